This is an optimization exercise on Yosys and OpenROAD, whose aim is small area, a short achievable clock period and few clock cycles, not a production implementation. RTL that was checked went through simulation tests only; none was proved equivalent to the original. Runs are listed by start time; runs that overlapped did not see each other's results, and the first one shown may already differ from the original design. Some runs may be left out. An edit can pass the tests and still lose a function that they never use. For runs 2, 5, 7, 8, 10 to 12, 14 to 16, 20 to 24 and 27, only the layout was checked, not whether the RTL still works.

`flow/design.v`:
```
package rvCorePkg;
    typedef logic [32-1:0] word_t;
    typedef logic [$clog2(32)-1:0] regIdx_t;
    typedef logic [4-1:0] strb_t;
    typedef struct packed {
        word_t paddr;
        logic  psel;
        logic  penable;
        logic  pwrite;
        word_t pwdata;
        strb_t pstrb;
    } apbReq_t;
    typedef struct packed {
        word_t prdata;
        logic  pready;
    } apbResp_t;
    typedef struct packed {
        logic  valid;   
        logic  write;
        word_t addr;
        word_t wdata;
        strb_t strb;
    } memReq_t;
    typedef struct packed {
        logic  done;   
        word_t rdata;
    } memResp_t;
    typedef enum logic [2:0] {
        ALU_ADD,
        ALU_SUB,
        ALU_AND,
        ALU_OR,
        ALU_XOR,
        ALU_SLT,
        ALU_PASSB
    } aluOp_e;
    typedef struct packed {
        aluOp_e     aluOp;
        logic       useImm;
        logic       regWrite;
        logic       memRead;
        logic       memWrite;
        logic       branch;
        logic [1:0] branchCond;   
        logic [1:0] memSize;      
        logic       memUnsigned;
        regIdx_t    rd;
        regIdx_t    rs1;
        regIdx_t    rs2;
        word_t      imm;
    } ctrl_t;
    typedef enum logic [1:0] {
        STAGE_FETCH,
        STAGE_EXEC,
        STAGE_MEM,
        STAGE_WB
    } stage_e;
endpackage
`timescale 1ns/1ps
module coreSequencer (
    input  logic clk,
    input  logic reset,
    input  logic isMem,
    input  logic fetchDone,
    input  logic memDone,
    output logic fetchStart,
    output logic latchExec,
    output logic memStart,
    output logic regWriteEn,
    output logic pcUpdate
);
    rvCorePkg::stage_e stage, stageNext;
    logic booted;   
    always_comb begin
        stageNext = stage;
        case (stage)
            rvCorePkg::STAGE_FETCH: if (fetchDone) stageNext = rvCorePkg::STAGE_EXEC;
            rvCorePkg::STAGE_EXEC:  stageNext = isMem ? rvCorePkg::STAGE_MEM : rvCorePkg::STAGE_WB;
            rvCorePkg::STAGE_MEM:   if (memDone) stageNext = rvCorePkg::STAGE_WB;
            default:                stageNext = rvCorePkg::STAGE_FETCH;
        endcase
    end
    always_ff @(posedge clk) begin
        if (reset) begin
            stage  <= rvCorePkg::STAGE_FETCH;
            booted <= 1'b0;
        end else begin
            stage  <= stageNext;
            booted <= 1'b1;
        end
    end
    assign fetchStart = ~booted | (stage == rvCorePkg::STAGE_WB);
    assign latchExec  = (stage == rvCorePkg::STAGE_EXEC);
    assign memStart   = (stage == rvCorePkg::STAGE_EXEC) & isMem;
    assign regWriteEn = (stage == rvCorePkg::STAGE_WB);
    assign pcUpdate   = (stage == rvCorePkg::STAGE_WB);
endmodule
`timescale 1ns/1ps
module fetchUnit (
    input  logic                clk,
    input  logic                reset,
    input  logic                fetchStart,
    input  logic                pcUpdate,
    input  logic                branchTaken,
    input  rvCorePkg::word_t    branchTarget,
    output rvCorePkg::memReq_t  fetchReq,
    input  rvCorePkg::memResp_t fetchResp,
    output logic                fetchDone,
    output rvCorePkg::word_t    pc,
    output rvCorePkg::word_t    instr
);
    logic reqValid;
    always_ff @(posedge clk) begin
        if (reset) begin
            pc       <= 32'h0000_0000;
            reqValid <= 1'b0;
        end else begin
            if (pcUpdate) pc <= branchTaken ? branchTarget : pc + 32'(4);
            if (fetchStart) reqValid <= 1'b1;
            else if (fetchResp.done) reqValid <= 1'b0;
        end
    end
    always_ff @(posedge clk) begin
        if (fetchResp.done) instr <= fetchResp.rdata;   
    end
    assign fetchReq.valid = reqValid;
    assign fetchReq.write = 1'b0;
    assign fetchReq.addr  = pc;
    assign fetchReq.wdata = '0;
    assign fetchReq.strb  = '0;
    assign fetchDone = fetchResp.done & reqValid;
endmodule
`timescale 1ns/1ps
module decoder (
    input  rvCorePkg::word_t instr,
    output rvCorePkg::ctrl_t ctrl,
    output logic             isMem
);
    localparam logic [6:0] OP_LUI    = 7'b0110111;
    localparam logic [6:0] OP_IMM    = 7'b0010011;
    localparam logic [6:0] OP_REG    = 7'b0110011;
    localparam logic [6:0] OP_LOAD   = 7'b0000011;
    localparam logic [6:0] OP_STORE  = 7'b0100011;
    localparam logic [6:0] OP_BRANCH = 7'b1100011;
    rvCorePkg::word_t immI, immS, immB, immU;
    logic [2:0] funct3;
    function automatic rvCorePkg::aluOp_e aluSelect(input logic [2:0] f3, input logic subtract);
        case (f3)
            3'b000:  aluSelect = subtract ? rvCorePkg::ALU_SUB : rvCorePkg::ALU_ADD;
            3'b010:  aluSelect = rvCorePkg::ALU_SLT;
            3'b100:  aluSelect = rvCorePkg::ALU_XOR;
            3'b110:  aluSelect = rvCorePkg::ALU_OR;
            3'b111:  aluSelect = rvCorePkg::ALU_AND;
            default: aluSelect = rvCorePkg::ALU_ADD;
        endcase
    endfunction
    assign funct3 = instr[14:12];
    assign immI = {{(32-12){instr[31]}}, instr[31:20]};
    assign immS = {{(32-12){instr[31]}}, instr[31:25], instr[11:7]};
    assign immB = {{(32-13){instr[31]}}, instr[31], instr[7], instr[30:25],
                   instr[11:8], 1'b0};
    assign immU = {instr[31:12], 12'b0};
    always_comb begin
        ctrl             = '0;   
        ctrl.aluOp       = rvCorePkg::ALU_ADD;
        ctrl.rd          = instr[11:7];
        ctrl.rs1         = instr[19:15];
        ctrl.rs2         = instr[24:20];
        ctrl.memSize     = funct3[1:0];
        ctrl.memUnsigned = funct3[2];
        ctrl.branchCond  = {funct3[2], funct3[0]};
        case (instr[6:0])
            OP_LUI: begin
                ctrl.regWrite = 1'b1;
                ctrl.useImm   = 1'b1;
                ctrl.aluOp    = rvCorePkg::ALU_PASSB;
                ctrl.imm      = immU;
            end
            OP_IMM: begin
                ctrl.regWrite = 1'b1;
                ctrl.useImm   = 1'b1;
                ctrl.aluOp    = aluSelect(funct3, 1'b0);
                ctrl.imm      = immI;
            end
            OP_REG: begin
                ctrl.regWrite = 1'b1;
                ctrl.aluOp    = aluSelect(funct3, instr[30]);
            end
            OP_LOAD: begin
                ctrl.regWrite = 1'b1;
                ctrl.memRead  = 1'b1;
                ctrl.useImm   = 1'b1;
                ctrl.imm      = immI;
            end
            OP_STORE: begin
                ctrl.memWrite = 1'b1;
                ctrl.useImm   = 1'b1;
                ctrl.imm      = immS;
            end
            OP_BRANCH: begin
                ctrl.branch = 1'b1;
                ctrl.aluOp  = rvCorePkg::ALU_SUB;   
                ctrl.imm    = immB;
            end
            default: ;
        endcase
    end
    assign isMem = ctrl.memRead | ctrl.memWrite;
endmodule
`timescale 1ns/1ps
module regFile (
    input  logic               clk,
    input  logic               reset,
    input  rvCorePkg::regIdx_t rs1,
    input  rvCorePkg::regIdx_t rs2,
    output rvCorePkg::word_t   rdata1,
    output rvCorePkg::word_t   rdata2,
    input  logic               writeEn,
    input  rvCorePkg::regIdx_t rd,
    input  rvCorePkg::word_t   wdata
);
    rvCorePkg::word_t regs [32];
    always_ff @(posedge clk) begin
        if (reset) begin
            for (int i = 0; i < 32; i++) regs[i] <= '0;
        end else if (writeEn && rd != '0) begin   
            regs[rd] <= wdata;
        end
    end
    assign rdata1 = regs[rs1];
    assign rdata2 = regs[rs2];
endmodule
`timescale 1ns/1ps
module execUnit (
    input  logic             clk,
    input  logic             reset,
    input  logic             latchExec,
    input  rvCorePkg::ctrl_t ctrl,
    input  rvCorePkg::word_t pc,
    input  rvCorePkg::word_t rdata1,
    input  rvCorePkg::word_t rdata2,
    output rvCorePkg::word_t result,
    output rvCorePkg::word_t storeData,
    output logic             branchTaken,
    output rvCorePkg::word_t branchTarget
);
    rvCorePkg::word_t opB, aluOut;
    logic isZero, isLess, condMet;
    assign opB    = ctrl.useImm ? ctrl.imm : rdata2;
    assign isLess = $signed(rdata1) < $signed(opB);
    assign isZero = (aluOut == '0);
    always_comb begin
        case (ctrl.aluOp)
            rvCorePkg::ALU_SUB:   aluOut = rdata1 - opB;
            rvCorePkg::ALU_AND:   aluOut = rdata1 & opB;
            rvCorePkg::ALU_OR:    aluOut = rdata1 | opB;
            rvCorePkg::ALU_XOR:   aluOut = rdata1 ^ opB;
            rvCorePkg::ALU_SLT:   aluOut = rvCorePkg::word_t'(isLess);
            rvCorePkg::ALU_PASSB: aluOut = opB;   
            default:              aluOut = rdata1 + opB;
        endcase
    end
    always_comb begin
        case (ctrl.branchCond)
            2'b00:   condMet = isZero;
            2'b01:   condMet = ~isZero;
            2'b10:   condMet = isLess;
            default: condMet = ~isLess;
        endcase
    end
    always_ff @(posedge clk) begin
        if (reset) branchTaken <= 1'b0;
        else if (latchExec) branchTaken <= ctrl.branch & condMet;
    end
    always_ff @(posedge clk) begin
        if (latchExec) begin
            result       <= aluOut;
            storeData    <= rdata2;
            branchTarget <= pc + ctrl.imm;
        end
    end
endmodule
`timescale 1ns/1ps
module loadStoreUnit (
    input  logic                clk,
    input  logic                reset,
    input  logic                memStart,
    input  rvCorePkg::ctrl_t    ctrl,
    input  rvCorePkg::word_t    addr,
    input  rvCorePkg::word_t    storeData,
    output rvCorePkg::memReq_t  dataReq,
    input  rvCorePkg::memResp_t dataResp,
    output logic                memDone,
    output rvCorePkg::word_t    wbData
);
    logic reqValid;
    logic [1:0] byteOff;
    rvCorePkg::strb_t sizeMask;
    rvCorePkg::word_t laneData, extended, loadData;
    assign byteOff = addr[1:0];
    always_comb begin
        case (ctrl.memSize)
            2'b00:   sizeMask = rvCorePkg::strb_t'(1);
            2'b01:   sizeMask = rvCorePkg::strb_t'(3);
            default: sizeMask = '1;
        endcase
    end
    always_ff @(posedge clk) begin
        if (reset) reqValid <= 1'b0;
        else if (memStart) reqValid <= 1'b1;
        else if (dataResp.done) reqValid <= 1'b0;
    end
    assign dataReq.valid = reqValid;
    assign dataReq.write = ctrl.memWrite;
    assign dataReq.addr  = {addr[32-1:2], 2'b00};
    assign dataReq.wdata = storeData << {byteOff, 3'b000};
    assign dataReq.strb  = sizeMask << byteOff;
    assign memDone = dataResp.done & reqValid;
    assign laneData = dataResp.rdata >> {byteOff, 3'b000};
    always_comb begin
        case (ctrl.memSize)
            2'b00:   extended = {{(32-8){laneData[7] & ~ctrl.memUnsigned}}, laneData[7:0]};
            2'b01:   extended = {{(32-16){laneData[15] & ~ctrl.memUnsigned}},
                                 laneData[15:0]};
            default: extended = laneData;
        endcase
    end
    always_ff @(posedge clk) begin
        if (dataResp.done) loadData <= extended;
    end
    assign wbData = ctrl.memRead ? loadData : addr;   
endmodule
`timescale 1ns/1ps
module busArbiter (
    input  logic                clk,
    input  logic                reset,
    input  rvCorePkg::memReq_t  fetchReq,
    input  rvCorePkg::memReq_t  dataReq,
    output rvCorePkg::memResp_t fetchResp,
    output rvCorePkg::memResp_t dataResp,
    output rvCorePkg::apbReq_t  apbReq,
    input  rvCorePkg::apbResp_t apbResp
);
    typedef enum logic [1:0] {
        APB_IDLE,
        APB_SETUP,
        APB_ACCESS
    } apbPhase_e;
    apbPhase_e phase;
    logic grantData;   
    logic xferDone;
    rvCorePkg::memReq_t granted;
    always_ff @(posedge clk) begin
        if (reset) begin
            phase     <= APB_IDLE;
            grantData <= 1'b0;
        end else begin
            case (phase)
                APB_IDLE: begin
                    if (dataReq.valid) begin   
                        grantData <= 1'b1;
                        phase     <= APB_SETUP;
                    end else if (fetchReq.valid) begin
                        grantData <= 1'b0;
                        phase     <= APB_SETUP;
                    end
                end
                APB_SETUP: phase <= APB_ACCESS;
                default:   if (apbResp.pready) phase <= APB_IDLE;   
            endcase
        end
    end
    assign granted  = grantData ? dataReq : fetchReq;
    assign xferDone = (phase == APB_ACCESS) & apbResp.pready;
    assign apbReq.paddr   = granted.addr;
    assign apbReq.psel    = phase != APB_IDLE;
    assign apbReq.penable = phase == APB_ACCESS;
    assign apbReq.pwrite  = granted.write;
    assign apbReq.pwdata  = granted.wdata;
    assign apbReq.pstrb   = granted.write ? granted.strb : '0;
    assign fetchResp.done  = xferDone & ~grantData;
    assign fetchResp.rdata = apbResp.prdata;
    assign dataResp.done   = xferDone & grantData;
    assign dataResp.rdata  = apbResp.prdata;
endmodule
`timescale 1ns/1ps
module rvCore (
    input  logic               clk,
    input  logic               reset,
    output rvCorePkg::apbReq_t apbReq,
    input  rvCorePkg::apbResp_t apbResp
);
    logic fetchStart, latchExec, memStart, regWriteEn, pcUpdate;
    logic fetchDone, memDone, isMem, branchTaken;
    rvCorePkg::ctrl_t ctrl;
    rvCorePkg::word_t pc, instr, rdata1, rdata2;
    rvCorePkg::word_t result, storeData, branchTarget, wbData;
    rvCorePkg::memReq_t fetchReq, dataReq;
    rvCorePkg::memResp_t fetchResp, dataResp;
    coreSequencer uSequencer (
        .clk(clk), .reset(reset), .isMem(isMem), .fetchDone(fetchDone), .memDone(memDone),
        .fetchStart(fetchStart), .latchExec(latchExec), .memStart(memStart),
        .regWriteEn(regWriteEn), .pcUpdate(pcUpdate)
    );
    fetchUnit uFetch (
        .clk(clk), .reset(reset), .fetchStart(fetchStart), .pcUpdate(pcUpdate),
        .branchTaken(branchTaken), .branchTarget(branchTarget),
        .fetchReq(fetchReq), .fetchResp(fetchResp), .fetchDone(fetchDone),
        .pc(pc), .instr(instr)
    );
    decoder uDecoder (.instr(instr), .ctrl(ctrl), .isMem(isMem));
    regFile uRegs (
        .clk(clk), .reset(reset), .rs1(ctrl.rs1), .rs2(ctrl.rs2),
        .rdata1(rdata1), .rdata2(rdata2),
        .writeEn(regWriteEn & ctrl.regWrite), .rd(ctrl.rd), .wdata(wbData)
    );
    execUnit uExec (
        .clk(clk), .reset(reset), .latchExec(latchExec), .ctrl(ctrl), .pc(pc),
        .rdata1(rdata1), .rdata2(rdata2), .result(result), .storeData(storeData),
        .branchTaken(branchTaken), .branchTarget(branchTarget)
    );
    loadStoreUnit uLsu (
        .clk(clk), .reset(reset), .memStart(memStart), .ctrl(ctrl), .addr(result),
        .storeData(storeData), .dataReq(dataReq), .dataResp(dataResp),
        .memDone(memDone), .wbData(wbData)
    );
    busArbiter uArbiter (
        .clk(clk), .reset(reset), .fetchReq(fetchReq), .dataReq(dataReq),
        .fetchResp(fetchResp), .dataResp(dataResp), .apbReq(apbReq), .apbResp(apbResp)
    );
endmodule
`timescale 1ns/1ps
module rvCoreTop (
    input  logic        clk,
    input  logic        reset,
    output logic [31:0] paddr,
    output logic        psel,
    output logic        penable,
    output logic        pwrite,
    output logic [31:0] pwdata,
    output logic [3:0]  pstrb,
    input  logic [31:0] prdata,
    input  logic        pready
);
    rvCorePkg::apbReq_t  apbReq;
    rvCorePkg::apbResp_t apbResp;
    rvCore uCore (.clk(clk), .reset(reset), .apbReq(apbReq), .apbResp(apbResp));
    assign paddr   = apbReq.paddr;
    assign psel    = apbReq.psel;
    assign penable = apbReq.penable;
    assign pwrite  = apbReq.pwrite;
    assign pwdata  = apbReq.pwdata;
    assign pstrb   = apbReq.pstrb;
    assign apbResp.prdata = prdata;
    assign apbResp.pready = pready;
endmodule
```
`flow/run.sh`:
```
#!/bin/bash
# synth_recipe.tcl (not shown) runs the flow's synth.tcl, then flattens the netlist and writes it again
# the make line also repeats each setting of config.mk as NAME=value (left out here)
make -C /OpenROAD-flow-scripts/flow DESIGN_CONFIG=/design/flow/config.mk WORK_HOME=/design/flow/orfs CLKGATE_MAP_FILE= SYNTH_SCRIPT=/design/flow/synth_recipe.tcl finish
```
`flow/config.mk`:
```
export PLATFORM = sky130hd
export DESIGN_NAME = rvCoreTop
export DESIGN_NICKNAME = rvCoreTop
export VERILOG_FILES = /design/flow/design.v
export SDC_FILE = /design/flow/constraint.sdc
export NUM_CORES = 4
export LEC_CHECK = 0
export CAP_MARGIN = 20
export CORE_MARGIN = 2
export CORE_UTILIZATION = 40
export PLACE_DENSITY = 0.6
export SLEW_MARGIN = 20
```
`flow/constraint.sdc`:
```
create_clock -name core_clock -period 10.0 [get_ports {clk}]
set_input_delay 2.0000 -clock core_clock [delete_from_list [all_inputs] [get_ports {clk}]]
set_output_delay 2.0000 -clock core_clock [all_outputs]
set_load 0.01 [all_outputs]
```
==> results.py, run 1 <==
metrics = {
    "cts": {
        "clk_pin_slew_worst_paths_ns": 0.06,
        "cts-root-to-sink-buffers": 3,
        "clk_latency_ns": 0.79,
        "clock_tree.root_cell": "clkbuf_16",
        "post_cts.repair.setup_buffers": 0,
        "hold_buffers": 0,
        "clock_tree_from_tritoncts": "built",
        "clock_sink_count": 1235,
        "ctsHtreeMaxLevel": 4,
        "numCtsBuffers": 135,
        "cts_repair_resize_count": 0,
    },
    "sta": {
        "max_freq_ghz": 0.1341,
        "maxSlewViolCount": 0,
        "hold_violations": 0,
        "period_needed_ns": 7.455,
        "final_count_of_negative_setup_slack_endpoints": 0,
        "timing.setup.tns_ns": 0,
        "maxSlewHeadroom": 0.2385,
        "clock-skew-final_ns": 0.03123,
        "unrepaired_setup_endpoints_after_global_routing": "false",
        "tightestPinTransition_ns": 1.142,
        "final.period_utilization": 0.7455,
    },
    "worst_hold_path": {
        "min_path_type": "reg -> reg",
        "whs_path_depth": 1,
        "hold_path.startpoint": "uCore.uSequencer.booted$_DFF_P_",
        "worst_hold_path.endpoint": "uCore.uFetch.reqValid$_SDFFE_PP0P_",
    },
    "synthesis": {
        "cell_variety_after_synth": 99,
        "synth_enable_flop_cells": 1184,
        "synth_top_flop_cell": "edfxtp_1",
        "ys_top_cells_by_area": "edfxtp_1 52%, mux4_2 21%, nor2_1 6.6%",
        "async_flop_share": 0,
        "synth.largest_area_cell": "edfxtp_1",
        "synth.ff_latch_count": 1235,
        "syn_area_mm2": 0.06849,
        "synth_top_area_share": 0.5191,
        "synth-seq-area-share": 0.5340,
        "syn-mean-instance-area_um2": 13.33,
        "ys_warn_count": 7,
        "mapped_cells": 5138,
    },
    "worst_setup_path": {
        "timing.rr.end": "uCore.uExec.branchTaken$_SDFFE_PP0N_",
        "critical_path.n_buffers_inverters": 2,
        "cp_data_required_time_ns": 10.62,
        "cp_max_fo": 36,
        "timing.critical_path.max_delay_family": "compound AO/OA/AOI/OAI gates",
        "timing.critical_path.slowest_stage_cell": "dfxtp_4",
        "critical_path.cell_chain": "buf_12 > buf_4 > mux4_2 > mux4_2 > mux2_2 > o21ai_0 > ha_1 > nor4_1 > nand3_1 > a211oi_1 > nor4b_2 > o41ai_1 > a221oi_1 > and4_1 > a211oi_1 > nand3_1 > nor4_2 > or4_1 > o311ai_1",
        "crit_path_start_kind": "flip-flop",
        "cp_data_arrival_time_ns": 8.07,
        "reg2reg_depth": 19,
        "critical_path.endpoint_type": "flip-flop",
        "crit_path_largest_cell_delay_ns": 0.88,
        "worstSetupPathType": "reg -> reg",
        "timing.reg2reg.setup_slack_ns": 2.55,
    },
    "placed_design": {
        "placedCellCount": 7184,
        "dp_hpwl_um": 150600,
        "routabilityCongestion": 0.9562,
        "placement.io_buffers": 105,
        "dpl-instance-area_mm2": 0.07280,
    },
    "die": {
        "dieHeight_um": 417.8,
        "core_area_mm2": 0.1697,
        "fp.dieArea_mm2": 0.1746,
        "floorplan.initialDensity": 0.4037,
        "io_pins": 106,
        "dieWidth_um": 417.8,
        "placement_rows": 151,
    },
    "cells_and_area": {
        "layout-drive-gt1-share": 0.2372,
        "commonest_non_fill_non_tap_cell_in_the_layout": "nor2_1",
        "cell_area_after_layout_mm2": 0.07715,
        "fin_util": 0.4547,
        "layout_common_cells": "1207 x nor2_1, 1184 x edfxtp_1, 640 x mux4_2, 155 x nand2_1, 148 x a21oi_1",
        "finalNonFillerCells": 7435,
        "final_net_count": 5277,
        "syn_to_final_growth_pct": 12.64,
    },
    "global_routing": {
        "grt_pass1_wl_um": 344300,
        "largest_net_degree_at_the_start_of_global_routing": 120,
        "first_global_vias": 46600,
        "grt_antenna_before_repair": 6,
        "grt-ovfl-total": 0,
        "gr-usage-all-layers": 0.2781,
    },
    "flow_run": {
        "max_cap_viol_count": 0,
    },
    "detailed_routing": {
        "route.detailed.drc": 0,
        "vias": 47640,
        "first_pass_iters": 8,
        "ant_nets": 0,
        "routed_wirelength_um": 244200,
        "viasPerCell": 6.408,
        "routedWlPerCell_um": 32.85,
        "initialDrtViolationCount": 6891,
    },
    "run_status": {
        "run_status": "finished clean",
    },
}
-- layer usage --
layer	track usage	routed length, um
met1	0.3661	91110
met2	0.4291	111300
met3	0.07257	29040
met4	0.1344	12730
met5	0	62
-- per-stage QoR --
| stage | hold slack (ns) | setup slack, ns |
|---|---|---|
| after global placement | 0.4098 | 2.741 |
| after floorplan | 0.4080 | 4.011 |
| after CTS | 0.4240 | 2.685 |
| final | 0.4206 | 2.545 |
| after global routing | 0.4426 | 2.174 |
| after detailed placement | 0.4211 | 2.732 |
-- worst max-delay path by stage --
stage,depth (start not counted),endpoint,slack [ns],start
floorplan,22,uCore.uExec.branchTaken$_SDFFE_PP0N_,4.01,flip-flop
global placement,19,uCore.uExec.branchTaken$_SDFFE_PP0N_,2.74,flip-flop
global route,19,uCore.uExec.branchTaken$_SDFFE_PP0N_,2.17,flip-flop
finish,19,uCore.uExec.branchTaken$_SDFFE_PP0N_,2.55,flip-flop
CTS,19,uCore.uExec.branchTaken$_SDFFE_PP0N_,2.69,flip-flop
detailed placement,19,uCore.uExec.branchTaken$_SDFFE_PP0N_,2.73,flip-flop
-- layout make-up --
type | count | area, um2
flip-flops and latches | 1235 | 36610
clock inverters | 70 | 651.9
multi-input cells | 3335 | 30330
clock buffers | 174 | 3610
inverters | 136 | 510.5
well taps | 2218 | 2775
diodes | 3 | 7.507
fillers | 14990 | 92510
repair buffers | 264 | 2660
-- cell usage after synthesis (all sizes together), types with 11 or more instances --
library cell / number
nand2b: 23
edfxtp: 1184
and2: 35
a211oi: 38
a31oi: 33
o221ai: 11
o21a: 12
nor3: 48
nor2b: 25
a21o: 31
nand2: 218
o21bai: 14
xnor2: 36
nor4: 33
or3: 19
dfxtp: 51
mux4: 640
and3: 24
ha: 132
nor2: 1210
o211ai: 19
nand3: 40
nor3b: 14
o21ai: 114
inv: 134
o31ai: 21
mux2i: 75
a21oi: 152
buf: 98
a221oi: 22
mux2: 114
clkbuf: 365
-- state kept, by name, indices dropped and copies added, names as in the netlist, named ones only --
register                  flops
uCore.uSequencer.booted       1
uCore.uExec.branchTaken       1
uCore.uFetch.pc              32
uCore.uFetch.instr           32
uCore.uExec.storeData        32
uCore.uSequencer.stage        2
uCore.uExec.result           32
uCore.uArbiter.grantData      1
uCore.uLsu.reqValid           1
uCore.uFetch.reqValid         1
uCore.uArbiter.phase          2
uCore.uRegs.regs           1024
uCore.uExec.branchTarget     32
uCore.uLsu.loadData          32
-- cells by family (layout without fill, tap and decap cells) --
family | after synthesis | count (layout) | synth area share
AND/OR/NAND/NOR | 1739 | 1739 | 0.1074
adder cells (fa/ha/maj) | 135 | 135 | 0.02499
multiplexers | 829 | 829 | 0.2401
flip-flops | 1235 | 1235 | 0.5340
AO/OA/AOI/OAI | 556 | 556 | 0.05422
other | 1 | 35 | 0.00005475
buffers and inverters | 599 | 644 | 0.03358
XOR/XNOR | 44 | 44 | 0.005626
Testbench counts, summed over its fixed seeds: cycles 129,079.
Power of run 1 is not shown: the default activity estimate is doubtful for this run.
==> run 2, diff against run 1 <==
==> flow/design.v (replaced) <==
`timescale 1ns/1ps
module rvCoreTop (
    input  logic        clk,
    input  logic        reset,
    output logic [31:0] paddr,
    output logic        psel,
    output logic        penable,
    output logic        pwrite,
    output logic [31:0] pwdata,
    output logic [3:0]  pstrb,
    input  logic [31:0] prdata,
    input  logic        pready
);
    localparam logic [6:0] OP_LUI    = 7'b0110111;
    localparam logic [6:0] OP_IMM    = 7'b0010011;
    localparam logic [6:0] OP_REG    = 7'b0110011;
    localparam logic [6:0] OP_LOAD   = 7'b0000011;
    localparam logic [6:0] OP_STORE  = 7'b0100011;
    localparam logic [6:0] OP_BRANCH = 7'b1100011;
    localparam logic [2:0] X_IDLE  = 3'd0;   
    localparam logic [2:0] X_R2    = 3'd1;   
    localparam logic [2:0] X_ALU   = 3'd2;   
    localparam logic [2:0] X_BR    = 3'd3;   
    localparam logic [2:0] X_LD    = 3'd4;   
    localparam logic [2:0] X_ST    = 3'd5;   
    localparam logic [2:0] X_LWAIT = 3'd6;   
    localparam logic [2:0] X_LW    = 3'd7;   
    logic        pselQ, penQ, busData, kill;
    logic [31:2] paddrQ;
    logic        pwriteQ;
    logic [31:0] pwdataQ;
    logic [3:0]  pstrbQ;
    logic [31:2] fpc;        
    logic        irV;
    logic [31:0] ir;
    logic [31:2] irPc;
    logic [2:0]  xs;
    logic [31:0] opA, opB;
    logic [31:2] btgt;
    logic [4:0]  xRd, xRs2;
    logic [2:0]  xF3;
    logic        xInv, xBr;
    logic [1:0]  xOff;
    logic [31:0] regs [1:31];
    assign paddr   = {paddrQ, 2'b00};
    assign psel    = pselQ;
    assign penable = penQ;
    assign pwrite  = pwriteQ;
    assign pwdata  = pwdataQ;
    assign pstrb   = pstrbQ;
    logic busFree, xferDone, landing, dataDone;
    assign xferDone = pselQ & penQ & pready;
    assign busFree  = ~pselQ | xferDone;
    assign landing  = xferDone & ~busData & ~kill;
    assign dataDone = xferDone & busData;
    logic [6:0] op;
    logic isLui, isOpi, isOp, isLd, isSt, isBr;
    logic [31:0] immI, immS, immB, immU;
    assign op    = ir[6:0];
    assign isLui = op == OP_LUI;
    assign isOpi = op == OP_IMM;
    assign isOp  = op == OP_REG;
    assign isLd  = op == OP_LOAD;
    assign isSt  = op == OP_STORE;
    assign isBr  = op == OP_BRANCH;
    assign immI  = {{20{ir[31]}}, ir[31:20]};
    assign immS  = {{20{ir[31]}}, ir[31:25], ir[11:7]};
    assign immB  = {{19{ir[31]}}, ir[31], ir[7], ir[30:25], ir[11:8], 1'b0};
    assign immU  = {ir[31:12], 12'b0};
    logic [4:0]  rIdx;
    logic [31:0] rData;
    assign rIdx  = (xs == X_R2 || xs == X_ST) ? xRs2 : ir[19:15];
    assign rData = (rIdx == 5'd0) ? 32'd0 : regs[rIdx];
    logic [31:0] sum, aluOut;
    logic        lt, eq, taken;
    assign sum = opA + (opB ^ {32{xInv}}) + {31'd0, xInv};
    assign lt  = (opA[31] ^ opB[31]) ? opA[31] : sum[31];
    assign eq  = opA == opB;
    always_comb begin
        case (xF3)
            3'b010:  aluOut = {31'd0, lt};
            3'b100:  aluOut = opA ^ opB;
            3'b110:  aluOut = opA | opB;
            3'b111:  aluOut = opA & opB;
            default: aluOut = sum;
        endcase
    end
    always_comb begin
        case ({xF3[2], xF3[0]})
            2'b00:   taken = eq;
            2'b01:   taken = ~eq;
            2'b10:   taken = lt;
            default: taken = ~lt;
        endcase
    end
    logic redirect;
    assign redirect = (xs == X_BR) & taken;
    logic [31:0] lane, ldVal;
    assign lane = opB >> {xOff, 3'b000};
    always_comb begin
        case (xF3[1:0])
            2'b00:   ldVal = {{24{lane[7] & ~xF3[2]}}, lane[7:0]};
            2'b01:   ldVal = {{16{lane[15] & ~xF3[2]}}, lane[15:0]};
            default: ldVal = lane;
        endcase
    end
    logic xAccept, s1, dataReq, dataGo, fetchGo, fetchOk, irVNext;
    logic [2:0] xsNext, s1State;
    assign xAccept = (xs == X_IDLE) | (xs == X_ALU) | (xs == X_BR);
    assign s1      = irV & xAccept;
    assign dataReq = (xs == X_LD) | (xs == X_ST);
    assign dataGo  = busFree & dataReq;
    always_comb begin
        if (isLui | isOpi) s1State = X_ALU;
        else if (isOp | isBr) s1State = X_R2;
        else if (isLd) s1State = X_LD;
        else if (isSt) s1State = X_ST;
        else s1State = X_IDLE;
    end
    always_comb begin
        xsNext = xs;
        case (xs)
            X_IDLE, X_ALU, X_BR: xsNext = (s1 & ~redirect) ? s1State : X_IDLE;
            X_R2:    xsNext = xBr ? X_BR : X_ALU;
            X_LD:    if (busFree) xsNext = X_LWAIT;
            X_ST:    if (busFree) xsNext = X_IDLE;
            X_LWAIT: if (dataDone) xsNext = X_LW;
            default: xsNext = X_IDLE;
        endcase
    end
    assign irVNext = (landing & ~redirect) | (irV & ~s1 & ~redirect);
    assign fetchOk = ~irVNext | ~((xsNext == X_LD) | (xsNext == X_ST));
    assign fetchGo = busFree & ~dataReq & fetchOk;
    always_ff @(posedge clk) begin
        if (reset) begin
            pselQ   <= 1'b0;
            penQ    <= 1'b0;
            busData <= 1'b0;
            kill    <= 1'b0;
            fpc     <= '0;
            irV     <= 1'b0;
            xs      <= X_IDLE;
        end else begin
            if (busFree) begin
                pselQ   <= dataGo | fetchGo;
                penQ    <= 1'b0;
                busData <= dataGo;
            end else if (~penQ) begin
                penQ <= 1'b1;
            end
            kill <= pselQ & ~busData & ~xferDone & (kill | redirect);
            if (redirect) fpc <= btgt;
            else if (pselQ & ~penQ & ~busData) fpc <= paddrQ + 30'd1;
            irV <= irVNext;
            xs  <= xsNext;
        end
    end
    always_ff @(posedge clk) begin
        if (dataGo) begin
            paddrQ  <= sum[31:2];
            pwriteQ <= xs == X_ST;
            pstrbQ  <= (xs == X_ST) ?
                       4'((xF3[1] ? 4'b1111 : xF3[0] ? 4'b0011 : 4'b0001) << sum[1:0]) : 4'b0000;
            if (xs == X_ST) pwdataQ <= rData << {sum[1:0], 3'b000};
        end else if (fetchGo) begin
            paddrQ  <= redirect ? btgt : fpc;
            pwriteQ <= 1'b0;
            pstrbQ  <= 4'b0000;
        end
    end
    always_ff @(posedge clk) begin
        if (landing) begin
            ir   <= prdata;
            irPc <= paddrQ;
        end
    end
    logic bypass;
    assign bypass = (xs == X_ALU) && (xRd != 5'd0) && (xRd == ir[19:15]);
    always_ff @(posedge clk) begin
        if (s1) begin
            opA  <= isLui ? 32'd0 : bypass ? aluOut : rData;
            opB  <= isSt ? immS : isLui ? immU : immI;
            btgt <= irPc + immB[31:2];
            xRd  <= ir[11:7];
            xRs2 <= ir[24:20];
            xF3  <= isLui ? 3'b000 : ir[14:12];
            xInv <= isBr | ((isOp | isOpi) & (ir[14:12] == 3'b010)) |
                    (isOp & (ir[14:12] == 3'b000) & ir[30]);
            xBr  <= isBr;
        end else if (xs == X_R2) begin
            opB <= rData;
        end else if (xs == X_LWAIT && dataDone) begin
            opB <= prdata;
        end
        if (xs == X_LD && busFree) xOff <= sum[1:0];
    end
    logic        wEn;
    logic [31:0] wData;
    assign wEn   = ((xs == X_ALU) | (xs == X_LW)) & (xRd != 5'd0);
    assign wData = (xs == X_LW) ? ldVal : aluOut;
    always_ff @(posedge clk) begin
        for (int r = 1; r < 32; r++) begin
            if (reset) regs[r] <= '0;
            else if (wEn && xRd == 5'(r)) regs[r] <= wData;
        end
    end
endmodule
==> results.py, run 2 <==
metrics = {
    "run_status": {
        "run_status": "finished clean",
    },
    "synthesis": {
        "ys_top_cells_by_count": "1468 x nand2_1, 1030 x dfxtp_1, 863 x a21oi_1",
        "synth_most_common_cell": "nand2_1",
        "syn-mean-instance-area_um2": 8.377,
        "cell_variety_after_synth": 95,
        "syn_area_mm2": 0.05945,
        "synth.ff_latch_count": 1270,
        "async_flop_share": 0,
        "ys_warn_count": 34,
        "synth.largest_area_cell": "dfxtp_1",
        "synth_enable_flop_cells": 240,
        "synth_top_flop_cell": "dfxtp_1",
        "synth_top_area_share": 0.3469,
        "synth-seq-area-share": 0.4681,
        "ys_top_cells_by_area": "dfxtp_1 35%, edfxtp_1 12%, nand2_1 9.3%",
        "mapped_cells": 7096,
    },
    "die": {
        "fp.dieArea_mm2": 0.1517,
        "floorplan.initialDensity": 0.4026,
        "dieWidth_um": 389.5,
        "dieHeight_um": 389.5,
        "core_area_mm2": 0.1477,
        "placement_rows": 141,
        "io_pins": 106,
    },
    "cells_and_area": {
        "commonest_non_fill_non_tap_cell_in_the_layout": "nand2_1",
        "largest_register_ff_count": 992,
        "layout_common_cells": "1466 x nand2_1, 1030 x dfxtp_1, 839 x a21oi_1, 542 x nor2_1, 402 x a22oi_1",
        "layout-drive-gt1-share": 0.09083,
        "final_net_count": 7077,
        "largest_register": "regs",
        "filler_cell_count": 14210,
        "syn_to_final_growth_pct": 13.49,
    },
    "global_routing": {
        "grt-ovfl-total": 0,
        "grt_antenna_before_repair": 16,
        "largest_net_degree_at_the_start_of_global_routing": 192,
        "first_global_vias": 52320,
        "grt_pass1_wl_um": 386300,
        "gr-usage-all-layers": 0.3508,
    },
    "sta": {
        "clock-skew-final_ns": 0.06021,
        "maxSlewViolCount": 0,
        "unrepaired_setup_endpoints_after_global_routing": "false",
        "period_needed_ns": 5.926,
        "hold-worst-slack_ns": 0.4539,
        "final.period_utilization": 0.5926,
        "tightestPinTransition_ns": 1.252,
        "max_freq_ghz": 0.1687,
        "maxSlewHeadroom": 0.1651,
        "hold_violations": 0,
        "final_count_of_negative_setup_slack_endpoints": 0,
        "finalWorstSetupSlack_ns": 4.074,
        "timing.setup.tns_ns": 0,
    },
    "worst_setup_path": {
        "crit_path_start_kind": "flip-flop",
        "critical_path.endpoint_type": "flip-flop",
        "cp_max_fo": 24,
        "worstSetupPathType": "reg -> reg",
        "cp_data_required_time_ns": 10.44,
        "cp_data_arrival_time_ns": 6.37,
    },
    "placed_design": {
        "routabilityCongestion": 0.9818,
        "dp_hpwl_um": 166500,
        "preCtsSetupSlack_ns": 4.719,
        "placement.io_buffers": 103,
    },
    "detailed_routing": {
        "vias": 57870,
        "viasPerCell": 6.457,
        "routedWlPerCell_um": 30.83,
        "routed_wirelength_um": 276300,
        "first_pass_iters": 8,
        "initialDrtViolationCount": 9003,
        "route.detailed.drc": 0,
        "ant_nets": 0,
    },
    "cts": {
        "cts-root-to-sink-buffers": 3,
        "clock_sink_count": 1270,
        "cts_repair_resize_count": 0,
        "numCtsBuffers": 140,
        "post_cts.repair.setup_buffers": 0,
        "clk_pin_slew_worst_paths_ns": 0.07,
        "ctsHtreeMaxLevel": 4,
        "hold_buffers": 0,
        "clock_tree.root_cell": "clkbuf_16",
        "clock_tree_from_tritoncts": "built",
        "clk_latency_ns": 0.82,
    },
    "worst_hold_path": {
        "min_path_type": "reg -> reg",
    },
    "flow_run": {
        "max_cap_viol_count": 0,
    },
}
## run 2: changes by cell type after synthesis, moves of 87 or more
cell	change
nand2_1	+1251
dfxtp_1	+979
edfxtp_1	-944
a21oi_1	+715
mux4_2	-640
nor2_1	-635
a22oi_1	+397
a211oi_1	+238
clkbuf_1	+114
mux2_2	-105
nand3_1	+99
o22ai_1	+87
## run 2: worst max-delay path, cell delays in order (launching register included)
cell	delay, ns
dfxtp_1	0.73
nand2b_1	0.29
buf_4	0.31
mux2_2	0.57
nor3_4	1.00
buf_4	0.53
a22oi_1	0.23
nand4_1	0.16
nor4_1	0.09
buf_4	0.18
or2_1	0.48
o21ai_0	0.97
## run 2: cells by family after synthesis
kind of cell               share of synthesized area
adders and majority gates                    0.02698
other                                     0.00006308
muxes                                        0.01339
buffers and inverters                        0.05066
xor gates and xnor gates                     0.01732
and+or+nand+nor                               0.1877
AOI/OAI and AO/OA                             0.2358
DFF                                           0.4681
## run 2: path summary, 6_finish.rpt
| kind | start | endpoint | slack [ns] | cells after the start |
|---|---|---|---|---|
| hold / removal | regs[14][13]$_SDFFE_PP0P_ | regs[14][13]$_SDFFE_PP0P_ | 0.45 | 2 |
| hold reg to reg | regs[14][13]$_SDFFE_PP0P_ | regs[14][13]$_SDFFE_PP0P_ | 0.45 | 2 |
| setup / recovery | xs[0]$_SDFF_PP0_ | opB[23]$_DFFE_PP_ | 4.07 | 11 |
| setup reg to reg | xs[0]$_SDFF_PP0_ | opB[23]$_DFFE_PP_ | 4.07 | 11 |
## run 2: routing by layer
layer | routed length, um | part of all wire | track usage | vias up
met3 | 35520 | 0.13 | 0.1020 | 1126
li1 | - | - | - | 24900
met5 | 59 | 0.00021 | 0 | -
met1 | 100900 | 0.37 | 0.4373 | 27590
met4 | 22400 | 0.081 | 0.2398 | 10
met2 | 117400 | 0.42 | 0.5228 | 4236
## run 2: cell type report
| type | count | area, um2 | share of cell area |
|---|---|---|---|
| diodes | 7 | 17.52 | 0.0002596 |
| clock buffers | 212 | 4188 | 0.06207 |
| clock inverters | 39 | 538.0 | 0.007974 |
| inverters | 104 | 391.6 | 0.005805 |
| multi-input cells | 5074 | 29300 | 0.4343 |
| flip-flops and latches | 1270 | 27830 | 0.4124 |
| well taps | 1930 | 2415 | 0.03579 |
| repair buffers | 325 | 2791 | 0.04137 |
## run 2: through the flow
step / utilization / instances / instance area, um2
final: 0.4569 / 8961 / 67470
after global routing: 0.4568 / 8956 / 67450
after CTS: 0.4563 / 8950 / 67370
after detailed placement: 0.4243 / 8699 / 62650
after global placement: 0.4240 / 8698 / 62610
after floorplan: - / 7097 / 59450
Power of run 2 is not shown: the default activity estimate is doubtful for this run.
==> run 3, diff against run 2 <==
==> flow/design.v (replaced) <==
`timescale 1ns/1ps
module rvCoreTop (
    input  logic        clk,
    input  logic        reset,
    output logic [31:0] paddr,
    output logic        psel,
    output logic        penable,
    output logic        pwrite,
    output logic [31:0] pwdata,
    output logic [3:0]  pstrb,
    input  logic [31:0] prdata,
    input  logic        pready
);
    localparam logic [6:0] OP_LUI    = 7'b0110111;
    localparam logic [6:0] OP_IMM    = 7'b0010011;
    localparam logic [6:0] OP_REG    = 7'b0110011;
    localparam logic [6:0] OP_LOAD   = 7'b0000011;
    localparam logic [6:0] OP_STORE  = 7'b0100011;
    localparam logic [6:0] OP_BRANCH = 7'b1100011;
    logic        pselQ, penQ, busData, kill;
    logic [31:2] paddrQ;
    logic        pwriteQ;
    logic [31:0] pwdataQ;
    logic [3:0]  pstrbQ;
    logic [31:2] fpc;
    logic        irAhead;
    logic        irV;
    logic [31:0] ir;
    logic xR2;      
    logic xAlu;     
    logic xBr;      
    logic xLd;      
    logic xSt;      
    logic xLwait;   
    logic xLw;      
    logic [31:0] opA, opB;
    logic [4:0]  xRd, xRs2;
    logic [6:0]  xImmHi;
    logic [2:0]  xF3;
    logic        xInv, xBrF;
    logic [1:0]  xAhead;   
    logic [1:0]  xOff;
    logic [4:0]  rIdxQ;
    logic [31:0] regs [1:31];
    assign paddr   = {paddrQ, 2'b00};
    assign psel    = pselQ;
    assign penable = penQ;
    assign pwrite  = pwriteQ;
    assign pwdata  = pwdataQ;
    assign pstrb   = pstrbQ;
    logic busFree, xferDone, landing, dataDone, fetchSetup;
    assign xferDone   = pselQ & penQ & pready;
    assign busFree    = ~pselQ | xferDone;
    assign landing    = xferDone & ~busData & ~kill;
    assign dataDone   = xferDone & busData;
    assign fetchSetup = pselQ & ~penQ & ~busData;
    logic [6:0] op;
    logic isLui, isOpi, isOp, isLd, isSt, isBr;
    logic [31:0] immI, immS, immU;
    assign op    = ir[6:0];
    assign isLui = op == OP_LUI;
    assign isOpi = op == OP_IMM;
    assign isOp  = op == OP_REG;
    assign isLd  = op == OP_LOAD;
    assign isSt  = op == OP_STORE;
    assign isBr  = op == OP_BRANCH;
    assign immI  = {{20{ir[31]}}, ir[31:20]};
    assign immS  = {{20{ir[31]}}, ir[31:25], ir[11:7]};
    assign immU  = {ir[31:12], 12'b0};
    logic [31:0] rSel, rData;
    always_comb begin
        rSel = 32'd0;
        rSel[rIdxQ] = 1'b1;
        rData = 32'd0;
        for (int r = 1; r < 32; r++) rData = rData | (regs[r] & {32{rSel[r]}});
    end
    logic [31:0] sum, aluOut;
    logic        lt, eq, taken;
    assign sum = opA + (opB ^ {32{xInv}}) + {31'd0, xInv};
    assign lt  = (opA[31] ^ opB[31]) ? opA[31] : sum[31];
    assign eq  = opA == opB;
    always_comb begin
        case (xF3)
            3'b010:  aluOut = {31'd0, lt};
            3'b100:  aluOut = opA ^ opB;
            3'b110:  aluOut = opA | opB;
            3'b111:  aluOut = opA & opB;
            default: aluOut = sum;
        endcase
    end
    always_comb begin
        case ({xF3[2], xF3[0]})
            2'b00:   taken = eq;
            2'b01:   taken = ~eq;
            2'b10:   taken = lt;
            default: taken = ~lt;
        endcase
    end
    logic        redirect;
    logic [11:0] brOff;
    logic [31:2] target;
    assign redirect = xBr & taken;
    assign brOff  = {xImmHi[6], xImmHi[6], xRd[0], xImmHi[5:0], xRd[4:2]} - {10'd0, xAhead} - 12'd1;
    assign target = fpc + {{18{brOff[11]}}, brOff};
    logic [31:0] lane, ldVal;
    assign lane = opB >> {xOff, 3'b000};
    always_comb begin
        case (xF3[1:0])
            2'b00:   ldVal = {{24{lane[7] & ~xF3[2]}}, lane[7:0]};
            2'b01:   ldVal = {{16{lane[15] & ~xF3[2]}}, lane[15:0]};
            default: ldVal = lane;
        endcase
    end
    logic s1, s1Go, dataReq, dataGo, fetchGo, fetchOk, irVNext;
    logic xR2N, xAluN, xBrN, xLdN, xStN, xLwaitN, xLwN;
    assign s1      = irV & ~(xR2 | xLd | xSt | xLwait | xLw);
    assign s1Go    = s1 & ~redirect;
    assign dataReq = xLd | xSt;
    assign dataGo  = busFree & dataReq;
    assign xR2N    = s1Go & (isOp | isBr);
    assign xAluN   = (s1Go & (isLui | isOpi)) | (xR2 & ~xBrF);
    assign xBrN    = xR2 & xBrF;
    assign xLdN    = (s1Go & isLd) | (xLd & ~busFree);
    assign xStN    = (s1Go & isSt) | (xSt & ~busFree);
    assign xLwaitN = (xLd & busFree) | (xLwait & ~dataDone);
    assign xLwN    = xLwait & dataDone;
    assign irVNext = (landing & ~redirect) | (irV & ~s1 & ~redirect);
    assign fetchOk = ~irVNext | ~(xLdN | xStN);
    assign fetchGo = busFree & ~dataReq & fetchOk;
    always_ff @(posedge clk) begin
        if (reset) begin
            pselQ   <= 1'b0;
            penQ    <= 1'b0;
            busData <= 1'b0;
            kill    <= 1'b0;
            fpc     <= '0;
            irV     <= 1'b0;
            xR2     <= 1'b0;
            xAlu    <= 1'b0;
            xBr     <= 1'b0;
            xLd     <= 1'b0;
            xSt     <= 1'b0;
            xLwait  <= 1'b0;
            xLw     <= 1'b0;
        end else begin
            if (busFree) begin
                pselQ   <= dataGo | fetchGo;
                penQ    <= 1'b0;
                busData <= dataGo;
            end else if (~penQ) begin
                penQ <= 1'b1;
            end
            kill <= pselQ & ~busData & ~xferDone & (kill | redirect);
            if (redirect) fpc <= target;
            else if (fetchSetup) fpc <= paddrQ + 30'd1;
            irV    <= irVNext;
            xR2    <= xR2N;
            xAlu   <= xAluN;
            xBr    <= xBrN;
            xLd    <= xLdN;
            xSt    <= xStN;
            xLwait <= xLwaitN;
            xLw    <= xLwN;
        end
    end
    always_ff @(posedge clk) begin
        if (landing) irAhead <= 1'b0;
        else if (fetchSetup) irAhead <= 1'b1;
        xAhead <= (s1 ? {1'b0, irAhead} : xAhead) + {1'b0, fetchSetup};
    end
    always_ff @(posedge clk) begin
        if (dataGo) begin
            paddrQ  <= sum[31:2];
            pwriteQ <= xSt;
            pstrbQ  <= xSt ?
                       4'((xF3[1] ? 4'b1111 : xF3[0] ? 4'b0011 : 4'b0001) << sum[1:0]) : 4'b0000;
            if (xSt) pwdataQ <= rData << {sum[1:0], 3'b000};
        end else if (fetchGo) begin
            paddrQ  <= redirect ? target : fpc;
            pwriteQ <= 1'b0;
            pstrbQ  <= 4'b0000;
        end
    end
    always_ff @(posedge clk) begin
        if (landing) ir <= prdata;
    end
    always_ff @(posedge clk) begin
        if (xR2N | xStN) rIdxQ <= s1 ? ir[24:20] : xRs2;
        else rIdxQ <= landing ? prdata[19:15] : ir[19:15];
    end
    logic bypass;
    assign bypass = xAlu && (xRd != 5'd0) && (xRd == ir[19:15]);
    always_ff @(posedge clk) begin
        if (s1) begin
            opA    <= isLui ? 32'd0 : bypass ? aluOut : rData;
            opB    <= isSt ? immS : isLui ? immU : immI;
            xRd    <= ir[11:7];
            xRs2   <= ir[24:20];
            xImmHi <= ir[31:25];
            xF3    <= isLui ? 3'b000 : ir[14:12];
            xInv   <= isBr | ((isOp | isOpi) & (ir[14:12] == 3'b010)) |
                      (isOp & (ir[14:12] == 3'b000) & ir[30]);
            xBrF   <= isBr;
        end else if (xR2) begin
            opB <= rData;
        end else if (xLwait & dataDone) begin
            opB <= prdata;
        end
        if (xLd & busFree) xOff <= sum[1:0];
    end
    logic        wEn;
    logic [31:0] wData, wDataG;
    assign wEn    = (xAlu | xLw) & (xRd != 5'd0);
    assign wData  = xLw ? ldVal : aluOut;
    assign wDataG = wData & {32{~reset}};
    always_ff @(posedge clk) begin
        for (int r = 1; r < 32; r++) begin
            if (reset | (wEn & (xRd == 5'(r)))) regs[r] <= wDataG;
        end
    end
endmodule
--- a/flow/config.mk
+++ b/flow/config.mk
@@ -9,4 +9,5 @@
 export CORE_MARGIN = 2
 export CORE_UTILIZATION = 40
 export PLACE_DENSITY = 0.6
+export SETUP_SLACK_MARGIN = 5
 export SLEW_MARGIN = 20
==> results.py, run 3 <==
metrics = {
    "placed_design": {
        "placedCellCount": 5811,
        "placement.io_buffers": 103,
        "dp_hpwl_um": 122800,
        "routabilityCongestion": 1.011,
    },
    "cells_and_area": {
        "largest_register": "regs",
        "commonest_non_fill_non_tap_cell_in_the_layout": "edfxtp_1",
        "final_net_count": 4367,
        "syn_to_final_growth_pct": 16.13,
        "finalNonFillerCells": 6070,
        "layout_common_cells": "1174 x edfxtp_1, 376 x nand2_1, 276 x a22oi_1, 182 x nor2_1, 177 x a21oi_1",
        "largest_register_ff_count": 992,
        "layout-drive-gt1-share": 0.1218,
    },
    "cts": {
        "numCtsBuffers": 131,
        "clk_latency_ns": 0.79,
        "ctsHtreeMaxLevel": 4,
        "clock_sink_count": 1229,
        "clock_tree_from_tritoncts": "built",
        "cts-root-to-sink-buffers": 3,
        "clk_pin_slew_worst_paths_ns": 0.06,
        "clock_tree.root_cell": "clkbuf_16",
        "hold_buffers": 0,
    },
    "global_routing": {
        "grt_antenna_before_repair": 4,
        "largest_net_degree_at_the_start_of_global_routing": 60,
        "globalRoute.busiestLayer": "met2",
        "grt_use_met1": 0.3823,
        "gr-usage-all-layers": 0.2824,
        "grt-ovfl-total": 0,
        "first_global_vias": 36370,
        "grtUsageMet3": 0.06732,
        "grt_pass1_wl_um": 275400,
        "grt_met2_usage": 0.4327,
    },
    "detailed_routing": {
        "vias": 38640,
        "ant_nets": 0,
        "route.detailed.drc": 0,
        "first_pass_iters": 8,
        "initialDrtViolationCount": 6313,
        "routed_wirelength_um": 197900,
        "viasPerCell": 6.365,
        "routedWlPerCell_um": 32.61,
    },
    "synthesis": {
        "syn-mean-instance-area_um2": 13.35,
        "synth.largest_area_cell": "edfxtp_1",
        "ys_warn_count": 2,
        "synth.ff_latch_count": 1229,
        "ys_top_cells_by_area": "edfxtp_1 65%, a22oi_1 3.8%, ha_1 3.0%",
        "synth_most_common_cell": "edfxtp_1",
        "synth_top_area_share": 0.6542,
        "synth-seq-area-share": 0.6746,
        "async_flop_share": 0,
        "syn_area_mm2": 0.05389,
        "cell_variety_after_synth": 85,
        "synth_top_flop_cell": "edfxtp_1",
        "mapped_cells": 4036,
        "synth_enable_flop_cells": 1174,
        "ys_top_cells_by_count": "1174 x edfxtp_1, 407 x nand2_1, 276 x a22oi_1",
    },
    "sta": {
        "maxSlewHeadroom": 0.1642,
        "hold_violations": 0,
        "final_count_of_negative_setup_slack_endpoints": 0,
        "clock-skew-final_ns": 0.05464,
        "period_needed_ns": 4.924,
        "final.period_utilization": 0.4924,
        "timing.setup.tns_ns": 0,
        "max_freq_ghz": 0.2031,
        "unrepaired_setup_endpoints_after_global_routing": "false",
        "hold-worst-slack_ns": 0.4438,
        "tightestPinTransition_ns": 1.245,
        "maxSlewViolCount": 0,
    },
    "worst_hold_path": {
        "min_path_type": "reg -> reg",
        "worst_hold_path.endpoint": "xRs2[0]$_DFF_P_",
        "hold_path.startpoint": "xRs2[0]$_DFF_P_",
        "whs_path_depth": 2,
    },
    "die": {
        "fp.dieArea_mm2": 0.1377,
        "io_pins": 106,
        "core_area_mm2": 0.1336,
        "placement_rows": 134,
        "dieWidth_um": 371.1,
        "dieHeight_um": 371.1,
        "floorplan.initialDensity": 0.4033,
    },
    "worst_setup_path": {
        "worstSetupStartpoint": "rIdxQ[0]$_DFF_P_",
        "timing.rr.end": "opB[14]$_DFFE_PP_",
        "reg2reg_depth": 13,
        "crit_path_start_kind": "flip-flop",
        "timing.reg2reg.setup_slack_ns": 5.08,
        "critical_path.endpoint_type": "flip-flop",
        "worstSetupPathType": "reg -> reg",
        "cp_data_required_time_ns": 10.43,
        "cp_max_fo": 15,
        "cp_data_arrival_time_ns": 5.35,
        "regToRegStartpoint": "rIdxQ[0]$_DFF_P_",
    },
    "run_status": {
        "run_status": "finished clean",
    },
    "flow_run": {
        "max_cap_viol_count": 0,
    },
}
run 3: layout make-up:
class,instances,area (um2)
Sequential cell,1229,36360
Tap cell,1768,2212
Multi-Input combinational cell,2471,17160
Timing Repair Buffer,258,2230
Fill cell,11720,71040
Inverter,108,409.1
Clock inverter,74,754.5
Antenna cell,1,2.502
Clock buffer,161,3463
run 3: worst max path at each step:
| stage | endpoint | cells after the start |
|---|---|---|
| finish | opB[14]$_DFFE_PP_ | 13 |
| global route | regs[2][29]$_DFFE_PP_ | 13 |
| CTS | pwdataQ[24]$_DFFE_PP_ | 13 |
| detailed placement | pwdataQ[29]$_DFFE_PP_ | 12 |
| global placement | pwdataQ[9]$_SDFFCE_PN0P_ | 12 |
| floorplan | paddrQ[10]$_DFFE_PP_ | 14 |
run 3: cells by family (layout without fill, tap and decap cells):
| family | after synthesis | count (layout) | share of synthesized area |
|---|---|---|---|
| AOI/OAI and AO/OA | 1115 | 1118 | 0.1465 |
| xor gates and xnor gates | 125 | 125 | 0.02031 |
| adders and majority gates | 133 | 133 | 0.03130 |
| buffers and inverters | 341 | 601 | 0.02487 |
| DFF | 1229 | 1229 | 0.6746 |
| muxes | 70 | 71 | 0.01379 |
| other | 1 | 3 | 0.00006958 |
| and+or+nand+nor | 1022 | 1022 | 0.08860 |
run 3: repair_timing:
action,CTS,global route
setup buffers,6,13
endpoints found under the setup margin,262,233
gates resized for setup,33,21
gates cloned,2,2
pin swaps,4,8
run 3: per-layer routing:
metal / vias to the layer above / wire length [um]
met2: 2603 / 89110
met3: 409 / 23720
met1: 19400 / 75660
met5: - / 0
li1: 16220 / -
met4: 0 / 9460
run 3: per-stage QoR:
stage	cell area, um2	worst slack (ns)	util
after floorplan	54020	4.829	-
after global placement	57870	4.239	0.4331
after detailed placement	57900	4.218	0.4333
after CTS	62340	5.007	0.4665
after global routing	62580	5.009	0.4683
final	62580	5.076	0.4684
run 3: worst max-delay path: stages (launching register included):
cell and delay, ns:
dfxtp_2 0.37, inv_1 0.21, ha_2 0.36, o21ba_2 0.20, o21ai_0 0.22, a21o_2 0.39, a21oi_2 0.33, buf_4 0.39
a22oi_1 0.43, nand4_1 0.42, a2111oi_2 0.47, nand3_2 0.40, nand2_1 0.17, o221ai_1 0.18
Testbench counts for the RTL of run 3, summed over its fixed seeds: cycles 75,271.
Power of run 3 is not shown: the default activity estimate is doubtful for this run.
==> run 4, diff against run 3 <==
--- a/flow/design.v
+++ b/flow/design.v
@@ -40,7 +40,8 @@
     logic        xInv, xBrF;
     logic [1:0]  xAhead;   
     logic [1:0]  xOff;
-    logic [4:0]  rIdxQ;
+    logic [31:1] rSelQ;    
+    logic        resetQ;   
     logic [31:0] regs [1:31];
     assign paddr   = {paddrQ, 2'b00};
     assign psel    = pselQ;
@@ -67,17 +68,15 @@
     assign immI  = {{20{ir[31]}}, ir[31:20]};
     assign immS  = {{20{ir[31]}}, ir[31:25], ir[11:7]};
     assign immU  = {ir[31:12], 12'b0};
-    logic [31:0] rSel, rData;
-    always_comb begin
-        rSel = 32'd0;
-        rSel[rIdxQ] = 1'b1;
+    logic [31:0] rData;
+    always_comb begin
         rData = 32'd0;
-        for (int r = 1; r < 32; r++) rData = rData | (regs[r] & {32{rSel[r]}});
+        for (int r = 1; r < 32; r++) rData = rData | (regs[r] & {32{rSelQ[r]}});
     end
     logic [31:0] sum, aluOut;
     logic        lt, eq, taken;
     assign sum = opA + (opB ^ {32{xInv}}) + {31'd0, xInv};
-    assign lt  = (opA[31] ^ opB[31]) ? opA[31] : sum[31];
+    assign lt  = $signed(opA) < $signed(opB);
     assign eq  = opA == opB;
     always_comb begin
         case (xF3)
@@ -125,7 +124,7 @@
     assign xLwaitN = (xLd & busFree) | (xLwait & ~dataDone);
     assign xLwN    = xLwait & dataDone;
     assign irVNext = (landing & ~redirect) | (irV & ~s1 & ~redirect);
-    assign fetchOk = ~irVNext | ~(xLdN | xStN);
+    assign fetchOk = ~(s1 & (isLd | isSt) & landing);
     assign fetchGo = busFree & ~dataReq & fetchOk;
     always_ff @(posedge clk) begin
         if (reset) begin
@@ -184,38 +183,39 @@
     always_ff @(posedge clk) begin
         if (landing) ir <= prdata;
     end
-    always_ff @(posedge clk) begin
-        if (xR2N | xStN) rIdxQ <= s1 ? ir[24:20] : xRs2;
-        else rIdxQ <= landing ? prdata[19:15] : ir[19:15];
+    logic [4:0] rIdxN;
+    logic       rs2Next;
+    assign rs2Next = (s1 & (isOp | isBr | isSt)) | (xSt & ~busFree);
+    assign rIdxN = rs2Next ? (s1 ? ir[24:20] : xRs2) : (landing ? prdata[19:15] : ir[19:15]);
+    always_ff @(posedge clk) begin
+        for (int r = 1; r < 32; r++) rSelQ[r] <= rIdxN == 5'(r);
     end
     logic bypass;
     assign bypass = xAlu && (xRd != 5'd0) && (xRd == ir[19:15]);
     always_ff @(posedge clk) begin
         if (s1) begin
-            opA    <= isLui ? 32'd0 : bypass ? aluOut : rData;
-            opB    <= isSt ? immS : isLui ? immU : immI;
+            opA    <= (isLui | bypass) ? (isLui ? 32'd0 : aluOut) : rData;
             xRd    <= ir[11:7];
             xRs2   <= ir[24:20];
             xImmHi <= ir[31:25];
             xF3    <= isLui ? 3'b000 : ir[14:12];
-            xInv   <= isBr | ((isOp | isOpi) & (ir[14:12] == 3'b010)) |
-                      (isOp & (ir[14:12] == 3'b000) & ir[30]);
+            xInv   <= isOp & (ir[14:12] == 3'b000) & ir[30];
             xBrF   <= isBr;
-        end else if (xR2) begin
-            opB <= rData;
-        end else if (xLwait & dataDone) begin
-            opB <= prdata;
-        end
+        end
+        if (xR2) opB <= rData;
+        else if (s1) opB <= isSt ? immS : isLui ? immU : immI;
+        else if (xLwait & dataDone) opB <= prdata;
         if (xLd & busFree) xOff <= sum[1:0];
     end
     logic        wEn;
     logic [31:0] wData, wDataG;
     assign wEn    = (xAlu | xLw) & (xRd != 5'd0);
     assign wData  = xLw ? ldVal : aluOut;
-    assign wDataG = wData & {32{~reset}};
-    always_ff @(posedge clk) begin
+    assign wDataG = wData & {32{~resetQ}};
+    always_ff @(posedge clk) begin
+        resetQ <= reset;
         for (int r = 1; r < 32; r++) begin
-            if (reset | (wEn & (xRd == 5'(r)))) regs[r] <= wDataG;
+            if (resetQ | (wEn & (xRd == 5'(r)))) regs[r] <= wDataG;
         end
     end
 endmodule
==> flow/flow/run.sh (new file) <==
#!/bin/bash
set -euo pipefail
bash standard.sh SETUP_SLACK_MARGIN=6.0 finish > flow_standard.log 2>&1
==> flow/standard.sh (new file) <==
#!/bin/bash
# synth_recipe.tcl (not shown) runs the flow's synth.tcl, then flattens the netlist and writes it again
# the make line also repeats each setting of config.mk as NAME=value (left out here)
make -C /OpenROAD-flow-scripts/flow DESIGN_CONFIG=/design/flow/config.mk WORK_HOME=/design/flow/orfs CLKGATE_MAP_FILE= SYNTH_SCRIPT=/design/flow/synth_recipe.tcl "${@:-finish}"
--- a/flow/config.mk
+++ b/flow/config.mk
@@ -9,5 +9,4 @@
 export CORE_MARGIN = 2
 export CORE_UTILIZATION = 40
 export PLACE_DENSITY = 0.6
-export SETUP_SLACK_MARGIN = 5
 export SLEW_MARGIN = 20
removed: flow/run.sh
==> results.py, run 4 <==
metrics = {
    "synthesis": {
        "ys_top_cells_by_area": "edfxtp_1 65%, a22oi_1 4.4%, ha_1 3.7%",
        "syn_area_mm2": 0.05398,
        "synth.ff_latch_count": 1256,
        "synth_most_common_cell": "edfxtp_1",
        "synth_enable_flop_cells": 1174,
        "synth-seq-area-share": 0.6836,
        "ys_warn_count": 2,
        "synth.largest_area_cell": "edfxtp_1",
        "synth_top_flop_cell": "edfxtp_1",
        "ys_top_cells_by_count": "1174 x edfxtp_1, 315 x a22oi_1, 278 x nand2_1",
        "synth_top_area_share": 0.6531,
        "syn-mean-instance-area_um2": 13.74,
        "mapped_cells": 3929,
        "cell_variety_after_synth": 82,
        "async_flop_share": 0,
    },
    "sta": {
        "hold-worst-slack_ns": 0.4562,
        "maxSlewHeadroom": 0.1528,
        "max_freq_ghz": 0.2362,
        "unrepaired_setup_endpoints_after_global_routing": "true",
        "final_count_of_negative_setup_slack_endpoints": 0,
        "clock-skew-final_ns": 0.04821,
        "maxSlewViolCount": 0,
        "timing.setup.tns_ns": 0,
        "tightestPinTransition_ns": 1.271,
        "final.period_utilization": 0.4234,
        "period_needed_ns": 4.234,
        "hold_violations": 0,
    },
    "die": {
        "dieWidth_um": 371.3,
        "placement_rows": 134,
        "floorplan.initialDensity": 0.4039,
        "fp.dieArea_mm2": 0.1379,
        "dieHeight_um": 371.3,
        "io_pins": 106,
        "core_area_mm2": 0.1336,
    },
    "cells_and_area": {
        "largest_register_ff_count": 992,
        "layout-drive-gt1-share": 0.1657,
        "largest_register": "regs",
        "layout_common_cells": "1174 x edfxtp_1, 314 x a22oi_1, 236 x nand2_1, 187 x buf_4, 186 x nor2_1",
        "commonest_non_fill_non_tap_cell_in_the_layout": "edfxtp_1",
        "final_net_count": 4373,
        "fin_util": 0.4780,
        "syn_to_final_growth_pct": 18.33,
    },
    "worst_setup_path": {
        "worst_path_most_repeated_cell": "nand2_2",
        "critical_path.cell_chain": "buf_6 > inv_6 > fa_2 > nand2_2 > or3_4 > xnor2_1 > ha_2 > o21ai_0 > a221oi_1 > nand2_1 > o21ai_2 > a211o_1 > a41oi_2 > o21ai_1 > xor2_1 > nand2_2 > a22oi_2",
        "crit_path_largest_cell_delay_ns": 0.43,
        "crit_path_start_kind": "flip-flop",
        "worstSetupPathType": "reg -> reg",
        "critical_path.endpoint_type": "flip-flop",
        "reg2reg_depth": 17,
        "cp_data_required_time_ns": 10.53,
        "timing.critical_path.slowest_stage_cell": "edfxtp_1",
        "cp_max_fo": 6,
        "cp_data_arrival_time_ns": 4.77,
        "timing.reg2reg.setup_slack_ns": 5.77,
    },
    "detailed_routing": {
        "routedWlPerCell_um": 34.76,
        "viasPerCell": 6.537,
        "route.detailed.drc": 0,
        "vias": 39520,
        "routed_wirelength_um": 210100,
        "initialDrtViolationCount": 6695,
        "first_pass_iters": 6,
        "ant_nets": 0,
    },
    "global_routing": {
        "first_global_vias": 36110,
        "grt-ovfl-total": 0,
        "gr-usage-all-layers": 0.2977,
        "largest_net_degree_at_the_start_of_global_routing": 63,
        "grt_antenna_before_repair": 8,
        "grt_pass1_wl_um": 285900,
    },
    "placed_design": {
        "dp_hpwl_um": 114900,
        "routabilityCongestion": 0.9719,
        "placement.io_buffers": 103,
    },
    "cts": {
        "ctsHtreeMaxLevel": 4,
        "cts-root-to-sink-buffers": 3,
        "clk_pin_slew_worst_paths_ns": 0.06,
        "clock_sink_count": 1256,
        "clk_latency_ns": 0.79,
        "clock_tree_from_tritoncts": "built",
        "clock_tree.root_cell": "clkbuf_16",
        "numCtsBuffers": 131,
    },
    "flow_run": {
        "max_cap_viol_count": 0,
    },
    "worst_hold_path": {
        "whs_path_depth": 2,
        "min_path_type": "reg -> reg",
    },
    "run_status": {
        "run_status": "finished clean",
    },
}
## run 4: area by class of cell
cell class                 instances  area (um2)
fill                           11470       69750
sequential                      1256       36940
multi-input combinational       2340       17320
clock buffer                     157        3396
timing repair buffer             318        2915
tap                             1768        2212
clock inverter                    73       585.6
inverter                         129       489.2
antenna                            5       12.51
## run 4: what timing repair did
item / in CTS / in global routing
pin swaps: 39 / 48
hold buffers: 0 / 0
resized for setup: 135 / 102
endpoints found under the setup margin: 1015 / 914
setup buffers: 67 / 30
cloned: 15 / 7
## run 4: routing by layer
layer	global-route usage	vias up	share of wire
met5	0	-	0.00020
met3	0.07777	557	0.14
met2	0.4409	3187	0.43
met4	0.1389	6	0.054
li1	-	15980	-
met1	0.4090	19790	0.38
## run 4: kinds of logic after synthesis
logic type | share of synthesized area
AOI/OAI and AO/OA | 0.1445
DFF | 0.6836
buffers and inverters | 0.02545
muxes | 0.009805
xor gates and xnor gates | 0.02077
and+or+nand+nor | 0.07784
other | 0.00006948
adders and majority gates | 0.03797
## run 4: path summary, 6_finish.rpt
| kind | start | to |
|---|---|---|
| setup reg to reg | xRd[3]$_DFFE_PP_ | paddrQ[30]$_DFFE_PP_ |
| hold / removal | xRs2[4]$_DFF_P_ | xRs2[4]$_DFF_P_ |
| setup / recovery | xRd[3]$_DFFE_PP_ | paddrQ[30]$_DFFE_PP_ |
| hold reg to reg | xRs2[4]$_DFF_P_ | xRs2[4]$_DFF_P_ |
## run 4: metrics by stage
step | std cells | setup WS (ns) | instance area, um2
6_report | 6046 | 5.766 | 63870
3_5_place_dp | 5691 | 4.295 | 57690
5_1_grt | 6041 | 5.675 | 63860
4_1_cts | 6003 | 5.680 | 63050
2_1_floorplan | 3930 | 5.663 | 54240
3_3_place_gp | 5690 | 4.295 | 57670
## run 4: critical path, delay by kind of cell, from the launching register on
family	cells	cell delay, ns
buffers and inverters	2	0.23
flip-flops	1	0.43
adder cells (fa/ha/maj)	2	0.61
AND/OR/NAND/NOR	4	0.75
XOR/XNOR	2	0.33
AO/OA/AOI/OAI	7	1.61
Testbench counts for the RTL of run 4, summed over its fixed seeds: cycles 75,272.
Power of run 4 is not shown: the default activity estimate is doubtful for this run.
==> run 5, diff against run 4 <==
--- a/flow/design.v
+++ b/flow/design.v
@@ -95,10 +95,10 @@
             default: taken = ~lt;
         endcase
     end
-    logic        redirect;
+    logic        redirect, redirQ;
     logic [11:0] brOff;
-    logic [31:2] target;
-    assign redirect = xBr & taken;
+    logic [31:2] target, tgtQ;
+    assign redirect = redirQ;
     assign brOff  = {xImmHi[6], xImmHi[6], xRd[0], xImmHi[5:0], xRd[4:2]} - {10'd0, xAhead} - 12'd1;
     assign target = fpc + {{18{brOff[11]}}, brOff};
     logic [31:0] lane, ldVal;
@@ -114,24 +114,25 @@
     logic xR2N, xAluN, xBrN, xLdN, xStN, xLwaitN, xLwN;
     assign s1      = irV & ~(xR2 | xLd | xSt | xLwait | xLw);
     assign s1Go    = s1 & ~redirect;
-    assign dataReq = xLd | xSt;
+    assign dataReq = (xLd | xSt) & ~redirect;
     assign dataGo  = busFree & dataReq;
     assign xR2N    = s1Go & (isOp | isBr);
-    assign xAluN   = (s1Go & (isLui | isOpi)) | (xR2 & ~xBrF);
-    assign xBrN    = xR2 & xBrF;
-    assign xLdN    = (s1Go & isLd) | (xLd & ~busFree);
-    assign xStN    = (s1Go & isSt) | (xSt & ~busFree);
-    assign xLwaitN = (xLd & busFree) | (xLwait & ~dataDone);
+    assign xAluN   = (s1Go & (isLui | isOpi)) | (xR2 & ~xBrF & ~redirect);
+    assign xBrN    = xR2 & xBrF & ~redirect;
+    assign xLdN    = (s1Go & isLd) | (xLd & ~busFree & ~redirect);
+    assign xStN    = (s1Go & isSt) | (xSt & ~busFree & ~redirect);
+    assign xLwaitN = (xLd & busFree & ~redirect) | (xLwait & ~dataDone);
     assign xLwN    = xLwait & dataDone;
     assign irVNext = (landing & ~redirect) | (irV & ~s1 & ~redirect);
     assign fetchOk = ~(s1 & (isLd | isSt) & landing);
-    assign fetchGo = busFree & ~dataReq & fetchOk;
+    assign fetchGo = busFree & ~dataReq & fetchOk & ~xBr;
     always_ff @(posedge clk) begin
         if (reset) begin
             pselQ   <= 1'b0;
             penQ    <= 1'b0;
             busData <= 1'b0;
             kill    <= 1'b0;
+            redirQ  <= 1'b0;
             fpc     <= '0;
             irV     <= 1'b0;
             xR2     <= 1'b0;
@@ -150,7 +151,8 @@
                 penQ <= 1'b1;
             end
             kill <= pselQ & ~busData & ~xferDone & (kill | redirect);
-            if (redirect) fpc <= target;
+            redirQ <= xBr & taken;
+            if (redirect) fpc <= tgtQ;
             else if (fetchSetup) fpc <= paddrQ + 30'd1;
             irV    <= irVNext;
             xR2    <= xR2N;
@@ -163,6 +165,7 @@
         end
     end
     always_ff @(posedge clk) begin
+        tgtQ <= target;
         if (landing) irAhead <= 1'b0;
         else if (fetchSetup) irAhead <= 1'b1;
         xAhead <= (s1 ? {1'b0, irAhead} : xAhead) + {1'b0, fetchSetup};
@@ -175,7 +178,7 @@
                        4'((xF3[1] ? 4'b1111 : xF3[0] ? 4'b0011 : 4'b0001) << sum[1:0]) : 4'b0000;
             if (xSt) pwdataQ <= rData << {sum[1:0], 3'b000};
         end else if (fetchGo) begin
-            paddrQ  <= redirect ? target : fpc;
+            paddrQ  <= redirect ? tgtQ : fpc;
             pwriteQ <= 1'b0;
             pstrbQ  <= 4'b0000;
         end
@@ -209,7 +212,7 @@
     end
     logic        wEn;
     logic [31:0] wData, wDataG;
-    assign wEn    = (xAlu | xLw) & (xRd != 5'd0);
+    assign wEn    = ((xAlu & ~redirect) | xLw) & (xRd != 5'd0);
     assign wData  = xLw ? ldVal : aluOut;
     assign wDataG = wData & {32{~resetQ}};
     always_ff @(posedge clk) begin
==> flow/flow/run.sh (replaced) <==
#!/bin/bash
set -euo pipefail
bash standard.sh SETUP_SLACK_MARGIN=6.2 \
    'BUFFER_PORTS_ARGS=-buffer_cell sky130_fd_sc_hd__buf_2' finish > flow_standard.log 2>&1
==> results.py, run 5 <==
metrics = {
    "placed_design": {
        "dp_hpwl_um": 115200,
        "placedCellCount": 5776,
        "placement.io_buffers": 103,
        "routabilityCongestion": 0.9503,
    },
    "cts": {
        "cts-root-to-sink-buffers": 3,
        "clk_latency_ns": 0.79,
        "ctsHtreeMaxLevel": 3,
        "clock_tree.root_cell": "clkbuf_16",
        "numCtsBuffers": 121,
        "hold_buffers": 0,
        "clock_tree_from_tritoncts": "built",
        "clk_pin_slew_worst_paths_ns": 0.06,
        "clock_sink_count": 1287,
    },
    "cells_and_area": {
        "commonest_non_fill_non_tap_cell_in_the_layout": "edfxtp_1",
        "largest_register": "regs",
        "filler_cell_count": 11800,
        "layout-drive-gt1-share": 0.1870,
        "final_net_count": 4446,
        "finalNonFillerCells": 6150,
        "largest_register_ff_count": 992,
        "layout.area.seq_mm2": 0.03756,
        "layout_common_cells": "1174 x edfxtp_1, 326 x a22oi_1, 225 x nor2_1, 190 x buf_4, 183 x nand2_1",
        "syn_to_final_growth_pct": 18.69,
        "multi_input_area_mm2": 0.01810,
    },
    "die": {
        "io_pins": 106,
        "placement_rows": 136,
        "fp.dieArea_mm2": 0.1405,
        "floorplan.initialDensity": 0.4015,
        "dieHeight_um": 374.8,
        "dieWidth_um": 374.8,
        "core_area_mm2": 0.1370,
    },
    "worst_setup_path": {
        "crit_path_start_kind": "flip-flop",
        "regToRegStartpoint": "xInv$_DFFE_PP_",
        "timing.critical_path.slowest_stage_cell": "edfxtp_1",
        "critical_path.endpoint_type": "flip-flop",
        "cp_data_required_time_ns": 10.50,
        "critical_path.cell_chain": "buf_12 > buf_4 > xor2_1 > ha_1 > and4_4 > a221o_2 > a2111oi_4 > a21o_4 > o211ai_1 > and2_4 > a211oi_4 > buf_6 > o22ai_4 > clkbuf_16",
        "reg2reg_depth": 14,
        "crit_path_largest_cell_delay_ns": 0.43,
        "timing.rr.end": "regs[18][28]$_DFFE_PP_",
        "worstSetupPathType": "reg -> reg",
        "timing.reg2reg.setup_slack_ns": 5.99,
        "cp_max_fo": 16,
        "cp_data_arrival_time_ns": 4.50,
    },
    "global_routing": {
        "grt-ovfl-total": 0,
        "gr-usage-all-layers": 0.2909,
        "grt_antenna_before_repair": 6,
        "first_global_vias": 37010,
        "grt_pass1_wl_um": 288300,
        "largest_net_degree_at_the_start_of_global_routing": 62,
    },
    "synthesis": {
        "syn_area_mm2": 0.05500,
        "synth.largest_area_cell": "edfxtp_1",
        "async_flop_share": 0,
        "synth_top_area_share": 0.6410,
        "syn-mean-instance-area_um2": 13.80,
        "synth_most_common_cell": "edfxtp_1",
        "synth_enable_flop_cells": 1174,
        "synth.ff_latch_count": 1287,
        "synth_top_flop_cell": "edfxtp_1",
        "mapped_cells": 3986,
        "ys_top_cells_by_area": "edfxtp_1 64%, a22oi_1 4.5%, dfxtp_1 4.1%",
        "ys_top_cells_by_count": "1174 x edfxtp_1, 326 x a22oi_1, 234 x nor2_1",
        "ys_warn_count": 2,
        "synth-seq-area-share": 0.6822,
        "cell_variety_after_synth": 89,
    },
    "flow_run": {
        "max_cap_viol_count": 1,
    },
    "sta": {
        "final.period_utilization": 0.4008,
        "unrepaired_setup_endpoints_after_global_routing": "true",
        "period_needed_ns": 4.008,
        "maxSlewViolCount": 3,
        "timing.setup.tns_ns": 0,
        "final_count_of_negative_setup_slack_endpoints": 0,
        "clock-skew-final_ns": 0.06867,
        "hold_violations": 0,
        "hold-worst-slack_ns": 0.4522,
        "tightestPinTransition_ns": 1.512,
        "max_freq_ghz": 0.2495,
        "maxSlewHeadroom": -0.01847,
    },
    "detailed_routing": {
        "route.detailed.drc": 0,
        "initialDrtViolationCount": 6590,
        "first_pass_iters": 14,
        "vias": 39870,
        "routed_wirelength_um": 213700,
        "ant_nets": 0,
        "routedWlPerCell_um": 34.75,
        "viasPerCell": 6.483,
    },
    "run_status": {
        "violations": "max-capacitance violations, max-slew violations",
        "run_status": "complete, but fails checks",
    },
    "worst_hold_path": {
        "hold_path.startpoint": "xRs2[4]$_DFF_P_",
        "min_path_type": "reg -> reg",
        "whs_path_depth": 2,
        "worst_hold_path.endpoint": "xRs2[4]$_DFF_P_",
    },
}
-- run 5: changes by cell type in the layout (fill, tap and decap cells not counted), moves of 27 or more --
| cell | before | now |
|---|---|---|
| dfxtp_1 | 48 | 81 |
| nand2_2 | 60 | 5 |
| buf_2 | 1 | 104 |
| nand2_1 | 236 | 183 |
| nor2_1 | 186 | 225 |
| a31oi_1 | 32 | 5 |
| clkdlybuf4s50_1 | 101 | 0 |
-- run 5: cells by family after synthesis --
family / after synthesis / synth area share
muxes: 74 / 0.01506
DFF: 1287 / 0.6822
other: 1 / 0.00006819
adders and majority gates: 162 / 0.03727
buffers and inverters: 379 / 0.02609
AOI/OAI and AO/OA: 1120 / 0.1460
and+or+nand+nor: 836 / 0.07314
xor gates and xnor gates: 127 / 0.02023
-- run 5: worst max-delay path: cells and delay by family (launching register included) --
| kind | cells | cell delay, ns |
|---|---|---|
| AOI/OAI and AO/OA | 6 | 1.54 |
| DFF | 1 | 0.43 |
| xor gates and xnor gates | 1 | 0.15 |
| buffers and inverters | 4 | 0.75 |
| adders and majority gates | 1 | 0.39 |
| and+or+nand+nor | 2 | 0.46 |
-- run 5: repair_timing --
| action | CTS | global route |
|---|---|---|
| gates cloned | 17 | 13 |
| pin swaps | 55 | 70 |
| endpoints found under the setup margin | 998 | 899 |
| setup buffers | 68 | 44 |
| endpoints found under the hold margin | 0 | 0 |
| gates resized for setup | 112 | 109 |
-- run 5: layout make-up --
cell class / instances / area share
diodes: 2 / 0.00007668
repair buffers: 346 / 0.04440
multi-input cells: 2345 / 0.2774
well taps: 1794 / 0.03439
flip-flops and latches: 1287 / 0.5754
clock buffers: 153 / 0.04900
inverters: 148 / 0.008703
clock inverters: 75 / 0.01066
-- run 5: layer usage --
metal,vias to the layer above,wire (um),share of wire,GRT usage
met5,-,174,0.00081,0
met4,8,11360,0.053,0.1299
met3,621,29200,0.14,0.07191
met2,3029,94660,0.44,0.4509
met1,19980,78300,0.37,0.3870
li1,16240,-,-,-
-- run 5: worst max-delay path by stage --
stage	startpoint	slack [ns]	end	cells after the start
floorplan	xRd[1]$_DFFE_PP_	4.90	regs[8][0]$_DFFE_PP_	5
global placement	xInv$_DFFE_PP_	4.90	regs[10][22]$_DFFE_PP_	13
detailed placement	xInv$_DFFE_PP_	4.93	regs[18][22]$_DFFE_PP_	13
CTS	xInv$_DFFE_PP_	6.05	regs[22][24]$_DFFE_PP_	13
global route	xInv$_DFFE_PP_	5.86	regs[12][30]$_DFFE_PP_	13
finish	xInv$_DFFE_PP_	5.99	regs[18][28]$_DFFE_PP_	14
-- run 5: through the flow --
step | instance area [um2] | util | setup WS (ns)
floorplan | 55350 | - | 4.902
global placement | 58580 | 0.4276 | 4.903
detailed placement | 58620 | 0.4279 | 4.925
CTS | 64060 | 0.4676 | 6.050
global route | 65270 | 0.4765 | 5.856
finish | 65270 | 0.4765 | 5.992
Power of run 5 is not shown: the default activity estimate is doubtful for this run.
==> run 6, diff against run 5 <==
--- a/flow/design.v
+++ b/flow/design.v
@@ -20,7 +20,6 @@
     logic        pselQ, penQ, busData, kill;
     logic [31:2] paddrQ;
     logic        pwriteQ;
-    logic [31:0] pwdataQ;
     logic [3:0]  pstrbQ;
     logic [31:2] fpc;
     logic        irAhead;
@@ -37,6 +36,7 @@
     logic [4:0]  xRd, xRs2;
     logic [6:0]  xImmHi;
     logic [2:0]  xF3;
+    logic [4:0]  xSel;     
     logic        xInv, xBrF;
     logic [1:0]  xAhead;   
     logic [1:0]  xOff;
@@ -47,7 +47,7 @@
     assign psel    = pselQ;
     assign penable = penQ;
     assign pwrite  = pwriteQ;
-    assign pwdata  = pwdataQ;
+    assign pwdata  = opB;   
     assign pstrb   = pstrbQ;
     logic busFree, xferDone, landing, dataDone, fetchSetup;
     assign xferDone   = pselQ & penQ & pready;
@@ -79,13 +79,8 @@
     assign lt  = $signed(opA) < $signed(opB);
     assign eq  = opA == opB;
     always_comb begin
-        case (xF3)
-            3'b010:  aluOut = {31'd0, lt};
-            3'b100:  aluOut = opA ^ opB;
-            3'b110:  aluOut = opA | opB;
-            3'b111:  aluOut = opA & opB;
-            default: aluOut = sum;
-        endcase
+        aluOut = ({32{xSel[0]}} & sum) | {31'd0, xSel[1] & lt} | ({32{xSel[2]}} & (opA ^ opB)) |
+                 ({32{xSel[3]}} & (opA | opB)) | ({32{xSel[4]}} & (opA & opB));
     end
     always_comb begin
         case ({xF3[2], xF3[0]})
@@ -96,11 +91,11 @@
         endcase
     end
     logic        redirect, redirQ;
-    logic [11:0] brOff;
-    logic [31:2] target, tgtQ;
+    logic [11:0] brOff, adjQ;
+    logic [31:2] target;
     assign redirect = redirQ;
     assign brOff  = {xImmHi[6], xImmHi[6], xRd[0], xImmHi[5:0], xRd[4:2]} - {10'd0, xAhead} - 12'd1;
-    assign target = fpc + {{18{brOff[11]}}, brOff};
+    assign target = fpc + {{18{adjQ[11]}}, adjQ};
     logic [31:0] lane, ldVal;
     assign lane = opB >> {xOff, 3'b000};
     always_comb begin
@@ -112,7 +107,7 @@
     end
     logic s1, s1Go, dataReq, dataGo, fetchGo, fetchOk, irVNext;
     logic xR2N, xAluN, xBrN, xLdN, xStN, xLwaitN, xLwN;
-    assign s1      = irV & ~(xR2 | xLd | xSt | xLwait | xLw);
+    assign s1      = irV & ~(xR2 | xLd | xSt | xLwait | xLw) & ~(pselQ & busData & pwriteQ);
     assign s1Go    = s1 & ~redirect;
     assign dataReq = (xLd | xSt) & ~redirect;
     assign dataGo  = busFree & dataReq;
@@ -152,7 +147,7 @@
             end
             kill <= pselQ & ~busData & ~xferDone & (kill | redirect);
             redirQ <= xBr & taken;
-            if (redirect) fpc <= tgtQ;
+            if (redirect) fpc <= target;
             else if (fetchSetup) fpc <= paddrQ + 30'd1;
             irV    <= irVNext;
             xR2    <= xR2N;
@@ -165,7 +160,7 @@
         end
     end
     always_ff @(posedge clk) begin
-        tgtQ <= target;
+        adjQ <= brOff - {11'd0, fetchSetup};
         if (landing) irAhead <= 1'b0;
         else if (fetchSetup) irAhead <= 1'b1;
         xAhead <= (s1 ? {1'b0, irAhead} : xAhead) + {1'b0, fetchSetup};
@@ -176,9 +171,8 @@
             pwriteQ <= xSt;
             pstrbQ  <= xSt ?
                        4'((xF3[1] ? 4'b1111 : xF3[0] ? 4'b0011 : 4'b0001) << sum[1:0]) : 4'b0000;
-            if (xSt) pwdataQ <= rData << {sum[1:0], 3'b000};
         end else if (fetchGo) begin
-            paddrQ  <= redirect ? tgtQ : fpc;
+            paddrQ  <= redirect ? target : fpc;
             pwriteQ <= 1'b0;
             pstrbQ  <= 4'b0000;
         end
@@ -188,10 +182,11 @@
     end
     logic [4:0] rIdxN;
     logic       rs2Next;
-    assign rs2Next = (s1 & (isOp | isBr | isSt)) | (xSt & ~busFree);
-    assign rIdxN = rs2Next ? (s1 ? ir[24:20] : xRs2) : (landing ? prdata[19:15] : ir[19:15]);
-    always_ff @(posedge clk) begin
-        for (int r = 1; r < 32; r++) rSelQ[r] <= rIdxN == 5'(r);
+    assign rs2Next = (s1 & (isOp | isBr | isSt)) | xSt;
+    assign rIdxN = rs2Next ? (s1 ? ir[24:20] : xRs2) : ir[19:15];
+    always_ff @(posedge clk) begin
+        for (int r = 1; r < 32; r++)
+            rSelQ[r] <= (landing & ~rs2Next) ? (prdata[19:15] == 5'(r)) : (rIdxN == 5'(r));
     end
     logic bypass;
     assign bypass = xAlu && (xRd != 5'd0) && (xRd == ir[19:15]);
@@ -202,10 +197,14 @@
             xRs2   <= ir[24:20];
             xImmHi <= ir[31:25];
             xF3    <= isLui ? 3'b000 : ir[14:12];
+            xSel   <= {5{isLui | isOpi | isOp}} & {isLui ? 5'b00001 :
+                      (ir[14:12] == 3'b010) ? 5'b00010 : (ir[14:12] == 3'b100) ? 5'b00100 :
+                      (ir[14:12] == 3'b110) ? 5'b01000 : (ir[14:12] == 3'b111) ? 5'b10000 : 5'b00001};
             xInv   <= isOp & (ir[14:12] == 3'b000) & ir[30];
             xBrF   <= isBr;
         end
         if (xR2) opB <= rData;
+        else if (xSt & busFree) opB <= rData << {sum[1:0], 3'b000};
         else if (s1) opB <= isSt ? immS : isLui ? immU : immI;
         else if (xLwait & dataDone) opB <= prdata;
         if (xLd & busFree) xOff <= sum[1:0];
@@ -213,7 +212,7 @@
     logic        wEn;
     logic [31:0] wData, wDataG;
     assign wEn    = ((xAlu & ~redirect) | xLw) & (xRd != 5'd0);
-    assign wData  = xLw ? ldVal : aluOut;
+    assign wData  = aluOut | ({32{xLw}} & ldVal);
     assign wDataG = wData & {32{~resetQ}};
     always_ff @(posedge clk) begin
         resetQ <= reset;
==> results.py, run 6 <==
metrics = {
    "detailed_routing": {
        "viasPerCell": 6.443,
        "routed_wirelength_um": 199900,
        "route.detailed.drc": 0,
        "first_pass_iters": 6,
        "vias": 38300,
        "routedWlPerCell_um": 33.63,
        "initialDrtViolationCount": 6324,
        "ant_nets": 0,
    },
    "worst_setup_path": {
        "critical_path.endpoint_type": "flip-flop",
        "cp_data_arrival_time_ns": 4.44,
        "worst_path_most_repeated_cell": "buf_12",
        "timing.critical_path.max_delay_family": "compound AO/OA/AOI/OAI gates",
        "crit_path_largest_cell_delay_ns": 0.44,
        "cp_data_required_time_ns": 10.53,
        "critical_path.n_buffers_inverters": 5,
        "critical_path.cell_chain": "buf_12 > buf_12 > xor2_1 > ha_1 > a21oi_2 > o21ai_0 > a31o_2 > a2111oi_4 > nand3_2 > a311oi_2 > xnor2_2 > a221oi_4 > buf_12 > buf_6 > a21oi_4 > buf_12",
        "worstSetupPathType": "reg -> reg",
        "timing.critical_path.slowest_stage_cell": "edfxtp_1",
        "crit_path_start_kind": "flip-flop",
        "cp_max_fo": 15,
    },
    "flow_run": {
        "max_cap_viol_count": 0,
    },
    "cts": {
        "clock_sink_count": 1242,
        "clk_pin_slew_worst_paths_ns": 0.06,
        "cts-root-to-sink-buffers": 3,
        "clk_latency_ns": 0.78,
        "ctsHtreeMaxLevel": 4,
        "clock_tree_from_tritoncts": "built",
        "clock_tree.root_cell": "clkbuf_16",
        "hold_buffers": 0,
        "numCtsBuffers": 133,
    },
    "cells_and_area": {
        "largest_register_ff_count": 992,
        "final_net_count": 4288,
        "layout-drive-gt1-share": 0.1717,
        "syn_to_final_growth_pct": 17.97,
        "commonest_non_fill_non_tap_cell_in_the_layout": "edfxtp_1",
        "layout_common_cells": "1147 x edfxtp_1, 334 x a22oi_1, 239 x nand2_1, 204 x nor2_1, 164 x a21oi_1",
        "largest_register": "regs",
    },
    "synthesis": {
        "mapped_cells": 3846,
        "synth-compound-area-share": 0.1531,
        "synth_enable_flop_cells": 1147,
        "async_flop_share": 0,
        "synth_top_area_share": 0.6474,
        "cell_variety_after_synth": 87,
        "synth-adder-area-share": 0.03942,
        "post_synth_mux_area_share": 0.01058,
        "yosys.area_share.xor_xnor": 0.01959,
        "post_synth_and_or_nand_nor_area_fraction": 0.07138,
        "synth.ff_latch_count": 1242,
        "synth-seq-area-share": 0.6832,
        "ys_top_cells_by_count": "1147 x edfxtp_1, 334 x a22oi_1, 242 x nand2_1",
        "syn_area_mm2": 0.05320,
        "ys_top_cells_by_area": "edfxtp_1 65%, a22oi_1 4.7%, ha_1 3.8%",
        "largest_family_of_logic_cells_by_synthesized_area": "compound AO/OA/AOI/OAI gates",
        "synth_top_flop_cell": "edfxtp_1",
        "synth.largest_area_cell": "edfxtp_1",
        "ys_warn_count": 2,
        "syn-mean-instance-area_um2": 13.83,
        "synth_most_common_cell": "edfxtp_1",
    },
    "worst_hold_path": {
        "min_path_type": "reg -> reg",
    },
    "die": {
        "fp.dieArea_mm2": 0.1359,
        "core_area_mm2": 0.1318,
        "dieHeight_um": 368.7,
        "floorplan.initialDensity": 0.4037,
        "dieWidth_um": 368.7,
        "io_pins": 106,
        "placement_rows": 133,
    },
    "global_routing": {
        "grt_use_met1": 0.3861,
        "largest_net_degree_at_the_start_of_global_routing": 82,
        "grt_met2_usage": 0.4540,
        "globalRoute.busiestLayer": "met2",
        "grt_antenna_before_repair": 4,
        "grt_pass1_wl_um": 275600,
        "grt-ovfl-total": 0,
        "grtUsageMet3": 0.05686,
        "first_global_vias": 35170,
        "gr-usage-all-layers": 0.2878,
    },
    "sta": {
        "final_count_of_negative_setup_slack_endpoints": 0,
        "timing.setup.tns_ns": 0,
        "maxSlewViolCount": 0,
        "final.period_utilization": 0.3909,
        "period_needed_ns": 3.909,
        "max_freq_ghz": 0.2558,
        "clock-skew-final_ns": 0.03611,
        "maxSlewHeadroom": 0.1657,
        "hold_violations": 0,
        "tightestPinTransition_ns": 1.238,
        "finalWorstSetupSlack_ns": 6.091,
        "unrepaired_setup_endpoints_after_global_routing": "true",
    },
    "placed_design": {
        "dp_hpwl_um": 112900,
        "placement.io_buffers": 103,
        "preCtsSetupSlack_ns": 5.262,
        "routabilityCongestion": 0.9498,
    },
    "run_status": {
        "run_status": "finished clean",
    },
}
run 6: cell count changes after synthesis, sizes merged, moves of 18 or more:
cell and delta:
a211oi -21, a21oi +27, a221oi +19, dfxtp -18, edfxtp -27, inv -33, mux2i -29, nand2 +54
nand3 -57, nor2 -26
run 6: final cells by class:
class	count	area, um2
clock inverter	67	639.4
timing repair buffer	295	2540
tap	1755	2196
sequential	1242	36390
fill	11460	69030
antenna	1	2.502
clock buffer	168	3600
multi-input combinational	2303	16970
inverter	113	425.4
run 6: kinds of logic (layout without fill, tap and decap cells):
family / after synthesis / in the layout
flip-flops: 1242 / 1242
AO/OA/AOI/OAI: 1154 / 1167
AND/OR/NAND/NOR: 800 / 802
buffers and inverters: 317 / 643
adder cells (fa/ha/maj): 166 / 166
XOR/XNOR: 119 / 119
multiplexers: 47 / 47
other: 1 / 3
run 6: worst paths after layout:
check	startpoint	endpoint	depth (start not counted)	slack, ns
min reg2reg	ir[10]$_DFFE_PP_	xRd[3]$_DFFE_PP_	0	0.44
max reg2reg	xInv$_DFFE_PP_	regs[12][30]$_DFFE_PP_	16	6.09
min	ir[10]$_DFFE_PP_	xRd[3]$_DFFE_PP_	0	0.44
max	xInv$_DFFE_PP_	regs[12][30]$_DFFE_PP_	16	6.09
run 6: layer usage:
layer | part of all wire | up-vias
met2 | 0.45 | 2766
met1 | 0.37 | 19320
met5 | 0.00068 | -
met3 | 0.12 | 477
met4 | 0.052 | 6
li1 | - | 15730
run 6: timing repair:
| action | in CTS | in global routing |
|---|---|---|
| hold endpoints to repair | 0 | 0 |
| resized for setup | 86 | 42 |
| gates cloned | 20 | 2 |
| setup buffers | 38 | 32 |
| endpoints found under the setup margin | 708 | 750 |
| pin swaps | 38 | 29 |
run 6: through the flow:
step / cells / hold WS [ns] / area [um2] / util
2_1_floorplan: 3847 / 0.4184 / 53460 / -
3_3_place_gp: 5616 / 0.4384 / 56550 / 0.4291
3_5_place_dp: 5616 / 0.4345 / 56570 / 0.4292
4_1_cts: 5909 / 0.4501 / 62100 / 0.4712
5_1_grt: 5943 / 0.4711 / 62760 / 0.4762
6_report: 5944 / 0.4403 / 62760 / 0.4762
Testbench counts for the RTL of run 6, summed over its fixed seeds: cycles 75,814.
Power of run 6 is not shown: the default activity estimate is doubtful for this run.
==> run 7, diff against run 6 <==
--- a/flow/design.v
+++ b/flow/design.v
@@ -27,7 +27,6 @@
     logic [31:0] ir;
     logic xR2;      
     logic xAlu;     
-    logic xBr;      
     logic xLd;      
     logic xSt;      
     logic xLwait;   
@@ -75,9 +74,9 @@
     end
     logic [31:0] sum, aluOut;
     logic        lt, eq, taken;
-    assign sum = opA + (opB ^ {32{xInv}}) + {31'd0, xInv};
-    assign lt  = $signed(opA) < $signed(opB);
-    assign eq  = opA == opB;
+    assign sum = opA + opB + {31'd0, xInv};   
+    assign lt  = (opA[31] == opB[31]) ? opA[31] : sum[31];
+    assign eq  = opA == rData;
     always_comb begin
         aluOut = ({32{xSel[0]}} & sum) | {31'd0, xSel[1] & lt} | ({32{xSel[2]}} & (opA ^ opB)) |
                  ({32{xSel[3]}} & (opA | opB)) | ({32{xSel[4]}} & (opA & opB));
@@ -86,8 +85,8 @@
         case ({xF3[2], xF3[0]})
             2'b00:   taken = eq;
             2'b01:   taken = ~eq;
-            2'b10:   taken = lt;
-            default: taken = ~lt;
+            2'b10:   taken = $signed(opA) < $signed(rData);
+            default: taken = ~($signed(opA) < $signed(rData));
         endcase
     end
     logic        redirect, redirQ;
@@ -106,21 +105,20 @@
         endcase
     end
     logic s1, s1Go, dataReq, dataGo, fetchGo, fetchOk, irVNext;
-    logic xR2N, xAluN, xBrN, xLdN, xStN, xLwaitN, xLwN;
-    assign s1      = irV & ~(xR2 | xLd | xSt | xLwait | xLw) & ~(pselQ & busData & pwriteQ);
+    logic xR2N, xAluN, xLdN, xStN, xLwaitN, xLwN;
+    assign s1      = irV & ~(xR2 | xLd | xSt | xLwait) & ~(pselQ & busData & pwriteQ);
     assign s1Go    = s1 & ~redirect;
     assign dataReq = (xLd | xSt) & ~redirect;
     assign dataGo  = busFree & dataReq;
     assign xR2N    = s1Go & (isOp | isBr);
     assign xAluN   = (s1Go & (isLui | isOpi)) | (xR2 & ~xBrF & ~redirect);
-    assign xBrN    = xR2 & xBrF & ~redirect;
     assign xLdN    = (s1Go & isLd) | (xLd & ~busFree & ~redirect);
     assign xStN    = (s1Go & isSt) | (xSt & ~busFree & ~redirect);
     assign xLwaitN = (xLd & busFree & ~redirect) | (xLwait & ~dataDone);
     assign xLwN    = xLwait & dataDone;
     assign irVNext = (landing & ~redirect) | (irV & ~s1 & ~redirect);
     assign fetchOk = ~(s1 & (isLd | isSt) & landing);
-    assign fetchGo = busFree & ~dataReq & fetchOk & ~xBr;
+    assign fetchGo = busFree & ~dataReq & fetchOk & ~(xR2 & xBrF);
     always_ff @(posedge clk) begin
         if (reset) begin
             pselQ   <= 1'b0;
@@ -132,7 +130,6 @@
             irV     <= 1'b0;
             xR2     <= 1'b0;
             xAlu    <= 1'b0;
-            xBr     <= 1'b0;
             xLd     <= 1'b0;
             xSt     <= 1'b0;
             xLwait  <= 1'b0;
@@ -146,13 +143,12 @@
                 penQ <= 1'b1;
             end
             kill <= pselQ & ~busData & ~xferDone & (kill | redirect);
-            redirQ <= xBr & taken;
+            redirQ <= xR2 & xBrF & taken & ~redirect;
             if (redirect) fpc <= target;
             else if (fetchSetup) fpc <= paddrQ + 30'd1;
             irV    <= irVNext;
             xR2    <= xR2N;
             xAlu   <= xAluN;
-            xBr    <= xBrN;
             xLd    <= xLdN;
             xSt    <= xStN;
             xLwait <= xLwaitN;
@@ -189,23 +185,26 @@
             rSelQ[r] <= (landing & ~rs2Next) ? (prdata[19:15] == 5'(r)) : (rIdxN == 5'(r));
     end
     logic bypass;
-    assign bypass = xAlu && (xRd != 5'd0) && (xRd == ir[19:15]);
+    assign bypass = (xAlu | xLw) && (xRd != 5'd0) && (xRd == ir[19:15]);
     always_ff @(posedge clk) begin
         if (s1) begin
-            opA    <= (isLui | bypass) ? (isLui ? 32'd0 : aluOut) : rData;
+            opA    <= (isLui | bypass) ? (isLui ? 32'd0 : wData) : rData;
             xRd    <= ir[11:7];
             xRs2   <= ir[24:20];
             xImmHi <= ir[31:25];
             xF3    <= isLui ? 3'b000 : ir[14:12];
-            xSel   <= {5{isLui | isOpi | isOp}} & {isLui ? 5'b00001 :
-                      (ir[14:12] == 3'b010) ? 5'b00010 : (ir[14:12] == 3'b100) ? 5'b00100 :
-                      (ir[14:12] == 3'b110) ? 5'b01000 : (ir[14:12] == 3'b111) ? 5'b10000 : 5'b00001};
-            xInv   <= isOp & (ir[14:12] == 3'b000) & ir[30];
+            xInv   <= (isOp & (ir[14:12] == 3'b000) & ir[30]) |
+                      ((isOp | isOpi) & (ir[14:12] == 3'b010));
             xBrF   <= isBr;
         end
-        if (xR2) opB <= rData;
+        if (reset) xSel <= 5'b00000;
+        else if (s1)
+            xSel <= {5{isLui | isOpi | isOp}} & (isLui ? 5'b00001 :
+                    (ir[14:12] == 3'b010) ? 5'b00010 : (ir[14:12] == 3'b100) ? 5'b00100 :
+                    (ir[14:12] == 3'b110) ? 5'b01000 : (ir[14:12] == 3'b111) ? 5'b10000 : 5'b00001);
+        if (xR2) opB <= rData ^ {32{xInv}};
         else if (xSt & busFree) opB <= rData << {sum[1:0], 3'b000};
-        else if (s1) opB <= isSt ? immS : isLui ? immU : immI;
+        else if (s1) opB <= isSt ? immS : isLui ? immU : immI ^ {32{isOpi & (ir[14:12] == 3'b010)}};
         else if (xLwait & dataDone) opB <= prdata;
         if (xLd & busFree) xOff <= sum[1:0];
     end
@@ -213,7 +212,7 @@
     logic [31:0] wData, wDataG;
     assign wEn    = ((xAlu & ~redirect) | xLw) & (xRd != 5'd0);
     assign wData  = aluOut | ({32{xLw}} & ldVal);
-    assign wDataG = wData & {32{~resetQ}};
+    assign wDataG = wData;
     always_ff @(posedge clk) begin
         resetQ <= reset;
         for (int r = 1; r < 32; r++) begin
--- a/flow/config.mk
+++ b/flow/config.mk
@@ -8,5 +8,7 @@
 export CAP_MARGIN = 20
 export CORE_MARGIN = 2
 export CORE_UTILIZATION = 40
+export CTS_CLUSTER_DIAMETER = 100
+export CTS_CLUSTER_SIZE = 24
 export PLACE_DENSITY = 0.6
 export SLEW_MARGIN = 20
==> results.py, run 7 <==
metrics = {
    "sta": {
        "final.period_utilization": 0.3783,
        "maxSlewViolCount": 0,
        "clock-skew-final_ns": 0.06424,
        "timing.setup.tns_ns": 0,
        "final_count_of_negative_setup_slack_endpoints": 0,
        "max_freq_ghz": 0.2643,
        "period_needed_ns": 3.783,
        "hold_violations": 0,
        "tightestPinTransition_ns": 1.242,
        "maxSlewHeadroom": 0.1634,
        "unrepaired_setup_endpoints_after_global_routing": "true",
    },
    "synthesis": {
        "cell_variety_after_synth": 86,
        "ys_top_cells_by_area": "edfxtp_1 65%, a22oi_1 4.6%, dfxtp_1 3.7%",
        "synth_top_flop_cell": "edfxtp_1",
        "synth_top_area_share": 0.6454,
        "ys_warn_count": 2,
        "async_flop_share": 0,
        "synth_most_common_cell": "edfxtp_1",
        "synth.largest_area_cell": "edfxtp_1",
        "synth.ff_latch_count": 1241,
        "synth-seq-area-share": 0.6827,
        "syn-mean-instance-area_um2": 13.77,
        "ys_top_cells_by_count": "1142 x edfxtp_1, 327 x a22oi_1, 283 x nand2_1",
        "synth_enable_flop_cells": 1142,
        "syn_area_mm2": 0.05314,
        "mapped_cells": 3858,
    },
    "cells_and_area": {
        "fin_util": 0.4582,
        "final_net_count": 4214,
        "largest_register": "regs",
        "layout_common_cells": "1142 x edfxtp_1, 327 x a22oi_1, 282 x nand2_1, 195 x nor2_1, 171 x buf_4",
        "syn_to_final_growth_pct": 13.52,
        "layout-drive-gt1-share": 0.1529,
        "commonest_non_fill_non_tap_cell_in_the_layout": "edfxtp_1",
        "largest_register_ff_count": 992,
    },
    "cts": {
        "clk_pin_slew_worst_paths_ns": 0.10,
        "ctsHtreeMaxLevel": 2,
        "clock_tree_from_tritoncts": "built",
        "clock_tree.root_cell": "clkbuf_16",
        "numCtsBuffers": 59,
        "hold_buffers": 0,
        "clk_latency_ns": 0.73,
        "clock_sink_count": 1241,
        "cts-root-to-sink-buffers": 3,
    },
    "global_routing": {
        "largest_net_degree_at_the_start_of_global_routing": 71,
        "gr-usage-all-layers": 0.2705,
        "grt_pass1_wl_um": 262600,
        "grt-ovfl-total": 0,
        "first_global_vias": 34120,
        "grt_antenna_before_repair": 5,
    },
    "die": {
        "placement_rows": 133,
        "dieWidth_um": 368.5,
        "io_pins": 106,
        "fp.dieArea_mm2": 0.1358,
        "core_area_mm2": 0.1316,
        "dieHeight_um": 368.5,
        "floorplan.initialDensity": 0.4037,
    },
    "detailed_routing": {
        "first_pass_iters": 6,
        "routedWlPerCell_um": 33.66,
        "route.detailed.drc": 0,
        "routed_wirelength_um": 196500,
        "vias": 37400,
        "viasPerCell": 6.408,
        "ant_nets": 0,
        "initialDrtViolationCount": 5927,
    },
    "worst_setup_path": {
        "cp_data_arrival_time_ns": 4.21,
        "cp_max_fo": 15,
        "crit_path_start_kind": "flip-flop",
        "reg2reg_depth": 14,
        "worstSetupPathType": "reg -> reg",
        "cp_data_required_time_ns": 10.43,
        "critical_path.endpoint_type": "flip-flop",
    },
    "placed_design": {
        "placement.io_buffers": 103,
        "dp_hpwl_um": 109000,
        "routabilityCongestion": 0.9005,
    },
    "flow_run": {
        "max_cap_viol_count": 0,
    },
    "worst_hold_path": {
        "whs_path_depth": 2,
        "min_path_type": "reg -> reg",
    },
    "run_status": {
        "run_status": "finished clean",
    },
}
[run 7: cell types whose count changed after synthesis, sizes merged, moves of 16 or more]
cell    delta
a21oi     -57
inv       +24
nand4     -21
nand2     +40
nand3     +26
o21ai     -60
o211ai    +23
buf       +17
ha        -30
xnor2     +16
a221o     +17
[run 7: layer usage]
metal / track usage / up-vias / routed length, um
met1: 0.3643 / 19030 / 74160
met4: 0.09176 / 0 / 8770
met3: 0.04540 / 385 / 22690
met2: 0.4435 / 2427 / 90860
li1: - / 15560 / -
met5: 0 / - / 0
[run 7: repair_timing]
action,in CTS,in global routing
gates resized for setup,116,139
setup buffers,20,106
pin swaps,17,56
cloned,4,15
setup endpoints to repair,517,317
[run 7: worst max-delay path, cell delays in order (launching register included)]
cell and delay, ns:
edfxtp_1 0.45, buf_12 0.17, fa_2 0.37, inv_1 0.10, fa_2 0.23, nor2b_2 0.06, o31ai_4 0.22, o2bb2ai_4 0.22
a211oi_4 0.12, buf_4 0.16, or3_1 0.39, a21oi_4 0.20, xnor2_4 0.16, a221o_4 0.49, buf_12 0.16
[run 7: per-stage QoR]
step	instances	setup WS [ns]	hold slack, ns	area [um2]
floorplan	3859	6.231	0.4189	53150
global placement	5592	5.146	0.4317	56060
detailed placement	5592	5.116	0.4384	56060
CTS	5714	6.089	0.4584	58460
global route	5835	6.153	0.4687	60310
finish	5837	6.217	0.4586	60320
[run 7: worst paths after layout]
| path | startpoint | to | slack, ns |
|---|---|---|---|
| worst max-delay path | xInv$_DFFE_PP_ | regs[12][20]$_DFFE_PP_ | 6.22 |
| worst min-delay path | xRs2[4]$_DFF_P_ | xRs2[4]$_DFF_P_ | 0.46 |
| worst max register to register | xInv$_DFFE_PP_ | regs[12][20]$_DFFE_PP_ | 6.22 |
| worst min register to register | xRs2[4]$_DFF_P_ | xRs2[4]$_DFF_P_ | 0.46 |
[run 7: logic make-up after synthesis]
logic type / synth area share
flops: 0.6827
compound gates: 0.1543
simple gates: 0.07422
buf+inv: 0.02621
fa+ha+maj: 0.03278
xor+xnor: 0.02060
mux: 0.009113
other cells: 0.00007057
[run 7: final cells by class]
type | count | area [um2]
clock inverter | 8 | 127.6
tap | 1755 | 2196
sequential | 1241 | 36380
timing repair inverter | 1 | 7.507
antenna | 2 | 5.005
multi-input combinational | 2258 | 16310
timing repair buffer | 345 | 3174
inverter | 137 | 529.3
fill | 11570 | 71310
clock buffer | 90 | 1593
Power of run 7 is not shown: the default activity estimate is doubtful for this run.
==> run 8, diff against run 7 <==
--- a/flow/design.v
+++ b/flow/design.v
@@ -162,15 +162,11 @@
         xAhead <= (s1 ? {1'b0, irAhead} : xAhead) + {1'b0, fetchSetup};
     end
     always_ff @(posedge clk) begin
-        if (dataGo) begin
-            paddrQ  <= sum[31:2];
-            pwriteQ <= xSt;
-            pstrbQ  <= xSt ?
+        if (dataGo | fetchGo) begin
+            paddrQ  <= dataReq ? sum[31:2] : redirect ? target : fpc;
+            pwriteQ <= dataReq & xSt;
+            pstrbQ  <= (dataReq & xSt) ?
                        4'((xF3[1] ? 4'b1111 : xF3[0] ? 4'b0011 : 4'b0001) << sum[1:0]) : 4'b0000;
-        end else if (fetchGo) begin
-            paddrQ  <= redirect ? target : fpc;
-            pwriteQ <= 1'b0;
-            pstrbQ  <= 4'b0000;
         end
     end
     always_ff @(posedge clk) begin
@@ -186,8 +182,17 @@
     end
     logic bypass;
     assign bypass = (xAlu | xLw) && (xRd != 5'd0) && (xRd == ir[19:15]);
-    always_ff @(posedge clk) begin
-        if (s1) begin
+    logic xLoad;
+    assign xLoad = ~(xR2 | xLd | xSt | xLwait);
+    logic [31:0] opBNext;
+    logic        opBEn;
+    assign opBNext = xR2 ? rData ^ {32{xInv}} :
+                     xSt ? rData << {sum[1:0], 3'b000} :
+                     xLwait ? prdata :
+                     isSt ? immS : isLui ? immU : immI ^ {32{isOpi & (ir[14:12] == 3'b010)}};
+    assign opBEn = xR2 | s1 | (xSt & busFree) | (xLwait & dataDone);
+    always_ff @(posedge clk) begin
+        if (xLoad) begin
             opA    <= (isLui | bypass) ? (isLui ? 32'd0 : wData) : rData;
             xRd    <= ir[11:7];
             xRs2   <= ir[24:20];
@@ -202,10 +207,7 @@
             xSel <= {5{isLui | isOpi | isOp}} & (isLui ? 5'b00001 :
                     (ir[14:12] == 3'b010) ? 5'b00010 : (ir[14:12] == 3'b100) ? 5'b00100 :
                     (ir[14:12] == 3'b110) ? 5'b01000 : (ir[14:12] == 3'b111) ? 5'b10000 : 5'b00001);
-        if (xR2) opB <= rData ^ {32{xInv}};
-        else if (xSt & busFree) opB <= rData << {sum[1:0], 3'b000};
-        else if (s1) opB <= isSt ? immS : isLui ? immU : immI ^ {32{isOpi & (ir[14:12] == 3'b010)}};
-        else if (xLwait & dataDone) opB <= prdata;
+        if (opBEn) opB <= opBNext;
         if (xLd & busFree) xOff <= sum[1:0];
     end
     logic        wEn;
==> results.py, run 8 <==
metrics = {
    "sta": {
        "period_needed_ns": 3.823,
        "clock-skew-final_ns": 0.06139,
        "maxSlewViolCount": 0,
        "timing.setup.tns_ns": 0,
        "unrepaired_setup_endpoints_after_global_routing": "true",
        "final_count_of_negative_setup_slack_endpoints": 0,
        "max_freq_ghz": 0.2616,
        "maxSlewHeadroom": 0.04242,
        "hold_violations": 0,
        "tightestPinTransition_ns": 1.421,
        "final.period_utilization": 0.3823,
    },
    "placed_design": {
        "dpl-instance-area_mm2": 0.05628,
        "dp_hpwl_um": 107700,
        "routabilityCongestion": 0.9208,
        "placement.io_buffers": 103,
    },
    "detailed_routing": {
        "routed_wirelength_um": 194900,
        "first_pass_iters": 8,
        "routedWlPerCell_um": 33.94,
        "ant_nets": 0,
        "viasPerCell": 6.472,
        "initialDrtViolationCount": 5860,
        "route.detailed.drc": 0,
        "vias": 37170,
    },
    "cts": {
        "ctsHtreeMaxLevel": 2,
        "clk_latency_ns": 0.75,
        "numCtsBuffers": 59,
        "cts-root-to-sink-buffers": 3,
        "clock_tree_from_tritoncts": "built",
        "clk_pin_slew_worst_paths_ns": 0.11,
        "clock_tree.root_cell": "clkbuf_16",
        "clock_sink_count": 1241,
        "hold_buffers": 0,
    },
    "synthesis": {
        "mapped_cells": 3858,
        "async_flop_share": 0,
        "synth-seq-area-share": 0.6822,
        "ys_top_cells_by_area": "edfxtp_1 65%, a22oi_1 4.8%, dfxtp_1 3.5%",
        "synth_most_common_cell": "edfxtp_1",
        "synth.largest_area_cell": "edfxtp_1",
        "cell_variety_after_synth": 97,
        "ys_top_cells_by_count": "1147 x edfxtp_1, 339 x a22oi_1, 246 x nand2_1",
        "syn_area_mm2": 0.05325,
        "syn-mean-instance-area_um2": 13.80,
        "synth.ff_latch_count": 1241,
        "synth_enable_flop_cells": 1147,
        "synth_top_flop_cell": "edfxtp_1",
        "synth_top_area_share": 0.6468,
        "ys_warn_count": 2,
    },
    "cells_and_area": {
        "final_net_count": 4125,
        "layout_common_cells": "1147 x edfxtp_1, 338 x a22oi_1, 240 x nand2_1, 199 x nor2_1, 165 x a21oi_1",
        "largest_register_ff_count": 992,
        "syn_to_final_growth_pct": 11.51,
        "commonest_non_fill_non_tap_cell_in_the_layout": "edfxtp_1",
        "layout-drive-gt1-share": 0.1354,
        "filler_cell_count": 11710,
        "largest_register": "regs",
        "cell_area_after_layout_mm2": 0.05938,
    },
    "die": {
        "placement_rows": 133,
        "dieWidth_um": 368.9,
        "dieHeight_um": 368.9,
        "floorplan.initialDensity": 0.4040,
        "io_pins": 106,
        "fp.dieArea_mm2": 0.1361,
        "core_area_mm2": 0.1318,
    },
    "worst_setup_path": {
        "reg2reg_depth": 16,
        "regToRegStartpoint": "rSelQ[8]$_DFF_P_",
        "worstSetupPathType": "reg -> reg",
        "worstSetupStartpoint": "rSelQ[8]$_DFF_P_",
        "crit_path_start_kind": "flip-flop",
        "cp_max_fo": 32,
        "cp_data_required_time_ns": 10.61,
        "cp_data_arrival_time_ns": 4.44,
        "crit_path_end": "redirQ$_SDFF_PP0_",
        "critical_path.endpoint_type": "flip-flop",
        "timing.reg2reg.setup_slack_ns": 6.18,
        "timing.rr.end": "redirQ$_SDFF_PP0_",
    },
    "global_routing": {
        "grt-ovfl-total": 0,
        "grt_pass1_wl_um": 262400,
        "first_global_vias": 34280,
        "gr-usage-all-layers": 0.2708,
        "grt_antenna_before_repair": 8,
        "largest_net_degree_at_the_start_of_global_routing": 65,
    },
    "run_status": {
        "run_status": "finished clean",
    },
    "worst_hold_path": {
        "whs_path_depth": 0,
        "hold_path.startpoint": "ir[8]$_DFFE_PP_",
        "min_path_type": "reg -> reg",
    },
    "flow_run": {
        "max_cap_viol_count": 0,
    },
}
## run 8: changes by cell type after synthesis, moves of 16 or more
| cell | delta |
|---|---|
| buf_2 | +17 |
| o21ai_1 | +20 |
| a21o_1 | +16 |
| nand3_1 | -18 |
| mux2i_1 | +19 |
| a21oi_1 | +18 |
| xnor2_1 | +22 |
| a221oi_1 | -18 |
| nand2_1 | -37 |
## run 8: what timing repair did
item | in CTS | in global routing
pin swaps | 11 | 42
setup buffers | 14 | 27
resized for setup | 113 | 90
setup endpoints to repair | 526 | 329
cloned | 0 | 10
## run 8: critical path, stage by stage, from the launching register on
cell       delay, ns
dfxtp_2         0.34
buf_12          0.21
a22o_1          0.26
a221oi_1        0.28
nand3_1         0.14
or4_4           0.63
inv_1           0.08
ha_1            0.15
nand3_2         0.11
nor3_4          0.24
o2111a_1        0.25
o31ai_2         0.09
a31oi_2         0.23
a2111oi_4       0.06
a311oi_2        0.28
xor2_1          0.12
nor3_1          0.21
## run 8: cell type report
cell class / count / area, um2 / share of cell area
diodes: 1 / 2.502 / 0.00004214
clock inverters: 9 / 146.4 / 0.002465
flip-flops and latches: 1241 / 36400 / 0.6130
multi-input cells: 2268 / 16490 / 0.2777
repair buffers: 253 / 2071 / 0.03487
inverters: 131 / 496.7 / 0.008365
well taps: 1755 / 2196 / 0.03698
clock buffers: 86 / 1578 / 0.02657
## run 8: per-stage QoR
step | hold WS, ns | cells | worst slack [ns] | utilization
6_report | 0.4735 | 5744 | 6.177 | 0.4505
5_1_grt | 0.4806 | 5743 | 5.998 | 0.4505
4_1_cts | 0.4714 | 5706 | 6.200 | 0.4444
3_5_place_dp | 0.4479 | 5597 | 5.418 | 0.4270
3_3_place_gp | 0.4360 | 5594 | 5.552 | 0.4265
2_1_floorplan | 0.4264 | 3859 | 6.038 | -
## run 8: kinds of logic after synthesis
kind of cell	after synthesis	synth area share
buf+inv	357	0.02639
fa+ha+maj	137	0.03271
simple gates	791	0.07080
mux	66	0.01245
other cells	1	0.00007042
compound gates	1133	0.1537
xor+xnor	132	0.02171
flops	1241	0.6822
## run 8: how the worst min path moves through the flow
stage,to
global route,xRd[1]$_DFFE_PN_
detailed placement,xRd[2]$_DFFE_PN_
floorplan,xRd[0]$_DFFE_PN_
finish,xRd[1]$_DFFE_PN_
global placement,xRd[4]$_DFFE_PN_
CTS,xRd[1]$_DFFE_PN_
## run 8: metal layers
layer / vias to the layer above / part of all wire / track usage / wire length, um
met1: 18920 / 0.38 / 0.3647 / 74120
li1: 15360 / - / - / -
met3: 414 / 0.12 / 0.04407 / 22750
met4: 4 / 0.044 / 0.1064 / 8642
met2: 2472 / 0.46 / 0.4382 / 89400
met5: - / 0.00018 / 0 / 36
Power of run 8 is not shown: the default activity estimate is doubtful for this run.
==> run 9, diff against run 8 <==
--- a/flow/design.v
+++ b/flow/design.v
@@ -27,6 +27,7 @@
     logic [31:0] ir;
     logic xR2;      
     logic xAlu;     
+    logic xBr;      
     logic xLd;      
     logic xSt;      
     logic xLwait;   
@@ -75,8 +76,8 @@
     logic [31:0] sum, aluOut;
     logic        lt, eq, taken;
     assign sum = opA + opB + {31'd0, xInv};   
-    assign lt  = (opA[31] == opB[31]) ? opA[31] : sum[31];
-    assign eq  = opA == rData;
+    assign lt  = $signed(opA) < $signed(opB);
+    assign eq  = opA == opB;
     always_comb begin
         aluOut = ({32{xSel[0]}} & sum) | {31'd0, xSel[1] & lt} | ({32{xSel[2]}} & (opA ^ opB)) |
                  ({32{xSel[3]}} & (opA | opB)) | ({32{xSel[4]}} & (opA & opB));
@@ -85,8 +86,8 @@
         case ({xF3[2], xF3[0]})
             2'b00:   taken = eq;
             2'b01:   taken = ~eq;
-            2'b10:   taken = $signed(opA) < $signed(rData);
-            default: taken = ~($signed(opA) < $signed(rData));
+            2'b10:   taken = lt;
+            default: taken = ~lt;
         endcase
     end
     logic        redirect, redirQ;
@@ -105,20 +106,21 @@
         endcase
     end
     logic s1, s1Go, dataReq, dataGo, fetchGo, fetchOk, irVNext;
-    logic xR2N, xAluN, xLdN, xStN, xLwaitN, xLwN;
-    assign s1      = irV & ~(xR2 | xLd | xSt | xLwait) & ~(pselQ & busData & pwriteQ);
+    logic xR2N, xAluN, xBrN, xLdN, xStN, xLwaitN, xLwN;
+    assign s1      = irV & ~(xR2 | xLd | xSt | xLwait | xLw) & ~(pselQ & busData & pwriteQ);
     assign s1Go    = s1 & ~redirect;
     assign dataReq = (xLd | xSt) & ~redirect;
     assign dataGo  = busFree & dataReq;
     assign xR2N    = s1Go & (isOp | isBr);
     assign xAluN   = (s1Go & (isLui | isOpi)) | (xR2 & ~xBrF & ~redirect);
+    assign xBrN    = xR2 & xBrF & ~redirect;
     assign xLdN    = (s1Go & isLd) | (xLd & ~busFree & ~redirect);
     assign xStN    = (s1Go & isSt) | (xSt & ~busFree & ~redirect);
     assign xLwaitN = (xLd & busFree & ~redirect) | (xLwait & ~dataDone);
     assign xLwN    = xLwait & dataDone;
     assign irVNext = (landing & ~redirect) | (irV & ~s1 & ~redirect);
     assign fetchOk = ~(s1 & (isLd | isSt) & landing);
-    assign fetchGo = busFree & ~dataReq & fetchOk & ~(xR2 & xBrF);
+    assign fetchGo = busFree & ~dataReq & fetchOk & ~xBr;
     always_ff @(posedge clk) begin
         if (reset) begin
             pselQ   <= 1'b0;
@@ -130,6 +132,7 @@
             irV     <= 1'b0;
             xR2     <= 1'b0;
             xAlu    <= 1'b0;
+            xBr     <= 1'b0;
             xLd     <= 1'b0;
             xSt     <= 1'b0;
             xLwait  <= 1'b0;
@@ -143,12 +146,13 @@
                 penQ <= 1'b1;
             end
             kill <= pselQ & ~busData & ~xferDone & (kill | redirect);
-            redirQ <= xR2 & xBrF & taken & ~redirect;
+            redirQ <= xBr & taken;
             if (redirect) fpc <= target;
             else if (fetchSetup) fpc <= paddrQ + 30'd1;
             irV    <= irVNext;
             xR2    <= xR2N;
             xAlu   <= xAluN;
+            xBr    <= xBrN;
             xLd    <= xLdN;
             xSt    <= xStN;
             xLwait <= xLwaitN;
@@ -162,11 +166,15 @@
         xAhead <= (s1 ? {1'b0, irAhead} : xAhead) + {1'b0, fetchSetup};
     end
     always_ff @(posedge clk) begin
-        if (dataGo | fetchGo) begin
-            paddrQ  <= dataReq ? sum[31:2] : redirect ? target : fpc;
-            pwriteQ <= dataReq & xSt;
-            pstrbQ  <= (dataReq & xSt) ?
+        if (dataGo) begin
+            paddrQ  <= sum[31:2];
+            pwriteQ <= xSt;
+            pstrbQ  <= xSt ?
                        4'((xF3[1] ? 4'b1111 : xF3[0] ? 4'b0011 : 4'b0001) << sum[1:0]) : 4'b0000;
+        end else if (fetchGo) begin
+            paddrQ  <= redirect ? target : fpc;
+            pwriteQ <= 1'b0;
+            pstrbQ  <= 4'b0000;
         end
     end
     always_ff @(posedge clk) begin
@@ -181,25 +189,15 @@
             rSelQ[r] <= (landing & ~rs2Next) ? (prdata[19:15] == 5'(r)) : (rIdxN == 5'(r));
     end
     logic bypass;
-    assign bypass = (xAlu | xLw) && (xRd != 5'd0) && (xRd == ir[19:15]);
-    logic xLoad;
-    assign xLoad = ~(xR2 | xLd | xSt | xLwait);
-    logic [31:0] opBNext;
-    logic        opBEn;
-    assign opBNext = xR2 ? rData ^ {32{xInv}} :
-                     xSt ? rData << {sum[1:0], 3'b000} :
-                     xLwait ? prdata :
-                     isSt ? immS : isLui ? immU : immI ^ {32{isOpi & (ir[14:12] == 3'b010)}};
-    assign opBEn = xR2 | s1 | (xSt & busFree) | (xLwait & dataDone);
-    always_ff @(posedge clk) begin
-        if (xLoad) begin
-            opA    <= (isLui | bypass) ? (isLui ? 32'd0 : wData) : rData;
+    assign bypass = xAlu && (xRd != 5'd0) && (xRd == ir[19:15]);
+    always_ff @(posedge clk) begin
+        if (s1) begin
+            opA    <= (isLui | bypass) ? (isLui ? 32'd0 : aluOut) : rData;
             xRd    <= ir[11:7];
             xRs2   <= ir[24:20];
             xImmHi <= ir[31:25];
             xF3    <= isLui ? 3'b000 : ir[14:12];
-            xInv   <= (isOp & (ir[14:12] == 3'b000) & ir[30]) |
-                      ((isOp | isOpi) & (ir[14:12] == 3'b010));
+            xInv   <= isOp & (ir[14:12] == 3'b000) & ir[30];
             xBrF   <= isBr;
         end
         if (reset) xSel <= 5'b00000;
@@ -207,7 +205,10 @@
             xSel <= {5{isLui | isOpi | isOp}} & (isLui ? 5'b00001 :
                     (ir[14:12] == 3'b010) ? 5'b00010 : (ir[14:12] == 3'b100) ? 5'b00100 :
                     (ir[14:12] == 3'b110) ? 5'b01000 : (ir[14:12] == 3'b111) ? 5'b10000 : 5'b00001);
-        if (opBEn) opB <= opBNext;
+        if (xR2) opB <= rData ^ {32{xInv}};
+        else if (xSt & busFree) opB <= rData << {sum[1:0], 3'b000};
+        else if (s1) opB <= isSt ? immS : isLui ? immU : immI;
+        else if (xLwait & dataDone) opB <= prdata;
         if (xLd & busFree) xOff <= sum[1:0];
     end
     logic        wEn;
--- a/flow/config.mk
+++ b/flow/config.mk
@@ -8,7 +8,7 @@
 export CAP_MARGIN = 20
 export CORE_MARGIN = 2
 export CORE_UTILIZATION = 40
-export CTS_CLUSTER_DIAMETER = 100
-export CTS_CLUSTER_SIZE = 24
+export CTS_CLUSTER_DIAMETER = 120
+export CTS_CLUSTER_SIZE = 30
 export PLACE_DENSITY = 0.6
 export SLEW_MARGIN = 20
==> results.py, run 9 <==
metrics = {
    "cts": {
        "ctsHtreeMaxLevel": 2,
        "numCtsBuffers": 48,
        "clk_latency_ns": 0.74,
        "clock_tree_from_tritoncts": "built",
        "clk_pin_slew_worst_paths_ns": 0.12,
        "hold_buffers": 0,
        "clock_sink_count": 1242,
        "cts-root-to-sink-buffers": 3,
        "clock_tree.root_cell": "clkbuf_16",
    },
    "die": {
        "io_pins": 106,
        "dieWidth_um": 368.5,
        "fp.dieArea_mm2": 0.1358,
        "placement_rows": 133,
        "floorplan.initialDensity": 0.4037,
        "core_area_mm2": 0.1316,
        "dieHeight_um": 368.5,
    },
    "worst_hold_path": {
        "whs_path_depth": 2,
        "hold_path.startpoint": "xSel[1]$_SDFFE_PP0P_",
        "min_path_type": "reg -> reg",
    },
    "placed_design": {
        "dp_hpwl_um": 103400,
        "routabilityCongestion": 0.9136,
        "placedCellCount": 5583,
        "placement.io_buffers": 103,
        "dpl-instance-area_mm2": 0.05583,
    },
    "synthesis": {
        "syn_area_mm2": 0.05314,
        "cell_variety_after_synth": 94,
        "synth_enable_flop_cells": 1142,
        "ys_top_cells_by_area": "edfxtp_1 65%, a22oi_1 4.7%, dfxtp_1 3.8%",
        "synth_top_flop_cell": "edfxtp_1",
        "synth_top_area_share": 0.6453,
        "syn-mean-instance-area_um2": 13.73,
        "async_flop_share": 0,
        "ys_warn_count": 2,
        "synth.ff_latch_count": 1242,
        "synth.largest_area_cell": "edfxtp_1",
        "ys_top_cells_by_count": "1142 x edfxtp_1, 333 x a22oi_1, 260 x nand2_1",
        "synth-seq-area-share": 0.6830,
        "synth_most_common_cell": "edfxtp_1",
        "mapped_cells": 3870,
    },
    "cells_and_area": {
        "cell_area_after_layout_mm2": 0.05776,
        "finalNonFillerCells": 5677,
        "largest_register_ff_count": 992,
        "layout-drive-gt1-share": 0.1163,
        "syn_to_final_growth_pct": 8.695,
        "layout_common_cells": "1142 x edfxtp_1, 333 x a22oi_1, 232 x nand2_1, 222 x nor2_1, 186 x a21oi_1",
        "largest_register": "regs",
        "final_net_count": 4062,
        "commonest_non_fill_non_tap_cell_in_the_layout": "edfxtp_1",
    },
    "detailed_routing": {
        "ant_nets": 0,
        "viasPerCell": 6.359,
        "routed_wirelength_um": 187300,
        "vias": 36100,
        "route.detailed.drc": 0,
        "first_pass_iters": 8,
        "initialDrtViolationCount": 5674,
        "routedWlPerCell_um": 32.99,
    },
    "run_status": {
        "run_status": "finished clean",
    },
    "worst_setup_path": {
        "critical_path.endpoint_type": "flip-flop",
        "regToRegStartpoint": "opB[19]$_DFFE_PP_",
        "timing.reg2reg.setup_slack_ns": 6.30,
        "worstSetupPathType": "reg -> reg",
        "reg2reg_depth": 11,
        "worstSetupStartpoint": "opB[19]$_DFFE_PP_",
        "cp_data_required_time_ns": 10.43,
        "cp_data_arrival_time_ns": 4.13,
        "cp_max_fo": 31,
        "crit_path_start_kind": "flip-flop",
    },
    "global_routing": {
        "largest_net_degree_at_the_start_of_global_routing": 75,
        "gr-usage-all-layers": 0.2665,
        "grt_antenna_before_repair": 4,
        "first_global_vias": 33370,
        "grt_pass1_wl_um": 258200,
        "grt-ovfl-total": 0,
    },
    "sta": {
        "tightestPinTransition_ns": 1.000,
        "clock-skew-final_ns": 0.06517,
        "final.period_utilization": 0.3703,
        "maxSlewViolCount": 0,
        "period_needed_ns": 3.703,
        "max_freq_ghz": 0.2701,
        "timing.setup.tns_ns": 0,
        "maxSlewHeadroom": 0.3333,
        "hold_violations": 0,
        "final_count_of_negative_setup_slack_endpoints": 0,
        "unrepaired_setup_endpoints_after_global_routing": "false",
    },
    "flow_run": {
        "max_cap_viol_count": 0,
    },
}
[run 9: layer usage]
metal | track usage | routed length, um
met4 | 0.1065 | 8423
met3 | 0.04226 | 19400
met1 | 0.3577 | 72150
met2 | 0.4332 | 87290
met5 | 0 | 33
[run 9: logic make-up after synthesis]
kind of cell,Yosys count,synth area share
AOI/OAI and AO/OA,1117,0.1488
adders and majority gates,136,0.03259
and+or+nand+nor,844,0.07563
buffers and inverters,350,0.02830
DFF,1242,0.6830
other,1,0.00007057
muxes,58,0.01135
xor gates and xnor gates,122,0.02025
[run 9: final cells by class]
| cell class | instances | area (um2) |
|---|---|---|
| repair buffers | 196 | 1255 |
| flip-flops and latches | 1242 | 36340 |
| multi-input cells | 2284 | 16110 |
| diodes | 2 | 5.005 |
| fillers | 11830 | 73870 |
| inverters | 119 | 447.9 |
| clock buffers | 71 | 1287 |
| clock inverters | 8 | 113.9 |
| well taps | 1755 | 2196 |
[run 9: worst max-delay path, stage by stage, from the launching register on]
cell,delay (ns)
edfxtp_1,0.52
inv_1,0.11
ha_1,0.38
or4_1,0.53
nor2_1,0.14
nand4_1,0.10
nor3_1,0.40
o311a_1,0.25
nor4_1,0.05
mux2i_1,0.35
o21ai_1,0.18
a31o_4,0.36
[run 9: path summary, 6_finish.rpt]
check / end
worst max register to register: regs[26][0]$_DFFE_PP_
worst min register to register: xSel[1]$_SDFFE_PP0P_
worst min-delay path: xSel[1]$_SDFFE_PP0P_
worst max-delay path: regs[26][0]$_DFFE_PP_
[run 9: metrics by stage]
stage | hold slack [ns] | setup slack, ns | util
after detailed placement | 0.4468 | 5.186 | 0.4242
final | 0.4644 | 6.297 | 0.4388
after CTS | 0.4638 | 6.202 | 0.4365
after global placement | 0.4415 | 5.205 | 0.4241
after floorplan | 0.4185 | 5.287 | -
after global routing | 0.4727 | 6.195 | 0.4388
[run 9: repair_timing]
item                       CTS  global route
cloned                       1             4
pin swaps                    2            14
setup buffers                1             7
setup endpoints to repair  832           771
resized for setup           52            34
Testbench counts for the RTL of run 9, summed over its fixed seeds: cycles 75,814.
Power of run 9 is not shown: the default activity estimate is doubtful for this run.
==> run 10, diff against run 9 <==
--- a/flow/design.v
+++ b/flow/design.v
@@ -27,7 +27,6 @@
     logic [31:0] ir;
     logic xR2;      
     logic xAlu;     
-    logic xBr;      
     logic xLd;      
     logic xSt;      
     logic xLwait;   
@@ -76,8 +75,8 @@
     logic [31:0] sum, aluOut;
     logic        lt, eq, taken;
     assign sum = opA + opB + {31'd0, xInv};   
-    assign lt  = $signed(opA) < $signed(opB);
-    assign eq  = opA == opB;
+    assign lt  = (opA[31] == opB[31]) ? opA[31] : sum[31];
+    assign eq  = opA == rData;
     always_comb begin
         aluOut = ({32{xSel[0]}} & sum) | {31'd0, xSel[1] & lt} | ({32{xSel[2]}} & (opA ^ opB)) |
                  ({32{xSel[3]}} & (opA | opB)) | ({32{xSel[4]}} & (opA & opB));
@@ -86,8 +85,8 @@
         case ({xF3[2], xF3[0]})
             2'b00:   taken = eq;
             2'b01:   taken = ~eq;
-            2'b10:   taken = lt;
-            default: taken = ~lt;
+            2'b10:   taken = $signed(opA) < $signed(rData);
+            default: taken = ~($signed(opA) < $signed(rData));
         endcase
     end
     logic        redirect, redirQ;
@@ -96,6 +95,8 @@
     assign redirect = redirQ;
     assign brOff  = {xImmHi[6], xImmHi[6], xRd[0], xImmHi[5:0], xRd[4:2]} - {10'd0, xAhead} - 12'd1;
     assign target = fpc + {{18{adjQ[11]}}, adjQ};
+    logic [1:0] stOff;
+    assign stOff = opA[1:0] + opB[1:0];
     logic [31:0] lane, ldVal;
     assign lane = opB >> {xOff, 3'b000};
     always_comb begin
@@ -106,21 +107,20 @@
         endcase
     end
     logic s1, s1Go, dataReq, dataGo, fetchGo, fetchOk, irVNext;
-    logic xR2N, xAluN, xBrN, xLdN, xStN, xLwaitN, xLwN;
-    assign s1      = irV & ~(xR2 | xLd | xSt | xLwait | xLw) & ~(pselQ & busData & pwriteQ);
+    logic xR2N, xAluN, xLdN, xStN, xLwaitN, xLwN;
+    assign s1      = irV & ~(xR2 | xLd | xSt | xLwait) & ~(pselQ & busData & pwriteQ);
     assign s1Go    = s1 & ~redirect;
     assign dataReq = (xLd | xSt) & ~redirect;
     assign dataGo  = busFree & dataReq;
     assign xR2N    = s1Go & (isOp | isBr);
     assign xAluN   = (s1Go & (isLui | isOpi)) | (xR2 & ~xBrF & ~redirect);
-    assign xBrN    = xR2 & xBrF & ~redirect;
     assign xLdN    = (s1Go & isLd) | (xLd & ~busFree & ~redirect);
     assign xStN    = (s1Go & isSt) | (xSt & ~busFree & ~redirect);
     assign xLwaitN = (xLd & busFree & ~redirect) | (xLwait & ~dataDone);
     assign xLwN    = xLwait & dataDone;
     assign irVNext = (landing & ~redirect) | (irV & ~s1 & ~redirect);
     assign fetchOk = ~(s1 & (isLd | isSt) & landing);
-    assign fetchGo = busFree & ~dataReq & fetchOk & ~xBr;
+    assign fetchGo = busFree & ~dataReq & fetchOk & ~(xR2 & xBrF);
     always_ff @(posedge clk) begin
         if (reset) begin
             pselQ   <= 1'b0;
@@ -132,7 +132,6 @@
             irV     <= 1'b0;
             xR2     <= 1'b0;
             xAlu    <= 1'b0;
-            xBr     <= 1'b0;
             xLd     <= 1'b0;
             xSt     <= 1'b0;
             xLwait  <= 1'b0;
@@ -146,13 +145,12 @@
                 penQ <= 1'b1;
             end
             kill <= pselQ & ~busData & ~xferDone & (kill | redirect);
-            redirQ <= xBr & taken;
+            redirQ <= xR2 & xBrF & taken & ~redirect;
             if (redirect) fpc <= target;
             else if (fetchSetup) fpc <= paddrQ + 30'd1;
             irV    <= irVNext;
             xR2    <= xR2N;
             xAlu   <= xAluN;
-            xBr    <= xBrN;
             xLd    <= xLdN;
             xSt    <= xStN;
             xLwait <= xLwaitN;
@@ -166,15 +164,11 @@
         xAhead <= (s1 ? {1'b0, irAhead} : xAhead) + {1'b0, fetchSetup};
     end
     always_ff @(posedge clk) begin
-        if (dataGo) begin
-            paddrQ  <= sum[31:2];
-            pwriteQ <= xSt;
-            pstrbQ  <= xSt ?
-                       4'((xF3[1] ? 4'b1111 : xF3[0] ? 4'b0011 : 4'b0001) << sum[1:0]) : 4'b0000;
-        end else if (fetchGo) begin
-            paddrQ  <= redirect ? target : fpc;
-            pwriteQ <= 1'b0;
-            pstrbQ  <= 4'b0000;
+        if (dataGo | fetchGo) begin
+            paddrQ  <= dataReq ? sum[31:2] : redirect ? target : fpc;
+            pwriteQ <= dataReq & xSt;
+            pstrbQ  <= (dataReq & xSt) ?
+                       4'((xF3[1] ? 4'b1111 : xF3[0] ? 4'b0011 : 4'b0001) << stOff) : 4'b0000;
         end
     end
     always_ff @(posedge clk) begin
@@ -188,16 +182,30 @@
         for (int r = 1; r < 32; r++)
             rSelQ[r] <= (landing & ~rs2Next) ? (prdata[19:15] == 5'(r)) : (rIdxN == 5'(r));
     end
-    logic bypass;
-    assign bypass = xAlu && (xRd != 5'd0) && (xRd == ir[19:15]);
-    always_ff @(posedge clk) begin
-        if (s1) begin
-            opA    <= (isLui | bypass) ? (isLui ? 32'd0 : aluOut) : rData;
+    logic xLoad;
+    assign xLoad = ~(xR2 | xLd | xSt | xLwait);
+    logic bypass, bypassQ;
+    logic [4:0] xRdN, irRs1N;
+    assign xRdN   = xLoad ? ir[11:7] : xRd;
+    assign irRs1N = landing ? prdata[19:15] : ir[19:15];
+    always_ff @(posedge clk) bypassQ <= (xRdN != 5'd0) && (xRdN == irRs1N);
+    assign bypass = (xAlu | xLw) & bypassQ;
+    logic [31:0] opBNext;
+    logic        opBEn;
+    assign opBNext = xR2 ? rData ^ {32{xInv}} :
+                     xSt ? rData << {stOff, 3'b000} :
+                     xLwait ? prdata :
+                     isSt ? immS : isLui ? immU : immI ^ {32{isOpi & (ir[14:12] == 3'b010)}};
+    assign opBEn = xR2 | s1 | (xSt & busFree) | (xLwait & dataDone);
+    always_ff @(posedge clk) begin
+        if (xLoad) begin
+            opA    <= (isLui | bypass) ? (isLui ? 32'd0 : wData) : rData;
             xRd    <= ir[11:7];
             xRs2   <= ir[24:20];
             xImmHi <= ir[31:25];
             xF3    <= isLui ? 3'b000 : ir[14:12];
-            xInv   <= isOp & (ir[14:12] == 3'b000) & ir[30];
+            xInv   <= (isOp & (ir[14:12] == 3'b000) & ir[30]) |
+                      ((isOp | isOpi) & (ir[14:12] == 3'b010));
             xBrF   <= isBr;
         end
         if (reset) xSel <= 5'b00000;
@@ -205,10 +213,7 @@
             xSel <= {5{isLui | isOpi | isOp}} & (isLui ? 5'b00001 :
                     (ir[14:12] == 3'b010) ? 5'b00010 : (ir[14:12] == 3'b100) ? 5'b00100 :
                     (ir[14:12] == 3'b110) ? 5'b01000 : (ir[14:12] == 3'b111) ? 5'b10000 : 5'b00001);
-        if (xR2) opB <= rData ^ {32{xInv}};
-        else if (xSt & busFree) opB <= rData << {sum[1:0], 3'b000};
-        else if (s1) opB <= isSt ? immS : isLui ? immU : immI;
-        else if (xLwait & dataDone) opB <= prdata;
+        if (opBEn) opB <= opBNext;
         if (xLd & busFree) xOff <= sum[1:0];
     end
     logic        wEn;
--- a/flow/config.mk
+++ b/flow/config.mk
@@ -8,7 +8,7 @@
 export CAP_MARGIN = 20
 export CORE_MARGIN = 2
 export CORE_UTILIZATION = 40
-export CTS_CLUSTER_DIAMETER = 120
-export CTS_CLUSTER_SIZE = 30
+export CTS_CLUSTER_DIAMETER = 110
+export CTS_CLUSTER_SIZE = 27
 export PLACE_DENSITY = 0.6
 export SLEW_MARGIN = 20
==> results.py, run 10 <==
metrics = {
    "cts": {
        "clock_tree_from_tritoncts": "built",
        "cts-root-to-sink-buffers": 3,
        "clock_sink_count": 1242,
        "hold_buffers": 0,
        "clk_latency_ns": 0.71,
        "ctsHtreeMaxLevel": 2,
        "numCtsBuffers": 53,
        "clk_pin_slew_worst_paths_ns": 0.12,
        "clock_tree.root_cell": "clkbuf_16",
    },
    "cells_and_area": {
        "cell_area_after_layout_mm2": 0.05927,
        "largest_register_ff_count": 992,
        "syn_to_final_growth_pct": 11.49,
        "largest_register": "regs",
        "layout_common_cells": "1142 x edfxtp_1, 290 x a22oi_1, 239 x nand2_1, 173 x nor2_1, 168 x a21oi_1",
        "final_net_count": 4145,
        "fin_util": 0.4503,
        "commonest_non_fill_non_tap_cell_in_the_layout": "edfxtp_1",
        "layout-drive-gt1-share": 0.1324,
    },
    "synthesis": {
        "cell_variety_after_synth": 84,
        "synth-seq-area-share": 0.6827,
        "synth_top_area_share": 0.6451,
        "post_synth_mux_area_share": 0.01415,
        "ys_warn_count": 2,
        "synth-compound-area-share": 0.1517,
        "synth.largest_area_cell": "edfxtp_1",
        "synth_most_common_cell": "edfxtp_1",
        "syn-mean-instance-area_um2": 13.74,
        "ys_top_cells_by_count": "1142 x edfxtp_1, 293 x a22oi_1, 242 x nand2_1",
        "yosys.area_share.xor_xnor": 0.02210,
        "ys_top_cells_by_area": "edfxtp_1 65%, a22oi_1 4.1%, dfxtp_1 3.8%",
        "mapped_cells": 3869,
        "synth.ff_latch_count": 1242,
        "largest_family_of_logic_cells_by_synthesized_area": "compound AO/OA/AOI/OAI gates",
        "synth-adder-area-share": 0.03257,
        "synth_enable_flop_cells": 1142,
        "synth_top_flop_cell": "edfxtp_1",
        "async_flop_share": 0,
        "post_synth_and_or_nand_nor_area_fraction": 0.07051,
        "syn_area_mm2": 0.05316,
    },
    "global_routing": {
        "grt_antenna_before_repair": 1,
        "grt_pass1_wl_um": 259900,
        "grt-ovfl-total": 0,
        "largest_net_degree_at_the_start_of_global_routing": 62,
        "gr-usage-all-layers": 0.2670,
        "first_global_vias": 34010,
    },
    "sta": {
        "tightestPinTransition_ns": 1.085,
        "clock-skew-final_ns": 0.03310,
        "maxSlewViolCount": 0,
        "timing.setup.tns_ns": 0,
        "hold_violations": 0,
        "period_needed_ns": 3.864,
        "final_count_of_negative_setup_slack_endpoints": 0,
        "final.period_utilization": 0.3864,
        "max_freq_ghz": 0.2588,
        "hold-worst-slack_ns": 0.4824,
        "maxSlewHeadroom": 0.2749,
        "unrepaired_setup_endpoints_after_global_routing": "true",
    },
    "die": {
        "floorplan.initialDensity": 0.4039,
        "core_area_mm2": 0.1316,
        "fp.dieArea_mm2": 0.1358,
        "io_pins": 106,
        "placement_rows": 133,
        "dieWidth_um": 368.6,
        "dieHeight_um": 368.6,
    },
    "detailed_routing": {
        "ant_nets": 0,
        "vias": 36560,
        "routed_wirelength_um": 188900,
        "initialDrtViolationCount": 5726,
        "routedWlPerCell_um": 32.78,
        "route.detailed.drc": 0,
        "viasPerCell": 6.344,
        "first_pass_iters": 6,
    },
    "worst_setup_path": {
        "cp_data_required_time_ns": 10.55,
        "critical_path.endpoint_type": "flip-flop",
        "timing.rr.end": "regs[25][24]$_DFFE_PP_",
        "regToRegStartpoint": "xInv$_DFFE_PN_",
        "cp_max_fo": 18,
        "timing.reg2reg.setup_slack_ns": 6.14,
        "crit_path_start_kind": "flip-flop",
        "cp_data_arrival_time_ns": 4.42,
        "worstSetupPathType": "reg -> reg",
        "reg2reg_depth": 16,
    },
    "flow_run": {
        "max_cap_viol_count": 0,
    },
    "placed_design": {
        "routabilityCongestion": 0.9171,
        "placement.io_buffers": 103,
        "dp_hpwl_um": 107700,
        "dpl-instance-area_mm2": 0.05629,
    },
    "worst_hold_path": {
        "min_path_type": "reg -> reg",
        "hold_path.startpoint": "irAhead$_SDFFE_PP0P_",
        "worst_hold_path.endpoint": "irAhead$_SDFFE_PP0P_",
        "whs_path_depth": 2,
    },
    "run_status": {
        "run_status": "finished clean",
    },
}
[run 10: cell count changes in the layout (fill, tap and decap cells not counted), sizes merged, moves of 17 or more]
cell,delta
buf,+70
nor2,-49
a22oi,-40
mux2i,+25
o21ai,+24
nand2,-21
a21oi,-18
inv,+18
nor3,+18
o211ai,+18
a31oi,-17
[run 10: timing repair]
item / CTS / global route
gates resized for setup: 128 / 104
hold endpoints to repair: 0 / 0
pin swaps: 15 / 31
setup endpoints to repair: 642 / 332
cloned: 2 / 5
setup buffers: 13 / 32
[run 10: how the worst max path moves through the flow]
stage          cells after the start           start  slack [ns]                      to
2_1_floorplan                      6          pready        5.76       rSelQ[14]$_DFF_P_
3_3_place_gp                      13  xInv$_DFFE_PN_        4.94  regs[13][30]$_DFFE_PP_
3_5_place_dp                      11  xInv$_DFFE_PN_        4.89  regs[23][29]$_DFFE_PP_
4_1_cts                           15  xInv$_DFFE_PN_        6.20  regs[14][30]$_DFFE_PP_
5_1_grt                           16  xInv$_DFFE_PN_        6.02  regs[23][24]$_DFFE_PP_
6_report                          16  xInv$_DFFE_PN_        6.14  regs[25][24]$_DFFE_PP_
[run 10: critical path: stages, from the launching register on]
cell	delay [ns]
edfxtp_1	0.43
buf_12	0.21
fa_2	0.27
inv_1	0.06
fa_1	0.40
nor2b_1	0.15
o31a_1	0.26
o311ai_2	0.12
and3_4	0.21
buf_4	0.15
o31ai_4	0.34
a31oi_1	0.15
xnor2_1	0.26
nand2_1	0.13
nand3_1	0.16
buf_6	0.21
buf_6	0.18
[run 10: cells by family (layout without fill, tap and decap cells)]
group           after synthesis  count (layout)
buf+inv                     362             495
other cells                   1               5
mux                          74              74
flops                      1242            1242
xor+xnor                    132             132
fa+ha+maj                   136             136
simple gates                783             783
compound gates             1139            1140
[run 10: per-stage QoR]
stage          std cells  setup WS, ns
6_report            5762         6.136
5_1_grt             5759         6.019
4_1_cts             5722         6.201
3_5_place_dp        5622         4.887
3_3_place_gp        5620         4.938
2_1_floorplan       3870         5.756
[run 10: final cells by class]
class | instances | area [um2]
Clock inverter | 8 | 102.6
Antenna cell | 3 | 7.507
Fill cell | 11690 | 72360
Timing Repair Buffer | 271 | 2250
Clock buffer | 77 | 1438
Timing Repair inverter | 2 | 15.01
Inverter | 137 | 524.3
Sequential cell | 1242 | 36370
Multi-Input combinational cell | 2267 | 16370
Tap cell | 1755 | 2196
[run 10: routing by layer]
| metal | vias up | GRT usage | wire, um |
|---|---|---|---|
| li1 | 15390 | - | - |
| met1 | 18590 | 0.3664 | 73900 |
| met2 | 2236 | 0.4316 | 88030 |
| met3 | 338 | 0.03956 | 19750 |
| met4 | 0 | 0.09584 | 7212 |
| met5 | - | 0 | 0 |
Power of run 10 is not shown: the default activity estimate is doubtful for this run.
==> run 11, diff against run 10 <==
==> flow/flow/run.sh (replaced) <==
#!/bin/bash
set -euo pipefail
bash standard.sh SETUP_SLACK_MARGIN=6.5 \
    'BUFFER_PORTS_ARGS=-buffer_cell sky130_fd_sc_hd__buf_2' finish > flow_standard.log 2>&1
==> results.py, run 11 <==
metrics = {
    "run_status": {
        "run_status": "finished clean",
    },
    "die": {
        "fp.dieArea_mm2": 0.1358,
        "io_pins": 106,
        "dieWidth_um": 368.6,
        "core_area_mm2": 0.1316,
        "floorplan.initialDensity": 0.4039,
        "dieHeight_um": 368.6,
        "placement_rows": 133,
    },
    "cells_and_area": {
        "largest_register": "regs",
        "layout-drive-gt1-share": 0.2000,
        "largest_register_ff_count": 992,
        "commonest_non_fill_non_tap_cell_in_the_layout": "edfxtp_1",
        "fin_util": 0.4767,
        "layout_common_cells": "1142 x edfxtp_1, 287 x a22oi_1, 250 x buf_4, 236 x nand2_1, 168 x nor2_1",
        "final_net_count": 4357,
        "filler_cell_count": 11350,
        "syn_to_final_growth_pct": 18.04,
    },
    "cts": {
        "clk_pin_slew_worst_paths_ns": 0.11,
        "clk_latency_ns": 0.73,
        "numCtsBuffers": 52,
        "hold_buffers": 0,
        "clock_tree.root_cell": "clkbuf_16",
        "clock_sink_count": 1242,
        "cts-root-to-sink-buffers": 3,
        "ctsHtreeMaxLevel": 2,
        "clock_tree_from_tritoncts": "built",
    },
    "worst_hold_path": {
        "whs_path_depth": 2,
        "min_path_type": "reg -> reg",
    },
    "worst_setup_path": {
        "reg2reg_depth": 15,
        "worst_path_most_repeated_cell": "mux2i_1",
        "timing.reg2reg.setup_slack_ns": 6.35,
        "crit_path_start_kind": "flip-flop",
        "regToRegStartpoint": "rSelQ[19]$_DFF_P_",
        "timing.rr.end": "redirQ$_SDFF_PP0_",
        "critical_path.cell_chain": "buf_16 > buf_12 > a22o_1 > a221oi_1 > nand4_1 > nor3_4 > ha_1 > nor2b_1 > o21ai_1 > a21oi_1 > o21a_2 > a2111oi_4 > mux2i_1 > a21oi_2 > mux2i_1",
        "crit_path_end": "redirQ$_SDFF_PP0_",
        "timing.critical_path.slowest_stage_cell": "dfxtp_4",
        "crit_path_largest_cell_delay_ns": 0.39,
        "worstSetupPathType": "reg -> reg",
        "worstSetupStartpoint": "rSelQ[19]$_DFF_P_",
        "cp_data_arrival_time_ns": 4.25,
        "critical_path.endpoint_type": "flip-flop",
        "cp_max_fo": 7,
        "cp_data_required_time_ns": 10.60,
    },
    "sta": {
        "hold_violations": 0,
        "unrepaired_setup_endpoints_after_global_routing": "true",
        "clock-skew-final_ns": 0.05648,
        "maxSlewViolCount": 0,
        "timing.setup.tns_ns": 0,
        "maxSlewHeadroom": 0.1847,
        "max_freq_ghz": 0.2742,
        "hold-worst-slack_ns": 0.4853,
        "period_needed_ns": 3.647,
        "tightestPinTransition_ns": 1.210,
        "final_count_of_negative_setup_slack_endpoints": 0,
        "final.period_utilization": 0.3647,
    },
    "synthesis": {
        "cell_variety_after_synth": 84,
        "synth_enable_flop_cells": 1142,
        "synth_top_area_share": 0.6451,
        "syn-mean-instance-area_um2": 13.74,
        "synth_most_common_cell": "edfxtp_1",
        "ys_top_cells_by_count": "1142 x edfxtp_1, 293 x a22oi_1, 242 x nand2_1",
        "async_flop_share": 0,
        "ys_top_cells_by_area": "edfxtp_1 65%, a22oi_1 4.1%, dfxtp_1 3.8%",
        "syn_area_mm2": 0.05316,
        "synth_top_flop_cell": "edfxtp_1",
        "synth-seq-area-share": 0.6827,
        "mapped_cells": 3869,
        "synth.largest_area_cell": "edfxtp_1",
        "synth.ff_latch_count": 1242,
        "ys_warn_count": 2,
    },
    "placed_design": {
        "dp_hpwl_um": 109700,
        "routabilityCongestion": 0.9363,
        "placement.io_buffers": 103,
    },
    "global_routing": {
        "first_global_vias": 35770,
        "largest_net_degree_at_the_start_of_global_routing": 62,
        "gr-usage-all-layers": 0.2886,
        "grt_antenna_before_repair": 7,
        "grt-ovfl-total": 0,
        "grt_pass1_wl_um": 277600,
    },
    "flow_run": {
        "max_cap_viol_count": 0,
    },
    "detailed_routing": {
        "routed_wirelength_um": 206300,
        "routedWlPerCell_um": 34.52,
        "viasPerCell": 6.517,
        "route.detailed.drc": 0,
        "initialDrtViolationCount": 6683,
        "vias": 38940,
        "first_pass_iters": 8,
        "ant_nets": 0,
    },
}
run 11: cell counts after synthesis:
Identical to the previous run, type by type.
run 11: cells by family after synthesis:
kind of cell | count (synthesis) | share of synthesized area
compound gates | 1139 | 0.1517
xor+xnor | 132 | 0.02210
fa+ha+maj | 136 | 0.03257
buf+inv | 362 | 0.02612
flops | 1242 | 0.6827
mux | 74 | 0.01415
other cells | 1 | 0.00007054
simple gates | 783 | 0.07051
run 11: worst max-delay path: cells and delay by family (launching register included):
| family | cells | cell delay (ns) |
|---|---|---|
| buffers and inverters | 2 | 0.30 |
| DFF | 1 | 0.39 |
| and+or+nand+nor | 3 | 0.88 |
| muxes | 2 | 0.40 |
| AOI/OAI and AO/OA | 7 | 1.27 |
| adders and majority gates | 1 | 0.29 |
run 11: layout make-up:
type	count	area, um2	share of cell area
Clock inverter	6	96.34	0.001535
Sequential cell	1242	36410	0.5803
Tap cell	1755	2196	0.03499
Timing Repair Buffer	475	4856	0.07738
Multi-Input combinational cell	2276	17210	0.2743
Antenna cell	4	10.01	0.0001595
Timing Repair inverter	2	15.01	0.0002393
Inverter	137	531.8	0.008474
Clock buffer	78	1420	0.02263
run 11: worst min-delay path by stage:
stage                               startpoint                   end  slack [ns]
after CTS                    xAhead[1]$_DFF_P_     xAhead[1]$_DFF_P_        0.49
after global routing      irAhead$_SDFFE_PP0P_  irAhead$_SDFFE_PP0P_        0.52
final                     irAhead$_SDFFE_PP0P_  irAhead$_SDFFE_PP0P_        0.49
after global placement    irAhead$_SDFFE_PP0P_  irAhead$_SDFFE_PP0P_        0.46
after floorplan           irAhead$_SDFFE_PP0P_  irAhead$_SDFFE_PP0P_        0.44
after detailed placement  irAhead$_SDFFE_PP0P_  irAhead$_SDFFE_PP0P_        0.47
run 11: routing by layer:
metal | up-vias | part of all wire | global-route usage
met5 | - | 0.00019 | 0
met4 | 6 | 0.054 | 0.1305
met3 | 548 | 0.12 | 0.05638
met2 | 2875 | 0.46 | 0.4648
met1 | 19650 | 0.37 | 0.3781
li1 | 15860 | - | -
run 11: what timing repair did:
item / CTS / global route
cloned: 26 / 12
setup buffers: 171 / 57
endpoints found under the setup margin: 811 / 503
pin swaps: 83 / 76
resized for setup: 319 / 143
run 11: stage by stage:
step,instances,setup slack [ns],instance area (um2)
floorplan,3870,5.758,53300
global placement,5621,4.966,56320
detailed placement,5621,4.960,56330
CTS,5902,6.390,61340
finish,5975,6.353,62750
global route,5972,6.229,62740
Power of run 11 is not shown: the default activity estimate is doubtful for this run.
==> run 12, diff against run 11 <==
--- a/flow/design.v
+++ b/flow/design.v
@@ -74,9 +74,48 @@
     end
     logic [31:0] sum, aluOut;
     logic        lt, eq, taken;
-    assign sum = opA + opB + {31'd0, xInv};   
+    logic [31:0] pg [0:5];
+    logic [31:0] pp [0:5];
+    always_comb begin
+        pg[0] = opA & opB;
+        pp[0] = opA ^ opB;
+        pg[0][0] = pg[0][0] | (pp[0][0] & xInv);
+        for (int l = 0; l < 5; l++) begin
+            for (int i = 0; i < 32; i++) begin
+                if (((i >> l) & 1) == 1) begin
+                    pg[l+1][i] = pg[l][i] | (pp[l][i] & pg[l][((i >> l) << l) - 1]);
+                    pp[l+1][i] = pp[l][i] & pp[l][((i >> l) << l) - 1];
+                end else begin
+                    pg[l+1][i] = pg[l][i];
+                    pp[l+1][i] = pp[l][i];
+                end
+            end
+        end
+        sum[0] = pp[0][0] ^ xInv;
+        for (int i = 1; i < 32; i++) sum[i] = pp[0][i] ^ pg[5][i-1];
+    end
     assign lt  = (opA[31] == opB[31]) ? opA[31] : sum[31];
     assign eq  = opA == rData;
+    logic [31:0] cl [0:5];
+    logic [31:0] ce [0:5];
+    logic        brLt;
+    always_comb begin
+        cl[0] = ~opA & rData;
+        ce[0] = ~(opA ^ rData);
+        cl[0][31] = opA[31] & ~rData[31];
+        for (int l = 0; l < 5; l++) begin
+            for (int i = 0; i < 32; i++) begin
+                if ((i % (2 << l)) == 0) begin
+                    cl[l+1][i] = cl[l][i + (1 << l)] | (ce[l][i + (1 << l)] & cl[l][i]);
+                    ce[l+1][i] = ce[l][i + (1 << l)] & ce[l][i];
+                end else begin
+                    cl[l+1][i] = 1'b0;
+                    ce[l+1][i] = 1'b0;
+                end
+            end
+        end
+        brLt = cl[5][0];
+    end
     always_comb begin
         aluOut = ({32{xSel[0]}} & sum) | {31'd0, xSel[1] & lt} | ({32{xSel[2]}} & (opA ^ opB)) |
                  ({32{xSel[3]}} & (opA | opB)) | ({32{xSel[4]}} & (opA & opB));
@@ -85,8 +124,8 @@
         case ({xF3[2], xF3[0]})
             2'b00:   taken = eq;
             2'b01:   taken = ~eq;
-            2'b10:   taken = $signed(opA) < $signed(rData);
-            default: taken = ~($signed(opA) < $signed(rData));
+            2'b10:   taken = brLt;
+            default: taken = ~brLt;
         endcase
     end
     logic        redirect, redirQ;
==> flow/flow/run.sh (replaced) <==
#!/bin/bash
set -euo pipefail
bash standard.sh SETUP_SLACK_MARGIN=6.2 \
    'BUFFER_PORTS_ARGS=-buffer_cell sky130_fd_sc_hd__buf_2' finish > flow_standard.log 2>&1
--- a/flow/config.mk
+++ b/flow/config.mk
@@ -8,7 +8,7 @@
 export CAP_MARGIN = 20
 export CORE_MARGIN = 2
 export CORE_UTILIZATION = 40
-export CTS_CLUSTER_DIAMETER = 110
-export CTS_CLUSTER_SIZE = 27
+export CTS_CLUSTER_DIAMETER = 100
+export CTS_CLUSTER_SIZE = 25
 export PLACE_DENSITY = 0.6
 export SLEW_MARGIN = 20
==> results.py, run 12 <==
metrics = {
    "run_status": {
        "run_status": "finished clean",
    },
    "worst_setup_path": {
        "worstSetupPathType": "reg -> reg",
        "timing.rr.end": "redirQ$_SDFF_PP0_",
        "crit_path_largest_cell_delay_ns": 0.84,
        "critical_path_cell_count": 14,
        "critical_path.n_buffers_inverters": 3,
        "timing.reg2reg.setup_slack_ns": 6.14,
        "crit_path_end": "redirQ$_SDFF_PP0_",
        "reg2reg_depth": 14,
        "cp_data_arrival_time_ns": 4.49,
        "critical_path.cell_chain": "buf_12 > buf_4 > buf_4 > a22o_1 > a221oi_1 > nand3_1 > or4_1 > ha_1 > nand2_1 > nor3_1 > a31oi_1 > nor3_2 > a22oi_1 > nand3_1",
        "cp_max_fo": 7,
        "timing.critical_path.slowest_stage_cell": "or4_1",
        "timing.critical_path.max_delay_family": "simple AND/OR/NAND/NOR gates",
        "crit_path_start_kind": "flip-flop",
        "worstSetupStartpoint": "rSelQ[22]$_DFF_P_",
        "critical_path.endpoint_type": "flip-flop",
        "regToRegStartpoint": "rSelQ[22]$_DFF_P_",
        "cp_data_required_time_ns": 10.63,
    },
    "cells_and_area": {
        "largest_register": "regs",
        "syn_to_final_growth_pct": 12.85,
        "layout-drive-gt1-share": 0.1475,
        "commonest_non_fill_non_tap_cell_in_the_layout": "edfxtp_1",
        "final_net_count": 4101,
        "layout_common_cells": "1142 x edfxtp_1, 334 x a22oi_1, 251 x nand2_1, 180 x nor2_1, 166 x nand3_1",
        "largest_register_ff_count": 992,
        "fin_util": 0.4546,
        "finalNonFillerCells": 5709,
        "filler_cell_count": 11630,
    },
    "sta": {
        "unrepaired_setup_endpoints_after_global_routing": "true",
        "maxSlewHeadroom": 0.2244,
        "maxSlewViolCount": 0,
        "final_count_of_negative_setup_slack_endpoints": 0,
        "final.period_utilization": 0.3860,
        "period_needed_ns": 3.860,
        "hold-worst-slack_ns": 0.4807,
        "hold_violations": 0,
        "tightestPinTransition_ns": 1.163,
        "clock-skew-final_ns": 0.06525,
        "max_freq_ghz": 0.2591,
        "timing.setup.tns_ns": 0,
    },
    "die": {
        "placement_rows": 133,
        "dieHeight_um": 367.6,
        "fp.dieArea_mm2": 0.1351,
        "core_area_mm2": 0.1313,
        "dieWidth_um": 367.6,
        "floorplan.initialDensity": 0.4028,
        "io_pins": 106,
    },
    "global_routing": {
        "largest_net_degree_at_the_start_of_global_routing": 68,
        "first_global_vias": 34310,
        "grt_antenna_before_repair": 6,
        "gr-usage-all-layers": 0.2792,
        "grt_pass1_wl_um": 268300,
        "grt-ovfl-total": 0,
    },
    "synthesis": {
        "synth_top_area_share": 0.6484,
        "synth.largest_area_cell": "edfxtp_1",
        "cell_variety_after_synth": 81,
        "syn_area_mm2": 0.05289,
        "ys_top_cells_by_area": "edfxtp_1 65%, a22oi_1 4.8%, dfxtp_1 3.8%",
        "synth_enable_flop_cells": 1142,
        "synth_most_common_cell": "edfxtp_1",
        "ys_top_cells_by_count": "1142 x edfxtp_1, 337 x a22oi_1, 255 x nand2_1",
        "ys_warn_count": 6,
        "async_flop_share": 0,
        "synth-seq-area-share": 0.6862,
        "synth_top_flop_cell": "edfxtp_1",
        "synth.ff_latch_count": 1242,
        "mapped_cells": 3801,
        "syn-mean-instance-area_um2": 13.91,
    },
    "placed_design": {
        "placement.io_buffers": 103,
        "placedCellCount": 5526,
        "routabilityCongestion": 0.8642,
        "dp_hpwl_um": 105700,
    },
    "detailed_routing": {
        "ant_nets": 0,
        "vias": 36680,
        "initialDrtViolationCount": 6299,
        "route.detailed.drc": 0,
        "first_pass_iters": 8,
        "routedWlPerCell_um": 33.90,
        "routed_wirelength_um": 193500,
        "viasPerCell": 6.425,
    },
    "cts": {
        "clk_pin_slew_worst_paths_ns": 0.11,
        "cts-root-to-sink-buffers": 3,
        "clock_tree.root_cell": "clkbuf_16",
        "clock_sink_count": 1242,
        "ctsHtreeMaxLevel": 2,
        "clock_tree_from_tritoncts": "built",
        "numCtsBuffers": 56,
        "clk_latency_ns": 0.74,
        "hold_buffers": 0,
    },
    "worst_hold_path": {
        "whs_path_depth": 2,
        "min_path_type": "reg -> reg",
    },
    "flow_run": {
        "max_cap_viol_count": 0,
    },
}
-- run 12: cell count changes after synthesis, sizes merged, moves of 24 or more --
cell | before | now
nand4 | 70 | 44
clkbuf | 173 | 208
xnor2 | 78 | 42
nand3 | 117 | 168
a21oi | 174 | 145
o21ai | 183 | 127
a22oi | 293 | 337
xor2 | 54 | 78
a221oi | 96 | 70
a211oi | 46 | 21
-- run 12: worst min-delay path, cell delays in order, from the launching register on --
cell and delay (ns):
dfxtp_1 0.34, nor2_1 0.05, nor2_1 0.06
-- run 12: logic make-up after synthesis --
family / count (synthesis) / synth area share
AND/OR/NAND/NOR: 835 / 0.07509
other: 1 / 0.00007090
multiplexers: 78 / 0.01670
buffers and inverters: 355 / 0.02555
AO/OA/AOI/OAI: 1030 / 0.1422
flip-flops: 1242 / 0.6862
XOR/XNOR: 120 / 0.01987
adder cells (fa/ha/maj): 140 / 0.03426
-- run 12: area by class of cell --
cell class | count | area [um2] | area share
multi-input cells | 2212 | 16270 | 0.2726
repair buffers | 298 | 2753 | 0.04612
repair inverters | 1 | 7.507 | 0.0001258
inverters | 115 | 435.4 | 0.007295
flip-flops and latches | 1242 | 36390 | 0.6098
clock inverters | 7 | 108.9 | 0.001824
clock buffers | 78 | 1515 | 0.02539
well taps | 1755 | 2196 | 0.03679
diodes | 1 | 2.502 | 0.00004193
-- run 12: worst min path at each step --
stage,start,endpoint,slack (ns)
after detailed placement,irAhead$_SDFFE_PP0P_,irAhead$_SDFFE_PP0P_,0.46
after floorplan,irAhead$_SDFFE_PP0P_,irAhead$_SDFFE_PP0P_,0.44
final,irAhead$_SDFFE_PP0P_,irAhead$_SDFFE_PP0P_,0.48
after global placement,irAhead$_SDFFE_PP0P_,irAhead$_SDFFE_PP0P_,0.45
after CTS,irAhead$_SDFFE_PP0P_,irAhead$_SDFFE_PP0P_,0.49
after global routing,irAhead$_SDFFE_PP0P_,irAhead$_SDFFE_PP0P_,0.51
-- run 12: metrics by stage --
stage	instance area (um2)	setup WS, ns
finish	59680	6.140
global route	59680	6.050
CTS	59200	6.180
detailed placement	55910	4.839
global placement	55860	4.896
floorplan	52970	5.762
-- run 12: routing by layer --
metal	track usage	wire, um
met5	0.001781	80
met2	0.4348	87120
met4	0.1207	9428
met3	0.04811	23400
met1	0.3845	73480
-- run 12: timing repair --
action,CTS,global route
pin swaps,32,31
setup buffers,66,14
endpoints found under the setup margin,589,339
gates cloned,15,1
resized for setup,173,61
endpoints found under the hold margin,0,0
Power of run 12 is not shown: the default activity estimate is doubtful for this run.
==> run 13, diff against run 12 <==
==> flow/design.v: back to that of run 9 <==
==> results.py, run 13 <==
metrics = {
    "cells_and_area": {
        "largest_register": "regs",
        "layout-drive-gt1-share": 0.1183,
        "syn_to_final_growth_pct": 9.155,
        "final_net_count": 4068,
        "largest_register_ff_count": 992,
        "commonest_non_fill_non_tap_cell_in_the_layout": "edfxtp_1",
        "antenna-diode-count": 0,
        "layout_common_cells": "1142 x edfxtp_1, 333 x a22oi_1, 232 x nand2_1, 222 x nor2_1, 186 x a21oi_1",
    },
    "sta": {
        "unrepaired_setup_endpoints_after_global_routing": "true",
        "hold_violations": 0,
        "clock-skew-final_ns": 0.05305,
        "maxSlewHeadroom": 0.3365,
        "tightestPinTransition_ns": 0.9953,
        "maxSlewViolCount": 0,
        "max_freq_ghz": 0.2673,
        "timing.setup.tns_ns": 0,
        "final.period_utilization": 0.3742,
        "period_needed_ns": 3.742,
        "final_count_of_negative_setup_slack_endpoints": 0,
        "hold-worst-slack_ns": 0.4609,
    },
    "die": {
        "placement_rows": 133,
        "dieWidth_um": 368.5,
        "fp.dieArea_mm2": 0.1358,
        "io_pins": 106,
        "dieHeight_um": 368.5,
        "core_area_mm2": 0.1316,
        "floorplan.initialDensity": 0.4037,
    },
    "detailed_routing": {
        "initialDrtViolationCount": 5433,
        "routedWlPerCell_um": 32.95,
        "ant_nets": 0,
        "route.detailed.drc": 0,
        "viasPerCell": 6.347,
        "routed_wirelength_um": 187400,
        "first_pass_iters": 14,
        "vias": 36090,
    },
    "synthesis": {
        "synth.ff_latch_count": 1242,
        "syn-mean-instance-area_um2": 13.73,
        "async_flop_share": 0,
        "ys_top_cells_by_area": "edfxtp_1 65%, a22oi_1 4.7%, dfxtp_1 3.8%",
        "mapped_cells": 3870,
        "synth_top_area_share": 0.6453,
        "synth_enable_flop_cells": 1142,
        "cell_variety_after_synth": 94,
        "synth.largest_area_cell": "edfxtp_1",
        "ys_warn_count": 2,
        "ys_top_cells_by_count": "1142 x edfxtp_1, 333 x a22oi_1, 260 x nand2_1",
        "synth_top_flop_cell": "edfxtp_1",
        "syn_area_mm2": 0.05314,
        "synth_most_common_cell": "edfxtp_1",
        "synth-seq-area-share": 0.6830,
    },
    "cts": {
        "clock_tree.root_cell": "clkbuf_16",
        "ctsHtreeMaxLevel": 2,
        "cts-root-to-sink-buffers": 3,
        "numCtsBuffers": 56,
        "clock_sink_count": 1242,
        "clock_tree_from_tritoncts": "built",
        "clk_pin_slew_worst_paths_ns": 0.10,
        "clk_latency_ns": 0.73,
    },
    "global_routing": {
        "grt_pass1_wl_um": 258300,
        "first_global_vias": 33510,
        "grt-ovfl-total": 0,
        "grt_antenna_before_repair": 4,
        "gr-usage-all-layers": 0.2666,
        "largest_net_degree_at_the_start_of_global_routing": 75,
    },
    "flow_run": {
        "max_cap_viol_count": 0,
    },
    "worst_setup_path": {
        "critical_path.endpoint_type": "flip-flop",
        "cp_max_fo": 31,
        "cp_data_arrival_time_ns": 4.14,
        "crit_path_start_kind": "flip-flop",
        "worstSetupPathType": "reg -> reg",
        "cp_data_required_time_ns": 10.40,
    },
    "placed_design": {
        "routabilityCongestion": 0.9136,
        "placement.io_buffers": 103,
        "dp_hpwl_um": 103400,
    },
    "run_status": {
        "run_status": "finished clean",
    },
    "worst_hold_path": {
        "min_path_type": "reg -> reg",
    },
}
==> run 13: cell families (layout without fill, tap and decap cells) <==
logic type      count (synthesis)  count (layout)  share of synthesized area
flops                        1242            1242                     0.6830
compound gates               1117            1117                     0.1488
simple gates                  844             848                    0.07563
buf+inv                       350             406                    0.02830
fa+ha+maj                     136             136                    0.03259
xor+xnor                      122             122                    0.02025
mux                            58              58                    0.01135
other cells                     1               2                 0.00007057
==> run 13: cell type report <==
type / count / area [um2]
repair buffers: 195 / 1252
clock buffers: 87 / 1580
well taps: 1755 / 2196
multi-input cells: 2283 / 16090
inverters: 119 / 447.9
flip-flops and latches: 1242 / 36340
fillers: 11790 / 73630
clock inverters: 5 / 91.34
==> run 13: per-stage QoR <==
step                instances  setup WS, ns  instance area, um2    util
floorplan                3871         5.287               53270       -
global placement         5583         5.205               55830  0.4241
detailed placement       5583         5.186               55830  0.4242
CTS                      5676         6.202               57700  0.4383
global route             5686         6.174               58000  0.4407
finish                   5686         6.258               58000  0.4407
==> run 13: worst max-delay path: stages (launching register included) <==
cell	delay, ns
edfxtp_1	0.51
buf_12	0.22
fa_2	0.37
inv_1	0.09
fa_1	0.23
nor2b_2	0.08
o31ai_4	0.33
a22oi_1	0.19
a221oi_2	0.35
o21ba_2	0.20
o21ai_1	0.09
xor2_1	0.19
a21oi_4	0.32
nand2_4	0.25
==> run 13: what timing repair did <==
action                                  4_1_cts  5_1_grt
hold endpoints to repair                      0        0
setup buffers                                 1        5
pin swaps                                     1        9
hold buffers                                  0        0
endpoints found under the setup margin      832      778
cloned                                        0        5
gates resized for setup                      48       37
==> run 13: final timing paths <==
check                            start                      to  slack [ns]  cells after the start
setup / recovery        xInv$_DFFE_PP_  regs[18][20]$_DFFE_PP_        6.26                     13
hold / removal    xSel[1]$_SDFFE_PP0P_    xSel[1]$_SDFFE_PP0P_        0.46                      2
setup reg to reg        xInv$_DFFE_PP_  regs[18][20]$_DFFE_PP_        6.26                     13
hold reg to reg   xSel[1]$_SDFFE_PP0P_    xSel[1]$_SDFFE_PP0P_        0.46                      2
==> run 13: layer usage <==
metal,global-route usage,vias to the layer above,wire length [um]
li1,-,15130,-
met1,0.3589,18430,72760
met2,0.4296,2138,86760
met3,0.03994,394,18580
met4,0.1154,4,9228
met5,0,-,27
Testbench counts for the RTL of run 13, summed over its fixed seeds: cycles 75,814.
Power of run 13 is not shown: the default activity estimate is doubtful for this run.
==> run 14, diff against run 13 <==
==> flow/design.v: back to that of run 12 <==
--- a/flow/config.mk
+++ b/flow/config.mk
@@ -7,8 +7,8 @@
 export LEC_CHECK = 0
 export CAP_MARGIN = 20
 export CORE_MARGIN = 2
-export CORE_UTILIZATION = 40
+export CORE_UTILIZATION = 55
 export CTS_CLUSTER_DIAMETER = 100
 export CTS_CLUSTER_SIZE = 25
-export PLACE_DENSITY = 0.6
+export PLACE_DENSITY = 0.75
 export SLEW_MARGIN = 20
==> results.py, run 14 <==
metrics = {
    "sta": {
        "final.period_utilization": 0.3948,
        "maxSlewViolCount": 0,
        "max_freq_ghz": 0.2533,
        "tightestPinTransition_ns": 1.106,
        "timing.setup.tns_ns": 0,
        "final_count_of_negative_setup_slack_endpoints": 0,
        "clock-skew-final_ns": 0.05025,
        "unrepaired_setup_endpoints_after_global_routing": "true",
        "maxSlewHeadroom": 0.2596,
        "hold_violations": 0,
        "period_needed_ns": 3.948,
    },
    "cells_and_area": {
        "commonest_non_fill_non_tap_cell_in_the_layout": "edfxtp_1",
        "syn_to_final_growth_pct": 11.19,
        "largest_register": "regs",
        "antenna-diode-count": 0,
        "layout_common_cells": "1142 x edfxtp_1, 335 x a22oi_1, 252 x nand2_1, 180 x nor2_1, 165 x nand3_1",
        "layout-drive-gt1-share": 0.1411,
        "final_net_count": 4082,
        "filler_cell_count": 6913,
        "largest_register_ff_count": 992,
        "fin_util": 0.6180,
    },
    "worst_hold_path": {
        "min_path_type": "reg -> reg",
    },
    "synthesis": {
        "synth_enable_flop_cells": 1142,
        "post_synth_mux_area_share": 0.01670,
        "synth_most_common_cell": "edfxtp_1",
        "synth.largest_area_cell": "edfxtp_1",
        "post_synth_and_or_nand_nor_area_fraction": 0.07509,
        "ys_top_cells_by_count": "1142 x edfxtp_1, 337 x a22oi_1, 255 x nand2_1",
        "yosys.area_share.xor_xnor": 0.01987,
        "largest_family_of_logic_cells_by_synthesized_area": "compound AO/OA/AOI/OAI gates",
        "syn_area_mm2": 0.05289,
        "synth-seq-area-share": 0.6862,
        "synth-compound-area-share": 0.1422,
        "syn-mean-instance-area_um2": 13.91,
        "ys_top_cells_by_area": "edfxtp_1 65%, a22oi_1 4.8%, dfxtp_1 3.8%",
        "async_flop_share": 0,
        "ys_warn_count": 6,
        "synth.ff_latch_count": 1242,
        "synth_top_flop_cell": "edfxtp_1",
        "synth-adder-area-share": 0.03426,
        "cell_variety_after_synth": 81,
        "synth_top_area_share": 0.6484,
        "mapped_cells": 3801,
    },
    "global_routing": {
        "gr-usage-all-layers": 0.3603,
        "grt_pass1_wl_um": 250900,
        "grt-ovfl-total": 0,
        "grt_antenna_before_repair": 10,
        "first_global_vias": 34770,
        "largest_net_degree_at_the_start_of_global_routing": 68,
    },
    "cts": {
        "clk_pin_slew_worst_paths_ns": 0.11,
        "clock_sink_count": 1242,
        "hold_buffers": 0,
        "numCtsBuffers": 56,
        "cts-root-to-sink-buffers": 3,
        "clock_tree.root_cell": "clkbuf_16",
        "clk_latency_ns": 0.71,
        "clock_tree_from_tritoncts": "built",
        "ctsHtreeMaxLevel": 2,
    },
    "worst_setup_path": {
        "critical_path.endpoint_type": "flip-flop",
        "worstSetupPathType": "reg -> reg",
        "cp_max_fo": 32,
        "cp_data_arrival_time_ns": 4.58,
        "crit_path_start_kind": "flip-flop",
        "cp_data_required_time_ns": 10.63,
    },
    "detailed_routing": {
        "vias": 37570,
        "initialDrtViolationCount": 7450,
        "routedWlPerCell_um": 35.22,
        "routed_wirelength_um": 183300,
        "route.detailed.drc": 0,
        "viasPerCell": 7.218,
        "first_pass_iters": 9,
        "ant_nets": 0,
    },
    "placed_design": {
        "placement.io_buffers": 103,
        "dp_hpwl_um": 94760,
        "routabilityCongestion": 0.9096,
    },
    "die": {
        "core_area_mm2": 0.09515,
        "dieWidth_um": 314.1,
        "dieHeight_um": 314.1,
        "io_pins": 106,
        "fp.dieArea_mm2": 0.09866,
        "placement_rows": 113,
        "floorplan.initialDensity": 0.5558,
    },
    "flow_run": {
        "max_cap_viol_count": 0,
    },
    "run_status": {
        "run_status": "finished clean",
    },
}
==> run 14: per-stage QoR <==
step                      setup slack [ns]  instances  cell area (um2)  hold slack (ns)
final                                6.052       5205            58810           0.4829
after global routing                 6.005       5205            58810           0.5147
after CTS                            6.133       5168            58220           0.4869
after detailed placement             5.002       5025            55180           0.4648
after global placement               5.068       5024            55170           0.4495
after floorplan                      5.762       3802            52970           0.4402
==> run 14: logic make-up after synthesis <==
kind of cell	Yosys count
mux	78
fa+ha+maj	140
other cells	1
compound gates	1030
buf+inv	355
flops	1242
simple gates	835
xor+xnor	120
==> run 14: worst paths after layout <==
kind	slack, ns	end	startpoint	cells after the start
worst min register to register	0.48	xAhead[1]$_DFF_P_	xAhead[1]$_DFF_P_	2
worst min-delay path	0.48	xAhead[1]$_DFF_P_	xAhead[1]$_DFF_P_	2
worst max-delay path	6.05	redirQ$_SDFF_PP0_	rSelQ[5]$_DFF_P_	15
worst max register to register	6.05	redirQ$_SDFF_PP0_	rSelQ[5]$_DFF_P_	15
==> run 14: layout make-up <==
| class | count | area [um2] | area share |
|---|---|---|---|
| repair inverters | 2 | 15.01 | 0.0002553 |
| clock inverters | 7 | 121.4 | 0.002064 |
| inverters | 115 | 435.4 | 0.007404 |
| well taps | 1265 | 1583 | 0.02691 |
| multi-input cells | 2216 | 16250 | 0.2763 |
| repair buffers | 274 | 2499 | 0.04249 |
| flip-flops and latches | 1242 | 36370 | 0.6185 |
| clock buffers | 84 | 1538 | 0.02615 |
==> run 14: critical path, stage by stage (launching register included) <==
cell      delay (ns)
dfxtp_2         0.34
buf_6           0.28
a222oi_1        0.51
nand3_1         0.19
or4_4           0.69
ha_1            0.36
a21oi_1         0.15
nor2b_1         0.06
o21ai_0         0.18
nand2b_1        0.08
a21oi_1         0.14
o21ai_0         0.14
nand4_1         0.12
nand3_1         0.11
or4_1           0.42
nand3_1         0.10
==> run 14: layer usage <==
metal  track usage  share of wire
met5             0        0.00070
met4        0.2073          0.072
met3       0.08841           0.16
met2        0.5444           0.43
met1        0.4791           0.33
==> run 14: what timing repair did <==
item	CTS	global route
setup endpoints to repair	747	348
pin swaps	26	28
cloned	15	8
resized for setup	161	41
setup buffers	37	27
Power of run 14 is not shown: the default activity estimate is doubtful for this run.
==> run 15, diff against run 14 <==
--- a/flow/design.v
+++ b/flow/design.v
@@ -26,6 +26,7 @@
     logic        irV;
     logic [31:0] ir;
     logic xR2;      
+    logic xBr;      
     logic xAlu;     
     logic xLd;      
     logic xSt;      
@@ -94,15 +95,13 @@
         sum[0] = pp[0][0] ^ xInv;
         for (int i = 1; i < 32; i++) sum[i] = pp[0][i] ^ pg[5][i-1];
     end
-    assign lt  = (opA[31] == opB[31]) ? opA[31] : sum[31];
-    assign eq  = opA == rData;
+    assign eq  = opA == opB;
     logic [31:0] cl [0:5];
     logic [31:0] ce [0:5];
-    logic        brLt;
-    always_comb begin
-        cl[0] = ~opA & rData;
-        ce[0] = ~(opA ^ rData);
-        cl[0][31] = opA[31] & ~rData[31];
+    always_comb begin
+        cl[0] = ~opA & opB;
+        ce[0] = ~(opA ^ opB);
+        cl[0][31] = opA[31] & ~opB[31];
         for (int l = 0; l < 5; l++) begin
             for (int i = 0; i < 32; i++) begin
                 if ((i % (2 << l)) == 0) begin
@@ -114,7 +113,7 @@
                 end
             end
         end
-        brLt = cl[5][0];
+        lt = cl[5][0];
     end
     always_comb begin
         aluOut = ({32{xSel[0]}} & sum) | {31'd0, xSel[1] & lt} | ({32{xSel[2]}} & (opA ^ opB)) |
@@ -124,8 +123,8 @@
         case ({xF3[2], xF3[0]})
             2'b00:   taken = eq;
             2'b01:   taken = ~eq;
-            2'b10:   taken = brLt;
-            default: taken = ~brLt;
+            2'b10:   taken = lt;
+            default: taken = ~lt;
         endcase
     end
     logic        redirect, redirQ;
@@ -146,20 +145,21 @@
         endcase
     end
     logic s1, s1Go, dataReq, dataGo, fetchGo, fetchOk, irVNext;
-    logic xR2N, xAluN, xLdN, xStN, xLwaitN, xLwN;
-    assign s1      = irV & ~(xR2 | xLd | xSt | xLwait) & ~(pselQ & busData & pwriteQ);
+    logic xR2N, xAluN, xBrN, xLdN, xStN, xLwaitN, xLwN;
+    assign s1      = irV & ~(xR2 | xLd | xSt | xLwait | xLw) & ~(pselQ & busData & pwriteQ);
     assign s1Go    = s1 & ~redirect;
     assign dataReq = (xLd | xSt) & ~redirect;
     assign dataGo  = busFree & dataReq;
     assign xR2N    = s1Go & (isOp | isBr);
     assign xAluN   = (s1Go & (isLui | isOpi)) | (xR2 & ~xBrF & ~redirect);
     assign xLdN    = (s1Go & isLd) | (xLd & ~busFree & ~redirect);
+    assign xBrN    = xR2 & xBrF & ~redirect;
     assign xStN    = (s1Go & isSt) | (xSt & ~busFree & ~redirect);
     assign xLwaitN = (xLd & busFree & ~redirect) | (xLwait & ~dataDone);
     assign xLwN    = xLwait & dataDone;
     assign irVNext = (landing & ~redirect) | (irV & ~s1 & ~redirect);
     assign fetchOk = ~(s1 & (isLd | isSt) & landing);
-    assign fetchGo = busFree & ~dataReq & fetchOk & ~(xR2 & xBrF);
+    assign fetchGo = busFree & ~dataReq & fetchOk & ~xBr;
     always_ff @(posedge clk) begin
         if (reset) begin
             pselQ   <= 1'b0;
@@ -170,6 +170,7 @@
             fpc     <= '0;
             irV     <= 1'b0;
             xR2     <= 1'b0;
+            xBr     <= 1'b0;
             xAlu    <= 1'b0;
             xLd     <= 1'b0;
             xSt     <= 1'b0;
@@ -184,11 +185,12 @@
                 penQ <= 1'b1;
             end
             kill <= pselQ & ~busData & ~xferDone & (kill | redirect);
-            redirQ <= xR2 & xBrF & taken & ~redirect;
+            redirQ <= xBr & taken;
             if (redirect) fpc <= target;
             else if (fetchSetup) fpc <= paddrQ + 30'd1;
             irV    <= irVNext;
             xR2    <= xR2N;
+            xBr    <= xBrN;
             xAlu   <= xAluN;
             xLd    <= xLdN;
             xSt    <= xStN;
@@ -228,23 +230,22 @@
     assign xRdN   = xLoad ? ir[11:7] : xRd;
     assign irRs1N = landing ? prdata[19:15] : ir[19:15];
     always_ff @(posedge clk) bypassQ <= (xRdN != 5'd0) && (xRdN == irRs1N);
-    assign bypass = (xAlu | xLw) & bypassQ;
+    assign bypass = xAlu & bypassQ;
     logic [31:0] opBNext;
     logic        opBEn;
     assign opBNext = xR2 ? rData ^ {32{xInv}} :
                      xSt ? rData << {stOff, 3'b000} :
                      xLwait ? prdata :
-                     isSt ? immS : isLui ? immU : immI ^ {32{isOpi & (ir[14:12] == 3'b010)}};
+                     isSt ? immS : isLui ? immU : immI;
     assign opBEn = xR2 | s1 | (xSt & busFree) | (xLwait & dataDone);
     always_ff @(posedge clk) begin
         if (xLoad) begin
-            opA    <= (isLui | bypass) ? (isLui ? 32'd0 : wData) : rData;
+            opA    <= (isLui | bypass) ? (isLui ? 32'd0 : aluOut) : rData;
             xRd    <= ir[11:7];
             xRs2   <= ir[24:20];
             xImmHi <= ir[31:25];
             xF3    <= isLui ? 3'b000 : ir[14:12];
-            xInv   <= (isOp & (ir[14:12] == 3'b000) & ir[30]) |
-                      ((isOp | isOpi) & (ir[14:12] == 3'b010));
+            xInv   <= isOp & (ir[14:12] == 3'b000) & ir[30];
             xBrF   <= isBr;
         end
         if (reset) xSel <= 5'b00000;
--- a/flow/config.mk
+++ b/flow/config.mk
@@ -7,8 +7,8 @@
 export LEC_CHECK = 0
 export CAP_MARGIN = 20
 export CORE_MARGIN = 2
-export CORE_UTILIZATION = 55
+export CORE_UTILIZATION = 40
 export CTS_CLUSTER_DIAMETER = 100
 export CTS_CLUSTER_SIZE = 25
-export PLACE_DENSITY = 0.75
+export PLACE_DENSITY = 0.6
 export SLEW_MARGIN = 20
==> results.py, run 15 <==
metrics = {
    "worst_setup_path": {
        "cp_data_required_time_ns": 10.50,
        "cp_data_arrival_time_ns": 4.28,
        "critical_path.n_buffers_inverters": 2,
        "crit_path_start_kind": "flip-flop",
        "critical_path.cell_chain": "inv_1 > ha_1 > or4_1 > nor2_1 > nand3_1 > a211oi_1 > a221oi_1 > nand3_1 > a21oi_1 > o21ai_2 > buf_4",
        "regToRegStartpoint": "opB[24]$_DFFE_PP_",
        "worstSetupStartpoint": "opB[24]$_DFFE_PP_",
        "timing.critical_path.max_delay_family": "simple AND/OR/NAND/NOR gates",
        "worstSetupPathType": "reg -> reg",
        "worst_path_most_repeated_cell": "nand3_1",
        "timing.critical_path.slowest_stage_cell": "edfxtp_1",
        "cp_max_fo": 31,
        "critical_path.endpoint_type": "flip-flop",
        "crit_path_largest_cell_delay_ns": 0.74,
    },
    "sta": {
        "maxSlewViolCount": 0,
        "period_needed_ns": 3.775,
        "max_freq_ghz": 0.2649,
        "unrepaired_setup_endpoints_after_global_routing": "true",
        "final_count_of_negative_setup_slack_endpoints": 0,
        "timing.setup.tns_ns": 0,
        "tightestPinTransition_ns": 1.328,
        "clock-skew-final_ns": 0.05749,
        "hold_violations": 0,
        "final.period_utilization": 0.3775,
        "maxSlewHeadroom": 0.1145,
    },
    "synthesis": {
        "synth_top_flop_cell": "edfxtp_1",
        "ys_top_cells_by_count": "1142 x edfxtp_1, 347 x a22oi_1, 234 x nand2_1",
        "mapped_cells": 3826,
        "synth-seq-area-share": 0.6893,
        "ys_top_cells_by_area": "edfxtp_1 65%, a22oi_1 4.9%, dfxtp_1 3.8%",
        "ys_warn_count": 6,
        "synth.largest_area_cell": "edfxtp_1",
        "synth_enable_flop_cells": 1142,
        "synth.ff_latch_count": 1243,
        "cell_variety_after_synth": 80,
        "async_flop_share": 0,
        "synth_most_common_cell": "edfxtp_1",
        "syn_area_mm2": 0.05269,
        "syn-mean-instance-area_um2": 13.77,
        "synth_top_area_share": 0.6509,
    },
    "detailed_routing": {
        "first_pass_iters": 8,
        "route.detailed.drc": 0,
        "ant_nets": 0,
        "routed_wirelength_um": 186700,
        "routedWlPerCell_um": 32.76,
        "viasPerCell": 6.332,
        "initialDrtViolationCount": 5617,
        "vias": 36090,
    },
    "die": {
        "io_pins": 106,
        "dieHeight_um": 366.9,
        "placement_rows": 133,
        "core_area_mm2": 0.1311,
        "fp.dieArea_mm2": 0.1346,
        "floorplan.initialDensity": 0.4018,
        "dieWidth_um": 366.9,
    },
    "global_routing": {
        "gr-usage-all-layers": 0.2664,
        "grt_antenna_before_repair": 1,
        "largest_net_degree_at_the_start_of_global_routing": 70,
        "grt-ovfl-total": 0,
        "first_global_vias": 33530,
        "grt_pass1_wl_um": 257700,
    },
    "cells_and_area": {
        "filler_cell_count": 11750,
        "syn_to_final_growth_pct": 10.86,
        "fin_util": 0.4454,
        "layout-drive-gt1-share": 0.1247,
        "commonest_non_fill_non_tap_cell_in_the_layout": "edfxtp_1",
        "multi_input_area_mm2": 0.01605,
        "layout_common_cells": "1142 x edfxtp_1, 347 x a22oi_1, 219 x nand2_1, 188 x nor2_1, 183 x a21oi_1",
        "largest_register": "regs",
        "largest_register_ff_count": 992,
        "layout.area.seq_mm2": 0.03636,
        "final_net_count": 4091,
    },
    "cts": {
        "cts-root-to-sink-buffers": 3,
        "clk_latency_ns": 0.75,
        "clock_sink_count": 1243,
        "clock_tree_from_tritoncts": "built",
        "hold_buffers": 0,
        "ctsHtreeMaxLevel": 2,
        "clk_pin_slew_worst_paths_ns": 0.10,
        "numCtsBuffers": 57,
        "clock_tree.root_cell": "clkbuf_16",
    },
    "placed_design": {
        "routabilityCongestion": 0.9094,
        "dp_hpwl_um": 101500,
        "placement.io_buffers": 103,
    },
    "flow_run": {
        "max_cap_viol_count": 0,
    },
    "worst_hold_path": {
        "hold_path.startpoint": "irAhead$_SDFFE_PP0P_",
        "min_path_type": "reg -> reg",
    },
    "run_status": {
        "run_status": "finished clean",
    },
}
==> run 15: changes by cell type after synthesis, moves of 12 or more <==
| cell | delta |
|---|---|
| o21ai_0 | +70 |
| a21oi_1 | +52 |
| xor2_1 | -36 |
| nand3_1 | -28 |
| a221o_1 | -24 |
| xnor2_1 | +24 |
| nand2_1 | -21 |
| clkbuf_1 | -20 |
| a21o_1 | -16 |
| nor3_1 | -16 |
| a211oi_1 | +12 |
| o221ai_1 | -12 |
==> run 15: cell families after synthesis <==
family / synth area share
muxes: 0.01299
adders and majority gates: 0.03439
AOI/OAI and AO/OA: 0.1481
DFF: 0.6893
buffers and inverters: 0.02536
and+or+nand+nor: 0.07191
xor gates and xnor gates: 0.01795
other: 0.00007118
==> run 15: layout make-up <==
| type | instances | share of cell area |
|---|---|---|
| inverters | 124 | 0.008076 |
| diodes | 1 | 0.00004284 |
| well taps | 1755 | 0.03759 |
| clock buffers | 75 | 0.02594 |
| clock inverters | 12 | 0.002206 |
| multi-input cells | 2252 | 0.2748 |
| repair buffers | 238 | 0.02885 |
| flip-flops and latches | 1243 | 0.6225 |
==> run 15: metrics by stage <==
stage	worst slack (ns)	hold slack (ns)	instances	cell area, um2
2_1_floorplan	5.760	0.4402	3827	52740
3_5_place_dp	4.907	0.4618	5551	55590
4_1_cts	6.056	0.4853	5659	57790
6_report	6.225	0.4777	5700	58410
5_1_grt	6.173	0.5059	5699	58410
3_3_place_gp	4.934	0.4592	5550	55580
==> run 15: worst min-delay path, cell delays in order (launching register included) <==
cell,delay [ns]
dfxtp_1,0.34
nor2_1,0.05
nor2_1,0.07
==> run 15: what timing repair did <==
action | in CTS | in global routing
endpoints found under the setup margin | 831 | 758
pin swaps | 17 | 20
cloned | 5 | 13
setup buffers | 16 | 26
gates resized for setup | 64 | 43
==> run 15: final timing paths <==
path	to	slack (ns)	depth (start not counted)
worst min-delay path	irAhead$_SDFFE_PP0P_	0.48	2
worst min register to register	irAhead$_SDFFE_PP0P_	0.48	2
worst max register to register	regs[23][0]$_DFFE_PP_	6.22	11
worst max-delay path	regs[23][0]$_DFFE_PP_	6.22	11
==> run 15: metal layers <==
| layer | vias to the layer above | track usage | part of all wire |
|---|---|---|---|
| li1 | 15130 | - | - |
| met1 | 18280 | 0.3581 | 0.38 |
| met2 | 2309 | 0.4307 | 0.46 |
| met3 | 370 | 0.04210 | 0.11 |
| met4 | 0 | 0.1094 | 0.046 |
| met5 | - | 0 | 0 |
Power of run 15 is not shown: the default activity estimate is doubtful for this run.
==> run 16, diff against run 15 <==
--- a/flow/design.v
+++ b/flow/design.v
@@ -146,7 +146,7 @@
     end
     logic s1, s1Go, dataReq, dataGo, fetchGo, fetchOk, irVNext;
     logic xR2N, xAluN, xBrN, xLdN, xStN, xLwaitN, xLwN;
-    assign s1      = irV & ~(xR2 | xLd | xSt | xLwait | xLw) & ~(pselQ & busData & pwriteQ);
+    assign s1      = irV & ~(xR2 | xLd | xSt | xLwait) & ~(pselQ & busData & pwriteQ);
     assign s1Go    = s1 & ~redirect;
     assign dataReq = (xLd | xSt) & ~redirect;
     assign dataGo  = busFree & dataReq;
@@ -230,7 +230,7 @@
     assign xRdN   = xLoad ? ir[11:7] : xRd;
     assign irRs1N = landing ? prdata[19:15] : ir[19:15];
     always_ff @(posedge clk) bypassQ <= (xRdN != 5'd0) && (xRdN == irRs1N);
-    assign bypass = xAlu & bypassQ;
+    assign bypass = (xAlu | xLw) & bypassQ;
     logic [31:0] opBNext;
     logic        opBEn;
     assign opBNext = xR2 ? rData ^ {32{xInv}} :
@@ -240,7 +240,7 @@
     assign opBEn = xR2 | s1 | (xSt & busFree) | (xLwait & dataDone);
     always_ff @(posedge clk) begin
         if (xLoad) begin
-            opA    <= (isLui | bypass) ? (isLui ? 32'd0 : aluOut) : rData;
+            opA    <= (isLui | bypass) ? (isLui ? 32'd0 : wData) : rData;
             xRd    <= ir[11:7];
             xRs2   <= ir[24:20];
             xImmHi <= ir[31:25];
==> results.py, run 16 <==
metrics = {
    "die": {
        "dieHeight_um": 368.1,
        "placement_rows": 133,
        "dieWidth_um": 368.1,
        "fp.dieArea_mm2": 0.1355,
        "floorplan.initialDensity": 0.4033,
        "io_pins": 106,
        "core_area_mm2": 0.1315,
    },
    "synthesis": {
        "synth_enable_flop_cells": 1142,
        "synth_top_flop_cell": "edfxtp_1",
        "ys_top_cells_by_count": "1142 x edfxtp_1, 342 x a22oi_1, 254 x nand2_1",
        "mapped_cells": 3851,
        "syn_area_mm2": 0.05302,
        "synth-compound-area-share": 0.1477,
        "synth.largest_area_cell": "edfxtp_1",
        "post_synth_mux_area_share": 0.01437,
        "async_flop_share": 0,
        "synth_most_common_cell": "edfxtp_1",
        "synth.ff_latch_count": 1243,
        "yosys.area_share.xor_xnor": 0.01850,
        "ys_warn_count": 6,
        "synth-seq-area-share": 0.6849,
        "largest_family_of_logic_cells_by_synthesized_area": "compound AO/OA/AOI/OAI gates",
        "ys_top_cells_by_area": "edfxtp_1 65%, a22oi_1 4.8%, dfxtp_1 3.8%",
        "syn-mean-instance-area_um2": 13.77,
        "post_synth_and_or_nand_nor_area_fraction": 0.07460,
        "cell_variety_after_synth": 86,
        "synth-adder-area-share": 0.03417,
        "synth_top_area_share": 0.6468,
    },
    "cts": {
        "clk_pin_slew_worst_paths_ns": 0.11,
        "clk_latency_ns": 0.74,
        "numCtsBuffers": 57,
        "hold_buffers": 0,
        "clock_tree_from_tritoncts": "built",
        "cts-root-to-sink-buffers": 3,
        "ctsHtreeMaxLevel": 2,
        "clock_sink_count": 1243,
        "clock_tree.root_cell": "clkbuf_16",
    },
    "worst_setup_path": {
        "crit_path_start_kind": "flip-flop",
        "regToRegStartpoint": "xInv$_DFFE_PN_",
        "cp_data_required_time_ns": 10.46,
        "worstSetupStartpoint": "xInv$_DFFE_PN_",
        "cp_max_fo": 32,
        "worstSetupPathType": "reg -> reg",
        "cp_data_arrival_time_ns": 4.25,
        "critical_path.endpoint_type": "flip-flop",
    },
    "sta": {
        "unrepaired_setup_endpoints_after_global_routing": "true",
        "clock-skew-final_ns": 0.04183,
        "maxSlewHeadroom": 0.3324,
        "hold_violations": 0,
        "timing.setup.tns_ns": 0,
        "period_needed_ns": 3.795,
        "tightestPinTransition_ns": 1.001,
        "max_freq_ghz": 0.2635,
        "hold-worst-slack_ns": 0.4849,
        "final.period_utilization": 0.3795,
        "maxSlewViolCount": 0,
        "final_count_of_negative_setup_slack_endpoints": 0,
    },
    "flow_run": {
        "max_cap_viol_count": 0,
    },
    "detailed_routing": {
        "dr.max_layer_used": "met5",
        "met1_length_um": 72610,
        "initialDrtViolationCount": 5684,
        "first_pass_iters": 6,
        "routedWlPerCell_um": 32.80,
        "vias": 36120,
        "met3RoutedLength_um": 20230,
        "routed-wl-met2_um": 86300,
        "route.detailed.drc": 0,
        "ant_nets": 0,
        "routed_wirelength_um": 187100,
        "viasPerCell": 6.332,
    },
    "cells_and_area": {
        "largest_register": "regs",
        "multi_input_area_mm2": 0.01603,
        "layout.area.seq_mm2": 0.03636,
        "final_net_count": 4093,
        "filler_cell_count": 11770,
        "layout_common_cells": "1142 x edfxtp_1, 341 x a22oi_1, 251 x nand2_1, 192 x nor2_1, 178 x a21oi_1",
        "layout-drive-gt1-share": 0.1178,
        "syn_to_final_growth_pct": 10.23,
        "commonest_non_fill_non_tap_cell_in_the_layout": "edfxtp_1",
        "largest_register_ff_count": 992,
    },
    "placed_design": {
        "dp_hpwl_um": 100800,
        "placement.io_buffers": 103,
        "routabilityCongestion": 0.9170,
    },
    "run_status": {
        "run_status": "finished clean",
    },
    "global_routing": {
        "grt_pass1_wl_um": 258900,
        "grt-ovfl-total": 0,
        "largest_net_degree_at_the_start_of_global_routing": 70,
        "gr-usage-all-layers": 0.2675,
        "grt_antenna_before_repair": 4,
        "first_global_vias": 33480,
    },
    "worst_hold_path": {
        "hold_path.startpoint": "irAhead$_SDFFE_PP0P_",
        "min_path_type": "reg -> reg",
    },
}
-- run 16: cell families after synthesis --
group / after synthesis
AO/OA/AOI/OAI: 1098
XOR/XNOR: 112
adder cells (fa/ha/maj): 140
buffers and inverters: 352
flip-flops: 1243
multiplexers: 75
other: 1
AND/OR/NAND/NOR: 830
-- run 16: worst max-delay path, stage by stage, from the launching register on --
cell	delay [ns]
edfxtp_1	0.45
buf_12	0.15
fa_2	0.32
inv_2	0.06
fa_2	0.23
nor2b_2	0.06
o31a_1	0.29
o21ai_4	0.26
a21oi_1	0.14
or2_1	0.29
fa_1	0.38
xor2_1	0.20
a221o_4	0.52
nand2_1	0.10
a21oi_1	0.06
-- run 16: worst paths after layout --
path | slack (ns) | cells after the start | to
hold reg to reg | 0.48 | 2 | irAhead$_SDFFE_PP0P_
hold / removal | 0.48 | 2 | irAhead$_SDFFE_PP0P_
setup reg to reg | 6.21 | 14 | opA[17]$_DFFE_PN_
setup / recovery | 6.21 | 14 | opA[17]$_DFFE_PN_
-- run 16: routing by layer --
| layer | vias to the layer above | GRT usage |
|---|---|---|
| met5 | - | 0 |
| met4 | 2 | 0.1019 |
| met3 | 356 | 0.04895 |
| met2 | 2293 | 0.4268 |
| met1 | 18320 | 0.3637 |
| li1 | 15150 | - |
-- run 16: final cells by class --
cell class / instances / share of cell area
diodes: 1 / 0.00004282
repair buffers: 234 / 0.02935
repair inverters: 3 / 0.0003853
multi-input cells: 2262 / 0.2742
well taps: 1755 / 0.03757
clock buffers: 78 / 0.02629
flip-flops and latches: 1243 / 0.6221
clock inverters: 11 / 0.002291
inverters: 117 / 0.007707
-- run 16: per-stage QoR --
step,std cells,utilization,worst slack [ns],cell area [um2]
2_1_floorplan,3852,-,5.748,53120
3_3_place_gp,5572,0.4258,5.272,55980
3_5_place_dp,5575,0.4261,5.233,56020
4_1_cts,5692,0.4424,6.080,58160
5_1_grt,5703,0.4446,6.082,58440
6_report,5704,0.4446,6.205,58440
-- run 16: timing repair --
| item | 4_1_cts | 5_1_grt |
|---|---|---|
| setup buffers | 20 | 7 |
| pin swaps | 13 | 14 |
| cloned | 8 | 2 |
| gates resized for setup | 46 | 25 |
| setup endpoints to repair | 594 | 439 |
Power of run 16 is not shown: the default activity estimate is doubtful for this run.
==> run 17, diff against run 16 <==
==> flow/design.v: back to that of run 9 <==
--- a/flow/config.mk
+++ b/flow/config.mk
@@ -9,6 +9,6 @@
 export CORE_MARGIN = 2
 export CORE_UTILIZATION = 40
 export CTS_CLUSTER_DIAMETER = 100
-export CTS_CLUSTER_SIZE = 25
+export CTS_CLUSTER_SIZE = 28
 export PLACE_DENSITY = 0.6
 export SLEW_MARGIN = 20
==> results.py, run 17 <==
metrics = {
    "cells_and_area": {
        "finalNonFillerCells": 5674,
        "filler_cell_count": 11820,
        "cell_area_after_layout_mm2": 0.05779,
        "largest_register": "regs",
        "layout_common_cells": "1142 x edfxtp_1, 333 x a22oi_1, 232 x nand2_1, 222 x nor2_1, 187 x a21oi_1",
        "layout-drive-gt1-share": 0.1164,
        "syn_to_final_growth_pct": 8.757,
        "largest_register_ff_count": 992,
        "commonest_non_fill_non_tap_cell_in_the_layout": "edfxtp_1",
        "final_net_count": 4061,
    },
    "synthesis": {
        "ys_top_cells_by_count": "1142 x edfxtp_1, 333 x a22oi_1, 260 x nand2_1",
        "async_flop_share": 0,
        "synth_top_area_share": 0.6453,
        "syn-mean-instance-area_um2": 13.73,
        "syn_area_mm2": 0.05314,
        "synth_enable_flop_cells": 1142,
        "ys_top_cells_by_area": "edfxtp_1 65%, a22oi_1 4.7%, dfxtp_1 3.8%",
        "mapped_cells": 3870,
        "synth.largest_area_cell": "edfxtp_1",
        "synth-seq-area-share": 0.6830,
        "synth_most_common_cell": "edfxtp_1",
        "ys_warn_count": 2,
        "synth.ff_latch_count": 1242,
        "cell_variety_after_synth": 94,
        "synth_top_flop_cell": "edfxtp_1",
    },
    "sta": {
        "unrepaired_setup_endpoints_after_global_routing": "false",
        "timing.setup.tns_ns": 0,
        "period_needed_ns": 3.695,
        "final.period_utilization": 0.3695,
        "tightestPinTransition_ns": 0.9976,
        "maxSlewHeadroom": 0.3349,
        "clock-skew-final_ns": 0.06692,
        "max_freq_ghz": 0.2707,
        "hold_violations": 0,
        "final_count_of_negative_setup_slack_endpoints": 0,
        "maxSlewViolCount": 0,
    },
    "cts": {
        "clock_tree.root_cell": "clkbuf_16",
        "clock_sink_count": 1242,
        "cts-root-to-sink-buffers": 3,
        "clock_tree_from_tritoncts": "built",
        "clk_pin_slew_worst_paths_ns": 0.11,
        "hold_buffers": 0,
        "ctsHtreeMaxLevel": 2,
        "clk_latency_ns": 0.73,
        "numCtsBuffers": 52,
    },
    "worst_setup_path": {
        "crit_path_start_kind": "input port",
        "cp_max_fo": 11,
        "critical_path_cell_count": 8,
        "crit_path_largest_cell_delay_ns": 0.56,
        "reg2reg_depth": 13,
        "timing.critical_path.slowest_stage_cell": "and2_1",
        "cp_data_required_time_ns": 10.46,
        "timing.reg2reg.setup_slack_ns": 6.31,
        "worst_path_most_repeated_cell": "nand2_1",
        "timing.critical_path.max_delay_family": "simple AND/OR/NAND/NOR gates",
        "worstSetupPathType": "in -> reg",
        "critical_path.n_buffers_inverters": 1,
        "critical_path.cell_chain": "buf_2 > nand2_8 > nand2_1 > and2_1 > nand2_1 > nor2_2 > a211oi_1 > a21oi_1",
        "critical_path.endpoint_type": "flip-flop",
        "regToRegStartpoint": "xInv$_DFFE_PP_",
        "worstSetupStartpoint": "pready",
        "crit_path_end": "opB[5]$_DFFE_PP_",
        "timing.rr.end": "regs[18][20]$_DFFE_PP_",
        "cp_data_arrival_time_ns": 4.16,
    },
    "detailed_routing": {
        "vias": 36100,
        "routed-wl-met2_um": 86760,
        "dr.max_layer_used": "met5",
        "met3RoutedLength_um": 18830,
        "route.detailed.drc": 0,
        "ant_nets": 0,
        "initialDrtViolationCount": 5380,
        "met1_length_um": 71540,
        "routedWlPerCell_um": 32.83,
        "viasPerCell": 6.363,
        "first_pass_iters": 6,
        "routed_wirelength_um": 186300,
    },
    "worst_hold_path": {
        "min_path_type": "reg -> reg",
    },
    "placed_design": {
        "placement.io_buffers": 103,
        "dpl-instance-area_mm2": 0.05583,
        "dp_hpwl_um": 103400,
        "routabilityCongestion": 0.9136,
        "placedCellCount": 5583,
    },
    "die": {
        "floorplan.initialDensity": 0.4037,
        "dieHeight_um": 368.5,
        "fp.dieArea_mm2": 0.1358,
        "io_pins": 106,
        "dieWidth_um": 368.5,
        "core_area_mm2": 0.1316,
        "placement_rows": 133,
    },
    "global_routing": {
        "first_global_vias": 33390,
        "grt_pass1_wl_um": 257400,
        "gr-usage-all-layers": 0.2653,
        "grt_antenna_before_repair": 4,
        "grt-ovfl-total": 0,
        "largest_net_degree_at_the_start_of_global_routing": 75,
    },
    "run_status": {
        "run_status": "finished clean",
    },
    "flow_run": {
        "max_cap_viol_count": 0,
    },
}
## run 17: cell count changes in the layout (fill, tap and decap cells not counted), sizes merged, moves of 13 or more
| cell | change |
|---|---|
| o211ai | -22 |
| nor2 | +32 |
| a221o | -13 |
| a31oi | +27 |
| buf | -40 |
| mux2i | -26 |
| o22ai | +13 |
| xnor2 | +22 |
| a221oi | +17 |
| nor3 | -21 |
## run 17: worst min path at each step
stage,slack [ns],cells after the start,start,to
global route,0.47,2,xRs2[1]$_DFF_P_,xRs2[1]$_DFF_P_
CTS,0.46,2,xSel[1]$_SDFFE_PP0P_,xSel[1]$_SDFFE_PP0P_
finish,0.46,2,xSel[1]$_SDFFE_PP0P_,xSel[1]$_SDFFE_PP0P_
detailed placement,0.45,2,xRs2[1]$_DFF_P_,xRs2[1]$_DFF_P_
global placement,0.44,0,ir[7]$_DFFE_PP_,xRd[0]$_DFFE_PP_
floorplan,0.42,2,xRs2[0]$_DFF_P_,xRs2[0]$_DFF_P_
## run 17: final cells by class
class | instances | area, um2 | share of cell area
well taps | 1755 | 2196 | 0.03800
multi-input cells | 2281 | 16030 | 0.2774
clock buffers | 68 | 1383 | 0.02392
inverters | 119 | 447.9 | 0.007751
repair buffers | 194 | 1232 | 0.02132
clock inverters | 12 | 151.4 | 0.002620
diodes | 3 | 7.507 | 0.0001299
flip-flops and latches | 1242 | 36340 | 0.6288
## run 17: per-layer routing
layer	vias to the layer above	global-route usage
met5	-	0
met1	18380	0.3566
met3	391	0.04103
met2	2224	0.4287
li1	15110	-
met4	4	0.1116
## run 17: what timing repair did
item | CTS | global route
cloned | 0 | 3
pin swaps | 1 | 4
endpoints found under the hold margin | 0 | 0
setup buffers | 1 | 4
endpoints found under the setup margin | 831 | 760
resized for setup | 47 | 30
## run 17: tightest hold or removal path: stages (launching register included)
cell     delay [ns]
dfxtp_1        0.33
nand2_1        0.05
a21oi_1        0.05
## run 17: logic make-up (layout without fill, tap and decap cells)
logic type	count (synthesis)	after routing	synth area share
mux	58	58	0.01135
other cells	1	5	0.00007057
flops	1242	1242	0.6830
simple gates	844	846	0.07563
compound gates	1117	1117	0.1488
buf+inv	350	393	0.02830
xor+xnor	122	122	0.02025
fa+ha+maj	136	136	0.03259
## run 17: metrics by stage
step           utilization  hold slack, ns  worst slack [ns]
2_1_floorplan            -          0.4185             5.287
3_3_place_gp        0.4241          0.4415             5.205
3_5_place_dp        0.4242          0.4468             5.186
4_1_cts             0.4373          0.4625             6.202
5_1_grt             0.4390          0.4719             6.182
6_report            0.4391          0.4620             6.305
Testbench counts for the RTL of run 17, summed over its fixed seeds: cycles 75,814.
Power of run 17 is not shown: the default activity estimate is doubtful for this run.
==> run 18, diff against run 17 <==
==> flow/flow/run.sh (replaced) <==
#!/bin/bash
set -euo pipefail
bash standard.sh SETUP_SLACK_MARGIN=6.75 \
    'BUFFER_PORTS_ARGS=-buffer_cell sky130_fd_sc_hd__buf_2' finish > flow_standard.log 2>&1
--- a/flow/config.mk
+++ b/flow/config.mk
@@ -9,6 +9,6 @@
 export CORE_MARGIN = 2
 export CORE_UTILIZATION = 40
 export CTS_CLUSTER_DIAMETER = 100
-export CTS_CLUSTER_SIZE = 28
+export CTS_CLUSTER_SIZE = 25
 export PLACE_DENSITY = 0.6
 export SLEW_MARGIN = 20
==> results.py, run 18 <==
metrics = {
    "detailed_routing": {
        "vias": 37910,
        "ant_nets": 0,
        "routed_wirelength_um": 198900,
        "route.detailed.drc": 0,
        "routedWlPerCell_um": 33.69,
        "initialDrtViolationCount": 6067,
        "first_pass_iters": 7,
        "viasPerCell": 6.421,
    },
    "synthesis": {
        "mapped_cells": 3870,
        "ys_warn_count": 2,
        "synth_most_common_cell": "edfxtp_1",
        "ys_top_cells_by_count": "1142 x edfxtp_1, 333 x a22oi_1, 260 x nand2_1",
        "syn-mean-instance-area_um2": 13.73,
        "cell_variety_after_synth": 94,
        "synth_top_area_share": 0.6453,
        "synth_enable_flop_cells": 1142,
        "synth_top_flop_cell": "edfxtp_1",
        "ys_top_cells_by_area": "edfxtp_1 65%, a22oi_1 4.7%, dfxtp_1 3.8%",
        "async_flop_share": 0,
        "syn_area_mm2": 0.05314,
        "synth-seq-area-share": 0.6830,
        "synth.largest_area_cell": "edfxtp_1",
        "synth.ff_latch_count": 1242,
    },
    "cells_and_area": {
        "commonest_non_fill_non_tap_cell_in_the_layout": "edfxtp_1",
        "layout_common_cells": "1142 x edfxtp_1, 330 x a22oi_1, 224 x nand2_1, 217 x nor2_1, 215 x buf_4",
        "largest_register_ff_count": 992,
        "largest_register": "regs",
        "filler_cell_count": 11370,
        "final_net_count": 4285,
        "cell_area_after_layout_mm2": 0.06200,
        "syn_to_final_growth_pct": 16.67,
        "layout-drive-gt1-share": 0.2015,
    },
    "die": {
        "placement_rows": 133,
        "dieWidth_um": 368.5,
        "core_area_mm2": 0.1316,
        "dieHeight_um": 368.5,
        "fp.dieArea_mm2": 0.1358,
        "io_pins": 106,
        "floorplan.initialDensity": 0.4037,
    },
    "sta": {
        "finalWorstSetupSlack_ns": 6.453,
        "unrepaired_setup_endpoints_after_global_routing": "true",
        "period_needed_ns": 3.547,
        "hold_violations": 0,
        "max_freq_ghz": 0.2820,
        "clock-skew-final_ns": 0.04923,
        "hold-worst-slack_ns": 0.4677,
        "final_count_of_negative_setup_slack_endpoints": 0,
        "final.period_utilization": 0.3547,
        "maxSlewHeadroom": 0.1145,
        "timing.setup.tns_ns": 0,
        "tightestPinTransition_ns": 1.328,
        "maxSlewViolCount": 0,
    },
    "cts": {
        "clock_tree_from_tritoncts": "built",
        "ctsHtreeMaxLevel": 2,
        "clk_pin_slew_worst_paths_ns": 0.10,
        "clk_latency_ns": 0.73,
        "hold_buffers": 0,
        "clock_tree.root_cell": "clkbuf_16",
        "clock_sink_count": 1242,
        "cts-root-to-sink-buffers": 3,
        "numCtsBuffers": 56,
    },
    "placed_design": {
        "preCtsSetupSlack_ns": 5.212,
        "placement.io_buffers": 103,
        "routabilityCongestion": 0.9012,
        "dp_hpwl_um": 100400,
        "dpl-instance-area_mm2": 0.05585,
    },
    "worst_setup_path": {
        "crit_path_start_kind": "flip-flop",
        "cp_data_required_time_ns": 10.41,
        "cp_data_arrival_time_ns": 3.96,
        "critical_path.endpoint_type": "flip-flop",
        "cp_max_fo": 8,
        "worstSetupPathType": "reg -> reg",
    },
    "global_routing": {
        "grt_antenna_before_repair": 6,
        "gr-usage-all-layers": 0.2740,
        "first_global_vias": 34330,
        "grt_pass1_wl_um": 264900,
        "grt-ovfl-total": 0,
        "largest_net_degree_at_the_start_of_global_routing": 68,
    },
    "flow_run": {
        "max_cap_viol_count": 0,
    },
    "run_status": {
        "run_status": "finished clean",
    },
    "worst_hold_path": {
        "min_path_type": "reg -> reg",
    },
}
## run 18: area by class of cell
cell class	instances	area, um2	area share
flip-flops and latches	1242	36360	0.5865
multi-input cells	2326	18110	0.2922
repair buffers	369	3216	0.05187
well taps	1755	2196	0.03542
clock buffers	87	1549	0.02498
inverters	119	462.9	0.007467
clock inverters	5	97.59	0.001574
diodes	1	2.502	0.00004036
## run 18: critical path, cell delays in order (launching register included)
cell,delay (ns)
edfxtp_1,0.52
buf_4,0.19
ha_1,0.27
a21oi_1,0.32
o211ai_1,0.18
a221oi_2,0.44
o211ai_1,0.18
buf_4,0.21
a31oi_4,0.19
xnor2_2,0.14
a221oi_4,0.30
buf_12,0.21
nand2_8,0.09
## run 18: metal layers
metal / track usage / share of wire / vias to the layer above
met5: 0 / 0.00010 / -
met4: 0.1085 / 0.046 / 2
met3: 0.04631 / 0.12 / 453
met2: 0.4402 / 0.46 / 2644
met1: 0.3706 / 0.38 / 19180
li1: - / - / 15630
## run 18: timing repair
item | 4_1_cts | 5_1_grt
cloned | 18 | 34
setup endpoints to repair | 1183 | 1003
setup buffers | 99 | 77
pin swaps | 44 | 73
gates resized for setup | 262 | 216
## run 18: cells by family after synthesis
logic type,synth area share
multiplexers,0.01135
other,0.00007057
AND/OR/NAND/NOR,0.07563
buffers and inverters,0.02830
adder cells (fa/ha/maj),0.03259
flip-flops,0.6830
XOR/XNOR,0.02025
AO/OA/AOI/OAI,0.1488
## run 18: worst paths after layout
| path | from | slack [ns] | cells past startpoint | end |
|---|---|---|---|---|
| hold reg to reg | xRs2[0]$_DFF_P_ | 0.47 | 2 | xRs2[0]$_DFF_P_ |
| hold / removal | xRs2[0]$_DFF_P_ | 0.47 | 2 | xRs2[0]$_DFF_P_ |
| setup reg to reg | opB[17]$_DFFE_PP_ | 6.45 | 12 | regs[10][26]$_DFFE_PP_ |
| setup / recovery | opB[17]$_DFFE_PP_ | 6.45 | 12 | regs[10][26]$_DFFE_PP_ |
## run 18: through the flow
step             util  instances
2_1_floorplan       -       3871
3_3_place_gp   0.4243       5582
3_5_place_dp   0.4243       5582
4_1_cts        0.4541       5791
5_1_grt        0.4710       5903
6_report       0.4710       5904
Power of run 18 is not shown: the default activity estimate is doubtful for this run.
==> run 19, diff against run 18 <==
==> flow/flow/run.sh (replaced) <==
#!/bin/bash
set -euo pipefail
bash standard.sh SETUP_SLACK_MARGIN=6.45 \
    'BUFFER_PORTS_ARGS=-buffer_cell sky130_fd_sc_hd__buf_2' finish > flow_standard.log 2>&1
==> results.py, run 19 <==
metrics = {
    "run_status": {
        "run_status": "finished clean",
    },
    "flow_run": {
        "max_cap_viol_count": 0,
    },
    "cells_and_area": {
        "final_net_count": 4113,
        "syn_to_final_growth_pct": 10.67,
        "largest_register": "regs",
        "layout_common_cells": "1142 x edfxtp_1, 333 x a22oi_1, 232 x nand2_1, 220 x nor2_1, 184 x a21oi_1",
        "commonest_non_fill_non_tap_cell_in_the_layout": "edfxtp_1",
        "largest_register_ff_count": 992,
        "layout-drive-gt1-share": 0.1383,
        "cell_area_after_layout_mm2": 0.05881,
        "finalNonFillerCells": 5733,
    },
    "detailed_routing": {
        "dr.max_layer_used": "met5",
        "initialDrtViolationCount": 5860,
        "ant_nets": 0,
        "viasPerCell": 6.372,
        "routedWlPerCell_um": 32.91,
        "met3RoutedLength_um": 20390,
        "met1_length_um": 72890,
        "routed_wirelength_um": 188700,
        "route.detailed.drc": 0,
        "first_pass_iters": 8,
        "vias": 36530,
        "routed-wl-met2_um": 87960,
    },
    "global_routing": {
        "grt-ovfl-total": 0,
        "first_global_vias": 33450,
        "grt_antenna_before_repair": 3,
        "grt_pass1_wl_um": 259300,
        "largest_net_degree_at_the_start_of_global_routing": 82,
        "gr-usage-all-layers": 0.2664,
    },
    "synthesis": {
        "mapped_cells": 3870,
        "syn_area_mm2": 0.05314,
        "synth_enable_flop_cells": 1142,
        "syn-mean-instance-area_um2": 13.73,
        "synth_top_area_share": 0.6453,
        "synth.largest_area_cell": "edfxtp_1",
        "async_flop_share": 0,
        "synth_most_common_cell": "edfxtp_1",
        "ys_top_cells_by_area": "edfxtp_1 65%, a22oi_1 4.7%, dfxtp_1 3.8%",
        "synth.ff_latch_count": 1242,
        "cell_variety_after_synth": 94,
        "ys_top_cells_by_count": "1142 x edfxtp_1, 333 x a22oi_1, 260 x nand2_1",
        "synth_top_flop_cell": "edfxtp_1",
        "ys_warn_count": 2,
        "synth-seq-area-share": 0.6830,
    },
    "die": {
        "dieWidth_um": 368.5,
        "fp.dieArea_mm2": 0.1358,
        "dieHeight_um": 368.5,
        "placement_rows": 133,
        "io_pins": 106,
        "floorplan.initialDensity": 0.4037,
        "core_area_mm2": 0.1316,
    },
    "sta": {
        "period_needed_ns": 3.596,
        "unrepaired_setup_endpoints_after_global_routing": "true",
        "max_freq_ghz": 0.2781,
        "clock-skew-final_ns": 0.04439,
        "hold_violations": 0,
        "final_count_of_negative_setup_slack_endpoints": 0,
        "timing.setup.tns_ns": 0,
        "maxSlewHeadroom": 0.08322,
        "tightestPinTransition_ns": 1.375,
        "final.period_utilization": 0.3596,
        "maxSlewViolCount": 0,
        "finalWorstSetupSlack_ns": 6.404,
    },
    "placed_design": {
        "placedCellCount": 5582,
        "dp_hpwl_um": 101300,
        "routabilityCongestion": 0.9032,
        "placement.io_buffers": 103,
        "preCtsSetupSlack_ns": 5.072,
        "dpl-instance-area_mm2": 0.05583,
    },
    "worst_setup_path": {
        "cp_max_fo": 5,
        "timing.critical_path.max_delay_family": "flip-flops",
        "crit_path_largest_cell_delay_ns": 0.52,
        "critical_path.n_buffers_inverters": 2,
        "cp_data_required_time_ns": 8.00,
        "worstSetupPathType": "reg -> out",
        "crit_path_start_kind": "flip-flop",
        "cp_data_arrival_time_ns": 1.60,
        "critical_path.endpoint_type": "output port",
        "critical_path.cell_chain": "buf_4 > buf_2",
        "timing.critical_path.slowest_stage_cell": "edfxtp_1",
    },
    "cts": {
        "ctsHtreeMaxLevel": 2,
        "clk_latency_ns": 0.73,
        "clock_tree.root_cell": "clkbuf_16",
        "hold_buffers": 0,
        "clock_tree_from_tritoncts": "built",
        "cts-root-to-sink-buffers": 3,
        "clock_sink_count": 1242,
        "clk_pin_slew_worst_paths_ns": 0.11,
        "numCtsBuffers": 57,
    },
    "worst_hold_path": {
        "min_path_type": "reg -> reg",
    },
}
-- run 19: cell counts after synthesis --
Identical to the previous run, type by type.
-- run 19: worst paths after layout --
| kind | startpoint | end | slack [ns] | cells past startpoint |
|---|---|---|---|---|
| worst max-delay path | opB[20]$_DFFE_PP_ | pwdata[20] | 6.40 | 2 |
| worst min register to register | ir[7]$_DFFE_PP_ | xRd[0]$_DFFE_PP_ | 0.46 | 0 |
| worst max register to register | opB[1]$_DFFE_PP_ | regs[15][9]$_DFFE_PP_ | 6.46 | 9 |
| worst min-delay path | ir[7]$_DFFE_PP_ | xRd[0]$_DFFE_PP_ | 0.46 | 0 |
-- run 19: kinds of logic after synthesis --
logic type,Yosys count,share of synthesized area
flip-flops,1242,0.6830
adder cells (fa/ha/maj),136,0.03259
buffers and inverters,350,0.02830
AND/OR/NAND/NOR,844,0.07563
other,1,0.00007057
multiplexers,58,0.01135
AO/OA/AOI/OAI,1117,0.1488
XOR/XNOR,122,0.02025
-- run 19: per-stage QoR --
step                hold WS [ns]    util
global placement          0.4373  0.4241
global route              0.4668  0.4468
detailed placement        0.4344  0.4242
finish                    0.4624  0.4468
floorplan                 0.4185       -
CTS                       0.4594  0.4413
-- run 19: what timing repair did --
action / in CTS / in global routing
setup endpoints to repair: 906 / 873
hold endpoints to repair: 0 / 0
resized for setup: 88 / 72
setup buffers: 11 / 36
gates cloned: 4 / 5
pin swaps: 10 / 11
-- run 19: final cells by class --
| type | instances | area, um2 |
|---|---|---|
| Sequential cell | 1242 | 36350 |
| Antenna cell | 1 | 2.502 |
| Tap cell | 1755 | 2196 |
| Timing Repair Buffer | 235 | 1620 |
| Clock inverter | 9 | 151.4 |
| Multi-Input combinational cell | 2287 | 16470 |
| Clock buffer | 85 | 1563 |
| Fill cell | 11710 | 72820 |
| Inverter | 119 | 455.4 |
-- run 19: per-layer routing --
| layer | global-route usage | up-vias |
|---|---|---|
| li1 | - | 15230 |
| met4 | 0.09262 | 2 |
| met1 | 0.3644 | 18660 |
| met3 | 0.03794 | 356 |
| met5 | 0 | - |
| met2 | 0.4344 | 2292 |
Power of run 19 is not shown: the default activity estimate is doubtful for this run.
==> run 20, diff against run 19 <==
==> flow/design.v: back to that of run 16 <==
==> flow/flow/run.sh (replaced) <==
#!/bin/bash
set -euo pipefail
bash standard.sh SETUP_SLACK_MARGIN=6.75 \
    'BUFFER_PORTS_ARGS=-buffer_cell sky130_fd_sc_hd__buf_2' finish > flow_standard.log 2>&1
--- a/flow/config.mk
+++ b/flow/config.mk
@@ -9,6 +9,6 @@
 export CORE_MARGIN = 2
 export CORE_UTILIZATION = 40
 export CTS_CLUSTER_DIAMETER = 100
-export CTS_CLUSTER_SIZE = 25
+export CTS_CLUSTER_SIZE = 28
 export PLACE_DENSITY = 0.6
 export SLEW_MARGIN = 20
==> results.py, run 20 <==
metrics = {
    "worst_setup_path": {
        "timing.reg2reg.setup_slack_ns": 6.18,
        "critical_path.endpoint_type": "flip-flop",
        "regToRegStartpoint": "xInv$_DFFE_PN_",
        "timing.rr.end": "opA[28]$_DFFE_PN_",
        "worstSetupPathType": "reg -> reg",
        "cp_data_arrival_time_ns": 4.30,
        "crit_path_start_kind": "flip-flop",
        "reg2reg_depth": 15,
        "cp_max_fo": 32,
        "cp_data_required_time_ns": 10.47,
    },
    "synthesis": {
        "ys_top_cells_by_count": "1142 x edfxtp_1, 342 x a22oi_1, 254 x nand2_1",
        "synth.largest_area_cell": "edfxtp_1",
        "async_flop_share": 0,
        "synth_top_area_share": 0.6468,
        "synth_top_flop_cell": "edfxtp_1",
        "synth_most_common_cell": "edfxtp_1",
        "synth-seq-area-share": 0.6849,
        "ys_top_cells_by_area": "edfxtp_1 65%, a22oi_1 4.8%, dfxtp_1 3.8%",
        "syn_area_mm2": 0.05302,
        "synth.ff_latch_count": 1243,
        "synth_enable_flop_cells": 1142,
        "cell_variety_after_synth": 86,
        "ys_warn_count": 6,
        "syn-mean-instance-area_um2": 13.77,
        "mapped_cells": 3851,
    },
    "worst_hold_path": {
        "min_path_type": "reg -> reg",
        "whs_path_depth": 1,
        "hold_path.startpoint": "xBr$_SDFF_PP0_",
        "worst_hold_path.endpoint": "redirQ$_SDFF_PP0_",
    },
    "die": {
        "fp.dieArea_mm2": 0.1355,
        "core_area_mm2": 0.1315,
        "floorplan.initialDensity": 0.4033,
        "dieWidth_um": 368.1,
        "io_pins": 106,
        "dieHeight_um": 368.1,
        "placement_rows": 133,
    },
    "detailed_routing": {
        "routed_wirelength_um": 207400,
        "viasPerCell": 6.463,
        "met1_length_um": 74580,
        "ant_nets": 0,
        "routed-wl-met2_um": 92880,
        "routedWlPerCell_um": 34.92,
        "route.detailed.drc": 0,
        "first_pass_iters": 9,
        "vias": 38380,
        "dr.max_layer_used": "met5",
        "initialDrtViolationCount": 6188,
        "met3RoutedLength_um": 27490,
    },
    "cts": {
        "ctsHtreeMaxLevel": 2,
        "cts-root-to-sink-buffers": 3,
        "clock_tree_from_tritoncts": "built",
        "numCtsBuffers": 53,
        "clk_latency_ns": 0.73,
        "clock_sink_count": 1243,
        "clock_tree.root_cell": "clkbuf_16",
        "clk_pin_slew_worst_paths_ns": 0.11,
    },
    "sta": {
        "final.period_utilization": 0.3823,
        "hold-worst-slack_ns": 0.4770,
        "unrepaired_setup_endpoints_after_global_routing": "true",
        "maxSlewHeadroom": 0.2009,
        "clock-skew-final_ns": 0.02809,
        "period_needed_ns": 3.823,
        "timing.setup.tns_ns": 0,
        "hold_violations": 0,
        "tightestPinTransition_ns": 1.186,
        "final_count_of_negative_setup_slack_endpoints": 0,
        "max_freq_ghz": 0.2616,
        "maxSlewViolCount": 0,
    },
    "cells_and_area": {
        "layout-drive-gt1-share": 0.2052,
        "multi_input_area_mm2": 0.01763,
        "largest_register_ff_count": 992,
        "filler_cell_count": 11340,
        "finalNonFillerCells": 5938,
        "layout_common_cells": "1142 x edfxtp_1, 334 x a22oi_1, 247 x nand2_1, 200 x buf_4, 173 x nor2_1",
        "commonest_non_fill_non_tap_cell_in_the_layout": "edfxtp_1",
        "syn_to_final_growth_pct": 18.24,
        "largest_register": "regs",
        "final_net_count": 4326,
        "layout.area.seq_mm2": 0.03637,
    },
    "global_routing": {
        "grt_antenna_before_repair": 3,
        "first_global_vias": 35560,
        "gr-usage-all-layers": 0.2942,
        "grt-ovfl-total": 0,
        "largest_net_degree_at_the_start_of_global_routing": 70,
        "grt_pass1_wl_um": 281000,
    },
    "placed_design": {
        "dp_hpwl_um": 103200,
        "placedCellCount": 5573,
        "routabilityCongestion": 0.8912,
        "placement.io_buffers": 103,
    },
    "run_status": {
        "run_status": "finished clean",
    },
    "flow_run": {
        "max_cap_viol_count": 0,
    },
}
==> run 20: cells by family (layout without fill, tap and decap cells) <==
kind of cell,after synthesis,in the layout,synth area share
flip-flops,1243,1243,0.6849
AO/OA/AOI/OAI,1098,1126,0.1477
AND/OR/NAND/NOR,830,834,0.07460
buffers and inverters,352,650,0.02570
adder cells (fa/ha/maj),140,140,0.03417
XOR/XNOR,112,112,0.01850
multiplexers,75,75,0.01437
other,1,3,0.00007073
==> run 20: how the worst max path moves through the flow <==
stage	startpoint	endpoint	slack [ns]	cells after the start
4_1_cts	xInv$_DFFE_PN_	regs[18][16]$_DFFE_PP_	6.22	14
2_1_floorplan	pready	rSelQ[12]$_DFF_P_	5.76	6
3_3_place_gp	xInv$_DFFE_PN_	regs[20][22]$_DFFE_PP_	5.32	13
6_report	xInv$_DFFE_PN_	opA[28]$_DFFE_PN_	6.18	15
5_1_grt	xInv$_DFFE_PN_	opA[28]$_DFFE_PN_	6.10	15
3_5_place_dp	xInv$_DFFE_PN_	regs[20][22]$_DFFE_PP_	5.27	13
==> run 20: area by class of cell <==
type	count	area share
sequential	1243	0.5802
multi-input combinational	2289	0.2812
timing repair buffer	442	0.07053
tap	1755	0.03503
clock buffer	75	0.02247
inverter	117	0.007325
clock inverter	11	0.002595
timing repair inverter	5	0.0005988
antenna	1	0.00003992
==> run 20: stage by stage <==
stage	area (um2)	worst slack, ns	util
floorplan	53230	5.760	-
global placement	56050	5.318	0.4264
detailed placement	56110	5.267	0.4268
CTS	61420	6.222	0.4672
global route	62690	6.099	0.4768
finish	62690	6.177	0.4769
==> run 20: critical path, cell delays in order (launching register included) <==
cell and delay (ns):
edfxtp_1 0.45, buf_12 0.16, fa_2 0.37, inv_2 0.06
fa_2 0.22, nor2b_2 0.05, o31a_1 0.35, o21ai_4 0.17
buf_12 0.14, a21boi_4 0.06, o41a_1 0.43, o41ai_2 0.28
xor2_1 0.23, o211ai_1 0.14, clkbuf_8 0.24, o21a_1 0.20
==> run 20: routing by layer <==
layer  global-route usage  vias to the layer above
met5                    0                        -
met4               0.1436                        8
met3              0.07363                      578
met2               0.4601                     2717
met1               0.3822                    19320
li1                     -                    15750
==> run 20: what timing repair did <==
action | 4_1_cts | 5_1_grt
hold buffers | 0 | 0
setup buffers | 180 | 42
cloned | 45 | 10
pin swaps | 80 | 91
endpoints found under the hold margin | 0 | 0
setup endpoints to repair | 1331 | 1394
gates resized for setup | 334 | 160
Power of run 20 is not shown: the default activity estimate is doubtful for this run.
==> run 21, diff against run 20 <==
--- a/flow/design.v
+++ b/flow/design.v
@@ -21,6 +21,7 @@
     logic [31:2] paddrQ;
     logic        pwriteQ;
     logic [3:0]  pstrbQ;
+    logic [31:0] pwdataQ;
     logic [31:2] fpc;
     logic        irAhead;
     logic        irV;
@@ -47,7 +48,7 @@
     assign psel    = pselQ;
     assign penable = penQ;
     assign pwrite  = pwriteQ;
-    assign pwdata  = opB;   
+    assign pwdata  = pwdataQ;
     assign pstrb   = pstrbQ;
     logic busFree, xferDone, landing, dataDone, fetchSetup;
     assign xferDone   = pselQ & penQ & pready;
@@ -146,7 +147,7 @@
     end
     logic s1, s1Go, dataReq, dataGo, fetchGo, fetchOk, irVNext;
     logic xR2N, xAluN, xBrN, xLdN, xStN, xLwaitN, xLwN;
-    assign s1      = irV & ~(xR2 | xLd | xSt | xLwait) & ~(pselQ & busData & pwriteQ);
+    assign s1      = irV & ~(xR2 | xLd | xSt | xLwait) & ~(pselQ & ~penQ & busData & pwriteQ);
     assign s1Go    = s1 & ~redirect;
     assign dataReq = (xLd | xSt) & ~redirect;
     assign dataGo  = busFree & dataReq;
@@ -205,6 +206,7 @@
         xAhead <= (s1 ? {1'b0, irAhead} : xAhead) + {1'b0, fetchSetup};
     end
     always_ff @(posedge clk) begin
+        if (xSt & busFree) pwdataQ <= rData << {stOff, 3'b000};
         if (dataGo | fetchGo) begin
             paddrQ  <= dataReq ? sum[31:2] : redirect ? target : fpc;
             pwriteQ <= dataReq & xSt;
@@ -234,10 +236,9 @@
     logic [31:0] opBNext;
     logic        opBEn;
     assign opBNext = xR2 ? rData ^ {32{xInv}} :
-                     xSt ? rData << {stOff, 3'b000} :
                      xLwait ? prdata :
                      isSt ? immS : isLui ? immU : immI;
-    assign opBEn = xR2 | s1 | (xSt & busFree) | (xLwait & dataDone);
+    assign opBEn = xR2 | s1 | (xLwait & dataDone);
     always_ff @(posedge clk) begin
         if (xLoad) begin
             opA    <= (isLui | bypass) ? (isLui ? 32'd0 : wData) : rData;
==> results.py, run 21 <==
metrics = {
    "run_status": {
        "run_status": "complete, but fails checks",
        "violations": "max-capacitance violations, max-slew violations",
    },
    "placed_design": {
        "placement.io_buffers": 103,
        "routabilityCongestion": 0.9721,
        "dpl-instance-area_mm2": 0.05689,
        "dp_hpwl_um": 111100,
    },
    "sta": {
        "hold-worst-slack_ns": 0.4818,
        "hold_violations": 0,
        "maxSlewViolCount": 1,
        "final_count_of_negative_setup_slack_endpoints": 0,
        "unrepaired_setup_endpoints_after_global_routing": "true",
        "clock-skew-final_ns": 0.08110,
        "timing.setup.tns_ns": 0,
        "final.period_utilization": 0.3779,
        "tightestPinTransition_ns": 1.492,
        "maxSlewHeadroom": -0.005192,
        "period_needed_ns": 3.779,
        "max_freq_ghz": 0.2646,
    },
    "synthesis": {
        "ys_top_cells_by_area": "edfxtp_1 66%, a22oi_1 4.8%, dfxtp_1 3.8%",
        "synth-seq-area-share": 0.6929,
        "ys_warn_count": 6,
        "synth_enable_flop_cells": 1174,
        "synth.largest_area_cell": "edfxtp_1",
        "synth_top_flop_cell": "edfxtp_1",
        "async_flop_share": 0,
        "ys_top_cells_by_count": "1174 x edfxtp_1, 345 x a22oi_1, 236 x nand2_1",
        "synth_top_area_share": 0.6553,
        "cell_variety_after_synth": 81,
        "syn-mean-instance-area_um2": 14.02,
        "synth_most_common_cell": "edfxtp_1",
        "mapped_cells": 3836,
        "synth.ff_latch_count": 1275,
        "syn_area_mm2": 0.05380,
    },
    "cells_and_area": {
        "syn_to_final_growth_pct": 16.45,
        "layout.area.seq_mm2": 0.03735,
        "largest_register": "regs",
        "layout_common_cells": "1174 x edfxtp_1, 340 x a22oi_1, 221 x nand2_1, 188 x nor2_1, 160 x buf_4",
        "fin_util": 0.4694,
        "multi_input_area_mm2": 0.01783,
        "commonest_non_fill_non_tap_cell_in_the_layout": "edfxtp_1",
        "filler_cell_count": 11620,
        "layout-drive-gt1-share": 0.1796,
        "largest_register_ff_count": 992,
        "cell_area_after_layout_mm2": 0.06265,
        "final_net_count": 4247,
    },
    "die": {
        "placement_rows": 134,
        "fp.dieArea_mm2": 0.1374,
        "io_pins": 106,
        "floorplan.initialDensity": 0.4031,
        "dieHeight_um": 370.7,
        "dieWidth_um": 370.7,
        "core_area_mm2": 0.1335,
    },
    "cts": {
        "clock_sink_count": 1275,
        "ctsHtreeMaxLevel": 2,
        "clk_latency_ns": 0.75,
        "numCtsBuffers": 54,
        "clock_tree.root_cell": "clkbuf_16",
        "clock_tree_from_tritoncts": "built",
        "clk_pin_slew_worst_paths_ns": 0.11,
        "cts-root-to-sink-buffers": 3,
    },
    "worst_setup_path": {
        "critical_path.cell_chain": "buf_12 > fa_2 > inv_2 > fa_2 > nor2b_2 > o31a_1 > o41ai_4 > buf_4 > o211a_4 > nor2_4 > fa_2 > xor2_4 > a221o_4 > nand2_1 > a21oi_1",
        "worst_path_most_repeated_cell": "fa_2",
        "timing.critical_path.slowest_stage_cell": "edfxtp_1",
        "cp_data_required_time_ns": 10.48,
        "critical_path.n_buffers_inverters": 3,
        "crit_path_largest_cell_delay_ns": 0.46,
        "cp_data_arrival_time_ns": 4.26,
        "timing.critical_path.max_delay_family": "compound AO/OA/AOI/OAI gates",
        "crit_path_start_kind": "flip-flop",
        "cp_max_fo": 3,
        "worstSetupPathType": "reg -> reg",
        "critical_path.endpoint_type": "flip-flop",
    },
    "global_routing": {
        "first_global_vias": 35820,
        "gr-usage-all-layers": 0.3023,
        "grt-ovfl-total": 0,
        "largest_net_degree_at_the_start_of_global_routing": 59,
        "grt_pass1_wl_um": 290100,
        "grt_antenna_before_repair": 8,
    },
    "detailed_routing": {
        "routed_wirelength_um": 215500,
        "route.detailed.drc": 0,
        "routedWlPerCell_um": 36.75,
        "initialDrtViolationCount": 6527,
        "ant_nets": 0,
        "viasPerCell": 6.662,
        "first_pass_iters": 7,
        "vias": 39060,
    },
    "flow_run": {
        "max_cap_viol_count": 1,
    },
    "worst_hold_path": {
        "min_path_type": "reg -> reg",
    },
}
[run 21: changes by cell type after synthesis, moves of 13 or more]
| cell | delta |
|---|---|
| nand2_1 | -18 |
| edfxtp_1 | +32 |
| a21oi_1 | -27 |
| nor3_1 | -15 |
| mux2i_1 | +25 |
| o211ai_1 | -14 |
| o21ai_0 | -17 |
| a31oi_1 | +13 |
[run 21: worst paths after layout]
check / endpoint / start / slack (ns) / depth (start not counted)
worst min-delay path: irAhead$_SDFFE_PP0P_ / irAhead$_SDFFE_PP0P_ / 0.48 / 2
worst min register to register: irAhead$_SDFFE_PP0P_ / irAhead$_SDFFE_PP0P_ / 0.48 / 2
worst max-delay path: opA[17]$_DFFE_PN_ / xInv$_DFFE_PN_ / 6.22 / 15
worst max register to register: opA[17]$_DFFE_PN_ / xInv$_DFFE_PN_ / 6.22 / 15
[run 21: cells by family after synthesis]
| family | count (synthesis) | share of synthesized area |
|---|---|---|
| compound gates | 1036 | 0.1377 |
| xor+xnor | 116 | 0.01889 |
| fa+ha+maj | 140 | 0.03368 |
| buf+inv | 337 | 0.02370 |
| flops | 1275 | 0.6929 |
| mux | 94 | 0.01756 |
| other cells | 1 | 0.00006971 |
| simple gates | 837 | 0.07550 |
[run 21: stage by stage]
stage | cells | setup WS (ns)
floorplan | 3837 | 5.702
global placement | 5575 | 5.544
CTS | 5808 | 6.267
detailed placement | 5577 | 5.477
global route | 5861 | 6.128
finish | 5864 | 6.221
[run 21: per-layer routing]
layer / wire length (um) / share of wire / GRT usage
met1: 80860 / 0.38 / 0.4214
met2: 94260 / 0.44 / 0.4588
met3: 29670 / 0.14 / 0.06500
met4: 10660 / 0.049 / 0.1248
met5: 27 / 0.00013 / 0
[run 21: worst reg2reg max path: stages (launching register included)]
cell and delay, ns:
edfxtp_1 0.46, buf_12 0.16, fa_2 0.33, inv_2 0.07, fa_2 0.20, nor2b_2 0.05, o31a_1 0.28, o41ai_4 0.28
buf_4 0.19, o211a_4 0.21, nor2_4 0.05, fa_2 0.45, xor2_4 0.23, a221o_4 0.40, nand2_1 0.07, a21oi_1 0.07
[run 21: repair_timing]
action,in CTS,in global routing
pin swaps,72,69
cloned,48,11
resized for setup,268,117
hold buffers,0,0
setup buffers,107,40
setup endpoints to repair,1157,1040
[run 21: cell type report]
type                    count  area share
flip-flops and latches   1275      0.5962
multi-input cells        2272      0.2846
repair buffers            354     0.05117
well taps                1768     0.03531
clock buffers              64     0.02233
inverters                 115    0.006970
clock inverters            12    0.003275
diodes                      4   0.0001598
Power of run 21 is not shown: the default activity estimate is doubtful for this run.
==> run 22, diff against run 21 <==
--- a/flow/design.v
+++ b/flow/design.v
@@ -21,7 +21,6 @@
     logic [31:2] paddrQ;
     logic        pwriteQ;
     logic [3:0]  pstrbQ;
-    logic [31:0] pwdataQ;
     logic [31:2] fpc;
     logic        irAhead;
     logic        irV;
@@ -48,7 +47,7 @@
     assign psel    = pselQ;
     assign penable = penQ;
     assign pwrite  = pwriteQ;
-    assign pwdata  = pwdataQ;
+    assign pwdata  = opB;   
     assign pstrb   = pstrbQ;
     logic busFree, xferDone, landing, dataDone, fetchSetup;
     assign xferDone   = pselQ & penQ & pready;
@@ -147,7 +146,7 @@
     end
     logic s1, s1Go, dataReq, dataGo, fetchGo, fetchOk, irVNext;
     logic xR2N, xAluN, xBrN, xLdN, xStN, xLwaitN, xLwN;
-    assign s1      = irV & ~(xR2 | xLd | xSt | xLwait) & ~(pselQ & ~penQ & busData & pwriteQ);
+    assign s1      = irV & ~(xR2 | xLd | xSt | xLwait) & ~(pselQ & busData & pwriteQ);
     assign s1Go    = s1 & ~redirect;
     assign dataReq = (xLd | xSt) & ~redirect;
     assign dataGo  = busFree & dataReq;
@@ -206,7 +205,6 @@
         xAhead <= (s1 ? {1'b0, irAhead} : xAhead) + {1'b0, fetchSetup};
     end
     always_ff @(posedge clk) begin
-        if (xSt & busFree) pwdataQ <= rData << {stOff, 3'b000};
         if (dataGo | fetchGo) begin
             paddrQ  <= dataReq ? sum[31:2] : redirect ? target : fpc;
             pwriteQ <= dataReq & xSt;
@@ -236,9 +234,10 @@
     logic [31:0] opBNext;
     logic        opBEn;
     assign opBNext = xR2 ? rData ^ {32{xInv}} :
+                     xSt ? rData << {stOff, 3'b000} :
                      xLwait ? prdata :
                      isSt ? immS : isLui ? immU : immI;
-    assign opBEn = xR2 | s1 | (xLwait & dataDone);
+    assign opBEn = xR2 | s1 | (xSt & busFree) | (xLwait & dataDone);
     always_ff @(posedge clk) begin
         if (xLoad) begin
             opA    <= (isLui | bypass) ? (isLui ? 32'd0 : wData) : rData;
==> flow/flow/run.sh (replaced) <==
#!/bin/bash
set -euo pipefail
bash standard.sh SETUP_SLACK_MARGIN=6.45 \
    'BUFFER_PORTS_ARGS=-buffer_cell sky130_fd_sc_hd__buf_2' finish > flow_standard.log 2>&1
==> results.py, run 22 <==
metrics = {
    "run_status": {
        "run_status": "finished clean",
    },
    "cts": {
        "clock_tree_from_tritoncts": "built",
        "clk_pin_slew_worst_paths_ns": 0.11,
        "cts-root-to-sink-buffers": 3,
        "clock_sink_count": 1243,
        "clock_tree.root_cell": "clkbuf_16",
        "clk_latency_ns": 0.73,
        "ctsHtreeMaxLevel": 2,
        "numCtsBuffers": 53,
    },
    "worst_hold_path": {
        "worst_hold_path.endpoint": "redirQ$_SDFF_PP0_",
        "whs_path_depth": 1,
        "hold_path.startpoint": "xBr$_SDFF_PP0_",
        "min_path_type": "reg -> reg",
    },
    "worst_setup_path": {
        "cp_data_required_time_ns": 10.47,
        "timing.critical_path.slowest_stage_cell": "edfxtp_1",
        "reg2reg_depth": 15,
        "cp_max_fo": 16,
        "crit_path_start_kind": "flip-flop",
        "worst_path_most_repeated_cell": "fa_2",
        "timing.rr.end": "opA[28]$_DFFE_PN_",
        "critical_path.endpoint_type": "flip-flop",
        "critical_path.cell_chain": "buf_12 > fa_2 > inv_2 > fa_2 > nor2b_2 > o31a_1 > o21ai_4 > a21boi_4 > o41a_1 > o41ai_2 > xor2_1 > o211ai_1 > buf_4 > buf_8 > o21a_1",
        "timing.reg2reg.setup_slack_ns": 6.17,
        "timing.critical_path.max_delay_family": "compound AO/OA/AOI/OAI gates",
        "cp_data_arrival_time_ns": 4.30,
        "worstSetupPathType": "reg -> reg",
        "regToRegStartpoint": "xInv$_DFFE_PN_",
        "critical_path.n_buffers_inverters": 4,
        "crit_path_largest_cell_delay_ns": 0.46,
    },
    "global_routing": {
        "gr-usage-all-layers": 0.2727,
        "largest_net_degree_at_the_start_of_global_routing": 70,
        "grt_pass1_wl_um": 263000,
        "grt-ovfl-total": 0,
        "grt_antenna_before_repair": 5,
        "first_global_vias": 34050,
    },
    "die": {
        "core_area_mm2": 0.1315,
        "dieHeight_um": 368.1,
        "dieWidth_um": 368.1,
        "placement_rows": 133,
        "fp.dieArea_mm2": 0.1355,
        "floorplan.initialDensity": 0.4033,
        "io_pins": 106,
    },
    "sta": {
        "hold-worst-slack_ns": 0.4907,
        "period_needed_ns": 3.827,
        "unrepaired_setup_endpoints_after_global_routing": "true",
        "max_freq_ghz": 0.2613,
        "final_count_of_negative_setup_slack_endpoints": 0,
        "maxSlewViolCount": 0,
        "maxSlewHeadroom": 0.1218,
        "hold_violations": 0,
        "timing.setup.tns_ns": 0,
        "tightestPinTransition_ns": 1.304,
        "clock-skew-final_ns": 0.02660,
        "final.period_utilization": 0.3827,
    },
    "synthesis": {
        "ys_top_cells_by_count": "1142 x edfxtp_1, 342 x a22oi_1, 254 x nand2_1",
        "synth-seq-area-share": 0.6849,
        "synth_most_common_cell": "edfxtp_1",
        "synth.largest_area_cell": "edfxtp_1",
        "synth_top_flop_cell": "edfxtp_1",
        "async_flop_share": 0,
        "syn_area_mm2": 0.05302,
        "cell_variety_after_synth": 86,
        "synth_enable_flop_cells": 1142,
        "synth.ff_latch_count": 1243,
        "ys_warn_count": 6,
        "synth_top_area_share": 0.6468,
        "ys_top_cells_by_area": "edfxtp_1 65%, a22oi_1 4.8%, dfxtp_1 3.8%",
        "syn-mean-instance-area_um2": 13.77,
        "mapped_cells": 3851,
    },
    "placed_design": {
        "dp_hpwl_um": 105900,
        "placement.io_buffers": 103,
        "routabilityCongestion": 0.9092,
    },
    "cells_and_area": {
        "largest_register": "regs",
        "commonest_non_fill_non_tap_cell_in_the_layout": "edfxtp_1",
        "largest_register_ff_count": 992,
        "syn_to_final_growth_pct": 12.11,
        "final_net_count": 4153,
        "layout-drive-gt1-share": 0.1436,
        "layout_common_cells": "1142 x edfxtp_1, 340 x a22oi_1, 251 x nand2_1, 188 x nor2_1, 175 x a21oi_1",
    },
    "detailed_routing": {
        "viasPerCell": 6.381,
        "routedWlPerCell_um": 33.66,
        "routed_wirelength_um": 193900,
        "vias": 36760,
        "route.detailed.drc": 0,
        "first_pass_iters": 7,
        "initialDrtViolationCount": 5646,
        "ant_nets": 0,
    },
    "flow_run": {
        "max_cap_viol_count": 0,
    },
}
## run 22: worst max-delay path by stage
stage                                   to  slack [ns]  depth (start not counted)            from
global placement    regs[19][19]$_DFFE_PP_        5.21                         13  xInv$_DFFE_PN_
global route             opA[28]$_DFFE_PN_        6.13                         15  xInv$_DFFE_PN_
floorplan                rSelQ[12]$_DFF_P_        5.76                          6          pready
finish                   opA[28]$_DFFE_PN_        6.17                         15  xInv$_DFFE_PN_
detailed placement  regs[17][22]$_DFFE_PP_        5.26                         13  xInv$_DFFE_PN_
CTS                      opA[26]$_DFFE_PN_        6.29                         14  xInv$_DFFE_PN_
## run 22: area by class of cell
| type | instances | area [um2] |
|---|---|---|
| flip-flops and latches | 1243 | 36370 |
| multi-input cells | 2272 | 16530 |
| well taps | 1755 | 2196 |
| diodes | 2 | 5.005 |
| clock buffers | 68 | 1383 |
| inverters | 117 | 450.4 |
| repair buffers | 286 | 2296 |
| fillers | 11730 | 72020 |
| clock inverters | 13 | 168.9 |
| repair inverters | 5 | 37.54 |
## run 22: through the flow
step                      cells  instance area [um2]  setup slack (ns)    util
after floorplan            3852                53150             5.760       -
after global placement     5575                56040             5.210  0.4262
after detailed placement   5577                56060             5.255  0.4264
after CTS                  5715                58470             6.293  0.4448
after global routing       5760                59440             6.133  0.4521
final                      5761                59440             6.173  0.4521
## run 22: cells by family (layout without fill, tap and decap cells)
group / Yosys count / count (layout) / synth area share
adders and majority gates: 140 / 140 / 0.03417
DFF: 1243 / 1243 / 0.6849
AOI/OAI and AO/OA: 1098 / 1111 / 0.1477
xor gates and xnor gates: 112 / 112 / 0.01850
buffers and inverters: 352 / 489 / 0.02570
muxes: 75 / 75 / 0.01437
other: 1 / 4 / 0.00007073
and+or+nand+nor: 830 / 832 / 0.07460
## run 22: what timing repair did
item | CTS | global route
hold endpoints to repair | 0 | 0
hold buffers | 0 | 0
pin swaps | 18 | 25
gates cloned | 10 | 14
setup buffers | 47 | 29
endpoints found under the setup margin | 721 | 605
gates resized for setup | 67 | 96
## run 22: layer usage
| layer | global-route usage | routed length (um) | vias up |
|---|---|---|---|
| li1 | - | - | 15320 |
| met1 | 0.3571 | 71790 | 18730 |
| met2 | 0.4498 | 90790 | 2292 |
| met3 | 0.04313 | 21720 | 417 |
| met4 | 0.1168 | 9601 | 2 |
| met5 | 0 | 11 | - |
Power of run 22 is not shown: the default activity estimate is doubtful for this run.
==> run 23, diff against run 22 <==
--- a/flow/design.v
+++ b/flow/design.v
@@ -26,8 +26,8 @@
     logic        irV;
     logic [31:0] ir;
     logic xR2;      
+    logic xAlu;     
     logic xBr;      
-    logic xAlu;     
     logic xLd;      
     logic xSt;      
     logic xLwait;   
@@ -75,46 +75,9 @@
     end
     logic [31:0] sum, aluOut;
     logic        lt, eq, taken;
-    logic [31:0] pg [0:5];
-    logic [31:0] pp [0:5];
-    always_comb begin
-        pg[0] = opA & opB;
-        pp[0] = opA ^ opB;
-        pg[0][0] = pg[0][0] | (pp[0][0] & xInv);
-        for (int l = 0; l < 5; l++) begin
-            for (int i = 0; i < 32; i++) begin
-                if (((i >> l) & 1) == 1) begin
-                    pg[l+1][i] = pg[l][i] | (pp[l][i] & pg[l][((i >> l) << l) - 1]);
-                    pp[l+1][i] = pp[l][i] & pp[l][((i >> l) << l) - 1];
-                end else begin
-                    pg[l+1][i] = pg[l][i];
-                    pp[l+1][i] = pp[l][i];
-                end
-            end
-        end
-        sum[0] = pp[0][0] ^ xInv;
-        for (int i = 1; i < 32; i++) sum[i] = pp[0][i] ^ pg[5][i-1];
-    end
+    assign sum = opA + opB + {31'd0, xInv};   
+    assign lt  = $signed(opA) < $signed(opB);
     assign eq  = opA == opB;
-    logic [31:0] cl [0:5];
-    logic [31:0] ce [0:5];
-    always_comb begin
-        cl[0] = ~opA & opB;
-        ce[0] = ~(opA ^ opB);
-        cl[0][31] = opA[31] & ~opB[31];
-        for (int l = 0; l < 5; l++) begin
-            for (int i = 0; i < 32; i++) begin
-                if ((i % (2 << l)) == 0) begin
-                    cl[l+1][i] = cl[l][i + (1 << l)] | (ce[l][i + (1 << l)] & cl[l][i]);
-                    ce[l+1][i] = ce[l][i + (1 << l)] & ce[l][i];
-                end else begin
-                    cl[l+1][i] = 1'b0;
-                    ce[l+1][i] = 1'b0;
-                end
-            end
-        end
-        lt = cl[5][0];
-    end
     always_comb begin
         aluOut = ({32{xSel[0]}} & sum) | {31'd0, xSel[1] & lt} | ({32{xSel[2]}} & (opA ^ opB)) |
                  ({32{xSel[3]}} & (opA | opB)) | ({32{xSel[4]}} & (opA & opB));
@@ -133,8 +96,6 @@
     assign redirect = redirQ;
     assign brOff  = {xImmHi[6], xImmHi[6], xRd[0], xImmHi[5:0], xRd[4:2]} - {10'd0, xAhead} - 12'd1;
     assign target = fpc + {{18{adjQ[11]}}, adjQ};
-    logic [1:0] stOff;
-    assign stOff = opA[1:0] + opB[1:0];
     logic [31:0] lane, ldVal;
     assign lane = opB >> {xOff, 3'b000};
     always_comb begin
@@ -152,8 +113,8 @@
     assign dataGo  = busFree & dataReq;
     assign xR2N    = s1Go & (isOp | isBr);
     assign xAluN   = (s1Go & (isLui | isOpi)) | (xR2 & ~xBrF & ~redirect);
+    assign xBrN    = xR2 & xBrF & ~redirect;
     assign xLdN    = (s1Go & isLd) | (xLd & ~busFree & ~redirect);
-    assign xBrN    = xR2 & xBrF & ~redirect;
     assign xStN    = (s1Go & isSt) | (xSt & ~busFree & ~redirect);
     assign xLwaitN = (xLd & busFree & ~redirect) | (xLwait & ~dataDone);
     assign xLwN    = xLwait & dataDone;
@@ -170,8 +131,8 @@
             fpc     <= '0;
             irV     <= 1'b0;
             xR2     <= 1'b0;
+            xAlu    <= 1'b0;
             xBr     <= 1'b0;
-            xAlu    <= 1'b0;
             xLd     <= 1'b0;
             xSt     <= 1'b0;
             xLwait  <= 1'b0;
@@ -190,8 +151,8 @@
             else if (fetchSetup) fpc <= paddrQ + 30'd1;
             irV    <= irVNext;
             xR2    <= xR2N;
+            xAlu   <= xAluN;
             xBr    <= xBrN;
-            xAlu   <= xAluN;
             xLd    <= xLdN;
             xSt    <= xStN;
             xLwait <= xLwaitN;
@@ -205,11 +166,15 @@
         xAhead <= (s1 ? {1'b0, irAhead} : xAhead) + {1'b0, fetchSetup};
     end
     always_ff @(posedge clk) begin
-        if (dataGo | fetchGo) begin
-            paddrQ  <= dataReq ? sum[31:2] : redirect ? target : fpc;
-            pwriteQ <= dataReq & xSt;
-            pstrbQ  <= (dataReq & xSt) ?
-                       4'((xF3[1] ? 4'b1111 : xF3[0] ? 4'b0011 : 4'b0001) << stOff) : 4'b0000;
+        if (dataGo) begin
+            paddrQ  <= sum[31:2];
+            pwriteQ <= xSt;
+            pstrbQ  <= xSt ?
+                       4'((xF3[1] ? 4'b1111 : xF3[0] ? 4'b0011 : 4'b0001) << sum[1:0]) : 4'b0000;
+        end else if (fetchGo) begin
+            paddrQ  <= redirect ? target : fpc;
+            pwriteQ <= 1'b0;
+            pstrbQ  <= 4'b0000;
         end
     end
     always_ff @(posedge clk) begin
@@ -223,23 +188,11 @@
         for (int r = 1; r < 32; r++)
             rSelQ[r] <= (landing & ~rs2Next) ? (prdata[19:15] == 5'(r)) : (rIdxN == 5'(r));
     end
-    logic xLoad;
-    assign xLoad = ~(xR2 | xLd | xSt | xLwait);
-    logic bypass, bypassQ;
-    logic [4:0] xRdN, irRs1N;
-    assign xRdN   = xLoad ? ir[11:7] : xRd;
-    assign irRs1N = landing ? prdata[19:15] : ir[19:15];
-    always_ff @(posedge clk) bypassQ <= (xRdN != 5'd0) && (xRdN == irRs1N);
-    assign bypass = (xAlu | xLw) & bypassQ;
-    logic [31:0] opBNext;
-    logic        opBEn;
-    assign opBNext = xR2 ? rData ^ {32{xInv}} :
-                     xSt ? rData << {stOff, 3'b000} :
-                     xLwait ? prdata :
-                     isSt ? immS : isLui ? immU : immI;
-    assign opBEn = xR2 | s1 | (xSt & busFree) | (xLwait & dataDone);
-    always_ff @(posedge clk) begin
-        if (xLoad) begin
+    logic [31:0] wData;   
+    logic bypass;
+    assign bypass = (xAlu | xLw) && (xRd != 5'd0) && (xRd == ir[19:15]);
+    always_ff @(posedge clk) begin
+        if (s1) begin
             opA    <= (isLui | bypass) ? (isLui ? 32'd0 : wData) : rData;
             xRd    <= ir[11:7];
             xRs2   <= ir[24:20];
@@ -253,11 +206,14 @@
             xSel <= {5{isLui | isOpi | isOp}} & (isLui ? 5'b00001 :
                     (ir[14:12] == 3'b010) ? 5'b00010 : (ir[14:12] == 3'b100) ? 5'b00100 :
                     (ir[14:12] == 3'b110) ? 5'b01000 : (ir[14:12] == 3'b111) ? 5'b10000 : 5'b00001);
-        if (opBEn) opB <= opBNext;
+        if (xR2) opB <= rData ^ {32{xInv}};
+        else if (xSt & busFree) opB <= rData << {sum[1:0], 3'b000};
+        else if (s1) opB <= isSt ? immS : isLui ? immU : immI;
+        else if (xLwait & dataDone) opB <= prdata;
         if (xLd & busFree) xOff <= sum[1:0];
     end
     logic        wEn;
-    logic [31:0] wData, wDataG;
+    logic [31:0] wDataG;
     assign wEn    = ((xAlu & ~redirect) | xLw) & (xRd != 5'd0);
     assign wData  = aluOut | ({32{xLw}} & ldVal);
     assign wDataG = wData;
--- a/flow/config.mk
+++ b/flow/config.mk
@@ -9,6 +9,6 @@
 export CORE_MARGIN = 2
 export CORE_UTILIZATION = 40
 export CTS_CLUSTER_DIAMETER = 100
-export CTS_CLUSTER_SIZE = 28
+export CTS_CLUSTER_SIZE = 25
 export PLACE_DENSITY = 0.6
 export SLEW_MARGIN = 20
==> results.py, run 23 <==
metrics = {
    "run_status": {
        "run_status": "finished clean",
    },
    "sta": {
        "max_freq_ghz": 0.2723,
        "period_needed_ns": 3.673,
        "final.period_utilization": 0.3673,
        "timing.setup.tns_ns": 0,
        "hold-worst-slack_ns": 0.4607,
        "maxSlewHeadroom": 0.2068,
        "hold_violations": 0,
        "clock-skew-final_ns": 0.04780,
        "tightestPinTransition_ns": 1.177,
        "final_count_of_negative_setup_slack_endpoints": 0,
        "unrepaired_setup_endpoints_after_global_routing": "true",
        "maxSlewViolCount": 0,
    },
    "placed_design": {
        "dpl-instance-area_mm2": 0.05630,
        "routabilityCongestion": 0.9147,
        "placedCellCount": 5631,
        "placement.io_buffers": 103,
        "dp_hpwl_um": 102500,
    },
    "cts": {
        "clock_tree_from_tritoncts": "built",
        "numCtsBuffers": 58,
        "hold_buffers": 0,
        "clk_pin_slew_worst_paths_ns": 0.11,
        "cts-root-to-sink-buffers": 3,
        "clk_latency_ns": 0.72,
        "ctsHtreeMaxLevel": 2,
        "clock_tree.root_cell": "clkbuf_16",
        "clock_sink_count": 1242,
    },
    "synthesis": {
        "synth_enable_flop_cells": 1142,
        "cell_variety_after_synth": 82,
        "synth.largest_area_cell": "edfxtp_1",
        "syn-mean-instance-area_um2": 13.63,
        "ys_top_cells_by_area": "edfxtp_1 64%, a22oi_1 5.1%, dfxtp_1 3.8%",
        "synth.ff_latch_count": 1242,
        "ys_top_cells_by_count": "1142 x edfxtp_1, 362 x a22oi_1, 248 x nand2_1",
        "synth_most_common_cell": "edfxtp_1",
        "synth_top_flop_cell": "edfxtp_1",
        "mapped_cells": 3907,
        "ys_warn_count": 2,
        "syn_area_mm2": 0.05325,
        "synth_top_area_share": 0.6440,
        "async_flop_share": 0,
        "synth-seq-area-share": 0.6816,
    },
    "cells_and_area": {
        "commonest_non_fill_non_tap_cell_in_the_layout": "edfxtp_1",
        "finalNonFillerCells": 5800,
        "layout-drive-gt1-share": 0.1409,
        "cell_area_after_layout_mm2": 0.05963,
        "largest_register_ff_count": 992,
        "final_net_count": 4181,
        "multi_input_area_mm2": 0.01686,
        "syn_to_final_growth_pct": 11.98,
        "filler_cell_count": 11790,
        "layout_common_cells": "1142 x edfxtp_1, 360 x a22oi_1, 242 x nand2_1, 240 x nor2_1, 160 x a21oi_1",
        "layout.area.seq_mm2": 0.03634,
        "largest_register": "regs",
    },
    "detailed_routing": {
        "viasPerCell": 6.415,
        "routed_wirelength_um": 193000,
        "vias": 37210,
        "first_pass_iters": 7,
        "initialDrtViolationCount": 6294,
        "ant_nets": 0,
        "route.detailed.drc": 0,
        "routedWlPerCell_um": 33.27,
    },
    "die": {
        "placement_rows": 133,
        "fp.dieArea_mm2": 0.1361,
        "core_area_mm2": 0.1318,
        "dieHeight_um": 368.9,
        "dieWidth_um": 368.9,
        "io_pins": 106,
        "floorplan.initialDensity": 0.4040,
    },
    "worst_setup_path": {
        "crit_path_start_kind": "flip-flop",
        "regToRegStartpoint": "xInv$_DFFE_PP_",
        "critical_path.endpoint_type": "flip-flop",
        "cp_data_arrival_time_ns": 4.15,
        "timing.reg2reg.setup_slack_ns": 6.33,
        "worstSetupPathType": "reg -> reg",
        "cp_max_fo": 3,
        "timing.rr.end": "opA[24]$_DFFE_PP_",
        "reg2reg_depth": 13,
        "cp_data_required_time_ns": 10.48,
    },
    "global_routing": {
        "first_global_vias": 34480,
        "grt_pass1_wl_um": 267300,
        "grt_antenna_before_repair": 2,
        "grt-ovfl-total": 0,
        "largest_net_degree_at_the_start_of_global_routing": 67,
        "gr-usage-all-layers": 0.2754,
    },
    "flow_run": {
        "max_cap_viol_count": 0,
    },
    "worst_hold_path": {
        "hold_path.startpoint": "xRs2[0]$_DFF_P_",
        "whs_path_depth": 2,
        "worst_hold_path.endpoint": "xRs2[0]$_DFF_P_",
        "min_path_type": "reg -> reg",
    },
}
==> run 23: repair_timing <==
| item | in CTS | in global routing |
|---|---|---|
| gates resized for setup | 98 | 67 |
| setup buffers | 38 | 18 |
| gates cloned | 16 | 1 |
| pin swaps | 31 | 24 |
| endpoints found under the setup margin | 784 | 544 |
==> run 23: worst max-delay path, cell delays in order, from the launching register on <==
cell and delay, ns:
edfxtp_1 0.45, buf_12 0.16, fa_2 0.38, inv_2 0.08, fa_2 0.20, nor2b_2 0.04, o31a_1 0.31, o31a_1 0.29
o21ai_2 0.18, nand4b_1 0.26, a31oi_4 0.29, xnor2_4 0.12, a221o_4 0.47, o21a_1 0.20
==> run 23: metrics by stage <==
| step | util | worst slack, ns |
|---|---|---|
| 6_report | 0.4524 | 6.327 |
| 5_1_grt | 0.4524 | 6.245 |
| 4_1_cts | 0.4486 | 6.298 |
| 3_5_place_dp | 0.4272 | 5.436 |
| 3_3_place_gp | 0.4272 | 5.429 |
| 2_1_floorplan | - | 5.658 |
==> run 23: cell families (layout without fill, tap and decap cells) <==
group	count (synthesis)	count (layout)	synth area share
mux	65	65	0.01274
other cells	1	3	0.00007042
xor+xnor	115	115	0.01892
simple gates	874	875	0.07822
buf+inv	349	473	0.02491
compound gates	1125	1136	0.1510
fa+ha+maj	136	136	0.03252
flops	1242	1242	0.6816
==> run 23: worst max path at each step <==
stage	start	to	slack, ns
5_1_grt	xInv$_DFFE_PP_	opA[24]$_DFFE_PP_	6.25
3_5_place_dp	xInv$_DFFE_PP_	opA[30]$_DFFE_PP_	5.44
6_report	xInv$_DFFE_PP_	opA[24]$_DFFE_PP_	6.33
4_1_cts	xInv$_DFFE_PP_	opA[24]$_DFFE_PP_	6.30
2_1_floorplan	pready	rSelQ[4]$_DFF_P_	5.66
3_3_place_gp	xInv$_DFFE_PP_	opA[30]$_DFFE_PP_	5.43
==> run 23: layer usage <==
metal  vias up  GRT usage  part of all wire
met5         -          0                 0
met4         0    0.09537             0.041
met3       387    0.05220              0.12
met2      2461     0.4382              0.46
met1     18860     0.3777              0.39
li1      15510          -                 -
==> run 23: layout make-up <==
class / count / area share
diodes: 1 / 0.00004197
inverters: 114 / 0.007302
multi-input cells: 2329 / 0.2827
flip-flops and latches: 1242 / 0.6095
well taps: 1755 / 0.03683
repair buffers: 265 / 0.03435
clock inverters: 9 / 0.002707
clock buffers: 85 / 0.02657
Power of run 23 is not shown: the default activity estimate is doubtful for this run.
==> run 24, diff against run 23 <==
--- a/flow/config.mk
+++ b/flow/config.mk
@@ -9,6 +9,6 @@
 export CORE_MARGIN = 2
 export CORE_UTILIZATION = 40
 export CTS_CLUSTER_DIAMETER = 100
-export CTS_CLUSTER_SIZE = 25
+export CTS_CLUSTER_SIZE = 28
 export PLACE_DENSITY = 0.6
 export SLEW_MARGIN = 20
==> results.py, run 24 <==
metrics = {
    "sta": {
        "final_count_of_negative_setup_slack_endpoints": 0,
        "clock-skew-final_ns": 0.08162,
        "unrepaired_setup_endpoints_after_global_routing": "true",
        "hold_violations": 0,
        "timing.setup.tns_ns": 0,
        "max_freq_ghz": 0.2731,
        "tightestPinTransition_ns": 1.354,
        "maxSlewViolCount": 0,
        "final.period_utilization": 0.3662,
        "period_needed_ns": 3.662,
        "maxSlewHeadroom": 0.08794,
    },
    "detailed_routing": {
        "routed_wirelength_um": 192300,
        "ant_nets": 0,
        "first_pass_iters": 8,
        "routedWlPerCell_um": 33.24,
        "route.detailed.drc": 0,
        "viasPerCell": 6.401,
        "initialDrtViolationCount": 5848,
        "vias": 37030,
    },
    "die": {
        "floorplan.initialDensity": 0.4040,
        "core_area_mm2": 0.1318,
        "fp.dieArea_mm2": 0.1361,
        "io_pins": 106,
        "dieHeight_um": 368.9,
        "dieWidth_um": 368.9,
        "placement_rows": 133,
    },
    "synthesis": {
        "async_flop_share": 0,
        "cell_variety_after_synth": 82,
        "largest_family_of_logic_cells_by_synthesized_area": "compound AO/OA/AOI/OAI gates",
        "synth-compound-area-share": 0.1510,
        "synth_enable_flop_cells": 1142,
        "post_synth_and_or_nand_nor_area_fraction": 0.07822,
        "ys_top_cells_by_area": "edfxtp_1 64%, a22oi_1 5.1%, dfxtp_1 3.8%",
        "synth_most_common_cell": "edfxtp_1",
        "mapped_cells": 3907,
        "yosys.area_share.xor_xnor": 0.01892,
        "synth-adder-area-share": 0.03252,
        "post_synth_mux_area_share": 0.01274,
        "synth.largest_area_cell": "edfxtp_1",
        "synth-seq-area-share": 0.6816,
        "ys_warn_count": 2,
        "syn-mean-instance-area_um2": 13.63,
        "syn_area_mm2": 0.05325,
        "synth_top_flop_cell": "edfxtp_1",
        "synth.ff_latch_count": 1242,
        "ys_top_cells_by_count": "1142 x edfxtp_1, 362 x a22oi_1, 248 x nand2_1",
        "synth_top_area_share": 0.6440,
    },
    "worst_setup_path": {
        "crit_path_start_kind": "flip-flop",
        "worstSetupStartpoint": "opB[0]$_DFFE_PP_",
        "timing.reg2reg.setup_slack_ns": 6.34,
        "timing.rr.end": "opA[12]$_DFFE_PP_",
        "reg2reg_depth": 11,
        "cp_data_arrival_time_ns": 4.16,
        "crit_path_end": "opA[12]$_DFFE_PP_",
        "cp_data_required_time_ns": 10.50,
        "critical_path.endpoint_type": "flip-flop",
        "worstSetupPathType": "reg -> reg",
        "regToRegStartpoint": "opB[0]$_DFFE_PP_",
        "cp_max_fo": 16,
    },
    "run_status": {
        "run_status": "finished clean",
    },
    "cts": {
        "clock_sink_count": 1242,
        "clock_tree.root_cell": "clkbuf_16",
        "clk_latency_ns": 0.71,
        "ctsHtreeMaxLevel": 2,
        "cts-root-to-sink-buffers": 3,
        "numCtsBuffers": 52,
        "clk_pin_slew_worst_paths_ns": 0.11,
        "clock_tree_from_tritoncts": "built",
    },
    "global_routing": {
        "grt_met2_usage": 0.4348,
        "largest_net_degree_at_the_start_of_global_routing": 67,
        "grt_use_met1": 0.3719,
        "grt-ovfl-total": 0,
        "first_global_vias": 34190,
        "globalRoute.busiestLayer": "met2",
        "grtUsageMet3": 0.05334,
        "grt_pass1_wl_um": 264500,
        "gr-usage-all-layers": 0.2724,
        "grt_antenna_before_repair": 2,
    },
    "cells_and_area": {
        "layout_common_cells": "1142 x edfxtp_1, 361 x a22oi_1, 241 x nand2_1, 237 x nor2_1, 160 x a21oi_1",
        "syn_to_final_growth_pct": 11.39,
        "largest_register_ff_count": 992,
        "commonest_non_fill_non_tap_cell_in_the_layout": "edfxtp_1",
        "filler_cell_count": 11840,
        "largest_register": "regs",
        "final_net_count": 4170,
        "cell_area_after_layout_mm2": 0.05932,
        "layout-drive-gt1-share": 0.1378,
    },
    "flow_run": {
        "max_cap_viol_count": 0,
    },
    "placed_design": {
        "dp_hpwl_um": 102500,
        "placement.io_buffers": 103,
        "dpl-instance-area_mm2": 0.05630,
        "routabilityCongestion": 0.9147,
    },
    "worst_hold_path": {
        "min_path_type": "reg -> reg",
    },
}
## run 24: cell count changes in the layout (fill, tap and decap cells not counted), sizes merged
cell | previous run | this run
clkinv | 7 | 5
inv | 116 | 117
buf | 263 | 258
clkbuf | 86 | 77
## run 24: area by class of cell
type                    instances  area, um2  share of cell area
well taps                    1755       2196             0.03702
inverters                     114      435.4            0.007341
repair buffers                260       1998             0.03369
flip-flops and latches       1242      36340              0.6127
multi-input cells            2329      16760              0.2826
clock inverters                 8      145.1            0.002447
clock buffers                  76       1434             0.02417
diodes                          1      2.502          0.00004219
## run 24: routing by layer
metal	wire, um	up-vias	part of all wire
met5	0	-	0
met4	7349	0	0.038
met3	22650	346	0.12
met2	88040	2322	0.46
met1	74230	18910	0.39
li1	-	15450	-
## run 24: how the worst min path moves through the flow
stage,from,end,slack [ns],cells after the start
floorplan,xRs2[0]$_DFF_P_,xRs2[0]$_DFF_P_,0.42,2
global placement,xRs2[0]$_DFF_P_,xRs2[0]$_DFF_P_,0.43,2
detailed placement,xRs2[4]$_DFF_P_,xRs2[4]$_DFF_P_,0.43,2
CTS,xRs2[4]$_DFF_P_,xRs2[4]$_DFF_P_,0.46,2
global route,ir[10]$_DFFE_PP_,xRd[3]$_DFFE_PP_,0.49,0
finish,xRs2[0]$_DFF_P_,xRs2[0]$_DFF_P_,0.46,2
## run 24: logic make-up (layout without fill, tap and decap cells)
group / after synthesis / in the layout
flip-flops: 1242 / 1242
AO/OA/AOI/OAI: 1125 / 1136
AND/OR/NAND/NOR: 874 / 875
buffers and inverters: 349 / 458
adder cells (fa/ha/maj): 136 / 136
XOR/XNOR: 115 / 115
multiplexers: 65 / 65
other: 1 / 3
## run 24: critical path: stages, from the launching register on
cell and delay (ns):
edfxtp_1 0.52, fa_2 0.45, inv_2 0.07, fa_2 0.20, nor2b_2 0.05, o31a_1 0.33, o21ba_4 0.27, or3_4 0.44
a31oi_2 0.53, a221o_4 0.44, nor2_1 0.08, nor3_1 0.13
## run 24: what timing repair did
action / in CTS / in global routing
pin swaps: 27 / 36
gates resized for setup: 74 / 72
cloned: 11 / 5
hold buffers: 0 / 0
setup buffers: 30 / 22
setup endpoints to repair: 769 / 609
## run 24: through the flow
stage	std cells	hold slack, ns	setup WS [ns]	util
2_1_floorplan	3908	0.4185	5.658	-
3_3_place_gp	5631	0.4313	5.429	0.4272
3_5_place_dp	5631	0.4349	5.436	0.4272
4_1_cts	5756	0.4589	6.349	0.4455
5_1_grt	5784	0.4930	6.276	0.4500
6_report	5785	0.4597	6.338	0.4501
Power of run 24 is not shown: the default activity estimate is doubtful for this run.
==> run 25, diff against run 24 <==
--- a/flow/design.v
+++ b/flow/design.v
@@ -107,7 +107,7 @@
     end
     logic s1, s1Go, dataReq, dataGo, fetchGo, fetchOk, irVNext;
     logic xR2N, xAluN, xBrN, xLdN, xStN, xLwaitN, xLwN;
-    assign s1      = irV & ~(xR2 | xLd | xSt | xLwait) & ~(pselQ & busData & pwriteQ);
+    assign s1      = irV & ~(xR2 | xLd | xSt | xLwait | xLw) & ~(pselQ & busData & pwriteQ);
     assign s1Go    = s1 & ~redirect;
     assign dataReq = (xLd | xSt) & ~redirect;
     assign dataGo  = busFree & dataReq;
@@ -188,12 +188,11 @@
         for (int r = 1; r < 32; r++)
             rSelQ[r] <= (landing & ~rs2Next) ? (prdata[19:15] == 5'(r)) : (rIdxN == 5'(r));
     end
-    logic [31:0] wData;   
     logic bypass;
-    assign bypass = (xAlu | xLw) && (xRd != 5'd0) && (xRd == ir[19:15]);
+    assign bypass = xAlu && (xRd != 5'd0) && (xRd == ir[19:15]);
     always_ff @(posedge clk) begin
         if (s1) begin
-            opA    <= (isLui | bypass) ? (isLui ? 32'd0 : wData) : rData;
+            opA    <= (isLui | bypass) ? (isLui ? 32'd0 : aluOut) : rData;
             xRd    <= ir[11:7];
             xRs2   <= ir[24:20];
             xImmHi <= ir[31:25];
@@ -213,7 +212,7 @@
         if (xLd & busFree) xOff <= sum[1:0];
     end
     logic        wEn;
-    logic [31:0] wDataG;
+    logic [31:0] wData, wDataG;
     assign wEn    = ((xAlu & ~redirect) | xLw) & (xRd != 5'd0);
     assign wData  = aluOut | ({32{xLw}} & ldVal);
     assign wDataG = wData;
--- a/flow/config.mk
+++ b/flow/config.mk
@@ -9,6 +9,7 @@
 export CORE_MARGIN = 2
 export CORE_UTILIZATION = 40
 export CTS_CLUSTER_DIAMETER = 100
-export CTS_CLUSTER_SIZE = 28
+export CTS_CLUSTER_SIZE = 25
 export PLACE_DENSITY = 0.6
 export SLEW_MARGIN = 20
+export TNS_END_PERCENT = 20
==> results.py, run 25 <==
metrics = {
    "run_status": {
        "run_status": "finished clean",
    },
    "detailed_routing": {
        "route.detailed.drc": 0,
        "initialDrtViolationCount": 5746,
        "first_pass_iters": 9,
        "routed_wirelength_um": 186900,
        "viasPerCell": 6.358,
        "routedWlPerCell_um": 32.75,
        "ant_nets": 0,
        "vias": 36280,
    },
    "synthesis": {
        "yosys.area_share.xor_xnor": 0.02025,
        "ys_top_cells_by_area": "edfxtp_1 65%, a22oi_1 4.7%, dfxtp_1 3.8%",
        "synth.largest_area_cell": "edfxtp_1",
        "synth-adder-area-share": 0.03259,
        "largest_family_of_logic_cells_by_synthesized_area": "compound AO/OA/AOI/OAI gates",
        "synth-compound-area-share": 0.1488,
        "post_synth_mux_area_share": 0.01135,
        "synth.ff_latch_count": 1242,
        "synth-seq-area-share": 0.6830,
        "post_synth_and_or_nand_nor_area_fraction": 0.07563,
        "ys_warn_count": 2,
        "synth_most_common_cell": "edfxtp_1",
        "ys_top_cells_by_count": "1142 x edfxtp_1, 333 x a22oi_1, 260 x nand2_1",
        "syn-mean-instance-area_um2": 13.73,
        "synth_top_flop_cell": "edfxtp_1",
        "syn_area_mm2": 0.05314,
        "cell_variety_after_synth": 94,
        "synth_enable_flop_cells": 1142,
        "synth_top_area_share": 0.6453,
        "mapped_cells": 3870,
        "async_flop_share": 0,
    },
    "sta": {
        "timing.setup.tns_ns": 0,
        "max_freq_ghz": 0.2648,
        "period_needed_ns": 3.777,
        "final_count_of_negative_setup_slack_endpoints": 0,
        "unrepaired_setup_endpoints_after_global_routing": "true",
        "hold_violations": 0,
        "final.period_utilization": 0.3777,
        "maxSlewViolCount": 0,
        "clock-skew-final_ns": 0.04656,
        "maxSlewHeadroom": 0.2386,
        "tightestPinTransition_ns": 1.139,
    },
    "worst_setup_path": {
        "timing.reg2reg.setup_slack_ns": 6.32,
        "crit_path_start_kind": "input port",
        "cp_data_arrival_time_ns": 4.21,
        "worstSetupPathType": "in -> reg",
        "critical_path.endpoint_type": "flip-flop",
        "cp_max_fo": 15,
        "reg2reg_depth": 11,
        "cp_data_required_time_ns": 10.43,
        "regToRegStartpoint": "xInv$_DFFE_PP_",
        "timing.rr.end": "regs[16][11]$_DFFE_PP_",
    },
    "cts": {
        "cts-root-to-sink-buffers": 3,
        "clock_tree_from_tritoncts": "built",
        "clk_pin_slew_worst_paths_ns": 0.10,
        "hold_buffers": 0,
        "clk_latency_ns": 0.72,
        "clock_sink_count": 1242,
        "clock_tree.root_cell": "clkbuf_16",
        "numCtsBuffers": 57,
        "ctsHtreeMaxLevel": 2,
    },
    "worst_hold_path": {
        "worst_hold_path.endpoint": "xRd[4]$_DFFE_PP_",
        "hold_path.startpoint": "ir[11]$_DFFE_PP_",
        "min_path_type": "reg -> reg",
        "whs_path_depth": 0,
    },
    "global_routing": {
        "gr-usage-all-layers": 0.2663,
        "grt_pass1_wl_um": 258300,
        "first_global_vias": 33790,
        "grt_antenna_before_repair": 3,
        "grt-ovfl-total": 0,
        "largest_net_degree_at_the_start_of_global_routing": 73,
    },
    "cells_and_area": {
        "commonest_non_fill_non_tap_cell_in_the_layout": "edfxtp_1",
        "final_net_count": 4095,
        "filler_cell_count": 11740,
        "layout_common_cells": "1142 x edfxtp_1, 333 x a22oi_1, 235 x nand2_1, 222 x nor2_1, 184 x a21oi_1",
        "largest_register_ff_count": 992,
        "antenna-diode-count": 0,
        "largest_register": "regs",
        "layout-drive-gt1-share": 0.1230,
        "syn_to_final_growth_pct": 9.665,
    },
    "die": {
        "dieHeight_um": 368.5,
        "dieWidth_um": 368.5,
        "placement_rows": 133,
        "core_area_mm2": 0.1316,
        "fp.dieArea_mm2": 0.1358,
        "io_pins": 106,
        "floorplan.initialDensity": 0.4037,
    },
    "placed_design": {
        "routabilityCongestion": 0.9099,
        "dp_hpwl_um": 101100,
        "placement.io_buffers": 103,
    },
    "flow_run": {
        "max_cap_viol_count": 0,
    },
}
-- run 25: changes by cell type after synthesis, sizes merged, moves of 12 or more --
cell and change:
clkbuf -67, buf +63, a22oi -29, a221oi +27, a21oi +25, nor2 -19
a22o +15, o21a -15, nand2 +12
-- run 25: worst max-delay path: stages --
cell	delay, ns
buf_2	0.15
nand2_8	0.06
nand2_1	0.21
and2_1	0.54
a21o_1	0.49
o21ai_0	0.19
o21ai_0	0.56
-- run 25: area by class of cell --
type                       instances  area, um2  share of cell area
multi-input combinational       2284      16080              0.2759
clock inverter                     7      158.9            0.002727
sequential                      1242      36340              0.6236
inverter                         119      452.9            0.007772
clock buffer                      79       1530             0.02626
timing repair buffer             220       1518             0.02604
tap                             1755       2196             0.03768
-- run 25: logic make-up after synthesis --
group,Yosys count
compound gates,1117
simple gates,844
fa+ha+maj,136
xor+xnor,122
buf+inv,350
mux,58
other cells,1
flops,1242
-- run 25: metrics by stage --
step                  util  hold slack [ns]  cells  area [um2]  setup WS (ns)
detailed placement  0.4240           0.4345   5586       55810          4.948
floorplan                -           0.4134   3871       53220          5.286
finish              0.4427           0.4574   5706       58280          6.223
global route        0.4427           0.4540   5706       58280          6.204
CTS                 0.4402           0.4536   5687       57940          6.220
global placement    0.4239           0.4294   5585       55800          4.915
-- run 25: timing repair --
item / CTS / global route
resized for setup: 61 / 39
cloned: 4 / 2
hold endpoints to repair: 0 / 0
setup endpoints to repair: 951 / 997
setup buffers: 11 / 17
pin swaps: 7 / 7
-- run 25: how the worst max path moves through the flow --
| stage | depth (start not counted) | end | slack (ns) | startpoint |
|---|---|---|---|---|
| after global placement | 14 | regs[13][28]$_DFFE_PP_ | 4.92 | xInv$_DFFE_PP_ |
| after detailed placement | 14 | regs[22][28]$_DFFE_PP_ | 4.95 | xInv$_DFFE_PP_ |
| after floorplan | 6 | rSelQ[4]$_DFF_P_ | 5.29 | pready |
| after CTS | 13 | regs[14][0]$_DFFE_PP_ | 6.22 | opB[17]$_DFFE_PP_ |
| after global routing | 16 | regs[16][24]$_DFFE_PP_ | 6.20 | xInv$_DFFE_PP_ |
| final | 7 | opB[16]$_DFFE_PP_ | 6.22 | pready |
-- run 25: per-layer routing --
layer | track usage | part of all wire | up-vias
li1 | - | - | 15170
met1 | 0.3596 | 0.38 | 18430
met2 | 0.4308 | 0.47 | 2304
met3 | 0.04103 | 0.11 | 377
met4 | 0.1071 | 0.045 | 2
met5 | 0 | 0.000070 | -
Testbench counts for the RTL of run 25, summed over its fixed seeds: cycles 75,814.
Power of run 25 is not shown: the default activity estimate is doubtful for this run.
==> run 26, diff against run 25 <==
==> flow/flow/run.sh (replaced) <==
#!/bin/bash
set -euo pipefail
bash standard.sh SETUP_SLACK_MARGIN=6.6 \
    'BUFFER_PORTS_ARGS=-buffer_cell sky130_fd_sc_hd__buf_2' finish > flow_standard.log 2>&1
==> results.py, run 26 <==
metrics = {
    "cts": {
        "clock_sink_count": 1242,
        "cts-root-to-sink-buffers": 3,
        "numCtsBuffers": 56,
        "clk_latency_ns": 0.71,
        "ctsHtreeMaxLevel": 2,
        "clock_tree.root_cell": "clkbuf_16",
        "clk_pin_slew_worst_paths_ns": 0.11,
        "clock_tree_from_tritoncts": "built",
    },
    "cells_and_area": {
        "layout-drive-gt1-share": 0.1370,
        "commonest_non_fill_non_tap_cell_in_the_layout": "edfxtp_1",
        "layout_common_cells": "1142 x edfxtp_1, 333 x a22oi_1, 233 x nand2_1, 220 x nor2_1, 180 x a21oi_1",
        "final_net_count": 4115,
        "fin_util": 0.4463,
        "antenna-diode-count": 0,
        "largest_register_ff_count": 992,
        "largest_register": "regs",
        "syn_to_final_growth_pct": 10.54,
        "filler_cell_count": 11680,
    },
    "global_routing": {
        "grt_pass1_wl_um": 258900,
        "grt_antenna_before_repair": 3,
        "gr-usage-all-layers": 0.2665,
        "largest_net_degree_at_the_start_of_global_routing": 68,
        "grt-ovfl-total": 0,
        "first_global_vias": 33530,
    },
    "synthesis": {
        "async_flop_share": 0,
        "synth_top_flop_cell": "edfxtp_1",
        "synth_enable_flop_cells": 1142,
        "synth-seq-area-share": 0.6830,
        "ys_top_cells_by_area": "edfxtp_1 65%, a22oi_1 4.7%, dfxtp_1 3.8%",
        "synth_top_area_share": 0.6453,
        "mapped_cells": 3870,
        "syn_area_mm2": 0.05314,
        "ys_top_cells_by_count": "1142 x edfxtp_1, 333 x a22oi_1, 260 x nand2_1",
        "synth.ff_latch_count": 1242,
        "ys_warn_count": 2,
        "cell_variety_after_synth": 94,
        "syn-mean-instance-area_um2": 13.73,
        "synth_most_common_cell": "edfxtp_1",
        "synth.largest_area_cell": "edfxtp_1",
    },
    "sta": {
        "final_count_of_negative_setup_slack_endpoints": 0,
        "maxSlewViolCount": 0,
        "finalWorstSetupSlack_ns": 6.387,
        "maxSlewHeadroom": 0.2050,
        "period_needed_ns": 3.613,
        "tightestPinTransition_ns": 1.180,
        "max_freq_ghz": 0.2768,
        "clock-skew-final_ns": 0.04130,
        "final.period_utilization": 0.3613,
        "unrepaired_setup_endpoints_after_global_routing": "true",
        "timing.setup.tns_ns": 0,
        "hold_violations": 0,
    },
    "detailed_routing": {
        "viasPerCell": 6.350,
        "vias": 36400,
        "route.detailed.drc": 0,
        "routedWlPerCell_um": 33.01,
        "ant_nets": 0,
        "routed_wirelength_um": 189200,
        "initialDrtViolationCount": 5534,
        "first_pass_iters": 8,
    },
    "worst_setup_path": {
        "cp_data_required_time_ns": 8.00,
        "crit_path_start_kind": "flip-flop",
        "timing.critical_path.slowest_stage_cell": "edfxtp_1",
        "critical_path.n_buffers_inverters": 1,
        "critical_path.endpoint_type": "output port",
        "worstSetupPathType": "reg -> out",
        "crit_path_largest_cell_delay_ns": 0.64,
        "cp_data_arrival_time_ns": 1.61,
        "critical_path.cell_chain": "buf_2",
        "timing.critical_path.max_delay_family": "flip-flops",
        "cp_max_fo": 6,
    },
    "placed_design": {
        "routabilityCongestion": 0.9019,
        "placement.io_buffers": 103,
        "preCtsSetupSlack_ns": 5.436,
        "dp_hpwl_um": 102400,
    },
    "die": {
        "dieWidth_um": 368.5,
        "core_area_mm2": 0.1316,
        "dieHeight_um": 368.5,
        "placement_rows": 133,
        "floorplan.initialDensity": 0.4037,
        "io_pins": 106,
        "fp.dieArea_mm2": 0.1358,
    },
    "worst_hold_path": {
        "min_path_type": "reg -> reg",
    },
    "run_status": {
        "run_status": "finished clean",
    },
    "flow_run": {
        "max_cap_viol_count": 0,
    },
}
## run 26: cell counts after synthesis
Identical to the previous run, type by type.
## run 26: path summary, 6_finish.rpt
check	start	endpoint	slack (ns)	cells past startpoint
worst min register to register	ir[7]$_DFFE_PP_	xRd[0]$_DFFE_PP_	0.45	0
worst min-delay path	ir[7]$_DFFE_PP_	xRd[0]$_DFFE_PP_	0.45	0
worst max register to register	opB[24]$_DFFE_PP_	regs[1][0]$_DFFE_PP_	6.43	12
worst max-delay path	opB[24]$_DFFE_PP_	pwdata[24]	6.39	1
## run 26: per-stage QoR
stage	instances	instance area (um2)	hold WS (ns)
after detailed placement	5583	55820	0.4354
after CTS	5699	58090	0.4557
after global routing	5732	58740	0.4738
after global placement	5582	55800	0.4330
final	5732	58740	0.4520
after floorplan	3871	53230	0.4134
## run 26: cell type report
cell class	count	area, um2	share of cell area
Inverter	119	457.9	0.007796
Tap cell	1755	2196	0.03738
Clock buffer	86	1555	0.02648
Sequential cell	1242	36350	0.6188
Timing Repair Buffer	235	1650	0.02810
Multi-Input combinational cell	2290	16440	0.2799
Clock inverter	5	93.84	0.001598
## run 26: timing repair
item | CTS | global route
resized for setup | 83 | 75
setup buffers | 21 | 25
setup endpoints to repair | 1087 | 1041
hold buffers | 0 | 0
pin swaps | 16 | 23
cloned | 4 | 8
## run 26: routing by layer
layer	wire, um	part of all wire	global-route usage	vias to the layer above
li1	-	-	-	15240
met4	8857	0.047	0.1082	4
met1	72470	0.38	0.3595	18520
met2	87410	0.46	0.4308	2247
met5	21	0.00011	0	-
met3	20420	0.11	0.04136	384
## run 26: cell families after synthesis
logic type,Yosys count,synth area share
flops,1242,0.6830
compound gates,1117,0.1488
mux,58,0.01135
simple gates,844,0.07563
other cells,1,0.00007057
buf+inv,350,0.02830
fa+ha+maj,136,0.03259
xor+xnor,122,0.02025
Power of run 26 is not shown: the default activity estimate is doubtful for this run.
==> run 27, diff against run 26 <==
--- a/flow/design.v
+++ b/flow/design.v
@@ -21,6 +21,7 @@
     logic [31:2] paddrQ;
     logic        pwriteQ;
     logic [3:0]  pstrbQ;
+    logic [31:0] pwdataQ;
     logic [31:2] fpc;
     logic        irAhead;
     logic        irV;
@@ -47,7 +48,7 @@
     assign psel    = pselQ;
     assign penable = penQ;
     assign pwrite  = pwriteQ;
-    assign pwdata  = opB;   
+    assign pwdata  = pwdataQ;
     assign pstrb   = pstrbQ;
     logic busFree, xferDone, landing, dataDone, fetchSetup;
     assign xferDone   = pselQ & penQ & pready;
@@ -107,7 +108,7 @@
     end
     logic s1, s1Go, dataReq, dataGo, fetchGo, fetchOk, irVNext;
     logic xR2N, xAluN, xBrN, xLdN, xStN, xLwaitN, xLwN;
-    assign s1      = irV & ~(xR2 | xLd | xSt | xLwait | xLw) & ~(pselQ & busData & pwriteQ);
+    assign s1      = irV & ~(xR2 | xLd | xSt | xLwait | xLw) & ~(pselQ & ~penQ & busData & pwriteQ);
     assign s1Go    = s1 & ~redirect;
     assign dataReq = (xLd | xSt) & ~redirect;
     assign dataGo  = busFree & dataReq;
@@ -166,6 +167,7 @@
         xAhead <= (s1 ? {1'b0, irAhead} : xAhead) + {1'b0, fetchSetup};
     end
     always_ff @(posedge clk) begin
+        if (xSt & busFree) pwdataQ <= rData << {sum[1:0], 3'b000};
         if (dataGo) begin
             paddrQ  <= sum[31:2];
             pwriteQ <= xSt;
@@ -206,7 +208,6 @@
                     (ir[14:12] == 3'b010) ? 5'b00010 : (ir[14:12] == 3'b100) ? 5'b00100 :
                     (ir[14:12] == 3'b110) ? 5'b01000 : (ir[14:12] == 3'b111) ? 5'b10000 : 5'b00001);
         if (xR2) opB <= rData ^ {32{xInv}};
-        else if (xSt & busFree) opB <= rData << {sum[1:0], 3'b000};
         else if (s1) opB <= isSt ? immS : isLui ? immU : immI;
         else if (xLwait & dataDone) opB <= prdata;
         if (xLd & busFree) xOff <= sum[1:0];
==> flow/flow/run.sh (replaced) <==
#!/bin/bash
set -euo pipefail
bash standard.sh SETUP_SLACK_MARGIN=6.45 \
    'BUFFER_PORTS_ARGS=-buffer_cell sky130_fd_sc_hd__buf_2' finish > flow_standard.log 2>&1
--- a/flow/config.mk
+++ b/flow/config.mk
@@ -12,4 +12,3 @@
 export CTS_CLUSTER_SIZE = 25
 export PLACE_DENSITY = 0.6
 export SLEW_MARGIN = 20
-export TNS_END_PERCENT = 20
==> results.py, run 27 <==
metrics = {
    "worst_setup_path": {
        "worstSetupStartpoint": "opA[0]$_DFFE_PP_",
        "timing.reg2reg.setup_slack_ns": 6.29,
        "timing.rr.end": "regs[2][26]$_DFFE_PP_",
        "reg2reg_depth": 16,
        "regToRegStartpoint": "opA[0]$_DFFE_PP_",
        "cp_max_fo": 8,
        "critical_path.endpoint_type": "flip-flop",
        "cp_data_required_time_ns": 10.42,
        "cp_data_arrival_time_ns": 4.12,
        "crit_path_start_kind": "flip-flop",
        "worstSetupPathType": "reg -> reg",
    },
    "placed_design": {
        "dp_hpwl_um": 109000,
        "routabilityCongestion": 0.9523,
        "preCtsSetupSlack_ns": 5.138,
        "placement.io_buffers": 103,
    },
    "synthesis": {
        "synth.largest_area_cell": "edfxtp_1",
        "synth_top_area_share": 0.6521,
        "syn_area_mm2": 0.05406,
        "synth_top_flop_cell": "edfxtp_1",
        "yosys.area_share.xor_xnor": 0.01879,
        "synth-seq-area-share": 0.6891,
        "synth-adder-area-share": 0.03222,
        "ys_top_cells_by_count": "1174 x edfxtp_1, 333 x a22oi_1, 253 x nor2_1",
        "post_synth_and_or_nand_nor_area_fraction": 0.07665,
        "synth_most_common_cell": "edfxtp_1",
        "synth_enable_flop_cells": 1174,
        "synth-compound-area-share": 0.1459,
        "cell_variety_after_synth": 91,
        "mapped_cells": 3924,
        "async_flop_share": 0,
        "syn-mean-instance-area_um2": 13.78,
        "post_synth_mux_area_share": 0.01187,
        "largest_family_of_logic_cells_by_synthesized_area": "compound AO/OA/AOI/OAI gates",
        "synth.ff_latch_count": 1274,
        "ys_top_cells_by_area": "edfxtp_1 65%, a22oi_1 4.6%, dfxtp_1 3.7%",
        "ys_warn_count": 2,
    },
    "sta": {
        "tightestPinTransition_ns": 1.145,
        "timing.setup.tns_ns": 0,
        "unrepaired_setup_endpoints_after_global_routing": "true",
        "final_count_of_negative_setup_slack_endpoints": 0,
        "clock-skew-final_ns": 0.06450,
        "max_freq_ghz": 0.2697,
        "maxSlewViolCount": 0,
        "period_needed_ns": 3.708,
        "hold_violations": 0,
        "finalWorstSetupSlack_ns": 6.292,
        "maxSlewHeadroom": 0.2353,
        "final.period_utilization": 0.3708,
    },
    "cts": {
        "clk_latency_ns": 0.76,
        "clock_tree.root_cell": "clkbuf_16",
        "cts-root-to-sink-buffers": 3,
        "ctsHtreeMaxLevel": 2,
        "clk_pin_slew_worst_paths_ns": 0.11,
        "clock_tree_from_tritoncts": "built",
        "clock_sink_count": 1274,
        "numCtsBuffers": 60,
    },
    "global_routing": {
        "grt-ovfl-total": 0,
        "gr-usage-all-layers": 0.2813,
        "first_global_vias": 34950,
        "grt_pass1_wl_um": 272900,
        "grt_antenna_before_repair": 5,
        "largest_net_degree_at_the_start_of_global_routing": 65,
    },
    "detailed_routing": {
        "ant_nets": 0,
        "initialDrtViolationCount": 5742,
        "routedWlPerCell_um": 33.93,
        "viasPerCell": 6.421,
        "routed_wirelength_um": 198700,
        "route.detailed.drc": 0,
        "first_pass_iters": 7,
        "vias": 37610,
    },
    "die": {
        "io_pins": 106,
        "dieHeight_um": 371.6,
        "placement_rows": 134,
        "core_area_mm2": 0.1338,
        "fp.dieArea_mm2": 0.1381,
        "floorplan.initialDensity": 0.4041,
        "dieWidth_um": 371.6,
    },
    "cells_and_area": {
        "commonest_non_fill_non_tap_cell_in_the_layout": "edfxtp_1",
        "syn_to_final_growth_pct": 12.66,
        "final_net_count": 4223,
        "layout-drive-gt1-share": 0.1519,
        "layout_common_cells": "1174 x edfxtp_1, 333 x a22oi_1, 243 x nor2_1, 206 x nand2_1, 175 x a21oi_1",
        "largest_register_ff_count": 992,
        "largest_register": "regs",
    },
    "flow_run": {
        "max_cap_viol_count": 0,
    },
    "worst_hold_path": {
        "worst_hold_path.endpoint": "xRd[1]$_DFFE_PP_",
        "min_path_type": "reg -> reg",
        "whs_path_depth": 0,
        "hold_path.startpoint": "ir[8]$_DFFE_PP_",
    },
    "run_status": {
        "run_status": "finished clean",
    },
}
-- run 27: cell count changes in the layout (fill, tap and decap cells not counted), moves of 17 or more --
cell      previous run  this run
xor2_1              47        64
nor2_1             220       243
o21ai_2              0        18
a31oi_1             31        11
nand3_1            123       143
nand2_1            233       206
edfxtp_1          1142      1174
o21ai_1             25         4
o22ai_1             19         0
xnor2_1             70        42
-- run 27: worst max-delay path by stage --
| stage | end | cells past startpoint | slack (ns) |
|---|---|---|---|
| floorplan | rSelQ[11]$_DFF_P_ | 7 | 5.91 |
| finish | regs[2][26]$_DFFE_PP_ | 16 | 6.29 |
| detailed placement | regs[11][27]$_DFFE_PP_ | 9 | 5.14 |
| global route | regs[3][30]$_DFFE_PP_ | 18 | 6.18 |
| CTS | regs[25][20]$_DFFE_PP_ | 18 | 6.26 |
| global placement | regs[12][27]$_DFFE_PP_ | 9 | 5.25 |
-- run 27: layout make-up --
class,instances,area [um2]
clock buffers,87,1634
diodes,2,5.005
flip-flops and latches,1274,37300
repair buffers,274,2167
repair inverters,1,5.005
clock inverters,10,198.9
well taps,1768,2212
fillers,11780,72880
inverters,126,479.2
multi-input cells,2315,16910
-- run 27: worst max-delay path, stage by stage, from the launching register on --
cell and delay [ns]:
edfxtp_1 0.52, fa_2 0.33, inv_2 0.05, fa_2 0.36
nor2b_4 0.13, o31a_1 0.21, o211ai_2 0.11, nand3_2 0.13
a32oi_4 0.07, buf_12 0.15, a2111oi_4 0.36, buf_4 0.19
nor2_4 0.04, xnor2_4 0.17, a221oi_4 0.30, buf_12 0.18
o21ai_4 0.11
-- run 27: kinds of logic after synthesis --
group                    Yosys count
flip-flops                      1274
AO/OA/AOI/OAI                   1106
AND/OR/NAND/NOR                  872
buffers and inverters            355
adder cells (fa/ha/maj)          137
XOR/XNOR                         116
multiplexers                      63
other                              1
-- run 27: layer usage --
layer / share of wire / routed length, um / GRT usage
met5: 0.00021 / 41 / 0
met4: 0.055 / 10880 / 0.1372
met3: 0.12 / 23110 / 0.05385
met2: 0.46 / 90480 / 0.4427
met1: 0.37 / 74240 / 0.3737
-- run 27: metrics by stage --
stage / cells / hold WS, ns / cell area, um2 / utilization
2_1_floorplan: 3925 / 0.4189 / 54160 / -
3_3_place_gp: 5656 / 0.4304 / 56990 / 0.4259
3_5_place_dp: 5659 / 0.4407 / 57040 / 0.4263
4_1_cts: 5825 / 0.4636 / 60250 / 0.4503
5_1_grt: 5857 / 0.4770 / 60910 / 0.4552
6_report: 5857 / 0.4667 / 60910 / 0.4552
-- run 27: timing repair --
| item | 4_1_cts | 5_1_grt |
|---|---|---|
| hold buffers | 0 | 0 |
| pin swaps | 36 | 27 |
| setup endpoints to repair | 898 | 900 |
| setup buffers | 47 | 27 |
| resized for setup | 127 | 80 |
| gates cloned | 22 | 2 |
Power of run 27 is not shown: the default activity estimate is doubtful for this run.
==> run 28, diff against run 27 <==
--- a/flow/design.v
+++ b/flow/design.v
@@ -21,7 +21,6 @@
     logic [31:2] paddrQ;
     logic        pwriteQ;
     logic [3:0]  pstrbQ;
-    logic [31:0] pwdataQ;
     logic [31:2] fpc;
     logic        irAhead;
     logic        irV;
@@ -48,7 +47,7 @@
     assign psel    = pselQ;
     assign penable = penQ;
     assign pwrite  = pwriteQ;
-    assign pwdata  = pwdataQ;
+    assign pwdata  = opB;   
     assign pstrb   = pstrbQ;
     logic busFree, xferDone, landing, dataDone, fetchSetup;
     assign xferDone   = pselQ & penQ & pready;
@@ -108,7 +107,7 @@
     end
     logic s1, s1Go, dataReq, dataGo, fetchGo, fetchOk, irVNext;
     logic xR2N, xAluN, xBrN, xLdN, xStN, xLwaitN, xLwN;
-    assign s1      = irV & ~(xR2 | xLd | xSt | xLwait | xLw) & ~(pselQ & ~penQ & busData & pwriteQ);
+    assign s1      = irV & ~(xR2 | xLd | xSt | xLwait | xLw) & ~(pselQ & busData & pwriteQ);
     assign s1Go    = s1 & ~redirect;
     assign dataReq = (xLd | xSt) & ~redirect;
     assign dataGo  = busFree & dataReq;
@@ -167,7 +166,6 @@
         xAhead <= (s1 ? {1'b0, irAhead} : xAhead) + {1'b0, fetchSetup};
     end
     always_ff @(posedge clk) begin
-        if (xSt & busFree) pwdataQ <= rData << {sum[1:0], 3'b000};
         if (dataGo) begin
             paddrQ  <= sum[31:2];
             pwriteQ <= xSt;
@@ -208,6 +206,7 @@
                     (ir[14:12] == 3'b010) ? 5'b00010 : (ir[14:12] == 3'b100) ? 5'b00100 :
                     (ir[14:12] == 3'b110) ? 5'b01000 : (ir[14:12] == 3'b111) ? 5'b10000 : 5'b00001);
         if (xR2) opB <= rData ^ {32{xInv}};
+        else if (xSt & busFree) opB <= rData << {sum[1:0], 3'b000};
         else if (s1) opB <= isSt ? immS : isLui ? immU : immI;
         else if (xLwait & dataDone) opB <= prdata;
         if (xLd & busFree) xOff <= sum[1:0];
--- a/flow/config.mk
+++ b/flow/config.mk
@@ -9,6 +9,6 @@
 export CORE_MARGIN = 2
 export CORE_UTILIZATION = 40
 export CTS_CLUSTER_DIAMETER = 100
-export CTS_CLUSTER_SIZE = 25
+export CTS_CLUSTER_SIZE = 28
 export PLACE_DENSITY = 0.6
 export SLEW_MARGIN = 20
==> results.py, run 28 <==
metrics = {
    "detailed_routing": {
        "vias": 36500,
        "viasPerCell": 6.380,
        "routed_wirelength_um": 189400,
        "routedWlPerCell_um": 33.11,
        "route.detailed.drc": 0,
        "ant_nets": 0,
        "first_pass_iters": 7,
        "initialDrtViolationCount": 5690,
    },
    "sta": {
        "clock-skew-final_ns": 0.06638,
        "timing.setup.tns_ns": 0,
        "final_count_of_negative_setup_slack_endpoints": 0,
        "hold_violations": 0,
        "tightestPinTransition_ns": 1.389,
        "period_needed_ns": 3.559,
        "unrepaired_setup_endpoints_after_global_routing": "true",
        "max_freq_ghz": 0.2810,
        "maxSlewHeadroom": 0.07417,
        "final.period_utilization": 0.3559,
        "maxSlewViolCount": 0,
    },
    "worst_setup_path": {
        "cp_data_required_time_ns": 8.00,
        "regToRegStartpoint": "rSelQ[14]$_DFF_P_",
        "critical_path.cell_chain": "buf_2",
        "crit_path_largest_cell_delay_ns": 0.62,
        "reg2reg_depth": 9,
        "timing.critical_path.max_delay_family": "flip-flops",
        "timing.rr.end": "opB[31]$_DFFE_PP_",
        "critical_path.endpoint_type": "output port",
        "cp_max_fo": 6,
        "timing.critical_path.slowest_stage_cell": "edfxtp_1",
        "critical_path_cell_count": 1,
        "cp_data_arrival_time_ns": 1.56,
        "timing.reg2reg.setup_slack_ns": 6.47,
        "crit_path_start_kind": "flip-flop",
        "worstSetupPathType": "reg -> out",
        "critical_path.n_buffers_inverters": 1,
    },
    "global_routing": {
        "grt-ovfl-total": 0,
        "gr-usage-all-layers": 0.2664,
        "grt_pass1_wl_um": 258700,
        "largest_net_degree_at_the_start_of_global_routing": 82,
        "first_global_vias": 33450,
        "grt_antenna_before_repair": 1,
    },
    "synthesis": {
        "synth_top_flop_cell": "edfxtp_1",
        "cell_variety_after_synth": 94,
        "synth-seq-area-share": 0.6830,
        "synth_enable_flop_cells": 1142,
        "syn_area_mm2": 0.05314,
        "ys_top_cells_by_count": "1142 x edfxtp_1, 333 x a22oi_1, 260 x nand2_1",
        "synth_most_common_cell": "edfxtp_1",
        "ys_top_cells_by_area": "edfxtp_1 65%, a22oi_1 4.7%, dfxtp_1 3.8%",
        "mapped_cells": 3870,
        "ys_warn_count": 2,
        "syn-mean-instance-area_um2": 13.73,
        "async_flop_share": 0,
        "synth.largest_area_cell": "edfxtp_1",
        "synth_top_area_share": 0.6453,
        "synth.ff_latch_count": 1242,
    },
    "cts": {
        "clk_pin_slew_worst_paths_ns": 0.12,
        "cts-root-to-sink-buffers": 3,
        "clk_latency_ns": 0.74,
        "ctsHtreeMaxLevel": 2,
        "clock_sink_count": 1242,
        "clock_tree_from_tritoncts": "built",
        "hold_buffers": 0,
        "numCtsBuffers": 52,
        "clock_tree.root_cell": "clkbuf_16",
    },
    "cells_and_area": {
        "multi_input_area_mm2": 0.01652,
        "syn_to_final_growth_pct": 10.49,
        "final_net_count": 4108,
        "fin_util": 0.4461,
        "layout_common_cells": "1142 x edfxtp_1, 332 x a22oi_1, 232 x nand2_1, 221 x nor2_1, 183 x a21oi_1",
        "largest_register": "regs",
        "commonest_non_fill_non_tap_cell_in_the_layout": "edfxtp_1",
        "largest_register_ff_count": 992,
        "layout.area.seq_mm2": 0.03635,
        "filler_cell_count": 11730,
        "layout-drive-gt1-share": 0.1380,
        "cell_area_after_layout_mm2": 0.05872,
    },
    "placed_design": {
        "routabilityCongestion": 0.9032,
        "dp_hpwl_um": 101300,
        "placement.io_buffers": 103,
        "dpl-instance-area_mm2": 0.05583,
    },
    "flow_run": {
        "max_cap_viol_count": 0,
    },
    "die": {
        "dieHeight_um": 368.5,
        "fp.dieArea_mm2": 0.1358,
        "floorplan.initialDensity": 0.4037,
        "core_area_mm2": 0.1316,
        "dieWidth_um": 368.5,
        "io_pins": 106,
        "placement_rows": 133,
    },
    "worst_hold_path": {
        "min_path_type": "reg -> reg",
        "hold_path.startpoint": "ir[7]$_DFFE_PP_",
        "whs_path_depth": 0,
        "worst_hold_path.endpoint": "xRd[0]$_DFFE_PP_",
    },
    "run_status": {
        "run_status": "finished clean",
    },
}
==> run 28: cell count changes after synthesis, moves of 20 or more <==
cell      delta
nand2_1     +33
edfxtp_1    -32
nor2_1      -29
clkbuf_1    -38
xnor2_1     +20
buf_2       +41
o21ai_0     -25
==> run 28: stage by stage <==
step,worst slack [ns],std cells,hold WS (ns)
floorplan,5.287,3871,0.4185
global placement,5.085,5582,0.4373
detailed placement,5.072,5582,0.4344
CTS,6.212,5678,0.4592
global route,6.347,5719,0.4817
finish,6.441,5721,0.4529
==> run 28: kinds of logic (layout without fill, tap and decap cells) <==
group                    count (synthesis)  in the layout  synth area share
flip-flops                            1242           1242            0.6830
AO/OA/AOI/OAI                         1117           1121            0.1488
AND/OR/NAND/NOR                        844            853           0.07563
buffers and inverters                  350            430           0.02830
adder cells (fa/ha/maj)                136            136           0.03259
XOR/XNOR                               122            122           0.02025
multiplexers                            58             58           0.01135
other                                    1              4        0.00007057
==> run 28: final cells by class <==
type,instances,share of cell area
Sequential cell,1242,0.6191
Multi-Input combinational cell,2292,0.2814
Tap cell,1755,0.03740
Timing Repair Buffer,230,0.02766
Clock buffer,72,0.02434
Inverter,119,0.007757
Clock inverter,9,0.002344
Antenna cell,2,0.00008524
==> run 28: repair_timing <==
item | 4_1_cts | 5_1_grt
pin swaps | 10 | 24
gates cloned | 4 | 10
endpoints found under the setup margin | 906 | 849
setup buffers | 11 | 31
gates resized for setup | 87 | 77
==> run 28: worst max-delay path by stage <==
stage / from / end / slack, ns
global placement: xInv$_DFFE_PP_ / regs[16][28]$_DFFE_PP_ / 5.09
detailed placement: xInv$_DFFE_PP_ / regs[17][28]$_DFFE_PP_ / 5.07
global route: rSelQ[14]$_DFF_P_ / opB[24]$_DFFE_PP_ / 6.35
finish: opB[31]$_DFFE_PP_ / pwdata[31] / 6.44
floorplan: pready / rSelQ[4]$_DFF_P_ / 5.29
CTS: opB[18]$_DFFE_PP_ / regs[18][0]$_DFFE_PP_ / 6.21
==> run 28: per-layer routing <==
| metal | global-route usage | wire length, um |
|---|---|---|
| met1 | 0.3621 | 72280 |
| met4 | 0.09121 | 7392 |
| met3 | 0.04093 | 21520 |
| met5 | 0 | 0 |
| met2 | 0.4355 | 88250 |
Testbench counts for the RTL of run 28, summed over its fixed seeds: cycles 75,814.
Power of run 28 is not shown: the default activity estimate is doubtful for this run.

[re-timing with driven ports]
How much do the figures lean on ideal ports? The routed layouts below were timed once more, with nothing changed but the port constraints. Step 1 assumes that a clkbuf_16 drives the clock port and a buf_2 every other input. Step 2 adds t to the input delays and takes it off the output delays; t is the mean of the earliest and latest rising clock arrival at the registers after step 1. Input paths then give back, and output paths get back, about the clock's delay inside the block. a / b / c = no drivers / after step 1 / after step 2; a / b = the first two.
| run | t (ns) | setup slack, ns | worst hold slack (ns) | latest minus earliest clock arrival (ns) |
|---|---|---|---|---|
| run 1 | 0.863 | 2.545 / 2.545 / 2.545 | 0.421 / 0.421 / 0.421 | 0.033 / 0.032 |
| run 2 | 0.875 | 4.074 / 4.074 / 4.074 | 0.454 / 0.454 / 0.454 | 0.061 / 0.061 |
| run 3 | 0.849 | 5.076 / 5.076 / 4.851 | 0.444 / 0.444 / 0.444 | 0.054 / 0.055 |
| run 4 | 0.844 | 5.766 / 5.766 / 5.297 | 0.456 / 0.456 / 0.456 | 0.049 / 0.048 |
| run 5 | 0.826 | 5.992 / 5.992 / 5.580 | 0.452 / 0.452 / 0.452 | 0.069 / 0.070 |
| run 6 | 0.846 | 6.091 / 6.091 / 5.623 | 0.440 / 0.440 / 0.440 | 0.037 / 0.036 |
| run 7 | 0.774 | 6.217 / 6.197 / 5.548 | 0.459 / 0.459 / 0.459 | 0.067 / 0.067 |
| run 8 | 0.800 | 6.177 / 6.177 / 5.659 | 0.473 / 0.473 / 0.473 | 0.068 / 0.068 |
| run 9 | 0.785 | 6.297 / 6.293 / 5.575 | 0.464 / 0.464 / 0.464 | 0.067 / 0.067 |
| run 10 | 0.770 | 6.136 / 6.136 / 5.614 | 0.482 / 0.482 / 0.482 | 0.034 / 0.034 |
| run 11 | 0.778 | 6.353 / 6.344 / 5.958 | 0.485 / 0.485 / 0.485 | 0.059 / 0.059 |
| run 12 | 0.783 | 6.140 / 6.140 / 5.635 | 0.481 / 0.481 / 0.481 | 0.070 / 0.071 |
| run 13 | 0.780 | 6.258 / 6.258 / 5.562 | 0.461 / 0.461 / 0.461 | 0.054 / 0.055 |
| run 14 | 0.761 | 6.052 / 6.052 / 5.691 | 0.483 / 0.483 / 0.483 | 0.051 / 0.050 |
| run 15 | 0.804 | 6.225 / 6.190 / 5.839 | 0.478 / 0.478 / 0.478 | 0.059 / 0.059 |
| run 16 | 0.800 | 6.205 / 6.205 / 5.860 | 0.485 / 0.485 / 0.485 | 0.043 / 0.044 |
| run 17 | 0.768 | 6.305 / 6.308 / 5.563 | 0.462 / 0.462 / 0.462 | 0.068 / 0.068 |
| run 18 | 0.788 | 6.453 / 6.382 / 6.014 | 0.468 / 0.468 / 0.468 | 0.052 / 0.052 |
| run 19 | 0.778 | 6.404 / 6.329 / 5.777 | 0.462 / 0.462 / 0.462 | 0.044 / 0.045 |
| run 20 | 0.796 | 6.177 / 6.177 / 6.169 | 0.477 / 0.477 / 0.477 | 0.029 / 0.029 |
| run 21 | 0.793 | 6.221 / 6.221 / 6.123 | 0.482 / 0.482 / 0.482 | 0.081 / 0.081 |
| run 22 | 0.792 | 6.173 / 6.173 / 5.982 | 0.491 / 0.491 / 0.491 | 0.029 / 0.029 |
| run 23 | 0.776 | 6.327 / 6.327 / 5.869 | 0.461 / 0.461 / 0.461 | 0.048 / 0.048 |
| run 24 | 0.748 | 6.338 / 6.336 / 5.884 | 0.460 / 0.460 / 0.460 | 0.082 / 0.081 |
| run 25 | 0.770 | 6.223 / 6.213 / 5.489 | 0.457 / 0.457 / 0.457 | 0.048 / 0.047 |
| run 26 | 0.764 | 6.387 / 6.308 / 5.714 | 0.452 / 0.452 / 0.452 | 0.046 / 0.046 |
| run 27 | 0.802 | 6.292 / 6.292 / 5.935 | 0.467 / 0.467 / 0.467 | 0.066 / 0.066 |
| run 28 | 0.783 | 6.441 / 6.365 / 5.675 | 0.453 / 0.453 / 0.453 | 0.068 / 0.068 |
The setup slack of run 28, which loses most, moves by -0.076 ns with the drivers and by -0.766 ns with both steps.
